Source: an optimization exercise on an open RTL-to-GDS flow (aim: small area and a short achievable clock period). Production flows keep margins and buffers that such runs may drop. The RTL was checked by simulation tests, not by an equivalence proof against the original design. The runs stand in the order in which they began. Some may have run side by side, so a run need not build on the results above it, and the first need not be the original design. Not every run is shown, and edits may drop behaviour that the tests do not exercise. Power and IR drop assume default switching activity.

==> run.sh <==
#!/bin/bash
# synth_recipe.tcl (not shown) runs the flow's synth.tcl, then flattens the netlist and writes it again
# the make line also repeats each setting of config.mk as NAME=value (left out here)
make -C /OpenROAD-flow-scripts/flow DESIGN_CONFIG=/design/flow/config.mk WORK_HOME=/design/flow/orfs CLKGATE_MAP_FILE= SYNTH_SCRIPT=/design/flow/synth_recipe.tcl finish
==> config.mk <==
export PLATFORM = sky130hd
export DESIGN_NAME = alu_top
export DESIGN_NICKNAME = alu_top
export VERILOG_FILES = /design/flow/design.v
export SDC_FILE = /design/flow/constraint.sdc
export NUM_CORES = 4
export LEC_CHECK = 0
export CAP_MARGIN = 20
export CORE_MARGIN = 2
export CORE_UTILIZATION = 40
export SLEW_MARGIN = 20
==> constraint.sdc <==
create_clock -name core_clock -period 10.0 [get_ports {i_clk}]
set_input_delay 2.0000 -clock core_clock [delete_from_list [all_inputs] [get_ports {i_clk}]]
set_output_delay 2.0000 -clock core_clock [all_outputs]
set_load 0.01 [all_outputs]
==> design.v <==
package alu_op_pkg;
    localparam int OP_W = 4;
    typedef enum logic [OP_W-1:0] {
        OP_FXADD = 4'd0,
        OP_FXSUB = 4'd1,
        OP_FXMUL = 4'd2,
        OP_FXMAC = 4'd3,
        OP_CLZ   = 4'd5,
        OP_LRCW  = 4'd6,
        OP_LFSR  = 4'd7
    } alu_op_e;
    typedef enum logic [1:0] {
        ST_RESET = 2'd0,  
        ST_IDLE  = 2'd1,  
        ST_EXEC  = 2'd2,  
        ST_DONE  = 2'd3   
    } alu_state_e;
endpackage
package alu_fx_pkg;
    localparam int INT_W_DEF  = 6;
    localparam int FRAC_W_DEF = 10;
    localparam int LFSR_N_TAPS = 4;
    localparam logic [4*32-1:0] LFSR_TAPS = {32'd5, 32'd3, 32'd2, 32'd0};
    localparam int unsigned LFSR_MAX_STEPS = 8;  
endpackage
module alu_decode
#(
    parameter int DATA_W = 16
) (
    input  logic              i_clk,
    input  logic              i_rst_n,
    input  logic [DATA_W-1:0] i_data_a,
    input  logic [DATA_W-1:0] i_data_b,
    input  logic [alu_op_pkg::OP_W-1:0]   i_inst,
    output logic              o_busy,
    output logic              o_valid,
    output logic              o_exec,
    output alu_op_pkg::alu_op_e           o_op,
    output logic [DATA_W-1:0] o_opa,
    output logic [DATA_W-1:0] o_opb
);
    alu_op_pkg::alu_state_e state;
    alu_op_pkg::alu_state_e state_nxt;
    always_comb begin
        case (state)
            alu_op_pkg::ST_RESET: state_nxt = alu_op_pkg::ST_IDLE;
            alu_op_pkg::ST_IDLE:  state_nxt = alu_op_pkg::ST_EXEC;
            alu_op_pkg::ST_EXEC:  state_nxt = alu_op_pkg::ST_DONE;
            alu_op_pkg::ST_DONE:  state_nxt = alu_op_pkg::ST_EXEC;  
            default:  state_nxt = alu_op_pkg::ST_EXEC;
        endcase
    end
    always_ff @(posedge i_clk or negedge i_rst_n) begin
        if (!i_rst_n) begin
            state <= alu_op_pkg::ST_RESET;
        end else begin
            state <= state_nxt;
        end
    end
    assign o_busy  = (state == alu_op_pkg::ST_RESET) || (state == alu_op_pkg::ST_EXEC);
    assign o_valid = (state == alu_op_pkg::ST_DONE);
    assign o_exec  = (state == alu_op_pkg::ST_EXEC);
    always_ff @(posedge i_clk) begin
        if (!o_busy) begin
            o_opa <= i_data_a;
            o_opb <= i_data_b;
            o_op  <= alu_op_pkg::alu_op_e'(i_inst);
        end
    end
endmodule
module alu_fx_arith
#(
    parameter int INT_W  = 6,
    parameter int FRAC_W = 10,
    parameter int DATA_W = INT_W + FRAC_W
) (
    input  alu_op_pkg::alu_op_e           i_op,
    input  logic [DATA_W-1:0] i_opa,
    input  logic [DATA_W-1:0] i_opb,
    input  logic [DATA_W-1:0] i_acc,
    output logic [DATA_W-1:0] o_res
);
    localparam int SUM_W = 2 * DATA_W + 1;  
    localparam int TOP_B = DATA_W + FRAC_W - 1;
    localparam logic [DATA_W-1:0] MAX_POS = {1'b0, {(DATA_W-1){1'b1}}};
    localparam logic [DATA_W-1:0] MIN_NEG = {1'b1, {(DATA_W-1){1'b0}}};
    logic [DATA_W:0]          as_sum;
    logic [DATA_W-1:0]        as_res;
    logic signed [2*DATA_W-1:0] mult;
    logic [SUM_W-1:0]         acc_term;
    logic [SUM_W-1:0]         prod;
    logic                     prod_fits;
    logic [DATA_W-1:0]        trunc;
    logic [DATA_W-1:0]        mul_res;
    always_comb begin
        if (i_op == alu_op_pkg::OP_FXSUB) begin
            as_sum = {i_opa[DATA_W-1], i_opa} - {i_opb[DATA_W-1], i_opb};
        end else begin
            as_sum = {i_opa[DATA_W-1], i_opa} + {i_opb[DATA_W-1], i_opb};
        end
        if (as_sum[DATA_W] != as_sum[DATA_W-1]) begin
            as_res = as_sum[DATA_W] ? MIN_NEG : MAX_POS;
        end else begin
            as_res = as_sum[DATA_W-1:0];
        end
    end
    assign mult = $signed(i_opa) * $signed(i_opb);
    assign acc_term = (i_op == alu_op_pkg::OP_FXMAC) ?
                      ({{(SUM_W-DATA_W){i_acc[DATA_W-1]}}, i_acc} << FRAC_W) : '0;
    assign prod = {mult[2*DATA_W-1], mult} + acc_term;
    assign prod_fits = (&prod[SUM_W-1:TOP_B]) || !(|prod[SUM_W-1:TOP_B]);
    assign trunc     = prod[2*DATA_W-INT_W-1 -: DATA_W];
    always_comb begin
        if (!prod_fits) begin
            mul_res = prod[SUM_W-1] ? MIN_NEG : MAX_POS;
        end else if (prod[FRAC_W-1] && (trunc == MAX_POS)) begin
            mul_res = MAX_POS;  
        end else begin
            mul_res = trunc + DATA_W'(prod[FRAC_W-1]);
        end
    end
    always_comb begin
        case (i_op)
            alu_op_pkg::OP_FXADD, alu_op_pkg::OP_FXSUB: o_res = as_res;
            alu_op_pkg::OP_FXMUL, alu_op_pkg::OP_FXMAC: o_res = mul_res;
            default:            o_res = '0;
        endcase
    end
endmodule
module alu_bit_ops
#(
    parameter int DATA_W = 16
) (
    input  alu_op_pkg::alu_op_e           i_op,
    input  logic [DATA_W-1:0] i_opa,
    input  logic [DATA_W-1:0] i_opb,
    output logic [DATA_W-1:0] o_res
);
    localparam int CNT_W = $clog2(DATA_W + 1);
    logic [DATA_W-1:0] clz_res;
    logic              clz_hit;
    logic [CNT_W-1:0]  pop;
    logic [DATA_W-1:0] lrcw_res;
    logic [DATA_W-1:0] lfsr_res;
    logic [DATA_W-1:0] lfsr_q;
    function automatic logic [DATA_W-1:0] lfsr_step(input logic [DATA_W-1:0] s);
        logic fb;
        fb = 1'b0;
        for (int t = 0; t < alu_fx_pkg::LFSR_N_TAPS; t++) begin
            fb ^= s[DATA_W-1-int'(alu_fx_pkg::LFSR_TAPS[32*t +: 32])];
        end
        lfsr_step = {s[DATA_W-2:0], fb};
    endfunction
    always_comb begin
        clz_res = DATA_W'(DATA_W);
        clz_hit = 1'b0;
        for (int i = DATA_W - 1; i >= 0; i--) begin
            if (!clz_hit && i_opa[i]) begin
                clz_res = DATA_W'(DATA_W - 1 - i);
                clz_hit = 1'b1;
            end
        end
    end
    always_comb begin
        pop = '0;
        for (int i = 0; i < DATA_W; i++) begin
            pop = pop + CNT_W'(i_opa[i]);
        end
    end
    assign lrcw_res = (i_opb << pop)
                    | (~(i_opb >> (DATA_W - pop)) & ~({DATA_W{1'b1}} << pop));
    always_comb begin
        lfsr_q = i_opa;
        for (int k = 1; k <= alu_fx_pkg::LFSR_MAX_STEPS; k++) begin
            if (k <= i_opb) begin
                lfsr_q = lfsr_step(lfsr_q);
            end
        end
        lfsr_res = (i_opb > alu_fx_pkg::LFSR_MAX_STEPS) ? '0 : lfsr_q;
    end
    always_comb begin
        case (i_op)
            alu_op_pkg::OP_CLZ:  o_res = clz_res;
            alu_op_pkg::OP_LRCW: o_res = lrcw_res;
            alu_op_pkg::OP_LFSR: o_res = lfsr_res;
            default: o_res = '0;
        endcase
    end
endmodule
module alu_result
#(
    parameter int DATA_W = 16
) (
    input  logic              i_clk,
    input  logic              i_rst_n,
    input  logic              i_exec,
    input  alu_op_pkg::alu_op_e           i_op,
    input  logic [DATA_W-1:0] i_arith_res,
    input  logic [DATA_W-1:0] i_bit_res,
    output logic [DATA_W-1:0] o_data,
    output logic [DATA_W-1:0] o_acc
);
    logic [DATA_W-1:0] res_sel;
    logic [DATA_W-1:0] res_q;
    always_comb begin
        case (i_op)
            alu_op_pkg::OP_FXADD, alu_op_pkg::OP_FXSUB, alu_op_pkg::OP_FXMUL, alu_op_pkg::OP_FXMAC: res_sel = i_arith_res;
            alu_op_pkg::OP_CLZ, alu_op_pkg::OP_LRCW, alu_op_pkg::OP_LFSR:               res_sel = i_bit_res;
            default:                                res_sel = '0;  
        endcase
    end
    always_ff @(posedge i_clk or negedge i_rst_n) begin
        if (!i_rst_n) begin
            res_q <= '0;
        end else if (i_exec) begin
            res_q <= res_sel;
        end
    end
    assign o_data = res_q;
    assign o_acc  = res_q;  
endmodule
module alu_top
#(
    parameter int INT_W  = alu_fx_pkg::INT_W_DEF,
    parameter int FRAC_W = alu_fx_pkg::FRAC_W_DEF,
    parameter int DATA_W = INT_W + FRAC_W
) (
    input  logic              i_clk,
    input  logic              i_rst_n,
    input  logic [DATA_W-1:0] i_data_a,
    input  logic [DATA_W-1:0] i_data_b,
    input  logic [alu_op_pkg::OP_W-1:0]   i_inst,
    output logic              o_busy,
    output logic              o_valid,
    output logic [DATA_W-1:0] o_data
);
    logic              exec;
    alu_op_pkg::alu_op_e           op;
    logic [DATA_W-1:0] opa;
    logic [DATA_W-1:0] opb;
    logic [DATA_W-1:0] acc;
    logic [DATA_W-1:0] arith_res;
    logic [DATA_W-1:0] bit_res;
    alu_decode #(
        .DATA_W (DATA_W)
    ) u_decode (
        .i_clk    (i_clk),
        .i_rst_n  (i_rst_n),
        .i_data_a (i_data_a),
        .i_data_b (i_data_b),
        .i_inst   (i_inst),
        .o_busy   (o_busy),
        .o_valid  (o_valid),
        .o_exec   (exec),
        .o_op     (op),
        .o_opa    (opa),
        .o_opb    (opb)
    );
    alu_fx_arith #(
        .INT_W  (INT_W),
        .FRAC_W (FRAC_W),
        .DATA_W (DATA_W)
    ) u_fx_arith (
        .i_op  (op),
        .i_opa (opa),
        .i_opb (opb),
        .i_acc (acc),
        .o_res (arith_res)
    );
    alu_bit_ops #(
        .DATA_W (DATA_W)
    ) u_bit_ops (
        .i_op  (op),
        .i_opa (opa),
        .i_opb (opb),
        .o_res (bit_res)
    );
    alu_result #(
        .DATA_W (DATA_W)
    ) u_result (
        .i_clk       (i_clk),
        .i_rst_n     (i_rst_n),
        .i_exec      (exec),
        .i_op        (op),
        .i_arith_res (arith_res),
        .i_bit_res   (bit_res),
        .o_data      (o_data),
        .o_acc       (acc)
    );
endmodule
==> results of run 1 <==
-- through the flow --
stage	hold WS (ps)	cell area, sq um	utilization	worst slack (ps)	instances
finish	527	20800	0.444	508	2989
global route	569	20800	0.444	-1.95	2989
CTS	532	20500	0.439	189	2967
detailed placement	508	20400	0.436	253	2959
global placement	497	20400	0.436	459	2959
floorplan	469	19000	-	648	2357
-- cell type report --
cell class / count / area share
flip-flops and latches: 54 / 0.0738
clock buffers: 5 / 0.00603
repair buffers: 146 / 0.0610
well taps: 607 / 0.0366
multi-input cells: 1799 / 0.753
inverters: 375 / 0.0680
clock inverters: 3 / 0.00127
-- placed cells by master, fill, tap and decap left out, types with 72 or more instances in the layout --
cell type  synthesis  layout
inv_1            371     370
buf_4              1      87
fa_1             273     272
o21ai_0           90      90
nor2_1           163     162
xnor2_1           72      72
nand2_1          252     252
a21oi_1          115     113
and2_1           115     115
ha_1             132     132
-- per-layer routing --
| metal | part of all wire | GRT usage | up-vias |
|---|---|---|---|
| li1 | - | - | 7869 |
| met1 | 0.46 | 0.395 | 8610 |
| met2 | 0.44 | 0.419 | 751 |
| met3 | 0.078 | 0.0413 | 85 |
| met4 | 0.023 | 0.0604 | 2 |
| met5 | 0.00015 | 0 | - |
-- cells by family (layout without fill, tap and decap cells) --
family / Yosys count / in the layout / synth area share
adder cells (fa/ha/maj): 407 / 407 / 0.375
XOR/XNOR: 109 / 109 / 0.0523
AND/OR/NAND/NOR: 750 / 750 / 0.193
AO/OA/AOI/OAI: 475 / 475 / 0.168
flip-flops: 54 / 54 / 0.0804
multiplexers: 58 / 58 / 0.0313
buffers and inverters: 504 / 529 / 0.100
-- state kept, by name (all words and copies together) (netlist names) --
register	count
u_decode.o_opa	16
u_decode.o_opb	16
u_result.res_q	16
u_decode.o_op	4
u_decode.state	2
-- final timing paths --
kind                                    from                 to  slack, ps  depth (start not counted)
hold reg to reg            u_decode.state[1]  u_decode.state[1]        530                          1
setup / recovery           u_decode.o_opb[5]  u_result.res_q[3]        510                         36
min in group asynchronous            i_rst_n  u_result.res_q[3]       2130                          1
hold / removal             u_decode.state[1]  u_decode.state[1]        530                          1
setup reg to reg           u_decode.o_opb[5]  u_result.res_q[3]        510                         36
max in group asynchronous            i_rst_n  u_decode.state[0]       7300                          1
-- timing repair --
item / in CTS / in global routing
resized for setup: 0 / 10
endpoints found under the setup margin: 0 / 16
endpoints found under the hold margin: 0 / 0
setup buffers: 0 / 22
-- critical path, delay by kind of cell (launching register included) --
family | cells | cell delay (ps)
and+or+nand+nor | 5 | 990
xor gates and xnor gates | 2 | 370
adders and majority gates | 8 | 3700
AOI/OAI and AO/OA | 15 | 3180
buffers and inverters | 6 | 640
DFF | 1 | 510
==> results.py, run 1 <==
metrics = {
    "cells_and_area": {
        "fillers": 4704,
        "n_antenna_cell": 0,
        "multi_input_area_sq_mm": 0.0156,
        "ff_latch_area_sq_mm": 0.00153,
        "drive_above_1_share": 0.0626,
        "area_growth_pct": 9.00,
        "nets": 2824,
    },
    "clocking": {
        "cts_root_buf": "clkbuf_16",
        "cts_max_level": 2,
        "cts_hold_buf": 0,
        "clk_pin_slew_worst_paths_ps": 90,
        "clock_sinks": 54,
        "clock_latency_ps": 350,
        "cts_made_buffers": 5,
        "cts_tree": "done",
        "max-clock-path-buffers": 2,
    },
    "synthesis": {
        "yosysUniqueCellTypes": 90,
        "synth_ff_type": "edfxtp_1",
        "yosys-top-cells-count": "inv_1 (371), fa_1 (273), nand2_1 (252), nor2_1 (163), ha_1 (132)",
        "ys_top_cells_by_area": "fa_1 (29%), ha_1 (8.7%), inv_1 (7.3%)",
        "netlist_instances": 2357,
        "synth_most_common_cell": "inv_1",
        "async_flop_share": 0.333,
        "synth.cell_area_sq_mm": 0.0190,
        "syn_nets": 2800,
        "synth_edf_count": 36,
        "avgSynthCellArea_sq_um": 8.08,
        "synth-seq-cells": 54,
        "seq_area_frac_synth": 0.0804,
        "yosys.area.top_type_share": 0.287,
        "synth_warnings": 4,
        "synth_top_area_cell": "fa_1",
    },
    "route": {
        "wl_um": 65900,
        "wl_per_cell_um": 22.0,
        "dr.first_iter.drc_count": 1868,
        "drc": 0,
        "final_antenna_net_count": 0,
        "first_pass_iters": 6,
        "vias": 17317,
        "via_per_inst": 5.79,
    },
    "sta": {
        "slew_violations": 0,
        "finalSetupViolCount": 0,
        "period_needed_ps": 9490,
        "fin_crit_sh": 0.949,
        "tns_ps": 0,
        "relSlewSlack": 0.207,
        "finClkSkew_ps": 25.5,
        "tightest_slew_ps": 1180,
        "max_freq_mhz": 105,
        "final-hold-violation-count": 0,
    },
    "run_status": {
        "status": "no timing/DRC/antenna violations",
    },
    "grt": {
        "grt_max_degree": 42,
        "grt_pass1_vias": 16930,
        "grt_antenna_before_repair": 2,
        "grt_pass1_wl_um": 102000,
        "grtUsageTotal": 0.270,
        "grt_overflow": 0,
    },
    "run": {
        "drv_cap": 0,
    },
    "critical_path": {
        "cp_slowest_cell": "fa_1",
        "required_ps": 10210,
        "crit_path_frequent_cell": "fa_1",
        "path_max_fanout": 15,
        "startpoint_type": "flip-flop",
        "cp-end-kind": "flip-flop",
        "slowest_delay_ps": 550,
        "critPathKind": "reg -> reg",
        "arrival_ps": 9710,
    },
    "floorplan": {
        "dieHeight_um": 222,
        "die-area_sq_mm": 0.0494,
        "die_w_um": 222,
        "core_sq_mm": 0.0468,
        "start_util": 0.407,
        "io_pins": 56,
        "row_count": 79,
    },
    "place": {
        "routabilityCongestion": 0.941,
        "port_buffers": 55,
        "hpwl_um": 54100,
    },
    "worst_hold_path": {
        "hp-class": "reg -> reg",
    },
}
Power of run 1 is not shown: the default activity estimate is doubtful for this run.
==> run 2, diff against run 1 <==
==> design.v (replaced) <==
package alu_op_pkg;
    localparam int OP_W = 4;
    typedef enum logic [OP_W-1:0] {
        OP_FXADD = 4'd0,
        OP_FXSUB = 4'd1,
        OP_FXMUL = 4'd2,
        OP_FXMAC = 4'd3,
        OP_CLZ   = 4'd5,
        OP_LRCW  = 4'd6,
        OP_LFSR  = 4'd7
    } alu_op_e;
    localparam logic [2:0] OPI_ADD  = 3'd0;
    localparam logic [2:0] OPI_SUB  = 3'd1;
    localparam logic [2:0] OPI_MUL  = 3'd2;
    localparam logic [2:0] OPI_MAC  = 3'd3;
    localparam logic [2:0] OPI_ZERO = 3'd4;
    localparam logic [2:0] OPI_CLZ  = 3'd5;
    localparam logic [2:0] OPI_LRCW = 3'd6;
    localparam logic [2:0] OPI_LFSR = 3'd7;
endpackage
package alu_fx_pkg;
    localparam int INT_W_DEF  = 6;
    localparam int FRAC_W_DEF = 10;
    localparam int LFSR_MAX_STEPS = 8;  
endpackage
module alu_decode (
    input  logic        i_clk,
    input  logic        i_rst_n,
    input  logic [15:0] i_data_a,
    input  logic [15:0] i_data_b,
    input  logic [3:0]  i_inst,
    output logic        o_busy,
    output logic        o_valid,
    output logic        o_exec,
    output logic [2:0]  o_op,
    output logic [15:0] o_opa,
    output logic [15:0] o_opb
);
    logic [1:0] state;
    always_ff @(posedge i_clk or negedge i_rst_n) begin
        if (!i_rst_n) begin
            state <= 2'd0;
        end else begin
            state <= {state[1] | state[0], ~state[0]};
        end
    end
    assign o_busy  = ~state[0];
    assign o_valid = state[1] & state[0];
    assign o_exec  = state[1] & ~state[0];
    logic [2:0] op_in;
    always_comb begin
        if (i_inst[3] || i_inst[2:0] == 3'd4 ||
            (i_inst[2:0] == 3'd7 && i_data_b > 16'(alu_fx_pkg::LFSR_MAX_STEPS))) begin
            op_in = alu_op_pkg::OPI_ZERO;
        end else begin
            op_in = i_inst[2:0];
        end
    end
    always_ff @(posedge i_clk) begin
        o_opa <= i_data_a;
        o_opb <= i_data_b;
        o_op  <= op_in;
    end
endmodule
module alu_fx_arith (
    input  logic [15:0] a,
    input  logic [15:0] b,
    input  logic [15:0] x,
    input  logic        sub,
    output logic [15:0] o_res
);
    logic pp_0_0;
    logic pp_0_1;
    logic pp_0_2;
    logic pp_0_3;
    logic pp_0_4;
    logic pp_0_5;
    logic pp_0_6;
    logic pp_0_7;
    logic pp_0_8;
    logic pp_0_9;
    logic pp_0_10;
    logic pp_0_11;
    logic pp_0_12;
    logic pp_0_13;
    logic pp_0_14;
    logic pp_0_15;
    logic pp_1_0;
    logic pp_1_1;
    logic pp_1_2;
    logic pp_1_3;
    logic pp_1_4;
    logic pp_1_5;
    logic pp_1_6;
    logic pp_1_7;
    logic pp_1_8;
    logic pp_1_9;
    logic pp_1_10;
    logic pp_1_11;
    logic pp_1_12;
    logic pp_1_13;
    logic pp_1_14;
    logic pp_1_15;
    logic pp_2_0;
    logic pp_2_1;
    logic pp_2_2;
    logic pp_2_3;
    logic pp_2_4;
    logic pp_2_5;
    logic pp_2_6;
    logic pp_2_7;
    logic pp_2_8;
    logic pp_2_9;
    logic pp_2_10;
    logic pp_2_11;
    logic pp_2_12;
    logic pp_2_13;
    logic pp_2_14;
    logic pp_2_15;
    logic pp_3_0;
    logic pp_3_1;
    logic pp_3_2;
    logic pp_3_3;
    logic pp_3_4;
    logic pp_3_5;
    logic pp_3_6;
    logic pp_3_7;
    logic pp_3_8;
    logic pp_3_9;
    logic pp_3_10;
    logic pp_3_11;
    logic pp_3_12;
    logic pp_3_13;
    logic pp_3_14;
    logic pp_3_15;
    logic pp_4_0;
    logic pp_4_1;
    logic pp_4_2;
    logic pp_4_3;
    logic pp_4_4;
    logic pp_4_5;
    logic pp_4_6;
    logic pp_4_7;
    logic pp_4_8;
    logic pp_4_9;
    logic pp_4_10;
    logic pp_4_11;
    logic pp_4_12;
    logic pp_4_13;
    logic pp_4_14;
    logic pp_4_15;
    logic pp_5_0;
    logic pp_5_1;
    logic pp_5_2;
    logic pp_5_3;
    logic pp_5_4;
    logic pp_5_5;
    logic pp_5_6;
    logic pp_5_7;
    logic pp_5_8;
    logic pp_5_9;
    logic pp_5_10;
    logic pp_5_11;
    logic pp_5_12;
    logic pp_5_13;
    logic pp_5_14;
    logic pp_5_15;
    logic pp_6_0;
    logic pp_6_1;
    logic pp_6_2;
    logic pp_6_3;
    logic pp_6_4;
    logic pp_6_5;
    logic pp_6_6;
    logic pp_6_7;
    logic pp_6_8;
    logic pp_6_9;
    logic pp_6_10;
    logic pp_6_11;
    logic pp_6_12;
    logic pp_6_13;
    logic pp_6_14;
    logic pp_6_15;
    logic pp_7_0;
    logic pp_7_1;
    logic pp_7_2;
    logic pp_7_3;
    logic pp_7_4;
    logic pp_7_5;
    logic pp_7_6;
    logic pp_7_7;
    logic pp_7_8;
    logic pp_7_9;
    logic pp_7_10;
    logic pp_7_11;
    logic pp_7_12;
    logic pp_7_13;
    logic pp_7_14;
    logic pp_7_15;
    logic pp_8_0;
    logic pp_8_1;
    logic pp_8_2;
    logic pp_8_3;
    logic pp_8_4;
    logic pp_8_5;
    logic pp_8_6;
    logic pp_8_7;
    logic pp_8_8;
    logic pp_8_9;
    logic pp_8_10;
    logic pp_8_11;
    logic pp_8_12;
    logic pp_8_13;
    logic pp_8_14;
    logic pp_8_15;
    logic pp_9_0;
    logic pp_9_1;
    logic pp_9_2;
    logic pp_9_3;
    logic pp_9_4;
    logic pp_9_5;
    logic pp_9_6;
    logic pp_9_7;
    logic pp_9_8;
    logic pp_9_9;
    logic pp_9_10;
    logic pp_9_11;
    logic pp_9_12;
    logic pp_9_13;
    logic pp_9_14;
    logic pp_9_15;
    logic pp_10_0;
    logic pp_10_1;
    logic pp_10_2;
    logic pp_10_3;
    logic pp_10_4;
    logic pp_10_5;
    logic pp_10_6;
    logic pp_10_7;
    logic pp_10_8;
    logic pp_10_9;
    logic pp_10_10;
    logic pp_10_11;
    logic pp_10_12;
    logic pp_10_13;
    logic pp_10_14;
    logic pp_10_15;
    logic pp_11_0;
    logic pp_11_1;
    logic pp_11_2;
    logic pp_11_3;
    logic pp_11_4;
    logic pp_11_5;
    logic pp_11_6;
    logic pp_11_7;
    logic pp_11_8;
    logic pp_11_9;
    logic pp_11_10;
    logic pp_11_11;
    logic pp_11_12;
    logic pp_11_13;
    logic pp_11_14;
    logic pp_11_15;
    logic pp_12_0;
    logic pp_12_1;
    logic pp_12_2;
    logic pp_12_3;
    logic pp_12_4;
    logic pp_12_5;
    logic pp_12_6;
    logic pp_12_7;
    logic pp_12_8;
    logic pp_12_9;
    logic pp_12_10;
    logic pp_12_11;
    logic pp_12_12;
    logic pp_12_13;
    logic pp_12_14;
    logic pp_12_15;
    logic pp_13_0;
    logic pp_13_1;
    logic pp_13_2;
    logic pp_13_3;
    logic pp_13_4;
    logic pp_13_5;
    logic pp_13_6;
    logic pp_13_7;
    logic pp_13_8;
    logic pp_13_9;
    logic pp_13_10;
    logic pp_13_11;
    logic pp_13_12;
    logic pp_13_13;
    logic pp_13_14;
    logic pp_13_15;
    logic pp_14_0;
    logic pp_14_1;
    logic pp_14_2;
    logic pp_14_3;
    logic pp_14_4;
    logic pp_14_5;
    logic pp_14_6;
    logic pp_14_7;
    logic pp_14_8;
    logic pp_14_9;
    logic pp_14_10;
    logic pp_14_11;
    logic pp_14_12;
    logic pp_14_13;
    logic pp_14_14;
    logic pp_14_15;
    logic pp_15_0;
    logic pp_15_1;
    logic pp_15_2;
    logic pp_15_3;
    logic pp_15_4;
    logic pp_15_5;
    logic pp_15_6;
    logic pp_15_7;
    logic pp_15_8;
    logic pp_15_9;
    logic pp_15_10;
    logic pp_15_11;
    logic pp_15_12;
    logic pp_15_13;
    logic pp_15_14;
    logic pp_15_15;
    logic xr_0;
    logic xr_1;
    logic xr_2;
    logic xr_3;
    logic xr_4;
    logic xr_5;
    logic xr_6;
    logic xr_7;
    logic xr_8;
    logic xr_9;
    logic xr_10;
    logic xr_11;
    logic xr_12;
    logic xr_13;
    logic xr_14;
    logic xr_15;
    logic hs0;
    logic hc0;
    logic fs1;
    logic fc1;
    logic hs2;
    logic hc2;
    logic fs3;
    logic fc3;
    logic fs4;
    logic fc4;
    logic hs5;
    logic hc5;
    logic fs6;
    logic fc6;
    logic fs7;
    logic fc7;
    logic fs8;
    logic fc8;
    logic hs9;
    logic hc9;
    logic fs10;
    logic fc10;
    logic fs11;
    logic fc11;
    logic fs12;
    logic fc12;
    logic fs13;
    logic fc13;
    logic fs14;
    logic fc14;
    logic fs15;
    logic fc15;
    logic fs16;
    logic fc16;
    logic fs17;
    logic fc17;
    logic fs18;
    logic fc18;
    logic fs19;
    logic fc19;
    logic fs20;
    logic fc20;
    logic fs21;
    logic fc21;
    logic fs22;
    logic fc22;
    logic hs23;
    logic hc23;
    logic fs24;
    logic fc24;
    logic fs25;
    logic fc25;
    logic fs26;
    logic fc26;
    logic hs27;
    logic hc27;
    logic fs28;
    logic fc28;
    logic fs29;
    logic fc29;
    logic fs30;
    logic fc30;
    logic fs31;
    logic fc31;
    logic fs32;
    logic fc32;
    logic fs33;
    logic fc33;
    logic fs34;
    logic fc34;
    logic fs35;
    logic fc35;
    logic fs36;
    logic fc36;
    logic fs37;
    logic fc37;
    logic fs38;
    logic fc38;
    logic fs39;
    logic fc39;
    logic fs40;
    logic fc40;
    logic fs41;
    logic fc41;
    logic fs42;
    logic fc42;
    logic fs43;
    logic fc43;
    logic fs44;
    logic fc44;
    logic fs45;
    logic fc45;
    logic fs46;
    logic fc46;
    logic fs47;
    logic fc47;
    logic fs48;
    logic fc48;
    logic fs49;
    logic fc49;
    logic fs50;
    logic fc50;
    logic fs51;
    logic fc51;
    logic fs52;
    logic fc52;
    logic fs53;
    logic fc53;
    logic fs54;
    logic fc54;
    logic fs55;
    logic fc55;
    logic fs56;
    logic fc56;
    logic fs57;
    logic fc57;
    logic fs58;
    logic fc58;
    logic fs59;
    logic fc59;
    logic fs60;
    logic fc60;
    logic fs61;
    logic fc61;
    logic fs62;
    logic fc62;
    logic fs63;
    logic fc63;
    logic fs64;
    logic fc64;
    logic fs65;
    logic fc65;
    logic fs66;
    logic fc66;
    logic fs67;
    logic fc67;
    logic fs68;
    logic fc68;
    logic fs69;
    logic fc69;
    logic hs70;
    logic hc70;
    logic fs71;
    logic fc71;
    logic hs72;
    logic hc72;
    logic fs73;
    logic fc73;
    logic fs74;
    logic fc74;
    logic hs75;
    logic hc75;
    logic fs76;
    logic fc76;
    logic fs77;
    logic fc77;
    logic fs78;
    logic fc78;
    logic fs79;
    logic fc79;
    logic fs80;
    logic fc80;
    logic fs81;
    logic fc81;
    logic fs82;
    logic fc82;
    logic fs83;
    logic fc83;
    logic fs84;
    logic fc84;
    logic fs85;
    logic fc85;
    logic fs86;
    logic fc86;
    logic fs87;
    logic fc87;
    logic fs88;
    logic fc88;
    logic fs89;
    logic fc89;
    logic fs90;
    logic fc90;
    logic fs91;
    logic fc91;
    logic fs92;
    logic fc92;
    logic fs93;
    logic fc93;
    logic fs94;
    logic fc94;
    logic fs95;
    logic fc95;
    logic fs96;
    logic fc96;
    logic fs97;
    logic fc97;
    logic fs98;
    logic fc98;
    logic fs99;
    logic fc99;
    logic fs100;
    logic fc100;
    logic fs101;
    logic fc101;
    logic fs102;
    logic fc102;
    logic fs103;
    logic fc103;
    logic fs104;
    logic fc104;
    logic fs105;
    logic fc105;
    logic fs106;
    logic fc106;
    logic fs107;
    logic fc107;
    logic fs108;
    logic fc108;
    logic fs109;
    logic fc109;
    logic fs110;
    logic fc110;
    logic fs111;
    logic fc111;
    logic fs112;
    logic fc112;
    logic fs113;
    logic fc113;
    logic fs114;
    logic fc114;
    logic fs115;
    logic fc115;
    logic fs116;
    logic fc116;
    logic fs117;
    logic fc117;
    logic fs118;
    logic fc118;
    logic fs119;
    logic fc119;
    logic fs120;
    logic fc120;
    logic fs121;
    logic fc121;
    logic fs122;
    logic fc122;
    logic fs123;
    logic fc123;
    logic fs124;
    logic fc124;
    logic fs125;
    logic fc125;
    logic hs126;
    logic hc126;
    logic fs127;
    logic fc127;
    logic hs128;
    logic hc128;
    logic hs129;
    logic hc129;
    logic hs130;
    logic hc130;
    logic fs131;
    logic fc131;
    logic hs132;
    logic hc132;
    logic fs133;
    logic fc133;
    logic fs134;
    logic fc134;
    logic fs135;
    logic fc135;
    logic fs136;
    logic fc136;
    logic fs137;
    logic fc137;
    logic fs138;
    logic fc138;
    logic fs139;
    logic fc139;
    logic fs140;
    logic fc140;
    logic fs141;
    logic fc141;
    logic fs142;
    logic fc142;
    logic fs143;
    logic fc143;
    logic fs144;
    logic fc144;
    logic fs145;
    logic fc145;
    logic fs146;
    logic fc146;
    logic fs147;
    logic fc147;
    logic fs148;
    logic fc148;
    logic fs149;
    logic fc149;
    logic fs150;
    logic fc150;
    logic fs151;
    logic fc151;
    logic fs152;
    logic fc152;
    logic fs153;
    logic fc153;
    logic fs154;
    logic fc154;
    logic fs155;
    logic fc155;
    logic fs156;
    logic fc156;
    logic fs157;
    logic fc157;
    logic fs158;
    logic fc158;
    logic fs159;
    logic fc159;
    logic fs160;
    logic fc160;
    logic fs161;
    logic fc161;
    logic fs162;
    logic fc162;
    logic fs163;
    logic fc163;
    logic fs164;
    logic fc164;
    logic fs165;
    logic fc165;
    logic fs166;
    logic fc166;
    logic fs167;
    logic fc167;
    logic fs168;
    logic fc168;
    logic fs169;
    logic fc169;
    logic fs170;
    logic fc170;
    logic fs171;
    logic fc171;
    logic fs172;
    logic fc172;
    logic fs173;
    logic fc173;
    logic fs174;
    logic fc174;
    logic fs175;
    logic fc175;
    logic fs176;
    logic fc176;
    logic fs177;
    logic fc177;
    logic hs178;
    logic hc178;
    logic hs179;
    logic hc179;
    logic hs180;
    logic hc180;
    logic fs181;
    logic fc181;
    logic fs182;
    logic fc182;
    logic fs183;
    logic fc183;
    logic fs184;
    logic fc184;
    logic fs185;
    logic fc185;
    logic fs186;
    logic fc186;
    logic fs187;
    logic fc187;
    logic fs188;
    logic fc188;
    logic fs189;
    logic fc189;
    logic fs190;
    logic fc190;
    logic fs191;
    logic fc191;
    logic fs192;
    logic fc192;
    logic fs193;
    logic fc193;
    logic fs194;
    logic fc194;
    logic fs195;
    logic fc195;
    logic fs196;
    logic fc196;
    logic fs197;
    logic fc197;
    logic fs198;
    logic fc198;
    logic fs199;
    logic fc199;
    logic fs200;
    logic fc200;
    logic fs201;
    logic fc201;
    logic fs202;
    logic fc202;
    logic fs203;
    logic fc203;
    logic fs204;
    logic fc204;
    logic fs205;
    logic fc205;
    logic fs206;
    logic fc206;
    logic hs207;
    logic hc207;
    logic hs208;
    logic hc208;
    logic fs209;
    logic fc209;
    logic fs210;
    logic fc210;
    logic fs211;
    logic fc211;
    logic fs212;
    logic fc212;
    logic fs213;
    logic fc213;
    logic fs214;
    logic fc214;
    logic fs215;
    logic fc215;
    logic fs216;
    logic fc216;
    logic fs217;
    logic fc217;
    logic fs218;
    logic fc218;
    logic fs219;
    logic fc219;
    logic fs220;
    logic fc220;
    logic fs221;
    logic fc221;
    logic fs222;
    logic fc222;
    logic fs223;
    logic fc223;
    logic fs224;
    logic fc224;
    logic fs225;
    logic fc225;
    logic fs226;
    logic fc226;
    logic fs227;
    logic fc227;
    logic fs228;
    logic fc228;
    logic fs229;
    logic fc229;
    logic fs230;
    logic fc230;
    logic fs231;
    logic fc231;
    logic fs232;
    logic fc232;
    logic fs233;
    logic fc233;
    logic fs234;
    logic fc234;
    logic fs235;
    logic fc235;
    logic fs236;
    logic fc236;
    assign pp_0_0 = a[0] & b[0];
    assign pp_0_1 = a[0] & b[1];
    assign pp_0_2 = a[0] & b[2];
    assign pp_0_3 = a[0] & b[3];
    assign pp_0_4 = a[0] & b[4];
    assign pp_0_5 = a[0] & b[5];
    assign pp_0_6 = a[0] & b[6];
    assign pp_0_7 = a[0] & b[7];
    assign pp_0_8 = a[0] & b[8];
    assign pp_0_9 = a[0] & b[9];
    assign pp_0_10 = a[0] & b[10];
    assign pp_0_11 = a[0] & b[11];
    assign pp_0_12 = a[0] & b[12];
    assign pp_0_13 = a[0] & b[13];
    assign pp_0_14 = a[0] & b[14];
    assign pp_0_15 = ~(a[0] & b[15]);
    assign pp_1_0 = a[1] & b[0];
    assign pp_1_1 = a[1] & b[1];
    assign pp_1_2 = a[1] & b[2];
    assign pp_1_3 = a[1] & b[3];
    assign pp_1_4 = a[1] & b[4];
    assign pp_1_5 = a[1] & b[5];
    assign pp_1_6 = a[1] & b[6];
    assign pp_1_7 = a[1] & b[7];
    assign pp_1_8 = a[1] & b[8];
    assign pp_1_9 = a[1] & b[9];
    assign pp_1_10 = a[1] & b[10];
    assign pp_1_11 = a[1] & b[11];
    assign pp_1_12 = a[1] & b[12];
    assign pp_1_13 = a[1] & b[13];
    assign pp_1_14 = a[1] & b[14];
    assign pp_1_15 = ~(a[1] & b[15]);
    assign pp_2_0 = a[2] & b[0];
    assign pp_2_1 = a[2] & b[1];
    assign pp_2_2 = a[2] & b[2];
    assign pp_2_3 = a[2] & b[3];
    assign pp_2_4 = a[2] & b[4];
    assign pp_2_5 = a[2] & b[5];
    assign pp_2_6 = a[2] & b[6];
    assign pp_2_7 = a[2] & b[7];
    assign pp_2_8 = a[2] & b[8];
    assign pp_2_9 = a[2] & b[9];
    assign pp_2_10 = a[2] & b[10];
    assign pp_2_11 = a[2] & b[11];
    assign pp_2_12 = a[2] & b[12];
    assign pp_2_13 = a[2] & b[13];
    assign pp_2_14 = a[2] & b[14];
    assign pp_2_15 = ~(a[2] & b[15]);
    assign pp_3_0 = a[3] & b[0];
    assign pp_3_1 = a[3] & b[1];
    assign pp_3_2 = a[3] & b[2];
    assign pp_3_3 = a[3] & b[3];
    assign pp_3_4 = a[3] & b[4];
    assign pp_3_5 = a[3] & b[5];
    assign pp_3_6 = a[3] & b[6];
    assign pp_3_7 = a[3] & b[7];
    assign pp_3_8 = a[3] & b[8];
    assign pp_3_9 = a[3] & b[9];
    assign pp_3_10 = a[3] & b[10];
    assign pp_3_11 = a[3] & b[11];
    assign pp_3_12 = a[3] & b[12];
    assign pp_3_13 = a[3] & b[13];
    assign pp_3_14 = a[3] & b[14];
    assign pp_3_15 = ~(a[3] & b[15]);
    assign pp_4_0 = a[4] & b[0];
    assign pp_4_1 = a[4] & b[1];
    assign pp_4_2 = a[4] & b[2];
    assign pp_4_3 = a[4] & b[3];
    assign pp_4_4 = a[4] & b[4];
    assign pp_4_5 = a[4] & b[5];
    assign pp_4_6 = a[4] & b[6];
    assign pp_4_7 = a[4] & b[7];
    assign pp_4_8 = a[4] & b[8];
    assign pp_4_9 = a[4] & b[9];
    assign pp_4_10 = a[4] & b[10];
    assign pp_4_11 = a[4] & b[11];
    assign pp_4_12 = a[4] & b[12];
    assign pp_4_13 = a[4] & b[13];
    assign pp_4_14 = a[4] & b[14];
    assign pp_4_15 = ~(a[4] & b[15]);
    assign pp_5_0 = a[5] & b[0];
    assign pp_5_1 = a[5] & b[1];
    assign pp_5_2 = a[5] & b[2];
    assign pp_5_3 = a[5] & b[3];
    assign pp_5_4 = a[5] & b[4];
    assign pp_5_5 = a[5] & b[5];
    assign pp_5_6 = a[5] & b[6];
    assign pp_5_7 = a[5] & b[7];
    assign pp_5_8 = a[5] & b[8];
    assign pp_5_9 = a[5] & b[9];
    assign pp_5_10 = a[5] & b[10];
    assign pp_5_11 = a[5] & b[11];
    assign pp_5_12 = a[5] & b[12];
    assign pp_5_13 = a[5] & b[13];
    assign pp_5_14 = a[5] & b[14];
    assign pp_5_15 = ~(a[5] & b[15]);
    assign pp_6_0 = a[6] & b[0];
    assign pp_6_1 = a[6] & b[1];
    assign pp_6_2 = a[6] & b[2];
    assign pp_6_3 = a[6] & b[3];
    assign pp_6_4 = a[6] & b[4];
    assign pp_6_5 = a[6] & b[5];
    assign pp_6_6 = a[6] & b[6];
    assign pp_6_7 = a[6] & b[7];
    assign pp_6_8 = a[6] & b[8];
    assign pp_6_9 = a[6] & b[9];
    assign pp_6_10 = a[6] & b[10];
    assign pp_6_11 = a[6] & b[11];
    assign pp_6_12 = a[6] & b[12];
    assign pp_6_13 = a[6] & b[13];
    assign pp_6_14 = a[6] & b[14];
    assign pp_6_15 = ~(a[6] & b[15]);
    assign pp_7_0 = a[7] & b[0];
    assign pp_7_1 = a[7] & b[1];
    assign pp_7_2 = a[7] & b[2];
    assign pp_7_3 = a[7] & b[3];
    assign pp_7_4 = a[7] & b[4];
    assign pp_7_5 = a[7] & b[5];
    assign pp_7_6 = a[7] & b[6];
    assign pp_7_7 = a[7] & b[7];
    assign pp_7_8 = a[7] & b[8];
    assign pp_7_9 = a[7] & b[9];
    assign pp_7_10 = a[7] & b[10];
    assign pp_7_11 = a[7] & b[11];
    assign pp_7_12 = a[7] & b[12];
    assign pp_7_13 = a[7] & b[13];
    assign pp_7_14 = a[7] & b[14];
    assign pp_7_15 = ~(a[7] & b[15]);
    assign pp_8_0 = a[8] & b[0];
    assign pp_8_1 = a[8] & b[1];
    assign pp_8_2 = a[8] & b[2];
    assign pp_8_3 = a[8] & b[3];
    assign pp_8_4 = a[8] & b[4];
    assign pp_8_5 = a[8] & b[5];
    assign pp_8_6 = a[8] & b[6];
    assign pp_8_7 = a[8] & b[7];
    assign pp_8_8 = a[8] & b[8];
    assign pp_8_9 = a[8] & b[9];
    assign pp_8_10 = a[8] & b[10];
    assign pp_8_11 = a[8] & b[11];
    assign pp_8_12 = a[8] & b[12];
    assign pp_8_13 = a[8] & b[13];
    assign pp_8_14 = a[8] & b[14];
    assign pp_8_15 = ~(a[8] & b[15]);
    assign pp_9_0 = a[9] & b[0];
    assign pp_9_1 = a[9] & b[1];
    assign pp_9_2 = a[9] & b[2];
    assign pp_9_3 = a[9] & b[3];
    assign pp_9_4 = a[9] & b[4];
    assign pp_9_5 = a[9] & b[5];
    assign pp_9_6 = a[9] & b[6];
    assign pp_9_7 = a[9] & b[7];
    assign pp_9_8 = a[9] & b[8];
    assign pp_9_9 = a[9] & b[9];
    assign pp_9_10 = a[9] & b[10];
    assign pp_9_11 = a[9] & b[11];
    assign pp_9_12 = a[9] & b[12];
    assign pp_9_13 = a[9] & b[13];
    assign pp_9_14 = a[9] & b[14];
    assign pp_9_15 = ~(a[9] & b[15]);
    assign pp_10_0 = a[10] & b[0];
    assign pp_10_1 = a[10] & b[1];
    assign pp_10_2 = a[10] & b[2];
    assign pp_10_3 = a[10] & b[3];
    assign pp_10_4 = a[10] & b[4];
    assign pp_10_5 = a[10] & b[5];
    assign pp_10_6 = a[10] & b[6];
    assign pp_10_7 = a[10] & b[7];
    assign pp_10_8 = a[10] & b[8];
    assign pp_10_9 = a[10] & b[9];
    assign pp_10_10 = a[10] & b[10];
    assign pp_10_11 = a[10] & b[11];
    assign pp_10_12 = a[10] & b[12];
    assign pp_10_13 = a[10] & b[13];
    assign pp_10_14 = a[10] & b[14];
    assign pp_10_15 = ~(a[10] & b[15]);
    assign pp_11_0 = a[11] & b[0];
    assign pp_11_1 = a[11] & b[1];
    assign pp_11_2 = a[11] & b[2];
    assign pp_11_3 = a[11] & b[3];
    assign pp_11_4 = a[11] & b[4];
    assign pp_11_5 = a[11] & b[5];
    assign pp_11_6 = a[11] & b[6];
    assign pp_11_7 = a[11] & b[7];
    assign pp_11_8 = a[11] & b[8];
    assign pp_11_9 = a[11] & b[9];
    assign pp_11_10 = a[11] & b[10];
    assign pp_11_11 = a[11] & b[11];
    assign pp_11_12 = a[11] & b[12];
    assign pp_11_13 = a[11] & b[13];
    assign pp_11_14 = a[11] & b[14];
    assign pp_11_15 = ~(a[11] & b[15]);
    assign pp_12_0 = a[12] & b[0];
    assign pp_12_1 = a[12] & b[1];
    assign pp_12_2 = a[12] & b[2];
    assign pp_12_3 = a[12] & b[3];
    assign pp_12_4 = a[12] & b[4];
    assign pp_12_5 = a[12] & b[5];
    assign pp_12_6 = a[12] & b[6];
    assign pp_12_7 = a[12] & b[7];
    assign pp_12_8 = a[12] & b[8];
    assign pp_12_9 = a[12] & b[9];
    assign pp_12_10 = a[12] & b[10];
    assign pp_12_11 = a[12] & b[11];
    assign pp_12_12 = a[12] & b[12];
    assign pp_12_13 = a[12] & b[13];
    assign pp_12_14 = a[12] & b[14];
    assign pp_12_15 = ~(a[12] & b[15]);
    assign pp_13_0 = a[13] & b[0];
    assign pp_13_1 = a[13] & b[1];
    assign pp_13_2 = a[13] & b[2];
    assign pp_13_3 = a[13] & b[3];
    assign pp_13_4 = a[13] & b[4];
    assign pp_13_5 = a[13] & b[5];
    assign pp_13_6 = a[13] & b[6];
    assign pp_13_7 = a[13] & b[7];
    assign pp_13_8 = a[13] & b[8];
    assign pp_13_9 = a[13] & b[9];
    assign pp_13_10 = a[13] & b[10];
    assign pp_13_11 = a[13] & b[11];
    assign pp_13_12 = a[13] & b[12];
    assign pp_13_13 = a[13] & b[13];
    assign pp_13_14 = a[13] & b[14];
    assign pp_13_15 = ~(a[13] & b[15]);
    assign pp_14_0 = a[14] & b[0];
    assign pp_14_1 = a[14] & b[1];
    assign pp_14_2 = a[14] & b[2];
    assign pp_14_3 = a[14] & b[3];
    assign pp_14_4 = a[14] & b[4];
    assign pp_14_5 = a[14] & b[5];
    assign pp_14_6 = a[14] & b[6];
    assign pp_14_7 = a[14] & b[7];
    assign pp_14_8 = a[14] & b[8];
    assign pp_14_9 = a[14] & b[9];
    assign pp_14_10 = a[14] & b[10];
    assign pp_14_11 = a[14] & b[11];
    assign pp_14_12 = a[14] & b[12];
    assign pp_14_13 = a[14] & b[13];
    assign pp_14_14 = a[14] & b[14];
    assign pp_14_15 = ~(a[14] & b[15]);
    assign pp_15_0 = ~(a[15] & b[0]);
    assign pp_15_1 = ~(a[15] & b[1]);
    assign pp_15_2 = ~(a[15] & b[2]);
    assign pp_15_3 = ~(a[15] & b[3]);
    assign pp_15_4 = ~(a[15] & b[4]);
    assign pp_15_5 = ~(a[15] & b[5]);
    assign pp_15_6 = ~(a[15] & b[6]);
    assign pp_15_7 = ~(a[15] & b[7]);
    assign pp_15_8 = ~(a[15] & b[8]);
    assign pp_15_9 = ~(a[15] & b[9]);
    assign pp_15_10 = ~(a[15] & b[10]);
    assign pp_15_11 = ~(a[15] & b[11]);
    assign pp_15_12 = ~(a[15] & b[12]);
    assign pp_15_13 = ~(a[15] & b[13]);
    assign pp_15_14 = ~(a[15] & b[14]);
    assign pp_15_15 = a[15] & b[15];
    assign xr_0 = x[0];
    assign xr_1 = x[1];
    assign xr_2 = x[2];
    assign xr_3 = x[3];
    assign xr_4 = x[4];
    assign xr_5 = x[5];
    assign xr_6 = x[6];
    assign xr_7 = x[7];
    assign xr_8 = x[8];
    assign xr_9 = x[9];
    assign xr_10 = x[10];
    assign xr_11 = x[11];
    assign xr_12 = x[12];
    assign xr_13 = x[13];
    assign xr_14 = x[14];
    assign xr_15 = ~x[15];
    assign hs0 = xr_2 ^ pp_0_12;
    assign hc0 = xr_2 & pp_0_12;
    assign fs1 = xr_3 ^ pp_0_13 ^ pp_1_12;
    assign fc1 = (xr_3 & pp_0_13) | (xr_3 & pp_1_12) | (pp_0_13 & pp_1_12);
    assign hs2 = pp_2_11 ^ pp_3_10;
    assign hc2 = pp_2_11 & pp_3_10;
    assign fs3 = xr_4 ^ pp_0_14 ^ pp_1_13;
    assign fc3 = (xr_4 & pp_0_14) | (xr_4 & pp_1_13) | (pp_0_14 & pp_1_13);
    assign fs4 = pp_2_12 ^ pp_3_11 ^ pp_4_10;
    assign fc4 = (pp_2_12 & pp_3_11) | (pp_2_12 & pp_4_10) | (pp_3_11 & pp_4_10);
    assign hs5 = pp_5_9 ^ pp_6_8;
    assign hc5 = pp_5_9 & pp_6_8;
    assign fs6 = xr_5 ^ pp_0_15 ^ pp_1_14;
    assign fc6 = (xr_5 & pp_0_15) | (xr_5 & pp_1_14) | (pp_0_15 & pp_1_14);
    assign fs7 = pp_2_13 ^ pp_3_12 ^ pp_4_11;
    assign fc7 = (pp_2_13 & pp_3_12) | (pp_2_13 & pp_4_11) | (pp_3_12 & pp_4_11);
    assign fs8 = pp_5_10 ^ pp_6_9 ^ pp_7_8;
    assign fc8 = (pp_5_10 & pp_6_9) | (pp_5_10 & pp_7_8) | (pp_6_9 & pp_7_8);
    assign hs9 = pp_8_7 ^ pp_9_6;
    assign hc9 = pp_8_7 & pp_9_6;
    assign fs10 = 1'b1 ^ xr_6 ^ pp_1_15;
    assign fc10 = (1'b1 & xr_6) | (1'b1 & pp_1_15) | (xr_6 & pp_1_15);
    assign fs11 = pp_2_14 ^ pp_3_13 ^ pp_4_12;
    assign fc11 = (pp_2_14 & pp_3_13) | (pp_2_14 & pp_4_12) | (pp_3_13 & pp_4_12);
    assign fs12 = pp_5_11 ^ pp_6_10 ^ pp_7_9;
    assign fc12 = (pp_5_11 & pp_6_10) | (pp_5_11 & pp_7_9) | (pp_6_10 & pp_7_9);
    assign fs13 = pp_8_8 ^ pp_9_7 ^ pp_10_6;
    assign fc13 = (pp_8_8 & pp_9_7) | (pp_8_8 & pp_10_6) | (pp_9_7 & pp_10_6);
    assign fs14 = xr_7 ^ pp_2_15 ^ pp_3_14;
    assign fc14 = (xr_7 & pp_2_15) | (xr_7 & pp_3_14) | (pp_2_15 & pp_3_14);
    assign fs15 = pp_4_13 ^ pp_5_12 ^ pp_6_11;
    assign fc15 = (pp_4_13 & pp_5_12) | (pp_4_13 & pp_6_11) | (pp_5_12 & pp_6_11);
    assign fs16 = pp_7_10 ^ pp_8_9 ^ pp_9_8;
    assign fc16 = (pp_7_10 & pp_8_9) | (pp_7_10 & pp_9_8) | (pp_8_9 & pp_9_8);
    assign fs17 = xr_8 ^ pp_3_15 ^ pp_4_14;
    assign fc17 = (xr_8 & pp_3_15) | (xr_8 & pp_4_14) | (pp_3_15 & pp_4_14);
    assign fs18 = pp_5_13 ^ pp_6_12 ^ pp_7_11;
    assign fc18 = (pp_5_13 & pp_6_12) | (pp_5_13 & pp_7_11) | (pp_6_12 & pp_7_11);
    assign fs19 = xr_9 ^ pp_4_15 ^ pp_5_14;
    assign fc19 = (xr_9 & pp_4_15) | (xr_9 & pp_5_14) | (pp_4_15 & pp_5_14);
    assign fs20 = 1'b1 ^ pp_0_9 ^ pp_1_8;
    assign fc20 = (1'b1 & pp_0_9) | (1'b1 & pp_1_8) | (pp_0_9 & pp_1_8);
    assign fs21 = sub ^ xr_0 ^ pp_0_10;
    assign fc21 = (sub & xr_0) | (sub & pp_0_10) | (xr_0 & pp_0_10);
    assign fs22 = pp_1_9 ^ pp_2_8 ^ pp_3_7;
    assign fc22 = (pp_1_9 & pp_2_8) | (pp_1_9 & pp_3_7) | (pp_2_8 & pp_3_7);
    assign hs23 = pp_4_6 ^ pp_5_5;
    assign hc23 = pp_4_6 & pp_5_5;
    assign fs24 = xr_1 ^ pp_0_11 ^ pp_1_10;
    assign fc24 = (xr_1 & pp_0_11) | (xr_1 & pp_1_10) | (pp_0_11 & pp_1_10);
    assign fs25 = pp_2_9 ^ pp_3_8 ^ pp_4_7;
    assign fc25 = (pp_2_9 & pp_3_8) | (pp_2_9 & pp_4_7) | (pp_3_8 & pp_4_7);
    assign fs26 = pp_5_6 ^ pp_6_5 ^ pp_7_4;
    assign fc26 = (pp_5_6 & pp_6_5) | (pp_5_6 & pp_7_4) | (pp_6_5 & pp_7_4);
    assign hs27 = pp_8_3 ^ pp_9_2;
    assign hc27 = pp_8_3 & pp_9_2;
    assign fs28 = pp_1_11 ^ pp_2_10 ^ pp_3_9;
    assign fc28 = (pp_1_11 & pp_2_10) | (pp_1_11 & pp_3_9) | (pp_2_10 & pp_3_9);
    assign fs29 = pp_4_8 ^ pp_5_7 ^ pp_6_6;
    assign fc29 = (pp_4_8 & pp_5_7) | (pp_4_8 & pp_6_6) | (pp_5_7 & pp_6_6);
    assign fs30 = pp_7_5 ^ pp_8_4 ^ pp_9_3;
    assign fc30 = (pp_7_5 & pp_8_4) | (pp_7_5 & pp_9_3) | (pp_8_4 & pp_9_3);
    assign fs31 = pp_10_2 ^ pp_11_1 ^ pp_12_0;
    assign fc31 = (pp_10_2 & pp_11_1) | (pp_10_2 & pp_12_0) | (pp_11_1 & pp_12_0);
    assign fs32 = pp_4_9 ^ pp_5_8 ^ pp_6_7;
    assign fc32 = (pp_4_9 & pp_5_8) | (pp_4_9 & pp_6_7) | (pp_5_8 & pp_6_7);
    assign fs33 = pp_7_6 ^ pp_8_5 ^ pp_9_4;
    assign fc33 = (pp_7_6 & pp_8_5) | (pp_7_6 & pp_9_4) | (pp_8_5 & pp_9_4);
    assign fs34 = pp_10_3 ^ pp_11_2 ^ pp_12_1;
    assign fc34 = (pp_10_3 & pp_11_2) | (pp_10_3 & pp_12_1) | (pp_11_2 & pp_12_1);
    assign fs35 = pp_13_0 ^ hc0 ^ hs2;
    assign fc35 = (pp_13_0 & hc0) | (pp_13_0 & hs2) | (hc0 & hs2);
    assign fs36 = pp_7_7 ^ pp_8_6 ^ pp_9_5;
    assign fc36 = (pp_7_7 & pp_8_6) | (pp_7_7 & pp_9_5) | (pp_8_6 & pp_9_5);
    assign fs37 = pp_10_4 ^ pp_11_3 ^ pp_12_2;
    assign fc37 = (pp_10_4 & pp_11_3) | (pp_10_4 & pp_12_2) | (pp_11_3 & pp_12_2);
    assign fs38 = pp_13_1 ^ pp_14_0 ^ hc2;
    assign fc38 = (pp_13_1 & pp_14_0) | (pp_13_1 & hc2) | (pp_14_0 & hc2);
    assign fs39 = hs5 ^ fc1 ^ fs3;
    assign fc39 = (hs5 & fc1) | (hs5 & fs3) | (fc1 & fs3);
    assign fs40 = pp_10_5 ^ pp_11_4 ^ pp_12_3;
    assign fc40 = (pp_10_5 & pp_11_4) | (pp_10_5 & pp_12_3) | (pp_11_4 & pp_12_3);
    assign fs41 = pp_13_2 ^ pp_14_1 ^ pp_15_0;
    assign fc41 = (pp_13_2 & pp_14_1) | (pp_13_2 & pp_15_0) | (pp_14_1 & pp_15_0);
    assign fs42 = hc5 ^ hs9 ^ fc3;
    assign fc42 = (hc5 & hs9) | (hc5 & fc3) | (hs9 & fc3);
    assign fs43 = fc4 ^ fs6 ^ fs7;
    assign fc43 = (fc4 & fs6) | (fc4 & fs7) | (fs6 & fs7);
    assign fs44 = pp_11_5 ^ pp_12_4 ^ pp_13_3;
    assign fc44 = (pp_11_5 & pp_12_4) | (pp_11_5 & pp_13_3) | (pp_12_4 & pp_13_3);
    assign fs45 = pp_14_2 ^ pp_15_1 ^ hc9;
    assign fc45 = (pp_14_2 & pp_15_1) | (pp_14_2 & hc9) | (pp_15_1 & hc9);
    assign fs46 = fc6 ^ fc7 ^ fc8;
    assign fc46 = (fc6 & fc7) | (fc6 & fc8) | (fc7 & fc8);
    assign fs47 = fs10 ^ fs11 ^ fs12;
    assign fc47 = (fs10 & fs11) | (fs10 & fs12) | (fs11 & fs12);
    assign fs48 = pp_10_7 ^ pp_11_6 ^ pp_12_5;
    assign fc48 = (pp_10_7 & pp_11_6) | (pp_10_7 & pp_12_5) | (pp_11_6 & pp_12_5);
    assign fs49 = pp_13_4 ^ pp_14_3 ^ pp_15_2;
    assign fc49 = (pp_13_4 & pp_14_3) | (pp_13_4 & pp_15_2) | (pp_14_3 & pp_15_2);
    assign fs50 = fc10 ^ fc11 ^ fc12;
    assign fc50 = (fc10 & fc11) | (fc10 & fc12) | (fc11 & fc12);
    assign fs51 = fc13 ^ fs14 ^ fs15;
    assign fc51 = (fc13 & fs14) | (fc13 & fs15) | (fs14 & fs15);
    assign fs52 = pp_8_10 ^ pp_9_9 ^ pp_10_8;
    assign fc52 = (pp_8_10 & pp_9_9) | (pp_8_10 & pp_10_8) | (pp_9_9 & pp_10_8);
    assign fs53 = pp_11_7 ^ pp_12_6 ^ pp_13_5;
    assign fc53 = (pp_11_7 & pp_12_6) | (pp_11_7 & pp_13_5) | (pp_12_6 & pp_13_5);
    assign fs54 = pp_14_4 ^ pp_15_3 ^ fc14;
    assign fc54 = (pp_14_4 & pp_15_3) | (pp_14_4 & fc14) | (pp_15_3 & fc14);
    assign fs55 = fc15 ^ fc16 ^ fs17;
    assign fc55 = (fc15 & fc16) | (fc15 & fs17) | (fc16 & fs17);
    assign fs56 = pp_6_13 ^ pp_7_12 ^ pp_8_11;
    assign fc56 = (pp_6_13 & pp_7_12) | (pp_6_13 & pp_8_11) | (pp_7_12 & pp_8_11);
    assign fs57 = pp_9_10 ^ pp_10_9 ^ pp_11_8;
    assign fc57 = (pp_9_10 & pp_10_9) | (pp_9_10 & pp_11_8) | (pp_10_9 & pp_11_8);
    assign fs58 = pp_12_7 ^ pp_13_6 ^ pp_14_5;
    assign fc58 = (pp_12_7 & pp_13_6) | (pp_12_7 & pp_14_5) | (pp_13_6 & pp_14_5);
    assign fs59 = pp_15_4 ^ fc17 ^ fc18;
    assign fc59 = (pp_15_4 & fc17) | (pp_15_4 & fc18) | (fc17 & fc18);
    assign fs60 = xr_10 ^ pp_5_15 ^ pp_6_14;
    assign fc60 = (xr_10 & pp_5_15) | (xr_10 & pp_6_14) | (pp_5_15 & pp_6_14);
    assign fs61 = pp_7_13 ^ pp_8_12 ^ pp_9_11;
    assign fc61 = (pp_7_13 & pp_8_12) | (pp_7_13 & pp_9_11) | (pp_8_12 & pp_9_11);
    assign fs62 = pp_10_10 ^ pp_11_9 ^ pp_12_8;
    assign fc62 = (pp_10_10 & pp_11_9) | (pp_10_10 & pp_12_8) | (pp_11_9 & pp_12_8);
    assign fs63 = pp_13_7 ^ pp_14_6 ^ pp_15_5;
    assign fc63 = (pp_13_7 & pp_14_6) | (pp_13_7 & pp_15_5) | (pp_14_6 & pp_15_5);
    assign fs64 = xr_11 ^ pp_6_15 ^ pp_7_14;
    assign fc64 = (xr_11 & pp_6_15) | (xr_11 & pp_7_14) | (pp_6_15 & pp_7_14);
    assign fs65 = pp_8_13 ^ pp_9_12 ^ pp_10_11;
    assign fc65 = (pp_8_13 & pp_9_12) | (pp_8_13 & pp_10_11) | (pp_9_12 & pp_10_11);
    assign fs66 = pp_11_10 ^ pp_12_9 ^ pp_13_8;
    assign fc66 = (pp_11_10 & pp_12_9) | (pp_11_10 & pp_13_8) | (pp_12_9 & pp_13_8);
    assign fs67 = xr_12 ^ pp_7_15 ^ pp_8_14;
    assign fc67 = (xr_12 & pp_7_15) | (xr_12 & pp_8_14) | (pp_7_15 & pp_8_14);
    assign fs68 = pp_9_13 ^ pp_10_12 ^ pp_11_11;
    assign fc68 = (pp_9_13 & pp_10_12) | (pp_9_13 & pp_11_11) | (pp_10_12 & pp_11_11);
    assign fs69 = xr_13 ^ pp_8_15 ^ pp_9_14;
    assign fc69 = (xr_13 & pp_8_15) | (xr_13 & pp_9_14) | (pp_8_15 & pp_9_14);
    assign hs70 = pp_0_6 ^ pp_1_5;
    assign hc70 = pp_0_6 & pp_1_5;
    assign fs71 = pp_0_7 ^ pp_1_6 ^ pp_2_5;
    assign fc71 = (pp_0_7 & pp_1_6) | (pp_0_7 & pp_2_5) | (pp_1_6 & pp_2_5);
    assign hs72 = pp_3_4 ^ pp_4_3;
    assign hc72 = pp_3_4 & pp_4_3;
    assign fs73 = pp_0_8 ^ pp_1_7 ^ pp_2_6;
    assign fc73 = (pp_0_8 & pp_1_7) | (pp_0_8 & pp_2_6) | (pp_1_7 & pp_2_6);
    assign fs74 = pp_3_5 ^ pp_4_4 ^ pp_5_3;
    assign fc74 = (pp_3_5 & pp_4_4) | (pp_3_5 & pp_5_3) | (pp_4_4 & pp_5_3);
    assign hs75 = pp_6_2 ^ pp_7_1;
    assign hc75 = pp_6_2 & pp_7_1;
    assign fs76 = pp_2_7 ^ pp_3_6 ^ pp_4_5;
    assign fc76 = (pp_2_7 & pp_3_6) | (pp_2_7 & pp_4_5) | (pp_3_6 & pp_4_5);
    assign fs77 = pp_5_4 ^ pp_6_3 ^ pp_7_2;
    assign fc77 = (pp_5_4 & pp_6_3) | (pp_5_4 & pp_7_2) | (pp_6_3 & pp_7_2);
    assign fs78 = pp_8_1 ^ pp_9_0 ^ fs20;
    assign fc78 = (pp_8_1 & pp_9_0) | (pp_8_1 & fs20) | (pp_9_0 & fs20);
    assign fs79 = pp_6_4 ^ pp_7_3 ^ pp_8_2;
    assign fc79 = (pp_6_4 & pp_7_3) | (pp_6_4 & pp_8_2) | (pp_7_3 & pp_8_2);
    assign fs80 = pp_9_1 ^ pp_10_0 ^ hs23;
    assign fc80 = (pp_9_1 & pp_10_0) | (pp_9_1 & hs23) | (pp_10_0 & hs23);
    assign fs81 = fc20 ^ fs21 ^ fs22;
    assign fc81 = (fc20 & fs21) | (fc20 & fs22) | (fs21 & fs22);
    assign fs82 = pp_10_1 ^ pp_11_0 ^ hc23;
    assign fc82 = (pp_10_1 & pp_11_0) | (pp_10_1 & hc23) | (pp_11_0 & hc23);
    assign fs83 = hs27 ^ fc21 ^ fc22;
    assign fc83 = (hs27 & fc21) | (hs27 & fc22) | (fc21 & fc22);
    assign fs84 = fs24 ^ fs25 ^ fs26;
    assign fc84 = (fs24 & fs25) | (fs24 & fs26) | (fs25 & fs26);
    assign fs85 = hc27 ^ hs0 ^ fc24;
    assign fc85 = (hc27 & hs0) | (hc27 & fc24) | (hs0 & fc24);
    assign fs86 = fc25 ^ fc26 ^ fs28;
    assign fc86 = (fc25 & fc26) | (fc25 & fs28) | (fc26 & fs28);
    assign fs87 = fs29 ^ fs30 ^ fs31;
    assign fc87 = (fs29 & fs30) | (fs29 & fs31) | (fs30 & fs31);
    assign fs88 = fc28 ^ fc29 ^ fc30;
    assign fc88 = (fc28 & fc29) | (fc28 & fc30) | (fc29 & fc30);
    assign fs89 = fc31 ^ fs32 ^ fs33;
    assign fc89 = (fc31 & fs32) | (fc31 & fs33) | (fs32 & fs33);
    assign fs90 = fs34 ^ fs1 ^ fs35;
    assign fc90 = (fs34 & fs1) | (fs34 & fs35) | (fs1 & fs35);
    assign fs91 = fc32 ^ fc33 ^ fc34;
    assign fc91 = (fc32 & fc33) | (fc32 & fc34) | (fc33 & fc34);
    assign fs92 = fs36 ^ fs37 ^ fs4;
    assign fc92 = (fs36 & fs37) | (fs36 & fs4) | (fs37 & fs4);
    assign fs93 = fc35 ^ fs38 ^ fs39;
    assign fc93 = (fc35 & fs38) | (fc35 & fs39) | (fs38 & fs39);
    assign fs94 = fc36 ^ fc37 ^ fs40;
    assign fc94 = (fc36 & fc37) | (fc36 & fs40) | (fc37 & fs40);
    assign fs95 = fs41 ^ fs8 ^ fc38;
    assign fc95 = (fs41 & fs8) | (fs41 & fc38) | (fs8 & fc38);
    assign fs96 = fc39 ^ fs42 ^ fs43;
    assign fc96 = (fc39 & fs42) | (fc39 & fs43) | (fs42 & fs43);
    assign fs97 = fc40 ^ fc41 ^ fs44;
    assign fc97 = (fc40 & fc41) | (fc40 & fs44) | (fc41 & fs44);
    assign fs98 = fs13 ^ fs45 ^ fc42;
    assign fc98 = (fs13 & fs45) | (fs13 & fc42) | (fs45 & fc42);
    assign fs99 = fc43 ^ fs46 ^ fs47;
    assign fc99 = (fc43 & fs46) | (fc43 & fs47) | (fs46 & fs47);
    assign fs100 = fc44 ^ fs48 ^ fs49;
    assign fc100 = (fc44 & fs48) | (fc44 & fs49) | (fs48 & fs49);
    assign fs101 = fs16 ^ fc45 ^ fc46;
    assign fc101 = (fs16 & fc45) | (fs16 & fc46) | (fc45 & fc46);
    assign fs102 = fc47 ^ fs50 ^ fs51;
    assign fc102 = (fc47 & fs50) | (fc47 & fs51) | (fs50 & fs51);
    assign fs103 = fc48 ^ fc49 ^ fs52;
    assign fc103 = (fc48 & fc49) | (fc48 & fs52) | (fc49 & fs52);
    assign fs104 = fs53 ^ fs18 ^ fc50;
    assign fc104 = (fs53 & fs18) | (fs53 & fc50) | (fs18 & fc50);
    assign fs105 = fc51 ^ fs54 ^ fs55;
    assign fc105 = (fc51 & fs54) | (fc51 & fs55) | (fs54 & fs55);
    assign fs106 = fc52 ^ fc53 ^ fs56;
    assign fc106 = (fc52 & fc53) | (fc52 & fs56) | (fc53 & fs56);
    assign fs107 = fs57 ^ fs58 ^ fs19;
    assign fc107 = (fs57 & fs58) | (fs57 & fs19) | (fs58 & fs19);
    assign fs108 = fc54 ^ fc55 ^ fs59;
    assign fc108 = (fc54 & fc55) | (fc54 & fs59) | (fc55 & fs59);
    assign fs109 = fc56 ^ fc57 ^ fc58;
    assign fc109 = (fc56 & fc57) | (fc56 & fc58) | (fc57 & fc58);
    assign fs110 = fc19 ^ fs60 ^ fs61;
    assign fc110 = (fc19 & fs60) | (fc19 & fs61) | (fs60 & fs61);
    assign fs111 = fs62 ^ fs63 ^ fc59;
    assign fc111 = (fs62 & fs63) | (fs62 & fc59) | (fs63 & fc59);
    assign fs112 = pp_14_7 ^ pp_15_6 ^ fc60;
    assign fc112 = (pp_14_7 & pp_15_6) | (pp_14_7 & fc60) | (pp_15_6 & fc60);
    assign fs113 = fc61 ^ fc62 ^ fc63;
    assign fc113 = (fc61 & fc62) | (fc61 & fc63) | (fc62 & fc63);
    assign fs114 = fs64 ^ fs65 ^ fs66;
    assign fc114 = (fs64 & fs65) | (fs64 & fs66) | (fs65 & fs66);
    assign fs115 = pp_12_10 ^ pp_13_9 ^ pp_14_8;
    assign fc115 = (pp_12_10 & pp_13_9) | (pp_12_10 & pp_14_8) | (pp_13_9 & pp_14_8);
    assign fs116 = pp_15_7 ^ fc64 ^ fc65;
    assign fc116 = (pp_15_7 & fc64) | (pp_15_7 & fc65) | (fc64 & fc65);
    assign fs117 = fc66 ^ fs67 ^ fs68;
    assign fc117 = (fc66 & fs67) | (fc66 & fs68) | (fs67 & fs68);
    assign fs118 = pp_10_13 ^ pp_11_12 ^ pp_12_11;
    assign fc118 = (pp_10_13 & pp_11_12) | (pp_10_13 & pp_12_11) | (pp_11_12 & pp_12_11);
    assign fs119 = pp_13_10 ^ pp_14_9 ^ pp_15_8;
    assign fc119 = (pp_13_10 & pp_14_9) | (pp_13_10 & pp_15_8) | (pp_14_9 & pp_15_8);
    assign fs120 = fc67 ^ fc68 ^ fs69;
    assign fc120 = (fc67 & fc68) | (fc67 & fs69) | (fc68 & fs69);
    assign fs121 = xr_14 ^ pp_9_15 ^ pp_10_14;
    assign fc121 = (xr_14 & pp_9_15) | (xr_14 & pp_10_14) | (pp_9_15 & pp_10_14);
    assign fs122 = pp_11_13 ^ pp_12_12 ^ pp_13_11;
    assign fc122 = (pp_11_13 & pp_12_12) | (pp_11_13 & pp_13_11) | (pp_12_12 & pp_13_11);
    assign fs123 = pp_14_10 ^ pp_15_9 ^ fc69;
    assign fc123 = (pp_14_10 & pp_15_9) | (pp_14_10 & fc69) | (pp_15_9 & fc69);
    assign fs124 = 1'b1 ^ xr_15 ^ pp_10_15;
    assign fc124 = (1'b1 & xr_15) | (1'b1 & pp_10_15) | (xr_15 & pp_10_15);
    assign fs125 = pp_11_14 ^ pp_12_13 ^ pp_13_12;
    assign fc125 = (pp_11_14 & pp_12_13) | (pp_11_14 & pp_13_12) | (pp_12_13 & pp_13_12);
    assign hs126 = pp_14_11 ^ pp_15_10;
    assign hc126 = pp_14_11 & pp_15_10;
    assign fs127 = 1'b1 ^ pp_11_15 ^ pp_12_14;
    assign fc127 = (1'b1 & pp_11_15) | (1'b1 & pp_12_14) | (pp_11_15 & pp_12_14);
    assign hs128 = pp_13_13 ^ pp_14_12;
    assign hc128 = pp_13_13 & pp_14_12;
    assign hs129 = 1'b1 ^ pp_12_15;
    assign hc129 = 1'b1 & pp_12_15;
    assign hs130 = pp_0_4 ^ pp_1_3;
    assign hc130 = pp_0_4 & pp_1_3;
    assign fs131 = pp_0_5 ^ pp_1_4 ^ pp_2_3;
    assign fc131 = (pp_0_5 & pp_1_4) | (pp_0_5 & pp_2_3) | (pp_1_4 & pp_2_3);
    assign hs132 = pp_3_2 ^ pp_4_1;
    assign hc132 = pp_3_2 & pp_4_1;
    assign fs133 = pp_2_4 ^ pp_3_3 ^ pp_4_2;
    assign fc133 = (pp_2_4 & pp_3_3) | (pp_2_4 & pp_4_2) | (pp_3_3 & pp_4_2);
    assign fs134 = pp_5_1 ^ pp_6_0 ^ hs70;
    assign fc134 = (pp_5_1 & pp_6_0) | (pp_5_1 & hs70) | (pp_6_0 & hs70);
    assign fs135 = pp_5_2 ^ pp_6_1 ^ pp_7_0;
    assign fc135 = (pp_5_2 & pp_6_1) | (pp_5_2 & pp_7_0) | (pp_6_1 & pp_7_0);
    assign fs136 = hc70 ^ hs72 ^ fs71;
    assign fc136 = (hc70 & hs72) | (hc70 & fs71) | (hs72 & fs71);
    assign fs137 = pp_8_0 ^ hc72 ^ hs75;
    assign fc137 = (pp_8_0 & hc72) | (pp_8_0 & hs75) | (hc72 & hs75);
    assign fs138 = fc71 ^ fs73 ^ fs74;
    assign fc138 = (fc71 & fs73) | (fc71 & fs74) | (fs73 & fs74);
    assign fs139 = hc75 ^ fc73 ^ fc74;
    assign fc139 = (hc75 & fc73) | (hc75 & fc74) | (fc73 & fc74);
    assign fs140 = fs76 ^ fs77 ^ fs78;
    assign fc140 = (fs76 & fs77) | (fs76 & fs78) | (fs77 & fs78);
    assign fs141 = fc76 ^ fc77 ^ fs79;
    assign fc141 = (fc76 & fc77) | (fc76 & fs79) | (fc77 & fs79);
    assign fs142 = fs80 ^ fc78 ^ fs81;
    assign fc142 = (fs80 & fc78) | (fs80 & fs81) | (fc78 & fs81);
    assign fs143 = fc79 ^ fc80 ^ fs82;
    assign fc143 = (fc79 & fc80) | (fc79 & fs82) | (fc80 & fs82);
    assign fs144 = fc81 ^ fs83 ^ fs84;
    assign fc144 = (fc81 & fs83) | (fc81 & fs84) | (fs83 & fs84);
    assign fs145 = fc82 ^ fc83 ^ fc84;
    assign fc145 = (fc82 & fc83) | (fc82 & fc84) | (fc83 & fc84);
    assign fs146 = fs85 ^ fs86 ^ fs87;
    assign fc146 = (fs85 & fs86) | (fs85 & fs87) | (fs86 & fs87);
    assign fs147 = fc85 ^ fc86 ^ fc87;
    assign fc147 = (fc85 & fc86) | (fc85 & fc87) | (fc86 & fc87);
    assign fs148 = fs88 ^ fs89 ^ fs90;
    assign fc148 = (fs88 & fs89) | (fs88 & fs90) | (fs89 & fs90);
    assign fs149 = fc88 ^ fc89 ^ fs91;
    assign fc149 = (fc88 & fc89) | (fc88 & fs91) | (fc89 & fs91);
    assign fs150 = fs92 ^ fc90 ^ fs93;
    assign fc150 = (fs92 & fc90) | (fs92 & fs93) | (fc90 & fs93);
    assign fs151 = fc91 ^ fc92 ^ fs94;
    assign fc151 = (fc91 & fc92) | (fc91 & fs94) | (fc92 & fs94);
    assign fs152 = fs95 ^ fc93 ^ fs96;
    assign fc152 = (fs95 & fc93) | (fs95 & fs96) | (fc93 & fs96);
    assign fs153 = fc94 ^ fc95 ^ fs97;
    assign fc153 = (fc94 & fc95) | (fc94 & fs97) | (fc95 & fs97);
    assign fs154 = fs98 ^ fc96 ^ fs99;
    assign fc154 = (fs98 & fc96) | (fs98 & fs99) | (fc96 & fs99);
    assign fs155 = fc97 ^ fs100 ^ fc98;
    assign fc155 = (fc97 & fs100) | (fc97 & fc98) | (fs100 & fc98);
    assign fs156 = fs101 ^ fc99 ^ fs102;
    assign fc156 = (fs101 & fc99) | (fs101 & fs102) | (fc99 & fs102);
    assign fs157 = fc100 ^ fs103 ^ fc101;
    assign fc157 = (fc100 & fs103) | (fc100 & fc101) | (fs103 & fc101);
    assign fs158 = fs104 ^ fc102 ^ fs105;
    assign fc158 = (fs104 & fc102) | (fs104 & fs105) | (fc102 & fs105);
    assign fs159 = fc103 ^ fs106 ^ fs107;
    assign fc159 = (fc103 & fs106) | (fc103 & fs107) | (fs106 & fs107);
    assign fs160 = fc104 ^ fc105 ^ fs108;
    assign fc160 = (fc104 & fc105) | (fc104 & fs108) | (fc105 & fs108);
    assign fs161 = fc106 ^ fc107 ^ fs109;
    assign fc161 = (fc106 & fc107) | (fc106 & fs109) | (fc107 & fs109);
    assign fs162 = fs110 ^ fc108 ^ fs111;
    assign fc162 = (fs110 & fc108) | (fs110 & fs111) | (fc108 & fs111);
    assign fs163 = fc109 ^ fc110 ^ fs112;
    assign fc163 = (fc109 & fc110) | (fc109 & fs112) | (fc110 & fs112);
    assign fs164 = fs113 ^ fs114 ^ fc111;
    assign fc164 = (fs113 & fs114) | (fs113 & fc111) | (fs114 & fc111);
    assign fs165 = fs115 ^ fc112 ^ fc113;
    assign fc165 = (fs115 & fc112) | (fs115 & fc113) | (fc112 & fc113);
    assign fs166 = fc114 ^ fs116 ^ fs117;
    assign fc166 = (fc114 & fs116) | (fc114 & fs117) | (fs116 & fs117);
    assign fs167 = fc115 ^ fs118 ^ fs119;
    assign fc167 = (fc115 & fs118) | (fc115 & fs119) | (fs118 & fs119);
    assign fs168 = fc116 ^ fc117 ^ fs120;
    assign fc168 = (fc116 & fc117) | (fc116 & fs120) | (fc117 & fs120);
    assign fs169 = fc118 ^ fc119 ^ fs121;
    assign fc169 = (fc118 & fc119) | (fc118 & fs121) | (fc119 & fs121);
    assign fs170 = fs122 ^ fc120 ^ fs123;
    assign fc170 = (fs122 & fc120) | (fs122 & fs123) | (fc120 & fs123);
    assign fs171 = hs126 ^ fc121 ^ fc122;
    assign fc171 = (hs126 & fc121) | (hs126 & fc122) | (fc121 & fc122);
    assign fs172 = fs124 ^ fs125 ^ fc123;
    assign fc172 = (fs124 & fs125) | (fs124 & fc123) | (fs125 & fc123);
    assign fs173 = pp_15_11 ^ hc126 ^ hs128;
    assign fc173 = (pp_15_11 & hc126) | (pp_15_11 & hs128) | (hc126 & hs128);
    assign fs174 = fc124 ^ fc125 ^ fs127;
    assign fc174 = (fc124 & fc125) | (fc124 & fs127) | (fc125 & fs127);
    assign fs175 = pp_13_14 ^ pp_14_13 ^ pp_15_12;
    assign fc175 = (pp_13_14 & pp_14_13) | (pp_13_14 & pp_15_12) | (pp_14_13 & pp_15_12);
    assign fs176 = hc128 ^ hs129 ^ fc127;
    assign fc176 = (hc128 & hs129) | (hc128 & fc127) | (hs129 & fc127);
    assign fs177 = 1'b1 ^ pp_13_15 ^ pp_14_14;
    assign fc177 = (1'b1 & pp_13_15) | (1'b1 & pp_14_14) | (pp_13_15 & pp_14_14);
    assign hs178 = pp_15_13 ^ hc129;
    assign hc178 = pp_15_13 & hc129;
    assign hs179 = 1'b1 ^ pp_14_15;
    assign hc179 = 1'b1 & pp_14_15;
    assign hs180 = pp_0_3 ^ pp_1_2;
    assign hc180 = pp_0_3 & pp_1_2;
    assign fs181 = pp_2_2 ^ pp_3_1 ^ pp_4_0;
    assign fc181 = (pp_2_2 & pp_3_1) | (pp_2_2 & pp_4_0) | (pp_3_1 & pp_4_0);
    assign fs182 = pp_5_0 ^ hc130 ^ hs132;
    assign fc182 = (pp_5_0 & hc130) | (pp_5_0 & hs132) | (hc130 & hs132);
    assign fs183 = hc132 ^ fc131 ^ fs133;
    assign fc183 = (hc132 & fc131) | (hc132 & fs133) | (fc131 & fs133);
    assign fs184 = fc133 ^ fs135 ^ fc134;
    assign fc184 = (fc133 & fs135) | (fc133 & fc134) | (fs135 & fc134);
    assign fs185 = fc135 ^ fs137 ^ fc136;
    assign fc185 = (fc135 & fs137) | (fc135 & fc136) | (fs137 & fc136);
    assign fs186 = fc137 ^ fc138 ^ fs139;
    assign fc186 = (fc137 & fc138) | (fc137 & fs139) | (fc138 & fs139);
    assign fs187 = fc139 ^ fs141 ^ fc140;
    assign fc187 = (fc139 & fs141) | (fc139 & fc140) | (fs141 & fc140);
    assign fs188 = fc141 ^ fs143 ^ fc142;
    assign fc188 = (fc141 & fs143) | (fc141 & fc142) | (fs143 & fc142);
    assign fs189 = fc143 ^ fc144 ^ fs145;
    assign fc189 = (fc143 & fc144) | (fc143 & fs145) | (fc144 & fs145);
    assign fs190 = fc145 ^ fc146 ^ fs147;
    assign fc190 = (fc145 & fc146) | (fc145 & fs147) | (fc146 & fs147);
    assign fs191 = fc147 ^ fs149 ^ fc148;
    assign fc191 = (fc147 & fs149) | (fc147 & fc148) | (fs149 & fc148);
    assign fs192 = fc149 ^ fs151 ^ fc150;
    assign fc192 = (fc149 & fs151) | (fc149 & fc150) | (fs151 & fc150);
    assign fs193 = fc151 ^ fs153 ^ fc152;
    assign fc193 = (fc151 & fs153) | (fc151 & fc152) | (fs153 & fc152);
    assign fs194 = fc153 ^ fs155 ^ fc154;
    assign fc194 = (fc153 & fs155) | (fc153 & fc154) | (fs155 & fc154);
    assign fs195 = fc155 ^ fs157 ^ fc156;
    assign fc195 = (fc155 & fs157) | (fc155 & fc156) | (fs157 & fc156);
    assign fs196 = fs159 ^ fc157 ^ fc158;
    assign fc196 = (fs159 & fc157) | (fs159 & fc158) | (fc157 & fc158);
    assign fs197 = fc159 ^ fs161 ^ fc160;
    assign fc197 = (fc159 & fs161) | (fc159 & fc160) | (fs161 & fc160);
    assign fs198 = fc161 ^ fs163 ^ fc162;
    assign fc198 = (fc161 & fs163) | (fc161 & fc162) | (fs163 & fc162);
    assign fs199 = fc163 ^ fs165 ^ fs166;
    assign fc199 = (fc163 & fs165) | (fc163 & fs166) | (fs165 & fs166);
    assign fs200 = fs167 ^ fc165 ^ fc166;
    assign fc200 = (fs167 & fc165) | (fs167 & fc166) | (fc165 & fc166);
    assign fs201 = fc167 ^ fs169 ^ fc168;
    assign fc201 = (fc167 & fs169) | (fc167 & fc168) | (fs169 & fc168);
    assign fs202 = fc169 ^ fs171 ^ fc170;
    assign fc202 = (fc169 & fs171) | (fc169 & fc170) | (fs171 & fc170);
    assign fs203 = fs173 ^ fc171 ^ fs174;
    assign fc203 = (fs173 & fc171) | (fs173 & fs174) | (fc171 & fs174);
    assign fs204 = fs175 ^ fc173 ^ fc174;
    assign fc204 = (fs175 & fc173) | (fs175 & fc174) | (fc173 & fc174);
    assign fs205 = fc175 ^ hs178 ^ fs177;
    assign fc205 = (fc175 & hs178) | (fc175 & fs177) | (hs178 & fs177);
    assign fs206 = pp_15_14 ^ hs179 ^ hc178;
    assign fc206 = (pp_15_14 & hs179) | (pp_15_14 & hc178) | (hs179 & hc178);
    assign hs207 = 1'b1 ^ pp_15_15;
    assign hc207 = 1'b1 & pp_15_15;
    assign hs208 = pp_0_2 ^ pp_1_1;
    assign hc208 = pp_0_2 & pp_1_1;
    assign fs209 = pp_2_1 ^ pp_3_0 ^ hs180;
    assign fc209 = (pp_2_1 & pp_3_0) | (pp_2_1 & hs180) | (pp_3_0 & hs180);
    assign fs210 = hc180 ^ hs130 ^ fs181;
    assign fc210 = (hc180 & hs130) | (hc180 & fs181) | (hs130 & fs181);
    assign fs211 = fc181 ^ fs131 ^ fs182;
    assign fc211 = (fc181 & fs131) | (fc181 & fs182) | (fs131 & fs182);
    assign fs212 = fc182 ^ fs134 ^ fs183;
    assign fc212 = (fc182 & fs134) | (fc182 & fs183) | (fs134 & fs183);
    assign fs213 = fc183 ^ fs136 ^ fs184;
    assign fc213 = (fc183 & fs136) | (fc183 & fs184) | (fs136 & fs184);
    assign fs214 = fs138 ^ fc184 ^ fs185;
    assign fc214 = (fs138 & fc184) | (fs138 & fs185) | (fc184 & fs185);
    assign fs215 = fc185 ^ fs186 ^ fs140;
    assign fc215 = (fc185 & fs186) | (fc185 & fs140) | (fs186 & fs140);
    assign fs216 = fc186 ^ fs142 ^ fs187;
    assign fc216 = (fc186 & fs142) | (fc186 & fs187) | (fs142 & fs187);
    assign fs217 = fs144 ^ fc187 ^ fs188;
    assign fc217 = (fs144 & fc187) | (fs144 & fs188) | (fc187 & fs188);
    assign fs218 = fs146 ^ fc188 ^ fs189;
    assign fc218 = (fs146 & fc188) | (fs146 & fs189) | (fc188 & fs189);
    assign fs219 = fs148 ^ fc189 ^ fs190;
    assign fc219 = (fs148 & fc189) | (fs148 & fs190) | (fc189 & fs190);
    assign fs220 = fc190 ^ fs150 ^ fs191;
    assign fc220 = (fc190 & fs150) | (fc190 & fs191) | (fs150 & fs191);
    assign fs221 = fs152 ^ fc191 ^ fs192;
    assign fc221 = (fs152 & fc191) | (fs152 & fs192) | (fc191 & fs192);
    assign fs222 = fs154 ^ fc192 ^ fs193;
    assign fc222 = (fs154 & fc192) | (fs154 & fs193) | (fc192 & fs193);
    assign fs223 = fs156 ^ fc193 ^ fs194;
    assign fc223 = (fs156 & fc193) | (fs156 & fs194) | (fc193 & fs194);
    assign fs224 = fs158 ^ fc194 ^ fs195;
    assign fc224 = (fs158 & fc194) | (fs158 & fs195) | (fc194 & fs195);
    assign fs225 = fs160 ^ fc195 ^ fs196;
    assign fc225 = (fs160 & fc195) | (fs160 & fs196) | (fc195 & fs196);
    assign fs226 = fs162 ^ fc196 ^ fs197;
    assign fc226 = (fs162 & fc196) | (fs162 & fs197) | (fc196 & fs197);
    assign fs227 = fs164 ^ fc197 ^ fs198;
    assign fc227 = (fs164 & fc197) | (fs164 & fs198) | (fc197 & fs198);
    assign fs228 = fc164 ^ fs199 ^ fc198;
    assign fc228 = (fc164 & fs199) | (fc164 & fc198) | (fs199 & fc198);
    assign fs229 = fs168 ^ fc199 ^ fs200;
    assign fc229 = (fs168 & fc199) | (fs168 & fs200) | (fc199 & fs200);
    assign fs230 = fs170 ^ fc200 ^ fs201;
    assign fc230 = (fs170 & fc200) | (fs170 & fs201) | (fc200 & fs201);
    assign fs231 = fs172 ^ fc201 ^ fs202;
    assign fc231 = (fs172 & fc201) | (fs172 & fs202) | (fc201 & fs202);
    assign fs232 = fc172 ^ fs203 ^ fc202;
    assign fc232 = (fc172 & fs203) | (fc172 & fc202) | (fs203 & fc202);
    assign fs233 = fs176 ^ fc203 ^ fs204;
    assign fc233 = (fs176 & fc203) | (fs176 & fs204) | (fc203 & fs204);
    assign fs234 = fc176 ^ fs205 ^ fc204;
    assign fc234 = (fc176 & fs205) | (fc176 & fc204) | (fs205 & fc204);
    assign fs235 = fc177 ^ fs206 ^ fc205;
    assign fc235 = (fc177 & fs206) | (fc177 & fc205) | (fs206 & fc205);
    assign fs236 = hc179 ^ hs207 ^ fc206;
    assign fc236 = (hc179 & hs207) | (hc179 & fc206) | (hs207 & fc206);
    logic [31:0] r0, r1, p;
    assign r0 = {fc236, fc235, fc234, fc233, fc232, fc231, fc230, fc229, fc228, fc227, fc226, fc225, fc224, fc223, fc222, fc221, fc220, fc219, fc218, fc217, fc216, fc215, fc214, fc213, fc212, fc211, fc210, fc209, hc208, hs208, pp_0_1, pp_0_0};
    assign r1 = {hc207, fs236, fs235, fs234, fs233, fs232, fs231, fs230, fs229, fs228, fs227, fs226, fs225, fs224, fs223, fs222, fs221, fs220, fs219, fs218, fs217, fs216, fs215, fs214, fs213, fs212, fs211, fs210, fs209, pp_2_0, pp_1_0, 1'b0};
    assign p = r0 + r1;
    logic fits;
    assign fits = (&p[31:25]) | ~(|p[31:25]);
    assign o_res = fits ? p[25:10] : {p[31], {15{~p[31]}}};
endmodule
module alu_bit_ops (
    input  logic [2:0]  i_op,
    input  logic [15:0] i_opa,
    input  logic [15:0] i_opb,
    output logic [15:0] o_clz,
    output logic [15:0] o_rot
);
    logic [4:0]  pop;
    logic [7:0]  fb;
    logic [31:0] src;
    logic [4:0]  amt;
    logic [31:0] sh;
    always_comb begin
        o_clz = 16'd16;
        for (int i = 0; i < 16; i++) begin
            if (i_opa[i]) o_clz = 16'(15 - i);
        end
    end
    always_comb begin
        pop = '0;
        for (int i = 0; i < 16; i++) pop = pop + 5'(i_opa[i]);
    end
    always_comb begin
        for (int j = 1; j <= 8; j++) begin
            fb[8-j] = i_opa[16-j] ^ i_opa[14-j] ^ i_opa[13-j] ^ i_opa[11-j];
        end
    end
    assign src = (i_op == alu_op_pkg::OPI_LFSR) ? {i_opa, fb, 8'h00} : {i_opb, ~i_opb};
    assign amt = (i_op == alu_op_pkg::OPI_LFSR) ? {1'b0, i_opb[3:0]} : pop;
    assign sh  = src << amt;
    assign o_rot = sh[31:16];
endmodule
module alu_result (
    input  logic        i_clk,
    input  logic        i_rst_n,
    input  logic        i_exec,
    input  logic [2:0]  i_op,
    input  logic [15:0] i_arith_res,
    input  logic [15:0] i_clz,
    input  logic [15:0] i_rot,
    output logic [15:0] o_data
);
    logic [15:0] res_sel;
    always_comb begin
        case (i_op)
            alu_op_pkg::OPI_CLZ:  res_sel = i_clz;
            alu_op_pkg::OPI_LRCW,
            alu_op_pkg::OPI_LFSR: res_sel = i_rot;
            alu_op_pkg::OPI_ZERO: res_sel = '0;
            default:              res_sel = i_arith_res;
        endcase
    end
    always_ff @(posedge i_clk or negedge i_rst_n) begin
        if (!i_rst_n) begin
            o_data <= '0;
        end else if (i_exec) begin
            o_data <= res_sel;
        end
    end
endmodule
module alu_top
#(
    parameter int INT_W  = alu_fx_pkg::INT_W_DEF,
    parameter int FRAC_W = alu_fx_pkg::FRAC_W_DEF,
    parameter int DATA_W = INT_W + FRAC_W
) (
    input  logic              i_clk,
    input  logic              i_rst_n,
    input  logic [DATA_W-1:0] i_data_a,
    input  logic [DATA_W-1:0] i_data_b,
    input  logic [alu_op_pkg::OP_W-1:0]   i_inst,
    output logic              o_busy,
    output logic              o_valid,
    output logic [DATA_W-1:0] o_data
);
    logic        exec;
    logic [2:0]  op;
    logic [15:0] opa;
    logic [15:0] opb;
    logic [15:0] beff;
    logic [15:0] xrow;
    logic        addsub;
    logic        sub;
    logic [15:0] arith_res;
    logic [15:0] clz_res;
    logic [15:0] rot_res;
    alu_decode u_decode (
        .i_clk    (i_clk),
        .i_rst_n  (i_rst_n),
        .i_data_a (i_data_a),
        .i_data_b (i_data_b),
        .i_inst   (i_inst),
        .o_busy   (o_busy),
        .o_valid  (o_valid),
        .o_exec   (exec),
        .o_op     (op),
        .o_opa    (opa),
        .o_opb    (opb)
    );
    assign addsub = (op[2:1] == 2'b00);
    assign sub    = (op == alu_op_pkg::OPI_SUB);
    assign beff   = addsub ? 16'h0400 : opb;
    assign xrow   = addsub ? (opb ^ {16{sub}}) :
                    (op == alu_op_pkg::OPI_MAC) ? o_data : 16'h0000;
    alu_fx_arith u_fx_arith (
        .a     (opa),
        .b     (beff),
        .x     (xrow),
        .sub   (sub),
        .o_res (arith_res)
    );
    alu_bit_ops u_bit_ops (
        .i_op  (op),
        .i_opa (opa),
        .i_opb (opb),
        .o_clz (clz_res),
        .o_rot (rot_res)
    );
    alu_result u_result (
        .i_clk       (i_clk),
        .i_rst_n     (i_rst_n),
        .i_exec      (exec),
        .i_op        (op),
        .i_arith_res (arith_res),
        .i_clz       (clz_res),
        .i_rot       (rot_res),
        .o_data      (o_data)
    );
endmodule
==> run 2 against run 1 <==
  * Maximum frequency up 16%
  * Cell count shrank 30%
  * Critical path type unchanged
  * Sequential cell count decreased by 1
  * Utilization shrank 0.31 points
  * Cell area fell by 31%
  * Critical path depth is 12 lower
  * Area after synthesis decreased by 30%
  * Still clean on timing, DRC and antenna
  * Worst hold slack worse by 24 ps
  * Register-to-register slack gained 1300 ps
  * Synthesized cell count down 29%
==> results.py, run 2 <==
metrics = {
    "synthesis": {
        "synth_top_area_cell": "fa_1",
        "ys_top_cells_by_area": "fa_1 (33%), inv_1 (7.8%), nand2_1 (6.3%)",
        "netlist_instances": 1678,
        "yosysUniqueCellTypes": 76,
        "synth.cell_area_sq_mm": 0.0134,
        "synth_edf_count": 0,
        "synth_most_common_cell": "inv_1",
        "syn_nets": 1998,
        "seq_area_frac_synth": 0.0860,
        "avgSynthCellArea_sq_um": 7.98,
        "synth-seq-cells": 53,
        "synth_ff_type": "dfxtp_1",
        "yosys-top-cells-count": "inv_1 (277), nand2_1 (226), fa_1 (223), and3_1 (129), clkbuf_1 (116)",
        "yosys.area.top_type_share": 0.334,
        "async_flop_share": 0.340,
        "synth_warnings": 3,
    },
    "critical_path": {
        "crit_start": "u_decode.o_op[1]",
        "worst-path-buf-inv": 5,
        "required_ps": 10180,
        "cp_cell_sequence": "buf_4 -> or2_2 -> buf_4 -> and2_1 -> nand2_1 -> fa_1 -> fa_1 -> inv_1 -> fa_1 -> inv_1 -> fa_1 -> fa_1 -> inv_1 -> ha_1 -> nand2_1 -> nor2_1 -> or4b_1 -> a21oi_2 -> a211o_1 -> a211oi_1 -> and4_1 -> a21oi_1 -> nor3_2 -> a221o_1",
        "cp_slowest_cell": "or2_2",
        "slowest_delay_ps": 720,
        "critPathKind": "reg -> reg",
        "startpoint_type": "flip-flop",
        "cp-end-kind": "flip-flop",
        "r2r-start": "u_decode.o_op[1]",
        "crit_path_frequent_cell": "fa_1",
        "arrival_ps": 8380,
        "r2r_slack_ps": 1800,
        "path_max_fanout": 55,
        "path_delay_family": "adder cells",
    },
    "sta": {
        "tightest_slew_ps": 1030,
        "max_freq_mhz": 122,
        "tns_ps": 0,
        "finClkSkew_ps": 15.0,
        "final-hold-violation-count": 0,
        "fin_crit_sh": 0.820,
        "relSlewSlack": 0.315,
        "period_needed_ps": 8200,
        "slew_violations": 0,
        "finalSetupViolCount": 0,
        "rsz0062_at_grt": "no",
    },
    "route": {
        "first_pass_iters": 6,
        "wl_um": 47000,
        "dr.first_iter.drc_count": 1141,
        "drc": 0,
        "vias": 12021,
        "via_per_inst": 5.75,
        "final_antenna_net_count": 0,
        "wl_per_cell_um": 22.5,
    },
    "worst_hold_path": {
        "holdCritStartpoint": "u_decode.state[0]",
        "hp-class": "reg -> reg",
    },
    "clocking": {
        "cts_made_buffers": 5,
        "cts_tree": "done",
        "cts_hold_buf": 0,
        "clock_latency_ps": 310,
        "clock_sinks": 53,
        "clk_pin_slew_worst_paths_ps": 80,
        "cts-resized-gates": 0,
        "cts_max_level": 2,
        "cts_root_buf": "clkbuf_16",
        "cts_setup_buffers": 0,
        "max-clock-path-buffers": 2,
    },
    "grt": {
        "grt_overflow": 0,
        "grt_antenna_before_repair": 1,
        "grt_pass1_vias": 12269,
        "grt_pass1_wl_um": 72900,
        "grt_max_degree": 56,
        "grtUsageTotal": 0.272,
    },
    "cells_and_area": {
        "nets": 1968,
        "drive_above_1_share": 0.0443,
        "top_regs": "u_decode.o_opa: 16 flops, u_decode.o_opb: 16 flops, u_result.o_data: 16 flops",
        "layout_commonest_cell": "inv_1",
        "fillers": 3349,
        "area_growth_pct": 7.74,
        "mostFrequentLayoutCells": "inv_1 (277), nand2_1 (226), fa_1 (223)",
        "n_antenna_cell": 0,
    },
    "floorplan": {
        "row_count": 66,
        "die_w_um": 187,
        "start_util": 0.409,
        "core_sq_mm": 0.0327,
        "io_pins": 56,
        "dieHeight_um": 187,
        "die-area_sq_mm": 0.0349,
    },
    "place": {
        "hpwl_um": 35400,
        "routabilityCongestion": 0.989,
        "port_buffers": 55,
    },
    "run_status": {
        "status": "no timing/DRC/antenna violations",
    },
    "run": {
        "drv_cap": 0,
    },
}
-- run 2: changes by cell type in the layout (fill, tap and decap cells not counted), moves of 54 or more --
cell	change
and2_1	-75
inv_1	-93
ha_1	-73
buf_4	-54
nor2_1	-94
and3_1	+100
-- run 2: layer usage --
layer / global-route usage / vias to the layer above / part of all wire
met4: 0.0937 / 0 / 0.040
met5: 0 / - / 0
met1: 0.369 / 5963 / 0.42
li1: - / 5371 / -
met3: 0.0456 / 106 / 0.085
met2: 0.440 / 581 / 0.46
-- run 2: worst register-to-register path, stage by stage (launching register included) --
cell	delay [ps]
dfxtp_1	310
buf_4	310
or2_2	730
buf_4	520
and2_1	660
nand2_1	170
fa_1	530
fa_1	500
inv_1	50
fa_1	350
inv_1	80
fa_1	450
fa_1	500
inv_1	40
ha_1	390
nand2_1	140
nor2_1	150
or4b_1	500
a21oi_2	290
a211o_1	220
a211oi_1	100
and4_1	190
a21oi_1	420
nor3_2	160
a221o_1	330
-- run 2: worst paths after layout --
check                                 endpoint  cells past startpoint
min                          u_decode.state[0]                      1
max in group asynchronous   u_result.o_data[4]                      1
max                        u_result.o_data[14]                     24
min reg2reg                  u_decode.state[0]                      1
min in group asynchronous   u_result.o_data[1]                      1
max reg2reg                u_result.o_data[14]                     24
-- run 2: through the flow --
| step | instances | setup slack, ps | hold WS, ps | instance area [sq um] | utilization |
|---|---|---|---|---|---|
| after floorplan | 1678 | 2790 | 467 | 13400 | - |
| after global placement | 2083 | 2130 | 473 | 14300 | 0.436 |
| after detailed placement | 2083 | 1920 | 488 | 14300 | 0.436 |
| after CTS | 2091 | 1890 | 505 | 14400 | 0.441 |
| after global routing | 2091 | 1270 | 533 | 14400 | 0.441 |
| final | 2091 | 1800 | 503 | 14400 | 0.441 |
-- run 2: kinds of logic (layout without fill, tap and decap cells) --
kind of cell,count (synthesis),count (layout),synth area share
DFF,53,53,0.0860
buffers and inverters,402,373,0.113
xor gates and xnor gates,47,47,0.0308
and+or+nand+nor,568,568,0.209
muxes,45,45,0.0348
AOI/OAI and AO/OA,281,281,0.137
adders and majority gates,282,282,0.389
-- run 2: cell type report --
| cell class | instances | area (sq um) | area share |
|---|---|---|---|
| Clock inverter | 3 | 28.8 | 0.00200 |
| Tap cell | 442 | 553 | 0.0384 |
| Inverter | 277 | 1040 | 0.0721 |
| Sequential cell | 53 | 1150 | 0.0798 |
| Timing Repair Buffer | 88 | 798 | 0.0554 |
| Multi-Input combinational cell | 1223 | 10700 | 0.744 |
| Clock buffer | 5 | 125 | 0.00868 |
Power of run 2 is not shown: the default activity estimate is doubtful for this run.
==> run 3, diff against run 2 <==
==> design.v (replaced) <==
package alu_op_pkg;
    localparam int OP_W = 4;
    typedef enum logic [OP_W-1:0] {
        OP_FXADD = 4'd0,
        OP_FXSUB = 4'd1,
        OP_FXMUL = 4'd2,
        OP_FXMAC = 4'd3,
        OP_CLZ   = 4'd5,
        OP_LRCW  = 4'd6,
        OP_LFSR  = 4'd7
    } alu_op_e;
    localparam logic [2:0] OPI_ADD  = 3'd0;
    localparam logic [2:0] OPI_SUB  = 3'd1;
    localparam logic [2:0] OPI_MUL  = 3'd2;
    localparam logic [2:0] OPI_MAC  = 3'd3;
    localparam logic [2:0] OPI_ROT  = 3'd4;
    localparam logic [2:0] OPI_LFSR = 3'd5;
endpackage
package alu_fx_pkg;
    localparam int INT_W_DEF  = 6;
    localparam int FRAC_W_DEF = 10;
    localparam int LFSR_MAX_STEPS = 8;  
endpackage
module alu_decode (
    input  logic        i_clk,
    input  logic        i_rst_n,
    input  logic [15:0] i_data_a,
    input  logic [15:0] i_data_b,
    input  logic [3:0]  i_inst,
    output logic        o_busy,
    output logic        o_valid,
    output logic        o_exec,
    output logic [2:0]  o_op,
    output logic [15:0] o_opa,
    output logic [15:0] o_opb
);
    logic [1:0] state;
    always_ff @(posedge i_clk or negedge i_rst_n) begin
        if (!i_rst_n) begin
            state <= 2'd0;
        end else begin
            state <= {state[1] | state[0], ~state[0]};
        end
    end
    assign o_busy  = ~state[0];
    assign o_valid = state[1] & state[0];
    assign o_exec  = state[1] & ~state[0];
    logic is_arith, is_clz, is_lrcw, is_lfsr;
    logic [4:0]  pop;
    logic [4:0]  clz;
    logic        clz_hit;
    logic [2:0]  op_in;
    logic [15:0] opa_in;
    logic [15:0] opb_in;
    assign is_arith = (i_inst[3:2] == 2'b00);
    assign is_clz   = (i_inst == 4'd5);
    assign is_lrcw  = (i_inst == 4'd6);
    assign is_lfsr  = (i_inst == 4'd7) && (i_data_b <= 16'(alu_fx_pkg::LFSR_MAX_STEPS));
    always_comb begin
        pop = '0;
        for (int i = 0; i < 16; i++) pop = pop + 5'(i_data_a[i]);
    end
    always_comb begin
        clz = 5'd16;
        for (int i = 0; i < 16; i++) begin
            if (i_data_a[i]) clz = 5'(15 - i);
        end
    end
    always_comb begin
        op_in  = i_inst[2:0];
        opa_in = i_data_a;
        opb_in = i_data_b;
        if (!is_arith) begin
            op_in       = is_lfsr ? alu_op_pkg::OPI_LFSR : alu_op_pkg::OPI_ROT;
            opa_in[4:0] = is_lrcw ? pop : is_lfsr ? i_data_b[4:0] : 5'd0;
            opb_in      = is_lfsr ? i_data_a :
                          is_lrcw ? i_data_b :
                          is_clz  ? {11'd0, clz} : 16'd0;
        end
    end
    always_ff @(posedge i_clk) begin
        o_opa <= opa_in;
        o_opb <= opb_in;
        o_op  <= op_in;
    end
endmodule
module alu_fx_arith (
    input  logic [15:0] a,
    input  logic [15:0] b,
    input  logic        i_addsub,
    input  logic [15:0] x,
    input  logic        sub,
    output logic [15:0] o_res
);
    logic [15:0] bq;
    assign bq = i_addsub ? 16'h0400 : b;
    logic neg_0;
    logic one_0;
    logic two_0;
    logic pp_0_0;
    logic pp_0_1;
    logic pp_0_2;
    logic pp_0_3;
    logic pp_0_4;
    logic pp_0_5;
    logic pp_0_6;
    logic pp_0_7;
    logic pp_0_8;
    logic pp_0_9;
    logic pp_0_10;
    logic pp_0_11;
    logic pp_0_12;
    logic pp_0_13;
    logic pp_0_14;
    logic pp_0_15;
    logic pp_0_16;
    logic neg_1;
    logic one_1;
    logic two_1;
    logic pp_1_0;
    logic pp_1_1;
    logic pp_1_2;
    logic pp_1_3;
    logic pp_1_4;
    logic pp_1_5;
    logic pp_1_6;
    logic pp_1_7;
    logic pp_1_8;
    logic pp_1_9;
    logic pp_1_10;
    logic pp_1_11;
    logic pp_1_12;
    logic pp_1_13;
    logic pp_1_14;
    logic pp_1_15;
    logic pp_1_16;
    logic neg_2;
    logic one_2;
    logic two_2;
    logic pp_2_0;
    logic pp_2_1;
    logic pp_2_2;
    logic pp_2_3;
    logic pp_2_4;
    logic pp_2_5;
    logic pp_2_6;
    logic pp_2_7;
    logic pp_2_8;
    logic pp_2_9;
    logic pp_2_10;
    logic pp_2_11;
    logic pp_2_12;
    logic pp_2_13;
    logic pp_2_14;
    logic pp_2_15;
    logic pp_2_16;
    logic neg_3;
    logic one_3;
    logic two_3;
    logic pp_3_0;
    logic pp_3_1;
    logic pp_3_2;
    logic pp_3_3;
    logic pp_3_4;
    logic pp_3_5;
    logic pp_3_6;
    logic pp_3_7;
    logic pp_3_8;
    logic pp_3_9;
    logic pp_3_10;
    logic pp_3_11;
    logic pp_3_12;
    logic pp_3_13;
    logic pp_3_14;
    logic pp_3_15;
    logic pp_3_16;
    logic neg_4;
    logic one_4;
    logic two_4;
    logic pp_4_0;
    logic pp_4_1;
    logic pp_4_2;
    logic pp_4_3;
    logic pp_4_4;
    logic pp_4_5;
    logic pp_4_6;
    logic pp_4_7;
    logic pp_4_8;
    logic pp_4_9;
    logic pp_4_10;
    logic pp_4_11;
    logic pp_4_12;
    logic pp_4_13;
    logic pp_4_14;
    logic pp_4_15;
    logic pp_4_16;
    logic neg_5;
    logic one_5;
    logic two_5;
    logic pp_5_0;
    logic pp_5_1;
    logic pp_5_2;
    logic pp_5_3;
    logic pp_5_4;
    logic pp_5_5;
    logic pp_5_6;
    logic pp_5_7;
    logic pp_5_8;
    logic pp_5_9;
    logic pp_5_10;
    logic pp_5_11;
    logic pp_5_12;
    logic pp_5_13;
    logic pp_5_14;
    logic pp_5_15;
    logic pp_5_16;
    logic neg_6;
    logic one_6;
    logic two_6;
    logic pp_6_0;
    logic pp_6_1;
    logic pp_6_2;
    logic pp_6_3;
    logic pp_6_4;
    logic pp_6_5;
    logic pp_6_6;
    logic pp_6_7;
    logic pp_6_8;
    logic pp_6_9;
    logic pp_6_10;
    logic pp_6_11;
    logic pp_6_12;
    logic pp_6_13;
    logic pp_6_14;
    logic pp_6_15;
    logic pp_6_16;
    logic neg_7;
    logic one_7;
    logic two_7;
    logic pp_7_0;
    logic pp_7_1;
    logic pp_7_2;
    logic pp_7_3;
    logic pp_7_4;
    logic pp_7_5;
    logic pp_7_6;
    logic pp_7_7;
    logic pp_7_8;
    logic pp_7_9;
    logic pp_7_10;
    logic pp_7_11;
    logic pp_7_12;
    logic pp_7_13;
    logic pp_7_14;
    logic pp_7_15;
    logic pp_7_16;
    logic hs0;
    logic hc0;
    logic hs1;
    logic hc1;
    logic fs2;
    logic fc2;
    logic fs3;
    logic fc3;
    logic hs4;
    logic hc4;
    logic fs5;
    logic fc5;
    logic hs6;
    logic hc6;
    logic fs7;
    logic fc7;
    logic fs8;
    logic fc8;
    logic hs9;
    logic hc9;
    logic fs10;
    logic fc10;
    logic fs11;
    logic fc11;
    logic hs12;
    logic hc12;
    logic fs13;
    logic fc13;
    logic fs14;
    logic fc14;
    logic fs15;
    logic fc15;
    logic fs16;
    logic fc16;
    logic fs17;
    logic fc17;
    logic fs18;
    logic fc18;
    logic fs19;
    logic fc19;
    logic fs20;
    logic fc20;
    logic cs21;
    logic cc21;
    logic iv22;
    logic fs23;
    logic fc23;
    logic fs24;
    logic fc24;
    logic fs25;
    logic fc25;
    logic fs26;
    logic fc26;
    logic fs27;
    logic fc27;
    logic fs28;
    logic fc28;
    logic fs29;
    logic fc29;
    logic fs30;
    logic fc30;
    logic fs31;
    logic fc31;
    logic fs32;
    logic fc32;
    logic fs33;
    logic fc33;
    logic fs34;
    logic fc34;
    logic hs35;
    logic hc35;
    logic hs36;
    logic hc36;
    logic fs37;
    logic fc37;
    logic hs38;
    logic hc38;
    logic fs39;
    logic fc39;
    logic cs40;
    logic cc40;
    logic fs41;
    logic fc41;
    logic fs42;
    logic fc42;
    logic fs43;
    logic fc43;
    logic fs44;
    logic fc44;
    logic fs45;
    logic fc45;
    logic fs46;
    logic fc46;
    logic fs47;
    logic fc47;
    logic fs48;
    logic fc48;
    logic fs49;
    logic fc49;
    logic fs50;
    logic fc50;
    logic fs51;
    logic fc51;
    logic fs52;
    logic fc52;
    logic fs53;
    logic fc53;
    logic fs54;
    logic fc54;
    logic fs55;
    logic fc55;
    logic fs56;
    logic fc56;
    logic fs57;
    logic fc57;
    logic fs58;
    logic fc58;
    logic iv59;
    logic fs60;
    logic fc60;
    logic fs61;
    logic fc61;
    logic fs62;
    logic fc62;
    logic fs63;
    logic fc63;
    logic iv64;
    logic fs65;
    logic fc65;
    logic fs66;
    logic fc66;
    logic fs67;
    logic fc67;
    logic fs68;
    logic fc68;
    logic iv69;
    logic fs70;
    logic fc70;
    logic fs71;
    logic fc71;
    logic fs72;
    logic fc72;
    logic fs73;
    logic fc73;
    logic iv74;
    logic fs75;
    logic fc75;
    logic hs76;
    logic hc76;
    logic hs77;
    logic hc77;
    logic fs78;
    logic fc78;
    logic fs79;
    logic fc79;
    logic fs80;
    logic fc80;
    logic fs81;
    logic fc81;
    logic fs82;
    logic fc82;
    logic fs83;
    logic fc83;
    logic fs84;
    logic fc84;
    logic fs85;
    logic fc85;
    logic fs86;
    logic fc86;
    logic fs87;
    logic fc87;
    logic fs88;
    logic fc88;
    logic fs89;
    logic fc89;
    logic fs90;
    logic fc90;
    logic fs91;
    logic fc91;
    logic fs92;
    logic fc92;
    logic fs93;
    logic fc93;
    logic fs94;
    logic fc94;
    logic fs95;
    logic fc95;
    logic fs96;
    logic fc96;
    logic fs97;
    logic fc97;
    logic fs98;
    logic fc98;
    logic hs99;
    logic hc99;
    logic hs100;
    logic hc100;
    logic fs101;
    logic fc101;
    logic fs102;
    logic fc102;
    logic fs103;
    logic fc103;
    logic fs104;
    logic fc104;
    logic fs105;
    logic fc105;
    logic fs106;
    logic fc106;
    logic fs107;
    logic fc107;
    logic fs108;
    logic fc108;
    logic fs109;
    logic fc109;
    logic fs110;
    logic fc110;
    logic fs111;
    logic fc111;
    logic fs112;
    logic fc112;
    logic fs113;
    logic fc113;
    logic fs114;
    logic fc114;
    logic fs115;
    logic fc115;
    logic fs116;
    logic fc116;
    logic fs117;
    logic fc117;
    logic fs118;
    logic fc118;
    logic fs119;
    logic fc119;
    logic fs120;
    logic fc120;
    logic fs121;
    logic fc121;
    logic fs122;
    logic fc122;
    logic fs123;
    logic fc123;
    logic iv124;
    logic fs125;
    logic fc125;
    logic fs126;
    logic fc126;
    assign neg_0 = bq[1];
    assign one_0 = bq[0] ^ 1'b0;
    assign two_0 = (bq[1] & ~bq[0] & ~1'b0) | (~bq[1] & bq[0] & 1'b0);
    assign pp_0_0 = ((one_0 & a[0]) | (two_0 & 1'b0)) ^ neg_0;
    assign pp_0_1 = ((one_0 & a[1]) | (two_0 & a[0])) ^ neg_0;
    assign pp_0_2 = ((one_0 & a[2]) | (two_0 & a[1])) ^ neg_0;
    assign pp_0_3 = ((one_0 & a[3]) | (two_0 & a[2])) ^ neg_0;
    assign pp_0_4 = ((one_0 & a[4]) | (two_0 & a[3])) ^ neg_0;
    assign pp_0_5 = ((one_0 & a[5]) | (two_0 & a[4])) ^ neg_0;
    assign pp_0_6 = ((one_0 & a[6]) | (two_0 & a[5])) ^ neg_0;
    assign pp_0_7 = ((one_0 & a[7]) | (two_0 & a[6])) ^ neg_0;
    assign pp_0_8 = ((one_0 & a[8]) | (two_0 & a[7])) ^ neg_0;
    assign pp_0_9 = ((one_0 & a[9]) | (two_0 & a[8])) ^ neg_0;
    assign pp_0_10 = ((one_0 & a[10]) | (two_0 & a[9])) ^ neg_0;
    assign pp_0_11 = ((one_0 & a[11]) | (two_0 & a[10])) ^ neg_0;
    assign pp_0_12 = ((one_0 & a[12]) | (two_0 & a[11])) ^ neg_0;
    assign pp_0_13 = ((one_0 & a[13]) | (two_0 & a[12])) ^ neg_0;
    assign pp_0_14 = ((one_0 & a[14]) | (two_0 & a[13])) ^ neg_0;
    assign pp_0_15 = ((one_0 & a[15]) | (two_0 & a[14])) ^ neg_0;
    assign pp_0_16 = ~(((one_0 & a[15]) | (two_0 & a[15])) ^ neg_0);
    assign neg_1 = bq[3];
    assign one_1 = bq[2] ^ bq[1];
    assign two_1 = (bq[3] & ~bq[2] & ~bq[1]) | (~bq[3] & bq[2] & bq[1]);
    assign pp_1_0 = ((one_1 & a[0]) | (two_1 & 1'b0)) ^ neg_1;
    assign pp_1_1 = ((one_1 & a[1]) | (two_1 & a[0])) ^ neg_1;
    assign pp_1_2 = ((one_1 & a[2]) | (two_1 & a[1])) ^ neg_1;
    assign pp_1_3 = ((one_1 & a[3]) | (two_1 & a[2])) ^ neg_1;
    assign pp_1_4 = ((one_1 & a[4]) | (two_1 & a[3])) ^ neg_1;
    assign pp_1_5 = ((one_1 & a[5]) | (two_1 & a[4])) ^ neg_1;
    assign pp_1_6 = ((one_1 & a[6]) | (two_1 & a[5])) ^ neg_1;
    assign pp_1_7 = ((one_1 & a[7]) | (two_1 & a[6])) ^ neg_1;
    assign pp_1_8 = ((one_1 & a[8]) | (two_1 & a[7])) ^ neg_1;
    assign pp_1_9 = ((one_1 & a[9]) | (two_1 & a[8])) ^ neg_1;
    assign pp_1_10 = ((one_1 & a[10]) | (two_1 & a[9])) ^ neg_1;
    assign pp_1_11 = ((one_1 & a[11]) | (two_1 & a[10])) ^ neg_1;
    assign pp_1_12 = ((one_1 & a[12]) | (two_1 & a[11])) ^ neg_1;
    assign pp_1_13 = ((one_1 & a[13]) | (two_1 & a[12])) ^ neg_1;
    assign pp_1_14 = ((one_1 & a[14]) | (two_1 & a[13])) ^ neg_1;
    assign pp_1_15 = ((one_1 & a[15]) | (two_1 & a[14])) ^ neg_1;
    assign pp_1_16 = ~(((one_1 & a[15]) | (two_1 & a[15])) ^ neg_1);
    assign neg_2 = bq[5];
    assign one_2 = bq[4] ^ bq[3];
    assign two_2 = (bq[5] & ~bq[4] & ~bq[3]) | (~bq[5] & bq[4] & bq[3]);
    assign pp_2_0 = ((one_2 & a[0]) | (two_2 & 1'b0)) ^ neg_2;
    assign pp_2_1 = ((one_2 & a[1]) | (two_2 & a[0])) ^ neg_2;
    assign pp_2_2 = ((one_2 & a[2]) | (two_2 & a[1])) ^ neg_2;
    assign pp_2_3 = ((one_2 & a[3]) | (two_2 & a[2])) ^ neg_2;
    assign pp_2_4 = ((one_2 & a[4]) | (two_2 & a[3])) ^ neg_2;
    assign pp_2_5 = ((one_2 & a[5]) | (two_2 & a[4])) ^ neg_2;
    assign pp_2_6 = ((one_2 & a[6]) | (two_2 & a[5])) ^ neg_2;
    assign pp_2_7 = ((one_2 & a[7]) | (two_2 & a[6])) ^ neg_2;
    assign pp_2_8 = ((one_2 & a[8]) | (two_2 & a[7])) ^ neg_2;
    assign pp_2_9 = ((one_2 & a[9]) | (two_2 & a[8])) ^ neg_2;
    assign pp_2_10 = ((one_2 & a[10]) | (two_2 & a[9])) ^ neg_2;
    assign pp_2_11 = ((one_2 & a[11]) | (two_2 & a[10])) ^ neg_2;
    assign pp_2_12 = ((one_2 & a[12]) | (two_2 & a[11])) ^ neg_2;
    assign pp_2_13 = ((one_2 & a[13]) | (two_2 & a[12])) ^ neg_2;
    assign pp_2_14 = ((one_2 & a[14]) | (two_2 & a[13])) ^ neg_2;
    assign pp_2_15 = ((one_2 & a[15]) | (two_2 & a[14])) ^ neg_2;
    assign pp_2_16 = ~(((one_2 & a[15]) | (two_2 & a[15])) ^ neg_2);
    assign neg_3 = bq[7];
    assign one_3 = bq[6] ^ bq[5];
    assign two_3 = (bq[7] & ~bq[6] & ~bq[5]) | (~bq[7] & bq[6] & bq[5]);
    assign pp_3_0 = ((one_3 & a[0]) | (two_3 & 1'b0)) ^ neg_3;
    assign pp_3_1 = ((one_3 & a[1]) | (two_3 & a[0])) ^ neg_3;
    assign pp_3_2 = ((one_3 & a[2]) | (two_3 & a[1])) ^ neg_3;
    assign pp_3_3 = ((one_3 & a[3]) | (two_3 & a[2])) ^ neg_3;
    assign pp_3_4 = ((one_3 & a[4]) | (two_3 & a[3])) ^ neg_3;
    assign pp_3_5 = ((one_3 & a[5]) | (two_3 & a[4])) ^ neg_3;
    assign pp_3_6 = ((one_3 & a[6]) | (two_3 & a[5])) ^ neg_3;
    assign pp_3_7 = ((one_3 & a[7]) | (two_3 & a[6])) ^ neg_3;
    assign pp_3_8 = ((one_3 & a[8]) | (two_3 & a[7])) ^ neg_3;
    assign pp_3_9 = ((one_3 & a[9]) | (two_3 & a[8])) ^ neg_3;
    assign pp_3_10 = ((one_3 & a[10]) | (two_3 & a[9])) ^ neg_3;
    assign pp_3_11 = ((one_3 & a[11]) | (two_3 & a[10])) ^ neg_3;
    assign pp_3_12 = ((one_3 & a[12]) | (two_3 & a[11])) ^ neg_3;
    assign pp_3_13 = ((one_3 & a[13]) | (two_3 & a[12])) ^ neg_3;
    assign pp_3_14 = ((one_3 & a[14]) | (two_3 & a[13])) ^ neg_3;
    assign pp_3_15 = ((one_3 & a[15]) | (two_3 & a[14])) ^ neg_3;
    assign pp_3_16 = ~(((one_3 & a[15]) | (two_3 & a[15])) ^ neg_3);
    assign neg_4 = bq[9];
    assign one_4 = bq[8] ^ bq[7];
    assign two_4 = (bq[9] & ~bq[8] & ~bq[7]) | (~bq[9] & bq[8] & bq[7]);
    assign pp_4_0 = ((one_4 & a[0]) | (two_4 & 1'b0)) ^ neg_4;
    assign pp_4_1 = ((one_4 & a[1]) | (two_4 & a[0])) ^ neg_4;
    assign pp_4_2 = ((one_4 & a[2]) | (two_4 & a[1])) ^ neg_4;
    assign pp_4_3 = ((one_4 & a[3]) | (two_4 & a[2])) ^ neg_4;
    assign pp_4_4 = ((one_4 & a[4]) | (two_4 & a[3])) ^ neg_4;
    assign pp_4_5 = ((one_4 & a[5]) | (two_4 & a[4])) ^ neg_4;
    assign pp_4_6 = ((one_4 & a[6]) | (two_4 & a[5])) ^ neg_4;
    assign pp_4_7 = ((one_4 & a[7]) | (two_4 & a[6])) ^ neg_4;
    assign pp_4_8 = ((one_4 & a[8]) | (two_4 & a[7])) ^ neg_4;
    assign pp_4_9 = ((one_4 & a[9]) | (two_4 & a[8])) ^ neg_4;
    assign pp_4_10 = ((one_4 & a[10]) | (two_4 & a[9])) ^ neg_4;
    assign pp_4_11 = ((one_4 & a[11]) | (two_4 & a[10])) ^ neg_4;
    assign pp_4_12 = ((one_4 & a[12]) | (two_4 & a[11])) ^ neg_4;
    assign pp_4_13 = ((one_4 & a[13]) | (two_4 & a[12])) ^ neg_4;
    assign pp_4_14 = ((one_4 & a[14]) | (two_4 & a[13])) ^ neg_4;
    assign pp_4_15 = ((one_4 & a[15]) | (two_4 & a[14])) ^ neg_4;
    assign pp_4_16 = ~(((one_4 & a[15]) | (two_4 & a[15])) ^ neg_4);
    assign neg_5 = bq[11];
    assign one_5 = bq[10] ^ bq[9];
    assign two_5 = (bq[11] & ~bq[10] & ~bq[9]) | (~bq[11] & bq[10] & bq[9]);
    assign pp_5_0 = ((one_5 & a[0]) | (two_5 & 1'b0)) ^ neg_5;
    assign pp_5_1 = ((one_5 & a[1]) | (two_5 & a[0])) ^ neg_5;
    assign pp_5_2 = ((one_5 & a[2]) | (two_5 & a[1])) ^ neg_5;
    assign pp_5_3 = ((one_5 & a[3]) | (two_5 & a[2])) ^ neg_5;
    assign pp_5_4 = ((one_5 & a[4]) | (two_5 & a[3])) ^ neg_5;
    assign pp_5_5 = ((one_5 & a[5]) | (two_5 & a[4])) ^ neg_5;
    assign pp_5_6 = ((one_5 & a[6]) | (two_5 & a[5])) ^ neg_5;
    assign pp_5_7 = ((one_5 & a[7]) | (two_5 & a[6])) ^ neg_5;
    assign pp_5_8 = ((one_5 & a[8]) | (two_5 & a[7])) ^ neg_5;
    assign pp_5_9 = ((one_5 & a[9]) | (two_5 & a[8])) ^ neg_5;
    assign pp_5_10 = ((one_5 & a[10]) | (two_5 & a[9])) ^ neg_5;
    assign pp_5_11 = ((one_5 & a[11]) | (two_5 & a[10])) ^ neg_5;
    assign pp_5_12 = ((one_5 & a[12]) | (two_5 & a[11])) ^ neg_5;
    assign pp_5_13 = ((one_5 & a[13]) | (two_5 & a[12])) ^ neg_5;
    assign pp_5_14 = ((one_5 & a[14]) | (two_5 & a[13])) ^ neg_5;
    assign pp_5_15 = ((one_5 & a[15]) | (two_5 & a[14])) ^ neg_5;
    assign pp_5_16 = ~(((one_5 & a[15]) | (two_5 & a[15])) ^ neg_5);
    assign neg_6 = bq[13];
    assign one_6 = bq[12] ^ bq[11];
    assign two_6 = (bq[13] & ~bq[12] & ~bq[11]) | (~bq[13] & bq[12] & bq[11]);
    assign pp_6_0 = ((one_6 & a[0]) | (two_6 & 1'b0)) ^ neg_6;
    assign pp_6_1 = ((one_6 & a[1]) | (two_6 & a[0])) ^ neg_6;
    assign pp_6_2 = ((one_6 & a[2]) | (two_6 & a[1])) ^ neg_6;
    assign pp_6_3 = ((one_6 & a[3]) | (two_6 & a[2])) ^ neg_6;
    assign pp_6_4 = ((one_6 & a[4]) | (two_6 & a[3])) ^ neg_6;
    assign pp_6_5 = ((one_6 & a[5]) | (two_6 & a[4])) ^ neg_6;
    assign pp_6_6 = ((one_6 & a[6]) | (two_6 & a[5])) ^ neg_6;
    assign pp_6_7 = ((one_6 & a[7]) | (two_6 & a[6])) ^ neg_6;
    assign pp_6_8 = ((one_6 & a[8]) | (two_6 & a[7])) ^ neg_6;
    assign pp_6_9 = ((one_6 & a[9]) | (two_6 & a[8])) ^ neg_6;
    assign pp_6_10 = ((one_6 & a[10]) | (two_6 & a[9])) ^ neg_6;
    assign pp_6_11 = ((one_6 & a[11]) | (two_6 & a[10])) ^ neg_6;
    assign pp_6_12 = ((one_6 & a[12]) | (two_6 & a[11])) ^ neg_6;
    assign pp_6_13 = ((one_6 & a[13]) | (two_6 & a[12])) ^ neg_6;
    assign pp_6_14 = ((one_6 & a[14]) | (two_6 & a[13])) ^ neg_6;
    assign pp_6_15 = ((one_6 & a[15]) | (two_6 & a[14])) ^ neg_6;
    assign pp_6_16 = ~(((one_6 & a[15]) | (two_6 & a[15])) ^ neg_6);
    assign neg_7 = bq[15];
    assign one_7 = bq[14] ^ bq[13];
    assign two_7 = (bq[15] & ~bq[14] & ~bq[13]) | (~bq[15] & bq[14] & bq[13]);
    assign pp_7_0 = ((one_7 & a[0]) | (two_7 & 1'b0)) ^ neg_7;
    assign pp_7_1 = ((one_7 & a[1]) | (two_7 & a[0])) ^ neg_7;
    assign pp_7_2 = ((one_7 & a[2]) | (two_7 & a[1])) ^ neg_7;
    assign pp_7_3 = ((one_7 & a[3]) | (two_7 & a[2])) ^ neg_7;
    assign pp_7_4 = ((one_7 & a[4]) | (two_7 & a[3])) ^ neg_7;
    assign pp_7_5 = ((one_7 & a[5]) | (two_7 & a[4])) ^ neg_7;
    assign pp_7_6 = ((one_7 & a[6]) | (two_7 & a[5])) ^ neg_7;
    assign pp_7_7 = ((one_7 & a[7]) | (two_7 & a[6])) ^ neg_7;
    assign pp_7_8 = ((one_7 & a[8]) | (two_7 & a[7])) ^ neg_7;
    assign pp_7_9 = ((one_7 & a[9]) | (two_7 & a[8])) ^ neg_7;
    assign pp_7_10 = ((one_7 & a[10]) | (two_7 & a[9])) ^ neg_7;
    assign pp_7_11 = ((one_7 & a[11]) | (two_7 & a[10])) ^ neg_7;
    assign pp_7_12 = ((one_7 & a[12]) | (two_7 & a[11])) ^ neg_7;
    assign pp_7_13 = ((one_7 & a[13]) | (two_7 & a[12])) ^ neg_7;
    assign pp_7_14 = ((one_7 & a[14]) | (two_7 & a[13])) ^ neg_7;
    assign pp_7_15 = ((one_7 & a[15]) | (two_7 & a[14])) ^ neg_7;
    assign pp_7_16 = ~(((one_7 & a[15]) | (two_7 & a[15])) ^ neg_7);
    assign hs0 = x[4] ^ neg_7;
    assign hc0 = x[4] & neg_7;
    assign hs1 = x[5] ^ pp_0_15;
    assign hc1 = x[5] & pp_0_15;
    assign fs2 = x[6] ^ pp_0_16 ^ pp_1_14;
    assign fc2 = (x[6] & pp_0_16) | (x[6] & pp_1_14) | (pp_0_16 & pp_1_14);
    assign fs3 = sub ^ x[0] ^ neg_5;
    assign fc3 = (sub & x[0]) | (sub & neg_5) | (x[0] & neg_5);
    assign hs4 = pp_0_10 ^ pp_1_8;
    assign hc4 = pp_0_10 & pp_1_8;
    assign fs5 = x[1] ^ pp_0_11 ^ pp_1_9;
    assign fc5 = (x[1] & pp_0_11) | (x[1] & pp_1_9) | (pp_0_11 & pp_1_9);
    assign hs6 = pp_2_7 ^ pp_3_5;
    assign hc6 = pp_2_7 & pp_3_5;
    assign fs7 = x[2] ^ neg_6 ^ pp_0_12;
    assign fc7 = (x[2] & neg_6) | (x[2] & pp_0_12) | (neg_6 & pp_0_12);
    assign fs8 = pp_1_10 ^ pp_2_8 ^ pp_3_6;
    assign fc8 = (pp_1_10 & pp_2_8) | (pp_1_10 & pp_3_6) | (pp_2_8 & pp_3_6);
    assign hs9 = pp_4_4 ^ pp_5_2;
    assign hc9 = pp_4_4 & pp_5_2;
    assign fs10 = x[3] ^ pp_0_13 ^ pp_1_11;
    assign fc10 = (x[3] & pp_0_13) | (x[3] & pp_1_11) | (pp_0_13 & pp_1_11);
    assign fs11 = pp_2_9 ^ pp_3_7 ^ pp_4_5;
    assign fc11 = (pp_2_9 & pp_3_7) | (pp_2_9 & pp_4_5) | (pp_3_7 & pp_4_5);
    assign hs12 = pp_5_3 ^ pp_6_1;
    assign hc12 = pp_5_3 & pp_6_1;
    assign fs13 = pp_0_14 ^ pp_1_12 ^ pp_2_10;
    assign fc13 = (pp_0_14 & pp_1_12) | (pp_0_14 & pp_2_10) | (pp_1_12 & pp_2_10);
    assign fs14 = pp_3_8 ^ pp_4_6 ^ pp_5_4;
    assign fc14 = (pp_3_8 & pp_4_6) | (pp_3_8 & pp_5_4) | (pp_4_6 & pp_5_4);
    assign fs15 = pp_6_2 ^ pp_7_0 ^ hs0;
    assign fc15 = (pp_6_2 & pp_7_0) | (pp_6_2 & hs0) | (pp_7_0 & hs0);
    assign fs16 = hc0 ^ pp_1_13 ^ pp_2_11;
    assign fc16 = (hc0 & pp_1_13) | (hc0 & pp_2_11) | (pp_1_13 & pp_2_11);
    assign fs17 = pp_3_9 ^ pp_4_7 ^ pp_5_5;
    assign fc17 = (pp_3_9 & pp_4_7) | (pp_3_9 & pp_5_5) | (pp_4_7 & pp_5_5);
    assign fs18 = pp_6_3 ^ pp_7_1 ^ hs1;
    assign fc18 = (pp_6_3 & pp_7_1) | (pp_6_3 & hs1) | (pp_7_1 & hs1);
    assign fs19 = pp_2_12 ^ pp_3_10 ^ pp_4_8;
    assign fc19 = (pp_2_12 & pp_3_10) | (pp_2_12 & pp_4_8) | (pp_3_10 & pp_4_8);
    assign fs20 = pp_5_6 ^ pp_6_4 ^ pp_7_2;
    assign fc20 = (pp_5_6 & pp_6_4) | (pp_5_6 & pp_7_2) | (pp_6_4 & pp_7_2);
    assign cs21 = ~(hc1 ^ fs2);
    assign cc21 = hc1 | fs2;
    assign iv22 = ~x[7];
    assign fs23 = iv22 ^ pp_1_15 ^ pp_2_13;
    assign fc23 = (iv22 & pp_1_15) | (iv22 & pp_2_13) | (pp_1_15 & pp_2_13);
    assign fs24 = pp_3_11 ^ pp_4_9 ^ pp_5_7;
    assign fc24 = (pp_3_11 & pp_4_9) | (pp_3_11 & pp_5_7) | (pp_4_9 & pp_5_7);
    assign fs25 = pp_6_5 ^ pp_7_3 ^ fc2;
    assign fc25 = (pp_6_5 & pp_7_3) | (pp_6_5 & fc2) | (pp_7_3 & fc2);
    assign fs26 = x[7] ^ x[8] ^ pp_1_16;
    assign fc26 = (x[7] & x[8]) | (x[7] & pp_1_16) | (x[8] & pp_1_16);
    assign fs27 = pp_2_14 ^ pp_3_12 ^ pp_4_10;
    assign fc27 = (pp_2_14 & pp_3_12) | (pp_2_14 & pp_4_10) | (pp_3_12 & pp_4_10);
    assign fs28 = pp_5_8 ^ pp_6_6 ^ pp_7_4;
    assign fc28 = (pp_5_8 & pp_6_6) | (pp_5_8 & pp_7_4) | (pp_6_6 & pp_7_4);
    assign fs29 = x[9] ^ pp_2_15 ^ pp_3_13;
    assign fc29 = (x[9] & pp_2_15) | (x[9] & pp_3_13) | (pp_2_15 & pp_3_13);
    assign fs30 = pp_4_11 ^ pp_5_9 ^ pp_6_7;
    assign fc30 = (pp_4_11 & pp_5_9) | (pp_4_11 & pp_6_7) | (pp_5_9 & pp_6_7);
    assign fs31 = x[10] ^ pp_2_16 ^ pp_3_14;
    assign fc31 = (x[10] & pp_2_16) | (x[10] & pp_3_14) | (pp_2_16 & pp_3_14);
    assign fs32 = pp_4_12 ^ pp_5_10 ^ pp_6_8;
    assign fc32 = (pp_4_12 & pp_5_10) | (pp_4_12 & pp_6_8) | (pp_5_10 & pp_6_8);
    assign fs33 = x[11] ^ pp_3_15 ^ pp_4_13;
    assign fc33 = (x[11] & pp_3_15) | (x[11] & pp_4_13) | (pp_3_15 & pp_4_13);
    assign fs34 = x[12] ^ pp_3_16 ^ pp_4_14;
    assign fc34 = (x[12] & pp_3_16) | (x[12] & pp_4_14) | (pp_3_16 & pp_4_14);
    assign hs35 = neg_3 ^ pp_0_6;
    assign hc35 = neg_3 & pp_0_6;
    assign hs36 = pp_0_7 ^ pp_1_5;
    assign hc36 = pp_0_7 & pp_1_5;
    assign fs37 = neg_4 ^ pp_0_8 ^ pp_1_6;
    assign fc37 = (neg_4 & pp_0_8) | (neg_4 & pp_1_6) | (pp_0_8 & pp_1_6);
    assign hs38 = pp_2_4 ^ pp_3_2;
    assign hc38 = pp_2_4 & pp_3_2;
    assign fs39 = pp_0_9 ^ pp_1_7 ^ pp_2_5;
    assign fc39 = (pp_0_9 & pp_1_7) | (pp_0_9 & pp_2_5) | (pp_1_7 & pp_2_5);
    assign cs40 = ~(pp_3_3 ^ pp_4_1);
    assign cc40 = pp_3_3 | pp_4_1;
    assign fs41 = pp_2_6 ^ pp_3_4 ^ pp_4_2;
    assign fc41 = (pp_2_6 & pp_3_4) | (pp_2_6 & pp_4_2) | (pp_3_4 & pp_4_2);
    assign fs42 = pp_5_0 ^ hs4 ^ fs3;
    assign fc42 = (pp_5_0 & hs4) | (pp_5_0 & fs3) | (hs4 & fs3);
    assign fs43 = pp_4_3 ^ pp_5_1 ^ hc4;
    assign fc43 = (pp_4_3 & pp_5_1) | (pp_4_3 & hc4) | (pp_5_1 & hc4);
    assign fs44 = fc3 ^ hs6 ^ fs5;
    assign fc44 = (fc3 & hs6) | (fc3 & fs5) | (hs6 & fs5);
    assign fs45 = pp_6_0 ^ hc6 ^ hs9;
    assign fc45 = (pp_6_0 & hc6) | (pp_6_0 & hs9) | (hc6 & hs9);
    assign fs46 = fc5 ^ fs7 ^ fs8;
    assign fc46 = (fc5 & fs7) | (fc5 & fs8) | (fs7 & fs8);
    assign fs47 = hc9 ^ hs12 ^ fc7;
    assign fc47 = (hc9 & hs12) | (hc9 & fc7) | (hs12 & fc7);
    assign fs48 = fc8 ^ fs10 ^ fs11;
    assign fc48 = (fc8 & fs10) | (fc8 & fs11) | (fs10 & fs11);
    assign fs49 = hc12 ^ fc10 ^ fc11;
    assign fc49 = (hc12 & fc10) | (hc12 & fc11) | (fc10 & fc11);
    assign fs50 = fs13 ^ fs14 ^ fs15;
    assign fc50 = (fs13 & fs14) | (fs13 & fs15) | (fs14 & fs15);
    assign fs51 = fc13 ^ fc14 ^ fc15;
    assign fc51 = (fc13 & fc14) | (fc13 & fc15) | (fc14 & fc15);
    assign fs52 = fs16 ^ fs17 ^ fs18;
    assign fc52 = (fs16 & fs17) | (fs16 & fs18) | (fs17 & fs18);
    assign fs53 = fc16 ^ fc17 ^ fs19;
    assign fc53 = (fc16 & fc17) | (fc16 & fs19) | (fc17 & fs19);
    assign fs54 = fs20 ^ fc18 ^ cs21;
    assign fc54 = (fs20 & fc18) | (fs20 & cs21) | (fc18 & cs21);
    assign fs55 = fc19 ^ fc20 ^ fs23;
    assign fc55 = (fc19 & fc20) | (fc19 & fs23) | (fc20 & fs23);
    assign fs56 = fs24 ^ cc21 ^ fs25;
    assign fc56 = (fs24 & cc21) | (fs24 & fs25) | (cc21 & fs25);
    assign fs57 = fc23 ^ fc24 ^ fs26;
    assign fc57 = (fc23 & fc24) | (fc23 & fs26) | (fc24 & fs26);
    assign fs58 = fs27 ^ fs28 ^ fc25;
    assign fc58 = (fs27 & fs28) | (fs27 & fc25) | (fs28 & fc25);
    assign iv59 = ~pp_7_5;
    assign fs60 = iv59 ^ fc26 ^ fc27;
    assign fc60 = (iv59 & fc26) | (iv59 & fc27) | (fc26 & fc27);
    assign fs61 = fc28 ^ fs29 ^ fs30;
    assign fc61 = (fc28 & fs29) | (fc28 & fs30) | (fs29 & fs30);
    assign fs62 = pp_7_5 ^ pp_7_6 ^ fc29;
    assign fc62 = (pp_7_5 & pp_7_6) | (pp_7_5 & fc29) | (pp_7_6 & fc29);
    assign fs63 = fc30 ^ fs31 ^ fs32;
    assign fc63 = (fc30 & fs31) | (fc30 & fs32) | (fs31 & fs32);
    assign iv64 = ~pp_5_11;
    assign fs65 = iv64 ^ pp_6_9 ^ pp_7_7;
    assign fc65 = (iv64 & pp_6_9) | (iv64 & pp_7_7) | (pp_6_9 & pp_7_7);
    assign fs66 = fc31 ^ fc32 ^ fs33;
    assign fc66 = (fc31 & fc32) | (fc31 & fs33) | (fc32 & fs33);
    assign fs67 = pp_5_11 ^ pp_5_12 ^ pp_6_10;
    assign fc67 = (pp_5_11 & pp_5_12) | (pp_5_11 & pp_6_10) | (pp_5_12 & pp_6_10);
    assign fs68 = pp_7_8 ^ fc33 ^ fs34;
    assign fc68 = (pp_7_8 & fc33) | (pp_7_8 & fs34) | (fc33 & fs34);
    assign iv69 = ~x[13];
    assign fs70 = iv69 ^ pp_4_15 ^ pp_5_13;
    assign fc70 = (iv69 & pp_4_15) | (iv69 & pp_5_13) | (pp_4_15 & pp_5_13);
    assign fs71 = pp_6_11 ^ pp_7_9 ^ fc34;
    assign fc71 = (pp_6_11 & pp_7_9) | (pp_6_11 & fc34) | (pp_7_9 & fc34);
    assign fs72 = x[13] ^ x[14] ^ pp_4_16;
    assign fc72 = (x[13] & x[14]) | (x[13] & pp_4_16) | (x[14] & pp_4_16);
    assign fs73 = pp_5_14 ^ pp_6_12 ^ pp_7_10;
    assign fc73 = (pp_5_14 & pp_6_12) | (pp_5_14 & pp_7_10) | (pp_6_12 & pp_7_10);
    assign iv74 = ~x[15];
    assign fs75 = iv74 ^ pp_5_15 ^ pp_6_13;
    assign fc75 = (iv74 & pp_5_15) | (iv74 & pp_6_13) | (pp_5_15 & pp_6_13);
    assign hs76 = neg_2 ^ pp_0_4;
    assign hc76 = neg_2 & pp_0_4;
    assign hs77 = pp_0_5 ^ pp_1_3;
    assign hc77 = pp_0_5 & pp_1_3;
    assign fs78 = pp_1_4 ^ pp_2_2 ^ pp_3_0;
    assign fc78 = (pp_1_4 & pp_2_2) | (pp_1_4 & pp_3_0) | (pp_2_2 & pp_3_0);
    assign fs79 = pp_2_3 ^ pp_3_1 ^ hc35;
    assign fc79 = (pp_2_3 & pp_3_1) | (pp_2_3 & hc35) | (pp_3_1 & hc35);
    assign fs80 = pp_4_0 ^ hc36 ^ hs38;
    assign fc80 = (pp_4_0 & hc36) | (pp_4_0 & hs38) | (hc36 & hs38);
    assign fs81 = hc38 ^ cs40 ^ fc37;
    assign fc81 = (hc38 & cs40) | (hc38 & fc37) | (cs40 & fc37);
    assign fs82 = cc40 ^ fc39 ^ fs41;
    assign fc82 = (cc40 & fc39) | (cc40 & fs41) | (fc39 & fs41);
    assign fs83 = fc41 ^ fs43 ^ fc42;
    assign fc83 = (fc41 & fs43) | (fc41 & fc42) | (fs43 & fc42);
    assign fs84 = fc43 ^ fs45 ^ fc44;
    assign fc84 = (fc43 & fs45) | (fc43 & fc44) | (fs45 & fc44);
    assign fs85 = fc45 ^ fc46 ^ fs47;
    assign fc85 = (fc45 & fc46) | (fc45 & fs47) | (fc46 & fs47);
    assign fs86 = fc47 ^ fc48 ^ fs49;
    assign fc86 = (fc47 & fc48) | (fc47 & fs49) | (fc48 & fs49);
    assign fs87 = fc49 ^ fc50 ^ fs51;
    assign fc87 = (fc49 & fc50) | (fc49 & fs51) | (fc50 & fs51);
    assign fs88 = fc51 ^ fs53 ^ fc52;
    assign fc88 = (fc51 & fs53) | (fc51 & fc52) | (fs53 & fc52);
    assign fs89 = fc53 ^ fs55 ^ fc54;
    assign fc89 = (fc53 & fs55) | (fc53 & fc54) | (fs55 & fc54);
    assign fs90 = fc55 ^ fs57 ^ fc56;
    assign fc90 = (fc55 & fs57) | (fc55 & fc56) | (fs57 & fc56);
    assign fs91 = fc57 ^ fs60 ^ fs61;
    assign fc91 = (fc57 & fs60) | (fc57 & fs61) | (fs60 & fs61);
    assign fs92 = fc60 ^ fc61 ^ fs62;
    assign fc92 = (fc60 & fc61) | (fc60 & fs62) | (fc61 & fs62);
    assign fs93 = fs65 ^ fc62 ^ fc63;
    assign fc93 = (fs65 & fc62) | (fs65 & fc63) | (fc62 & fc63);
    assign fs94 = fc65 ^ fs67 ^ fc66;
    assign fc94 = (fc65 & fs67) | (fc65 & fc66) | (fs67 & fc66);
    assign fs95 = fc67 ^ fs70 ^ fc68;
    assign fc95 = (fc67 & fs70) | (fc67 & fc68) | (fs70 & fc68);
    assign fs96 = fc70 ^ fs72 ^ fs73;
    assign fc96 = (fc70 & fs72) | (fc70 & fs73) | (fs72 & fs73);
    assign fs97 = pp_7_11 ^ fc72 ^ fc73;
    assign fc97 = (pp_7_11 & fc72) | (pp_7_11 & fc73) | (fc72 & fc73);
    assign fs98 = pp_5_16 ^ pp_6_14 ^ pp_7_12;
    assign fc98 = (pp_5_16 & pp_6_14) | (pp_5_16 & pp_7_12) | (pp_6_14 & pp_7_12);
    assign hs99 = neg_1 ^ pp_0_2;
    assign hc99 = neg_1 & pp_0_2;
    assign hs100 = pp_0_3 ^ pp_1_1;
    assign hc100 = pp_0_3 & pp_1_1;
    assign fs101 = pp_1_2 ^ pp_2_0 ^ hs76;
    assign fc101 = (pp_1_2 & pp_2_0) | (pp_1_2 & hs76) | (pp_2_0 & hs76);
    assign fs102 = pp_2_1 ^ hc76 ^ hs77;
    assign fc102 = (pp_2_1 & hc76) | (pp_2_1 & hs77) | (hc76 & hs77);
    assign fs103 = hc77 ^ hs35 ^ fs78;
    assign fc103 = (hc77 & hs35) | (hc77 & fs78) | (hs35 & fs78);
    assign fs104 = hs36 ^ fc78 ^ fs79;
    assign fc104 = (hs36 & fc78) | (hs36 & fs79) | (fc78 & fs79);
    assign fs105 = fs37 ^ fc79 ^ fs80;
    assign fc105 = (fs37 & fc79) | (fs37 & fs80) | (fc79 & fs80);
    assign fs106 = fs39 ^ fc80 ^ fs81;
    assign fc106 = (fs39 & fc80) | (fs39 & fs81) | (fc80 & fs81);
    assign fs107 = fc81 ^ fs42 ^ fs82;
    assign fc107 = (fc81 & fs42) | (fc81 & fs82) | (fs42 & fs82);
    assign fs108 = fc82 ^ fs44 ^ fs83;
    assign fc108 = (fc82 & fs44) | (fc82 & fs83) | (fs44 & fs83);
    assign fs109 = fs46 ^ fc83 ^ fs84;
    assign fc109 = (fs46 & fc83) | (fs46 & fs84) | (fc83 & fs84);
    assign fs110 = fs48 ^ fc84 ^ fs85;
    assign fc110 = (fs48 & fc84) | (fs48 & fs85) | (fc84 & fs85);
    assign fs111 = fs50 ^ fc85 ^ fs86;
    assign fc111 = (fs50 & fc85) | (fs50 & fs86) | (fc85 & fs86);
    assign fs112 = fs52 ^ fc86 ^ fs87;
    assign fc112 = (fs52 & fc86) | (fs52 & fs87) | (fc86 & fs87);
    assign fs113 = fs54 ^ fc87 ^ fs88;
    assign fc113 = (fs54 & fc87) | (fs54 & fs88) | (fc87 & fs88);
    assign fs114 = fs56 ^ fc88 ^ fs89;
    assign fc114 = (fs56 & fc88) | (fs56 & fs89) | (fc88 & fs89);
    assign fs115 = fs58 ^ fc89 ^ fs90;
    assign fc115 = (fs58 & fc89) | (fs58 & fs90) | (fc89 & fs90);
    assign fs116 = fc58 ^ fs91 ^ fc90;
    assign fc116 = (fc58 & fs91) | (fc58 & fc90) | (fs91 & fc90);
    assign fs117 = fs63 ^ fc91 ^ fs92;
    assign fc117 = (fs63 & fc91) | (fs63 & fs92) | (fc91 & fs92);
    assign fs118 = fs66 ^ fc92 ^ fs93;
    assign fc118 = (fs66 & fc92) | (fs66 & fs93) | (fc92 & fs93);
    assign fs119 = fs68 ^ fc93 ^ fs94;
    assign fc119 = (fs68 & fc93) | (fs68 & fs94) | (fc93 & fs94);
    assign fs120 = fs71 ^ fc94 ^ fs95;
    assign fc120 = (fs71 & fc94) | (fs71 & fs95) | (fc94 & fs95);
    assign fs121 = fc71 ^ fs96 ^ fc95;
    assign fc121 = (fc71 & fs96) | (fc71 & fc95) | (fs96 & fc95);
    assign fs122 = fs75 ^ fc96 ^ fs97;
    assign fc122 = (fs75 & fc96) | (fs75 & fs97) | (fc96 & fs97);
    assign fs123 = fc75 ^ fs98 ^ fc97;
    assign fc123 = (fc75 & fs98) | (fc75 & fc97) | (fs98 & fc97);
    assign iv124 = ~pp_6_15;
    assign fs125 = iv124 ^ pp_7_13 ^ fc98;
    assign fc125 = (iv124 & pp_7_13) | (iv124 & fc98) | (pp_7_13 & fc98);
    assign fs126 = pp_6_15 ^ pp_6_16 ^ pp_7_14;
    assign fc126 = (pp_6_15 & pp_6_16) | (pp_6_15 & pp_7_14) | (pp_6_16 & pp_7_14);
    logic [31:0] r0, r1, p;
    assign r0 = {1'b1, pp_7_15, fc126, fc125, fc123, fc122, fc121, fc120, fc119, fc118, fc117, fc116, fc115, fc114, fc113, fc112, fc111, fc110, fc109, fc108, fc107, fc106, fc105, fc104, fc103, fc102, fc101, hc100, hc99, hs99, pp_0_1, neg_0};
    assign r1 = {1'b0, pp_7_16, ~pp_7_15, fs126, fs125, fs123, fs122, fs121, fs120, fs119, fs118, fs117, fs116, fs115, fs114, fs113, fs112, fs111, fs110, fs109, fs108, fs107, fs106, fs105, fs104, fs103, fs102, fs101, hs100, pp_1_0, 1'b0, pp_0_0};
    assign p = r0 + r1;
    logic fits;
    assign fits = (&p[31:25]) | ~(|p[31:25]);
    assign o_res = fits ? p[25:10] : {p[31], {15{~p[31]}}};
endmodule
module alu_bit_ops (
    input  logic        i_lfsr,
    input  logic [4:0]  i_amt,
    input  logic [15:0] i_val,
    output logic [15:0] o_res
);
    logic [15:0] rot;
    logic [15:0] therm;
    logic [15:0] fb;
    assign rot = ({i_val, i_val} << i_amt[3:0]) >> 16;
    always_comb begin
        for (int i = 0; i < 16; i++) therm[i] = (5'(i) < i_amt);
    end
    always_comb begin
        for (int i = 0; i < 16; i++) begin
            fb[i] = i_lfsr ? (rot[(i + 14) % 16] ^ rot[(i + 13) % 16] ^ rot[(i + 11) % 16]) : 1'b1;
        end
    end
    assign o_res = rot ^ (therm & fb);
endmodule
module alu_result (
    input  logic        i_clk,
    input  logic        i_rst_n,
    input  logic        i_exec,
    input  logic        i_rot_op,
    input  logic [15:0] i_arith_res,
    input  logic [15:0] i_rot_res,
    output logic [15:0] o_data
);
    always_ff @(posedge i_clk or negedge i_rst_n) begin
        if (!i_rst_n) begin
            o_data <= '0;
        end else if (i_exec) begin
            o_data <= i_rot_op ? i_rot_res : i_arith_res;
        end
    end
endmodule
module alu_top
#(
    parameter int INT_W  = alu_fx_pkg::INT_W_DEF,
    parameter int FRAC_W = alu_fx_pkg::FRAC_W_DEF,
    parameter int DATA_W = INT_W + FRAC_W
) (
    input  logic              i_clk,
    input  logic              i_rst_n,
    input  logic [DATA_W-1:0] i_data_a,
    input  logic [DATA_W-1:0] i_data_b,
    input  logic [alu_op_pkg::OP_W-1:0]   i_inst,
    output logic              o_busy,
    output logic              o_valid,
    output logic [DATA_W-1:0] o_data
);
    logic        exec;
    logic [2:0]  op;
    logic [15:0] opa;
    logic [15:0] opb;
    logic [15:0] xrow;
    logic        addsub;
    logic        sub;
    logic [15:0] arith_res;
    logic [15:0] rot_res;
    alu_decode u_decode (
        .i_clk    (i_clk),
        .i_rst_n  (i_rst_n),
        .i_data_a (i_data_a),
        .i_data_b (i_data_b),
        .i_inst   (i_inst),
        .o_busy   (o_busy),
        .o_valid  (o_valid),
        .o_exec   (exec),
        .o_op     (op),
        .o_opa    (opa),
        .o_opb    (opb)
    );
    assign addsub = (op[2:1] == 2'b00);
    assign sub    = (op == alu_op_pkg::OPI_SUB);
    assign xrow   = addsub ? (opb ^ {16{sub}}) :
                    (op == alu_op_pkg::OPI_MAC) ? o_data : 16'h0000;
    alu_fx_arith u_fx_arith (
        .a        (opa),
        .b        (opb),
        .i_addsub (addsub),
        .x     (xrow),
        .sub   (sub),
        .o_res (arith_res)
    );
    alu_bit_ops u_bit_ops (
        .i_lfsr (op == alu_op_pkg::OPI_LFSR),
        .i_amt  (opa[4:0]),
        .i_val  (opb),
        .o_res  (rot_res)
    );
    alu_result u_result (
        .i_clk       (i_clk),
        .i_rst_n     (i_rst_n),
        .i_exec      (exec),
        .i_rot_op    (op[2]),
        .i_arith_res (arith_res),
        .i_rot_res   (rot_res),
        .o_data      (o_data)
    );
endmodule
--- a/config.mk
+++ b/config.mk
@@ -5,7 +5,9 @@
 export SDC_FILE = /design/flow/constraint.sdc
 export NUM_CORES = 4
 export LEC_CHECK = 0
+export ABC_AREA = 1
 export CAP_MARGIN = 20
 export CORE_MARGIN = 2
 export CORE_UTILIZATION = 40
+export SETUP_SLACK_MARGIN = 4
 export SLEW_MARGIN = 20
==> run 3 against run 2 <==
  * Still clean on timing, DRC and antenna
  * Non-clock buffer count up 52
  * Sequential cell count did not move
  * Utilization is 5.1 points higher
  * Critical endpoint is now u_result.o_data[9]
==> results.py, run 3 <==
metrics = {
    "floorplan": {
        "io_pins": 56,
        "core_sq_mm": 0.0286,
        "row_count": 62,
        "die-area_sq_mm": 0.0303,
        "start_util": 0.405,
        "dieHeight_um": 174,
        "die_w_um": 174,
    },
    "clocking": {
        "cts_max_level": 2,
        "cts_tree": "done",
        "cts_hold_buf": 0,
        "clock_latency_ps": 310,
        "cts_root_buf": "clkbuf_16",
        "cts_made_buffers": 5,
        "clock_sinks": 53,
        "max-clock-path-buffers": 2,
        "clk_pin_slew_worst_paths_ps": 80,
    },
    "route": {
        "first_pass_iters": 6,
        "drc": 0,
        "via_per_inst": 5.74,
        "wl_per_cell_um": 20.0,
        "final_antenna_net_count": 0,
        "wl_um": 43800,
        "vias": 12579,
        "dr.first_iter.drc_count": 1230,
    },
    "grt": {
        "grtUsageTotal": 0.277,
        "grt_antenna_before_repair": 0,
        "grt_pass1_wl_um": 66300,
        "grt_overflow": 0,
        "grt_max_degree": 37,
        "grt_pass1_vias": 11917,
    },
    "sta": {
        "final-hold-violation-count": 0,
        "relSlewSlack": 0.402,
        "rsz0062_at_grt": "yes",
        "max_freq_mhz": 168,
        "tightest_slew_ps": 897,
        "finalSetupViolCount": 0,
        "slew_violations": 0,
        "tns_ps": 0,
        "finClkSkew_ps": 11.9,
        "period_needed_ps": 5960,
        "fin_crit_sh": 0.596,
    },
    "place": {
        "hpwl_um": 32700,
        "routabilityCongestion": 0.958,
        "place_inst": 2109,
        "port_buffers": 55,
    },
    "run": {
        "drv_cap": 0,
    },
    "worst_hold_path": {
        "hp-class": "reg -> reg",
        "min_path_cells": 2,
    },
    "cells_and_area": {
        "drive_above_1_share": 0.143,
        "area_growth_pct": 21.6,
        "mostFrequentLayoutCells": "nand2_1 (383), inv_1 (275), xor2_1 (142)",
        "n_antenna_cell": 0,
        "top_regs": "u_decode.o_opa: 16 flops, u_decode.o_opb: 16 flops, u_result.o_data: 16 flops",
        "layout.cells.non_filler": 2192,
        "layout_commonest_cell": "nand2_1",
        "nets": 2013,
        "fillers": 2862,
        "utilization": 0.492,
    },
    "critical_path": {
        "critPathKind": "reg -> reg",
        "path_max_fanout": 8,
        "slowest_delay_ps": 520,
        "cp_slowest_cell": "fa_1",
        "r2r_slack_ps": 4040,
        "crit_path_frequent_cell": "fa_1",
        "cp-end-kind": "flip-flop",
        "arrival_ps": 6190,
        "startpoint_type": "flip-flop",
        "required_ps": 10230,
        "reg2regPathDepth": 33,
    },
    "run_status": {
        "status": "no timing/DRC/antenna violations",
    },
    "synthesis": {
        "synth.cell_area_sq_mm": 0.0116,
        "synth_edf_count": 0,
        "syn_nets": 1937,
        "async_flop_share": 0.340,
        "yosys-top-cells-count": "nand2_1 (411), inv_1 (283), xor2_1 (146), o22ai_1 (136), fa_1 (116)",
        "synth_most_common_cell": "nand2_1",
        "netlist_instances": 1731,
        "synth_warnings": 3,
        "avgSynthCellArea_sq_um": 6.69,
        "yosysUniqueCellTypes": 43,
        "seq_area_frac_synth": 0.0994,
        "synth_top_area_cell": "fa_1",
        "synth-seq-cells": 53,
        "ys_top_cells_by_area": "fa_1 (20%), nand2_1 (13%), xor2_1 (11%)",
        "synth_ff_type": "dfxtp_1",
        "yosys.area.top_type_share": 0.201,
    },
}
-- run 3: changes by cell type in the layout (fill, tap and decap cells not counted), sizes merged, moves of 41 or more --
cell / before / now
nand2: 226 / 422
and2: 41 / 0
and3: 129 / 1
fa: 223 / 116
nand3: 19 / 77
buf: 33 / 84
o22ai: 10 / 136
xor2: 11 / 146
-- run 3: metal layers --
layer | track usage | wire length [um] | up-vias
li1 | - | - | 5748
met2 | 0.457 | 20400 | 660
met4 | 0.0994 | 1630 | 0
met5 | 0 | 0 | -
met1 | 0.373 | 18100 | 6063
met3 | 0.0352 | 3700 | 108
-- run 3: worst paths after layout --
kind,from,endpoint
max in group asynchronous,i_rst_n,u_result.o_data[9]
worst max-delay path,u_decode.o_op[1],u_result.o_data[9]
min in group asynchronous,i_rst_n,u_result.o_data[15]
worst min register to register,u_decode.state[1],u_decode.state[1]
worst max register to register,u_decode.o_op[1],u_result.o_data[9]
worst min-delay path,u_decode.state[1],u_decode.state[1]
-- run 3: layout make-up --
class	instances	area (sq um)	share of cell area
Inverter	294	1140	0.0808
Tap cell	384	480	0.0341
Timing Repair Buffer	140	1280	0.0908
Multi-Input combinational cell	1313	9870	0.701
Clock inverter	3	28.8	0.00204
Sequential cell	53	1160	0.0825
Clock buffer	5	125	0.00888
-- run 3: cell families (layout without fill, tap and decap cells) --
logic type,count (synthesis),count (layout),synth area share
AND/OR/NAND/NOR,609,614,0.218
AO/OA/AOI/OAI,377,377,0.187
flip-flops,53,53,0.0994
buffers and inverters,370,442,0.123
XOR/XNOR,154,154,0.116
adder cells (fa/ha/maj),168,168,0.257
-- run 3: worst max-delay path, delay by kind of cell, from the launching register on --
kind / cells / cell delay (ps)
simple gates: 13 / 1370
flops: 1 / 440
compound gates: 7 / 870
xor+xnor: 1 / 200
fa+ha+maj: 5 / 2200
buf+inv: 7 / 760
-- run 3: metrics by stage --
stage / worst slack [ps] / hold WS, ps / instance area, sq um
after global routing: 3760 / 507 / 14100
after detailed placement: 1990 / 463 / 12400
after global placement: 2100 / 459 / 12400
after CTS: 4000 / 482 / 13100
after floorplan: 4020 / 448 / 11600
final: 4040 / 481 / 14100
-- run 3: repair_timing --
action,4_1_cts,5_1_grt
cloned,3,3
setup endpoints to repair,17,17
setup buffers,28,41
pin swaps,17,60
gates resized for setup,75,146
Power of run 3 is not shown: the default activity estimate is doubtful for this run.
==> run 4, diff against run 3 <==
--- a/design.v
+++ b/design.v
@@ -9,12 +9,6 @@
         OP_LRCW  = 4'd6,
         OP_LFSR  = 4'd7
     } alu_op_e;
-    localparam logic [2:0] OPI_ADD  = 3'd0;
-    localparam logic [2:0] OPI_SUB  = 3'd1;
-    localparam logic [2:0] OPI_MUL  = 3'd2;
-    localparam logic [2:0] OPI_MAC  = 3'd3;
-    localparam logic [2:0] OPI_ROT  = 3'd4;
-    localparam logic [2:0] OPI_LFSR = 3'd5;
 endpackage
 package alu_fx_pkg;
     localparam int INT_W_DEF  = 6;
@@ -27,12 +21,17 @@
     input  logic [15:0] i_data_a,
     input  logic [15:0] i_data_b,
     input  logic [3:0]  i_inst,
+    input  logic [15:0] i_acc,
     output logic        o_busy,
     output logic        o_valid,
     output logic        o_exec,
-    output logic [2:0]  o_op,
-    output logic [15:0] o_opa,
-    output logic [15:0] o_opb
+    output logic        o_sub,
+    output logic        o_rot,
+    output logic        o_lfsr,
+    output logic        o_lrcw,
+    output logic [15:0] o_m,
+    output logic [23:0] o_d,
+    output logic [15:0] o_x
 );
     logic [1:0] state;
     always_ff @(posedge i_clk or negedge i_rst_n) begin
@@ -45,55 +44,66 @@
     assign o_busy  = ~state[0];
     assign o_valid = state[1] & state[0];
     assign o_exec  = state[1] & ~state[0];
-    logic is_arith, is_clz, is_lrcw, is_lfsr;
-    logic [4:0]  pop;
+    logic is_addsub, is_sub, is_mul, is_mac, is_rot, is_clz, is_lrcw, is_lfsr;
     logic [4:0]  clz;
-    logic        clz_hit;
-    logic [2:0]  op_in;
-    logic [15:0] opa_in;
-    logic [15:0] opb_in;
-    assign is_arith = (i_inst[3:2] == 2'b00);
-    assign is_clz   = (i_inst == 4'd5);
-    assign is_lrcw  = (i_inst == 4'd6);
-    assign is_lfsr  = (i_inst == 4'd7) && (i_data_b <= 16'(alu_fx_pkg::LFSR_MAX_STEPS));
-    always_comb begin
-        pop = '0;
-        for (int i = 0; i < 16; i++) pop = pop + 5'(i_data_a[i]);
-    end
+    logic [15:0] beff;
+    logic [23:0] d_in;
+    logic [15:0] x_in;
+    logic [4:0]  amt;
+    logic [15:0] rval;
+    assign is_addsub = (i_inst[3:1] == 3'b000);
+    assign is_sub    = (i_inst == 4'd1);
+    assign is_mul    = (i_inst == 4'd2);
+    assign is_mac    = (i_inst == 4'd3);
+    assign is_rot    = !(is_addsub || is_mul || is_mac);
+    assign is_clz    = (i_inst == 4'd5);
+    assign is_lrcw   = (i_inst == 4'd6);
+    assign is_lfsr   = (i_inst == 4'd7) && (i_data_b <= 16'(alu_fx_pkg::LFSR_MAX_STEPS));
     always_comb begin
         clz = 5'd16;
         for (int i = 0; i < 16; i++) begin
             if (i_data_a[i]) clz = 5'(15 - i);
         end
     end
+    assign beff = is_addsub ? 16'h0400 : i_data_b;
     always_comb begin
-        op_in  = i_inst[2:0];
-        opa_in = i_data_a;
-        opb_in = i_data_b;
-        if (!is_arith) begin
-            op_in       = is_lfsr ? alu_op_pkg::OPI_LFSR : alu_op_pkg::OPI_ROT;
-            opa_in[4:0] = is_lrcw ? pop : is_lfsr ? i_data_b[4:0] : 5'd0;
-            opb_in      = is_lfsr ? i_data_a :
-                          is_lrcw ? i_data_b :
-                          is_clz  ? {11'd0, clz} : 16'd0;
+        for (int k = 0; k < 8; k++) begin
+            logic b1, b0, bm;
+            b1 = beff[2*k+1];
+            b0 = beff[2*k];
+            bm = (k == 0) ? 1'b0 : beff[2*k-1];
+            d_in[3*k]   = b1;
+            d_in[3*k+1] = b0 ^ bm;
+            d_in[3*k+2] = (b1 & ~b0 & ~bm) | (~b1 & b0 & bm);
         end
     end
+    assign amt  = is_lfsr ? i_data_b[4:0] : 5'd0;
+    assign rval = is_lfsr ? i_data_a :
+                  is_lrcw ? i_data_b :
+                  is_clz  ? {11'd0, clz} : 16'd0;
+    always_comb begin
+        if (is_addsub)   x_in = i_data_b ^ {16{is_sub}};
+        else if (is_mac) x_in = i_acc;
+        else if (is_rot) x_in = rval;
+        else             x_in = 16'd0;
+    end
     always_ff @(posedge i_clk) begin
-        o_opa <= opa_in;
-        o_opb <= opb_in;
-        o_op  <= op_in;
+        o_m    <= i_data_a;
+        o_d    <= is_lrcw ? {8'd0, i_data_a} : is_rot ? {19'd0, amt} : d_in;
+        o_x    <= x_in;
+        o_sub  <= is_sub;
+        o_rot  <= is_rot;
+        o_lfsr <= is_lfsr;
+        o_lrcw <= is_lrcw;
     end
 endmodule
 module alu_fx_arith (
     input  logic [15:0] a,
-    input  logic [15:0] b,
-    input  logic        i_addsub,
+    input  logic [23:0] d,
     input  logic [15:0] x,
     input  logic        sub,
     output logic [15:0] o_res
 );
-    logic [15:0] bq;
-    assign bq = i_addsub ? 16'h0400 : b;
     logic neg_0;
     logic one_0;
     logic two_0;
@@ -502,9 +512,9 @@
     logic fc125;
     logic fs126;
     logic fc126;
-    assign neg_0 = bq[1];
-    assign one_0 = bq[0] ^ 1'b0;
-    assign two_0 = (bq[1] & ~bq[0] & ~1'b0) | (~bq[1] & bq[0] & 1'b0);
+    assign neg_0 = d[0];
+    assign one_0 = d[1];
+    assign two_0 = d[2];
     assign pp_0_0 = ((one_0 & a[0]) | (two_0 & 1'b0)) ^ neg_0;
     assign pp_0_1 = ((one_0 & a[1]) | (two_0 & a[0])) ^ neg_0;
     assign pp_0_2 = ((one_0 & a[2]) | (two_0 & a[1])) ^ neg_0;
@@ -522,9 +532,9 @@
     assign pp_0_14 = ((one_0 & a[14]) | (two_0 & a[13])) ^ neg_0;
     assign pp_0_15 = ((one_0 & a[15]) | (two_0 & a[14])) ^ neg_0;
     assign pp_0_16 = ~(((one_0 & a[15]) | (two_0 & a[15])) ^ neg_0);
-    assign neg_1 = bq[3];
-    assign one_1 = bq[2] ^ bq[1];
-    assign two_1 = (bq[3] & ~bq[2] & ~bq[1]) | (~bq[3] & bq[2] & bq[1]);
+    assign neg_1 = d[3];
+    assign one_1 = d[4];
+    assign two_1 = d[5];
     assign pp_1_0 = ((one_1 & a[0]) | (two_1 & 1'b0)) ^ neg_1;
     assign pp_1_1 = ((one_1 & a[1]) | (two_1 & a[0])) ^ neg_1;
     assign pp_1_2 = ((one_1 & a[2]) | (two_1 & a[1])) ^ neg_1;
@@ -542,9 +552,9 @@
     assign pp_1_14 = ((one_1 & a[14]) | (two_1 & a[13])) ^ neg_1;
     assign pp_1_15 = ((one_1 & a[15]) | (two_1 & a[14])) ^ neg_1;
     assign pp_1_16 = ~(((one_1 & a[15]) | (two_1 & a[15])) ^ neg_1);
-    assign neg_2 = bq[5];
-    assign one_2 = bq[4] ^ bq[3];
-    assign two_2 = (bq[5] & ~bq[4] & ~bq[3]) | (~bq[5] & bq[4] & bq[3]);
+    assign neg_2 = d[6];
+    assign one_2 = d[7];
+    assign two_2 = d[8];
     assign pp_2_0 = ((one_2 & a[0]) | (two_2 & 1'b0)) ^ neg_2;
     assign pp_2_1 = ((one_2 & a[1]) | (two_2 & a[0])) ^ neg_2;
     assign pp_2_2 = ((one_2 & a[2]) | (two_2 & a[1])) ^ neg_2;
@@ -562,9 +572,9 @@
     assign pp_2_14 = ((one_2 & a[14]) | (two_2 & a[13])) ^ neg_2;
     assign pp_2_15 = ((one_2 & a[15]) | (two_2 & a[14])) ^ neg_2;
     assign pp_2_16 = ~(((one_2 & a[15]) | (two_2 & a[15])) ^ neg_2);
-    assign neg_3 = bq[7];
-    assign one_3 = bq[6] ^ bq[5];
-    assign two_3 = (bq[7] & ~bq[6] & ~bq[5]) | (~bq[7] & bq[6] & bq[5]);
+    assign neg_3 = d[9];
+    assign one_3 = d[10];
+    assign two_3 = d[11];
     assign pp_3_0 = ((one_3 & a[0]) | (two_3 & 1'b0)) ^ neg_3;
     assign pp_3_1 = ((one_3 & a[1]) | (two_3 & a[0])) ^ neg_3;
     assign pp_3_2 = ((one_3 & a[2]) | (two_3 & a[1])) ^ neg_3;
@@ -582,9 +592,9 @@
     assign pp_3_14 = ((one_3 & a[14]) | (two_3 & a[13])) ^ neg_3;
     assign pp_3_15 = ((one_3 & a[15]) | (two_3 & a[14])) ^ neg_3;
     assign pp_3_16 = ~(((one_3 & a[15]) | (two_3 & a[15])) ^ neg_3);
-    assign neg_4 = bq[9];
-    assign one_4 = bq[8] ^ bq[7];
-    assign two_4 = (bq[9] & ~bq[8] & ~bq[7]) | (~bq[9] & bq[8] & bq[7]);
+    assign neg_4 = d[12];
+    assign one_4 = d[13];
+    assign two_4 = d[14];
     assign pp_4_0 = ((one_4 & a[0]) | (two_4 & 1'b0)) ^ neg_4;
     assign pp_4_1 = ((one_4 & a[1]) | (two_4 & a[0])) ^ neg_4;
     assign pp_4_2 = ((one_4 & a[2]) | (two_4 & a[1])) ^ neg_4;
@@ -602,9 +612,9 @@
     assign pp_4_14 = ((one_4 & a[14]) | (two_4 & a[13])) ^ neg_4;
     assign pp_4_15 = ((one_4 & a[15]) | (two_4 & a[14])) ^ neg_4;
     assign pp_4_16 = ~(((one_4 & a[15]) | (two_4 & a[15])) ^ neg_4);
-    assign neg_5 = bq[11];
-    assign one_5 = bq[10] ^ bq[9];
-    assign two_5 = (bq[11] & ~bq[10] & ~bq[9]) | (~bq[11] & bq[10] & bq[9]);
+    assign neg_5 = d[15];
+    assign one_5 = d[16];
+    assign two_5 = d[17];
     assign pp_5_0 = ((one_5 & a[0]) | (two_5 & 1'b0)) ^ neg_5;
     assign pp_5_1 = ((one_5 & a[1]) | (two_5 & a[0])) ^ neg_5;
     assign pp_5_2 = ((one_5 & a[2]) | (two_5 & a[1])) ^ neg_5;
@@ -622,9 +632,9 @@
     assign pp_5_14 = ((one_5 & a[14]) | (two_5 & a[13])) ^ neg_5;
     assign pp_5_15 = ((one_5 & a[15]) | (two_5 & a[14])) ^ neg_5;
     assign pp_5_16 = ~(((one_5 & a[15]) | (two_5 & a[15])) ^ neg_5);
-    assign neg_6 = bq[13];
-    assign one_6 = bq[12] ^ bq[11];
-    assign two_6 = (bq[13] & ~bq[12] & ~bq[11]) | (~bq[13] & bq[12] & bq[11]);
+    assign neg_6 = d[18];
+    assign one_6 = d[19];
+    assign two_6 = d[20];
     assign pp_6_0 = ((one_6 & a[0]) | (two_6 & 1'b0)) ^ neg_6;
     assign pp_6_1 = ((one_6 & a[1]) | (two_6 & a[0])) ^ neg_6;
     assign pp_6_2 = ((one_6 & a[2]) | (two_6 & a[1])) ^ neg_6;
@@ -642,9 +652,9 @@
     assign pp_6_14 = ((one_6 & a[14]) | (two_6 & a[13])) ^ neg_6;
     assign pp_6_15 = ((one_6 & a[15]) | (two_6 & a[14])) ^ neg_6;
     assign pp_6_16 = ~(((one_6 & a[15]) | (two_6 & a[15])) ^ neg_6);
-    assign neg_7 = bq[15];
-    assign one_7 = bq[14] ^ bq[13];
-    assign two_7 = (bq[15] & ~bq[14] & ~bq[13]) | (~bq[15] & bq[14] & bq[13]);
+    assign neg_7 = d[21];
+    assign one_7 = d[22];
+    assign two_7 = d[23];
     assign pp_7_0 = ((one_7 & a[0]) | (two_7 & 1'b0)) ^ neg_7;
     assign pp_7_1 = ((one_7 & a[1]) | (two_7 & a[0])) ^ neg_7;
     assign pp_7_2 = ((one_7 & a[2]) | (two_7 & a[1])) ^ neg_7;
@@ -913,18 +923,273 @@
     logic [31:0] r0, r1, p;
     assign r0 = {1'b1, pp_7_15, fc126, fc125, fc123, fc122, fc121, fc120, fc119, fc118, fc117, fc116, fc115, fc114, fc113, fc112, fc111, fc110, fc109, fc108, fc107, fc106, fc105, fc104, fc103, fc102, fc101, hc100, hc99, hs99, pp_0_1, neg_0};
     assign r1 = {1'b0, pp_7_16, ~pp_7_15, fs126, fs125, fs123, fs122, fs121, fs120, fs119, fs118, fs117, fs116, fs115, fs114, fs113, fs112, fs111, fs110, fs109, fs108, fs107, fs106, fs105, fs104, fs103, fs102, fs101, hs100, pp_1_0, 1'b0, pp_0_0};
-    assign p = r0 + r1;
+    logic [31:0] g, t, c;
+    assign g = r0 & r1;
+    assign t = r0 ^ r1;
+    logic gg0, pp0;
+    assign gg0 = g[1] | (t[1] & g[0]);
+    assign pp0 = t[1] & t[0];
+    logic gg1, pp1;
+    assign gg1 = g[3] | (t[3] & g[2]);
+    assign pp1 = t[3] & t[2];
+    logic gg2, pp2;
+    assign gg2 = g[5] | (t[5] & g[4]);
+    assign pp2 = t[5] & t[4];
+    logic gg3, pp3;
+    assign gg3 = g[7] | (t[7] & g[6]);
+    assign pp3 = t[7] & t[6];
+    logic gg4, pp4;
+    assign gg4 = g[9] | (t[9] & g[8]);
+    assign pp4 = t[9] & t[8];
+    logic gg5, pp5;
+    assign gg5 = g[11] | (t[11] & g[10]);
+    assign pp5 = t[11] & t[10];
+    logic gg6, pp6;
+    assign gg6 = g[13] | (t[13] & g[12]);
+    assign pp6 = t[13] & t[12];
+    logic gg7, pp7;
+    assign gg7 = g[15] | (t[15] & g[14]);
+    assign pp7 = t[15] & t[14];
+    logic gg8, pp8;
+    assign gg8 = g[17] | (t[17] & g[16]);
+    assign pp8 = t[17] & t[16];
+    logic gg9, pp9;
+    assign gg9 = g[19] | (t[19] & g[18]);
+    assign pp9 = t[19] & t[18];
+    logic gg10, pp10;
+    assign gg10 = g[21] | (t[21] & g[20]);
+    assign pp10 = t[21] & t[20];
+    logic gg11, pp11;
+    assign gg11 = g[23] | (t[23] & g[22]);
+    assign pp11 = t[23] & t[22];
+    logic gg12, pp12;
+    assign gg12 = g[25] | (t[25] & g[24]);
+    assign pp12 = t[25] & t[24];
+    logic gg13, pp13;
+    assign gg13 = g[27] | (t[27] & g[26]);
+    assign pp13 = t[27] & t[26];
+    logic gg14, pp14;
+    assign gg14 = g[29] | (t[29] & g[28]);
+    assign pp14 = t[29] & t[28];
+    logic gg15, pp15;
+    assign gg15 = g[31] | (t[31] & g[30]);
+    assign pp15 = t[31] & t[30];
+    logic gg16, pp16;
+    assign gg16 = g[2] | (t[2] & gg0);
+    assign pp16 = t[2] & pp0;
+    logic gg17, pp17;
+    assign gg17 = gg1 | (pp1 & gg0);
+    assign pp17 = pp1 & pp0;
+    logic gg18, pp18;
+    assign gg18 = g[6] | (t[6] & gg2);
+    assign pp18 = t[6] & pp2;
+    logic gg19, pp19;
+    assign gg19 = gg3 | (pp3 & gg2);
+    assign pp19 = pp3 & pp2;
+    logic gg20, pp20;
+    assign gg20 = g[10] | (t[10] & gg4);
+    assign pp20 = t[10] & pp4;
+    logic gg21, pp21;
+    assign gg21 = gg5 | (pp5 & gg4);
+    assign pp21 = pp5 & pp4;
+    logic gg22, pp22;
+    assign gg22 = g[14] | (t[14] & gg6);
+    assign pp22 = t[14] & pp6;
+    logic gg23, pp23;
+    assign gg23 = gg7 | (pp7 & gg6);
+    assign pp23 = pp7 & pp6;
+    logic gg24, pp24;
+    assign gg24 = g[18] | (t[18] & gg8);
+    assign pp24 = t[18] & pp8;
+    logic gg25, pp25;
+    assign gg25 = gg9 | (pp9 & gg8);
+    assign pp25 = pp9 & pp8;
+    logic gg26, pp26;
+    assign gg26 = g[22] | (t[22] & gg10);
+    assign pp26 = t[22] & pp10;
+    logic gg27, pp27;
+    assign gg27 = gg11 | (pp11 & gg10);
+    assign pp27 = pp11 & pp10;
+    logic gg28, pp28;
+    assign gg28 = g[26] | (t[26] & gg12);
+    assign pp28 = t[26] & pp12;
+    logic gg29, pp29;
+    assign gg29 = gg13 | (pp13 & gg12);
+    assign pp29 = pp13 & pp12;
+    logic gg30, pp30;
+    assign gg30 = g[30] | (t[30] & gg14);
+    assign pp30 = t[30] & pp14;
+    logic gg31, pp31;
+    assign gg31 = gg15 | (pp15 & gg14);
+    assign pp31 = pp15 & pp14;
+    logic gg32, pp32;
+    assign gg32 = g[4] | (t[4] & gg17);
+    assign pp32 = t[4] & pp17;
+    logic gg33, pp33;
+    assign gg33 = gg2 | (pp2 & gg17);
+    assign pp33 = pp2 & pp17;
+    logic gg34, pp34;
+    assign gg34 = gg18 | (pp18 & gg17);
+    assign pp34 = pp18 & pp17;
+    logic gg35, pp35;
+    assign gg35 = gg19 | (pp19 & gg17);
+    assign pp35 = pp19 & pp17;
+    logic gg36, pp36;
+    assign gg36 = g[12] | (t[12] & gg21);
+    assign pp36 = t[12] & pp21;
+    logic gg37, pp37;
+    assign gg37 = gg6 | (pp6 & gg21);
+    assign pp37 = pp6 & pp21;
+    logic gg38, pp38;
+    assign gg38 = gg22 | (pp22 & gg21);
+    assign pp38 = pp22 & pp21;
+    logic gg39, pp39;
+    assign gg39 = gg23 | (pp23 & gg21);
+    assign pp39 = pp23 & pp21;
+    logic gg40, pp40;
+    assign gg40 = g[20] | (t[20] & gg25);
+    assign pp40 = t[20] & pp25;
+    logic gg41, pp41;
+    assign gg41 = gg10 | (pp10 & gg25);
+    assign pp41 = pp10 & pp25;
+    logic gg42, pp42;
+    assign gg42 = gg26 | (pp26 & gg25);
+    assign pp42 = pp26 & pp25;
+    logic gg43, pp43;
+    assign gg43 = gg27 | (pp27 & gg25);
+    assign pp43 = pp27 & pp25;
+    logic gg44, pp44;
+    assign gg44 = g[28] | (t[28] & gg29);
+    assign pp44 = t[28] & pp29;
+    logic gg45, pp45;
+    assign gg45 = gg14 | (pp14 & gg29);
+    assign pp45 = pp14 & pp29;
+    logic gg46, pp46;
+    assign gg46 = gg30 | (pp30 & gg29);
+    assign pp46 = pp30 & pp29;
+    logic gg47, pp47;
+    assign gg47 = gg31 | (pp31 & gg29);
+    assign pp47 = pp31 & pp29;
+    logic gg48, pp48;
+    assign gg48 = g[8] | (t[8] & gg35);
+    assign pp48 = t[8] & pp35;
+    logic gg49, pp49;
+    assign gg49 = gg4 | (pp4 & gg35);
+    assign pp49 = pp4 & pp35;
+    logic gg50, pp50;
+    assign gg50 = gg20 | (pp20 & gg35);
+    assign pp50 = pp20 & pp35;
+    logic gg51, pp51;
+    assign gg51 = gg21 | (pp21 & gg35);
+    assign pp51 = pp21 & pp35;
+    logic gg52, pp52;
+    assign gg52 = gg36 | (pp36 & gg35);
+    assign pp52 = pp36 & pp35;
+    logic gg53, pp53;
+    assign gg53 = gg37 | (pp37 & gg35);
+    assign pp53 = pp37 & pp35;
+    logic gg54, pp54;
+    assign gg54 = gg38 | (pp38 & gg35);
+    assign pp54 = pp38 & pp35;
+    logic gg55, pp55;
+    assign gg55 = gg39 | (pp39 & gg35);
+    assign pp55 = pp39 & pp35;
+    logic gg56, pp56;
+    assign gg56 = g[24] | (t[24] & gg43);
+    assign pp56 = t[24] & pp43;
+    logic gg57, pp57;
+    assign gg57 = gg12 | (pp12 & gg43);
+    assign pp57 = pp12 & pp43;
+    logic gg58, pp58;
+    assign gg58 = gg28 | (pp28 & gg43);
+    assign pp58 = pp28 & pp43;
+    logic gg59, pp59;
+    assign gg59 = gg29 | (pp29 & gg43);
+    assign pp59 = pp29 & pp43;
+    logic gg60, pp60;
+    assign gg60 = gg44 | (pp44 & gg43);
+    assign pp60 = pp44 & pp43;
+    logic gg61, pp61;
+    assign gg61 = gg45 | (pp45 & gg43);
+    assign pp61 = pp45 & pp43;
+    logic gg62, pp62;
+    assign gg62 = gg46 | (pp46 & gg43);
+    assign pp62 = pp46 & pp43;
+    logic gg63, pp63;
+    assign gg63 = gg47 | (pp47 & gg43);
+    assign pp63 = pp47 & pp43;
+    logic gg64, pp64;
+    assign gg64 = g[16] | (t[16] & gg55);
+    assign pp64 = t[16] & pp55;
+    logic gg65, pp65;
+    assign gg65 = gg8 | (pp8 & gg55);
+    assign pp65 = pp8 & pp55;
+    logic gg66, pp66;
+    assign gg66 = gg24 | (pp24 & gg55);
+    assign pp66 = pp24 & pp55;
+    logic gg67, pp67;
+    assign gg67 = gg25 | (pp25 & gg55);
+    assign pp67 = pp25 & pp55;
+    logic gg68, pp68;
+    assign gg68 = gg40 | (pp40 & gg55);
+    assign pp68 = pp40 & pp55;
+    logic gg69, pp69;
+    assign gg69 = gg41 | (pp41 & gg55);
+    assign pp69 = pp41 & pp55;
+    logic gg70, pp70;
+    assign gg70 = gg42 | (pp42 & gg55);
+    assign pp70 = pp42 & pp55;
+    logic gg71, pp71;
+    assign gg71 = gg43 | (pp43 & gg55);
+    assign pp71 = pp43 & pp55;
+    logic gg72, pp72;
+    assign gg72 = gg56 | (pp56 & gg55);
+    assign pp72 = pp56 & pp55;
+    logic gg73, pp73;
+    assign gg73 = gg57 | (pp57 & gg55);
+    assign pp73 = pp57 & pp55;
+    logic gg74, pp74;
+    assign gg74 = gg58 | (pp58 & gg55);
+    assign pp74 = pp58 & pp55;
+    logic gg75, pp75;
+    assign gg75 = gg59 | (pp59 & gg55);
+    assign pp75 = pp59 & pp55;
+    logic gg76, pp76;
+    assign gg76 = gg60 | (pp60 & gg55);
+    assign pp76 = pp60 & pp55;
+    logic gg77, pp77;
+    assign gg77 = gg61 | (pp61 & gg55);
+    assign pp77 = pp61 & pp55;
+    logic gg78, pp78;
+    assign gg78 = gg62 | (pp62 & gg55);
+    assign pp78 = pp62 & pp55;
+    logic gg79, pp79;
+    assign gg79 = gg63 | (pp63 & gg55);
+    assign pp79 = pp63 & pp55;
+    assign c = {gg78, gg77, gg76, gg75, gg74, gg73, gg72, gg71, gg70, gg69, gg68, gg67, gg66, gg65, gg64, gg55, gg54, gg53, gg52, gg51, gg50, gg49, gg48, gg35, gg34, gg33, gg32, gg17, gg16, gg0, g[0], 1'b0};
+    assign p = t ^ c;
     logic fits;
     assign fits = (&p[31:25]) | ~(|p[31:25]);
     assign o_res = fits ? p[25:10] : {p[31], {15{~p[31]}}};
 endmodule
 module alu_bit_ops (
     input  logic        i_lfsr,
-    input  logic [4:0]  i_amt,
+    input  logic        i_lrcw,
+    input  logic [15:0] i_d,
     input  logic [15:0] i_val,
     output logic [15:0] o_res
 );
+    logic [4:0]  i_amt;
     logic [15:0] rot;
+    logic [1:0]  p2 [8];
+    logic [2:0]  p3 [4];
+    logic [3:0]  p4 [2];
+    always_comb begin
+        for (int i = 0; i < 8; i++) p2[i] = {1'b0, i_d[2*i]} + {1'b0, i_d[2*i+1]};
+        for (int i = 0; i < 4; i++) p3[i] = {1'b0, p2[2*i]} + {1'b0, p2[2*i+1]};
+        for (int i = 0; i < 2; i++) p4[i] = {1'b0, p3[2*i]} + {1'b0, p3[2*i+1]};
+    end
+    assign i_amt = i_lrcw ? ({1'b0, p4[0]} + {1'b0, p4[1]}) : i_d[4:0];
     logic [15:0] therm;
     logic [15:0] fb;
     assign rot = ({i_val, i_val} << i_amt[3:0]) >> 16;
@@ -971,12 +1236,13 @@
     output logic [DATA_W-1:0] o_data
 );
     logic        exec;
-    logic [2:0]  op;
-    logic [15:0] opa;
-    logic [15:0] opb;
-    logic [15:0] xrow;
-    logic        addsub;
     logic        sub;
+    logic        rot;
+    logic        lfsr;
+    logic        lrcw;
+    logic [15:0] m;
+    logic [23:0] d;
+    logic [15:0] x;
     logic [15:0] arith_res;
     logic [15:0] rot_res;
     alu_decode u_decode (
@@ -985,36 +1251,37 @@
         .i_data_a (i_data_a),
         .i_data_b (i_data_b),
         .i_inst   (i_inst),
+        .i_acc    (o_data),
         .o_busy   (o_busy),
         .o_valid  (o_valid),
         .o_exec   (exec),
-        .o_op     (op),
-        .o_opa    (opa),
-        .o_opb    (opb)
+        .o_sub    (sub),
+        .o_rot    (rot),
+        .o_lfsr   (lfsr),
+        .o_lrcw   (lrcw),
+        .o_m      (m),
+        .o_d      (d),
+        .o_x      (x)
     );
-    assign addsub = (op[2:1] == 2'b00);
-    assign sub    = (op == alu_op_pkg::OPI_SUB);
-    assign xrow   = addsub ? (opb ^ {16{sub}}) :
-                    (op == alu_op_pkg::OPI_MAC) ? o_data : 16'h0000;
     alu_fx_arith u_fx_arith (
-        .a        (opa),
-        .b        (opb),
-        .i_addsub (addsub),
-        .x     (xrow),
+        .a     (m),
+        .d     (d),
+        .x     (x),
         .sub   (sub),
         .o_res (arith_res)
     );
     alu_bit_ops u_bit_ops (
-        .i_lfsr (op == alu_op_pkg::OPI_LFSR),
-        .i_amt  (opa[4:0]),
-        .i_val  (opb),
+        .i_lfsr (lfsr),
+        .i_lrcw (lrcw),
+        .i_d    (d[15:0]),
+        .i_val  (x),
         .o_res  (rot_res)
     );
     alu_result u_result (
         .i_clk       (i_clk),
         .i_rst_n     (i_rst_n),
         .i_exec      (exec),
-        .i_rot_op    (op[2]),
+        .i_rot_op    (rot),
         .i_arith_res (arith_res),
         .i_rot_res   (rot_res),
         .o_data      (o_data)
==> run 4 against run 3 <==
  * Global-route usage up 0.81 points
  * Clock-buffer cell count up 7
  * Register-to-register slack better by 280 ps
  * Sequential cell count up 25
  * Worst hold slack worse by 3.6 ps
  * Critical path depth down 8
  * Worst setup slack better by 280 ps
  * Area after synthesis up 7.7%
  * Critical endpoint is now u_result.o_data[3]
  * Die area up 7.5%
  * Cell area down 0.55%
  * First-iteration DRC count up 13%
==> results.py, run 4 <==
metrics = {
    "place": {
        "port_buffers": 55,
        "routabilityCongestion": 1.01,
        "hpwl_um": 36800,
        "place_area_sq_mm": 0.0132,
    },
    "run": {
        "drv_cap": 0,
    },
    "cells_and_area": {
        "final_cell_area_sq_mm": 0.0140,
        "largest_register": "u_decode.o_d",
        "drive_above_1_share": 0.0691,
        "nets": 2053,
        "layout_commonest_cell": "nand2_1",
        "mostFrequentLayoutCells": "nand2_1 (361), nand3_1 (303), inv_1 (221)",
        "n_antenna_cell": 0,
        "fillers": 3135,
        "area_growth_pct": 12.3,
        "largest_reg_flops": 24,
    },
    "power": {
        "power_density_mw_per_mm2": 205,
        "p_leak_uw": 0.00679,
        "ir_drop_mv": 0.215,
    },
    "critical_path": {
        "cp_slowest_cell": "fa_1",
        "worst-path-buf-inv": 3,
        "slowest_delay_ps": 520,
        "startpoint_type": "flip-flop",
        "path_max_fanout": 15,
        "r2r_slack_ps": 4320,
        "r2r-start": "u_decode.o_m[15]",
        "cp-end-kind": "flip-flop",
        "crit_path_frequent_cell": "nand2_1",
        "path_delay_family": "adder cells",
        "required_ps": 10240,
        "critPathKind": "reg -> reg",
        "reg2regPathDepth": 25,
        "r2r_end": "u_result.o_data[3]",
        "arrival_ps": 5920,
    },
    "route": {
        "wl_per_cell_um": 21.1,
        "wl_um": 47300,
        "final_antenna_net_count": 0,
        "first_pass_iters": 6,
        "via_per_inst": 5.85,
        "drc": 0,
        "vias": 13147,
        "dr.first_iter.drc_count": 1385,
    },
    "synthesis": {
        "netlist_instances": 1816,
        "yosysUniqueCellTypes": 51,
        "seq_area_frac_synth": 0.132,
        "syn_nets": 2020,
        "ys_top_cells_by_area": "fa_1 (19%), nand3_1 (12%), nand2_1 (11%)",
        "async_flop_share": 0.231,
        "yosys-top-cells-count": "nand2_1 (364), nand3_1 (304), inv_1 (237), xor2_1 (143), o22ai_1 (129)",
        "synth_ff_type": "dfxtp_1",
        "synth.cell_area_sq_mm": 0.0125,
        "synth_most_common_cell": "nand2_1",
        "synth_warnings": 6,
        "synth_edf_count": 0,
        "yosys.area.top_type_share": 0.188,
        "avgSynthCellArea_sq_um": 6.87,
        "synth-seq-cells": 78,
        "synth_top_area_cell": "fa_1",
    },
    "floorplan": {
        "io_pins": 56,
        "dieHeight_um": 181,
        "start_util": 0.407,
        "die-area_sq_mm": 0.0326,
        "row_count": 64,
        "core_sq_mm": 0.0307,
        "die_w_um": 181,
    },
    "grt": {
        "grt_pass1_wl_um": 72800,
        "grt_pass1_vias": 12675,
        "grt_overflow": 0,
        "grt_max_degree": 36,
        "grtUsageTotal": 0.285,
        "grt_antenna_before_repair": 2,
    },
    "clocking": {
        "max-clock-path-buffers": 2,
        "cts_tree": "done",
        "cts_made_buffers": 9,
        "clock_sinks": 78,
        "cts_max_level": 3,
        "clock_latency_ps": 330,
        "clk_pin_slew_worst_paths_ps": 60,
        "cts_root_buf": "clkbuf_16",
    },
    "sta": {
        "fin_crit_sh": 0.568,
        "whs_ps": 477,
        "relSlewSlack": 0.357,
        "finalSetupViolCount": 0,
        "final-hold-violation-count": 0,
        "finClkSkew_ps": 10.5,
        "period_needed_ps": 5680,
        "max_freq_mhz": 176,
        "tightest_slew_ps": 961,
        "rsz0062_at_grt": "no",
        "slew_violations": 0,
        "tns_ps": 0,
    },
    "worst_hold_path": {
        "min_path_cells": 1,
        "hp-class": "reg -> reg",
        "min_to": "u_decode.state[0]",
        "holdCritStartpoint": "u_decode.state[0]",
    },
    "run_status": {
        "status": "no timing/DRC/antenna violations",
    },
}
run 4: stage by stage:
step | util | std cells | setup slack [ps] | power, uW
final | 0.457 | 2249 | 4320 | 2870
after global placement | 0.430 | 2188 | 3790 | 2460
after floorplan | - | 1816 | 4950 | 1700
after detailed placement | 0.430 | 2189 | 3730 | 2430
after CTS | 0.442 | 2209 | 4010 | 2790
after global routing | 0.457 | 2249 | 4010 | 3100
run 4: worst max path at each step:
stage | start | endpoint | slack [ps] | cells after the start
final | u_decode.o_m[15] | u_result.o_data[3] | 4320 | 25
after global routing | u_decode.o_d[13] | u_result.o_data[6] | 4010 | 23
after CTS | u_decode.o_m[15] | u_result.o_data[3] | 4010 | 24
after detailed placement | u_decode.o_d[6] | u_result.o_data[6] | 3730 | 24
after global placement | u_decode.o_d[6] | u_result.o_data[1] | 3790 | 24
after floorplan | u_decode.o_d[6] | u_result.o_data[10] | 4950 | 26
run 4: final cells by class:
type                       count  area, sq um  share of cell area
multi-input combinational   1398         9510               0.679
tap                          396          495              0.0354
timing repair buffer         111         1020              0.0732
sequential                    78         1670               0.119
clock buffer                  12          258              0.0184
clock inverter                 3         42.5             0.00304
inverter                     251         1000              0.0717
run 4: report_power, final:
| part | switching, uW | internal, uW | total, uW |
|---|---|---|---|
| clock | 119 | 207 | 326 |
| combinational | 1420 | 721 | 2140 |
| sequential | 52.4 | 345 | 397 |
| total | 1590 | 1270 | 2870 |
run 4: cell families after synthesis:
family | after synthesis | share of synthesized area
simple gates | 801 | 0.278
flops | 78 | 0.132
xor+xnor | 154 | 0.108
buf+inv | 340 | 0.109
fa+ha+maj | 166 | 0.237
compound gates | 277 | 0.135
run 4: what timing repair did:
item                       in CTS  in global routing
setup buffers                   5                 40
hold buffers                    0                  0
gates resized for setup        11                 31
setup endpoints to repair      15                 15
run 4: layer usage:
metal	share of wire	track usage	vias to the layer above
met2	0.44	0.448	743
li1	-	-	6054
met5	0.00049	0	-
met3	0.092	0.0404	123
met4	0.039	0.108	4
met1	0.42	0.398	6223
==> run 5, diff against run 4 <==
--- a/design.v
+++ b/design.v
@@ -1169,8 +1169,15 @@
     assign c = {gg78, gg77, gg76, gg75, gg74, gg73, gg72, gg71, gg70, gg69, gg68, gg67, gg66, gg65, gg64, gg55, gg54, gg53, gg52, gg51, gg50, gg49, gg48, gg35, gg34, gg33, gg32, gg17, gg16, gg0, g[0], 1'b0};
     assign p = t ^ c;
     logic fits;
-    assign fits = (&p[31:25]) | ~(|p[31:25]);
-    assign o_res = fits ? p[25:10] : {p[31], {15{~p[31]}}};
+    logic [6:0] hi0, hi1;
+    assign hi0 = r0[31:25] + r1[31:25];
+    assign hi1 = r0[31:25] + r1[31:25] + 7'd1;
+    logic fits0, fits1, sgn;
+    assign fits0 = (&hi0) | ~(|hi0);
+    assign fits1 = (&hi1) | ~(|hi1);
+    assign fits = c[25] ? fits1 : fits0;
+    assign sgn  = c[25] ? hi1[6] : hi0[6];
+    assign o_res = fits ? p[25:10] : {sgn, {15{~sgn}}};
 endmodule
 module alu_bit_ops (
     input  logic        i_lfsr,
@@ -1198,7 +1205,8 @@
     end
     always_comb begin
         for (int i = 0; i < 16; i++) begin
-            fb[i] = i_lfsr ? (rot[(i + 14) % 16] ^ rot[(i + 13) % 16] ^ rot[(i + 11) % 16]) : 1'b1;
+            if (i < 8) fb[i] = i_lfsr ? (rot[(i + 14) % 16] ^ rot[(i + 13) % 16] ^ rot[(i + 11) % 16]) : 1'b1;
+            else       fb[i] = 1'b1;
         end
     end
     assign o_res = rot ^ (therm & fb);
--- a/config.mk
+++ b/config.mk
@@ -9,5 +9,5 @@
 export CAP_MARGIN = 20
 export CORE_MARGIN = 2
 export CORE_UTILIZATION = 40
-export SETUP_SLACK_MARGIN = 4
+export SETUP_SLACK_MARGIN = 4.5
 export SLEW_MARGIN = 20
==> run 5 against run 4 <==
  * First-iteration DRC count fell by 6.6%
  * Area after synthesis down 1.9%
  * Sequential cell count did not move
  * Maximum frequency up 6.2%
  * Sequential power increased by 7.8%
  * Total power increased by 14%
  * Worst setup slack better by 330 ps
  * Utilization is 1.5 points higher
  * Die area is 1.8% lower
  * Clock skew is 1.1 ps lower
==> results.py, run 5 <==
metrics = {
    "run_status": {
        "status": "no timing/DRC/antenna violations",
    },
    "critical_path": {
        "r2r_end": "u_result.o_data[3]",
        "critPathKind": "reg -> reg",
        "arrival_ps": 5630,
        "crit_start": "u_decode.o_d[17]",
        "r2r_slack_ps": 4650,
        "startpoint_type": "flip-flop",
        "crit_end": "u_result.o_data[3]",
        "path_max_fanout": 15,
        "r2r-start": "u_decode.o_d[17]",
        "required_ps": 10280,
        "reg2regPathDepth": 23,
        "cp-end-kind": "flip-flop",
    },
    "floorplan": {
        "row_count": 64,
        "io_pins": 56,
        "start_util": 0.403,
        "dieHeight_um": 179,
        "die_w_um": 179,
        "die-area_sq_mm": 0.0320,
        "core_sq_mm": 0.0303,
    },
    "sta": {
        "period_needed_ps": 5350,
        "tns_ps": 0,
        "tightest_slew_ps": 903,
        "finalSetupViolCount": 0,
        "rsz0062_at_grt": "yes",
        "max_freq_mhz": 187,
        "slew_violations": 0,
        "whs_ps": 478,
        "final-hold-violation-count": 0,
        "finClkSkew_ps": 9.43,
        "relSlewSlack": 0.397,
        "fin_crit_sh": 0.535,
    },
    "clocking": {
        "cts_max_level": 3,
        "cts_tree": "done",
        "max-clock-path-buffers": 2,
        "cts_root_buf": "clkbuf_16",
        "cts_made_buffers": 9,
        "clk_pin_slew_worst_paths_ps": 60,
        "clock_sinks": 78,
        "clock_latency_ps": 340,
    },
    "power": {
        "power.total_uw": 3260,
        "switching_power_uw": 1770,
        "power_frac_seq": 0.132,
        "combPwrFrac": 0.770,
        "power.internal_uw": 1480,
        "power_density_mw_per_mm2": 227,
        "ir_drop_mv": 0.233,
        "swShare": 0.544,
        "p_leak_uw": 0.00693,
        "p_clk_frac": 0.099,
    },
    "grt": {
        "grtUsageTotal": 0.277,
        "grt_pass1_vias": 11894,
        "grt_overflow": 0,
        "grt_max_degree": 32,
        "grt_antenna_before_repair": 0,
        "grt_pass1_wl_um": 67800,
    },
    "synthesis": {
        "async_flop_share": 0.231,
        "ys_top_cells_by_area": "fa_1 (19%), nand2_1 (10%), xor2_1 (10%)",
        "yosys-top-cells-count": "nand2_1 (337), inv_1 (265), nand3_1 (246), xor2_1 (144), o22ai_1 (127)",
        "synth_edf_count": 0,
        "netlist_instances": 1726,
        "yosysUniqueCellTypes": 54,
        "synth_warnings": 6,
        "syn_nets": 1931,
        "seq_area_frac_synth": 0.135,
        "synth.cell_area_sq_mm": 0.0122,
        "avgSynthCellArea_sq_um": 7.09,
        "synth-seq-cells": 78,
        "yosys.area.top_type_share": 0.193,
        "synth_ff_type": "dfxtp_1",
        "synth_top_area_cell": "fa_1",
        "synth_most_common_cell": "nand2_1",
    },
    "cells_and_area": {
        "mostFrequentLayoutCells": "nand2_1 (327), nand3_1 (244), inv_1 (234)",
        "utilization": 0.472,
        "largest_register": "u_decode.o_d",
        "n_antenna_cell": 0,
        "multi_input_area_sq_mm": 0.00930,
        "layout_commonest_cell": "nand2_1",
        "nets": 2005,
        "layout.cells.non_filler": 2201,
        "area_growth_pct": 17.1,
        "fillers": 3009,
        "largest_reg_flops": 24,
        "drive_above_1_share": 0.126,
        "ff_latch_area_sq_mm": 0.00169,
    },
    "run": {
        "drv_cap": 0,
    },
    "place": {
        "routabilityCongestion": 0.982,
        "port_buffers": 55,
        "hpwl_um": 34200,
        "place_inst": 2097,
    },
    "route": {
        "vias": 12545,
        "wl_um": 44800,
        "final_antenna_net_count": 0,
        "wl_per_cell_um": 20.4,
        "first_pass_iters": 7,
        "dr.first_iter.drc_count": 1294,
        "drc": 0,
        "via_per_inst": 5.70,
    },
    "worst_hold_path": {
        "hp-class": "reg -> reg",
    },
}
-- run 5: changes by cell type in the layout (fill, tap and decap cells not counted), sizes merged, moves of 11 or more --
cell	previous run	this run
nor2	103	72
buf	56	88
nand3	305	251
a21oi	64	40
clkinvlp	17	34
inv	230	247
nand2	371	354
o21ai	43	54
-- run 5: per-layer routing --
layer / share of wire / GRT usage / vias up
met5: 0 / 0 / -
met4: 0.045 / 0.106 / 0
met3: 0.086 / 0.0392 / 116
met2: 0.45 / 0.441 / 695
met1: 0.42 / 0.381 / 5933
li1: - / - / 5801
-- run 5: worst max-delay path: stages (launching register included) --
cell        delay, ps
dfxtp_1           410
clkinvlp_4        330
o22ai_1           300
xor2_1            140
fa_1              590
inv_1              70
fa_1              410
inv_1              70
fa_1              430
fa_1              530
ha_4              230
a21oi_2           250
o21ai_4           110
a21oi_1           130
nand2_1           120
a21oi_4           190
nand3_1           140
nand2_4           190
nand2_1           210
nand2_1           140
nand2_1            80
nand2_1            90
nand2_1            50
nand2_1            60
-- run 5: cells by family (layout without fill, tap and decap cells) --
logic type               count (synthesis)  in the layout  share of synthesized area
AND/OR/NAND/NOR                        704            705                      0.257
buffers and inverters                  363            440                      0.122
XOR/XNOR                               152            152                      0.109
adder cells (fa/ha/maj)                167            167                      0.243
flip-flops                              78             78                      0.135
AO/OA/AOI/OAI                          262            263                      0.133
-- run 5: worst min-delay path by stage --
stage	end	slack (ps)	startpoint	depth (start not counted)
floorplan	u_decode.state[1]	450	u_decode.state[1]	2
global placement	u_decode.state[1]	470	u_decode.state[1]	2
detailed placement	u_decode.state[0]	480	u_decode.state[0]	1
CTS	u_decode.state[0]	480	u_decode.state[0]	1
global route	u_decode.state[0]	520	u_decode.state[0]	1
finish	u_decode.state[0]	480	u_decode.state[0]	1
-- run 5: repair_timing --
action	in CTS	in global routing
pin swaps	1	5
setup buffers	38	45
hold buffers	0	0
gates resized for setup	27	77
gates cloned	2	3
setup endpoints to repair	16	15
-- run 5: power groups by stage --
| stage | combinational (uW) | clock, uW | sequential [uW] |
|---|---|---|---|
| after global routing | 2790 | 338 | 433 |
| after detailed placement | 2220 | 0 | 431 |
| after global placement | 2190 | 0 | 431 |
| final | 2510 | 321 | 428 |
| after CTS | 2270 | 327 | 427 |
| after floorplan | 1570 | 0 | 408 |
-- run 5: area by class of cell --
| type | count | area share |
|---|---|---|
| Multi-Input combinational cell | 1287 | 0.649 |
| Sequential cell | 78 | 0.118 |
| Timing Repair Buffer | 144 | 0.0950 |
| Inverter | 278 | 0.0818 |
| Tap cell | 396 | 0.0346 |
| Clock buffer | 11 | 0.0162 |
| Clock inverter | 5 | 0.00402 |
| Timing Repair inverter | 2 | 0.000873 |
-- run 5: metrics by stage --
stage / setup slack (ps) / cell area, sq um
floorplan: 4940 / 12200
global placement: 3930 / 12900
detailed placement: 3940 / 12900
CTS: 4540 / 13600
global route: 4450 / 14300
finish: 4650 / 14300
==> run 6, diff against run 5 <==
--- a/config.mk
+++ b/config.mk
@@ -8,6 +8,6 @@
 export ABC_AREA = 1
 export CAP_MARGIN = 20
 export CORE_MARGIN = 2
-export CORE_UTILIZATION = 40
+export CORE_UTILIZATION = 25
 export SETUP_SLACK_MARGIN = 4.5
 export SLEW_MARGIN = 20
==> run 6 against run 5 <==
  * Critical path depth is the same
  * Non-clock buffer count shrank 3
  * Critical path type unchanged
  * Area after synthesis is the same
  * Largest power group unchanged
  * Largest cell class unchanged
  * Cell count grew 10%
  * Worst hold slack is essentially flat
  * Die area grew 59%
  * Cell area grew 1.4%
==> results.py, run 6 <==
metrics = {
    "cells_and_area": {
        "n_antenna_cell": 0,
        "multi_input_area_sq_mm": 0.00927,
        "area_growth_pct": 18.8,
        "largest_reg_flops": 24,
        "fillers": 5281,
        "drive_above_1_share": 0.117,
        "ff_latch_area_sq_mm": 0.00169,
        "mostFrequentLayoutCells": "nand2_1 (333), nand3_1 (242), inv_1 (240)",
        "largest_register": "u_decode.o_d",
        "nets": 2002,
        "layout_commonest_cell": "nand2_1",
        "final_cell_area_sq_mm": 0.0145,
        "layout.cells.non_filler": 2424,
    },
    "power": {
        "p_clk_frac": 0.098,
        "ir_drop_mv": 0.159,
        "power_frac_seq": 0.124,
        "p_leak_uw": 0.00695,
        "switching_power_uw": 1970,
        "power.internal_uw": 1550,
        "combPwrFrac": 0.777,
        "swShare": 0.560,
        "power_density_mw_per_mm2": 242,
    },
    "floorplan": {
        "start_util": 0.252,
        "dieHeight_um": 225,
        "row_count": 81,
        "io_pins": 56,
        "die_w_um": 225,
        "die-area_sq_mm": 0.0507,
        "core_sq_mm": 0.0486,
    },
    "clocking": {
        "cts_hold_buf": 0,
        "cts_tree": "done",
        "cts_max_level": 3,
        "max-clock-path-buffers": 2,
        "clock_sinks": 78,
        "clock_latency_ps": 340,
        "cts_root_buf": "clkbuf_16",
        "cts_made_buffers": 9,
        "clk_pin_slew_worst_paths_ps": 70,
    },
    "sta": {
        "fin_crit_sh": 0.535,
        "slew_violations": 0,
        "rsz0062_at_grt": "yes",
        "tns_ps": 0,
        "relSlewSlack": 0.369,
        "period_needed_ps": 5350,
        "final-hold-violation-count": 0,
        "max_freq_mhz": 187,
        "finalSetupViolCount": 0,
        "finClkSkew_ps": 18.8,
        "tightest_slew_ps": 946,
    },
    "place": {
        "place_area_sq_mm": 0.0131,
        "port_buffers": 55,
        "hpwl_um": 35800,
        "routabilityCongestion": 0.949,
        "place_inst": 2322,
    },
    "critical_path": {
        "required_ps": 10230,
        "critPathKind": "reg -> reg",
        "r2r-start": "u_decode.o_d[2]",
        "startpoint_type": "flip-flop",
        "path_max_fanout": 6,
        "cp-end-kind": "flip-flop",
        "crit_start": "u_decode.o_d[2]",
        "arrival_ps": 5580,
    },
    "synthesis": {
        "synth_warnings": 6,
        "synth.cell_area_sq_mm": 0.0122,
        "ys_top_cells_by_area": "fa_1 (19%), nand2_1 (10%), xor2_1 (10%)",
        "yosys-top-cells-count": "nand2_1 (337), inv_1 (265), nand3_1 (246), xor2_1 (144), o22ai_1 (127)",
        "async_flop_share": 0.231,
        "syn_nets": 1931,
        "seq_area_frac_synth": 0.135,
        "avgSynthCellArea_sq_um": 7.09,
        "yosys.area.top_type_share": 0.193,
        "synth_most_common_cell": "nand2_1",
        "netlist_instances": 1726,
        "synth-seq-cells": 78,
        "synth_ff_type": "dfxtp_1",
        "yosysUniqueCellTypes": 54,
        "synth_top_area_cell": "fa_1",
        "synth_edf_count": 0,
    },
    "route": {
        "wl_per_cell_um": 19.7,
        "dr.first_iter.drc_count": 1498,
        "drc": 0,
        "wl_um": 47700,
        "final_antenna_net_count": 0,
        "vias": 12929,
        "first_pass_iters": 9,
        "via_per_inst": 5.33,
    },
    "grt": {
        "grt_antenna_before_repair": 1,
        "grt_pass1_wl_um": 70300,
        "grt_pass1_vias": 11991,
        "grt_max_degree": 32,
        "grt_overflow": 0,
        "grtUsageTotal": 0.179,
    },
    "worst_hold_path": {
        "hp-class": "reg -> reg",
        "holdCritStartpoint": "u_decode.state[0]",
    },
    "run_status": {
        "status": "no timing/DRC/antenna violations",
    },
    "run": {
        "drv_cap": 0,
    },
}
[run 6: changes by cell type in the layout (fill, tap and decap cells not counted), sizes merged]
cell      previous run  this run
clkinvlp            34        25
clkbuf              12        11
buf                 88        85
nand2              354       356
inv                247       255
[run 6: power by group through the flow]
stage	combinational [uW]	sequential [uW]	clock [uW]
after floorplan	1570	408	0
after global placement	2390	440	0
after detailed placement	2390	438	0
after CTS	2420	434	352
after global routing	2970	439	363
final	2740	437	347
[run 6: critical path, stage by stage (launching register included)]
cell and delay, ps:
dfxtp_4 400, clkinvlp_4 190, buf_4 190, buf_4 130, o22ai_1 130, xor2_1 220, ha_1 220, fa_1 440
fa_1 550, fa_1 430, ha_1 360, nand2_2 100, o21ai_0 520, a21oi_2 160, nand2_4 150, inv_1 70
fa_1 400, xnor2_2 150, nand2_1 90, nand2_1 60, nand2_1 70, nand2_1 80, nand2_1 70, nand2_1 70
[run 6: worst paths after layout]
kind                       slack, ps  depth (start not counted)                 end
max                             4650                         23  u_result.o_data[7]
min                              480                          1   u_decode.state[0]
max reg2reg                     4650                         23  u_result.o_data[7]
min reg2reg                      480                          1   u_decode.state[0]
max in group asynchronous       7230                          1  u_result.o_data[3]
min in group asynchronous       2180                          1  u_result.o_data[4]
[run 6: final cells by class]
| type | count | share of cell area |
|---|---|---|
| repair buffers | 141 | 0.0913 |
| flip-flops and latches | 78 | 0.116 |
| clock buffers | 10 | 0.0172 |
| clock inverters | 6 | 0.00499 |
| multi-input cells | 1289 | 0.638 |
| inverters | 278 | 0.0789 |
| well taps | 622 | 0.0536 |
[run 6: what timing repair did]
action / CTS / global route
gates resized for setup: 19 / 63
endpoints found under the setup margin: 16 / 16
endpoints found under the hold margin: 0 / 0
setup buffers: 16 / 65
pin swaps: 1 / 14
gates cloned: 1 / 4
[run 6: cell families after synthesis]
family | count (synthesis) | synth area share
flops | 78 | 0.135
buf+inv | 363 | 0.122
xor+xnor | 152 | 0.109
simple gates | 704 | 0.257
compound gates | 262 | 0.133
fa+ha+maj | 167 | 0.243
[run 6: metrics by stage]
stage | power, uW | hold WS [ps] | setup slack, ps | util
floorplan | 1980 | 448 | 4940 | -
global placement | 2830 | 459 | 3770 | 0.270
detailed placement | 2830 | 470 | 3790 | 0.270
CTS | 3200 | 483 | 4500 | 0.281
global route | 3770 | 506 | 4410 | 0.299
finish | 3520 | 479 | 4650 | 0.299
[run 6: per-layer routing]
metal | part of all wire | global-route usage
met1 | 0.43 | 0.245
met5 | 0.00027 | 0
met2 | 0.44 | 0.287
met4 | 0.046 | 0.0628
met3 | 0.088 | 0.0236
==> run 7, diff against run 6 <==
--- a/design.v
+++ b/design.v
@@ -97,6 +97,14 @@
         o_lrcw <= is_lrcw;
     end
 endmodule
+module alu_fa (input logic a, input logic b, input logic c, output logic s, output logic co);
+    assign s  = a ^ b ^ c;
+    assign co = (a & b) | (a & c) | (b & c);
+endmodule
+module alu_ha (input logic a, input logic b, output logic s, output logic co);
+    assign s  = a ^ b;
+    assign co = a & b;
+endmodule
 module alu_fx_arith (
     input  logic [15:0] a,
     input  logic [23:0] d,
@@ -672,254 +680,135 @@
     assign pp_7_14 = ((one_7 & a[14]) | (two_7 & a[13])) ^ neg_7;
     assign pp_7_15 = ((one_7 & a[15]) | (two_7 & a[14])) ^ neg_7;
     assign pp_7_16 = ~(((one_7 & a[15]) | (two_7 & a[15])) ^ neg_7);
-    assign hs0 = x[4] ^ neg_7;
-    assign hc0 = x[4] & neg_7;
-    assign hs1 = x[5] ^ pp_0_15;
-    assign hc1 = x[5] & pp_0_15;
-    assign fs2 = x[6] ^ pp_0_16 ^ pp_1_14;
-    assign fc2 = (x[6] & pp_0_16) | (x[6] & pp_1_14) | (pp_0_16 & pp_1_14);
-    assign fs3 = sub ^ x[0] ^ neg_5;
-    assign fc3 = (sub & x[0]) | (sub & neg_5) | (x[0] & neg_5);
-    assign hs4 = pp_0_10 ^ pp_1_8;
-    assign hc4 = pp_0_10 & pp_1_8;
-    assign fs5 = x[1] ^ pp_0_11 ^ pp_1_9;
-    assign fc5 = (x[1] & pp_0_11) | (x[1] & pp_1_9) | (pp_0_11 & pp_1_9);
-    assign hs6 = pp_2_7 ^ pp_3_5;
-    assign hc6 = pp_2_7 & pp_3_5;
-    assign fs7 = x[2] ^ neg_6 ^ pp_0_12;
-    assign fc7 = (x[2] & neg_6) | (x[2] & pp_0_12) | (neg_6 & pp_0_12);
-    assign fs8 = pp_1_10 ^ pp_2_8 ^ pp_3_6;
-    assign fc8 = (pp_1_10 & pp_2_8) | (pp_1_10 & pp_3_6) | (pp_2_8 & pp_3_6);
-    assign hs9 = pp_4_4 ^ pp_5_2;
-    assign hc9 = pp_4_4 & pp_5_2;
-    assign fs10 = x[3] ^ pp_0_13 ^ pp_1_11;
-    assign fc10 = (x[3] & pp_0_13) | (x[3] & pp_1_11) | (pp_0_13 & pp_1_11);
-    assign fs11 = pp_2_9 ^ pp_3_7 ^ pp_4_5;
-    assign fc11 = (pp_2_9 & pp_3_7) | (pp_2_9 & pp_4_5) | (pp_3_7 & pp_4_5);
-    assign hs12 = pp_5_3 ^ pp_6_1;
-    assign hc12 = pp_5_3 & pp_6_1;
-    assign fs13 = pp_0_14 ^ pp_1_12 ^ pp_2_10;
-    assign fc13 = (pp_0_14 & pp_1_12) | (pp_0_14 & pp_2_10) | (pp_1_12 & pp_2_10);
-    assign fs14 = pp_3_8 ^ pp_4_6 ^ pp_5_4;
-    assign fc14 = (pp_3_8 & pp_4_6) | (pp_3_8 & pp_5_4) | (pp_4_6 & pp_5_4);
-    assign fs15 = pp_6_2 ^ pp_7_0 ^ hs0;
-    assign fc15 = (pp_6_2 & pp_7_0) | (pp_6_2 & hs0) | (pp_7_0 & hs0);
-    assign fs16 = hc0 ^ pp_1_13 ^ pp_2_11;
-    assign fc16 = (hc0 & pp_1_13) | (hc0 & pp_2_11) | (pp_1_13 & pp_2_11);
-    assign fs17 = pp_3_9 ^ pp_4_7 ^ pp_5_5;
-    assign fc17 = (pp_3_9 & pp_4_7) | (pp_3_9 & pp_5_5) | (pp_4_7 & pp_5_5);
-    assign fs18 = pp_6_3 ^ pp_7_1 ^ hs1;
-    assign fc18 = (pp_6_3 & pp_7_1) | (pp_6_3 & hs1) | (pp_7_1 & hs1);
-    assign fs19 = pp_2_12 ^ pp_3_10 ^ pp_4_8;
-    assign fc19 = (pp_2_12 & pp_3_10) | (pp_2_12 & pp_4_8) | (pp_3_10 & pp_4_8);
-    assign fs20 = pp_5_6 ^ pp_6_4 ^ pp_7_2;
-    assign fc20 = (pp_5_6 & pp_6_4) | (pp_5_6 & pp_7_2) | (pp_6_4 & pp_7_2);
+    alu_ha u_ha0 (.a(x[4]), .b(neg_7), .s(hs0), .co(hc0));
+    alu_ha u_ha1 (.a(x[5]), .b(pp_0_15), .s(hs1), .co(hc1));
+    alu_fa u_fa2 (.a(x[6]), .b(pp_0_16), .c(pp_1_14), .s(fs2), .co(fc2));
+    alu_fa u_fa3 (.a(sub), .b(x[0]), .c(neg_5), .s(fs3), .co(fc3));
+    alu_ha u_ha4 (.a(pp_0_10), .b(pp_1_8), .s(hs4), .co(hc4));
+    alu_fa u_fa5 (.a(x[1]), .b(pp_0_11), .c(pp_1_9), .s(fs5), .co(fc5));
+    alu_ha u_ha6 (.a(pp_2_7), .b(pp_3_5), .s(hs6), .co(hc6));
+    alu_fa u_fa7 (.a(x[2]), .b(neg_6), .c(pp_0_12), .s(fs7), .co(fc7));
+    alu_fa u_fa8 (.a(pp_1_10), .b(pp_2_8), .c(pp_3_6), .s(fs8), .co(fc8));
+    alu_ha u_ha9 (.a(pp_4_4), .b(pp_5_2), .s(hs9), .co(hc9));
+    alu_fa u_fa10 (.a(x[3]), .b(pp_0_13), .c(pp_1_11), .s(fs10), .co(fc10));
+    alu_fa u_fa11 (.a(pp_2_9), .b(pp_3_7), .c(pp_4_5), .s(fs11), .co(fc11));
+    alu_ha u_ha12 (.a(pp_5_3), .b(pp_6_1), .s(hs12), .co(hc12));
+    alu_fa u_fa13 (.a(pp_0_14), .b(pp_1_12), .c(pp_2_10), .s(fs13), .co(fc13));
+    alu_fa u_fa14 (.a(pp_3_8), .b(pp_4_6), .c(pp_5_4), .s(fs14), .co(fc14));
+    alu_fa u_fa15 (.a(pp_6_2), .b(pp_7_0), .c(hs0), .s(fs15), .co(fc15));
+    alu_fa u_fa16 (.a(hc0), .b(pp_1_13), .c(pp_2_11), .s(fs16), .co(fc16));
+    alu_fa u_fa17 (.a(pp_3_9), .b(pp_4_7), .c(pp_5_5), .s(fs17), .co(fc17));
+    alu_fa u_fa18 (.a(pp_6_3), .b(pp_7_1), .c(hs1), .s(fs18), .co(fc18));
+    alu_fa u_fa19 (.a(pp_2_12), .b(pp_3_10), .c(pp_4_8), .s(fs19), .co(fc19));
+    alu_fa u_fa20 (.a(pp_5_6), .b(pp_6_4), .c(pp_7_2), .s(fs20), .co(fc20));
     assign cs21 = ~(hc1 ^ fs2);
     assign cc21 = hc1 | fs2;
     assign iv22 = ~x[7];
-    assign fs23 = iv22 ^ pp_1_15 ^ pp_2_13;
-    assign fc23 = (iv22 & pp_1_15) | (iv22 & pp_2_13) | (pp_1_15 & pp_2_13);
-    assign fs24 = pp_3_11 ^ pp_4_9 ^ pp_5_7;
-    assign fc24 = (pp_3_11 & pp_4_9) | (pp_3_11 & pp_5_7) | (pp_4_9 & pp_5_7);
-    assign fs25 = pp_6_5 ^ pp_7_3 ^ fc2;
-    assign fc25 = (pp_6_5 & pp_7_3) | (pp_6_5 & fc2) | (pp_7_3 & fc2);
-    assign fs26 = x[7] ^ x[8] ^ pp_1_16;
-    assign fc26 = (x[7] & x[8]) | (x[7] & pp_1_16) | (x[8] & pp_1_16);
-    assign fs27 = pp_2_14 ^ pp_3_12 ^ pp_4_10;
-    assign fc27 = (pp_2_14 & pp_3_12) | (pp_2_14 & pp_4_10) | (pp_3_12 & pp_4_10);
-    assign fs28 = pp_5_8 ^ pp_6_6 ^ pp_7_4;
-    assign fc28 = (pp_5_8 & pp_6_6) | (pp_5_8 & pp_7_4) | (pp_6_6 & pp_7_4);
-    assign fs29 = x[9] ^ pp_2_15 ^ pp_3_13;
-    assign fc29 = (x[9] & pp_2_15) | (x[9] & pp_3_13) | (pp_2_15 & pp_3_13);
-    assign fs30 = pp_4_11 ^ pp_5_9 ^ pp_6_7;
-    assign fc30 = (pp_4_11 & pp_5_9) | (pp_4_11 & pp_6_7) | (pp_5_9 & pp_6_7);
-    assign fs31 = x[10] ^ pp_2_16 ^ pp_3_14;
-    assign fc31 = (x[10] & pp_2_16) | (x[10] & pp_3_14) | (pp_2_16 & pp_3_14);
-    assign fs32 = pp_4_12 ^ pp_5_10 ^ pp_6_8;
-    assign fc32 = (pp_4_12 & pp_5_10) | (pp_4_12 & pp_6_8) | (pp_5_10 & pp_6_8);
-    assign fs33 = x[11] ^ pp_3_15 ^ pp_4_13;
-    assign fc33 = (x[11] & pp_3_15) | (x[11] & pp_4_13) | (pp_3_15 & pp_4_13);
-    assign fs34 = x[12] ^ pp_3_16 ^ pp_4_14;
-    assign fc34 = (x[12] & pp_3_16) | (x[12] & pp_4_14) | (pp_3_16 & pp_4_14);
-    assign hs35 = neg_3 ^ pp_0_6;
-    assign hc35 = neg_3 & pp_0_6;
-    assign hs36 = pp_0_7 ^ pp_1_5;
-    assign hc36 = pp_0_7 & pp_1_5;
-    assign fs37 = neg_4 ^ pp_0_8 ^ pp_1_6;
-    assign fc37 = (neg_4 & pp_0_8) | (neg_4 & pp_1_6) | (pp_0_8 & pp_1_6);
-    assign hs38 = pp_2_4 ^ pp_3_2;
-    assign hc38 = pp_2_4 & pp_3_2;
-    assign fs39 = pp_0_9 ^ pp_1_7 ^ pp_2_5;
-    assign fc39 = (pp_0_9 & pp_1_7) | (pp_0_9 & pp_2_5) | (pp_1_7 & pp_2_5);
+    alu_fa u_fa23 (.a(iv22), .b(pp_1_15), .c(pp_2_13), .s(fs23), .co(fc23));
+    alu_fa u_fa24 (.a(pp_3_11), .b(pp_4_9), .c(pp_5_7), .s(fs24), .co(fc24));
+    alu_fa u_fa25 (.a(pp_6_5), .b(pp_7_3), .c(fc2), .s(fs25), .co(fc25));
+    alu_fa u_fa26 (.a(x[7]), .b(x[8]), .c(pp_1_16), .s(fs26), .co(fc26));
+    alu_fa u_fa27 (.a(pp_2_14), .b(pp_3_12), .c(pp_4_10), .s(fs27), .co(fc27));
+    alu_fa u_fa28 (.a(pp_5_8), .b(pp_6_6), .c(pp_7_4), .s(fs28), .co(fc28));
+    alu_fa u_fa29 (.a(x[9]), .b(pp_2_15), .c(pp_3_13), .s(fs29), .co(fc29));
+    alu_fa u_fa30 (.a(pp_4_11), .b(pp_5_9), .c(pp_6_7), .s(fs30), .co(fc30));
+    alu_fa u_fa31 (.a(x[10]), .b(pp_2_16), .c(pp_3_14), .s(fs31), .co(fc31));
+    alu_fa u_fa32 (.a(pp_4_12), .b(pp_5_10), .c(pp_6_8), .s(fs32), .co(fc32));
+    alu_fa u_fa33 (.a(x[11]), .b(pp_3_15), .c(pp_4_13), .s(fs33), .co(fc33));
+    alu_fa u_fa34 (.a(x[12]), .b(pp_3_16), .c(pp_4_14), .s(fs34), .co(fc34));
+    alu_ha u_ha35 (.a(neg_3), .b(pp_0_6), .s(hs35), .co(hc35));
+    alu_ha u_ha36 (.a(pp_0_7), .b(pp_1_5), .s(hs36), .co(hc36));
+    alu_fa u_fa37 (.a(neg_4), .b(pp_0_8), .c(pp_1_6), .s(fs37), .co(fc37));
+    alu_ha u_ha38 (.a(pp_2_4), .b(pp_3_2), .s(hs38), .co(hc38));
+    alu_fa u_fa39 (.a(pp_0_9), .b(pp_1_7), .c(pp_2_5), .s(fs39), .co(fc39));
     assign cs40 = ~(pp_3_3 ^ pp_4_1);
     assign cc40 = pp_3_3 | pp_4_1;
-    assign fs41 = pp_2_6 ^ pp_3_4 ^ pp_4_2;
-    assign fc41 = (pp_2_6 & pp_3_4) | (pp_2_6 & pp_4_2) | (pp_3_4 & pp_4_2);
-    assign fs42 = pp_5_0 ^ hs4 ^ fs3;
-    assign fc42 = (pp_5_0 & hs4) | (pp_5_0 & fs3) | (hs4 & fs3);
-    assign fs43 = pp_4_3 ^ pp_5_1 ^ hc4;
-    assign fc43 = (pp_4_3 & pp_5_1) | (pp_4_3 & hc4) | (pp_5_1 & hc4);
-    assign fs44 = fc3 ^ hs6 ^ fs5;
-    assign fc44 = (fc3 & hs6) | (fc3 & fs5) | (hs6 & fs5);
-    assign fs45 = pp_6_0 ^ hc6 ^ hs9;
-    assign fc45 = (pp_6_0 & hc6) | (pp_6_0 & hs9) | (hc6 & hs9);
-    assign fs46 = fc5 ^ fs7 ^ fs8;
-    assign fc46 = (fc5 & fs7) | (fc5 & fs8) | (fs7 & fs8);
-    assign fs47 = hc9 ^ hs12 ^ fc7;
-    assign fc47 = (hc9 & hs12) | (hc9 & fc7) | (hs12 & fc7);
-    assign fs48 = fc8 ^ fs10 ^ fs11;
-    assign fc48 = (fc8 & fs10) | (fc8 & fs11) | (fs10 & fs11);
-    assign fs49 = hc12 ^ fc10 ^ fc11;
-    assign fc49 = (hc12 & fc10) | (hc12 & fc11) | (fc10 & fc11);
-    assign fs50 = fs13 ^ fs14 ^ fs15;
-    assign fc50 = (fs13 & fs14) | (fs13 & fs15) | (fs14 & fs15);
-    assign fs51 = fc13 ^ fc14 ^ fc15;
-    assign fc51 = (fc13 & fc14) | (fc13 & fc15) | (fc14 & fc15);
-    assign fs52 = fs16 ^ fs17 ^ fs18;
-    assign fc52 = (fs16 & fs17) | (fs16 & fs18) | (fs17 & fs18);
-    assign fs53 = fc16 ^ fc17 ^ fs19;
-    assign fc53 = (fc16 & fc17) | (fc16 & fs19) | (fc17 & fs19);
-    assign fs54 = fs20 ^ fc18 ^ cs21;
-    assign fc54 = (fs20 & fc18) | (fs20 & cs21) | (fc18 & cs21);
-    assign fs55 = fc19 ^ fc20 ^ fs23;
-    assign fc55 = (fc19 & fc20) | (fc19 & fs23) | (fc20 & fs23);
-    assign fs56 = fs24 ^ cc21 ^ fs25;
-    assign fc56 = (fs24 & cc21) | (fs24 & fs25) | (cc21 & fs25);
-    assign fs57 = fc23 ^ fc24 ^ fs26;
-    assign fc57 = (fc23 & fc24) | (fc23 & fs26) | (fc24 & fs26);
-    assign fs58 = fs27 ^ fs28 ^ fc25;
-    assign fc58 = (fs27 & fs28) | (fs27 & fc25) | (fs28 & fc25);
+    alu_fa u_fa41 (.a(pp_2_6), .b(pp_3_4), .c(pp_4_2), .s(fs41), .co(fc41));
+    alu_fa u_fa42 (.a(pp_5_0), .b(hs4), .c(fs3), .s(fs42), .co(fc42));
+    alu_fa u_fa43 (.a(pp_4_3), .b(pp_5_1), .c(hc4), .s(fs43), .co(fc43));
+    alu_fa u_fa44 (.a(fc3), .b(hs6), .c(fs5), .s(fs44), .co(fc44));
+    alu_fa u_fa45 (.a(pp_6_0), .b(hc6), .c(hs9), .s(fs45), .co(fc45));
+    alu_fa u_fa46 (.a(fc5), .b(fs7), .c(fs8), .s(fs46), .co(fc46));
+    alu_fa u_fa47 (.a(hc9), .b(hs12), .c(fc7), .s(fs47), .co(fc47));
+    alu_fa u_fa48 (.a(fc8), .b(fs10), .c(fs11), .s(fs48), .co(fc48));
+    alu_fa u_fa49 (.a(hc12), .b(fc10), .c(fc11), .s(fs49), .co(fc49));
+    alu_fa u_fa50 (.a(fs13), .b(fs14), .c(fs15), .s(fs50), .co(fc50));
+    alu_fa u_fa51 (.a(fc13), .b(fc14), .c(fc15), .s(fs51), .co(fc51));
+    alu_fa u_fa52 (.a(fs16), .b(fs17), .c(fs18), .s(fs52), .co(fc52));
+    alu_fa u_fa53 (.a(fc16), .b(fc17), .c(fs19), .s(fs53), .co(fc53));
+    alu_fa u_fa54 (.a(fs20), .b(fc18), .c(cs21), .s(fs54), .co(fc54));
+    alu_fa u_fa55 (.a(fc19), .b(fc20), .c(fs23), .s(fs55), .co(fc55));
+    alu_fa u_fa56 (.a(fs24), .b(cc21), .c(fs25), .s(fs56), .co(fc56));
+    alu_fa u_fa57 (.a(fc23), .b(fc24), .c(fs26), .s(fs57), .co(fc57));
+    alu_fa u_fa58 (.a(fs27), .b(fs28), .c(fc25), .s(fs58), .co(fc58));
     assign iv59 = ~pp_7_5;
-    assign fs60 = iv59 ^ fc26 ^ fc27;
-    assign fc60 = (iv59 & fc26) | (iv59 & fc27) | (fc26 & fc27);
-    assign fs61 = fc28 ^ fs29 ^ fs30;
-    assign fc61 = (fc28 & fs29) | (fc28 & fs30) | (fs29 & fs30);
-    assign fs62 = pp_7_5 ^ pp_7_6 ^ fc29;
-    assign fc62 = (pp_7_5 & pp_7_6) | (pp_7_5 & fc29) | (pp_7_6 & fc29);
-    assign fs63 = fc30 ^ fs31 ^ fs32;
-    assign fc63 = (fc30 & fs31) | (fc30 & fs32) | (fs31 & fs32);
+    alu_fa u_fa60 (.a(iv59), .b(fc26), .c(fc27), .s(fs60), .co(fc60));
+    alu_fa u_fa61 (.a(fc28), .b(fs29), .c(fs30), .s(fs61), .co(fc61));
+    alu_fa u_fa62 (.a(pp_7_5), .b(pp_7_6), .c(fc29), .s(fs62), .co(fc62));
+    alu_fa u_fa63 (.a(fc30), .b(fs31), .c(fs32), .s(fs63), .co(fc63));
     assign iv64 = ~pp_5_11;
-    assign fs65 = iv64 ^ pp_6_9 ^ pp_7_7;
-    assign fc65 = (iv64 & pp_6_9) | (iv64 & pp_7_7) | (pp_6_9 & pp_7_7);
-    assign fs66 = fc31 ^ fc32 ^ fs33;
-    assign fc66 = (fc31 & fc32) | (fc31 & fs33) | (fc32 & fs33);
-    assign fs67 = pp_5_11 ^ pp_5_12 ^ pp_6_10;
-    assign fc67 = (pp_5_11 & pp_5_12) | (pp_5_11 & pp_6_10) | (pp_5_12 & pp_6_10);
-    assign fs68 = pp_7_8 ^ fc33 ^ fs34;
-    assign fc68 = (pp_7_8 & fc33) | (pp_7_8 & fs34) | (fc33 & fs34);
+    alu_fa u_fa65 (.a(iv64), .b(pp_6_9), .c(pp_7_7), .s(fs65), .co(fc65));
+    alu_fa u_fa66 (.a(fc31), .b(fc32), .c(fs33), .s(fs66), .co(fc66));
+    alu_fa u_fa67 (.a(pp_5_11), .b(pp_5_12), .c(pp_6_10), .s(fs67), .co(fc67));
+    alu_fa u_fa68 (.a(pp_7_8), .b(fc33), .c(fs34), .s(fs68), .co(fc68));
     assign iv69 = ~x[13];
-    assign fs70 = iv69 ^ pp_4_15 ^ pp_5_13;
-    assign fc70 = (iv69 & pp_4_15) | (iv69 & pp_5_13) | (pp_4_15 & pp_5_13);
-    assign fs71 = pp_6_11 ^ pp_7_9 ^ fc34;
-    assign fc71 = (pp_6_11 & pp_7_9) | (pp_6_11 & fc34) | (pp_7_9 & fc34);
-    assign fs72 = x[13] ^ x[14] ^ pp_4_16;
-    assign fc72 = (x[13] & x[14]) | (x[13] & pp_4_16) | (x[14] & pp_4_16);
-    assign fs73 = pp_5_14 ^ pp_6_12 ^ pp_7_10;
-    assign fc73 = (pp_5_14 & pp_6_12) | (pp_5_14 & pp_7_10) | (pp_6_12 & pp_7_10);
+    alu_fa u_fa70 (.a(iv69), .b(pp_4_15), .c(pp_5_13), .s(fs70), .co(fc70));
+    alu_fa u_fa71 (.a(pp_6_11), .b(pp_7_9), .c(fc34), .s(fs71), .co(fc71));
+    alu_fa u_fa72 (.a(x[13]), .b(x[14]), .c(pp_4_16), .s(fs72), .co(fc72));
+    alu_fa u_fa73 (.a(pp_5_14), .b(pp_6_12), .c(pp_7_10), .s(fs73), .co(fc73));
     assign iv74 = ~x[15];
-    assign fs75 = iv74 ^ pp_5_15 ^ pp_6_13;
-    assign fc75 = (iv74 & pp_5_15) | (iv74 & pp_6_13) | (pp_5_15 & pp_6_13);
-    assign hs76 = neg_2 ^ pp_0_4;
-    assign hc76 = neg_2 & pp_0_4;
-    assign hs77 = pp_0_5 ^ pp_1_3;
-    assign hc77 = pp_0_5 & pp_1_3;
-    assign fs78 = pp_1_4 ^ pp_2_2 ^ pp_3_0;
-    assign fc78 = (pp_1_4 & pp_2_2) | (pp_1_4 & pp_3_0) | (pp_2_2 & pp_3_0);
-    assign fs79 = pp_2_3 ^ pp_3_1 ^ hc35;
-    assign fc79 = (pp_2_3 & pp_3_1) | (pp_2_3 & hc35) | (pp_3_1 & hc35);
-    assign fs80 = pp_4_0 ^ hc36 ^ hs38;
-    assign fc80 = (pp_4_0 & hc36) | (pp_4_0 & hs38) | (hc36 & hs38);
-    assign fs81 = hc38 ^ cs40 ^ fc37;
-    assign fc81 = (hc38 & cs40) | (hc38 & fc37) | (cs40 & fc37);
-    assign fs82 = cc40 ^ fc39 ^ fs41;
-    assign fc82 = (cc40 & fc39) | (cc40 & fs41) | (fc39 & fs41);
-    assign fs83 = fc41 ^ fs43 ^ fc42;
-    assign fc83 = (fc41 & fs43) | (fc41 & fc42) | (fs43 & fc42);
-    assign fs84 = fc43 ^ fs45 ^ fc44;
-    assign fc84 = (fc43 & fs45) | (fc43 & fc44) | (fs45 & fc44);
-    assign fs85 = fc45 ^ fc46 ^ fs47;
-    assign fc85 = (fc45 & fc46) | (fc45 & fs47) | (fc46 & fs47);
-    assign fs86 = fc47 ^ fc48 ^ fs49;
-    assign fc86 = (fc47 & fc48) | (fc47 & fs49) | (fc48 & fs49);
-    assign fs87 = fc49 ^ fc50 ^ fs51;
-    assign fc87 = (fc49 & fc50) | (fc49 & fs51) | (fc50 & fs51);
-    assign fs88 = fc51 ^ fs53 ^ fc52;
-    assign fc88 = (fc51 & fs53) | (fc51 & fc52) | (fs53 & fc52);
-    assign fs89 = fc53 ^ fs55 ^ fc54;
-    assign fc89 = (fc53 & fs55) | (fc53 & fc54) | (fs55 & fc54);
-    assign fs90 = fc55 ^ fs57 ^ fc56;
-    assign fc90 = (fc55 & fs57) | (fc55 & fc56) | (fs57 & fc56);
-    assign fs91 = fc57 ^ fs60 ^ fs61;
-    assign fc91 = (fc57 & fs60) | (fc57 & fs61) | (fs60 & fs61);
-    assign fs92 = fc60 ^ fc61 ^ fs62;
-    assign fc92 = (fc60 & fc61) | (fc60 & fs62) | (fc61 & fs62);
-    assign fs93 = fs65 ^ fc62 ^ fc63;
-    assign fc93 = (fs65 & fc62) | (fs65 & fc63) | (fc62 & fc63);
-    assign fs94 = fc65 ^ fs67 ^ fc66;
-    assign fc94 = (fc65 & fs67) | (fc65 & fc66) | (fs67 & fc66);
-    assign fs95 = fc67 ^ fs70 ^ fc68;
-    assign fc95 = (fc67 & fs70) | (fc67 & fc68) | (fs70 & fc68);
-    assign fs96 = fc70 ^ fs72 ^ fs73;
-    assign fc96 = (fc70 & fs72) | (fc70 & fs73) | (fs72 & fs73);
-    assign fs97 = pp_7_11 ^ fc72 ^ fc73;
-    assign fc97 = (pp_7_11 & fc72) | (pp_7_11 & fc73) | (fc72 & fc73);
-    assign fs98 = pp_5_16 ^ pp_6_14 ^ pp_7_12;
-    assign fc98 = (pp_5_16 & pp_6_14) | (pp_5_16 & pp_7_12) | (pp_6_14 & pp_7_12);
-    assign hs99 = neg_1 ^ pp_0_2;
-    assign hc99 = neg_1 & pp_0_2;
-    assign hs100 = pp_0_3 ^ pp_1_1;
-    assign hc100 = pp_0_3 & pp_1_1;
-    assign fs101 = pp_1_2 ^ pp_2_0 ^ hs76;
-    assign fc101 = (pp_1_2 & pp_2_0) | (pp_1_2 & hs76) | (pp_2_0 & hs76);
-    assign fs102 = pp_2_1 ^ hc76 ^ hs77;
-    assign fc102 = (pp_2_1 & hc76) | (pp_2_1 & hs77) | (hc76 & hs77);
-    assign fs103 = hc77 ^ hs35 ^ fs78;
-    assign fc103 = (hc77 & hs35) | (hc77 & fs78) | (hs35 & fs78);
-    assign fs104 = hs36 ^ fc78 ^ fs79;
-    assign fc104 = (hs36 & fc78) | (hs36 & fs79) | (fc78 & fs79);
-    assign fs105 = fs37 ^ fc79 ^ fs80;
-    assign fc105 = (fs37 & fc79) | (fs37 & fs80) | (fc79 & fs80);
-    assign fs106 = fs39 ^ fc80 ^ fs81;
-    assign fc106 = (fs39 & fc80) | (fs39 & fs81) | (fc80 & fs81);
-    assign fs107 = fc81 ^ fs42 ^ fs82;
-    assign fc107 = (fc81 & fs42) | (fc81 & fs82) | (fs42 & fs82);
-    assign fs108 = fc82 ^ fs44 ^ fs83;
-    assign fc108 = (fc82 & fs44) | (fc82 & fs83) | (fs44 & fs83);
-    assign fs109 = fs46 ^ fc83 ^ fs84;
-    assign fc109 = (fs46 & fc83) | (fs46 & fs84) | (fc83 & fs84);
-    assign fs110 = fs48 ^ fc84 ^ fs85;
-    assign fc110 = (fs48 & fc84) | (fs48 & fs85) | (fc84 & fs85);
-    assign fs111 = fs50 ^ fc85 ^ fs86;
-    assign fc111 = (fs50 & fc85) | (fs50 & fs86) | (fc85 & fs86);
-    assign fs112 = fs52 ^ fc86 ^ fs87;
-    assign fc112 = (fs52 & fc86) | (fs52 & fs87) | (fc86 & fs87);
-    assign fs113 = fs54 ^ fc87 ^ fs88;
-    assign fc113 = (fs54 & fc87) | (fs54 & fs88) | (fc87 & fs88);
-    assign fs114 = fs56 ^ fc88 ^ fs89;
-    assign fc114 = (fs56 & fc88) | (fs56 & fs89) | (fc88 & fs89);
-    assign fs115 = fs58 ^ fc89 ^ fs90;
-    assign fc115 = (fs58 & fc89) | (fs58 & fs90) | (fc89 & fs90);
-    assign fs116 = fc58 ^ fs91 ^ fc90;
-    assign fc116 = (fc58 & fs91) | (fc58 & fc90) | (fs91 & fc90);
-    assign fs117 = fs63 ^ fc91 ^ fs92;
-    assign fc117 = (fs63 & fc91) | (fs63 & fs92) | (fc91 & fs92);
-    assign fs118 = fs66 ^ fc92 ^ fs93;
-    assign fc118 = (fs66 & fc92) | (fs66 & fs93) | (fc92 & fs93);
-    assign fs119 = fs68 ^ fc93 ^ fs94;
-    assign fc119 = (fs68 & fc93) | (fs68 & fs94) | (fc93 & fs94);
-    assign fs120 = fs71 ^ fc94 ^ fs95;
-    assign fc120 = (fs71 & fc94) | (fs71 & fs95) | (fc94 & fs95);
-    assign fs121 = fc71 ^ fs96 ^ fc95;
-    assign fc121 = (fc71 & fs96) | (fc71 & fc95) | (fs96 & fc95);
-    assign fs122 = fs75 ^ fc96 ^ fs97;
-    assign fc122 = (fs75 & fc96) | (fs75 & fs97) | (fc96 & fs97);
-    assign fs123 = fc75 ^ fs98 ^ fc97;
-    assign fc123 = (fc75 & fs98) | (fc75 & fc97) | (fs98 & fc97);
+    alu_fa u_fa75 (.a(iv74), .b(pp_5_15), .c(pp_6_13), .s(fs75), .co(fc75));
+    alu_ha u_ha76 (.a(neg_2), .b(pp_0_4), .s(hs76), .co(hc76));
+    alu_ha u_ha77 (.a(pp_0_5), .b(pp_1_3), .s(hs77), .co(hc77));
+    alu_fa u_fa78 (.a(pp_1_4), .b(pp_2_2), .c(pp_3_0), .s(fs78), .co(fc78));
+    alu_fa u_fa79 (.a(pp_2_3), .b(pp_3_1), .c(hc35), .s(fs79), .co(fc79));
+    alu_fa u_fa80 (.a(pp_4_0), .b(hc36), .c(hs38), .s(fs80), .co(fc80));
+    alu_fa u_fa81 (.a(hc38), .b(cs40), .c(fc37), .s(fs81), .co(fc81));
+    alu_fa u_fa82 (.a(cc40), .b(fc39), .c(fs41), .s(fs82), .co(fc82));
+    alu_fa u_fa83 (.a(fc41), .b(fs43), .c(fc42), .s(fs83), .co(fc83));
+    alu_fa u_fa84 (.a(fc43), .b(fs45), .c(fc44), .s(fs84), .co(fc84));
+    alu_fa u_fa85 (.a(fc45), .b(fc46), .c(fs47), .s(fs85), .co(fc85));
+    alu_fa u_fa86 (.a(fc47), .b(fc48), .c(fs49), .s(fs86), .co(fc86));
+    alu_fa u_fa87 (.a(fc49), .b(fc50), .c(fs51), .s(fs87), .co(fc87));
+    alu_fa u_fa88 (.a(fc51), .b(fs53), .c(fc52), .s(fs88), .co(fc88));
+    alu_fa u_fa89 (.a(fc53), .b(fs55), .c(fc54), .s(fs89), .co(fc89));
+    alu_fa u_fa90 (.a(fc55), .b(fs57), .c(fc56), .s(fs90), .co(fc90));
+    alu_fa u_fa91 (.a(fc57), .b(fs60), .c(fs61), .s(fs91), .co(fc91));
+    alu_fa u_fa92 (.a(fc60), .b(fc61), .c(fs62), .s(fs92), .co(fc92));
+    alu_fa u_fa93 (.a(fs65), .b(fc62), .c(fc63), .s(fs93), .co(fc93));
+    alu_fa u_fa94 (.a(fc65), .b(fs67), .c(fc66), .s(fs94), .co(fc94));
+    alu_fa u_fa95 (.a(fc67), .b(fs70), .c(fc68), .s(fs95), .co(fc95));
+    alu_fa u_fa96 (.a(fc70), .b(fs72), .c(fs73), .s(fs96), .co(fc96));
+    alu_fa u_fa97 (.a(pp_7_11), .b(fc72), .c(fc73), .s(fs97), .co(fc97));
+    alu_fa u_fa98 (.a(pp_5_16), .b(pp_6_14), .c(pp_7_12), .s(fs98), .co(fc98));
+    alu_ha u_ha99 (.a(neg_1), .b(pp_0_2), .s(hs99), .co(hc99));
+    alu_ha u_ha100 (.a(pp_0_3), .b(pp_1_1), .s(hs100), .co(hc100));
+    alu_fa u_fa101 (.a(pp_1_2), .b(pp_2_0), .c(hs76), .s(fs101), .co(fc101));
+    alu_fa u_fa102 (.a(pp_2_1), .b(hc76), .c(hs77), .s(fs102), .co(fc102));
+    alu_fa u_fa103 (.a(hc77), .b(hs35), .c(fs78), .s(fs103), .co(fc103));
+    alu_fa u_fa104 (.a(hs36), .b(fc78), .c(fs79), .s(fs104), .co(fc104));
+    alu_fa u_fa105 (.a(fs37), .b(fc79), .c(fs80), .s(fs105), .co(fc105));
+    alu_fa u_fa106 (.a(fs39), .b(fc80), .c(fs81), .s(fs106), .co(fc106));
+    alu_fa u_fa107 (.a(fc81), .b(fs42), .c(fs82), .s(fs107), .co(fc107));
+    alu_fa u_fa108 (.a(fc82), .b(fs44), .c(fs83), .s(fs108), .co(fc108));
+    alu_fa u_fa109 (.a(fs46), .b(fc83), .c(fs84), .s(fs109), .co(fc109));
+    alu_fa u_fa110 (.a(fs48), .b(fc84), .c(fs85), .s(fs110), .co(fc110));
+    alu_fa u_fa111 (.a(fs50), .b(fc85), .c(fs86), .s(fs111), .co(fc111));
+    alu_fa u_fa112 (.a(fs52), .b(fc86), .c(fs87), .s(fs112), .co(fc112));
+    alu_fa u_fa113 (.a(fs54), .b(fc87), .c(fs88), .s(fs113), .co(fc113));
+    alu_fa u_fa114 (.a(fs56), .b(fc88), .c(fs89), .s(fs114), .co(fc114));
+    alu_fa u_fa115 (.a(fs58), .b(fc89), .c(fs90), .s(fs115), .co(fc115));
+    alu_fa u_fa116 (.a(fc58), .b(fs91), .c(fc90), .s(fs116), .co(fc116));
+    alu_fa u_fa117 (.a(fs63), .b(fc91), .c(fs92), .s(fs117), .co(fc117));
+    alu_fa u_fa118 (.a(fs66), .b(fc92), .c(fs93), .s(fs118), .co(fc118));
+    alu_fa u_fa119 (.a(fs68), .b(fc93), .c(fs94), .s(fs119), .co(fc119));
+    alu_fa u_fa120 (.a(fs71), .b(fc94), .c(fs95), .s(fs120), .co(fc120));
+    alu_fa u_fa121 (.a(fc71), .b(fs96), .c(fc95), .s(fs121), .co(fc121));
+    alu_fa u_fa122 (.a(fs75), .b(fc96), .c(fs97), .s(fs122), .co(fc122));
+    alu_fa u_fa123 (.a(fc75), .b(fs98), .c(fc97), .s(fs123), .co(fc123));
     assign iv124 = ~pp_6_15;
-    assign fs125 = iv124 ^ pp_7_13 ^ fc98;
-    assign fc125 = (iv124 & pp_7_13) | (iv124 & fc98) | (pp_7_13 & fc98);
-    assign fs126 = pp_6_15 ^ pp_6_16 ^ pp_7_14;
-    assign fc126 = (pp_6_15 & pp_6_16) | (pp_6_15 & pp_7_14) | (pp_6_16 & pp_7_14);
+    alu_fa u_fa125 (.a(iv124), .b(pp_7_13), .c(fc98), .s(fs125), .co(fc125));
+    alu_fa u_fa126 (.a(pp_6_15), .b(pp_6_16), .c(pp_7_14), .s(fs126), .co(fc126));
     logic [31:0] r0, r1, p;
     assign r0 = {1'b1, pp_7_15, fc126, fc125, fc123, fc122, fc121, fc120, fc119, fc118, fc117, fc116, fc115, fc114, fc113, fc112, fc111, fc110, fc109, fc108, fc107, fc106, fc105, fc104, fc103, fc102, fc101, hc100, hc99, hs99, pp_0_1, neg_0};
     assign r1 = {1'b0, pp_7_16, ~pp_7_15, fs126, fs125, fs123, fs122, fs121, fs120, fs119, fs118, fs117, fs116, fs115, fs114, fs113, fs112, fs111, fs110, fs109, fs108, fs107, fs106, fs105, fs104, fs103, fs102, fs101, hs100, pp_1_0, 1'b0, pp_0_0};
--- a/config.mk
+++ b/config.mk
@@ -8,6 +8,7 @@
 export ABC_AREA = 1
 export CAP_MARGIN = 20
 export CORE_MARGIN = 2
-export CORE_UTILIZATION = 25
+export CORE_UTILIZATION = 40
 export SETUP_SLACK_MARGIN = 4.5
 export SLEW_MARGIN = 20
+export SYNTH_HIERARCHICAL = 1
==> run 7 against run 6 <==
  * Largest power group unchanged
  * Critical endpoint is now u_result.o_data[1]
  * Largest cell class unchanged
  * Die area down 36%
  * Area after synthesis increased by 1.5%
  * Still clean
  * Maximum frequency rose by 1.6%
  * Via count decreased by 1.9%
  * Sequential cell count unchanged
  * Global-route usage increased by 7.7 points
==> results.py, run 7 <==
metrics = {
    "critical_path": {
        "cp_slowest_cell": "fa_1",
        "cp_cell_sequence": "buf_12 -> fa_1 -> fa_1 -> fa_1 -> inv_1 -> fa_1 -> inv_1 -> ha_1 -> fa_1 -> nand2_4 -> o21ai_4 -> nand3_1 -> nand3_1 -> nand3_1 -> nand2_1 -> nand3b_1 -> nand3_1 -> nand3_1 -> nand2_1 -> inv_1 -> nand2_1 -> nand3_1 -> nand2_1",
        "critPathKind": "reg -> reg",
        "r2r_slack_ps": 4730,
        "cp-end-kind": "flip-flop",
        "required_ps": 10220,
        "slowest_delay_ps": 580,
        "path_max_fanout": 19,
        "arrival_ps": 5480,
        "worst-path-buf-inv": 4,
        "startpoint_type": "flip-flop",
        "crit_path_frequent_cell": "nand3_1",
        "r2r_end": "u_result.o_data[1]",
        "r2r-start": "u_decode.o_d[0]",
        "path_delay_family": "adder cells",
        "reg2regPathDepth": 23,
    },
    "sta": {
        "finalSetupViolCount": 0,
        "tightest_slew_ps": 945,
        "fin_ws_ps": 4730,
        "period_needed_ps": 5270,
        "rsz0062_at_grt": "yes",
        "slew_violations": 0,
        "relSlewSlack": 0.370,
        "max_freq_mhz": 190,
        "whs_ps": 498,
        "tns_ps": 0,
        "final-hold-violation-count": 0,
        "finClkSkew_ps": 6.78,
        "fin_crit_sh": 0.527,
    },
    "clocking": {
        "cts_made_buffers": 9,
        "clock_sinks": 78,
        "clock_latency_ps": 330,
        "cts_hold_buf": 0,
        "clk_pin_slew_worst_paths_ps": 60,
        "max-clock-path-buffers": 2,
        "cts_root_buf": "clkbuf_16",
        "cts_tree": "done",
        "cts_max_level": 3,
    },
    "route": {
        "final_antenna_net_count": 0,
        "drc": 0,
        "first_pass_iters": 6,
        "via_per_inst": 5.74,
        "dr.first_iter.drc_count": 1424,
        "wl_um": 44000,
        "vias": 12687,
        "wl_per_cell_um": 19.9,
    },
    "cells_and_area": {
        "nets": 2012,
        "largest_reg_flops": 24,
        "mostFrequentLayoutCells": "nand2_1 (412), nand3_1 (252), inv_1 (192)",
        "largest_register": "u_decode.o_d",
        "layout_commonest_cell": "nand2_1",
        "final_cell_area_sq_mm": 0.0144,
        "drive_above_1_share": 0.132,
        "n_antenna_cell": 0,
        "area_growth_pct": 15.8,
    },
    "run_status": {
        "status": "no timing/DRC/antenna violations",
    },
    "synthesis": {
        "yosys-top-cells-count": "nand2_1 (422), nand3_1 (255), inv_1 (214), xor2_1 (143), o22ai_1 (123)",
        "seq_area_frac_synth": 0.133,
        "synth_most_common_cell": "nand2_1",
        "synth_warnings": 12,
        "synth_top_area_cell": "fa_1",
        "ys_top_cells_by_area": "fa_1 (19%), nand2_1 (13%), nand3_1 (10%)",
        "synth-seq-cells": 78,
        "async_flop_share": 0.231,
        "netlist_instances": 1733,
        "synth.cell_area_sq_mm": 0.0124,
        "avgSynthCellArea_sq_um": 7.16,
        "yosysUniqueCellTypes": 54,
        "synth_ff_type": "dfxtp_1",
        "syn_nets": 1936,
        "yosys.area.top_type_share": 0.190,
        "synth_edf_count": 0,
    },
    "floorplan": {
        "die_w_um": 180,
        "io_pins": 56,
        "core_sq_mm": 0.0306,
        "die-area_sq_mm": 0.0325,
        "start_util": 0.406,
        "row_count": 64,
        "dieHeight_um": 180,
    },
    "grt": {
        "grtUsageTotal": 0.256,
        "grt_pass1_vias": 11704,
        "grt_max_degree": 33,
        "grt_overflow": 0,
        "grt_pass1_wl_um": 66200,
        "grt_antenna_before_repair": 0,
    },
    "worst_hold_path": {
        "holdCritStartpoint": "u_decode.state[0]",
        "hp-class": "reg -> reg",
        "min_path_cells": 1,
        "min_to": "u_decode.state[0]",
    },
    "place": {
        "routabilityCongestion": 0.965,
        "post-place-ws_ps": 3770,
        "hpwl_um": 32900,
        "place_area_sq_mm": 0.0129,
        "port_buffers": 55,
    },
    "power": {
        "power_density_mw_per_mm2": 205,
        "ir_drop_mv": 0.165,
        "p_leak_uw": 0.00739,
    },
    "run": {
        "drv_cap": 0,
    },
}
run 7: changes by cell type after synthesis, moves of 9 or more:
| cell | before | now |
|---|---|---|
| o21ai_0 | 45 | 23 |
| nor2_1 | 67 | 43 |
| nand3_1 | 246 | 255 |
| a21oi_1 | 36 | 26 |
| inv_1 | 265 | 214 |
| clkbuf_1 | 39 | 24 |
| nand2_1 | 337 | 422 |
run 7: layout make-up:
type | count | area, sq um
Tap cell | 396 | 495
Timing Repair inverter | 1 | 5.00
Fill cell | 3040 | 16200
Clock buffer | 12 | 267
Inverter | 227 | 950
Multi-Input combinational cell | 1340 | 9510
Clock inverter | 4 | 35.0
Timing Repair Buffer | 152 | 1430
Sequential cell | 78 | 1690
run 7: timing repair:
action,4_1_cts,5_1_grt
gates cloned,2,5
setup endpoints to repair,16,16
pin swaps,2,9
setup buffers,7,81
gates resized for setup,15,66
run 7: modules after synthesis, one instance, submodules excluded, a selection:
module        cells inside  flip-flops and latches  copies in the design  area [sq um]
alu_result             136                      16                     1           905
alu_fx_arith           653                       0                     1          3940
alu_fa                   1                       0                   106          20.0
alu_bit_ops            482                       0                     1          2580
alu_decode             343                      62                     1          2710
alu_ha                   1                       0                    13          12.5
run 7: logic make-up after synthesis:
logic type | Yosys count | synth area share
and+or+nand+nor | 787 | 0.285
xor gates and xnor gates | 149 | 0.105
AOI/OAI and AO/OA | 234 | 0.124
DFF | 78 | 0.133
adders and majority gates | 165 | 0.238
buffers and inverters | 320 | 0.115
run 7: report_power, final:
part / leakage, uW / internal (uW) / switching (uW)
clock: 0.000150 / 191 / 126
combinational: 0.00652 / 776 / 1430
sequential: 0.000714 / 353 / 75.1
run 7: metrics by stage:
step | instances | utilization | power (uW)
after floorplan | 1733 | - | 1840
after global placement | 2098 | 0.423 | 2490
after detailed placement | 2098 | 0.423 | 2500
after CTS | 2123 | 0.437 | 2850
after global routing | 2210 | 0.470 | 3210
final | 2210 | 0.470 | 2950
run 7: how the worst max path moves through the flow:
stage          slack (ps)              from                   to  depth (start not counted)
2_1_floorplan        4850   u_decode.o_d[0]  u_result.o_data[10]                         29
3_3_place_gp         3820   u_decode.o_d[9]   u_result.o_data[1]                         28
3_5_place_dp         3770   u_decode.o_d[9]   u_result.o_data[1]                         28
4_1_cts              4490   u_decode.o_d[3]   u_result.o_data[1]                         25
5_1_grt              4470  u_decode.o_m[14]   u_result.o_data[2]                         27
6_report             4730   u_decode.o_d[0]   u_result.o_data[1]                         23
run 7: metal layers:
layer,share of wire,global-route usage,routed length (um),up-vias
li1,-,-,-,5864
met1,0.44,0.371,19400,6075
met2,0.43,0.385,18900,643
met3,0.083,0.0317,3660,105
met4,0.047,0.103,2050,0
met5,0,0,0,-
==> run 8: too many edits to list; what changed since run 7 <==
design.v: 1186 -> 1345 lines; modules unchanged: 0
  alu_decode: edited, 82 -> 90 lines
  alu_fx_arith: edited, 963 -> 907 lines, shown in part
  alu_fx_sat: new, 208 lines
  alu_bit_ops: edited, 32 -> 21 lines
  alu_result: edited, 17 -> 32 lines
  alu_top: edited, 67 -> 70 lines
  removed: alu_fa, alu_ha
==> module alu_decode, changes in run 8 <==
@@ -11,7 +11,6 @@
     output logic        o_sub,
     output logic        o_rot,
     output logic        o_lfsr,
-    output logic        o_lrcw,
     output logic [15:0] o_m,
     output logic [23:0] o_d,
     output logic [15:0] o_x
@@ -60,7 +59,17 @@
             d_in[3*k+2] = (b1 & ~b0 & ~bm) | (~b1 & b0 & bm);
         end
     end
-    assign amt  = is_lfsr ? i_data_b[4:0] : 5'd0;
+    logic [1:0] p2 [8];
+    logic [2:0] p3 [4];
+    logic [3:0] p4 [2];
+    logic [4:0] pop;
+    always_comb begin
+        for (int i = 0; i < 8; i++) p2[i] = {1'b0, i_data_a[2*i]} + {1'b0, i_data_a[2*i+1]};
+        for (int i = 0; i < 4; i++) p3[i] = {1'b0, p2[2*i]} + {1'b0, p2[2*i+1]};
+        for (int i = 0; i < 2; i++) p4[i] = {1'b0, p3[2*i]} + {1'b0, p3[2*i+1]};
+    end
+    assign pop = {1'b0, p4[0]} + {1'b0, p4[1]};
+    assign amt  = is_lrcw ? pop : is_lfsr ? i_data_b[4:0] : 5'd0;
     assign rval = is_lfsr ? i_data_a :
                   is_lrcw ? i_data_b :
                   is_clz  ? {11'd0, clz} : 16'd0;
@@ -72,11 +81,10 @@
     end
     always_ff @(posedge i_clk) begin
         o_m    <= i_data_a;
-        o_d    <= is_lrcw ? {8'd0, i_data_a} : is_rot ? {19'd0, amt} : d_in;
+        o_d    <= is_rot ? {19'd0, amt} : d_in;
         o_x    <= x_in;
         o_sub  <= is_sub;
         o_rot  <= is_rot;
         o_lfsr <= is_lfsr;
-        o_lrcw <= is_lrcw;
     end
 endmodule
==> module alu_fx_arith as of run 8, first 95 of 907 lines <==
module alu_fx_arith (
    input  logic [15:0] a,
    input  logic [23:0] d,
    input  logic [15:0] x,
    input  logic        sub,
    output logic [21:0] o_r0,
    output logic [21:0] o_r1,
    output logic        o_c10
);
    logic neg_0;
    logic one_0;
    logic two_0;
    logic pp_0_0;
    logic pp_0_1;
    logic pp_0_2;
    logic pp_0_3;
    logic pp_0_4;
    logic pp_0_5;
    logic pp_0_6;
    logic pp_0_7;
    logic pp_0_8;
    logic pp_0_9;
    logic pp_0_10;
    logic pp_0_11;
    logic pp_0_12;
    logic pp_0_13;
    logic pp_0_14;
    logic pp_0_15;
    logic pp_0_16;
    logic neg_1;
    logic one_1;
    logic two_1;
    logic pp_1_0;
    logic pp_1_1;
    logic pp_1_2;
    logic pp_1_3;
    logic pp_1_4;
    logic pp_1_5;
    logic pp_1_6;
    logic pp_1_7;
    logic pp_1_8;
    logic pp_1_9;
    logic pp_1_10;
    logic pp_1_11;
    logic pp_1_12;
    logic pp_1_13;
    logic pp_1_14;
    logic pp_1_15;
    logic pp_1_16;
    logic neg_2;
    logic one_2;
    logic two_2;
    logic pp_2_0;
    logic pp_2_1;
    logic pp_2_2;
    logic pp_2_3;
    logic pp_2_4;
    logic pp_2_5;
    logic pp_2_6;
    logic pp_2_7;
    logic pp_2_8;
    logic pp_2_9;
    logic pp_2_10;
    logic pp_2_11;
    logic pp_2_12;
    logic pp_2_13;
    logic pp_2_14;
    logic pp_2_15;
    logic pp_2_16;
    logic neg_3;
    logic one_3;
    logic two_3;
    logic pp_3_0;
    logic pp_3_1;
    logic pp_3_2;
    logic pp_3_3;
    logic pp_3_4;
    logic pp_3_5;
    logic pp_3_6;
    logic pp_3_7;
    logic pp_3_8;
    logic pp_3_9;
    logic pp_3_10;
    logic pp_3_11;
    logic pp_3_12;
    logic pp_3_13;
    logic pp_3_14;
    logic pp_3_15;
    logic pp_3_16;
    logic neg_4;
    logic one_4;
    logic two_4;
    logic pp_4_0;
    logic pp_4_1;
    logic pp_4_2;
==> module alu_fx_sat as of run 8 <==
module alu_fx_sat (
    input  logic [21:0] r0,
    input  logic [21:0] r1,
    input  logic        c10,
    output logic [15:0] o_res
);
    logic [21:0] q_g, q_t, q_s;
    logic [22:0] q_c;
    assign q_g[0] = r0[0] & r1[0];
    assign q_t[0] = r0[0] ^ r1[0];
    assign q_g[1] = r0[1] & r1[1];
    assign q_t[1] = r0[1] ^ r1[1];
    assign q_g[2] = r0[2] & r1[2];
    assign q_t[2] = r0[2] ^ r1[2];
    assign q_g[3] = r0[3] & r1[3];
    assign q_t[3] = r0[3] ^ r1[3];
    assign q_g[4] = r0[4] & r1[4];
    assign q_t[4] = r0[4] ^ r1[4];
    assign q_g[5] = r0[5] & r1[5];
    assign q_t[5] = r0[5] ^ r1[5];
    assign q_g[6] = r0[6] & r1[6];
    assign q_t[6] = r0[6] ^ r1[6];
    assign q_g[7] = r0[7] & r1[7];
    assign q_t[7] = r0[7] ^ r1[7];
    assign q_g[8] = r0[8] & r1[8];
    assign q_t[8] = r0[8] ^ r1[8];
    assign q_g[9] = r0[9] & r1[9];
    assign q_t[9] = r0[9] ^ r1[9];
    assign q_g[10] = r0[10] & r1[10];
    assign q_t[10] = r0[10] ^ r1[10];
    assign q_g[11] = r0[11] & r1[11];
    assign q_t[11] = r0[11] ^ r1[11];
    assign q_g[12] = r0[12] & r1[12];
    assign q_t[12] = r0[12] ^ r1[12];
    assign q_g[13] = r0[13] & r1[13];
    assign q_t[13] = r0[13] ^ r1[13];
    assign q_g[14] = r0[14] & r1[14];
    assign q_t[14] = r0[14] ^ r1[14];
    assign q_g[15] = r0[15] & r1[15];
    assign q_t[15] = r0[15] ^ r1[15];
    assign q_g[16] = r0[16] & r1[16];
    assign q_t[16] = r0[16] ^ r1[16];
    assign q_g[17] = r0[17] & r1[17];
    assign q_t[17] = r0[17] ^ r1[17];
    assign q_g[18] = r0[18] & r1[18];
    assign q_t[18] = r0[18] ^ r1[18];
    assign q_g[19] = r0[19] & r1[19];
    assign q_t[19] = r0[19] ^ r1[19];
    assign q_g[20] = r0[20] & r1[20];
    assign q_t[20] = r0[20] ^ r1[20];
    assign q_g[21] = r0[21] & r1[21];
    assign q_t[21] = r0[21] ^ r1[21];
    logic q_gg0, q_pp0;
    assign q_gg0 = q_g[0] | (q_t[0] & c10);
    assign q_pp0 = q_t[0] & 1'b0;
    logic q_gg1, q_pp1;
    assign q_gg1 = q_g[2] | (q_t[2] & q_g[1]);
    assign q_pp1 = q_t[2] & q_t[1];
    logic q_gg2, q_pp2;
    assign q_gg2 = q_g[4] | (q_t[4] & q_g[3]);
    assign q_pp2 = q_t[4] & q_t[3];
    logic q_gg3, q_pp3;
    assign q_gg3 = q_g[6] | (q_t[6] & q_g[5]);
    assign q_pp3 = q_t[6] & q_t[5];
    logic q_gg4, q_pp4;
    assign q_gg4 = q_g[8] | (q_t[8] & q_g[7]);
    assign q_pp4 = q_t[8] & q_t[7];
    logic q_gg5, q_pp5;
    assign q_gg5 = q_g[10] | (q_t[10] & q_g[9]);
    assign q_pp5 = q_t[10] & q_t[9];
    logic q_gg6, q_pp6;
    assign q_gg6 = q_g[12] | (q_t[12] & q_g[11]);
    assign q_pp6 = q_t[12] & q_t[11];
    logic q_gg7, q_pp7;
    assign q_gg7 = q_g[14] | (q_t[14] & q_g[13]);
    assign q_pp7 = q_t[14] & q_t[13];
    logic q_gg8, q_pp8;
    assign q_gg8 = q_g[16] | (q_t[16] & q_g[15]);
    assign q_pp8 = q_t[16] & q_t[15];
    logic q_gg9, q_pp9;
    assign q_gg9 = q_g[18] | (q_t[18] & q_g[17]);
    assign q_pp9 = q_t[18] & q_t[17];
    logic q_gg10, q_pp10;
    assign q_gg10 = q_g[20] | (q_t[20] & q_g[19]);
    assign q_pp10 = q_t[20] & q_t[19];
    logic q_gg11, q_pp11;
    assign q_gg11 = q_g[1] | (q_t[1] & q_gg0);
    assign q_pp11 = q_t[1] & q_pp0;
    logic q_gg12, q_pp12;
    assign q_gg12 = q_gg1 | (q_pp1 & q_gg0);
    assign q_pp12 = q_pp1 & q_pp0;
    logic q_gg13, q_pp13;
    assign q_gg13 = q_g[5] | (q_t[5] & q_gg2);
    assign q_pp13 = q_t[5] & q_pp2;
    logic q_gg14, q_pp14;
    assign q_gg14 = q_gg3 | (q_pp3 & q_gg2);
    assign q_pp14 = q_pp3 & q_pp2;
    logic q_gg15, q_pp15;
    assign q_gg15 = q_g[9] | (q_t[9] & q_gg4);
    assign q_pp15 = q_t[9] & q_pp4;
    logic q_gg16, q_pp16;
    assign q_gg16 = q_gg5 | (q_pp5 & q_gg4);
    assign q_pp16 = q_pp5 & q_pp4;
    logic q_gg17, q_pp17;
    assign q_gg17 = q_g[13] | (q_t[13] & q_gg6);
    assign q_pp17 = q_t[13] & q_pp6;
    logic q_gg18, q_pp18;
    assign q_gg18 = q_gg7 | (q_pp7 & q_gg6);
    assign q_pp18 = q_pp7 & q_pp6;
    logic q_gg19, q_pp19;
    assign q_gg19 = q_g[17] | (q_t[17] & q_gg8);
    assign q_pp19 = q_t[17] & q_pp8;
    logic q_gg20, q_pp20;
    assign q_gg20 = q_gg9 | (q_pp9 & q_gg8);
    assign q_pp20 = q_pp9 & q_pp8;
    logic q_gg21, q_pp21;
    assign q_gg21 = q_g[21] | (q_t[21] & q_gg10);
    assign q_pp21 = q_t[21] & q_pp10;
    logic q_gg22, q_pp22;
    assign q_gg22 = q_g[3] | (q_t[3] & q_gg12);
    assign q_pp22 = q_t[3] & q_pp12;
    logic q_gg23, q_pp23;
    assign q_gg23 = q_gg2 | (q_pp2 & q_gg12);
    assign q_pp23 = q_pp2 & q_pp12;
    logic q_gg24, q_pp24;
    assign q_gg24 = q_gg13 | (q_pp13 & q_gg12);
    assign q_pp24 = q_pp13 & q_pp12;
    logic q_gg25, q_pp25;
    assign q_gg25 = q_gg14 | (q_pp14 & q_gg12);
    assign q_pp25 = q_pp14 & q_pp12;
    logic q_gg26, q_pp26;
    assign q_gg26 = q_g[11] | (q_t[11] & q_gg16);
    assign q_pp26 = q_t[11] & q_pp16;
    logic q_gg27, q_pp27;
    assign q_gg27 = q_gg6 | (q_pp6 & q_gg16);
    assign q_pp27 = q_pp6 & q_pp16;
    logic q_gg28, q_pp28;
    assign q_gg28 = q_gg17 | (q_pp17 & q_gg16);
    assign q_pp28 = q_pp17 & q_pp16;
    logic q_gg29, q_pp29;
    assign q_gg29 = q_gg18 | (q_pp18 & q_gg16);
    assign q_pp29 = q_pp18 & q_pp16;
    logic q_gg30, q_pp30;
    assign q_gg30 = q_g[19] | (q_t[19] & q_gg20);
    assign q_pp30 = q_t[19] & q_pp20;
    logic q_gg31, q_pp31;
    assign q_gg31 = q_gg10 | (q_pp10 & q_gg20);
    assign q_pp31 = q_pp10 & q_pp20;
    logic q_gg32, q_pp32;
    assign q_gg32 = q_gg21 | (q_pp21 & q_gg20);
    assign q_pp32 = q_pp21 & q_pp20;
    logic q_gg33, q_pp33;
    assign q_gg33 = q_g[7] | (q_t[7] & q_gg25);
    assign q_pp33 = q_t[7] & q_pp25;
    logic q_gg34, q_pp34;
    assign q_gg34 = q_gg4 | (q_pp4 & q_gg25);
    assign q_pp34 = q_pp4 & q_pp25;
    logic q_gg35, q_pp35;
    assign q_gg35 = q_gg15 | (q_pp15 & q_gg25);
    assign q_pp35 = q_pp15 & q_pp25;
    logic q_gg36, q_pp36;
    assign q_gg36 = q_gg16 | (q_pp16 & q_gg25);
    assign q_pp36 = q_pp16 & q_pp25;
    logic q_gg37, q_pp37;
    assign q_gg37 = q_gg26 | (q_pp26 & q_gg25);
    assign q_pp37 = q_pp26 & q_pp25;
    logic q_gg38, q_pp38;
    assign q_gg38 = q_gg27 | (q_pp27 & q_gg25);
    assign q_pp38 = q_pp27 & q_pp25;
    logic q_gg39, q_pp39;
    assign q_gg39 = q_gg28 | (q_pp28 & q_gg25);
    assign q_pp39 = q_pp28 & q_pp25;
    logic q_gg40, q_pp40;
    assign q_gg40 = q_gg29 | (q_pp29 & q_gg25);
    assign q_pp40 = q_pp29 & q_pp25;
    logic q_gg41, q_pp41;
    assign q_gg41 = q_g[15] | (q_t[15] & q_gg40);
    assign q_pp41 = q_t[15] & q_pp40;
    logic q_gg42, q_pp42;
    assign q_gg42 = q_gg8 | (q_pp8 & q_gg40);
    assign q_pp42 = q_pp8 & q_pp40;
    logic q_gg43, q_pp43;
    assign q_gg43 = q_gg19 | (q_pp19 & q_gg40);
    assign q_pp43 = q_pp19 & q_pp40;
    logic q_gg44, q_pp44;
    assign q_gg44 = q_gg20 | (q_pp20 & q_gg40);
    assign q_pp44 = q_pp20 & q_pp40;
    logic q_gg45, q_pp45;
    assign q_gg45 = q_gg30 | (q_pp30 & q_gg40);
    assign q_pp45 = q_pp30 & q_pp40;
    logic q_gg46, q_pp46;
    assign q_gg46 = q_gg31 | (q_pp31 & q_gg40);
    assign q_pp46 = q_pp31 & q_pp40;
    logic q_gg47, q_pp47;
    assign q_gg47 = q_gg32 | (q_pp32 & q_gg40);
    assign q_pp47 = q_pp32 & q_pp40;
    assign q_c = {q_gg47, q_gg46, q_gg45, q_gg44, q_gg43, q_gg42, q_gg41, q_gg40, q_gg39, q_gg38, q_gg37, q_gg36, q_gg35, q_gg34, q_gg33, q_gg25, q_gg24, q_gg23, q_gg22, q_gg12, q_gg11, q_gg0, c10};
    assign q_s = q_t ^ q_c[21:0];
    logic [6:0] hi0, hi1;
    assign hi0 = r0[21:15] + r1[21:15];
    assign hi1 = r0[21:15] + r1[21:15] + 7'd1;
    logic fits0, fits1, fits, sgn;
    assign fits0 = (&hi0) | ~(|hi0);
    assign fits1 = (&hi1) | ~(|hi1);
    assign fits = q_c[15] ? fits1 : fits0;
    assign sgn  = q_c[15] ? hi1[6] : hi0[6];
    assign o_res = fits ? q_s[15:0] : {sgn, {15{~sgn}}};
endmodule
==> module alu_bit_ops as of run 8 <==
module alu_bit_ops (
    input  logic        i_lfsr,
    input  logic [4:0]  i_amt,
    input  logic [15:0] i_val,
    output logic [15:0] o_res
);
    logic [15:0] rot;
    logic [15:0] therm;
    logic [15:0] fb;
    assign rot = ({i_val, i_val} << i_amt[3:0]) >> 16;
    always_comb begin
        for (int i = 0; i < 16; i++) therm[i] = (5'(i) < i_amt);
    end
    always_comb begin
        for (int i = 0; i < 16; i++) begin
            if (i < 8) fb[i] = i_lfsr ? (rot[(i + 14) % 16] ^ rot[(i + 13) % 16] ^ rot[(i + 11) % 16]) : 1'b1;
            else       fb[i] = 1'b1;
        end
    end
    assign o_res = rot ^ (therm & fb);
endmodule
==> module alu_result as of run 8 <==
module alu_result (
    input  logic        i_clk,
    input  logic        i_rst_n,
    input  logic        i_exec,
    input  logic        i_rot_op,
    input  logic [21:0] i_r0,
    input  logic [21:0] i_r1,
    input  logic        i_c10,
    input  logic [15:0] i_rot_res,
    output logic [15:0] o_data
);
    logic [21:0] rq0;
    logic [21:0] rq1;
    logic        rc10;
    always_ff @(posedge i_clk or negedge i_rst_n) begin
        if (!i_rst_n) begin
            rq0  <= '0;
            rq1  <= '0;
            rc10 <= 1'b0;
        end else if (i_exec) begin
            rq0  <= i_rot_op ? {{6{i_rot_res[15]}}, i_rot_res} : i_r0;
            rq1  <= i_rot_op ? 22'd0 : i_r1;
            rc10 <= i_rot_op ? 1'b0  : i_c10;
        end
    end
    alu_fx_sat u_sat (
        .r0    (rq0),
        .r1    (rq1),
        .c10   (rc10),
        .o_res (o_data)
    );
endmodule
==> module alu_top, changes in run 8 <==
@@ -17,11 +17,12 @@
     logic        sub;
     logic        rot;
     logic        lfsr;
-    logic        lrcw;
     logic [15:0] m;
     logic [23:0] d;
     logic [15:0] x;
-    logic [15:0] arith_res;
+    logic [21:0] r0;
+    logic [21:0] r1;
+    logic        c10;
     logic [15:0] rot_res;
     alu_decode u_decode (
         .i_clk    (i_clk),
@@ -36,7 +37,6 @@
         .o_sub    (sub),
         .o_rot    (rot),
         .o_lfsr   (lfsr),
-        .o_lrcw   (lrcw),
         .o_m      (m),
         .o_d      (d),
         .o_x      (x)
@@ -46,12 +46,13 @@
         .d     (d),
         .x     (x),
         .sub   (sub),
-        .o_res (arith_res)
+        .o_r0  (r0),
+        .o_r1  (r1),
+        .o_c10 (c10)
     );
     alu_bit_ops u_bit_ops (
         .i_lfsr (lfsr),
-        .i_lrcw (lrcw),
-        .i_d    (d[15:0]),
+        .i_amt  (d[4:0]),
         .i_val  (x),
         .o_res  (rot_res)
     );
@@ -60,7 +61,9 @@
         .i_rst_n     (i_rst_n),
         .i_exec      (exec),
         .i_rot_op    (rot),
-        .i_arith_res (arith_res),
+        .i_r0        (r0),
+        .i_r1        (r1),
+        .i_c10       (c10),
         .i_rot_res   (rot_res),
         .o_data      (o_data)
     );
==> config.mk (replaced) <==
export PLATFORM = sky130hd
export DESIGN_NAME = alu_top
export DESIGN_NICKNAME = alu_top
export VERILOG_FILES = /design/flow/design.v
export SDC_FILE = /design/flow/constraint.sdc
export NUM_CORES = 4
export LEC_CHECK = 0
export ABC_AREA = 0
export CAP_MARGIN = 20
export CORE_MARGIN = 2
export CORE_UTILIZATION = 40
export SETUP_SLACK_MARGIN = 5
export SLEW_MARGIN = 20
==> run 8 against run 7 <==
  * Clock skew up 11 ps
  * Sequential share of layout area up 5.3 points
  * Die area down 0.25%
  * Worst setup slack better by 200 ps
  * Routed wire length down 15%
  * Non-clock buffer count down 52
  * Critical path type is now reg -> out
  * Cell count down 20%
  * Sequential cell count up 27
  * Still clean on timing, DRC and antenna
  * Utilization down 2.0 points
  * First-iteration DRC count down 36%
  * Via count down 21%
  * Synthesized cell count down 21%
  * Highest routed layer unchanged
==> results.py, run 8 <==
metrics = {
    "synthesis": {
        "yosys.area.top_type_share": 0.196,
        "avgSynthCellArea_sq_um": 9.07,
        "synth_most_common_cell": "inv_1",
        "async_flop_share": 0.438,
        "synth_ff_type": "dfxtp_1",
        "ys_top_cells_by_area": "fa_1 (20%), dfxtp_1 (9.5%), dfrtp_1 (9.3%)",
        "syn_nets": 1574,
        "yosysUniqueCellTypes": 60,
        "netlist_instances": 1365,
        "seq_area_frac_synth": 0.188,
        "synth_warnings": 6,
        "synth-seq-cells": 105,
        "yosys-top-cells-count": "inv_1 (157), a22oi_1 (140), fa_1 (121), xnor2_1 (106), clkbuf_1 (101)",
        "synth_top_area_cell": "fa_1",
        "synth_edf_count": 0,
        "synth.cell_area_sq_mm": 0.0124,
    },
    "sta": {
        "slew_violations": 0,
        "max_freq_mhz": 197,
        "finalSetupViolCount": 0,
        "period_needed_ps": 5070,
        "final-hold-violation-count": 0,
        "finClkSkew_ps": 18.0,
        "rsz0062_at_grt": "yes",
        "tightest_slew_ps": 1120,
        "tns_ps": 0,
        "fin_crit_sh": 0.507,
        "relSlewSlack": 0.255,
    },
    "place": {
        "place_area_sq_mm": 0.0131,
        "hpwl_um": 27900,
        "routabilityCongestion": 0.909,
        "port_buffers": 55,
    },
    "cells_and_area": {
        "nets": 1567,
        "n_antenna_cell": 0,
        "mostFrequentLayoutCells": "inv_1 (156), a22oi_1 (140), fa_1 (117)",
        "layout_commonest_cell": "inv_1",
        "area_growth_pct": 10.9,
        "largest_reg_flops": 24,
        "fillers": 2925,
        "final_cell_area_sq_mm": 0.0137,
        "utilization": 0.450,
        "top_regs": "u_decode.o_d: 24 flops, u_result.rq0: 22 flops, u_result.rq1: 21 flops",
        "multi_input_area_sq_mm": 0.00922,
        "largest_register": "u_decode.o_d",
        "drive_above_1_share": 0.120,
        "ff_latch_area_sq_mm": 0.00234,
    },
    "grt": {
        "grtUsageTotal": 0.232,
        "grt_pass1_wl_um": 58600,
        "grt_max_degree": 71,
        "grt_antenna_before_repair": 0,
        "grt_overflow": 0,
        "grt_pass1_vias": 9905,
    },
    "run_status": {
        "status": "no timing/DRC/antenna violations",
    },
    "clocking": {
        "cts_hold_buf": 0,
        "cts_root_buf": "clkbuf_16",
        "max-clock-path-buffers": 2,
        "cts_tree": "done",
        "cts_max_level": 3,
        "clk_pin_slew_worst_paths_ps": 70,
        "clock_sinks": 105,
        "clock_latency_ps": 370,
        "cts_made_buffers": 9,
    },
    "route": {
        "wl_um": 37600,
        "dr.first_iter.drc_count": 907,
        "wl_per_cell_um": 21.4,
        "vias": 10014,
        "first_pass_iters": 6,
        "drc": 0,
        "final_antenna_net_count": 0,
        "via_per_inst": 5.69,
    },
    "power": {
        "combPwrFrac": 0.561,
        "power_density_mw_per_mm2": 156,
        "p_clk_frac": 0.177,
        "p_leak_uw": 0.00566,
        "ir_drop_mv": 0.0868,
        "swShare": 0.442,
        "switching_power_uw": 949,
        "power_frac_seq": 0.263,
        "power.internal_uw": 1200,
    },
    "critical_path": {
        "critPathKind": "reg -> out",
        "required_ps": 8000,
        "cp-end-kind": "primary output",
        "startpoint_type": "flip-flop",
        "arrival_ps": 3070,
        "path_max_fanout": 7,
    },
    "worst_hold_path": {
        "hp-class": "reg -> reg",
    },
    "floorplan": {
        "io_pins": 56,
        "dieHeight_um": 180,
        "die-area_sq_mm": 0.0324,
        "core_sq_mm": 0.0305,
        "die_w_um": 180,
        "row_count": 64,
        "start_util": 0.406,
    },
    "run": {
        "drv_cap": 0,
    },
}
## run 8: cell types whose count changed after synthesis, moves of 57 or more
| cell | before | now |
|---|---|---|
| nand2_1 | 422 | 79 |
| nand3_1 | 255 | 7 |
| a22oi_1 | 1 | 140 |
| o22ai_1 | 123 | 2 |
| xnor2_1 | 6 | 106 |
| clkbuf_1 | 24 | 101 |
| inv_1 | 214 | 157 |
## run 8: area by class of cell
type	count	area share
multi-input cells	984	0.671
flip-flops and latches	105	0.170
repair buffers	100	0.0568
inverters	158	0.0432
well taps	396	0.0361
clock buffers	9	0.0164
clock inverters	7	0.00647
## run 8: per-stage QoR
step | total power (uW) | std cells | worst slack [ps] | hold WS, ps
3_3_place_gp | 1690 | 1711 | 4310 | 457
2_1_floorplan | 1290 | 1365 | 5030 | 443
6_report | 2150 | 1759 | 4930 | 487
4_1_cts | 2110 | 1747 | 5000 | 483
5_1_grt | 2310 | 1759 | 4760 | 511
3_5_place_dp | 1690 | 1711 | 4240 | 464
## run 8: cell families (layout without fill, tap and decap cells)
family,after synthesis,after routing,share of synthesized area
AO/OA/AOI/OAI,326,326,0.175
buffers and inverters,277,274,0.0865
AND/OR/NAND/NOR,232,233,0.0899
XOR/XNOR,203,203,0.147
adder cells (fa/ha/maj),171,171,0.246
flip-flops,105,105,0.188
multiplexers,51,51,0.0670
## run 8: final timing paths
path	startpoint	endpoint	slack [ps]	depth (start not counted)
max	u_result.rc10	o_data[11]	4930	13
min	u_decode.state[0]	u_decode.state[1]	490	1
max reg2reg	u_decode.o_d[5]	u_result.rq0[8]	5960	11
min reg2reg	u_decode.state[0]	u_decode.state[1]	490	1
max in group asynchronous	i_rst_n	u_result.rq0[3]	7840	2
min in group asynchronous	i_rst_n	u_result.rq0[11]	1730	2
## run 8: repair_timing
| item | in CTS | in global routing |
|---|---|---|
| endpoints found under the setup margin | 20 | 20 |
| gates resized for setup | 132 | 32 |
| gates cloned | 1 | 0 |
| pin swaps | 15 | 28 |
| setup buffers | 19 | 12 |
## run 8: power groups by stage
stage,combinational (uW),clock (uW),sequential (uW)
final,1200,380,563
after global routing,1330,402,571
after CTS,1160,385,562
after detailed placement,1120,0,569
after global placement,1120,0,567
after floorplan,766,0,522
## run 8: critical path, stage by stage (launching register included)
cell and delay, ps:
dfrtp_1 360, inv_1 70, fa_2 420, nor2b_4 150, o21ai_4 80, o21ai_4 230
a221oi_4 90, buf_6 150, a31oi_4 280, buf_4 180, o2111a_2 290, nor2_4 90
o21ai_1 130, buf_2 150
## run 8: layer usage
metal  vias up  global-route usage  share of wire  wire length (um)
li1       4569                   -              -                 -
met1      4960               0.328           0.44             16300
met2       440               0.367           0.46             17300
met3        45              0.0399          0.083              3100
met4         0              0.0621          0.021               792
met5         -                   0              0                 0
==> run 9, diff against run 8 <==
--- a/design.v
+++ b/design.v
@@ -48,7 +48,7 @@
     logic [15:0] beff;
     logic [23:0] d_in;
     logic [15:0] x_in;
-    logic [4:0]  amt;
+    logic [7:0]  amt;
     logic [15:0] rval;
     assign is_addsub = (i_inst[3:1] == 3'b000);
     assign is_sub    = (i_inst == 4'd1);
@@ -79,14 +79,12 @@
     logic [1:0] p2 [8];
     logic [2:0] p3 [4];
     logic [3:0] p4 [2];
-    logic [4:0] pop;
     always_comb begin
         for (int i = 0; i < 8; i++) p2[i] = {1'b0, i_data_a[2*i]} + {1'b0, i_data_a[2*i+1]};
         for (int i = 0; i < 4; i++) p3[i] = {1'b0, p2[2*i]} + {1'b0, p2[2*i+1]};
         for (int i = 0; i < 2; i++) p4[i] = {1'b0, p3[2*i]} + {1'b0, p3[2*i+1]};
     end
-    assign pop = {1'b0, p4[0]} + {1'b0, p4[1]};
-    assign amt  = is_lrcw ? pop : is_lfsr ? i_data_b[4:0] : 5'd0;
+    assign amt  = is_lrcw ? {p4[1], p4[0]} : is_lfsr ? {4'd0, i_data_b[3:0]} : 8'd0;
     assign rval = is_lfsr ? i_data_a :
                   is_lrcw ? i_data_b :
                   is_clz  ? {11'd0, clz} : 16'd0;
@@ -98,7 +96,7 @@
     end
     always_ff @(posedge i_clk) begin
         o_m    <= i_data_a;
-        o_d    <= is_rot ? {19'd0, amt} : d_in;
+        o_d    <= is_rot ? {16'd0, amt} : d_in;
         o_x    <= x_in;
         o_sub  <= is_sub;
         o_rot  <= is_rot;
@@ -110,9 +108,14 @@
     input  logic [23:0] d,
     input  logic [15:0] x,
     input  logic        sub,
-    output logic [21:0] o_r0,
-    output logic [21:0] o_r1,
-    output logic        o_c10
+    output logic [14:0] o_r0,
+    output logic [14:0] o_r1,
+    output logic        o_c10,
+    output logic        o_t25,
+    output logic        o_fits0,
+    output logic        o_fits1,
+    output logic        o_sgn0,
+    output logic        o_sgn1
 );
     logic neg_0;
     logic one_0;
@@ -1008,18 +1011,31 @@
     assign lo_pp16 = lo_pp9 & lo_pp13;
     assign lo_c = {lo_gg16, lo_gg15, lo_gg14, lo_gg13, lo_gg12, lo_gg11, lo_gg10, lo_gg6, lo_gg5, lo_gg0, 1'b0};
     assign lo_s = lo_t ^ lo_c[9:0];
-    assign o_r0  = r0[31:10];
-    assign o_r1  = r1[31:10];
+    assign o_r0  = r0[24:10];
+    assign o_r1  = r1[24:10];
     assign o_c10 = lo_c[10];
+    logic [6:0] hi0, hi1;
+    assign hi0 = r0[31:25] + r1[31:25];
+    assign hi1 = r0[31:25] + r1[31:25] + 7'd1;
+    assign o_t25   = hi0[0];
+    assign o_fits0 = (&hi0) | ~(|hi0);
+    assign o_fits1 = (&hi1) | ~(|hi1);
+    assign o_sgn0  = hi0[6];
+    assign o_sgn1  = hi1[6];
 endmodule
 module alu_fx_sat (
-    input  logic [21:0] r0,
-    input  logic [21:0] r1,
+    input  logic [14:0] r0,
+    input  logic [14:0] r1,
     input  logic        c10,
+    input  logic        t25,
+    input  logic        fits0,
+    input  logic        fits1,
+    input  logic        sgn0,
+    input  logic        sgn1,
     output logic [15:0] o_res
 );
-    logic [21:0] q_g, q_t, q_s;
-    logic [22:0] q_c;
+    logic [14:0] q_g, q_t, q_s;
+    logic [15:0] q_c;
     assign q_g[0] = r0[0] & r1[0];
     assign q_t[0] = r0[0] ^ r1[0];
     assign q_g[1] = r0[1] & r1[1];
@@ -1050,20 +1066,6 @@
     assign q_t[13] = r0[13] ^ r1[13];
     assign q_g[14] = r0[14] & r1[14];
     assign q_t[14] = r0[14] ^ r1[14];
-    assign q_g[15] = r0[15] & r1[15];
-    assign q_t[15] = r0[15] ^ r1[15];
-    assign q_g[16] = r0[16] & r1[16];
-    assign q_t[16] = r0[16] ^ r1[16];
-    assign q_g[17] = r0[17] & r1[17];
-    assign q_t[17] = r0[17] ^ r1[17];
-    assign q_g[18] = r0[18] & r1[18];
-    assign q_t[18] = r0[18] ^ r1[18];
-    assign q_g[19] = r0[19] & r1[19];
-    assign q_t[19] = r0[19] ^ r1[19];
-    assign q_g[20] = r0[20] & r1[20];
-    assign q_t[20] = r0[20] ^ r1[20];
-    assign q_g[21] = r0[21] & r1[21];
-    assign q_t[21] = r0[21] ^ r1[21];
     logic q_gg0, q_pp0;
     assign q_gg0 = q_g[0] | (q_t[0] & c10);
     assign q_pp0 = q_t[0] & 1'b0;
@@ -1089,144 +1091,93 @@
     assign q_gg7 = q_g[14] | (q_t[14] & q_g[13]);
     assign q_pp7 = q_t[14] & q_t[13];
     logic q_gg8, q_pp8;
-    assign q_gg8 = q_g[16] | (q_t[16] & q_g[15]);
-    assign q_pp8 = q_t[16] & q_t[15];
+    assign q_gg8 = q_g[1] | (q_t[1] & q_gg0);
+    assign q_pp8 = q_t[1] & q_pp0;
     logic q_gg9, q_pp9;
-    assign q_gg9 = q_g[18] | (q_t[18] & q_g[17]);
-    assign q_pp9 = q_t[18] & q_t[17];
+    assign q_gg9 = q_gg1 | (q_pp1 & q_gg0);
+    assign q_pp9 = q_pp1 & q_pp0;
     logic q_gg10, q_pp10;
-    assign q_gg10 = q_g[20] | (q_t[20] & q_g[19]);
-    assign q_pp10 = q_t[20] & q_t[19];
+    assign q_gg10 = q_g[5] | (q_t[5] & q_gg2);
+    assign q_pp10 = q_t[5] & q_pp2;
     logic q_gg11, q_pp11;
-    assign q_gg11 = q_g[1] | (q_t[1] & q_gg0);
-    assign q_pp11 = q_t[1] & q_pp0;
+    assign q_gg11 = q_gg3 | (q_pp3 & q_gg2);
+    assign q_pp11 = q_pp3 & q_pp2;
     logic q_gg12, q_pp12;
-    assign q_gg12 = q_gg1 | (q_pp1 & q_gg0);
-    assign q_pp12 = q_pp1 & q_pp0;
+    assign q_gg12 = q_g[9] | (q_t[9] & q_gg4);
+    assign q_pp12 = q_t[9] & q_pp4;
     logic q_gg13, q_pp13;
-    assign q_gg13 = q_g[5] | (q_t[5] & q_gg2);
-    assign q_pp13 = q_t[5] & q_pp2;
+    assign q_gg13 = q_gg5 | (q_pp5 & q_gg4);
+    assign q_pp13 = q_pp5 & q_pp4;
     logic q_gg14, q_pp14;
-    assign q_gg14 = q_gg3 | (q_pp3 & q_gg2);
-    assign q_pp14 = q_pp3 & q_pp2;
+    assign q_gg14 = q_g[13] | (q_t[13] & q_gg6);
+    assign q_pp14 = q_t[13] & q_pp6;
     logic q_gg15, q_pp15;
-    assign q_gg15 = q_g[9] | (q_t[9] & q_gg4);
-    assign q_pp15 = q_t[9] & q_pp4;
+    assign q_gg15 = q_gg7 | (q_pp7 & q_gg6);
+    assign q_pp15 = q_pp7 & q_pp6;
     logic q_gg16, q_pp16;
-    assign q_gg16 = q_gg5 | (q_pp5 & q_gg4);
-    assign q_pp16 = q_pp5 & q_pp4;
+    assign q_gg16 = q_g[3] | (q_t[3] & q_gg9);
+    assign q_pp16 = q_t[3] & q_pp9;
     logic q_gg17, q_pp17;
-    assign q_gg17 = q_g[13] | (q_t[13] & q_gg6);
-    assign q_pp17 = q_t[13] & q_pp6;
+    assign q_gg17 = q_gg2 | (q_pp2 & q_gg9);
+    assign q_pp17 = q_pp2 & q_pp9;
     logic q_gg18, q_pp18;
-    assign q_gg18 = q_gg7 | (q_pp7 & q_gg6);
-    assign q_pp18 = q_pp7 & q_pp6;
+    assign q_gg18 = q_gg10 | (q_pp10 & q_gg9);
+    assign q_pp18 = q_pp10 & q_pp9;
     logic q_gg19, q_pp19;
-    assign q_gg19 = q_g[17] | (q_t[17] & q_gg8);
-    assign q_pp19 = q_t[17] & q_pp8;
+    assign q_gg19 = q_gg11 | (q_pp11 & q_gg9);
+    assign q_pp19 = q_pp11 & q_pp9;
     logic q_gg20, q_pp20;
-    assign q_gg20 = q_gg9 | (q_pp9 & q_gg8);
-    assign q_pp20 = q_pp9 & q_pp8;
+    assign q_gg20 = q_g[11] | (q_t[11] & q_gg13);
+    assign q_pp20 = q_t[11] & q_pp13;
     logic q_gg21, q_pp21;
-    assign q_gg21 = q_g[21] | (q_t[21] & q_gg10);
-    assign q_pp21 = q_t[21] & q_pp10;
+    assign q_gg21 = q_gg6 | (q_pp6 & q_gg13);
+    assign q_pp21 = q_pp6 & q_pp13;
     logic q_gg22, q_pp22;
-    assign q_gg22 = q_g[3] | (q_t[3] & q_gg12);
-    assign q_pp22 = q_t[3] & q_pp12;
+    assign q_gg22 = q_gg14 | (q_pp14 & q_gg13);
+    assign q_pp22 = q_pp14 & q_pp13;
     logic q_gg23, q_pp23;
-    assign q_gg23 = q_gg2 | (q_pp2 & q_gg12);
-    assign q_pp23 = q_pp2 & q_pp12;
+    assign q_gg23 = q_gg15 | (q_pp15 & q_gg13);
+    assign q_pp23 = q_pp15 & q_pp13;
     logic q_gg24, q_pp24;
-    assign q_gg24 = q_gg13 | (q_pp13 & q_gg12);
-    assign q_pp24 = q_pp13 & q_pp12;
+    assign q_gg24 = q_g[7] | (q_t[7] & q_gg19);
+    assign q_pp24 = q_t[7] & q_pp19;
     logic q_gg25, q_pp25;
-    assign q_gg25 = q_gg14 | (q_pp14 & q_gg12);
-    assign q_pp25 = q_pp14 & q_pp12;
+    assign q_gg25 = q_gg4 | (q_pp4 & q_gg19);
+    assign q_pp25 = q_pp4 & q_pp19;
     logic q_gg26, q_pp26;
-    assign q_gg26 = q_g[11] | (q_t[11] & q_gg16);
-    assign q_pp26 = q_t[11] & q_pp16;
+    assign q_gg26 = q_gg12 | (q_pp12 & q_gg19);
+    assign q_pp26 = q_pp12 & q_pp19;
     logic q_gg27, q_pp27;
-    assign q_gg27 = q_gg6 | (q_pp6 & q_gg16);
-    assign q_pp27 = q_pp6 & q_pp16;
+    assign q_gg27 = q_gg13 | (q_pp13 & q_gg19);
+    assign q_pp27 = q_pp13 & q_pp19;
     logic q_gg28, q_pp28;
-    assign q_gg28 = q_gg17 | (q_pp17 & q_gg16);
-    assign q_pp28 = q_pp17 & q_pp16;
+    assign q_gg28 = q_gg20 | (q_pp20 & q_gg19);
+    assign q_pp28 = q_pp20 & q_pp19;
     logic q_gg29, q_pp29;
-    assign q_gg29 = q_gg18 | (q_pp18 & q_gg16);
-    assign q_pp29 = q_pp18 & q_pp16;
+    assign q_gg29 = q_gg21 | (q_pp21 & q_gg19);
+    assign q_pp29 = q_pp21 & q_pp19;
     logic q_gg30, q_pp30;
-    assign q_gg30 = q_g[19] | (q_t[19] & q_gg20);
-    assign q_pp30 = q_t[19] & q_pp20;
+    assign q_gg30 = q_gg22 | (q_pp22 & q_gg19);
+    assign q_pp30 = q_pp22 & q_pp19;
     logic q_gg31, q_pp31;
-    assign q_gg31 = q_gg10 | (q_pp10 & q_gg20);
-    assign q_pp31 = q_pp10 & q_pp20;
-    logic q_gg32, q_pp32;
-    assign q_gg32 = q_gg21 | (q_pp21 & q_gg20);
-    assign q_pp32 = q_pp21 & q_pp20;
-    logic q_gg33, q_pp33;
-    assign q_gg33 = q_g[7] | (q_t[7] & q_gg25);
-    assign q_pp33 = q_t[7] & q_pp25;
-    logic q_gg34, q_pp34;
-    assign q_gg34 = q_gg4 | (q_pp4 & q_gg25);
-    assign q_pp34 = q_pp4 & q_pp25;
-    logic q_gg35, q_pp35;
-    assign q_gg35 = q_gg15 | (q_pp15 & q_gg25);
-    assign q_pp35 = q_pp15 & q_pp25;
-    logic q_gg36, q_pp36;
-    assign q_gg36 = q_gg16 | (q_pp16 & q_gg25);
-    assign q_pp36 = q_pp16 & q_pp25;
-    logic q_gg37, q_pp37;
-    assign q_gg37 = q_gg26 | (q_pp26 & q_gg25);
-    assign q_pp37 = q_pp26 & q_pp25;
-    logic q_gg38, q_pp38;
-    assign q_gg38 = q_gg27 | (q_pp27 & q_gg25);
-    assign q_pp38 = q_pp27 & q_pp25;
-    logic q_gg39, q_pp39;
-    assign q_gg39 = q_gg28 | (q_pp28 & q_gg25);
-    assign q_pp39 = q_pp28 & q_pp25;
-    logic q_gg40, q_pp40;
-    assign q_gg40 = q_gg29 | (q_pp29 & q_gg25);
-    assign q_pp40 = q_pp29 & q_pp25;
-    logic q_gg41, q_pp41;
-    assign q_gg41 = q_g[15] | (q_t[15] & q_gg40);
-    assign q_pp41 = q_t[15] & q_pp40;
-    logic q_gg42, q_pp42;
-    assign q_gg42 = q_gg8 | (q_pp8 & q_gg40);
-    assign q_pp42 = q_pp8 & q_pp40;
-    logic q_gg43, q_pp43;
-    assign q_gg43 = q_gg19 | (q_pp19 & q_gg40);
-    assign q_pp43 = q_pp19 & q_pp40;
-    logic q_gg44, q_pp44;
-    assign q_gg44 = q_gg20 | (q_pp20 & q_gg40);
-    assign q_pp44 = q_pp20 & q_pp40;
-    logic q_gg45, q_pp45;
-    assign q_gg45 = q_gg30 | (q_pp30 & q_gg40);
-    assign q_pp45 = q_pp30 & q_pp40;
-    logic q_gg46, q_pp46;
-    assign q_gg46 = q_gg31 | (q_pp31 & q_gg40);
-    assign q_pp46 = q_pp31 & q_pp40;
-    logic q_gg47, q_pp47;
-    assign q_gg47 = q_gg32 | (q_pp32 & q_gg40);
-    assign q_pp47 = q_pp32 & q_pp40;
-    assign q_c = {q_gg47, q_gg46, q_gg45, q_gg44, q_gg43, q_gg42, q_gg41, q_gg40, q_gg39, q_gg38, q_gg37, q_gg36, q_gg35, q_gg34, q_gg33, q_gg25, q_gg24, q_gg23, q_gg22, q_gg12, q_gg11, q_gg0, c10};
-    assign q_s = q_t ^ q_c[21:0];
-    logic [6:0] hi0, hi1;
-    assign hi0 = r0[21:15] + r1[21:15];
-    assign hi1 = r0[21:15] + r1[21:15] + 7'd1;
-    logic fits0, fits1, fits, sgn;
-    assign fits0 = (&hi0) | ~(|hi0);
-    assign fits1 = (&hi1) | ~(|hi1);
+    assign q_gg31 = q_gg23 | (q_pp23 & q_gg19);
+    assign q_pp31 = q_pp23 & q_pp19;
+    assign q_c = {q_gg31, q_gg30, q_gg29, q_gg28, q_gg27, q_gg26, q_gg25, q_gg24, q_gg19, q_gg18, q_gg17, q_gg16, q_gg9, q_gg8, q_gg0, c10};
+    assign q_s = q_t ^ q_c[14:0];
+    logic fits, sgn;
     assign fits = q_c[15] ? fits1 : fits0;
-    assign sgn  = q_c[15] ? hi1[6] : hi0[6];
-    assign o_res = fits ? q_s[15:0] : {sgn, {15{~sgn}}};
+    assign sgn  = q_c[15] ? sgn1 : sgn0;
+    assign o_res = fits ? {t25 ^ q_c[15], q_s} : {sgn, {15{~sgn}}};
 endmodule
 module alu_bit_ops (
     input  logic        i_lfsr,
-    input  logic [4:0]  i_amt,
+    input  logic [7:0]  i_d,
     input  logic [15:0] i_val,
     output logic [15:0] o_res
 );
+    logic [4:0]  i_amt;
     logic [15:0] rot;
+    assign i_amt = {1'b0, i_d[3:0]} + {1'b0, i_d[7:4]};
     logic [15:0] therm;
     logic [15:0] fb;
     assign rot = ({i_val, i_val} << i_amt[3:0]) >> 16;
@@ -1246,30 +1197,55 @@
     input  logic        i_rst_n,
     input  logic        i_exec,
     input  logic        i_rot_op,
-    input  logic [21:0] i_r0,
-    input  logic [21:0] i_r1,
+    input  logic [14:0] i_r0,
+    input  logic [14:0] i_r1,
     input  logic        i_c10,
+    input  logic        i_t25,
+    input  logic        i_fits0,
+    input  logic        i_fits1,
+    input  logic        i_sgn0,
+    input  logic        i_sgn1,
     input  logic [15:0] i_rot_res,
     output logic [15:0] o_data
 );
-    logic [21:0] rq0;
-    logic [21:0] rq1;
+    logic [14:0] rq0;
+    logic [14:0] rq1;
     logic        rc10;
+    logic        rt25;
+    logic        rfits0;
+    logic        rfits1;
+    logic        rsgn0;
+    logic        rsgn1;
     always_ff @(posedge i_clk or negedge i_rst_n) begin
         if (!i_rst_n) begin
-            rq0  <= '0;
-            rq1  <= '0;
-            rc10 <= 1'b0;
+            rq0    <= '0;
+            rq1    <= '0;
+            rc10   <= 1'b0;
+            rt25   <= 1'b0;
+            rfits0 <= 1'b1;
+            rfits1 <= 1'b1;
+            rsgn0  <= 1'b0;
+            rsgn1  <= 1'b0;
         end else if (i_exec) begin
-            rq0  <= i_rot_op ? {{6{i_rot_res[15]}}, i_rot_res} : i_r0;
-            rq1  <= i_rot_op ? 22'd0 : i_r1;
-            rc10 <= i_rot_op ? 1'b0  : i_c10;
+            rq0    <= i_rot_op ? i_rot_res[14:0] : i_r0;
+            rq1    <= i_rot_op ? 15'd0 : i_r1;
+            rc10   <= i_rot_op ? 1'b0 : i_c10;
+            rt25   <= i_rot_op ? i_rot_res[15] : i_t25;
+            rfits0 <= i_rot_op ? 1'b1 : i_fits0;
+            rfits1 <= i_rot_op ? 1'b1 : i_fits1;
+            rsgn0  <= i_rot_op ? 1'b0 : i_sgn0;
+            rsgn1  <= i_rot_op ? 1'b0 : i_sgn1;
         end
     end
     alu_fx_sat u_sat (
         .r0    (rq0),
         .r1    (rq1),
         .c10   (rc10),
+        .t25   (rt25),
+        .fits0 (rfits0),
+        .fits1 (rfits1),
+        .sgn0  (rsgn0),
+        .sgn1  (rsgn1),
         .o_res (o_data)
     );
 endmodule
@@ -1295,9 +1271,14 @@
     logic [15:0] m;
     logic [23:0] d;
     logic [15:0] x;
-    logic [21:0] r0;
-    logic [21:0] r1;
+    logic [14:0] r0;
+    logic [14:0] r1;
     logic        c10;
+    logic        t25;
+    logic        fits0;
+    logic        fits1;
+    logic        sgn0;
+    logic        sgn1;
     logic [15:0] rot_res;
     alu_decode u_decode (
         .i_clk    (i_clk),
@@ -1323,11 +1304,16 @@
         .sub   (sub),
         .o_r0  (r0),
         .o_r1  (r1),
-        .o_c10 (c10)
+        .o_c10 (c10),
+        .o_t25 (t25),
+        .o_fits0 (fits0),
+        .o_fits1 (fits1),
+        .o_sgn0 (sgn0),
+        .o_sgn1 (sgn1)
     );
     alu_bit_ops u_bit_ops (
         .i_lfsr (lfsr),
-        .i_amt  (d[4:0]),
+        .i_d    (d[7:0]),
         .i_val  (x),
         .o_res  (rot_res)
     );
@@ -1339,6 +1325,11 @@
         .i_r0        (r0),
         .i_r1        (r1),
         .i_c10       (c10),
+        .i_t25       (t25),
+        .i_fits0     (fits0),
+        .i_fits1     (fits1),
+        .i_sgn0      (sgn0),
+        .i_sgn1      (sgn1),
         .i_rot_res   (rot_res),
         .o_data      (o_data)
     );
--- a/config.mk
+++ b/config.mk
@@ -5,7 +5,7 @@
 export SDC_FILE = /design/flow/constraint.sdc
 export NUM_CORES = 4
 export LEC_CHECK = 0
-export ABC_AREA = 0
+export ABC_AREA = 1
 export CAP_MARGIN = 20
 export CORE_MARGIN = 2
 export CORE_UTILIZATION = 40
==> run 9 against run 8 <==
  * Area after synthesis is 1.1% higher
  * Sequential cell count fell by 8
  * Clock-buffer cell count stayed put
  * Via count up 18%
  * Register-to-register slack got worse by 620 ps
  * Utilization down 0.37 points
  * Maximum frequency is 3.5% higher
  * Largest power group unchanged
  * Highest routed layer unchanged
==> results.py, run 9 <==
metrics = {
    "clocking": {
        "clock_sinks": 97,
        "cts_root_buf": "clkbuf_16",
        "cts_tree": "done",
        "cts_hold_buf": 0,
        "clock_latency_ps": 370,
        "clk_pin_slew_worst_paths_ps": 80,
        "cts_made_buffers": 9,
        "cts_max_level": 3,
        "max-clock-path-buffers": 2,
    },
    "synthesis": {
        "yosysUniqueCellTypes": 56,
        "synth.cell_area_sq_mm": 0.0125,
        "syn_nets": 1893,
        "async_flop_share": 0.392,
        "yosys.area.top_type_share": 0.192,
        "ys_top_cells_by_area": "fa_1 (19%), xor2_1 (10%), nand2_1 (9.7%)",
        "synth-seq-cells": 97,
        "synth_warnings": 6,
        "synth_top_area_cell": "fa_1",
        "avgSynthCellArea_sq_um": 7.46,
        "synth_ff_type": "dfxtp_1",
        "synth_edf_count": 0,
        "netlist_instances": 1679,
        "yosys-top-cells-count": "nand2_1 (324), inv_1 (261), nand3_1 (145), xor2_1 (145), o22ai_1 (126)",
        "seq_area_frac_synth": 0.170,
        "synth_most_common_cell": "nand2_1",
    },
    "floorplan": {
        "dieHeight_um": 181,
        "die-area_sq_mm": 0.0327,
        "die_w_um": 181,
        "io_pins": 56,
        "row_count": 64,
        "start_util": 0.408,
        "core_sq_mm": 0.0307,
    },
    "critical_path": {
        "slowest_delay_ps": 410,
        "crit_path_frequent_cell": "nand2_2",
        "cp-end-kind": "primary output",
        "cp_slowest_cell": "dfrtp_1",
        "reg2regPathDepth": 24,
        "critPathKind": "reg -> out",
        "arrival_ps": 2900,
        "r2r-start": "u_decode.o_m[13]",
        "path_delay_family": "compound AO/OA/AOI/OAI gates",
        "startpoint_type": "flip-flop",
        "r2r_end": "u_result.rfits1",
        "cp_cell_sequence": "ha_1 -> a21o_1 -> a21oi_2 -> o21bai_2 -> a21oi_4 -> nand2_2 -> nand2_2 -> nand2_8 -> buf_4 -> o21ai_2 -> dlygate4sd2_1",
        "r2r_slack_ps": 5340,
        "path_max_fanout": 5,
        "worst-path-buf-inv": 2,
        "required_ps": 8000,
    },
    "sta": {
        "tns_ps": 0,
        "final-hold-violation-count": 0,
        "relSlewSlack": 0.393,
        "period_needed_ps": 4900,
        "slew_violations": 0,
        "finClkSkew_ps": 13.1,
        "fin_crit_sh": 0.490,
        "max_freq_mhz": 204,
        "tightest_slew_ps": 909,
        "rsz0062_at_grt": "yes",
        "fin_ws_ps": 5100,
        "finalSetupViolCount": 0,
    },
    "worst_hold_path": {
        "holdCritStartpoint": "u_result.rq0[12]",
        "hp-class": "reg -> reg",
        "min_path_cells": 2,
        "min_to": "u_result.rq0[12]",
    },
    "route": {
        "via_per_inst": 5.65,
        "drc": 0,
        "wl_per_cell_um": 20.8,
        "top_layer_used": "met4",
        "wl_met2_um": 20200,
        "wl_um": 43400,
        "vias": 11828,
        "wl_met1_um": 19000,
        "dr.first_iter.drc_count": 1228,
        "final_antenna_net_count": 0,
        "wl_met3_um": 2890,
        "first_pass_iters": 6,
    },
    "cells_and_area": {
        "mostFrequentLayoutCells": "nand2_1 (323), inv_1 (259), nand3_1 (145)",
        "drive_above_1_share": 0.0701,
        "layout_commonest_cell": "nand2_1",
        "n_antenna_cell": 0,
        "area_growth_pct": 9.37,
        "top_regs": "u_decode.o_d: 24 flops, u_decode.o_m: 16 flops, u_decode.o_x: 16 flops",
        "largest_reg_flops": 24,
        "nets": 1906,
        "layout.cells.non_filler": 2093,
        "largest_register": "u_decode.o_d",
        "final_cell_area_sq_mm": 0.0137,
    },
    "place": {
        "place_area_sq_mm": 0.0133,
        "port_buffers": 55,
        "hpwl_um": 34500,
        "routabilityCongestion": 1.01,
        "place_inst": 2065,
        "post-place-ws_ps": 4810,
    },
    "run": {
        "drv_cap": 0,
    },
    "run_status": {
        "status": "no timing/DRC/antenna violations",
    },
    "grt": {
        "grtUsageTotal": 0.269,
        "grt_overflow": 0,
        "grt_pass1_wl_um": 68400,
        "grt_antenna_before_repair": 0,
        "grt_pass1_vias": 11746,
        "grt_max_degree": 46,
    },
    "power": {
        "ir_drop_mv": 0.0989,
        "power.total_uw": 2410,
        "p_leak_uw": 0.00677,
        "power_density_mw_per_mm2": 176,
    },
}
==> run 9: cell types whose count changed in the layout (fill, tap and decap cells not counted), moves of 16 or more <==
cell,previous run,this run
buf_4,40,21
mux2_2,16,0
xnor2_1,104,7
inv_1,156,259
xor2_1,94,144
nand2_1,77,323
o22ai_1,2,126
nand3_1,6,145
buf_2,24,1
nand2_2,2,22
nand2b_1,19,0
a22oi_1,140,8
nand3_2,0,17
==> run 9: layout make-up <==
type,count,area [sq um]
Timing Repair Buffer,76,683
Tap cell,396,495
Clock inverter,7,77.6
Clock buffer,9,225
Fill cell,3132,17000
Inverter,276,1050
Sequential cell,97,2140
Multi-Input combinational cell,1232,9030
==> run 9: cell families (layout without fill, tap and decap cells) <==
group,Yosys count,count (layout),share of synthesized area
XOR/XNOR,152,152,0.106
adder cells (fa/ha/maj),176,176,0.248
flip-flops,97,97,0.170
buffers and inverters,350,368,0.112
AO/OA/AOI/OAI,290,290,0.142
AND/OR/NAND/NOR,614,614,0.222
==> run 9: worst min-delay path: cells and delay by family, from the launching register on <==
kind	cells	cell delay [ps]
DFF	1	360
and+or+nand+nor	2	110
==> run 9: worst max path at each step <==
stage | startpoint | end | slack [ps] | cells past startpoint
finish | u_result.rq1[8] | o_data[9] | 5100 | 11
floorplan | i_data_a[0] | u_decode.o_d[2] | 5500 | 10
detailed placement | i_data_a[0] | u_decode.o_d[2] | 4810 | 11
CTS | u_result.rc10 | o_data[5] | 4930 | 16
global placement | i_data_a[0] | u_decode.o_d[2] | 4870 | 11
global route | u_result.rq1[8] | o_data[8] | 4960 | 11
==> run 9: power by group <==
group	internal [uW]	switching, uW
logic	572	964
registers	451	62.2
clock network	180	180
total	1200	1210
==> run 9: what timing repair did <==
item	4_1_cts	5_1_grt
gates resized for setup	27	9
setup buffers	4	8
pin swaps	3	0
setup endpoints to repair	16	10
==> run 9: metrics by stage <==
stage,utilization,hold WS (ps)
2_1_floorplan,-,449
3_3_place_gp,0.433,466
3_5_place_dp,0.433,476
4_1_cts,0.444,495
5_1_grt,0.447,517
6_report,0.447,495
==> run 9: layer usage <==
metal	GRT usage	vias up
met5	0	-
met4	0.0854	0
met3	0.0433	82
met2	0.438	524
met1	0.366	5737
li1	-	5485
==> run 10, diff against run 9 <==
==> flow/run.sh (new file) <==
#!/bin/bash
set -euo pipefail
bash standard.sh SETUP_SLACK_MARGIN=5.5 finish > standard_flow.log 2>&1
==> standard.sh (new file) <==
#!/bin/bash
# synth_recipe.tcl (not shown) runs the flow's synth.tcl, then flattens the netlist and writes it again
# the make line also repeats each setting of config.mk as NAME=value (left out here)
make -C /OpenROAD-flow-scripts/flow DESIGN_CONFIG=/design/flow/config.mk WORK_HOME=/design/flow/orfs CLKGATE_MAP_FILE= SYNTH_SCRIPT=/design/flow/synth_recipe.tcl "${@:-finish}"
--- a/config.mk
+++ b/config.mk
@@ -9,5 +9,4 @@
 export CAP_MARGIN = 20
 export CORE_MARGIN = 2
 export CORE_UTILIZATION = 40
-export SETUP_SLACK_MARGIN = 5
 export SLEW_MARGIN = 20
removed: run.sh
==> run 10 against run 9 <==
  * Critical path depth up 1
  * Maximum frequency is 6.6% higher
  * Worst hold slack barely moved
  * Clock skew is 2.4 ps higher
  * Non-clock buffer count is 70 higher
  * Area after synthesis is the same
  * Cell area grew 7.6%
  * Die area unchanged
  * Critical path type unchanged
==> results.py, run 10 <==
metrics = {
    "synthesis": {
        "async_flop_share": 0.392,
        "netlist_instances": 1679,
        "yosys.area.top_type_share": 0.192,
        "synth.cell_area_sq_mm": 0.0125,
        "synth_top_area_cell": "fa_1",
        "synth_ff_type": "dfxtp_1",
        "synth-seq-cells": 97,
        "seq_area_frac_synth": 0.170,
        "avgSynthCellArea_sq_um": 7.46,
        "ys_top_cells_by_area": "fa_1 (19%), xor2_1 (10%), nand2_1 (9.7%)",
        "yosysUniqueCellTypes": 56,
        "synth_warnings": 6,
        "synth_most_common_cell": "nand2_1",
        "synth_edf_count": 0,
        "syn_nets": 1893,
        "yosys-top-cells-count": "nand2_1 (324), inv_1 (261), nand3_1 (145), xor2_1 (145), o22ai_1 (126)",
    },
    "power": {
        "power.internal_uw": 1420,
        "swShare": 0.487,
        "p_clk_frac": 0.130,
        "p_leak_uw": 0.00718,
        "switching_power_uw": 1350,
        "ir_drop_mv": 0.107,
        "power_frac_seq": 0.188,
        "power_density_mw_per_mm2": 188,
        "combPwrFrac": 0.681,
    },
    "sta": {
        "period_needed_ps": 4590,
        "fin_crit_sh": 0.459,
        "finalSetupViolCount": 0,
        "max_freq_mhz": 218,
        "tns_ps": 0,
        "rsz0062_at_grt": "yes",
        "final-hold-violation-count": 0,
        "relSlewSlack": 0.374,
        "tightest_slew_ps": 938,
        "finClkSkew_ps": 15.5,
        "fin_ws_ps": 5410,
        "slew_violations": 0,
    },
    "grt": {
        "grt_max_degree": 46,
        "grt_pass1_vias": 12034,
        "grt_pass1_wl_um": 70000,
        "grt-busiest-layer": "met2",
        "grtUsageTotal": 0.276,
        "grt_antenna_before_repair": 0,
        "grtUsageMet2": 0.448,
        "use_met1": 0.375,
        "grt.met3_usage": 0.0435,
        "grt_overflow": 0,
    },
    "route": {
        "first_pass_iters": 5,
        "drc": 0,
        "wl_per_cell_um": 21.0,
        "vias": 12261,
        "final_antenna_net_count": 0,
        "via_per_inst": 5.66,
        "wl_um": 45400,
        "dr.first_iter.drc_count": 1408,
    },
    "cells_and_area": {
        "largest_reg_flops": 24,
        "drive_above_1_share": 0.158,
        "nets": 1979,
        "area_growth_pct": 17.7,
        "layout_commonest_cell": "nand2_1",
        "top_regs": "u_decode.o_d: 24 flops, u_decode.o_m: 16 flops, u_decode.o_x: 16 flops",
        "largest_register": "u_decode.o_d",
        "fillers": 3038,
        "n_antenna_cell": 0,
        "mostFrequentLayoutCells": "nand2_1 (313), inv_1 (240), nand3_1 (143), xor2_1 (143), o22ai_1 (125)",
    },
    "floorplan": {
        "die-area_sq_mm": 0.0327,
        "die_w_um": 181,
        "row_count": 64,
        "dieHeight_um": 181,
        "start_util": 0.408,
        "core_sq_mm": 0.0307,
        "io_pins": 56,
    },
    "run_status": {
        "status": "no timing/DRC/antenna violations",
    },
    "critical_path": {
        "crit_start": "u_result.rq0[2]",
        "r2r-start": "u_decode.o_d[0]",
        "arrival_ps": 2590,
        "path_max_fanout": 4,
        "critPathKind": "reg -> out",
        "required_ps": 8000,
        "cp-end-kind": "primary output",
        "startpoint_type": "flip-flop",
    },
    "place": {
        "post-place-ws_ps": 4810,
        "routabilityCongestion": 1.01,
        "hpwl_um": 34500,
        "port_buffers": 55,
    },
    "clocking": {
        "clk_pin_slew_worst_paths_ps": 80,
        "max-clock-path-buffers": 2,
        "clock_latency_ps": 370,
        "cts_hold_buf": 0,
        "cts_made_buffers": 9,
        "clock_sinks": 97,
        "cts_root_buf": "clkbuf_16",
        "cts_tree": "done",
        "cts_max_level": 3,
    },
    "worst_hold_path": {
        "hp-class": "reg -> reg",
        "holdCritStartpoint": "u_decode.state[1]",
    },
    "run": {
        "drv_cap": 0,
    },
}
run 10: cell types whose count changed in the layout (fill, tap and decap cells not counted), sizes merged:
cell | before | now
buf | 22 | 111
clkinvlp | 3 | 18
dlygate4sd2 | 14 | 0
inv | 276 | 262
clkdlybuf4s50 | 38 | 30
clkbuf | 10 | 12
nand2 | 349 | 351
dlymetal6s2s | 1 | 2
run 10: power groups by stage:
stage / Combinational (uW) / Sequential [uW] / Clock [uW]
2_1_floorplan: 1000 / 490 / 0
3_3_place_gp: 1510 / 520 / 0
3_5_place_dp: 1540 / 521 / 0
4_1_cts: 1790 / 518 / 368
5_1_grt: 2070 / 526 / 382
6_report: 1880 / 521 / 361
run 10: final timing paths:
| check | endpoint | cells past startpoint | slack [ps] |
|---|---|---|---|
| worst max-delay path | o_data[7] | 12 | 5410 |
| worst min-delay path | u_decode.state[1] | 2 | 490 |
| worst max register to register | u_result.rq0[9] | 12 | 5620 |
| worst min register to register | u_decode.state[1] | 2 | 490 |
| max in group asynchronous | u_result.rq1[7] | 1 | 7640 |
| min in group asynchronous | u_result.rq0[14] | 1 | 1750 |
run 10: kinds of logic (layout without fill, tap and decap cells):
group	count (synthesis)	in the layout	share of synthesized area
compound gates	290	290	0.142
flops	97	97	0.170
xor+xnor	152	152	0.106
fa+ha+maj	176	176	0.248
buf+inv	350	439	0.112
simple gates	614	616	0.222
run 10: metrics by stage:
stage | util | cell area, sq um | std cells | hold slack, ps | power (uW)
final | 0.481 | 14700 | 2166 | 495 | 2770
after CTS | 0.464 | 14200 | 2117 | 495 | 2670
after global routing | 0.481 | 14700 | 2166 | 520 | 2970
after floorplan | - | 12500 | 1679 | 449 | 1490
after detailed placement | 0.433 | 13300 | 2065 | 476 | 2060
after global placement | 0.433 | 13300 | 2065 | 466 | 2030
run 10: metal layers:
metal,up-vias,part of all wire
met5,-,0
met4,0,0.039
met3,107,0.074
met2,588,0.46
met1,5931,0.43
li1,5635,-
run 10: timing repair:
action / in CTS / in global routing
gates resized for setup: 177 / 56
pin swaps: 20 / 22
endpoints found under the setup margin: 23 / 27
setup buffers: 34 / 48
cloned: 2 / 1
hold endpoints to repair: 0 / 0
run 10: final cells by class:
cell class / count / area [sq um] / share of cell area
multi-input combinational: 1234 / 9410 / 0.638
sequential: 97 / 2160 / 0.147
clock inverter: 7 / 77.6 / 0.00526
inverter: 276 / 1110 / 0.0750
tap: 396 / 495 / 0.0336
timing repair inverter: 1 / 5.00 / 0.000340
clock buffer: 9 / 225 / 0.0153
timing repair buffer: 146 / 1260 / 0.0855
run 10: worst max-delay path, stage by stage, from the launching register on:
cell and delay (ps):
dfrtp_1 420, ha_4 270, a21oi_2 150, nand2_2 70
nand3_2 80, nand2_4 70, nand3_4 70, nand2_4 90
buf_12 150, fa_2 590, nand2_2 80, nand2_4 80
buf_6 100
==> run 11, diff against run 10 <==
--- a/design.v
+++ b/design.v
@@ -29,7 +29,7 @@
     output logic        o_rot,
     output logic        o_lfsr,
     output logic [15:0] o_m,
-    output logic [23:0] o_d,
+    output logic [15:0] o_b,
     output logic [15:0] o_x
 );
     logic [1:0] state;
@@ -46,7 +46,6 @@
     logic is_addsub, is_sub, is_mul, is_mac, is_rot, is_clz, is_lrcw, is_lfsr;
     logic [4:0]  clz;
     logic [15:0] beff;
-    logic [23:0] d_in;
     logic [15:0] x_in;
     logic [7:0]  amt;
     logic [15:0] rval;
@@ -65,17 +64,6 @@
         end
     end
     assign beff = is_addsub ? 16'h0400 : i_data_b;
-    always_comb begin
-        for (int k = 0; k < 8; k++) begin
-            logic b1, b0, bm;
-            b1 = beff[2*k+1];
-            b0 = beff[2*k];
-            bm = (k == 0) ? 1'b0 : beff[2*k-1];
-            d_in[3*k]   = b1;
-            d_in[3*k+1] = b0 ^ bm;
-            d_in[3*k+2] = (b1 & ~b0 & ~bm) | (~b1 & b0 & bm);
-        end
-    end
     logic [1:0] p2 [8];
     logic [2:0] p3 [4];
     logic [3:0] p4 [2];
@@ -96,7 +84,7 @@
     end
     always_ff @(posedge i_clk) begin
         o_m    <= i_data_a;
-        o_d    <= is_rot ? {16'd0, amt} : d_in;
+        o_b    <= is_rot ? {8'd0, amt} : beff;
         o_x    <= x_in;
         o_sub  <= is_sub;
         o_rot  <= is_rot;
@@ -105,7 +93,7 @@
 endmodule
 module alu_fx_arith (
     input  logic [15:0] a,
-    input  logic [23:0] d,
+    input  logic [15:0] bq,
     input  logic [15:0] x,
     input  logic        sub,
     output logic [14:0] o_r0,
@@ -114,8 +102,7 @@
     output logic        o_t25,
     output logic        o_fits0,
     output logic        o_fits1,
-    output logic        o_sgn0,
-    output logic        o_sgn1
+    output logic        o_sgn
 );
     logic neg_0;
     logic one_0;
@@ -525,9 +512,9 @@
     logic fc125;
     logic fs126;
     logic fc126;
-    assign neg_0 = d[0];
-    assign one_0 = d[1];
-    assign two_0 = d[2];
+    assign neg_0 = bq[1];
+    assign one_0 = bq[0] ^ 1'b0;
+    assign two_0 = (bq[1] & ~bq[0] & ~1'b0) | (~bq[1] & bq[0] & 1'b0);
     assign pp_0_0 = ((one_0 & a[0]) | (two_0 & 1'b0)) ^ neg_0;
     assign pp_0_1 = ((one_0 & a[1]) | (two_0 & a[0])) ^ neg_0;
     assign pp_0_2 = ((one_0 & a[2]) | (two_0 & a[1])) ^ neg_0;
@@ -545,9 +532,9 @@
     assign pp_0_14 = ((one_0 & a[14]) | (two_0 & a[13])) ^ neg_0;
     assign pp_0_15 = ((one_0 & a[15]) | (two_0 & a[14])) ^ neg_0;
     assign pp_0_16 = ~(((one_0 & a[15]) | (two_0 & a[15])) ^ neg_0);
-    assign neg_1 = d[3];
-    assign one_1 = d[4];
-    assign two_1 = d[5];
+    assign neg_1 = bq[3];
+    assign one_1 = bq[2] ^ bq[1];
+    assign two_1 = (bq[3] & ~bq[2] & ~bq[1]) | (~bq[3] & bq[2] & bq[1]);
     assign pp_1_0 = ((one_1 & a[0]) | (two_1 & 1'b0)) ^ neg_1;
     assign pp_1_1 = ((one_1 & a[1]) | (two_1 & a[0])) ^ neg_1;
     assign pp_1_2 = ((one_1 & a[2]) | (two_1 & a[1])) ^ neg_1;
@@ -565,9 +552,9 @@
     assign pp_1_14 = ((one_1 & a[14]) | (two_1 & a[13])) ^ neg_1;
     assign pp_1_15 = ((one_1 & a[15]) | (two_1 & a[14])) ^ neg_1;
     assign pp_1_16 = ~(((one_1 & a[15]) | (two_1 & a[15])) ^ neg_1);
-    assign neg_2 = d[6];
-    assign one_2 = d[7];
-    assign two_2 = d[8];
+    assign neg_2 = bq[5];
+    assign one_2 = bq[4] ^ bq[3];
+    assign two_2 = (bq[5] & ~bq[4] & ~bq[3]) | (~bq[5] & bq[4] & bq[3]);
     assign pp_2_0 = ((one_2 & a[0]) | (two_2 & 1'b0)) ^ neg_2;
     assign pp_2_1 = ((one_2 & a[1]) | (two_2 & a[0])) ^ neg_2;
     assign pp_2_2 = ((one_2 & a[2]) | (two_2 & a[1])) ^ neg_2;
@@ -585,9 +572,9 @@
     assign pp_2_14 = ((one_2 & a[14]) | (two_2 & a[13])) ^ neg_2;
     assign pp_2_15 = ((one_2 & a[15]) | (two_2 & a[14])) ^ neg_2;
     assign pp_2_16 = ~(((one_2 & a[15]) | (two_2 & a[15])) ^ neg_2);
-    assign neg_3 = d[9];
-    assign one_3 = d[10];
-    assign two_3 = d[11];
+    assign neg_3 = bq[7];
+    assign one_3 = bq[6] ^ bq[5];
+    assign two_3 = (bq[7] & ~bq[6] & ~bq[5]) | (~bq[7] & bq[6] & bq[5]);
     assign pp_3_0 = ((one_3 & a[0]) | (two_3 & 1'b0)) ^ neg_3;
     assign pp_3_1 = ((one_3 & a[1]) | (two_3 & a[0])) ^ neg_3;
     assign pp_3_2 = ((one_3 & a[2]) | (two_3 & a[1])) ^ neg_3;
@@ -605,9 +592,9 @@
     assign pp_3_14 = ((one_3 & a[14]) | (two_3 & a[13])) ^ neg_3;
     assign pp_3_15 = ((one_3 & a[15]) | (two_3 & a[14])) ^ neg_3;
     assign pp_3_16 = ~(((one_3 & a[15]) | (two_3 & a[15])) ^ neg_3);
-    assign neg_4 = d[12];
-    assign one_4 = d[13];
-    assign two_4 = d[14];
+    assign neg_4 = bq[9];
+    assign one_4 = bq[8] ^ bq[7];
+    assign two_4 = (bq[9] & ~bq[8] & ~bq[7]) | (~bq[9] & bq[8] & bq[7]);
     assign pp_4_0 = ((one_4 & a[0]) | (two_4 & 1'b0)) ^ neg_4;
     assign pp_4_1 = ((one_4 & a[1]) | (two_4 & a[0])) ^ neg_4;
     assign pp_4_2 = ((one_4 & a[2]) | (two_4 & a[1])) ^ neg_4;
@@ -625,9 +612,9 @@
     assign pp_4_14 = ((one_4 & a[14]) | (two_4 & a[13])) ^ neg_4;
     assign pp_4_15 = ((one_4 & a[15]) | (two_4 & a[14])) ^ neg_4;
     assign pp_4_16 = ~(((one_4 & a[15]) | (two_4 & a[15])) ^ neg_4);
-    assign neg_5 = d[15];
-    assign one_5 = d[16];
-    assign two_5 = d[17];
+    assign neg_5 = bq[11];
+    assign one_5 = bq[10] ^ bq[9];
+    assign two_5 = (bq[11] & ~bq[10] & ~bq[9]) | (~bq[11] & bq[10] & bq[9]);
     assign pp_5_0 = ((one_5 & a[0]) | (two_5 & 1'b0)) ^ neg_5;
     assign pp_5_1 = ((one_5 & a[1]) | (two_5 & a[0])) ^ neg_5;
     assign pp_5_2 = ((one_5 & a[2]) | (two_5 & a[1])) ^ neg_5;
@@ -645,9 +632,9 @@
     assign pp_5_14 = ((one_5 & a[14]) | (two_5 & a[13])) ^ neg_5;
     assign pp_5_15 = ((one_5 & a[15]) | (two_5 & a[14])) ^ neg_5;
     assign pp_5_16 = ~(((one_5 & a[15]) | (two_5 & a[15])) ^ neg_5);
-    assign neg_6 = d[18];
-    assign one_6 = d[19];
-    assign two_6 = d[20];
+    assign neg_6 = bq[13];
+    assign one_6 = bq[12] ^ bq[11];
+    assign two_6 = (bq[13] & ~bq[12] & ~bq[11]) | (~bq[13] & bq[12] & bq[11]);
     assign pp_6_0 = ((one_6 & a[0]) | (two_6 & 1'b0)) ^ neg_6;
     assign pp_6_1 = ((one_6 & a[1]) | (two_6 & a[0])) ^ neg_6;
     assign pp_6_2 = ((one_6 & a[2]) | (two_6 & a[1])) ^ neg_6;
@@ -665,9 +652,9 @@
     assign pp_6_14 = ((one_6 & a[14]) | (two_6 & a[13])) ^ neg_6;
     assign pp_6_15 = ((one_6 & a[15]) | (two_6 & a[14])) ^ neg_6;
     assign pp_6_16 = ~(((one_6 & a[15]) | (two_6 & a[15])) ^ neg_6);
-    assign neg_7 = d[21];
-    assign one_7 = d[22];
-    assign two_7 = d[23];
+    assign neg_7 = bq[15];
+    assign one_7 = bq[14] ^ bq[13];
+    assign two_7 = (bq[15] & ~bq[14] & ~bq[13]) | (~bq[15] & bq[14] & bq[13]);
     assign pp_7_0 = ((one_7 & a[0]) | (two_7 & 1'b0)) ^ neg_7;
     assign pp_7_1 = ((one_7 & a[1]) | (two_7 & a[0])) ^ neg_7;
     assign pp_7_2 = ((one_7 & a[2]) | (two_7 & a[1])) ^ neg_7;
@@ -1020,8 +1007,7 @@
     assign o_t25   = hi0[0];
     assign o_fits0 = (&hi0) | ~(|hi0);
     assign o_fits1 = (&hi1) | ~(|hi1);
-    assign o_sgn0  = hi0[6];
-    assign o_sgn1  = hi1[6];
+    assign o_sgn   = hi0[6];
 endmodule
 module alu_fx_sat (
     input  logic [14:0] r0,
@@ -1030,8 +1016,7 @@
     input  logic        t25,
     input  logic        fits0,
     input  logic        fits1,
-    input  logic        sgn0,
-    input  logic        sgn1,
+    input  logic        sgn,
     output logic [15:0] o_res
 );
     logic [14:0] q_g, q_t, q_s;
@@ -1164,9 +1149,8 @@
     assign q_pp31 = q_pp23 & q_pp19;
     assign q_c = {q_gg31, q_gg30, q_gg29, q_gg28, q_gg27, q_gg26, q_gg25, q_gg24, q_gg19, q_gg18, q_gg17, q_gg16, q_gg9, q_gg8, q_gg0, c10};
     assign q_s = q_t ^ q_c[14:0];
-    logic fits, sgn;
+    logic fits;
     assign fits = q_c[15] ? fits1 : fits0;
-    assign sgn  = q_c[15] ? sgn1 : sgn0;
     assign o_res = fits ? {t25 ^ q_c[15], q_s} : {sgn, {15{~sgn}}};
 endmodule
 module alu_bit_ops (
@@ -1203,8 +1187,7 @@
     input  logic        i_t25,
     input  logic        i_fits0,
     input  logic        i_fits1,
-    input  logic        i_sgn0,
-    input  logic        i_sgn1,
+    input  logic        i_sgn,
     input  logic [15:0] i_rot_res,
     output logic [15:0] o_data
 );
@@ -1214,8 +1197,7 @@
     logic        rt25;
     logic        rfits0;
     logic        rfits1;
-    logic        rsgn0;
-    logic        rsgn1;
+    logic        rsgn;
     always_ff @(posedge i_clk or negedge i_rst_n) begin
         if (!i_rst_n) begin
             rq0    <= '0;
@@ -1224,8 +1206,7 @@
             rt25   <= 1'b0;
             rfits0 <= 1'b1;
             rfits1 <= 1'b1;
-            rsgn0  <= 1'b0;
-            rsgn1  <= 1'b0;
+            rsgn   <= 1'b0;
         end else if (i_exec) begin
             rq0    <= i_rot_op ? i_rot_res[14:0] : i_r0;
             rq1    <= i_rot_op ? 15'd0 : i_r1;
@@ -1233,8 +1214,7 @@
             rt25   <= i_rot_op ? i_rot_res[15] : i_t25;
             rfits0 <= i_rot_op ? 1'b1 : i_fits0;
             rfits1 <= i_rot_op ? 1'b1 : i_fits1;
-            rsgn0  <= i_rot_op ? 1'b0 : i_sgn0;
-            rsgn1  <= i_rot_op ? 1'b0 : i_sgn1;
+            rsgn   <= i_rot_op ? 1'b0 : i_sgn;
         end
     end
     alu_fx_sat u_sat (
@@ -1244,8 +1224,7 @@
         .t25   (rt25),
         .fits0 (rfits0),
         .fits1 (rfits1),
-        .sgn0  (rsgn0),
-        .sgn1  (rsgn1),
+        .sgn   (rsgn),
         .o_res (o_data)
     );
 endmodule
@@ -1269,7 +1248,7 @@
     logic        rot;
     logic        lfsr;
     logic [15:0] m;
-    logic [23:0] d;
+    logic [15:0] bq;
     logic [15:0] x;
     logic [14:0] r0;
     logic [14:0] r1;
@@ -1277,8 +1256,7 @@
     logic        t25;
     logic        fits0;
     logic        fits1;
-    logic        sgn0;
-    logic        sgn1;
+    logic        sgn;
     logic [15:0] rot_res;
     alu_decode u_decode (
         .i_clk    (i_clk),
@@ -1294,12 +1272,12 @@
         .o_rot    (rot),
         .o_lfsr   (lfsr),
         .o_m      (m),
-        .o_d      (d),
+        .o_b      (bq),
         .o_x      (x)
     );
     alu_fx_arith u_fx_arith (
         .a     (m),
-        .d     (d),
+        .bq    (bq),
         .x     (x),
         .sub   (sub),
         .o_r0  (r0),
@@ -1308,12 +1286,11 @@
         .o_t25 (t25),
         .o_fits0 (fits0),
         .o_fits1 (fits1),
-        .o_sgn0 (sgn0),
-        .o_sgn1 (sgn1)
+        .o_sgn  (sgn)
     );
     alu_bit_ops u_bit_ops (
         .i_lfsr (lfsr),
-        .i_d    (d[7:0]),
+        .i_d    (bq[7:0]),
         .i_val  (x),
         .o_res  (rot_res)
     );
@@ -1328,8 +1305,7 @@
         .i_t25       (t25),
         .i_fits0     (fits0),
         .i_fits1     (fits1),
-        .i_sgn0      (sgn0),
-        .i_sgn1      (sgn1),
+        .i_sgn       (sgn),
         .i_rot_res   (rot_res),
         .o_data      (o_data)
     );
==> run.sh (new file) <==
#!/bin/bash
# synth_recipe.tcl (not shown) runs the flow's synth.tcl, then flattens the netlist and writes it again
# the make line also repeats each setting of config.mk as NAME=value (left out here)
make -C /OpenROAD-flow-scripts/flow DESIGN_CONFIG=/design/flow/config.mk WORK_HOME=/design/flow/orfs CLKGATE_MAP_FILE= SYNTH_SCRIPT=/design/flow/synth_recipe.tcl finish
--- a/config.mk
+++ b/config.mk
@@ -9,4 +9,5 @@
 export CAP_MARGIN = 20
 export CORE_MARGIN = 2
 export CORE_UTILIZATION = 40
+export SETUP_SLACK_MARGIN = 5
 export SLEW_MARGIN = 20
removed: flow/run.sh
removed: standard.sh
==> run 11 against run 10 <==
  * Largest power group unchanged
  * Sequential power is 9.2% lower
  * Register-to-register slack lost 370 ps
  * Via count down 7.3%
  * Utilization decreased by 2.7 points
  * Die area decreased by 3.8%
  * Non-clock buffer count shrank 56
  * Largest cell class unchanged
  * Critical path depth is 5 higher
==> results.py, run 11 <==
metrics = {
    "sta": {
        "rsz0062_at_grt": "yes",
        "max_freq_mhz": 205,
        "finalSetupViolCount": 0,
        "slew_violations": 0,
        "final-hold-violation-count": 0,
        "fin_crit_sh": 0.487,
        "relSlewSlack": 0.311,
        "period_needed_ps": 4870,
        "tightest_slew_ps": 1030,
        "tns_ps": 0,
        "finClkSkew_ps": 10.6,
    },
    "synthesis": {
        "synth_most_common_cell": "nand2_1",
        "synth.cell_area_sq_mm": 0.0120,
        "synth-seq-cells": 88,
        "seq_area_frac_synth": 0.162,
        "synth_edf_count": 0,
        "yosysUniqueCellTypes": 52,
        "yosys.area.top_type_share": 0.200,
        "syn_nets": 1859,
        "netlist_instances": 1645,
        "avgSynthCellArea_sq_um": 7.32,
        "async_flop_share": 0.420,
        "synth_top_area_cell": "fa_1",
        "synth_warnings": 6,
        "ys_top_cells_by_area": "fa_1 (20%), nand2_1 (10%), xor2_1 (9.6%)",
        "yosys-top-cells-count": "nand2_1 (321), inv_1 (247), nand3_1 (157), xor2_1 (132), o22ai_1 (126)",
        "synth_ff_type": "dfxtp_1",
    },
    "floorplan": {
        "die-area_sq_mm": 0.0315,
        "io_pins": 56,
        "start_util": 0.406,
        "core_sq_mm": 0.0296,
        "row_count": 63,
        "dieHeight_um": 177,
        "die_w_um": 177,
    },
    "cells_and_area": {
        "utilization": 0.454,
        "mostFrequentLayoutCells": "nand2_1 (306), inv_1 (243), nand3_1 (155)",
        "top_regs": "u_decode.o_b: 16 flops, u_decode.o_m: 16 flops, u_decode.o_x: 16 flops",
        "ff_latch_area_sq_mm": 0.00196,
        "area_growth_pct": 11.7,
        "drive_above_1_share": 0.0845,
        "layout_commonest_cell": "nand2_1",
        "final_cell_area_sq_mm": 0.0134,
        "multi_input_area_sq_mm": 0.00887,
        "nets": 1877,
        "fillers": 3071,
        "n_antenna_cell": 0,
    },
    "grt": {
        "grtUsageTotal": 0.271,
        "grt_max_degree": 43,
        "grt_pass1_vias": 10970,
        "grt_pass1_wl_um": 64600,
        "grt_overflow": 0,
        "grt_antenna_before_repair": 0,
    },
    "power": {
        "power.internal_uw": 1240,
        "combPwrFrac": 0.667,
        "power_frac_seq": 0.189,
        "ir_drop_mv": 0.119,
        "switching_power_uw": 1270,
        "swShare": 0.507,
        "p_leak_uw": 0.00664,
        "p_clk_frac": 0.144,
        "power_density_mw_per_mm2": 186,
    },
    "critical_path": {
        "cp-end-kind": "primary output",
        "critPathKind": "reg -> out",
        "arrival_ps": 2870,
        "startpoint_type": "flip-flop",
        "required_ps": 8000,
        "path_max_fanout": 8,
        "reg2regPathDepth": 22,
    },
    "clocking": {
        "cts_made_buffers": 9,
        "max-clock-path-buffers": 2,
        "clk_pin_slew_worst_paths_ps": 70,
        "clock_latency_ps": 360,
        "clock_sinks": 88,
        "cts_max_level": 3,
        "cts_tree": "done",
        "cts_root_buf": "clkbuf_16",
        "cts_hold_buf": 0,
    },
    "worst_hold_path": {
        "hp-class": "reg -> reg",
        "min_path_cells": 1,
    },
    "route": {
        "via_per_inst": 5.52,
        "first_pass_iters": 6,
        "dr.first_iter.drc_count": 1170,
        "wl_per_cell_um": 20.3,
        "drc": 0,
        "final_antenna_net_count": 0,
        "vias": 11364,
        "wl_um": 41800,
    },
    "run": {
        "drv_cap": 0,
    },
    "place": {
        "routabilityCongestion": 0.964,
        "place_area_sq_mm": 0.0127,
        "port_buffers": 55,
        "hpwl_um": 33200,
    },
    "run_status": {
        "status": "no timing/DRC/antenna violations",
    },
}
-- run 11: worst paths after layout --
| check | startpoint | endpoint | slack, ps |
|---|---|---|---|
| max | u_result.rc10 | o_data[14] | 5130 |
| max reg2reg | u_decode.o_b[7] | u_result.rfits0 | 5250 |
| min reg2reg | u_decode.state[0] | u_decode.state[0] | 470 |
| max in group asynchronous | i_rst_n | u_result.rq0[11] | 7740 |
| min | u_decode.state[0] | u_decode.state[0] | 470 |
| min in group asynchronous | i_rst_n | u_result.rq1[6] | 1740 |
-- run 11: cells by family (layout without fill, tap and decap cells) --
family | count (synthesis) | after routing | synth area share
adder cells (fa/ha/maj) | 176 | 176 | 0.258
XOR/XNOR | 141 | 141 | 0.103
AO/OA/AOI/OAI | 296 | 296 | 0.146
AND/OR/NAND/NOR | 602 | 602 | 0.219
flip-flops | 88 | 88 | 0.162
buffers and inverters | 342 | 365 | 0.113
-- run 11: per-layer routing --
metal | routed length, um | vias to the layer above | track usage
met1 | 18300 | 5442 | 0.369
met3 | 3340 | 66 | 0.0561
li1 | - | 5387 | -
met5 | 0 | - | 0
met4 | 1060 | 0 | 0.0690
met2 | 19100 | 469 | 0.437
-- run 11: cell type report --
type / instances / share of cell area
Sequential cell: 88 / 0.145
Timing Repair Buffer: 90 / 0.0612
Inverter: 259 / 0.0742
Clock inverter: 7 / 0.00623
Tap cell: 390 / 0.0363
Multi-Input combinational cell: 1215 / 0.660
Clock buffer: 9 / 0.0168
-- run 11: power groups by stage --
stage,combinational (uW),clock (uW),sequential [uW]
6_report,1670,362,473
3_3_place_gp,1590,0,475
3_5_place_dp,1600,0,477
5_1_grt,1870,385,478
4_1_cts,1630,370,469
2_1_floorplan,1020,0,449
-- run 11: timing repair --
item / CTS / global route
endpoints found under the hold margin: 0 / 0
setup buffers: 7 / 21
gates cloned: 0 / 0
endpoints found under the setup margin: 19 / 16
pin swaps: 7 / 7
gates resized for setup: 41 / 32
-- run 11: metrics by stage --
stage	cells	hold slack, ps	total power, uW	setup WS [ps]
2_1_floorplan	1645	448	1470	5400
3_3_place_gp	2014	460	2070	4330
3_5_place_dp	2014	464	2080	4230
4_1_cts	2037	475	2470	4940
5_1_grt	2058	496	2730	4890
6_report	2058	471	2510	5130
-- run 11: worst max-delay path: stages (launching register included) --
cell	delay (ps)
dfrtp_1	330
inv_1	60
fa_2	390
inv_2	80
nand3_1	80
nand2_2	70
nand2_1	60
nand2_2	90
nand3_2	90
nand2_4	100
nand3_2	100
nand2_2	120
nand2_2	110
nand2_8	130
buf_12	130
nand3_1	120
nand2_2	170
dlygate4sd2_1	280
==> run 12, diff against run 11 <==
--- a/design.v
+++ b/design.v
@@ -96,8 +96,9 @@
     input  logic [15:0] bq,
     input  logic [15:0] x,
     input  logic        sub,
-    output logic [14:0] o_r0,
-    output logic [14:0] o_r1,
+    output logic [5:0] o_s,
+    output logic [8:0] o_r0,
+    output logic [8:0] o_r1,
     output logic        o_c10,
     output logic        o_t25,
     output logic        o_fits0,
@@ -998,9 +999,53 @@
     assign lo_pp16 = lo_pp9 & lo_pp13;
     assign lo_c = {lo_gg16, lo_gg15, lo_gg14, lo_gg13, lo_gg12, lo_gg11, lo_gg10, lo_gg6, lo_gg5, lo_gg0, 1'b0};
     assign lo_s = lo_t ^ lo_c[9:0];
-    assign o_r0  = r0[24:10];
-    assign o_r1  = r1[24:10];
-    assign o_c10 = lo_c[10];
+    logic [5:0] md_g, md_t, md_s;
+    logic [6:0] md_c;
+    assign md_g[0] = r0[10] & r1[10];
+    assign md_t[0] = r0[10] ^ r1[10];
+    assign md_g[1] = r0[11] & r1[11];
+    assign md_t[1] = r0[11] ^ r1[11];
+    assign md_g[2] = r0[12] & r1[12];
+    assign md_t[2] = r0[12] ^ r1[12];
+    assign md_g[3] = r0[13] & r1[13];
+    assign md_t[3] = r0[13] ^ r1[13];
+    assign md_g[4] = r0[14] & r1[14];
+    assign md_t[4] = r0[14] ^ r1[14];
+    assign md_g[5] = r0[15] & r1[15];
+    assign md_t[5] = r0[15] ^ r1[15];
+    logic md_gg0, md_pp0;
+    assign md_gg0 = md_g[0] | (md_t[0] & lo_c[10]);
+    assign md_pp0 = md_t[0] & 1'b0;
+    logic md_gg1, md_pp1;
+    assign md_gg1 = md_g[2] | (md_t[2] & md_g[1]);
+    assign md_pp1 = md_t[2] & md_t[1];
+    logic md_gg2, md_pp2;
+    assign md_gg2 = md_g[4] | (md_t[4] & md_g[3]);
+    assign md_pp2 = md_t[4] & md_t[3];
+    logic md_gg3, md_pp3;
+    assign md_gg3 = md_g[1] | (md_t[1] & md_gg0);
+    assign md_pp3 = md_t[1] & md_pp0;
+    logic md_gg4, md_pp4;
+    assign md_gg4 = md_gg1 | (md_pp1 & md_gg0);
+    assign md_pp4 = md_pp1 & md_pp0;
+    logic md_gg5, md_pp5;
+    assign md_gg5 = md_g[5] | (md_t[5] & md_gg2);
+    assign md_pp5 = md_t[5] & md_pp2;
+    logic md_gg6, md_pp6;
+    assign md_gg6 = md_g[3] | (md_t[3] & md_gg4);
+    assign md_pp6 = md_t[3] & md_pp4;
+    logic md_gg7, md_pp7;
+    assign md_gg7 = md_gg2 | (md_pp2 & md_gg4);
+    assign md_pp7 = md_pp2 & md_pp4;
+    logic md_gg8, md_pp8;
+    assign md_gg8 = md_gg5 | (md_pp5 & md_gg4);
+    assign md_pp8 = md_pp5 & md_pp4;
+    assign md_c = {md_gg8, md_gg7, md_gg6, md_gg4, md_gg3, md_gg0, lo_c[10]};
+    assign md_s = md_t ^ md_c[5:0];
+    assign o_s   = md_s;
+    assign o_c10 = md_c[6];    
+    assign o_r0  = r0[24:16];
+    assign o_r1  = r1[24:16];
     logic [6:0] hi0, hi1;
     assign hi0 = r0[31:25] + r1[31:25];
     assign hi1 = r0[31:25] + r1[31:25] + 7'd1;
@@ -1010,8 +1055,9 @@
     assign o_sgn   = hi0[6];
 endmodule
 module alu_fx_sat (
-    input  logic [14:0] r0,
-    input  logic [14:0] r1,
+    input  logic [5:0] s,
+    input  logic [8:0] r0,
+    input  logic [8:0] r1,
     input  logic        c10,
     input  logic        t25,
     input  logic        fits0,
@@ -1019,8 +1065,8 @@
     input  logic        sgn,
     output logic [15:0] o_res
 );
-    logic [14:0] q_g, q_t, q_s;
-    logic [15:0] q_c;
+    logic [8:0] q_g, q_t, q_s;
+    logic [9:0] q_c;
     assign q_g[0] = r0[0] & r1[0];
     assign q_t[0] = r0[0] ^ r1[0];
     assign q_g[1] = r0[1] & r1[1];
@@ -1039,18 +1085,6 @@
     assign q_t[7] = r0[7] ^ r1[7];
     assign q_g[8] = r0[8] & r1[8];
     assign q_t[8] = r0[8] ^ r1[8];
-    assign q_g[9] = r0[9] & r1[9];
-    assign q_t[9] = r0[9] ^ r1[9];
-    assign q_g[10] = r0[10] & r1[10];
-    assign q_t[10] = r0[10] ^ r1[10];
-    assign q_g[11] = r0[11] & r1[11];
-    assign q_t[11] = r0[11] ^ r1[11];
-    assign q_g[12] = r0[12] & r1[12];
-    assign q_t[12] = r0[12] ^ r1[12];
-    assign q_g[13] = r0[13] & r1[13];
-    assign q_t[13] = r0[13] ^ r1[13];
-    assign q_g[14] = r0[14] & r1[14];
-    assign q_t[14] = r0[14] ^ r1[14];
     logic q_gg0, q_pp0;
     assign q_gg0 = q_g[0] | (q_t[0] & c10);
     assign q_pp0 = q_t[0] & 1'b0;
@@ -1067,91 +1101,40 @@
     assign q_gg4 = q_g[8] | (q_t[8] & q_g[7]);
     assign q_pp4 = q_t[8] & q_t[7];
     logic q_gg5, q_pp5;
-    assign q_gg5 = q_g[10] | (q_t[10] & q_g[9]);
-    assign q_pp5 = q_t[10] & q_t[9];
+    assign q_gg5 = q_g[1] | (q_t[1] & q_gg0);
+    assign q_pp5 = q_t[1] & q_pp0;
     logic q_gg6, q_pp6;
-    assign q_gg6 = q_g[12] | (q_t[12] & q_g[11]);
-    assign q_pp6 = q_t[12] & q_t[11];
+    assign q_gg6 = q_gg1 | (q_pp1 & q_gg0);
+    assign q_pp6 = q_pp1 & q_pp0;
     logic q_gg7, q_pp7;
-    assign q_gg7 = q_g[14] | (q_t[14] & q_g[13]);
-    assign q_pp7 = q_t[14] & q_t[13];
+    assign q_gg7 = q_g[5] | (q_t[5] & q_gg2);
+    assign q_pp7 = q_t[5] & q_pp2;
     logic q_gg8, q_pp8;
-    assign q_gg8 = q_g[1] | (q_t[1] & q_gg0);
-    assign q_pp8 = q_t[1] & q_pp0;
+    assign q_gg8 = q_gg3 | (q_pp3 & q_gg2);
+    assign q_pp8 = q_pp3 & q_pp2;
     logic q_gg9, q_pp9;
-    assign q_gg9 = q_gg1 | (q_pp1 & q_gg0);
-    assign q_pp9 = q_pp1 & q_pp0;
+    assign q_gg9 = q_g[3] | (q_t[3] & q_gg6);
+    assign q_pp9 = q_t[3] & q_pp6;
     logic q_gg10, q_pp10;
-    assign q_gg10 = q_g[5] | (q_t[5] & q_gg2);
-    assign q_pp10 = q_t[5] & q_pp2;
+    assign q_gg10 = q_gg2 | (q_pp2 & q_gg6);
+    assign q_pp10 = q_pp2 & q_pp6;
     logic q_gg11, q_pp11;
-    assign q_gg11 = q_gg3 | (q_pp3 & q_gg2);
-    assign q_pp11 = q_pp3 & q_pp2;
+    assign q_gg11 = q_gg7 | (q_pp7 & q_gg6);
+    assign q_pp11 = q_pp7 & q_pp6;
     logic q_gg12, q_pp12;
-    assign q_gg12 = q_g[9] | (q_t[9] & q_gg4);
-    assign q_pp12 = q_t[9] & q_pp4;
+    assign q_gg12 = q_gg8 | (q_pp8 & q_gg6);
+    assign q_pp12 = q_pp8 & q_pp6;
     logic q_gg13, q_pp13;
-    assign q_gg13 = q_gg5 | (q_pp5 & q_gg4);
-    assign q_pp13 = q_pp5 & q_pp4;
+    assign q_gg13 = q_g[7] | (q_t[7] & q_gg12);
+    assign q_pp13 = q_t[7] & q_pp12;
     logic q_gg14, q_pp14;
-    assign q_gg14 = q_g[13] | (q_t[13] & q_gg6);
-    assign q_pp14 = q_t[13] & q_pp6;
-    logic q_gg15, q_pp15;
-    assign q_gg15 = q_gg7 | (q_pp7 & q_gg6);
-    assign q_pp15 = q_pp7 & q_pp6;
-    logic q_gg16, q_pp16;
-    assign q_gg16 = q_g[3] | (q_t[3] & q_gg9);
-    assign q_pp16 = q_t[3] & q_pp9;
-    logic q_gg17, q_pp17;
-    assign q_gg17 = q_gg2 | (q_pp2 & q_gg9);
-    assign q_pp17 = q_pp2 & q_pp9;
-    logic q_gg18, q_pp18;
-    assign q_gg18 = q_gg10 | (q_pp10 & q_gg9);
-    assign q_pp18 = q_pp10 & q_pp9;
-    logic q_gg19, q_pp19;
-    assign q_gg19 = q_gg11 | (q_pp11 & q_gg9);
-    assign q_pp19 = q_pp11 & q_pp9;
-    logic q_gg20, q_pp20;
-    assign q_gg20 = q_g[11] | (q_t[11] & q_gg13);
-    assign q_pp20 = q_t[11] & q_pp13;
-    logic q_gg21, q_pp21;
-    assign q_gg21 = q_gg6 | (q_pp6 & q_gg13);
-    assign q_pp21 = q_pp6 & q_pp13;
-    logic q_gg22, q_pp22;
-    assign q_gg22 = q_gg14 | (q_pp14 & q_gg13);
-    assign q_pp22 = q_pp14 & q_pp13;
-    logic q_gg23, q_pp23;
-    assign q_gg23 = q_gg15 | (q_pp15 & q_gg13);
-    assign q_pp23 = q_pp15 & q_pp13;
-    logic q_gg24, q_pp24;
-    assign q_gg24 = q_g[7] | (q_t[7] & q_gg19);
-    assign q_pp24 = q_t[7] & q_pp19;
-    logic q_gg25, q_pp25;
-    assign q_gg25 = q_gg4 | (q_pp4 & q_gg19);
-    assign q_pp25 = q_pp4 & q_pp19;
-    logic q_gg26, q_pp26;
-    assign q_gg26 = q_gg12 | (q_pp12 & q_gg19);
-    assign q_pp26 = q_pp12 & q_pp19;
-    logic q_gg27, q_pp27;
-    assign q_gg27 = q_gg13 | (q_pp13 & q_gg19);
-    assign q_pp27 = q_pp13 & q_pp19;
-    logic q_gg28, q_pp28;
-    assign q_gg28 = q_gg20 | (q_pp20 & q_gg19);
-    assign q_pp28 = q_pp20 & q_pp19;
-    logic q_gg29, q_pp29;
-    assign q_gg29 = q_gg21 | (q_pp21 & q_gg19);
-    assign q_pp29 = q_pp21 & q_pp19;
-    logic q_gg30, q_pp30;
-    assign q_gg30 = q_gg22 | (q_pp22 & q_gg19);
-    assign q_pp30 = q_pp22 & q_pp19;
-    logic q_gg31, q_pp31;
-    assign q_gg31 = q_gg23 | (q_pp23 & q_gg19);
-    assign q_pp31 = q_pp23 & q_pp19;
-    assign q_c = {q_gg31, q_gg30, q_gg29, q_gg28, q_gg27, q_gg26, q_gg25, q_gg24, q_gg19, q_gg18, q_gg17, q_gg16, q_gg9, q_gg8, q_gg0, c10};
-    assign q_s = q_t ^ q_c[14:0];
+    assign q_gg14 = q_gg4 | (q_pp4 & q_gg12);
+    assign q_pp14 = q_pp4 & q_pp12;
+    assign q_c = {q_gg14, q_gg13, q_gg12, q_gg11, q_gg10, q_gg9, q_gg6, q_gg5, q_gg0, c10};
+    assign q_s = q_t ^ q_c[8:0];
     logic fits;
-    assign fits = q_c[15] ? fits1 : fits0;
-    assign o_res = fits ? {t25 ^ q_c[15], q_s} : {sgn, {15{~sgn}}};
+    assign fits = q_c[9] ? fits1 : fits0;
+    assign o_res = fits ? {t25 ^ q_c[9], q_s, s} : {sgn, {15{~sgn}}};
 endmodule
 module alu_bit_ops (
     input  logic        i_lfsr,
@@ -1176,41 +1159,47 @@
     end
     assign o_res = rot ^ (therm & fb);
 endmodule
-module alu_result (
-    input  logic        i_clk,
-    input  logic        i_rst_n,
-    input  logic        i_exec,
-    input  logic        i_rot_op,
-    input  logic [14:0] i_r0,
-    input  logic [14:0] i_r1,
-    input  logic        i_c10,
-    input  logic        i_t25,
-    input  logic        i_fits0,
-    input  logic        i_fits1,
-    input  logic        i_sgn,
-    input  logic [15:0] i_rot_res,
-    output logic [15:0] o_data
+module alu_result #(
+    parameter int LOWK = 6      
+) (
+    input  logic             i_clk,
+    input  logic             i_rst_n,
+    input  logic             i_exec,
+    input  logic             i_rot_op,
+    input  logic [LOWK-1:0]  i_s,
+    input  logic [14-LOWK:0] i_r0,
+    input  logic [14-LOWK:0] i_r1,
+    input  logic             i_c,
+    input  logic             i_t25,
+    input  logic             i_fits0,
+    input  logic             i_fits1,
+    input  logic             i_sgn,
+    input  logic [15:0]      i_rot_res,
+    output logic [15:0]      o_data
 );
-    logic [14:0] rq0;
-    logic [14:0] rq1;
-    logic        rc10;
-    logic        rt25;
-    logic        rfits0;
-    logic        rfits1;
-    logic        rsgn;
+    logic [LOWK-1:0]  rs;
+    logic [14-LOWK:0] rq0;
+    logic [14-LOWK:0] rq1;
+    logic             rc;
+    logic             rt25;
+    logic             rfits0;
+    logic             rfits1;
+    logic             rsgn;
     always_ff @(posedge i_clk or negedge i_rst_n) begin
         if (!i_rst_n) begin
+            rs     <= '0;
             rq0    <= '0;
             rq1    <= '0;
-            rc10   <= 1'b0;
+            rc     <= 1'b0;
             rt25   <= 1'b0;
             rfits0 <= 1'b1;
             rfits1 <= 1'b1;
             rsgn   <= 1'b0;
         end else if (i_exec) begin
-            rq0    <= i_rot_op ? i_rot_res[14:0] : i_r0;
-            rq1    <= i_rot_op ? 15'd0 : i_r1;
-            rc10   <= i_rot_op ? 1'b0 : i_c10;
+            rs     <= i_rot_op ? i_rot_res[LOWK-1:0] : i_s;
+            rq0    <= i_rot_op ? i_rot_res[14:LOWK] : i_r0;
+            rq1    <= i_rot_op ? '0 : i_r1;
+            rc     <= i_rot_op ? 1'b0 : i_c;
             rt25   <= i_rot_op ? i_rot_res[15] : i_t25;
             rfits0 <= i_rot_op ? 1'b1 : i_fits0;
             rfits1 <= i_rot_op ? 1'b1 : i_fits1;
@@ -1218,9 +1207,10 @@
         end
     end
     alu_fx_sat u_sat (
+        .s     (rs),
         .r0    (rq0),
         .r1    (rq1),
-        .c10   (rc10),
+        .c10   (rc),
         .t25   (rt25),
         .fits0 (rfits0),
         .fits1 (rfits1),
@@ -1250,8 +1240,10 @@
     logic [15:0] m;
     logic [15:0] bq;
     logic [15:0] x;
-    logic [14:0] r0;
-    logic [14:0] r1;
+    localparam int LOWK = 6;
+    logic [LOWK-1:0]  s;
+    logic [14-LOWK:0] r0;
+    logic [14-LOWK:0] r1;
     logic        c10;
     logic        t25;
     logic        fits0;
@@ -1280,6 +1272,7 @@
         .bq    (bq),
         .x     (x),
         .sub   (sub),
+        .o_s   (s),
         .o_r0  (r0),
         .o_r1  (r1),
         .o_c10 (c10),
@@ -1294,14 +1287,17 @@
         .i_val  (x),
         .o_res  (rot_res)
     );
-    alu_result u_result (
+    alu_result #(
+        .LOWK (LOWK)
+    ) u_result (
         .i_clk       (i_clk),
         .i_rst_n     (i_rst_n),
         .i_exec      (exec),
         .i_rot_op    (rot),
+        .i_s         (s),
         .i_r0        (r0),
         .i_r1        (r1),
-        .i_c10       (c10),
+        .i_c         (c10),
         .i_t25       (t25),
         .i_fits0     (fits0),
         .i_fits1     (fits1),
==> run 12 against run 11 <==
  * Still clean on timing, DRC and antenna
  * Global-route usage is 1.4 points lower
  * Utilization is 1.4 points higher
  * Synthesized cell count is 3.1% lower
  * Routed wire length is 5.5% lower
  * Via count is 3.4% lower
  * Sequential share of layout area is 1.0 points lower
  * Maximum frequency is 0.66% lower
  * Register-to-register slack worse by 60 ps
  * Worst setup slack worse by 33 ps
  * Highest routed layer unchanged
==> results.py, run 12 <==
metrics = {
    "clocking": {
        "clock_latency_ps": 360,
        "max-clock-path-buffers": 2,
        "cts_made_buffers": 9,
        "clock_sinks": 82,
        "cts_max_level": 3,
        "cts_root_buf": "clkbuf_16",
        "cts_hold_buf": 0,
        "cts_tree": "done",
        "clk_pin_slew_worst_paths_ps": 60,
    },
    "critical_path": {
        "reg2regPathDepth": 21,
        "arrival_ps": 2900,
        "startpoint_type": "flip-flop",
        "path_max_fanout": 4,
        "critical_path_cell_count": 11,
        "cp_slowest_cell": "dfrtp_1",
        "r2r_slack_ps": 5190,
        "slowest_delay_ps": 390,
        "cp_cell_sequence": "ha_1 -> a21o_1 -> a221oi_2 -> nand2_2 -> nand2_2 -> nand2_2 -> nand2_1 -> nand2_4 -> buf_4 -> o21ai_2 -> dlygate4sd2_1",
        "r2r-start": "u_decode.o_b[0]",
        "worst-path-buf-inv": 2,
        "path_delay_family": "compound AO/OA/AOI/OAI gates",
        "crit_path_frequent_cell": "nand2_2",
        "critPathKind": "reg -> out",
        "cp-end-kind": "primary output",
        "required_ps": 8000,
        "r2r_end": "u_result.rs[4]",
    },
    "worst_hold_path": {
        "hp-class": "reg -> reg",
        "holdCritStartpoint": "u_result.rq0[0]",
        "min_path_cells": 2,
        "min_to": "u_result.rq0[0]",
    },
    "synthesis": {
        "netlist_instances": 1594,
        "ys_top_cells_by_area": "fa_1 (21%), xor2_1 (10%), nand2_1 (9.0%)",
        "yosysUniqueCellTypes": 50,
        "synth_ff_type": "dfxtp_1",
        "synth_top_area_cell": "fa_1",
        "synth_warnings": 6,
        "seq_area_frac_synth": 0.153,
        "yosys.area.top_type_share": 0.209,
        "avgSynthCellArea_sq_um": 7.39,
        "yosys-top-cells-count": "nand2_1 (283), inv_1 (263), xor2_1 (139), nand3_1 (133)",
        "synth.cell_area_sq_mm": 0.0118,
        "async_flop_share": 0.378,
        "synth_edf_count": 0,
        "synth_most_common_cell": "nand2_1",
        "synth-seq-cells": 82,
        "syn_nets": 1810,
    },
    "floorplan": {
        "row_count": 62,
        "io_pins": 56,
        "core_sq_mm": 0.0289,
        "die-area_sq_mm": 0.0308,
        "dieHeight_um": 176,
        "start_util": 0.408,
        "die_w_um": 176,
    },
    "grt": {
        "grt_pass1_wl_um": 60500,
        "grtUsageTotal": 0.256,
        "grt.met3_usage": 0.0519,
        "use_met1": 0.349,
        "grtUsageMet2": 0.412,
        "grt_antenna_before_repair": 0,
        "grt_pass1_vias": 10446,
        "grt_overflow": 0,
        "grt_max_degree": 34,
        "grt-busiest-layer": "met2",
    },
    "power": {
        "ir_drop_mv": 0.0911,
        "power_density_mw_per_mm2": 181,
        "p_leak_uw": 0.00679,
    },
    "cells_and_area": {
        "nets": 1858,
        "drive_above_1_share": 0.109,
        "layout_commonest_cell": "nand2_1",
        "final_cell_area_sq_mm": 0.0135,
        "n_antenna_cell": 0,
        "layout.cells.non_filler": 2031,
        "area_growth_pct": 14.5,
        "top_regs": "u_decode.o_b: 16 flops, u_decode.o_m: 16 flops, u_decode.o_x: 16 flops",
        "mostFrequentLayoutCells": "nand2_1 (263), inv_1 (257), xor2_1 (139)",
    },
    "place": {
        "routabilityCongestion": 1.00,
        "hpwl_um": 31900,
        "post-place-ws_ps": 4090,
        "port_buffers": 55,
        "place_inst": 1963,
        "place_area_sq_mm": 0.0125,
    },
    "sta": {
        "fin_crit_sh": 0.490,
        "max_freq_mhz": 204,
        "slew_violations": 0,
        "finClkSkew_ps": 12.1,
        "final-hold-violation-count": 0,
        "tns_ps": 0,
        "tightest_slew_ps": 1010,
        "relSlewSlack": 0.324,
        "rsz0062_at_grt": "yes",
        "finalSetupViolCount": 0,
        "period_needed_ps": 4900,
        "fin_ws_ps": 5100,
    },
    "route": {
        "dr.first_iter.drc_count": 1209,
        "via_per_inst": 5.41,
        "wl_per_cell_um": 19.5,
        "drc": 0,
        "first_pass_iters": 6,
        "final_antenna_net_count": 0,
        "vias": 10983,
        "wl_um": 39600,
    },
    "run": {
        "drv_cap": 0,
    },
    "run_status": {
        "status": "no timing/DRC/antenna violations",
    },
}
-- run 12: final cells by class --
type                            count  area (sq um)
Clock buffer                       10           239
Clock inverter                      6          52.6
Fill cell                        2911         15400
Inverter                          272          1050
Multi-Input combinational cell   1161          8810
Sequential cell                    82          1820
Tap cell                          384           480
Timing Repair Buffer              115          1030
Timing Repair inverter              1          5.00
-- run 12: worst register-to-register path, stage by stage, from the launching register on --
cell and delay (ps):
dfxtp_1 520, clkinvlp_4 240, buf_4 190, o22ai_1 190, xor2_1 140, ha_1 240
fa_1 500, inv_1 50, fa_1 480, inv_1 40, ha_1 290, a21o_1 180
a21oi_1 130, nand2_1 110, fa_1 420, nand3_1 90, nand2_1 90, fa_1 380
xnor2_1 130, o21ai_0 140, inv_1 70, a21oi_2 120
-- run 12: cell families after synthesis --
group | synth area share
AO/OA/AOI/OAI | 0.145
XOR/XNOR | 0.107
AND/OR/NAND/NOR | 0.208
flip-flops | 0.153
adder cells (fa/ha/maj) | 0.267
buffers and inverters | 0.120
-- run 12: through the flow --
step	hold slack [ps]	power, uW	utilization
floorplan	448	1430	-
global placement	466	1950	0.433
detailed placement	468	1990	0.433
CTS	488	2370	0.450
global route	504	2650	0.467
finish	480	2440	0.467
-- run 12: repair_timing --
item | 4_1_cts | 5_1_grt
gates resized for setup | 59 | 53
endpoints found under the setup margin | 27 | 26
gates cloned | 0 | 1
pin swaps | 4 | 6
setup buffers | 9 | 42
-- run 12: how the worst max path moves through the flow --
stage | start | to | slack, ps
floorplan | u_decode.o_b[3] | u_result.rs[4] | 5210
global placement | u_decode.o_b[5] | u_result.rs[4] | 4210
detailed placement | u_decode.o_b[5] | u_result.rs[4] | 4090
CTS | u_decode.o_b[1] | u_result.rs[4] | 4930
global route | u_decode.o_b[0] | u_result.rs[4] | 4860
finish | u_result.rq1[4] | o_data[8] | 5100
-- run 12: power by group --
| group | total, uW | internal, uW | switching (uW) |
|---|---|---|---|
| clock network | 333 | 180 | 153 |
| logic | 1670 | 645 | 1030 |
| registers | 435 | 381 | 53.4 |
| total | 2440 | 1210 | 1230 |
-- run 12: metal layers --
layer  routed length, um  vias to the layer above
li1                    -                     5231
met1               17100                     5227
met2               18200                      465
met3                3120                       60
met4                1200                        0
met5                   0                        -
==> run 13, diff against run 12 <==
--- a/design.v
+++ b/design.v
@@ -96,9 +96,8 @@
     input  logic [15:0] bq,
     input  logic [15:0] x,
     input  logic        sub,
-    output logic [5:0] o_s,
-    output logic [8:0] o_r0,
-    output logic [8:0] o_r1,
+    output logic [14:0] o_r0,
+    output logic [14:0] o_r1,
     output logic        o_c10,
     output logic        o_t25,
     output logic        o_fits0,
@@ -999,53 +998,9 @@
     assign lo_pp16 = lo_pp9 & lo_pp13;
     assign lo_c = {lo_gg16, lo_gg15, lo_gg14, lo_gg13, lo_gg12, lo_gg11, lo_gg10, lo_gg6, lo_gg5, lo_gg0, 1'b0};
     assign lo_s = lo_t ^ lo_c[9:0];
-    logic [5:0] md_g, md_t, md_s;
-    logic [6:0] md_c;
-    assign md_g[0] = r0[10] & r1[10];
-    assign md_t[0] = r0[10] ^ r1[10];
-    assign md_g[1] = r0[11] & r1[11];
-    assign md_t[1] = r0[11] ^ r1[11];
-    assign md_g[2] = r0[12] & r1[12];
-    assign md_t[2] = r0[12] ^ r1[12];
-    assign md_g[3] = r0[13] & r1[13];
-    assign md_t[3] = r0[13] ^ r1[13];
-    assign md_g[4] = r0[14] & r1[14];
-    assign md_t[4] = r0[14] ^ r1[14];
-    assign md_g[5] = r0[15] & r1[15];
-    assign md_t[5] = r0[15] ^ r1[15];
-    logic md_gg0, md_pp0;
-    assign md_gg0 = md_g[0] | (md_t[0] & lo_c[10]);
-    assign md_pp0 = md_t[0] & 1'b0;
-    logic md_gg1, md_pp1;
-    assign md_gg1 = md_g[2] | (md_t[2] & md_g[1]);
-    assign md_pp1 = md_t[2] & md_t[1];
-    logic md_gg2, md_pp2;
-    assign md_gg2 = md_g[4] | (md_t[4] & md_g[3]);
-    assign md_pp2 = md_t[4] & md_t[3];
-    logic md_gg3, md_pp3;
-    assign md_gg3 = md_g[1] | (md_t[1] & md_gg0);
-    assign md_pp3 = md_t[1] & md_pp0;
-    logic md_gg4, md_pp4;
-    assign md_gg4 = md_gg1 | (md_pp1 & md_gg0);
-    assign md_pp4 = md_pp1 & md_pp0;
-    logic md_gg5, md_pp5;
-    assign md_gg5 = md_g[5] | (md_t[5] & md_gg2);
-    assign md_pp5 = md_t[5] & md_pp2;
-    logic md_gg6, md_pp6;
-    assign md_gg6 = md_g[3] | (md_t[3] & md_gg4);
-    assign md_pp6 = md_t[3] & md_pp4;
-    logic md_gg7, md_pp7;
-    assign md_gg7 = md_gg2 | (md_pp2 & md_gg4);
-    assign md_pp7 = md_pp2 & md_pp4;
-    logic md_gg8, md_pp8;
-    assign md_gg8 = md_gg5 | (md_pp5 & md_gg4);
-    assign md_pp8 = md_pp5 & md_pp4;
-    assign md_c = {md_gg8, md_gg7, md_gg6, md_gg4, md_gg3, md_gg0, lo_c[10]};
-    assign md_s = md_t ^ md_c[5:0];
-    assign o_s   = md_s;
-    assign o_c10 = md_c[6];    
-    assign o_r0  = r0[24:16];
-    assign o_r1  = r1[24:16];
+    assign o_r0  = r0[24:10];
+    assign o_r1  = r1[24:10];
+    assign o_c10 = lo_c[10];
     logic [6:0] hi0, hi1;
     assign hi0 = r0[31:25] + r1[31:25];
     assign hi1 = r0[31:25] + r1[31:25] + 7'd1;
@@ -1055,9 +1010,8 @@
     assign o_sgn   = hi0[6];
 endmodule
 module alu_fx_sat (
-    input  logic [5:0] s,
-    input  logic [8:0] r0,
-    input  logic [8:0] r1,
+    input  logic [14:0] r0,
+    input  logic [14:0] r1,
     input  logic        c10,
     input  logic        t25,
     input  logic        fits0,
@@ -1065,8 +1019,8 @@
     input  logic        sgn,
     output logic [15:0] o_res
 );
-    logic [8:0] q_g, q_t, q_s;
-    logic [9:0] q_c;
+    logic [14:0] q_g, q_t, q_s;
+    logic [15:0] q_c;
     assign q_g[0] = r0[0] & r1[0];
     assign q_t[0] = r0[0] ^ r1[0];
     assign q_g[1] = r0[1] & r1[1];
@@ -1085,6 +1039,18 @@
     assign q_t[7] = r0[7] ^ r1[7];
     assign q_g[8] = r0[8] & r1[8];
     assign q_t[8] = r0[8] ^ r1[8];
+    assign q_g[9] = r0[9] & r1[9];
+    assign q_t[9] = r0[9] ^ r1[9];
+    assign q_g[10] = r0[10] & r1[10];
+    assign q_t[10] = r0[10] ^ r1[10];
+    assign q_g[11] = r0[11] & r1[11];
+    assign q_t[11] = r0[11] ^ r1[11];
+    assign q_g[12] = r0[12] & r1[12];
+    assign q_t[12] = r0[12] ^ r1[12];
+    assign q_g[13] = r0[13] & r1[13];
+    assign q_t[13] = r0[13] ^ r1[13];
+    assign q_g[14] = r0[14] & r1[14];
+    assign q_t[14] = r0[14] ^ r1[14];
     logic q_gg0, q_pp0;
     assign q_gg0 = q_g[0] | (q_t[0] & c10);
     assign q_pp0 = q_t[0] & 1'b0;
@@ -1101,40 +1067,91 @@
     assign q_gg4 = q_g[8] | (q_t[8] & q_g[7]);
     assign q_pp4 = q_t[8] & q_t[7];
     logic q_gg5, q_pp5;
-    assign q_gg5 = q_g[1] | (q_t[1] & q_gg0);
-    assign q_pp5 = q_t[1] & q_pp0;
+    assign q_gg5 = q_g[10] | (q_t[10] & q_g[9]);
+    assign q_pp5 = q_t[10] & q_t[9];
     logic q_gg6, q_pp6;
-    assign q_gg6 = q_gg1 | (q_pp1 & q_gg0);
-    assign q_pp6 = q_pp1 & q_pp0;
+    assign q_gg6 = q_g[12] | (q_t[12] & q_g[11]);
+    assign q_pp6 = q_t[12] & q_t[11];
     logic q_gg7, q_pp7;
-    assign q_gg7 = q_g[5] | (q_t[5] & q_gg2);
-    assign q_pp7 = q_t[5] & q_pp2;
+    assign q_gg7 = q_g[14] | (q_t[14] & q_g[13]);
+    assign q_pp7 = q_t[14] & q_t[13];
     logic q_gg8, q_pp8;
-    assign q_gg8 = q_gg3 | (q_pp3 & q_gg2);
-    assign q_pp8 = q_pp3 & q_pp2;
+    assign q_gg8 = q_g[1] | (q_t[1] & q_gg0);
+    assign q_pp8 = q_t[1] & q_pp0;
     logic q_gg9, q_pp9;
-    assign q_gg9 = q_g[3] | (q_t[3] & q_gg6);
-    assign q_pp9 = q_t[3] & q_pp6;
+    assign q_gg9 = q_gg1 | (q_pp1 & q_gg0);
+    assign q_pp9 = q_pp1 & q_pp0;
     logic q_gg10, q_pp10;
-    assign q_gg10 = q_gg2 | (q_pp2 & q_gg6);
-    assign q_pp10 = q_pp2 & q_pp6;
+    assign q_gg10 = q_g[5] | (q_t[5] & q_gg2);
+    assign q_pp10 = q_t[5] & q_pp2;
     logic q_gg11, q_pp11;
-    assign q_gg11 = q_gg7 | (q_pp7 & q_gg6);
-    assign q_pp11 = q_pp7 & q_pp6;
+    assign q_gg11 = q_gg3 | (q_pp3 & q_gg2);
+    assign q_pp11 = q_pp3 & q_pp2;
     logic q_gg12, q_pp12;
-    assign q_gg12 = q_gg8 | (q_pp8 & q_gg6);
-    assign q_pp12 = q_pp8 & q_pp6;
+    assign q_gg12 = q_g[9] | (q_t[9] & q_gg4);
+    assign q_pp12 = q_t[9] & q_pp4;
     logic q_gg13, q_pp13;
-    assign q_gg13 = q_g[7] | (q_t[7] & q_gg12);
-    assign q_pp13 = q_t[7] & q_pp12;
+    assign q_gg13 = q_gg5 | (q_pp5 & q_gg4);
+    assign q_pp13 = q_pp5 & q_pp4;
     logic q_gg14, q_pp14;
-    assign q_gg14 = q_gg4 | (q_pp4 & q_gg12);
-    assign q_pp14 = q_pp4 & q_pp12;
-    assign q_c = {q_gg14, q_gg13, q_gg12, q_gg11, q_gg10, q_gg9, q_gg6, q_gg5, q_gg0, c10};
-    assign q_s = q_t ^ q_c[8:0];
+    assign q_gg14 = q_g[13] | (q_t[13] & q_gg6);
+    assign q_pp14 = q_t[13] & q_pp6;
+    logic q_gg15, q_pp15;
+    assign q_gg15 = q_gg7 | (q_pp7 & q_gg6);
+    assign q_pp15 = q_pp7 & q_pp6;
+    logic q_gg16, q_pp16;
+    assign q_gg16 = q_g[3] | (q_t[3] & q_gg9);
+    assign q_pp16 = q_t[3] & q_pp9;
+    logic q_gg17, q_pp17;
+    assign q_gg17 = q_gg2 | (q_pp2 & q_gg9);
+    assign q_pp17 = q_pp2 & q_pp9;
+    logic q_gg18, q_pp18;
+    assign q_gg18 = q_gg10 | (q_pp10 & q_gg9);
+    assign q_pp18 = q_pp10 & q_pp9;
+    logic q_gg19, q_pp19;
+    assign q_gg19 = q_gg11 | (q_pp11 & q_gg9);
+    assign q_pp19 = q_pp11 & q_pp9;
+    logic q_gg20, q_pp20;
+    assign q_gg20 = q_g[11] | (q_t[11] & q_gg13);
+    assign q_pp20 = q_t[11] & q_pp13;
+    logic q_gg21, q_pp21;
+    assign q_gg21 = q_gg6 | (q_pp6 & q_gg13);
+    assign q_pp21 = q_pp6 & q_pp13;
+    logic q_gg22, q_pp22;
+    assign q_gg22 = q_gg14 | (q_pp14 & q_gg13);
+    assign q_pp22 = q_pp14 & q_pp13;
+    logic q_gg23, q_pp23;
+    assign q_gg23 = q_gg15 | (q_pp15 & q_gg13);
+    assign q_pp23 = q_pp15 & q_pp13;
+    logic q_gg24, q_pp24;
+    assign q_gg24 = q_g[7] | (q_t[7] & q_gg19);
+    assign q_pp24 = q_t[7] & q_pp19;
+    logic q_gg25, q_pp25;
+    assign q_gg25 = q_gg4 | (q_pp4 & q_gg19);
+    assign q_pp25 = q_pp4 & q_pp19;
+    logic q_gg26, q_pp26;
+    assign q_gg26 = q_gg12 | (q_pp12 & q_gg19);
+    assign q_pp26 = q_pp12 & q_pp19;
+    logic q_gg27, q_pp27;
+    assign q_gg27 = q_gg13 | (q_pp13 & q_gg19);
+    assign q_pp27 = q_pp13 & q_pp19;
+    logic q_gg28, q_pp28;
+    assign q_gg28 = q_gg20 | (q_pp20 & q_gg19);
+    assign q_pp28 = q_pp20 & q_pp19;
+    logic q_gg29, q_pp29;
+    assign q_gg29 = q_gg21 | (q_pp21 & q_gg19);
+    assign q_pp29 = q_pp21 & q_pp19;
+    logic q_gg30, q_pp30;
+    assign q_gg30 = q_gg22 | (q_pp22 & q_gg19);
+    assign q_pp30 = q_pp22 & q_pp19;
+    logic q_gg31, q_pp31;
+    assign q_gg31 = q_gg23 | (q_pp23 & q_gg19);
+    assign q_pp31 = q_pp23 & q_pp19;
+    assign q_c = {q_gg31, q_gg30, q_gg29, q_gg28, q_gg27, q_gg26, q_gg25, q_gg24, q_gg19, q_gg18, q_gg17, q_gg16, q_gg9, q_gg8, q_gg0, c10};
+    assign q_s = q_t ^ q_c[14:0];
     logic fits;
-    assign fits = q_c[9] ? fits1 : fits0;
-    assign o_res = fits ? {t25 ^ q_c[9], q_s, s} : {sgn, {15{~sgn}}};
+    assign fits = q_c[15] ? fits1 : fits0;
+    assign o_res = fits ? {t25 ^ q_c[15], q_s} : {sgn, {15{~sgn}}};
 endmodule
 module alu_bit_ops (
     input  logic        i_lfsr,
@@ -1147,10 +1164,12 @@
     assign i_amt = {1'b0, i_d[3:0]} + {1'b0, i_d[7:4]};
     logic [15:0] therm;
     logic [15:0] fb;
-    assign rot = ({i_val, i_val} << i_amt[3:0]) >> 16;
-    always_comb begin
-        for (int i = 0; i < 16; i++) therm[i] = (5'(i) < i_amt);
-    end
+    logic [15:0] r1, r2, r4;
+    assign r1  = i_amt[0] ? {i_val[14:0], i_val[15]}  : i_val;
+    assign r2  = i_amt[1] ? {r1[13:0], r1[15:14]}     : r1;
+    assign r4  = i_amt[2] ? {r2[11:0], r2[15:12]}     : r2;
+    assign rot = i_amt[3] ? {r4[7:0], r4[15:8]}       : r4;
+    assign therm = i_amt[4] ? 16'hffff : ~(16'hffff << i_amt[3:0]);
     always_comb begin
         for (int i = 0; i < 16; i++) begin
             if (i < 8) fb[i] = i_lfsr ? (rot[(i + 14) % 16] ^ rot[(i + 13) % 16] ^ rot[(i + 11) % 16]) : 1'b1;
@@ -1159,47 +1178,41 @@
     end
     assign o_res = rot ^ (therm & fb);
 endmodule
-module alu_result #(
-    parameter int LOWK = 6      
-) (
-    input  logic             i_clk,
-    input  logic             i_rst_n,
-    input  logic             i_exec,
-    input  logic             i_rot_op,
-    input  logic [LOWK-1:0]  i_s,
-    input  logic [14-LOWK:0] i_r0,
-    input  logic [14-LOWK:0] i_r1,
-    input  logic             i_c,
-    input  logic             i_t25,
-    input  logic             i_fits0,
-    input  logic             i_fits1,
-    input  logic             i_sgn,
-    input  logic [15:0]      i_rot_res,
-    output logic [15:0]      o_data
+module alu_result (
+    input  logic        i_clk,
+    input  logic        i_rst_n,
+    input  logic        i_exec,
+    input  logic        i_rot_op,
+    input  logic [14:0] i_r0,
+    input  logic [14:0] i_r1,
+    input  logic        i_c10,
+    input  logic        i_t25,
+    input  logic        i_fits0,
+    input  logic        i_fits1,
+    input  logic        i_sgn,
+    input  logic [15:0] i_rot_res,
+    output logic [15:0] o_data
 );
-    logic [LOWK-1:0]  rs;
-    logic [14-LOWK:0] rq0;
-    logic [14-LOWK:0] rq1;
-    logic             rc;
-    logic             rt25;
-    logic             rfits0;
-    logic             rfits1;
-    logic             rsgn;
+    logic [14:0] rq0;
+    logic [14:0] rq1;
+    logic        rc10;
+    logic        rt25;
+    logic        rfits0;
+    logic        rfits1;
+    logic        rsgn;
     always_ff @(posedge i_clk or negedge i_rst_n) begin
         if (!i_rst_n) begin
-            rs     <= '0;
             rq0    <= '0;
             rq1    <= '0;
-            rc     <= 1'b0;
+            rc10   <= 1'b0;
             rt25   <= 1'b0;
             rfits0 <= 1'b1;
             rfits1 <= 1'b1;
             rsgn   <= 1'b0;
         end else if (i_exec) begin
-            rs     <= i_rot_op ? i_rot_res[LOWK-1:0] : i_s;
-            rq0    <= i_rot_op ? i_rot_res[14:LOWK] : i_r0;
-            rq1    <= i_rot_op ? '0 : i_r1;
-            rc     <= i_rot_op ? 1'b0 : i_c;
+            rq0    <= i_rot_op ? i_rot_res[14:0] : i_r0;
+            rq1    <= i_rot_op ? 15'd0 : i_r1;
+            rc10   <= i_rot_op ? 1'b0 : i_c10;
             rt25   <= i_rot_op ? i_rot_res[15] : i_t25;
             rfits0 <= i_rot_op ? 1'b1 : i_fits0;
             rfits1 <= i_rot_op ? 1'b1 : i_fits1;
@@ -1207,10 +1220,9 @@
         end
     end
     alu_fx_sat u_sat (
-        .s     (rs),
         .r0    (rq0),
         .r1    (rq1),
-        .c10   (rc),
+        .c10   (rc10),
         .t25   (rt25),
         .fits0 (rfits0),
         .fits1 (rfits1),
@@ -1240,10 +1252,8 @@
     logic [15:0] m;
     logic [15:0] bq;
     logic [15:0] x;
-    localparam int LOWK = 6;
-    logic [LOWK-1:0]  s;
-    logic [14-LOWK:0] r0;
-    logic [14-LOWK:0] r1;
+    logic [14:0] r0;
+    logic [14:0] r1;
     logic        c10;
     logic        t25;
     logic        fits0;
@@ -1272,7 +1282,6 @@
         .bq    (bq),
         .x     (x),
         .sub   (sub),
-        .o_s   (s),
         .o_r0  (r0),
         .o_r1  (r1),
         .o_c10 (c10),
@@ -1287,17 +1296,14 @@
         .i_val  (x),
         .o_res  (rot_res)
     );
-    alu_result #(
-        .LOWK (LOWK)
-    ) u_result (
+    alu_result u_result (
         .i_clk       (i_clk),
         .i_rst_n     (i_rst_n),
         .i_exec      (exec),
         .i_rot_op    (rot),
-        .i_s         (s),
         .i_r0        (r0),
         .i_r1        (r1),
-        .i_c         (c10),
+        .i_c10       (c10),
         .i_t25       (t25),
         .i_fits0     (fits0),
         .i_fits1     (fits1),
==> run 13 against run 12 <==
  * Register-to-register slack improved by 40 ps
  * Total power increased by 4.4%
  * Global-route usage increased by 2.3 points
  * Sequential cell count increased by 6
  * Worst setup slack got worse by 6.0 ps
  * Critical endpoint unchanged
  * Largest cell class unchanged
  * Largest power group unchanged
==> results.py, run 13 <==
metrics = {
    "clocking": {
        "cts_max_level": 3,
        "max-clock-path-buffers": 2,
        "cts_made_buffers": 9,
        "clk_pin_slew_worst_paths_ps": 70,
        "cts_hold_buf": 0,
        "clock_latency_ps": 360,
        "clock_sinks": 88,
        "cts_root_buf": "clkbuf_16",
        "cts_tree": "done",
    },
    "synthesis": {
        "yosys-top-cells-count": "nand2_1 (303), inv_1 (248), nand3_1 (154), xor2_1 (136), o22ai_1 (126)",
        "netlist_instances": 1636,
        "synth-seq-cells": 88,
        "async_flop_share": 0.420,
        "synth_most_common_cell": "nand2_1",
        "synth.cell_area_sq_mm": 0.0121,
        "yosysUniqueCellTypes": 57,
        "seq_area_frac_synth": 0.161,
        "synth_warnings": 6,
        "synth_edf_count": 0,
        "syn_nets": 1850,
        "synth_top_area_cell": "fa_1",
        "synth_ff_type": "dfxtp_1",
        "yosys.area.top_type_share": 0.198,
        "avgSynthCellArea_sq_um": 7.41,
        "ys_top_cells_by_area": "fa_1 (20%), xor2_1 (9.8%), nand2_1 (9.4%)",
    },
    "grt": {
        "grt_pass1_wl_um": 66000,
        "grtUsageTotal": 0.280,
        "grt_pass1_vias": 10948,
        "grt_overflow": 0,
        "grt_max_degree": 45,
        "grt_antenna_before_repair": 0,
    },
    "cells_and_area": {
        "top_regs": "u_decode.o_b: 16 flops, u_decode.o_m: 16 flops, u_decode.o_x: 16 flops",
        "layout.cells.non_filler": 2047,
        "n_antenna_cell": 0,
        "area_growth_pct": 11.0,
        "fillers": 3012,
        "final_cell_area_sq_mm": 0.0135,
        "drive_above_1_share": 0.0791,
        "layout_commonest_cell": "nand2_1",
        "nets": 1866,
        "mostFrequentLayoutCells": "nand2_1 (297), inv_1 (245), nand3_1 (154)",
    },
    "sta": {
        "period_needed_ps": 4900,
        "tns_ps": 0,
        "finClkSkew_ps": 11.9,
        "relSlewSlack": 0.298,
        "final-hold-violation-count": 0,
        "fin_crit_sh": 0.490,
        "slew_violations": 0,
        "fin_ws_ps": 5100,
        "max_freq_mhz": 204,
        "finalSetupViolCount": 0,
        "tightest_slew_ps": 1050,
        "rsz0062_at_grt": "yes",
    },
    "place": {
        "hpwl_um": 34500,
        "place_inst": 2005,
        "place_area_sq_mm": 0.0128,
        "port_buffers": 55,
        "routabilityCongestion": 0.946,
        "post-place-ws_ps": 4260,
    },
    "power": {
        "p_leak_uw": 0.00666,
        "ir_drop_mv": 0.111,
        "power_density_mw_per_mm2": 189,
        "power.total_uw": 2550,
    },
    "critical_path": {
        "path_delay_family": "adder cells",
        "cp_cell_sequence": "inv_1 -> fa_1 -> inv_2 -> nand3_1 -> nand2_2 -> nand2_1 -> nand2_2 -> nand3_2 -> nand2_4 -> inv_1 -> fa_1 -> xor2_1 -> o21ai_2 -> buf_2",
        "worst-path-buf-inv": 4,
        "path_max_fanout": 3,
        "cp_slowest_cell": "fa_1",
        "cp-end-kind": "primary output",
        "critPathKind": "reg -> out",
        "r2r-start": "u_decode.o_b[15]",
        "arrival_ps": 2900,
        "r2r_slack_ps": 5230,
        "startpoint_type": "flip-flop",
        "required_ps": 8000,
        "slowest_delay_ps": 430,
        "crit_start": "u_result.rc10",
    },
    "floorplan": {
        "die_w_um": 178,
        "start_util": 0.408,
        "die-area_sq_mm": 0.0317,
        "io_pins": 56,
        "dieHeight_um": 178,
        "row_count": 63,
        "core_sq_mm": 0.0297,
    },
    "run_status": {
        "status": "no timing/DRC/antenna violations",
    },
    "route": {
        "wl_per_cell_um": 21.2,
        "drc": 0,
        "dr.first_iter.drc_count": 1095,
        "via_per_inst": 5.58,
        "final_antenna_net_count": 0,
        "vias": 11413,
        "wl_um": 43400,
        "first_pass_iters": 5,
    },
    "worst_hold_path": {
        "hp-class": "reg -> reg",
        "holdCritStartpoint": "u_decode.state[1]",
    },
    "run": {
        "drv_cap": 0,
    },
}
## run 13: worst paths after layout
check / endpoint / cells past startpoint
setup / recovery: o_data[8] / 14
hold / removal: u_decode.state[1] / 2
setup reg to reg: u_result.rfits1 / 18
hold reg to reg: u_decode.state[1] / 2
max in group asynchronous: u_result.rq1[0] / 1
min in group asynchronous: u_result.rq1[4] / 1
## run 13: power breakdown
| part | internal [uW] | switching, uW |
|---|---|---|
| Sequential | 412 | 54.7 |
| Clock | 174 | 164 |
| Combinational | 656 | 1090 |
## run 13: worst min-delay path: stages (launching register included)
cell     delay [ps]
dfrtp_1         350
inv_1            50
nand2_1          60
## run 13: through the flow
| step | hold WS, ps | util |
|---|---|---|
| 2_1_floorplan | 448 | - |
| 3_3_place_gp | 462 | 0.431 |
| 3_5_place_dp | 465 | 0.431 |
| 4_1_cts | 482 | 0.448 |
| 5_1_grt | 502 | 0.453 |
| 6_report | 482 | 0.453 |
## run 13: per-layer routing
layer | track usage | part of all wire | wire (um)
met2 | 0.445 | 0.46 | 19800
met3 | 0.0539 | 0.083 | 3620
met4 | 0.0789 | 0.029 | 1280
met5 | 0 | 0 | 0
met1 | 0.386 | 0.43 | 18700
## run 13: timing repair
action                                  4_1_cts  5_1_grt
setup buffers                                13       13
resized for setup                            47       17
endpoints found under the setup margin       21       21
pin swaps                                     9        6
## run 13: logic make-up after synthesis
| kind of cell | Yosys count | share of synthesized area |
|---|---|---|
| xor+xnor | 142 | 0.103 |
| fa+ha+maj | 176 | 0.256 |
| flops | 88 | 0.161 |
| buf+inv | 338 | 0.113 |
| compound gates | 302 | 0.149 |
| simple gates | 590 | 0.218 |
## run 13: area by class of cell
cell class / instances / area, sq um / share of cell area
Inverter: 258 / 991 / 0.0736
Clock buffer: 9 / 225 / 0.0167
Timing Repair Buffer: 85 / 781 / 0.0580
Multi-Input combinational cell: 1210 / 8960 / 0.665
Tap cell: 390 / 488 / 0.0363
Clock inverter: 7 / 61.3 / 0.00455
Sequential cell: 88 / 1960 / 0.145
==> run 14, diff against run 13 <==
--- a/design.v
+++ b/design.v
@@ -96,8 +96,9 @@
     input  logic [15:0] bq,
     input  logic [15:0] x,
     input  logic        sub,
-    output logic [14:0] o_r0,
-    output logic [14:0] o_r1,
+    output logic [5:0] o_s,
+    output logic [8:0] o_r0,
+    output logic [8:0] o_r1,
     output logic        o_c10,
     output logic        o_t25,
     output logic        o_fits0,
@@ -998,9 +999,53 @@
     assign lo_pp16 = lo_pp9 & lo_pp13;
     assign lo_c = {lo_gg16, lo_gg15, lo_gg14, lo_gg13, lo_gg12, lo_gg11, lo_gg10, lo_gg6, lo_gg5, lo_gg0, 1'b0};
     assign lo_s = lo_t ^ lo_c[9:0];
-    assign o_r0  = r0[24:10];
-    assign o_r1  = r1[24:10];
-    assign o_c10 = lo_c[10];
+    logic [5:0] md_g, md_t, md_s;
+    logic [6:0] md_c;
+    assign md_g[0] = r0[10] & r1[10];
+    assign md_t[0] = r0[10] ^ r1[10];
+    assign md_g[1] = r0[11] & r1[11];
+    assign md_t[1] = r0[11] ^ r1[11];
+    assign md_g[2] = r0[12] & r1[12];
+    assign md_t[2] = r0[12] ^ r1[12];
+    assign md_g[3] = r0[13] & r1[13];
+    assign md_t[3] = r0[13] ^ r1[13];
+    assign md_g[4] = r0[14] & r1[14];
+    assign md_t[4] = r0[14] ^ r1[14];
+    assign md_g[5] = r0[15] & r1[15];
+    assign md_t[5] = r0[15] ^ r1[15];
+    logic md_gg0, md_pp0;
+    assign md_gg0 = md_g[0] | (md_t[0] & lo_c[10]);
+    assign md_pp0 = md_t[0] & 1'b0;
+    logic md_gg1, md_pp1;
+    assign md_gg1 = md_g[2] | (md_t[2] & md_g[1]);
+    assign md_pp1 = md_t[2] & md_t[1];
+    logic md_gg2, md_pp2;
+    assign md_gg2 = md_g[4] | (md_t[4] & md_g[3]);
+    assign md_pp2 = md_t[4] & md_t[3];
+    logic md_gg3, md_pp3;
+    assign md_gg3 = md_g[1] | (md_t[1] & md_gg0);
+    assign md_pp3 = md_t[1] & md_pp0;
+    logic md_gg4, md_pp4;
+    assign md_gg4 = md_gg1 | (md_pp1 & md_gg0);
+    assign md_pp4 = md_pp1 & md_pp0;
+    logic md_gg5, md_pp5;
+    assign md_gg5 = md_g[5] | (md_t[5] & md_gg2);
+    assign md_pp5 = md_t[5] & md_pp2;
+    logic md_gg6, md_pp6;
+    assign md_gg6 = md_g[3] | (md_t[3] & md_gg4);
+    assign md_pp6 = md_t[3] & md_pp4;
+    logic md_gg7, md_pp7;
+    assign md_gg7 = md_gg2 | (md_pp2 & md_gg4);
+    assign md_pp7 = md_pp2 & md_pp4;
+    logic md_gg8, md_pp8;
+    assign md_gg8 = md_gg5 | (md_pp5 & md_gg4);
+    assign md_pp8 = md_pp5 & md_pp4;
+    assign md_c = {md_gg8, md_gg7, md_gg6, md_gg4, md_gg3, md_gg0, lo_c[10]};
+    assign md_s = md_t ^ md_c[5:0];
+    assign o_s   = md_s;
+    assign o_c10 = md_c[6];    
+    assign o_r0  = r0[24:16];
+    assign o_r1  = r1[24:16];
     logic [6:0] hi0, hi1;
     assign hi0 = r0[31:25] + r1[31:25];
     assign hi1 = r0[31:25] + r1[31:25] + 7'd1;
@@ -1010,8 +1055,9 @@
     assign o_sgn   = hi0[6];
 endmodule
 module alu_fx_sat (
-    input  logic [14:0] r0,
-    input  logic [14:0] r1,
+    input  logic [5:0] s,
+    input  logic [8:0] r0,
+    input  logic [8:0] r1,
     input  logic        c10,
     input  logic        t25,
     input  logic        fits0,
@@ -1019,8 +1065,8 @@
     input  logic        sgn,
     output logic [15:0] o_res
 );
-    logic [14:0] q_g, q_t, q_s;
-    logic [15:0] q_c;
+    logic [8:0] q_g, q_t, q_s;
+    logic [9:0] q_c;
     assign q_g[0] = r0[0] & r1[0];
     assign q_t[0] = r0[0] ^ r1[0];
     assign q_g[1] = r0[1] & r1[1];
@@ -1039,18 +1085,6 @@
     assign q_t[7] = r0[7] ^ r1[7];
     assign q_g[8] = r0[8] & r1[8];
     assign q_t[8] = r0[8] ^ r1[8];
-    assign q_g[9] = r0[9] & r1[9];
-    assign q_t[9] = r0[9] ^ r1[9];
-    assign q_g[10] = r0[10] & r1[10];
-    assign q_t[10] = r0[10] ^ r1[10];
-    assign q_g[11] = r0[11] & r1[11];
-    assign q_t[11] = r0[11] ^ r1[11];
-    assign q_g[12] = r0[12] & r1[12];
-    assign q_t[12] = r0[12] ^ r1[12];
-    assign q_g[13] = r0[13] & r1[13];
-    assign q_t[13] = r0[13] ^ r1[13];
-    assign q_g[14] = r0[14] & r1[14];
-    assign q_t[14] = r0[14] ^ r1[14];
     logic q_gg0, q_pp0;
     assign q_gg0 = q_g[0] | (q_t[0] & c10);
     assign q_pp0 = q_t[0] & 1'b0;
@@ -1067,91 +1101,40 @@
     assign q_gg4 = q_g[8] | (q_t[8] & q_g[7]);
     assign q_pp4 = q_t[8] & q_t[7];
     logic q_gg5, q_pp5;
-    assign q_gg5 = q_g[10] | (q_t[10] & q_g[9]);
-    assign q_pp5 = q_t[10] & q_t[9];
+    assign q_gg5 = q_g[1] | (q_t[1] & q_gg0);
+    assign q_pp5 = q_t[1] & q_pp0;
     logic q_gg6, q_pp6;
-    assign q_gg6 = q_g[12] | (q_t[12] & q_g[11]);
-    assign q_pp6 = q_t[12] & q_t[11];
+    assign q_gg6 = q_gg1 | (q_pp1 & q_gg0);
+    assign q_pp6 = q_pp1 & q_pp0;
     logic q_gg7, q_pp7;
-    assign q_gg7 = q_g[14] | (q_t[14] & q_g[13]);
-    assign q_pp7 = q_t[14] & q_t[13];
+    assign q_gg7 = q_g[5] | (q_t[5] & q_gg2);
+    assign q_pp7 = q_t[5] & q_pp2;
     logic q_gg8, q_pp8;
-    assign q_gg8 = q_g[1] | (q_t[1] & q_gg0);
-    assign q_pp8 = q_t[1] & q_pp0;
+    assign q_gg8 = q_gg3 | (q_pp3 & q_gg2);
+    assign q_pp8 = q_pp3 & q_pp2;
     logic q_gg9, q_pp9;
-    assign q_gg9 = q_gg1 | (q_pp1 & q_gg0);
-    assign q_pp9 = q_pp1 & q_pp0;
+    assign q_gg9 = q_g[3] | (q_t[3] & q_gg6);
+    assign q_pp9 = q_t[3] & q_pp6;
     logic q_gg10, q_pp10;
-    assign q_gg10 = q_g[5] | (q_t[5] & q_gg2);
-    assign q_pp10 = q_t[5] & q_pp2;
+    assign q_gg10 = q_gg2 | (q_pp2 & q_gg6);
+    assign q_pp10 = q_pp2 & q_pp6;
     logic q_gg11, q_pp11;
-    assign q_gg11 = q_gg3 | (q_pp3 & q_gg2);
-    assign q_pp11 = q_pp3 & q_pp2;
+    assign q_gg11 = q_gg7 | (q_pp7 & q_gg6);
+    assign q_pp11 = q_pp7 & q_pp6;
     logic q_gg12, q_pp12;
-    assign q_gg12 = q_g[9] | (q_t[9] & q_gg4);
-    assign q_pp12 = q_t[9] & q_pp4;
+    assign q_gg12 = q_gg8 | (q_pp8 & q_gg6);
+    assign q_pp12 = q_pp8 & q_pp6;
     logic q_gg13, q_pp13;
-    assign q_gg13 = q_gg5 | (q_pp5 & q_gg4);
-    assign q_pp13 = q_pp5 & q_pp4;
+    assign q_gg13 = q_g[7] | (q_t[7] & q_gg12);
+    assign q_pp13 = q_t[7] & q_pp12;
     logic q_gg14, q_pp14;
-    assign q_gg14 = q_g[13] | (q_t[13] & q_gg6);
-    assign q_pp14 = q_t[13] & q_pp6;
-    logic q_gg15, q_pp15;
-    assign q_gg15 = q_gg7 | (q_pp7 & q_gg6);
-    assign q_pp15 = q_pp7 & q_pp6;
-    logic q_gg16, q_pp16;
-    assign q_gg16 = q_g[3] | (q_t[3] & q_gg9);
-    assign q_pp16 = q_t[3] & q_pp9;
-    logic q_gg17, q_pp17;
-    assign q_gg17 = q_gg2 | (q_pp2 & q_gg9);
-    assign q_pp17 = q_pp2 & q_pp9;
-    logic q_gg18, q_pp18;
-    assign q_gg18 = q_gg10 | (q_pp10 & q_gg9);
-    assign q_pp18 = q_pp10 & q_pp9;
-    logic q_gg19, q_pp19;
-    assign q_gg19 = q_gg11 | (q_pp11 & q_gg9);
-    assign q_pp19 = q_pp11 & q_pp9;
-    logic q_gg20, q_pp20;
-    assign q_gg20 = q_g[11] | (q_t[11] & q_gg13);
-    assign q_pp20 = q_t[11] & q_pp13;
-    logic q_gg21, q_pp21;
-    assign q_gg21 = q_gg6 | (q_pp6 & q_gg13);
-    assign q_pp21 = q_pp6 & q_pp13;
-    logic q_gg22, q_pp22;
-    assign q_gg22 = q_gg14 | (q_pp14 & q_gg13);
-    assign q_pp22 = q_pp14 & q_pp13;
-    logic q_gg23, q_pp23;
-    assign q_gg23 = q_gg15 | (q_pp15 & q_gg13);
-    assign q_pp23 = q_pp15 & q_pp13;
-    logic q_gg24, q_pp24;
-    assign q_gg24 = q_g[7] | (q_t[7] & q_gg19);
-    assign q_pp24 = q_t[7] & q_pp19;
-    logic q_gg25, q_pp25;
-    assign q_gg25 = q_gg4 | (q_pp4 & q_gg19);
-    assign q_pp25 = q_pp4 & q_pp19;
-    logic q_gg26, q_pp26;
-    assign q_gg26 = q_gg12 | (q_pp12 & q_gg19);
-    assign q_pp26 = q_pp12 & q_pp19;
-    logic q_gg27, q_pp27;
-    assign q_gg27 = q_gg13 | (q_pp13 & q_gg19);
-    assign q_pp27 = q_pp13 & q_pp19;
-    logic q_gg28, q_pp28;
-    assign q_gg28 = q_gg20 | (q_pp20 & q_gg19);
-    assign q_pp28 = q_pp20 & q_pp19;
-    logic q_gg29, q_pp29;
-    assign q_gg29 = q_gg21 | (q_pp21 & q_gg19);
-    assign q_pp29 = q_pp21 & q_pp19;
-    logic q_gg30, q_pp30;
-    assign q_gg30 = q_gg22 | (q_pp22 & q_gg19);
-    assign q_pp30 = q_pp22 & q_pp19;
-    logic q_gg31, q_pp31;
-    assign q_gg31 = q_gg23 | (q_pp23 & q_gg19);
-    assign q_pp31 = q_pp23 & q_pp19;
-    assign q_c = {q_gg31, q_gg30, q_gg29, q_gg28, q_gg27, q_gg26, q_gg25, q_gg24, q_gg19, q_gg18, q_gg17, q_gg16, q_gg9, q_gg8, q_gg0, c10};
-    assign q_s = q_t ^ q_c[14:0];
+    assign q_gg14 = q_gg4 | (q_pp4 & q_gg12);
+    assign q_pp14 = q_pp4 & q_pp12;
+    assign q_c = {q_gg14, q_gg13, q_gg12, q_gg11, q_gg10, q_gg9, q_gg6, q_gg5, q_gg0, c10};
+    assign q_s = q_t ^ q_c[8:0];
     logic fits;
-    assign fits = q_c[15] ? fits1 : fits0;
-    assign o_res = fits ? {t25 ^ q_c[15], q_s} : {sgn, {15{~sgn}}};
+    assign fits = q_c[9] ? fits1 : fits0;
+    assign o_res = fits ? {t25 ^ q_c[9], q_s, s} : {sgn, {15{~sgn}}};
 endmodule
 module alu_bit_ops (
     input  logic        i_lfsr,
@@ -1178,41 +1161,47 @@
     end
     assign o_res = rot ^ (therm & fb);
 endmodule
-module alu_result (
-    input  logic        i_clk,
-    input  logic        i_rst_n,
-    input  logic        i_exec,
-    input  logic        i_rot_op,
-    input  logic [14:0] i_r0,
-    input  logic [14:0] i_r1,
-    input  logic        i_c10,
-    input  logic        i_t25,
-    input  logic        i_fits0,
-    input  logic        i_fits1,
-    input  logic        i_sgn,
-    input  logic [15:0] i_rot_res,
-    output logic [15:0] o_data
+module alu_result #(
+    parameter int LOWK = 6      
+) (
+    input  logic             i_clk,
+    input  logic             i_rst_n,
+    input  logic             i_exec,
+    input  logic             i_rot_op,
+    input  logic [LOWK-1:0]  i_s,
+    input  logic [14-LOWK:0] i_r0,
+    input  logic [14-LOWK:0] i_r1,
+    input  logic             i_c,
+    input  logic             i_t25,
+    input  logic             i_fits0,
+    input  logic             i_fits1,
+    input  logic             i_sgn,
+    input  logic [15:0]      i_rot_res,
+    output logic [15:0]      o_data
 );
-    logic [14:0] rq0;
-    logic [14:0] rq1;
-    logic        rc10;
-    logic        rt25;
-    logic        rfits0;
-    logic        rfits1;
-    logic        rsgn;
+    logic [LOWK-1:0]  rs;
+    logic [14-LOWK:0] rq0;
+    logic [14-LOWK:0] rq1;
+    logic             rc;
+    logic             rt25;
+    logic             rfits0;
+    logic             rfits1;
+    logic             rsgn;
     always_ff @(posedge i_clk or negedge i_rst_n) begin
         if (!i_rst_n) begin
+            rs     <= '0;
             rq0    <= '0;
             rq1    <= '0;
-            rc10   <= 1'b0;
+            rc     <= 1'b0;
             rt25   <= 1'b0;
             rfits0 <= 1'b1;
             rfits1 <= 1'b1;
             rsgn   <= 1'b0;
         end else if (i_exec) begin
-            rq0    <= i_rot_op ? i_rot_res[14:0] : i_r0;
-            rq1    <= i_rot_op ? 15'd0 : i_r1;
-            rc10   <= i_rot_op ? 1'b0 : i_c10;
+            rs     <= i_rot_op ? i_rot_res[LOWK-1:0] : i_s;
+            rq0    <= i_rot_op ? i_rot_res[14:LOWK] : i_r0;
+            rq1    <= i_rot_op ? '0 : i_r1;
+            rc     <= i_rot_op ? 1'b0 : i_c;
             rt25   <= i_rot_op ? i_rot_res[15] : i_t25;
             rfits0 <= i_rot_op ? 1'b1 : i_fits0;
             rfits1 <= i_rot_op ? 1'b1 : i_fits1;
@@ -1220,9 +1209,10 @@
         end
     end
     alu_fx_sat u_sat (
+        .s     (rs),
         .r0    (rq0),
         .r1    (rq1),
-        .c10   (rc10),
+        .c10   (rc),
         .t25   (rt25),
         .fits0 (rfits0),
         .fits1 (rfits1),
@@ -1252,8 +1242,10 @@
     logic [15:0] m;
     logic [15:0] bq;
     logic [15:0] x;
-    logic [14:0] r0;
-    logic [14:0] r1;
+    localparam int LOWK = 6;
+    logic [LOWK-1:0]  s;
+    logic [14-LOWK:0] r0;
+    logic [14-LOWK:0] r1;
     logic        c10;
     logic        t25;
     logic        fits0;
@@ -1282,6 +1274,7 @@
         .bq    (bq),
         .x     (x),
         .sub   (sub),
+        .o_s   (s),
         .o_r0  (r0),
         .o_r1  (r1),
         .o_c10 (c10),
@@ -1296,14 +1289,17 @@
         .i_val  (x),
         .o_res  (rot_res)
     );
-    alu_result u_result (
+    alu_result #(
+        .LOWK (LOWK)
+    ) u_result (
         .i_clk       (i_clk),
         .i_rst_n     (i_rst_n),
         .i_exec      (exec),
         .i_rot_op    (rot),
+        .i_s         (s),
         .i_r0        (r0),
         .i_r1        (r1),
-        .i_c10       (c10),
+        .i_c         (c10),
         .i_t25       (t25),
         .i_fits0     (fits0),
         .i_fits1     (fits1),
==> run 14 against run 13 <==
  * Highest routed layer unchanged
  * Largest power group unchanged
  * Die area shrank 3.9%
  * Critical path type is now reg -> reg
  * Critical endpoint is now u_result.rs[4]
  * Non-clock buffer count up 6
  * Sequential power down 7.9%
==> results.py, run 14 <==
metrics = {
    "run_status": {
        "status": "no timing/DRC/antenna violations",
    },
    "grt": {
        "grt_antenna_before_repair": 0,
        "grt_pass1_wl_um": 62100,
        "grt_pass1_vias": 10914,
        "grt_overflow": 0,
        "grtUsageTotal": 0.262,
        "grt_max_degree": 33,
    },
    "sta": {
        "rsz0062_at_grt": "yes",
        "finClkSkew_ps": 13.8,
        "max_freq_mhz": 208,
        "finalSetupViolCount": 0,
        "final-hold-violation-count": 0,
        "tns_ps": 0,
        "slew_violations": 0,
        "period_needed_ps": 4800,
        "fin_crit_sh": 0.480,
        "tightest_slew_ps": 1060,
        "fin_ws_ps": 5200,
        "relSlewSlack": 0.291,
    },
    "clocking": {
        "clock_latency_ps": 360,
        "cts_max_level": 3,
        "cts_root_buf": "clkbuf_16",
        "max-clock-path-buffers": 2,
        "cts_made_buffers": 9,
        "cts_tree": "done",
        "cts_hold_buf": 0,
        "clock_sinks": 82,
        "clk_pin_slew_worst_paths_ps": 70,
    },
    "critical_path": {
        "worst-path-buf-inv": 4,
        "critPathKind": "reg -> reg",
        "cp_slowest_cell": "fa_1",
        "startpoint_type": "flip-flop",
        "path_delay_family": "adder cells",
        "cp_cell_sequence": "inv_1 -> o22ai_1 -> xor2_1 -> ha_1 -> fa_1 -> inv_1 -> fa_1 -> inv_1 -> ha_1 -> a21o_1 -> a21oi_1 -> nand2_1 -> fa_2 -> nand3_1 -> nand2_1 -> fa_1 -> xnor2_1 -> o21ai_0 -> inv_1 -> a21oi_1",
        "path_max_fanout": 15,
        "required_ps": 10280,
        "crit_path_frequent_cell": "inv_1",
        "slowest_delay_ps": 480,
        "cp-end-kind": "flip-flop",
        "arrival_ps": 5080,
    },
    "cells_and_area": {
        "mostFrequentLayoutCells": "nand2_1 (297), inv_1 (240), nand3_1 (139)",
        "area_growth_pct": 11.9,
        "drive_above_1_share": 0.0757,
        "utilization": 0.454,
        "layout_commonest_cell": "nand2_1",
        "top_regs": "u_decode.o_b: 16 flops, u_decode.o_m: 16 flops, u_decode.o_x: 16 flops",
        "nets": 1836,
        "n_antenna_cell": 0,
    },
    "floorplan": {
        "core_sq_mm": 0.0287,
        "start_util": 0.406,
        "die-area_sq_mm": 0.0305,
        "dieHeight_um": 175,
        "io_pins": 56,
        "row_count": 62,
        "die_w_um": 175,
    },
    "place": {
        "routabilityCongestion": 0.980,
        "port_buffers": 55,
        "hpwl_um": 31300,
        "post-place-ws_ps": 4150,
    },
    "route": {
        "vias": 11147,
        "drc": 0,
        "final_antenna_net_count": 0,
        "wl_per_cell_um": 19.6,
        "wl_um": 39400,
        "via_per_inst": 5.55,
        "dr.first_iter.drc_count": 1260,
        "first_pass_iters": 6,
    },
    "synthesis": {
        "avgSynthCellArea_sq_um": 7.27,
        "yosysUniqueCellTypes": 46,
        "synth_edf_count": 0,
        "synth_top_area_cell": "fa_1",
        "syn_nets": 1818,
        "yosys.area.top_type_share": 0.211,
        "synth.cell_area_sq_mm": 0.0116,
        "seq_area_frac_synth": 0.154,
        "async_flop_share": 0.378,
        "synth_most_common_cell": "nand2_1",
        "synth_ff_type": "dfxtp_1",
        "synth_warnings": 6,
        "synth-seq-cells": 82,
        "netlist_instances": 1602,
        "ys_top_cells_by_area": "fa_1 (21%), nand2_1 (10%), xor2_1 (9.4%)",
        "yosys-top-cells-count": "nand2_1 (319), inv_1 (243), nand3_1 (139), xor2_1 (125), fa_1 (123)",
    },
    "power": {
        "power_density_mw_per_mm2": 174,
        "ir_drop_mv": 0.110,
        "p_leak_uw": 0.00652,
    },
    "worst_hold_path": {
        "hp-class": "reg -> reg",
    },
    "run": {
        "drv_cap": 0,
    },
}
run 14: cell types whose count changed after synthesis, sizes merged, moves of 7 or more:
cell and delta:
nand3 -20, nor2 +7, o211ai +8, xor2 -11, o22ai -16, inv -10
run 14: path summary, 6_finish.rpt:
kind | cells past startpoint | slack, ps | start | to
setup reg to reg | 20 | 5200 | u_decode.o_m[3] | u_result.rs[4]
hold reg to reg | 1 | 480 | u_decode.state[0] | u_decode.state[0]
hold / removal | 1 | 480 | u_decode.state[0] | u_decode.state[0]
setup / recovery | 20 | 5200 | u_decode.o_m[3] | u_result.rs[4]
min in group asynchronous | 2 | 2060 | i_rst_n | u_result.rq1[7]
max in group asynchronous | 2 | 7620 | i_rst_n | u_result.rfits1
run 14: layer usage:
layer / global-route usage / wire length, um / part of all wire
met4: 0.0785 / 1130 / 0.029
met3: 0.0339 / 2700 / 0.069
met5: 0 / 0 / 0
met2: 0.425 / 18200 / 0.46
met1: 0.365 / 17400 / 0.44
run 14: logic make-up (layout without fill, tap and decap cells):
| group | count (synthesis) | after routing | share of synthesized area |
|---|---|---|---|
| simple gates | 576 | 576 | 0.211 |
| buf+inv | 334 | 357 | 0.115 |
| compound gates | 300 | 300 | 0.150 |
| fa+ha+maj | 178 | 178 | 0.270 |
| xor+xnor | 132 | 132 | 0.0992 |
| flops | 82 | 82 | 0.154 |
run 14: power by group:
group / total, uW / leakage [uW] / switching [uW] / internal (uW)
clock: 328 / 0.000141 / 155 / 173
combinational: 1510 / 0.00557 / 934 / 575
sequential: 430 / 0.000808 / 48.8 / 381
run 14: what timing repair did:
item,in CTS,in global routing
setup endpoints to repair,26,27
resized for setup,55,30
pin swaps,1,2
setup buffers,7,19
run 14: cell type report:
cell class | count | area [sq um]
fillers | 2959 | 15700
multi-input cells | 1186 | 8650
flip-flops and latches | 82 | 1820
inverters | 250 | 962
repair buffers | 91 | 828
well taps | 384 | 480
clock buffers | 9 | 225
clock inverters | 7 | 58.8
run 14: stage by stage:
| stage | power (uW) | std cells | cell area, sq um | hold WS [ps] |
|---|---|---|---|---|
| floorplan | 1400 | 1602 | 11600 | 448 |
| global placement | 1900 | 1967 | 12400 | 458 |
| detailed placement | 1910 | 1967 | 12400 | 462 |
| CTS | 2250 | 1990 | 12800 | 479 |
| global route | 2490 | 2009 | 13000 | 503 |
| finish | 2270 | 2009 | 13000 | 475 |
==> run 15, diff against run 14 <==
==> flow/run.sh (new file) <==
#!/bin/bash
# The standard layout (standard.sh: same synthesis, constraints, clock
# period and steps) with two of ORFS's own settings changed:
#  - every port still gets its buffer, but a sky130_fd_sc_hd__buf_2 instead
#    of the clkdlybuf4s50_1 that buffer_ports picks by default;
set -euo pipefail
bash standard.sh SETUP_SLACK_MARGIN=5.5 "BUFFER_PORTS_ARGS=-buffer_cell sky130_fd_sc_hd__buf_2" finish > standard_flow.log 2>&1
==> standard.sh (new file) <==
#!/bin/bash
# synth_recipe.tcl (not shown) runs the flow's synth.tcl, then flattens the netlist and writes it again
# the make line also repeats each setting of config.mk as NAME=value (left out here)
make -C /OpenROAD-flow-scripts/flow DESIGN_CONFIG=/design/flow/config.mk WORK_HOME=/design/flow/orfs CLKGATE_MAP_FILE= SYNTH_SCRIPT=/design/flow/synth_recipe.tcl "${@:-finish}"
--- a/config.mk
+++ b/config.mk
@@ -9,5 +9,4 @@
 export CAP_MARGIN = 20
 export CORE_MARGIN = 2
 export CORE_UTILIZATION = 40
-export SETUP_SLACK_MARGIN = 5
 export SLEW_MARGIN = 20
removed: run.sh
==> run 15 against run 14 <==
  * Still clean on timing, DRC and antenna
  * Synthesized cell count unchanged
  * First-iteration DRC count increased by 9.6%
  * Routed wire length increased by 3.4%
  * Clock power increased by 7.6%
  * Global-route usage increased by 0.19 points
  * Worst hold slack improved by 2.7 ps
  * Non-clock buffer count increased by 48
  * Die area unchanged
  * Via count increased by 3.7%
  * Largest cell class unchanged
  * Highest routed layer unchanged
==> results.py, run 15 <==
metrics = {
    "synthesis": {
        "avgSynthCellArea_sq_um": 7.27,
        "synthAdderAreaFrac": 0.270,
        "synth.cell_area_sq_mm": 0.0116,
        "yosys-top-cells-count": "nand2_1 (319), inv_1 (243), nand3_1 (139), xor2_1 (125), fa_1 (123)",
        "synth-seq-cells": 82,
        "synth_compound_area_frac": 0.150,
        "synth_comb_area_leader": "adder cells",
        "synth_top_area_cell": "fa_1",
        "ys_top_cells_by_area": "fa_1 (21%), nand2_1 (10%), xor2_1 (9.4%)",
        "async_flop_share": 0.378,
        "synth_ff_type": "dfxtp_1",
        "netlist_instances": 1602,
        "yosysUniqueCellTypes": 46,
        "synth-xor-area-share": 0.0992,
        "synth-simple-area-share": 0.211,
        "seq_area_frac_synth": 0.154,
        "muxShareOfSynthArea": 0,
        "syn_nets": 1818,
        "synth_most_common_cell": "nand2_1",
        "synth_warnings": 6,
        "synth_edf_count": 0,
        "yosys.area.top_type_share": 0.211,
    },
    "critical_path": {
        "cp_slowest_cell": "dfrtp_1",
        "r2r_slack_ps": 5530,
        "crit_path_frequent_cell": "nand2_4",
        "slowest_delay_ps": 410,
        "arrival_ps": 2550,
        "path_max_fanout": 8,
        "reg2regPathDepth": 16,
        "required_ps": 8000,
        "startpoint_type": "flip-flop",
        "r2r_end": "u_result.rs[3]",
        "cp-end-kind": "primary output",
        "cp_cell_sequence": "ha_4 -> a21o_1 -> a221oi_2 -> nand2_4 -> nand2_4 -> nand3b_1 -> nand2_4 -> nand2_8 -> nand2_4 -> buf_2",
        "r2r-start": "u_decode.o_m[9]",
        "critPathKind": "reg -> out",
    },
    "sta": {
        "finalSetupViolCount": 0,
        "max_freq_mhz": 220,
        "period_needed_ps": 4550,
        "slew_violations": 0,
        "finClkSkew_ps": 12.0,
        "fin_crit_sh": 0.455,
        "tightest_slew_ps": 1050,
        "whs_ps": 478,
        "rsz0062_at_grt": "yes",
        "final-hold-violation-count": 0,
        "tns_ps": 0,
        "relSlewSlack": 0.300,
    },
    "floorplan": {
        "io_pins": 56,
        "row_count": 62,
        "dieHeight_um": 175,
        "core_sq_mm": 0.0287,
        "die_w_um": 175,
        "die-area_sq_mm": 0.0305,
        "start_util": 0.406,
    },
    "power": {
        "ir_drop_mv": 0.105,
        "power.total_uw": 2580,
        "p_leak_uw": 0.00675,
        "power_density_mw_per_mm2": 188,
    },
    "route": {
        "vias": 11559,
        "drc": 0,
        "final_antenna_net_count": 0,
        "wl_per_cell_um": 19.8,
        "dr.first_iter.drc_count": 1381,
        "via_per_inst": 5.61,
        "first_pass_iters": 6,
        "wl_um": 40800,
    },
    "run_status": {
        "status": "no timing/DRC/antenna violations",
    },
    "cells_and_area": {
        "area_growth_pct": 18.1,
        "mostFrequentLayoutCells": "nand2_1 (277), inv_1 (226), nand3_1 (135)",
        "utilization": 0.479,
        "nets": 1886,
        "drive_above_1_share": 0.186,
        "n_antenna_cell": 0,
        "layout_commonest_cell": "nand2_1",
        "layout.cells.non_filler": 2059,
        "top_regs": "u_decode.o_b: 16 flops, u_decode.o_m: 16 flops, u_decode.o_x: 16 flops",
    },
    "clocking": {
        "cts_tree": "done",
        "clock_sinks": 82,
        "cts_made_buffers": 9,
        "max-clock-path-buffers": 2,
        "clock_latency_ps": 360,
        "cts_max_level": 3,
        "cts_hold_buf": 0,
        "clk_pin_slew_worst_paths_ps": 60,
        "cts_root_buf": "clkbuf_16",
    },
    "grt": {
        "grt_pass1_vias": 10955,
        "grtUsageTotal": 0.264,
        "grt_pass1_wl_um": 62600,
        "grt_max_degree": 33,
        "grt_antenna_before_repair": 0,
        "grt_overflow": 0,
    },
    "worst_hold_path": {
        "min_path_cells": 1,
        "holdCritStartpoint": "u_decode.state[0]",
        "hp-class": "reg -> reg",
        "min_to": "u_decode.state[0]",
    },
    "place": {
        "hpwl_um": 30900,
        "place_inst": 1961,
        "port_buffers": 55,
        "routabilityCongestion": 0.966,
    },
    "run": {
        "drv_cap": 0,
    },
}
run 15: changes by cell type in the layout (fill, tap and decap cells not counted), sizes merged, moves of 2 or more:
cell and delta:
nand2 +2, clkinvlp +8, dlygate4sd2 -14, clkdlybuf4s50 -33, clkbuf -2, inv -8
dlymetal6s2s -7, buf +104
run 15: area by class of cell:
| type | count | area, sq um |
|---|---|---|
| clock buffer | 9 | 225 |
| clock inverter | 7 | 78.8 |
| fill | 2882 | 14900 |
| inverter | 250 | 1010 |
| multi-input combinational | 1188 | 9160 |
| sequential | 82 | 1840 |
| tap | 384 | 480 |
| timing repair buffer | 139 | 961 |
run 15: repair_timing:
action	in CTS	in global routing
setup buffers	54	25
gates resized for setup	96	91
pin swaps	19	38
gates cloned	1	2
endpoints found under the setup margin	44	26
hold endpoints to repair	0	0
run 15: where the power goes:
part,switching [uW],internal (uW),leakage [uW],total [uW]
clock network,155,198,0.000153,353
logic,1070,720,0.00578,1790
registers,55.0,381,0.000812,436
run 15: worst max-delay path by stage:
stage                      to  slack (ps)             start  cells past startpoint
3_3_place_gp   u_result.rs[4]        4370  u_decode.o_b[11]                     16
5_1_grt        u_result.rs[4]        5340   u_decode.o_b[7]                     21
3_5_place_dp   u_result.rs[4]        4320  u_decode.o_b[11]                     16
6_report            o_data[9]        5450   u_result.rq0[4]                     10
2_1_floorplan  u_result.rs[4]        5490   u_decode.o_b[3]                     24
4_1_cts        u_result.rs[4]        5500   u_decode.o_b[5]                     22
run 15: worst max-delay path, delay by kind of cell (launching register included):
family	cells	cell delay, ps
AND/OR/NAND/NOR	6	850
AO/OA/AOI/OAI	2	520
adder cells (fa/ha/maj)	1	260
flip-flops	1	410
buffers and inverters	1	150
run 15: kinds of logic after synthesis:
| family | Yosys count |
|---|---|
| and+or+nand+nor | 576 |
| buffers and inverters | 334 |
| AOI/OAI and AO/OA | 300 |
| adders and majority gates | 178 |
| xor gates and xnor gates | 132 |
| DFF | 82 |
run 15: per-stage QoR:
| stage | worst slack (ps) | cell area, sq um |
|---|---|---|
| after floorplan | 5490 | 11700 |
| after global placement | 4370 | 12100 |
| after detailed placement | 4320 | 12100 |
| after CTS | 5500 | 13100 |
| after global routing | 5340 | 13800 |
| final | 5450 | 13800 |
run 15: metal layers:
| metal | vias to the layer above | track usage | share of wire |
|---|---|---|---|
| met4 | 0 | 0.0646 | 0.030 |
| met2 | 553 | 0.431 | 0.46 |
| met3 | 68 | 0.0324 | 0.076 |
| li1 | 5339 | - | - |
| met1 | 5599 | 0.373 | 0.43 |
| met5 | - | 0 | 0 |
==> run 16, diff against run 15 <==
==> flow/run.sh (replaced) <==
#!/bin/bash
# The standard layout (standard.sh: same synthesis, constraints, clock
# period and steps) with two of ORFS's own settings changed:
#  - every port still gets its buffer, but a sky130_fd_sc_hd__buf_2 instead
#    of the clkdlybuf4s50_1 that buffer_ports picks by default;
set -euo pipefail
bash standard.sh SETUP_SLACK_MARGIN=5.25 "BUFFER_PORTS_ARGS=-buffer_cell sky130_fd_sc_hd__buf_2" finish > standard_flow.log 2>&1
==> run 16 against run 15 <==
  * Still clean
  * Worst setup slack worse by 43 ps
  * Routed wire length down 1.1%
  * Cell count down 0.53%
  * Die area unchanged
  * Sequential share of layout area up 0.41 points
  * Worst hold slack worse by 5.0 ps
  * Via count down 2.4%
  * Clock-buffer cell count unchanged
  * Clock skew up 6.8 ps
  * Clock power down 6.8%
  * Maximum frequency down 0.93%
==> results.py, run 16 <==
metrics = {
    "run_status": {
        "status": "no timing/DRC/antenna violations",
    },
    "synthesis": {
        "synth_top_area_cell": "fa_1",
        "synth_edf_count": 0,
        "avgSynthCellArea_sq_um": 7.27,
        "synth_comb_area_leader": "adder cells",
        "synth-simple-area-share": 0.211,
        "netlist_instances": 1602,
        "synth_most_common_cell": "nand2_1",
        "synth-seq-cells": 82,
        "syn_nets": 1818,
        "synth_warnings": 6,
        "yosysUniqueCellTypes": 46,
        "async_flop_share": 0.378,
        "synth-xor-area-share": 0.0992,
        "yosys.area.top_type_share": 0.211,
        "synth_ff_type": "dfxtp_1",
        "ys_top_cells_by_area": "fa_1 (21%), nand2_1 (10%), xor2_1 (9.4%)",
        "synth_compound_area_frac": 0.150,
        "yosys-top-cells-count": "nand2_1 (319), inv_1 (243), nand3_1 (139), xor2_1 (125), fa_1 (123)",
        "synthAdderAreaFrac": 0.270,
        "muxShareOfSynthArea": 0,
        "seq_area_frac_synth": 0.154,
        "synth.cell_area_sq_mm": 0.0116,
    },
    "cells_and_area": {
        "mostFrequentLayoutCells": "nand2_1 (290), inv_1 (231), nand3_1 (139)",
        "layout.cells.non_filler": 2048,
        "fillers": 2917,
        "drive_above_1_share": 0.147,
        "nets": 1875,
        "top_regs": "u_decode.o_b: 16 flops, u_decode.o_m: 16 flops, u_decode.o_x: 16 flops",
        "n_antenna_cell": 0,
        "area_growth_pct": 13.5,
        "layout_commonest_cell": "nand2_1",
    },
    "route": {
        "vias": 11276,
        "wl_um": 40400,
        "final_antenna_net_count": 0,
        "drc": 0,
        "dr.first_iter.drc_count": 1102,
        "wl_per_cell_um": 19.7,
        "via_per_inst": 5.51,
        "first_pass_iters": 6,
    },
    "floorplan": {
        "core_sq_mm": 0.0287,
        "start_util": 0.406,
        "dieHeight_um": 175,
        "die-area_sq_mm": 0.0305,
        "die_w_um": 175,
        "io_pins": 56,
        "row_count": 62,
    },
    "place": {
        "place_inst": 1965,
        "port_buffers": 55,
        "routabilityCongestion": 0.991,
        "hpwl_um": 31400,
        "post-place-ws_ps": 4030,
    },
    "critical_path": {
        "cp-end-kind": "flip-flop",
        "critPathKind": "reg -> reg",
        "startpoint_type": "flip-flop",
        "arrival_ps": 4870,
        "path_max_fanout": 13,
        "required_ps": 10270,
    },
    "grt": {
        "grt_antenna_before_repair": 0,
        "use_met1": 0.365,
        "grt-busiest-layer": "met2",
        "grt_max_degree": 33,
        "grtUsageMet2": 0.425,
        "grt_pass1_vias": 10718,
        "grtUsageTotal": 0.260,
        "grt.met3_usage": 0.0374,
        "grt_pass1_wl_um": 61400,
        "grt_overflow": 0,
    },
    "sta": {
        "final-hold-violation-count": 0,
        "fin_crit_sh": 0.459,
        "rsz0062_at_grt": "yes",
        "fin_ws_ps": 5410,
        "max_freq_mhz": 218,
        "finClkSkew_ps": 18.8,
        "finalSetupViolCount": 0,
        "relSlewSlack": 0.318,
        "tightest_slew_ps": 1020,
        "slew_violations": 0,
        "whs_ps": 473,
        "period_needed_ps": 4590,
        "tns_ps": 0,
    },
    "run": {
        "drv_cap": 0,
    },
    "clocking": {
        "clock_latency_ps": 360,
        "clk_pin_slew_worst_paths_ps": 70,
        "cts_max_level": 3,
        "clock_sinks": 82,
        "max-clock-path-buffers": 2,
        "cts_made_buffers": 9,
        "cts_hold_buf": 0,
        "cts_root_buf": "clkbuf_16",
        "cts_tree": "done",
    },
    "power": {
        "ir_drop_mv": 0.121,
        "power_density_mw_per_mm2": 176,
        "p_leak_uw": 0.00661,
    },
    "worst_hold_path": {
        "hp-class": "reg -> reg",
    },
}
[run 16: cell counts after synthesis]
No cell type changed its count.
[run 16: critical path, cell delays in order, from the launching register on]
cell	delay, ps
dfxtp_2	350
buf_12	150
nand2_2	100
nand2_2	90
o21ai_4	60
o22ai_2	120
xor2_1	200
ha_1	270
fa_1	480
inv_1	50
fa_1	470
inv_1	50
ha_1	280
a21o_1	180
a21oi_1	130
nand2_1	120
fa_2	410
buf_4	150
fa_1	370
xnor2_1	130
o21ai_0	140
inv_1	60
a21oi_1	140
[run 16: worst paths after layout]
check	from	to	slack, ps	depth (start not counted)
max in group asynchronous	i_rst_n	u_result.rq1[3]	7830	1
setup / recovery	u_decode.o_b[5]	u_result.rs[2]	5410	22
min in group asynchronous	i_rst_n	u_result.rq1[6]	1710	1
hold reg to reg	u_decode.state[0]	u_decode.state[0]	470	1
hold / removal	u_decode.state[0]	u_decode.state[0]	470	1
setup reg to reg	u_decode.o_b[5]	u_result.rs[2]	5410	22
[run 16: kinds of logic after synthesis]
kind of cell,count (synthesis)
adders and majority gates,178
and+or+nand+nor,576
buffers and inverters,334
AOI/OAI and AO/OA,300
xor gates and xnor gates,132
DFF,82
[run 16: per-stage QoR]
step / power [uW] / utilization / instance area (sq um)
finish: 2320 / 0.461 / 13200
global route: 2530 / 0.461 / 13200
CTS: 2240 / 0.440 / 12600
detailed placement: 1880 / 0.421 / 12100
global placement: 1850 / 0.421 / 12100
floorplan: 1400 / - / 11700
[run 16: area by class of cell]
type / count / area (sq um) / area share
clock buffers: 9 / 225 / 0.0170
inverters: 250 / 996 / 0.0753
multi-input cells: 1187 / 8780 / 0.664
clock inverters: 7 / 66.3 / 0.00501
well taps: 384 / 480 / 0.0363
flip-flops and latches: 82 / 1820 / 0.138
repair buffers: 129 / 856 / 0.0647
[run 16: where the power goes]
part,switching [uW],internal [uW]
registers,47.4,381
clock network,154,175
logic,979,586
[run 16: what timing repair did]
| item | 4_1_cts | 5_1_grt |
|---|---|---|
| hold endpoints to repair | 0 | 0 |
| gates cloned | 0 | 1 |
| setup buffers | 14 | 52 |
| endpoints found under the setup margin | 44 | 24 |
| gates resized for setup | 47 | 62 |
| pin swaps | 6 | 13 |
[run 16: routing by layer]
layer	vias up	part of all wire
met3	83	0.075
met2	492	0.46
met4	0	0.025
li1	5296	-
met1	5405	0.44
met5	-	0
==> run 17, diff against run 16 <==
==> flow/run.sh (replaced) <==
#!/bin/bash
# The standard layout (standard.sh: same synthesis, constraints, clock
# period and steps) with two of ORFS's own settings changed:
#  - every port still gets its buffer, but a sky130_fd_sc_hd__buf_2 instead
#    of the clkdlybuf4s50_1 that buffer_ports picks by default;
set -euo pipefail
bash standard.sh SETUP_SLACK_MARGIN=5.5 "BUFFER_PORTS_ARGS=-buffer_cell sky130_fd_sc_hd__buf_2" finish > standard_flow.log 2>&1
--- a/config.mk
+++ b/config.mk
@@ -8,5 +8,5 @@
 export ABC_AREA = 1
 export CAP_MARGIN = 20
 export CORE_MARGIN = 2
-export CORE_UTILIZATION = 40
+export CORE_UTILIZATION = 30
 export SLEW_MARGIN = 20
==> run 17 against run 16 <==
  * Sequential cell count unchanged
  * Clock power rose by 9.7%
  * Still clean
  * Die area is 33% higher
  * Critical path type is now reg -> out
  * Area after synthesis is the same
  * Sequential share of layout area decreased by 0.47 points
  * Global-route usage fell by 6.2 points
  * Utilization is 10 points lower
  * Register-to-register slack gained 170 ps
  * Synthesized cell count is the same
  * Non-clock buffer count increased by 12
==> results.py, run 17 <==
metrics = {
    "synthesis": {
        "synth_most_common_cell": "nand2_1",
        "netlist_instances": 1602,
        "seq_area_frac_synth": 0.154,
        "avgSynthCellArea_sq_um": 7.27,
        "synth_ff_type": "dfxtp_1",
        "async_flop_share": 0.378,
        "muxShareOfSynthArea": 0,
        "synth_top_area_cell": "fa_1",
        "synthAdderAreaFrac": 0.270,
        "synth_warnings": 6,
        "synth_compound_area_frac": 0.150,
        "synth-xor-area-share": 0.0992,
        "synth-simple-area-share": 0.211,
        "ys_top_cells_by_area": "fa_1 (21%), nand2_1 (10%), xor2_1 (9.4%)",
        "synth-seq-cells": 82,
        "yosys-top-cells-count": "nand2_1 (319), inv_1 (243), nand3_1 (139), xor2_1 (125), fa_1 (123)",
        "synth.cell_area_sq_mm": 0.0116,
        "syn_nets": 1818,
        "synth_comb_area_leader": "adder cells",
        "yosysUniqueCellTypes": 46,
        "yosys.area.top_type_share": 0.211,
        "synth_edf_count": 0,
    },
    "cells_and_area": {
        "area_growth_pct": 18.3,
        "top_regs": "u_decode.o_b: 16 flops, u_decode.o_m: 16 flops, u_decode.o_x: 16 flops",
        "layout_commonest_cell": "nand2_1",
        "utilization": 0.358,
        "drive_above_1_share": 0.184,
        "mostFrequentLayoutCells": "nand2_1 (279), inv_1 (222), nand3_1 (136)",
        "n_antenna_cell": 0,
        "nets": 1888,
    },
    "sta": {
        "finalSetupViolCount": 0,
        "rsz0062_at_grt": "yes",
        "tns_ps": 0,
        "tightest_slew_ps": 1030,
        "fin_crit_sh": 0.453,
        "finClkSkew_ps": 14.1,
        "period_needed_ps": 4530,
        "slew_violations": 0,
        "relSlewSlack": 0.315,
        "final-hold-violation-count": 0,
        "max_freq_mhz": 221,
    },
    "power": {
        "p_leak_uw": 0.00672,
        "power_density_mw_per_mm2": 179,
        "ir_drop_mv": 0.109,
    },
    "critical_path": {
        "cp-end-kind": "primary output",
        "r2r_slack_ps": 5580,
        "crit_path_frequent_cell": "nand2_2",
        "startpoint_type": "flip-flop",
        "critPathKind": "reg -> out",
        "cp_slowest_cell": "fa_1",
        "slowest_delay_ps": 420,
        "required_ps": 8000,
        "path_max_fanout": 3,
        "arrival_ps": 2530,
        "cp_cell_sequence": "ha_1 -> a21oi_1 -> nand2_2 -> buf_4 -> fa_1 -> xor2_1 -> nand2_1 -> nand2_2 -> buf_2",
    },
    "floorplan": {
        "io_pins": 56,
        "row_count": 72,
        "dieHeight_um": 201,
        "start_util": 0.303,
        "die_w_um": 201,
        "core_sq_mm": 0.0385,
        "die-area_sq_mm": 0.0404,
    },
    "route": {
        "wl_met3_um": 3260,
        "via_per_inst": 5.19,
        "final_antenna_net_count": 0,
        "wl_per_cell_um": 18.5,
        "wl_met1_um": 18200,
        "dr.first_iter.drc_count": 1190,
        "vias": 11397,
        "wl_met2_um": 18000,
        "top_layer_used": "met5",
        "wl_um": 40700,
        "drc": 0,
        "first_pass_iters": 6,
    },
    "grt": {
        "grt_overflow": 0,
        "grt_antenna_before_repair": 1,
        "grt_pass1_vias": 10853,
        "grt_pass1_wl_um": 62300,
        "grtUsageTotal": 0.198,
        "grt_max_degree": 33,
    },
    "clocking": {
        "cts_made_buffers": 9,
        "clock_sinks": 82,
        "clk_pin_slew_worst_paths_ps": 70,
        "cts_tree": "done",
        "cts_max_level": 3,
        "cts_hold_buf": 0,
        "clock_latency_ps": 360,
        "max-clock-path-buffers": 2,
        "cts_root_buf": "clkbuf_16",
    },
    "run": {
        "drv_cap": 0,
    },
    "run_status": {
        "status": "no timing/DRC/antenna violations",
    },
    "place": {
        "routabilityCongestion": 0.958,
        "port_buffers": 55,
        "hpwl_um": 31600,
    },
    "worst_hold_path": {
        "hp-class": "reg -> reg",
    },
}
-- run 17: cell counts after synthesis --
No cell type changed its count.
-- run 17: through the flow --
stage	worst slack, ps	instance area (sq um)	std cells	total power [uW]	hold WS, ps
after detailed placement	4470	12200	2094	1870	461
after global routing	5380	13800	2195	2660	501
after global placement	4560	12200	2094	1850	458
after CTS	5500	13300	2162	2340	474
final	5470	13800	2195	2470	474
after floorplan	5490	11700	1602	1410	448
-- run 17: power breakdown --
group          internal [uW]  switching [uW]
registers                381            51.8
clock network            201             160
logic                    650            1020
-- run 17: what timing repair did --
action,CTS,global route
setup buffers,51,32
pin swaps,18,32
endpoints found under the hold margin,0,0
gates resized for setup,100,62
endpoints found under the setup margin,41,25
gates cloned,1,1
-- run 17: final timing paths --
path                                         from           endpoint  depth (start not counted)
worst min-delay path            u_decode.state[0]  u_decode.state[0]                          1
worst max register to register    u_decode.o_b[5]     u_result.rs[4]                         21
worst min register to register  u_decode.state[0]  u_decode.state[0]                          1
max in group asynchronous                 i_rst_n        u_result.rc                          1
worst max-delay path              u_result.rq1[2]         o_data[10]                          9
min in group asynchronous                 i_rst_n      u_result.rsgn                          1
-- run 17: layout make-up --
cell class | count | area (sq um)
clock buffer | 9 | 225
multi-input combinational | 1188 | 9020
tap | 518 | 648
clock inverter | 7 | 87.6
timing repair buffer | 141 | 945
fill | 4073 | 24700
inverter | 250 | 1020
sequential | 82 | 1830
-- run 17: cell families (layout without fill, tap and decap cells) --
kind of cell             after synthesis  in the layout
AO/OA/AOI/OAI                        300            300
flip-flops                            82             82
adder cells (fa/ha/maj)              178            178
AND/OR/NAND/NOR                      576            578
XOR/XNOR                             132            132
buffers and inverters                334            407
-- run 17: critical path, delay by kind of cell (launching register included) --
| kind | cells | cell delay [ps] |
|---|---|---|
| xor+xnor | 1 | 140 |
| flops | 1 | 390 |
| fa+ha+maj | 2 | 770 |
| buf+inv | 2 | 320 |
| compound gates | 1 | 190 |
| simple gates | 3 | 360 |
-- run 17: per-layer routing --
| layer | vias to the layer above | global-route usage |
|---|---|---|
| met5 | - | 0 |
| met4 | 2 | 0.0537 |
| met3 | 88 | 0.0372 |
| met2 | 462 | 0.313 |
| met1 | 5512 | 0.276 |
| li1 | 5333 | - |
==> run 18, diff against run 17 <==
--- a/design.v
+++ b/design.v
@@ -96,9 +96,9 @@
     input  logic [15:0] bq,
     input  logic [15:0] x,
     input  logic        sub,
-    output logic [5:0] o_s,
-    output logic [8:0] o_r0,
-    output logic [8:0] o_r1,
+    output logic [3:0] o_s,
+    output logic [10:0] o_r0,
+    output logic [10:0] o_r1,
     output logic        o_c10,
     output logic        o_t25,
     output logic        o_fits0,
@@ -999,8 +999,8 @@
     assign lo_pp16 = lo_pp9 & lo_pp13;
     assign lo_c = {lo_gg16, lo_gg15, lo_gg14, lo_gg13, lo_gg12, lo_gg11, lo_gg10, lo_gg6, lo_gg5, lo_gg0, 1'b0};
     assign lo_s = lo_t ^ lo_c[9:0];
-    logic [5:0] md_g, md_t, md_s;
-    logic [6:0] md_c;
+    logic [3:0] md_g, md_t, md_s;
+    logic [4:0] md_c;
     assign md_g[0] = r0[10] & r1[10];
     assign md_t[0] = r0[10] ^ r1[10];
     assign md_g[1] = r0[11] & r1[11];
@@ -1009,10 +1009,6 @@
     assign md_t[2] = r0[12] ^ r1[12];
     assign md_g[3] = r0[13] & r1[13];
     assign md_t[3] = r0[13] ^ r1[13];
-    assign md_g[4] = r0[14] & r1[14];
-    assign md_t[4] = r0[14] ^ r1[14];
-    assign md_g[5] = r0[15] & r1[15];
-    assign md_t[5] = r0[15] ^ r1[15];
     logic md_gg0, md_pp0;
     assign md_gg0 = md_g[0] | (md_t[0] & lo_c[10]);
     assign md_pp0 = md_t[0] & 1'b0;
@@ -1020,32 +1016,20 @@
     assign md_gg1 = md_g[2] | (md_t[2] & md_g[1]);
     assign md_pp1 = md_t[2] & md_t[1];
     logic md_gg2, md_pp2;
-    assign md_gg2 = md_g[4] | (md_t[4] & md_g[3]);
-    assign md_pp2 = md_t[4] & md_t[3];
+    assign md_gg2 = md_g[1] | (md_t[1] & md_gg0);
+    assign md_pp2 = md_t[1] & md_pp0;
     logic md_gg3, md_pp3;
-    assign md_gg3 = md_g[1] | (md_t[1] & md_gg0);
-    assign md_pp3 = md_t[1] & md_pp0;
+    assign md_gg3 = md_gg1 | (md_pp1 & md_gg0);
+    assign md_pp3 = md_pp1 & md_pp0;
     logic md_gg4, md_pp4;
-    assign md_gg4 = md_gg1 | (md_pp1 & md_gg0);
-    assign md_pp4 = md_pp1 & md_pp0;
-    logic md_gg5, md_pp5;
-    assign md_gg5 = md_g[5] | (md_t[5] & md_gg2);
-    assign md_pp5 = md_t[5] & md_pp2;
-    logic md_gg6, md_pp6;
-    assign md_gg6 = md_g[3] | (md_t[3] & md_gg4);
-    assign md_pp6 = md_t[3] & md_pp4;
-    logic md_gg7, md_pp7;
-    assign md_gg7 = md_gg2 | (md_pp2 & md_gg4);
-    assign md_pp7 = md_pp2 & md_pp4;
-    logic md_gg8, md_pp8;
-    assign md_gg8 = md_gg5 | (md_pp5 & md_gg4);
-    assign md_pp8 = md_pp5 & md_pp4;
-    assign md_c = {md_gg8, md_gg7, md_gg6, md_gg4, md_gg3, md_gg0, lo_c[10]};
-    assign md_s = md_t ^ md_c[5:0];
+    assign md_gg4 = md_g[3] | (md_t[3] & md_gg3);
+    assign md_pp4 = md_t[3] & md_pp3;
+    assign md_c = {md_gg4, md_gg3, md_gg2, md_gg0, lo_c[10]};
+    assign md_s = md_t ^ md_c[3:0];
     assign o_s   = md_s;
-    assign o_c10 = md_c[6];    
-    assign o_r0  = r0[24:16];
-    assign o_r1  = r1[24:16];
+    assign o_c10 = md_c[4];    
+    assign o_r0  = r0[24:14];
+    assign o_r1  = r1[24:14];
     logic [6:0] hi0, hi1;
     assign hi0 = r0[31:25] + r1[31:25];
     assign hi1 = r0[31:25] + r1[31:25] + 7'd1;
@@ -1055,9 +1039,9 @@
     assign o_sgn   = hi0[6];
 endmodule
 module alu_fx_sat (
-    input  logic [5:0] s,
-    input  logic [8:0] r0,
-    input  logic [8:0] r1,
+    input  logic [3:0] s,
+    input  logic [10:0] r0,
+    input  logic [10:0] r1,
     input  logic        c10,
     input  logic        t25,
     input  logic        fits0,
@@ -1065,8 +1049,8 @@
     input  logic        sgn,
     output logic [15:0] o_res
 );
-    logic [8:0] q_g, q_t, q_s;
-    logic [9:0] q_c;
+    logic [10:0] q_g, q_t, q_s;
+    logic [11:0] q_c;
     assign q_g[0] = r0[0] & r1[0];
     assign q_t[0] = r0[0] ^ r1[0];
     assign q_g[1] = r0[1] & r1[1];
@@ -1085,6 +1069,10 @@
     assign q_t[7] = r0[7] ^ r1[7];
     assign q_g[8] = r0[8] & r1[8];
     assign q_t[8] = r0[8] ^ r1[8];
+    assign q_g[9] = r0[9] & r1[9];
+    assign q_t[9] = r0[9] ^ r1[9];
+    assign q_g[10] = r0[10] & r1[10];
+    assign q_t[10] = r0[10] ^ r1[10];
     logic q_gg0, q_pp0;
     assign q_gg0 = q_g[0] | (q_t[0] & c10);
     assign q_pp0 = q_t[0] & 1'b0;
@@ -1101,40 +1089,55 @@
     assign q_gg4 = q_g[8] | (q_t[8] & q_g[7]);
     assign q_pp4 = q_t[8] & q_t[7];
     logic q_gg5, q_pp5;
-    assign q_gg5 = q_g[1] | (q_t[1] & q_gg0);
-    assign q_pp5 = q_t[1] & q_pp0;
+    assign q_gg5 = q_g[10] | (q_t[10] & q_g[9]);
+    assign q_pp5 = q_t[10] & q_t[9];
     logic q_gg6, q_pp6;
-    assign q_gg6 = q_gg1 | (q_pp1 & q_gg0);
-    assign q_pp6 = q_pp1 & q_pp0;
+    assign q_gg6 = q_g[1] | (q_t[1] & q_gg0);
+    assign q_pp6 = q_t[1] & q_pp0;
     logic q_gg7, q_pp7;
-    assign q_gg7 = q_g[5] | (q_t[5] & q_gg2);
-    assign q_pp7 = q_t[5] & q_pp2;
+    assign q_gg7 = q_gg1 | (q_pp1 & q_gg0);
+    assign q_pp7 = q_pp1 & q_pp0;
     logic q_gg8, q_pp8;
-    assign q_gg8 = q_gg3 | (q_pp3 & q_gg2);
-    assign q_pp8 = q_pp3 & q_pp2;
+    assign q_gg8 = q_g[5] | (q_t[5] & q_gg2);
+    assign q_pp8 = q_t[5] & q_pp2;
     logic q_gg9, q_pp9;
-    assign q_gg9 = q_g[3] | (q_t[3] & q_gg6);
-    assign q_pp9 = q_t[3] & q_pp6;
+    assign q_gg9 = q_gg3 | (q_pp3 & q_gg2);
+    assign q_pp9 = q_pp3 & q_pp2;
     logic q_gg10, q_pp10;
-    assign q_gg10 = q_gg2 | (q_pp2 & q_gg6);
-    assign q_pp10 = q_pp2 & q_pp6;
+    assign q_gg10 = q_g[9] | (q_t[9] & q_gg4);
+    assign q_pp10 = q_t[9] & q_pp4;
     logic q_gg11, q_pp11;
-    assign q_gg11 = q_gg7 | (q_pp7 & q_gg6);
-    assign q_pp11 = q_pp7 & q_pp6;
+    assign q_gg11 = q_gg5 | (q_pp5 & q_gg4);
+    assign q_pp11 = q_pp5 & q_pp4;
     logic q_gg12, q_pp12;
-    assign q_gg12 = q_gg8 | (q_pp8 & q_gg6);
-    assign q_pp12 = q_pp8 & q_pp6;
+    assign q_gg12 = q_g[3] | (q_t[3] & q_gg7);
+    assign q_pp12 = q_t[3] & q_pp7;
     logic q_gg13, q_pp13;
-    assign q_gg13 = q_g[7] | (q_t[7] & q_gg12);
-    assign q_pp13 = q_t[7] & q_pp12;
+    assign q_gg13 = q_gg2 | (q_pp2 & q_gg7);
+    assign q_pp13 = q_pp2 & q_pp7;
     logic q_gg14, q_pp14;
-    assign q_gg14 = q_gg4 | (q_pp4 & q_gg12);
-    assign q_pp14 = q_pp4 & q_pp12;
-    assign q_c = {q_gg14, q_gg13, q_gg12, q_gg11, q_gg10, q_gg9, q_gg6, q_gg5, q_gg0, c10};
-    assign q_s = q_t ^ q_c[8:0];
+    assign q_gg14 = q_gg8 | (q_pp8 & q_gg7);
+    assign q_pp14 = q_pp8 & q_pp7;
+    logic q_gg15, q_pp15;
+    assign q_gg15 = q_gg9 | (q_pp9 & q_gg7);
+    assign q_pp15 = q_pp9 & q_pp7;
+    logic q_gg16, q_pp16;
+    assign q_gg16 = q_g[7] | (q_t[7] & q_gg15);
+    assign q_pp16 = q_t[7] & q_pp15;
+    logic q_gg17, q_pp17;
+    assign q_gg17 = q_gg4 | (q_pp4 & q_gg15);
+    assign q_pp17 = q_pp4 & q_pp15;
+    logic q_gg18, q_pp18;
+    assign q_gg18 = q_gg10 | (q_pp10 & q_gg15);
+    assign q_pp18 = q_pp10 & q_pp15;
+    logic q_gg19, q_pp19;
+    assign q_gg19 = q_gg11 | (q_pp11 & q_gg15);
+    assign q_pp19 = q_pp11 & q_pp15;
+    assign q_c = {q_gg19, q_gg18, q_gg17, q_gg16, q_gg15, q_gg14, q_gg13, q_gg12, q_gg7, q_gg6, q_gg0, c10};
+    assign q_s = q_t ^ q_c[10:0];
     logic fits;
-    assign fits = q_c[9] ? fits1 : fits0;
-    assign o_res = fits ? {t25 ^ q_c[9], q_s, s} : {sgn, {15{~sgn}}};
+    assign fits = q_c[11] ? fits1 : fits0;
+    assign o_res = fits ? {t25 ^ q_c[11], q_s, s} : {sgn, {15{~sgn}}};
 endmodule
 module alu_bit_ops (
     input  logic        i_lfsr,
@@ -1242,7 +1245,7 @@
     logic [15:0] m;
     logic [15:0] bq;
     logic [15:0] x;
-    localparam int LOWK = 6;
+    localparam int LOWK = 4;
     logic [LOWK-1:0]  s;
     logic [14-LOWK:0] r0;
     logic [14-LOWK:0] r1;
==> flow/run.sh (replaced) <==
#!/bin/bash
# The standard layout (standard.sh: same synthesis, constraints, clock
# period and steps) with two of ORFS's own settings changed:
#  - every port still gets its buffer, but a sky130_fd_sc_hd__buf_2 instead
#    of the clkdlybuf4s50_1 that buffer_ports picks by default;
set -euo pipefail
bash standard.sh SETUP_SLACK_MARGIN=5.25 "BUFFER_PORTS_ARGS=-buffer_cell sky130_fd_sc_hd__buf_2" finish > standard_flow.log 2>&1
--- a/config.mk
+++ b/config.mk
@@ -8,5 +8,5 @@
 export ABC_AREA = 1
 export CAP_MARGIN = 20
 export CORE_MARGIN = 2
-export CORE_UTILIZATION = 30
+export CORE_UTILIZATION = 40
 export SLEW_MARGIN = 20
==> run 18 against run 17 <==
  * Global-route usage increased by 5.9 points
  * Clock skew increased by 0.52 ps
  * Area after synthesis increased by 0.82%
  * Clock power decreased by 5%
  * Largest cell class unchanged
  * Sequential cell count increased by 2
  * Largest power group unchanged
  * Cell count decreased by 8.0%
  * Synthesized cell count decreased by 0.81%
  * Maximum frequency decreased by 4.4%
  * Worst setup slack got worse by 210 ps
  * Critical endpoint is now o_data[14]
  * Utilization increased by 10 points
  * Total power decreased by 1.8%
==> results.py, run 18 <==
metrics = {
    "grt": {
        "grt_antenna_before_repair": 0,
        "grt_max_degree": 38,
        "grt_overflow": 0,
        "grt_pass1_vias": 10403,
        "grt_pass1_wl_um": 60800,
        "grtUsageTotal": 0.257,
    },
    "route": {
        "wl_per_cell_um": 19.6,
        "vias": 10937,
        "dr.first_iter.drc_count": 1250,
        "via_per_inst": 5.41,
        "drc": 0,
        "final_antenna_net_count": 0,
        "wl_um": 39700,
        "first_pass_iters": 6,
    },
    "floorplan": {
        "dieHeight_um": 175,
        "die_w_um": 175,
        "die-area_sq_mm": 0.0307,
        "core_sq_mm": 0.0288,
        "start_util": 0.408,
        "io_pins": 56,
        "row_count": 62,
    },
    "critical_path": {
        "path_delay_family": "compound AO/OA/AOI/OAI gates",
        "cp-end-kind": "primary output",
        "slowest_delay_ps": 410,
        "critPathKind": "reg -> out",
        "worst-path-buf-inv": 3,
        "path_max_fanout": 6,
        "required_ps": 8000,
        "cp_slowest_cell": "dfrtp_1",
        "cp_cell_sequence": "ha_1 -> a21oi_1 -> inv_1 -> a221oi_4 -> nand2_2 -> nand2_1 -> nand2_4 -> buf_12 -> o21ai_4 -> buf_2",
        "startpoint_type": "flip-flop",
        "arrival_ps": 2740,
    },
    "synthesis": {
        "synth_most_common_cell": "nand2_1",
        "async_flop_share": 0.393,
        "avgSynthCellArea_sq_um": 7.39,
        "seq_area_frac_synth": 0.157,
        "synth_top_area_cell": "fa_1",
        "ys_top_cells_by_area": "fa_1 (21%), xor2_1 (10%), nand2_1 (9.2%)",
        "synth-seq-cells": 84,
        "yosysUniqueCellTypes": 47,
        "syn_nets": 1804,
        "yosys-top-cells-count": "nand2_1 (287), inv_1 (247), xor2_1 (136), nand3_1 (132), o22ai_1 (125)",
        "synth_ff_type": "dfxtp_1",
        "netlist_instances": 1589,
        "synth.cell_area_sq_mm": 0.0117,
        "synth_edf_count": 0,
        "synth_warnings": 6,
        "yosys.area.top_type_share": 0.210,
    },
    "cells_and_area": {
        "top_regs": "u_decode.o_b: 16 flops, u_decode.o_m: 16 flops, u_decode.o_x: 16 flops",
        "layout.cells.non_filler": 2020,
        "n_antenna_cell": 0,
        "fillers": 2886,
        "layout_commonest_cell": "nand2_1",
        "nets": 1846,
        "mostFrequentLayoutCells": "nand2_1 (273), inv_1 (233), xor2_1 (135)",
        "area_growth_pct": 12.6,
        "drive_above_1_share": 0.144,
    },
    "power": {
        "ir_drop_mv": 0.0964,
        "switching_power_uw": 1240,
        "power.internal_uw": 1190,
        "p_leak_uw": 0.00661,
        "power_frac_seq": 0.184,
        "power_density_mw_per_mm2": 183,
        "swShare": 0.510,
        "p_clk_frac": 0.142,
        "combPwrFrac": 0.675,
    },
    "sta": {
        "finClkSkew_ps": 14.6,
        "rsz0062_at_grt": "yes",
        "relSlewSlack": 0.339,
        "period_needed_ps": 4740,
        "max_freq_mhz": 211,
        "final-hold-violation-count": 0,
        "finalSetupViolCount": 0,
        "tightest_slew_ps": 990,
        "tns_ps": 0,
        "fin_crit_sh": 0.474,
        "slew_violations": 0,
    },
    "place": {
        "port_buffers": 55,
        "hpwl_um": 31100,
        "place_inst": 1952,
        "routabilityCongestion": 0.999,
    },
    "clocking": {
        "clock_latency_ps": 370,
        "max-clock-path-buffers": 2,
        "cts_made_buffers": 9,
        "clock_sinks": 84,
        "clk_pin_slew_worst_paths_ps": 70,
        "cts_max_level": 3,
        "cts_root_buf": "clkbuf_16",
        "cts_tree": "done",
    },
    "worst_hold_path": {
        "hp-class": "reg -> reg",
    },
    "run_status": {
        "status": "no timing/DRC/antenna violations",
    },
    "run": {
        "drv_cap": 0,
    },
}
run 18: cell count changes in the layout (fill, tap and decap cells not counted), sizes merged, moves of 8 or more:
cell    change
buf        -28
o22ai      +15
inv        +11
xor2       +11
o211ai      -9
nor2        -8
nand2      -31
run 18: what timing repair did:
| item | in CTS | in global routing |
|---|---|---|
| setup buffers | 16 | 35 |
| resized for setup | 53 | 42 |
| cloned | 0 | 1 |
| hold buffers | 0 | 0 |
| setup endpoints to repair | 28 | 24 |
| pin swaps | 5 | 11 |
run 18: worst register-to-register path, cell delays in order, from the launching register on:
cell and delay (ps):
dfxtp_4 500, clkinvlp_4 170, o21ai_1 150, buf_4 240, o22ai_1 120, xor2_1 170, ha_1 280, inv_1 50
fa_1 450, fa_1 500, fa_1 490, inv_1 40, ha_1 310, a21oi_1 160, nand2_1 80, fa_1 420
nor2_1 100, nor2_1 50, nand2_1 90, nand2_1 50
run 18: metal layers:
| metal | up-vias | track usage | wire (um) |
|---|---|---|---|
| met2 | 478 | 0.409 | 17900 |
| met5 | - | 0 | 0 |
| li1 | 5225 | - | - |
| met4 | 0 | 0.0656 | 973 |
| met1 | 5177 | 0.366 | 17300 |
| met3 | 57 | 0.0387 | 3480 |
run 18: cells by family after synthesis:
kind of cell    after synthesis  share of synthesized area
simple gates                540                      0.202
buf+inv                     342                      0.116
compound gates              301                      0.149
fa+ha+maj                   177                      0.267
xor+xnor                    145                      0.108
flops                        84                      0.157
run 18: per-stage QoR:
| step | worst slack [ps] | hold WS, ps | utilization | area [sq um] | total power (uW) |
|---|---|---|---|---|---|
| after detailed placement | 4270 | 466 | 0.422 | 12200 | 1910 |
| after CTS | 5230 | 485 | 0.444 | 12800 | 2320 |
| after global routing | 5220 | 516 | 0.460 | 13200 | 2610 |
| after global placement | 4330 | 461 | 0.422 | 12200 | 1880 |
| after floorplan | 5260 | 448 | - | 11700 | 1410 |
| final | 5260 | 485 | 0.460 | 13200 | 2420 |
run 18: path summary, 6_finish.rpt:
check / slack, ps / startpoint / endpoint / cells past startpoint
worst max-delay path: 5260 / u_result.rq1[8] / o_data[14] / 10
worst min-delay path: 480 / u_decode.state[1] / u_decode.state[1] / 2
worst max register to register: 5470 / u_decode.o_b[11] / u_result.rs[3] / 19
worst min register to register: 480 / u_decode.state[1] / u_decode.state[1] / 2
max in group asynchronous: 7770 / i_rst_n / u_result.rq1[1] / 1
min in group asynchronous: 1720 / i_rst_n / u_result.rq0[6] / 1
run 18: power by group through the flow:
stage	sequential (uW)	combinational, uW	clock [uW]
after floorplan	425	984	0
after global placement	451	1430	0
after detailed placement	453	1460	0
after CTS	447	1530	348
after global routing	451	1800	360
final	445	1630	343
run 18: area by class of cell:
class                           count  area, sq um  share of cell area
Multi-Input combinational cell   1164         8820               0.666
Tap cell                          384          480              0.0363
Inverter                          259         1010              0.0767
Timing Repair Buffer              113          746              0.0564
Clock inverter                      7         66.3             0.00501
Sequential cell                    84         1880               0.142
Clock buffer                        9          225              0.0170
==> run 19, diff against run 18 <==
==> design.v: back to that of run 14 <==
--- a/config.mk
+++ b/config.mk
@@ -8,5 +8,5 @@
 export ABC_AREA = 1
 export CAP_MARGIN = 20
 export CORE_MARGIN = 2
-export CORE_UTILIZATION = 40
+export CORE_UTILIZATION = 30
 export SLEW_MARGIN = 20
==> run 19 against run 18 <==
  * Still clean on timing, DRC and antenna
  * First-iteration DRC count fell by 5.4%
  * Via count up 3.6%
  * Die area is 31% higher
  * Worst setup slack gained 130 ps
  * Largest power group unchanged
==> results.py, run 19 <==
metrics = {
    "sta": {
        "max_freq_mhz": 217,
        "tns_ps": 0,
        "finClkSkew_ps": 9.36,
        "finalSetupViolCount": 0,
        "final-hold-violation-count": 0,
        "relSlewSlack": 0.320,
        "period_needed_ps": 4600,
        "tightest_slew_ps": 1020,
        "rsz0062_at_grt": "no",
        "fin_ws_ps": 5400,
        "slew_violations": 0,
        "fin_crit_sh": 0.460,
        "whs_ps": 474,
    },
    "floorplan": {
        "row_count": 72,
        "core_sq_mm": 0.0385,
        "dieHeight_um": 201,
        "start_util": 0.303,
        "io_pins": 56,
        "die_w_um": 201,
        "die-area_sq_mm": 0.0404,
    },
    "grt": {
        "grt-busiest-layer": "met2",
        "grtUsageTotal": 0.198,
        "grtUsageMet2": 0.308,
        "grt_pass1_wl_um": 62000,
        "grt_max_degree": 33,
        "use_met1": 0.269,
        "grt_overflow": 0,
        "grt_pass1_vias": 10944,
        "grt.met3_usage": 0.0455,
        "grt_antenna_before_repair": 0,
    },
    "route": {
        "via_per_inst": 5.19,
        "vias": 11330,
        "drc": 0,
        "final_antenna_net_count": 0,
        "dr.first_iter.drc_count": 1183,
        "first_pass_iters": 6,
        "wl_per_cell_um": 18.7,
        "wl_um": 40800,
    },
    "power": {
        "ir_drop_mv": 0.0933,
        "combPwrFrac": 0.659,
        "switching_power_uw": 1170,
        "power.internal_uw": 1180,
        "power_density_mw_per_mm2": 175,
        "p_clk_frac": 0.157,
        "power.total_uw": 2340,
        "power_frac_seq": 0.184,
        "swShare": 0.498,
        "p_leak_uw": 0.00662,
    },
    "synthesis": {
        "yosys-top-cells-count": "nand2_1 (319), inv_1 (243), nand3_1 (139), xor2_1 (125), fa_1 (123)",
        "ys_top_cells_by_area": "fa_1 (21%), nand2_1 (10%), xor2_1 (9.4%)",
        "synth-seq-cells": 82,
        "netlist_instances": 1602,
        "syn_nets": 1818,
        "synth_top_area_cell": "fa_1",
        "synth.cell_area_sq_mm": 0.0116,
        "avgSynthCellArea_sq_um": 7.27,
        "yosys.area.top_type_share": 0.211,
        "async_flop_share": 0.378,
        "synth_ff_type": "dfxtp_1",
        "yosysUniqueCellTypes": 46,
        "synth_edf_count": 0,
        "synth_most_common_cell": "nand2_1",
        "seq_area_frac_synth": 0.154,
        "synth_warnings": 6,
    },
    "critical_path": {
        "slowest_delay_ps": 520,
        "arrival_ps": 2600,
        "critPathKind": "reg -> out",
        "cp_cell_sequence": "inv_1 -> fa_1 -> inv_2 -> nand3_1 -> nand2_2 -> nand3_1 -> nand2_2 -> inv_1 -> fa_1 -> inv_1 -> nand2_1 -> nand2_4 -> buf_2",
        "startpoint_type": "flip-flop",
        "required_ps": 8000,
        "crit_path_frequent_cell": "inv_1",
        "cp_slowest_cell": "fa_1",
        "r2r_slack_ps": 5470,
        "cp-end-kind": "primary output",
        "path_max_fanout": 3,
        "worst-path-buf-inv": 5,
        "path_delay_family": "adder cells",
    },
    "place": {
        "hpwl_um": 31900,
        "routabilityCongestion": 0.963,
        "port_buffers": 55,
        "post-place-ws_ps": 4040,
    },
    "cells_and_area": {
        "nets": 1874,
        "drive_above_1_share": 0.144,
        "mostFrequentLayoutCells": "nand2_1 (289), inv_1 (232), nand3_1 (139)",
        "top_regs": "u_decode.o_b: 16 flops, u_decode.o_m: 16 flops, u_decode.o_x: 16 flops",
        "layout_commonest_cell": "nand2_1",
        "area_growth_pct": 15.2,
    },
    "worst_hold_path": {
        "hp-class": "reg -> reg",
    },
    "clocking": {
        "cts_tree": "done",
        "clock_sinks": 82,
        "max-clock-path-buffers": 2,
        "cts_max_level": 3,
        "clock_latency_ps": 360,
        "cts_hold_buf": 0,
        "cts_root_buf": "clkbuf_16",
        "cts_made_buffers": 9,
        "clk_pin_slew_worst_paths_ps": 60,
    },
    "run": {
        "drv_cap": 0,
    },
    "run_status": {
        "status": "no timing/DRC/antenna violations",
    },
}
[run 19: per-stage QoR]
| stage | instances | util | area [sq um] |
|---|---|---|---|
| 2_1_floorplan | 1602 | - | 11700 |
| 3_3_place_gp | 2099 | 0.318 | 12200 |
| 4_1_cts | 2141 | 0.336 | 12900 |
| 3_5_place_dp | 2099 | 0.318 | 12200 |
| 6_report | 2182 | 0.349 | 13400 |
| 5_1_grt | 2181 | 0.349 | 13400 |
[run 19: area by class of cell]
cell class / instances / area (sq um)
clock buffers: 9 / 225
well taps: 518 / 648
repair buffers: 128 / 833
diodes: 1 / 2.50
clock inverters: 7 / 97.6
inverters: 250 / 993
fillers: 4071 / 25100
multi-input cells: 1187 / 8780
flip-flops and latches: 82 / 1840
[run 19: path summary, 6_finish.rpt]
path	startpoint	to	cells past startpoint
worst max-delay path	u_result.rc	o_data[13]	13
worst min-delay path	u_decode.state[0]	u_decode.state[0]	1
worst max register to register	u_decode.o_b[5]	u_result.rs[4]	22
worst min register to register	u_decode.state[0]	u_decode.state[0]	1
max in group asynchronous	i_rst_n	u_result.rq0[1]	1
min in group asynchronous	i_rst_n	u_result.rq1[8]	1
[run 19: kinds of logic after synthesis]
logic type,share of synthesized area
flops,0.154
compound gates,0.150
xor+xnor,0.0992
buf+inv,0.115
simple gates,0.211
fa+ha+maj,0.270
[run 19: worst register-to-register path: cells and delay by family (launching register included)]
family / cells / cell delay [ps]
and+or+nand+nor: 5 / 580
AOI/OAI and AO/OA: 6 / 760
adders and majority gates: 6 / 2260
buffers and inverters: 3 / 150
DFF: 1 / 410
xor gates and xnor gates: 2 / 290
[run 19: routing by layer]
metal / vias to the layer above / routed length, um
li1: 5304 / -
met1: 5478 / 17800
met2: 466 / 18000
met3: 82 / 3460
met4: 0 / 1510
met5: - / 0
[run 19: power by group through the flow]
stage | combinational, uW | clock [uW] | sequential [uW]
global route | 1740 | 391 | 436
CTS | 1460 | 374 | 430
global placement | 1410 | 0 | 438
floorplan | 985 | 0 | 413
detailed placement | 1430 | 0 | 439
finish | 1540 | 368 | 431
[run 19: repair_timing]
item                                    CTS  global route
endpoints found under the hold margin     0             0
endpoints found under the setup margin   43            23
pin swaps                                 4            14
gates resized for setup                  51            55
setup buffers                            26            39
cloned                                    0             1

-- re-timing with driven ports --
In the flow no input, the clock included, has a driving cell. The finished layouts below were timed again as built, in two steps.
Step 1: set_driving_cell puts a clkbuf_16 on i_clk and a buf_2 on each other input, an assumption about the parent block.
Step 2 adds t to the input delays and takes it off the output delays; t is the mean of the earliest and latest rising clock arrival at the registers after step 1. Input paths then give back, and output paths get back, about the clock's delay inside the block.
Three values: no drivers, after step 1, after step 2; two values: the first two.
run	t, ns	setup slack, ns	worst setup path after step 2	cell pins on the clock port's net
run 1	0.389	0.508 / 0.508 / 0.508	register to register	1
run 2	0.340	1.798 / 1.798 / 1.798	register to register	1
run 3	0.342	4.040 / 4.040 / 3.786	input to register	1
run 4	0.362	4.319 / 4.319 / 4.319	register to register	1
run 5	0.374	4.652 / 4.652 / 4.652	register to register	1
run 6	0.370	4.651 / 4.651 / 4.651	register to register	1
run 7	0.360	4.735 / 4.735 / 4.735	register to register	1
run 8	0.406	4.931 / 4.884 / 4.674	input to register	1
run 9	0.412	5.104 / 5.055 / 4.830	input to register	1
run 10	0.413	5.408 / 5.359 / 5.181	input to register	1
run 11	0.402	5.134 / 5.087 / 4.817	input to register	1
run 12	0.396	5.101 / 5.059 / 5.062	input to register	1
run 13	0.399	5.095 / 5.047 / 4.728	input to register	1
run 14	0.394	5.201 / 5.159 / 5.033	input to register	1
run 15	0.399	5.451 / 5.402 / 5.260	input to register	1
run 16	0.394	5.408 / 5.371 / 5.097	input to register	1
run 17	0.400	5.472 / 5.425 / 5.225	input to register	1
run 18	0.404	5.265 / 5.220 / 5.064	input to register	1
run 19	0.405	5.395 / 5.346 / 5.084	input to register	1
After both steps every run listed still meets setup and hold. The setup slack of run 13, which loses most, moves by -0.048 ns with the drivers and by -0.367 ns with both steps.
